From an optimization exercise on the open Yosys and OpenROAD flow, aimed at a short achievable clock period and few clock cycles per item; shortcuts taken in it are not production practice. The RTL was checked by simulation tests, not by an equivalence proof against the original design. Runs are listed by start time; runs that overlapped did not see each other's results, and the first one shown may already differ from the original design. Not every run is shown, and edits may drop behaviour that the tests do not exercise.

## flow/constraint.sdc

```tcl
create_clock -name core_clock -period 11.0 [get_ports {clk_i}]
set_input_delay 2.2000 -clock core_clock [delete_from_list [all_inputs] [get_ports {clk_i}]]
set_output_delay 2.2000 -clock core_clock [all_outputs]
set_load 0.01 [all_outputs]
```

## flow/config.mk

```make
export PLATFORM = sky130hd
export DESIGN_NAME = pulsing_led_level_controller_unit
export DESIGN_NICKNAME = pulsing_led_level_controller_unit
export VERILOG_FILES = /design/flow/design.v
export SDC_FILE = /design/flow/constraint.sdc
export NUM_CORES = 4
export LEC_CHECK = 0
export CAP_MARGIN = 20
export CORE_MARGIN = 2
export CORE_UTILIZATION = 40
export SETUP_SLACK_MARGIN = 5
export SLEW_MARGIN = 20
```

## flow/design.v

```verilog
module pulsing_led_level_controller_unit (
  input  logic        clk_i,
  input  logic        rst_ni,
  input  logic        in_valid,
  output logic        in_ready,
  input  logic [1:0]  in_command,
  input  logic [31:0] in_now_ms,
  input  logic [31:0] in_last_point_ms,
  input  logic [7:0]  in_red,
  input  logic [7:0]  in_green,
  input  logic [7:0]  in_blue,
  output logic        out_valid,
  input  logic        out_ready,
  output logic [17:0] out_level,
  output logic        out_pulsing,
  output logic [7:0]  out_red,
  output logic [7:0]  out_green,
  output logic [7:0]  out_blue,
  input  logic        psel,
  input  logic        penable,
  input  logic        pwrite,
  input  logic [3:0]  paddr,
  input  logic [31:0] pwdata,
  output logic [31:0] prdata,
  output logic        pready
);
  logic [12:0] per_q;
  logic [16:0] low_q, up_q, gain_q;
  logic        wp_q;
  logic [1:0]  wi_q;
  logic [16:0] wd_q;
  logic [16:0] prd_q;
  wire         wr_en = psel & penable & pwrite;
  always_ff @(posedge clk_i or negedge rst_ni) begin
    if (!rst_ni) begin
      per_q  <= 13'd2000;
      low_q  <= 17'd3277;
      up_q   <= 17'd39322;
      gain_q <= 17'd65536;
      wp_q   <= 1'b0;
    end else begin
      wp_q <= wr_en;
      if (wp_q) begin
        case (wi_q)
          2'd0: per_q  <= wd_q[12:0];
          2'd1: low_q  <= wd_q;
          2'd2: up_q   <= wd_q;
          default: gain_q <= wd_q;
        endcase
      end
    end
  end
  logic [12:0] per_n;
  logic [16:0] low_n, up_n, gain_n;
  always_comb begin
    per_n  = per_q;
    low_n  = low_q;
    up_n   = up_q;
    gain_n = gain_q;
    if (wp_q) begin
      case (wi_q)
        2'd0: per_n  = wd_q[12:0];
        2'd1: low_n  = wd_q;
        2'd2: up_n   = wd_q;
        default: gain_n = wd_q;
      endcase
    end
  end
  always_ff @(posedge clk_i) begin
    wi_q <= paddr[3:2];
    wd_q <= pwdata[16:0];
    case (paddr[3:2])
      2'd0: prd_q <= {4'd0, per_n};
      2'd1: prd_q <= low_n;
      2'd2: prd_q <= up_n;
      default: prd_q <= gain_n;
    endcase
  end
  assign prdata = {15'd0, prd_q};
  assign pready = 1'b1;
  logic [4:0] bc1, bc2;
  wire rs1 = wp_q && (wi_q == 2'd0);
  wire rs2 = wp_q && (wi_q != 2'd3);
  always_ff @(posedge clk_i or negedge rst_ni) begin
    if (!rst_ni) begin
      bc1 <= 5'd12;
      bc2 <= 5'd11;
    end else begin
      if (rs1) bc1 <= 5'd12;
      else if (bc1 != 5'd0) bc1 <= bc1 - 5'd1;
      if (rs2) bc2 <= 5'd11;
      else if (bc2 != 5'd0) bc2 <= bc2 - 5'd1;
    end
  end
  wire        sg_c = up_q < low_q;
  wire [16:0] aa_c = sg_c ? (low_q - up_q) : (up_q - low_q);
  logic       pz_q, sg_q;
  logic [17:0] kb_q, kv_q;
  logic [18:0] km1;
  logic [18:0] km2;
  logic [18:0] km3;
  logic [18:0] km4;
  logic [18:0] km5;
  logic [18:0] km6;
  logic [18:0] km7;
  logic [18:0] km8;
  logic [18:0] km9;
  logic [18:0] km10;
  logic [18:0] km11;
  logic [18:0] km12;
  logic [18:0] km13;
  logic [18:0] km14;
  logic [18:0] km15;
  logic [18:0] km16;
  logic [18:0] km17;
  logic [18:0] km18;
  logic [18:0] km19;
  logic [18:0] km20;
  logic [18:0] km21;
  logic [18:0] km22;
  logic [18:0] km23;
  logic [18:0] km24;
  logic [18:0] km25;
  logic [18:0] km26;
  logic [18:0] km27;
  logic [18:0] km28;
  logic [18:0] km29;
  logic [18:0] km30;
  logic [18:0] km31;
  logic [16:0] kp1;
  logic [16:0] kp2;
  logic [16:0] kp3;
  logic [16:0] kp4;
  logic [16:0] kp5;
  logic [16:0] kp6;
  logic [16:0] kp7;
  logic [16:0] kp8;
  logic [16:0] kp9;
  logic [16:0] kp10;
  logic [16:0] kp11;
  logic [16:0] kp12;
  always_ff @(posedge clk_i) begin
    pz_q <= (per_q == 13'd0);
    sg_q <= sg_c;
    kb_q <= sg_c ? ({1'b0, low_q} + 18'd2) : {1'b0, low_q};
    kv_q <= sg_c ? ({1'b0, low_q} + 18'd657) : ({1'b0, low_q} + 18'd655);
    km1 <= 19'd2 * {6'd0, per_q};
    km2 <= 19'd4 * {6'd0, per_q};
    km3 <= 19'd6 * {6'd0, per_q};
    km4 <= 19'd8 * {6'd0, per_q};
    km5 <= 19'd10 * {6'd0, per_q};
    km6 <= 19'd12 * {6'd0, per_q};
    km7 <= 19'd14 * {6'd0, per_q};
    km8 <= 19'd16 * {6'd0, per_q};
    km9 <= 19'd18 * {6'd0, per_q};
    km10 <= 19'd20 * {6'd0, per_q};
    km11 <= 19'd22 * {6'd0, per_q};
    km12 <= 19'd24 * {6'd0, per_q};
    km13 <= 19'd26 * {6'd0, per_q};
    km14 <= 19'd28 * {6'd0, per_q};
    km15 <= 19'd30 * {6'd0, per_q};
    km16 <= 19'd32 * {6'd0, per_q};
    km17 <= 19'd34 * {6'd0, per_q};
    km18 <= 19'd36 * {6'd0, per_q};
    km19 <= 19'd38 * {6'd0, per_q};
    km20 <= 19'd40 * {6'd0, per_q};
    km21 <= 19'd42 * {6'd0, per_q};
    km22 <= 19'd44 * {6'd0, per_q};
    km23 <= 19'd46 * {6'd0, per_q};
    km24 <= 19'd48 * {6'd0, per_q};
    km25 <= 19'd50 * {6'd0, per_q};
    km26 <= 19'd52 * {6'd0, per_q};
    km27 <= 19'd54 * {6'd0, per_q};
    km28 <= 19'd56 * {6'd0, per_q};
    km29 <= 19'd58 * {6'd0, per_q};
    km30 <= 19'd60 * {6'd0, per_q};
    km31 <= 19'd62 * {6'd0, per_q};
    kp1 <= 17'd1 * {4'd0, per_q};
    kp2 <= 17'd2 * {4'd0, per_q};
    kp3 <= 17'd3 * {4'd0, per_q};
    kp4 <= 17'd4 * {4'd0, per_q};
    kp5 <= 17'd5 * {4'd0, per_q};
    kp6 <= 17'd6 * {4'd0, per_q};
    kp7 <= 17'd7 * {4'd0, per_q};
    kp8 <= 17'd8 * {4'd0, per_q};
    kp9 <= 17'd9 * {4'd0, per_q};
    kp10 <= 17'd10 * {4'd0, per_q};
    kp11 <= 17'd11 * {4'd0, per_q};
    kp12 <= 17'd12 * {4'd0, per_q};
  end
  logic [13:0] e1v;
  wire [14:0] e1x1 = {e1v, 1'd0};
  wire [19:0] e1d1_1 = {5'd0, e1x1} - {1'b0, km1};
  wire e1g1_1 = !e1d1_1[19];
  wire [19:0] e1d1_0 = {5'd0, e1x1};
  wire e1g1_0 = 1'b1;
  logic [13:0] e1n1;
  always_comb begin
    e1n1 = '0;
    e1n1 = e1n1 | ({14{(e1g1_0 & !e1g1_1)}} & e1d1_0[13:0]);
    e1n1 = e1n1 | ({14{(e1g1_1)}} & e1d1_1[13:0]);
  end
  wire [15:0] e1x2 = {e1v, 2'd0};
  wire [19:0] e1d2_3 = {4'd0, e1x2} - {1'b0, km3};
  wire e1g2_3 = !e1d2_3[19];
  wire [19:0] e1d2_2 = {4'd0, e1x2} - {1'b0, km2};
  wire e1g2_2 = !e1d2_2[19];
  wire [19:0] e1d2_1 = {4'd0, e1x2} - {1'b0, km1};
  wire e1g2_1 = !e1d2_1[19];
  wire [19:0] e1d2_0 = {4'd0, e1x2};
  wire e1g2_0 = 1'b1;
  logic [13:0] e1n2;
  always_comb begin
    e1n2 = '0;
    e1n2 = e1n2 | ({14{(e1g2_0 & !e1g2_1)}} & e1d2_0[13:0]);
    e1n2 = e1n2 | ({14{(e1g2_1 & !e1g2_2)}} & e1d2_1[13:0]);
    e1n2 = e1n2 | ({14{(e1g2_2 & !e1g2_3)}} & e1d2_2[13:0]);
    e1n2 = e1n2 | ({14{(e1g2_3)}} & e1d2_3[13:0]);
  end
  wire [16:0] e1x3 = {e1v, 3'd0};
  wire [19:0] e1d3_7 = {3'd0, e1x3} - {1'b0, km7};
  wire e1g3_7 = !e1d3_7[19];
  wire [19:0] e1d3_6 = {3'd0, e1x3} - {1'b0, km6};
  wire e1g3_6 = !e1d3_6[19];
  wire [19:0] e1d3_5 = {3'd0, e1x3} - {1'b0, km5};
  wire e1g3_5 = !e1d3_5[19];
  wire [19:0] e1d3_4 = {3'd0, e1x3} - {1'b0, km4};
  wire e1g3_4 = !e1d3_4[19];
  wire [19:0] e1d3_3 = {3'd0, e1x3} - {1'b0, km3};
  wire e1g3_3 = !e1d3_3[19];
  wire [19:0] e1d3_2 = {3'd0, e1x3} - {1'b0, km2};
  wire e1g3_2 = !e1d3_2[19];
  wire [19:0] e1d3_1 = {3'd0, e1x3} - {1'b0, km1};
  wire e1g3_1 = !e1d3_1[19];
  wire [19:0] e1d3_0 = {3'd0, e1x3};
  wire e1g3_0 = 1'b1;
  logic [13:0] e1n3;
  always_comb begin
    e1n3 = '0;
    e1n3 = e1n3 | ({14{(e1g3_0 & !e1g3_1)}} & e1d3_0[13:0]);
    e1n3 = e1n3 | ({14{(e1g3_1 & !e1g3_2)}} & e1d3_1[13:0]);
    e1n3 = e1n3 | ({14{(e1g3_2 & !e1g3_3)}} & e1d3_2[13:0]);
    e1n3 = e1n3 | ({14{(e1g3_3 & !e1g3_4)}} & e1d3_3[13:0]);
    e1n3 = e1n3 | ({14{(e1g3_4 & !e1g3_5)}} & e1d3_4[13:0]);
    e1n3 = e1n3 | ({14{(e1g3_5 & !e1g3_6)}} & e1d3_5[13:0]);
    e1n3 = e1n3 | ({14{(e1g3_6 & !e1g3_7)}} & e1d3_6[13:0]);
    e1n3 = e1n3 | ({14{(e1g3_7)}} & e1d3_7[13:0]);
  end
  logic [13:0] m1;
  logic [13:0] m2;
  logic [13:0] m3;
  logic [13:0] m4;
  logic [13:0] m5;
  logic [13:0] m6;
  logic [13:0] m7;
  logic [13:0] m8;
  logic [13:0] m9;
  logic [13:0] m10;
  logic [13:0] m11;
  logic [13:0] m12;
  logic [13:0] m13;
  logic [13:0] m14;
  logic [13:0] m15;
  logic [13:0] m16;
  logic [13:0] m17;
  logic [13:0] m18;
  logic [13:0] m19;
  logic [13:0] m20;
  logic [13:0] m21;
  logic [13:0] m22;
  logic [13:0] m23;
  logic [13:0] m24;
  logic [13:0] m25;
  logic [13:0] m26;
  logic [13:0] m27;
  logic [13:0] m28;
  logic [13:0] m29;
  logic [13:0] m30;
  logic [13:0] m31;
  always_ff @(posedge clk_i) begin
    e1v <= (bc1 == 5'd12) ? 14'd1 : e1n3;
    if (bc1 == 5'd11) m1 <= e1n1;
    if (bc1 == 5'd11) m2 <= e1n2;
    if (bc1 == 5'd11) m3 <= e1n3;
    if (bc1 == 5'd10) m4 <= e1n1;
    if (bc1 == 5'd10) m5 <= e1n2;
    if (bc1 == 5'd10) m6 <= e1n3;
    if (bc1 == 5'd9) m7 <= e1n1;
    if (bc1 == 5'd9) m8 <= e1n2;
    if (bc1 == 5'd9) m9 <= e1n3;
    if (bc1 == 5'd8) m10 <= e1n1;
    if (bc1 == 5'd8) m11 <= e1n2;
    if (bc1 == 5'd8) m12 <= e1n3;
    if (bc1 == 5'd7) m13 <= e1n1;
    if (bc1 == 5'd7) m14 <= e1n2;
    if (bc1 == 5'd7) m15 <= e1n3;
    if (bc1 == 5'd6) m16 <= e1n1;
    if (bc1 == 5'd6) m17 <= e1n2;
    if (bc1 == 5'd6) m18 <= e1n3;
    if (bc1 == 5'd5) m19 <= e1n1;
    if (bc1 == 5'd5) m20 <= e1n2;
    if (bc1 == 5'd5) m21 <= e1n3;
    if (bc1 == 5'd4) m22 <= e1n1;
    if (bc1 == 5'd4) m23 <= e1n2;
    if (bc1 == 5'd4) m24 <= e1n3;
    if (bc1 == 5'd3) m25 <= e1n1;
    if (bc1 == 5'd3) m26 <= e1n2;
    if (bc1 == 5'd3) m27 <= e1n3;
    if (bc1 == 5'd2) m28 <= e1n1;
    if (bc1 == 5'd2) m29 <= e1n2;
    if (bc1 == 5'd2) m30 <= e1n3;
    if (bc1 == 5'd1) m31 <= e1n1;
  end
  wire [13:0] m0 = 14'd1;
  logic [16:0] e2d;
  logic [12:0] e2r;
  logic [17:0] e2q;
  wire [13:0] e2y1 = {e2r, e2d[16:16]};
  wire [17:0] e2d1_1 = {4'd0, e2y1} - {1'b0, kp1};
  wire e2g1_1 = !e2d1_1[17];
  wire [17:0] e2d1_0 = {4'd0, e2y1};
  wire e2g1_0 = 1'b1;
  logic [12:0] e2r1;
  always_comb begin
    e2r1 = '0;
    e2r1 = e2r1 | ({13{(e2g1_0 & !e2g1_1)}} & e2d1_0[12:0]);
    e2r1 = e2r1 | ({13{(e2g1_1)}} & e2d1_1[12:0]);
  end
  logic [0:0] e2dg1;
  always_comb begin
    e2dg1 = '0;
    e2dg1 = e2dg1 | ({1{(e2g1_0 & !e2g1_1)}} & 1'd0);
    e2dg1 = e2dg1 | ({1{(e2g1_1)}} & 1'd1);
  end
  wire [17:0] e2q1 = {e2q[16:0], e2dg1};
  wire [14:0] e2y2 = {e2r, e2d[16:15]};
  wire [17:0] e2d2_3 = {3'd0, e2y2} - {1'b0, kp3};
  wire e2g2_3 = !e2d2_3[17];
  wire [17:0] e2d2_2 = {3'd0, e2y2} - {1'b0, kp2};
  wire e2g2_2 = !e2d2_2[17];
  wire [17:0] e2d2_1 = {3'd0, e2y2} - {1'b0, kp1};
  wire e2g2_1 = !e2d2_1[17];
  wire [17:0] e2d2_0 = {3'd0, e2y2};
  wire e2g2_0 = 1'b1;
  logic [12:0] e2r2;
  always_comb begin
    e2r2 = '0;
    e2r2 = e2r2 | ({13{(e2g2_0 & !e2g2_1)}} & e2d2_0[12:0]);
    e2r2 = e2r2 | ({13{(e2g2_1 & !e2g2_2)}} & e2d2_1[12:0]);
    e2r2 = e2r2 | ({13{(e2g2_2 & !e2g2_3)}} & e2d2_2[12:0]);
    e2r2 = e2r2 | ({13{(e2g2_3)}} & e2d2_3[12:0]);
  end
  logic [1:0] e2dg2;
  always_comb begin
    e2dg2 = '0;
    e2dg2 = e2dg2 | ({2{(e2g2_0 & !e2g2_1)}} & 2'd0);
    e2dg2 = e2dg2 | ({2{(e2g2_1 & !e2g2_2)}} & 2'd1);
    e2dg2 = e2dg2 | ({2{(e2g2_2 & !e2g2_3)}} & 2'd2);
    e2dg2 = e2dg2 | ({2{(e2g2_3)}} & 2'd3);
  end
  wire [17:0] e2q2 = {e2q[15:0], e2dg2};
  wire [15:0] e2y3 = {e2r, e2d[16:14]};
  wire [17:0] e2d3_7 = {2'd0, e2y3} - {1'b0, kp7};
  wire e2g3_7 = !e2d3_7[17];
  wire [17:0] e2d3_6 = {2'd0, e2y3} - {1'b0, kp6};
  wire e2g3_6 = !e2d3_6[17];
  wire [17:0] e2d3_5 = {2'd0, e2y3} - {1'b0, kp5};
  wire e2g3_5 = !e2d3_5[17];
  wire [17:0] e2d3_4 = {2'd0, e2y3} - {1'b0, kp4};
  wire e2g3_4 = !e2d3_4[17];
  wire [17:0] e2d3_3 = {2'd0, e2y3} - {1'b0, kp3};
  wire e2g3_3 = !e2d3_3[17];
  wire [17:0] e2d3_2 = {2'd0, e2y3} - {1'b0, kp2};
  wire e2g3_2 = !e2d3_2[17];
  wire [17:0] e2d3_1 = {2'd0, e2y3} - {1'b0, kp1};
  wire e2g3_1 = !e2d3_1[17];
  wire [17:0] e2d3_0 = {2'd0, e2y3};
  wire e2g3_0 = 1'b1;
  logic [12:0] e2r3;
  always_comb begin
    e2r3 = '0;
    e2r3 = e2r3 | ({13{(e2g3_0 & !e2g3_1)}} & e2d3_0[12:0]);
    e2r3 = e2r3 | ({13{(e2g3_1 & !e2g3_2)}} & e2d3_1[12:0]);
    e2r3 = e2r3 | ({13{(e2g3_2 & !e2g3_3)}} & e2d3_2[12:0]);
    e2r3 = e2r3 | ({13{(e2g3_3 & !e2g3_4)}} & e2d3_3[12:0]);
    e2r3 = e2r3 | ({13{(e2g3_4 & !e2g3_5)}} & e2d3_4[12:0]);
    e2r3 = e2r3 | ({13{(e2g3_5 & !e2g3_6)}} & e2d3_5[12:0]);
    e2r3 = e2r3 | ({13{(e2g3_6 & !e2g3_7)}} & e2d3_6[12:0]);
    e2r3 = e2r3 | ({13{(e2g3_7)}} & e2d3_7[12:0]);
  end
  logic [2:0] e2dg3;
  always_comb begin
    e2dg3 = '0;
    e2dg3 = e2dg3 | ({3{(e2g3_0 & !e2g3_1)}} & 3'd0);
    e2dg3 = e2dg3 | ({3{(e2g3_1 & !e2g3_2)}} & 3'd1);
    e2dg3 = e2dg3 | ({3{(e2g3_2 & !e2g3_3)}} & 3'd2);
    e2dg3 = e2dg3 | ({3{(e2g3_3 & !e2g3_4)}} & 3'd3);
    e2dg3 = e2dg3 | ({3{(e2g3_4 & !e2g3_5)}} & 3'd4);
    e2dg3 = e2dg3 | ({3{(e2g3_5 & !e2g3_6)}} & 3'd5);
    e2dg3 = e2dg3 | ({3{(e2g3_6 & !e2g3_7)}} & 3'd6);
    e2dg3 = e2dg3 | ({3{(e2g3_7)}} & 3'd7);
  end
  wire [17:0] e2q3 = {e2q[14:0], e2dg3};
  logic [17:0] qt0;
  logic [12:0] rt0;
  logic [17:0] qt1;
  logic [12:0] rt1;
  logic [17:0] qt2;
  logic [12:0] rt2;
  logic [17:0] qt3;
  logic [12:0] rt3;
  logic [17:0] qt4;
  logic [12:0] rt4;
  logic [17:0] qt5;
  logic [12:0] rt5;
  logic [17:0] qt6;
  logic [12:0] rt6;
  logic [17:0] qt7;
  logic [12:0] rt7;
  logic [17:0] qt8;
  logic [12:0] rt8;
  logic [17:0] qt9;
  logic [12:0] rt9;
  logic [17:0] qt10;
  logic [12:0] rt10;
  logic [17:0] qt11;
  logic [12:0] rt11;
  logic [17:0] qt12;
  logic [12:0] rt12;
  always_ff @(posedge clk_i) begin
    if (bc2 == 5'd11) begin
      e2d <= aa_c;
      e2r <= 13'd0;
      e2q <= 18'd0;
    end else begin
      e2d <= e2d << 3;
      e2r <= e2r3;
      e2q <= e2q3;
    end
    if (bc2 == 5'd5) begin qt0 <= e2q2; rt0 <= e2r2; end
    if (bc2 == 5'd5) begin qt1 <= e2q3; rt1 <= e2r3; end
    if (bc2 == 5'd4) begin qt2 <= e2q1; rt2 <= e2r1; end
    if (bc2 == 5'd4) begin qt3 <= e2q2; rt3 <= e2r2; end
    if (bc2 == 5'd4) begin qt4 <= e2q3; rt4 <= e2r3; end
    if (bc2 == 5'd3) begin qt5 <= e2q1; rt5 <= e2r1; end
    if (bc2 == 5'd3) begin qt6 <= e2q2; rt6 <= e2r2; end
    if (bc2 == 5'd3) begin qt7 <= e2q3; rt7 <= e2r3; end
    if (bc2 == 5'd2) begin qt8 <= e2q1; rt8 <= e2r1; end
    if (bc2 == 5'd2) begin qt9 <= e2q2; rt9 <= e2r2; end
    if (bc2 == 5'd2) begin qt10 <= e2q3; rt10 <= e2r3; end
    if (bc2 == 5'd1) begin qt11 <= e2q1; rt11 <= e2r1; end
    if (bc2 == 5'd1) begin qt12 <= e2q2; rt12 <= e2r2; end
  end
  logic       in_ready_q;
  logic [4:0] occ_q;
  logic [9:0] v;
  wire        acc = in_valid & in_ready_q;
  assign in_ready = in_ready_q;
  logic [1:0]  cmd0;
  logic [31:0] now0, last0;
  logic [23:0] c0;
  always_ff @(posedge clk_i) begin
    cmd0  <= in_command;
    now0  <= in_now_ms;
    last0 <= in_last_point_ms;
    c0    <= {in_red, in_green, in_blue};
  end
  wire [18:0] ms_l0_0_s = ({19{now0[0]}} & {5'd0, m0}) ^ ({19{now0[1]}} & {5'd0, m1}) ^ ({19{now0[2]}} & {5'd0, m2});
  wire [18:0] ms_l0_0_m = (({19{now0[0]}} & {5'd0, m0}) & ({19{now0[1]}} & {5'd0, m1})) | (({19{now0[0]}} & {5'd0, m0}) & ({19{now0[2]}} & {5'd0, m2})) | (({19{now0[1]}} & {5'd0, m1}) & ({19{now0[2]}} & {5'd0, m2}));
  wire [18:0] ms_l0_0_c = {ms_l0_0_m[17:0], 1'b0};
  wire [18:0] ms_l0_1_s = ({19{now0[3]}} & {5'd0, m3}) ^ ({19{now0[4]}} & {5'd0, m4}) ^ ({19{now0[5]}} & {5'd0, m5});
  wire [18:0] ms_l0_1_m = (({19{now0[3]}} & {5'd0, m3}) & ({19{now0[4]}} & {5'd0, m4})) | (({19{now0[3]}} & {5'd0, m3}) & ({19{now0[5]}} & {5'd0, m5})) | (({19{now0[4]}} & {5'd0, m4}) & ({19{now0[5]}} & {5'd0, m5}));
  wire [18:0] ms_l0_1_c = {ms_l0_1_m[17:0], 1'b0};
  wire [18:0] ms_l0_2_s = ({19{now0[6]}} & {5'd0, m6}) ^ ({19{now0[7]}} & {5'd0, m7}) ^ ({19{now0[8]}} & {5'd0, m8});
  wire [18:0] ms_l0_2_m = (({19{now0[6]}} & {5'd0, m6}) & ({19{now0[7]}} & {5'd0, m7})) | (({19{now0[6]}} & {5'd0, m6}) & ({19{now0[8]}} & {5'd0, m8})) | (({19{now0[7]}} & {5'd0, m7}) & ({19{now0[8]}} & {5'd0, m8}));
  wire [18:0] ms_l0_2_c = {ms_l0_2_m[17:0], 1'b0};
  wire [18:0] ms_l0_3_s = ({19{now0[9]}} & {5'd0, m9}) ^ ({19{now0[10]}} & {5'd0, m10}) ^ ({19{now0[11]}} & {5'd0, m11});
  wire [18:0] ms_l0_3_m = (({19{now0[9]}} & {5'd0, m9}) & ({19{now0[10]}} & {5'd0, m10})) | (({19{now0[9]}} & {5'd0, m9}) & ({19{now0[11]}} & {5'd0, m11})) | (({19{now0[10]}} & {5'd0, m10}) & ({19{now0[11]}} & {5'd0, m11}));
  wire [18:0] ms_l0_3_c = {ms_l0_3_m[17:0], 1'b0};
  wire [18:0] ms_l0_4_s = ({19{now0[12]}} & {5'd0, m12}) ^ ({19{now0[13]}} & {5'd0, m13}) ^ ({19{now0[14]}} & {5'd0, m14});
  wire [18:0] ms_l0_4_m = (({19{now0[12]}} & {5'd0, m12}) & ({19{now0[13]}} & {5'd0, m13})) | (({19{now0[12]}} & {5'd0, m12}) & ({19{now0[14]}} & {5'd0, m14})) | (({19{now0[13]}} & {5'd0, m13}) & ({19{now0[14]}} & {5'd0, m14}));
  wire [18:0] ms_l0_4_c = {ms_l0_4_m[17:0], 1'b0};
  wire [18:0] ms_l0_5_s = ({19{now0[15]}} & {5'd0, m15}) ^ ({19{now0[16]}} & {5'd0, m16}) ^ ({19{now0[17]}} & {5'd0, m17});
  wire [18:0] ms_l0_5_m = (({19{now0[15]}} & {5'd0, m15}) & ({19{now0[16]}} & {5'd0, m16})) | (({19{now0[15]}} & {5'd0, m15}) & ({19{now0[17]}} & {5'd0, m17})) | (({19{now0[16]}} & {5'd0, m16}) & ({19{now0[17]}} & {5'd0, m17}));
  wire [18:0] ms_l0_5_c = {ms_l0_5_m[17:0], 1'b0};
  wire [18:0] ms_l0_6_s = ({19{now0[18]}} & {5'd0, m18}) ^ ({19{now0[19]}} & {5'd0, m19}) ^ ({19{now0[20]}} & {5'd0, m20});
  wire [18:0] ms_l0_6_m = (({19{now0[18]}} & {5'd0, m18}) & ({19{now0[19]}} & {5'd0, m19})) | (({19{now0[18]}} & {5'd0, m18}) & ({19{now0[20]}} & {5'd0, m20})) | (({19{now0[19]}} & {5'd0, m19}) & ({19{now0[20]}} & {5'd0, m20}));
  wire [18:0] ms_l0_6_c = {ms_l0_6_m[17:0], 1'b0};
  wire [18:0] ms_l0_7_s = ({19{now0[21]}} & {5'd0, m21}) ^ ({19{now0[22]}} & {5'd0, m22}) ^ ({19{now0[23]}} & {5'd0, m23});
  wire [18:0] ms_l0_7_m = (({19{now0[21]}} & {5'd0, m21}) & ({19{now0[22]}} & {5'd0, m22})) | (({19{now0[21]}} & {5'd0, m21}) & ({19{now0[23]}} & {5'd0, m23})) | (({19{now0[22]}} & {5'd0, m22}) & ({19{now0[23]}} & {5'd0, m23}));
  wire [18:0] ms_l0_7_c = {ms_l0_7_m[17:0], 1'b0};
  wire [18:0] ms_l0_8_s = ({19{now0[24]}} & {5'd0, m24}) ^ ({19{now0[25]}} & {5'd0, m25}) ^ ({19{now0[26]}} & {5'd0, m26});
  wire [18:0] ms_l0_8_m = (({19{now0[24]}} & {5'd0, m24}) & ({19{now0[25]}} & {5'd0, m25})) | (({19{now0[24]}} & {5'd0, m24}) & ({19{now0[26]}} & {5'd0, m26})) | (({19{now0[25]}} & {5'd0, m25}) & ({19{now0[26]}} & {5'd0, m26}));
  wire [18:0] ms_l0_8_c = {ms_l0_8_m[17:0], 1'b0};
  wire [18:0] ms_l0_9_s = ({19{now0[27]}} & {5'd0, m27}) ^ ({19{now0[28]}} & {5'd0, m28}) ^ ({19{now0[29]}} & {5'd0, m29});
  wire [18:0] ms_l0_9_m = (({19{now0[27]}} & {5'd0, m27}) & ({19{now0[28]}} & {5'd0, m28})) | (({19{now0[27]}} & {5'd0, m27}) & ({19{now0[29]}} & {5'd0, m29})) | (({19{now0[28]}} & {5'd0, m28}) & ({19{now0[29]}} & {5'd0, m29}));
  wire [18:0] ms_l0_9_c = {ms_l0_9_m[17:0], 1'b0};
  wire [18:0] ms_l1_0_s = ms_l0_0_s ^ ms_l0_0_c ^ ms_l0_1_s;
  wire [18:0] ms_l1_0_m = (ms_l0_0_s & ms_l0_0_c) | (ms_l0_0_s & ms_l0_1_s) | (ms_l0_0_c & ms_l0_1_s);
  wire [18:0] ms_l1_0_c = {ms_l1_0_m[17:0], 1'b0};
  wire [18:0] ms_l1_1_s = ms_l0_1_c ^ ms_l0_2_s ^ ms_l0_2_c;
  wire [18:0] ms_l1_1_m = (ms_l0_1_c & ms_l0_2_s) | (ms_l0_1_c & ms_l0_2_c) | (ms_l0_2_s & ms_l0_2_c);
  wire [18:0] ms_l1_1_c = {ms_l1_1_m[17:0], 1'b0};
  wire [18:0] ms_l1_2_s = ms_l0_3_s ^ ms_l0_3_c ^ ms_l0_4_s;
  wire [18:0] ms_l1_2_m = (ms_l0_3_s & ms_l0_3_c) | (ms_l0_3_s & ms_l0_4_s) | (ms_l0_3_c & ms_l0_4_s);
  wire [18:0] ms_l1_2_c = {ms_l1_2_m[17:0], 1'b0};
  wire [18:0] ms_l1_3_s = ms_l0_4_c ^ ms_l0_5_s ^ ms_l0_5_c;
  wire [18:0] ms_l1_3_m = (ms_l0_4_c & ms_l0_5_s) | (ms_l0_4_c & ms_l0_5_c) | (ms_l0_5_s & ms_l0_5_c);
  wire [18:0] ms_l1_3_c = {ms_l1_3_m[17:0], 1'b0};
  wire [18:0] ms_l1_4_s = ms_l0_6_s ^ ms_l0_6_c ^ ms_l0_7_s;
  wire [18:0] ms_l1_4_m = (ms_l0_6_s & ms_l0_6_c) | (ms_l0_6_s & ms_l0_7_s) | (ms_l0_6_c & ms_l0_7_s);
  wire [18:0] ms_l1_4_c = {ms_l1_4_m[17:0], 1'b0};
  wire [18:0] ms_l1_5_s = ms_l0_7_c ^ ms_l0_8_s ^ ms_l0_8_c;
  wire [18:0] ms_l1_5_m = (ms_l0_7_c & ms_l0_8_s) | (ms_l0_7_c & ms_l0_8_c) | (ms_l0_8_s & ms_l0_8_c);
  wire [18:0] ms_l1_5_c = {ms_l1_5_m[17:0], 1'b0};
  wire [18:0] ms_l1_6_s = ms_l0_9_s ^ ms_l0_9_c ^ ({19{now0[30]}} & {5'd0, m30});
  wire [18:0] ms_l1_6_m = (ms_l0_9_s & ms_l0_9_c) | (ms_l0_9_s & ({19{now0[30]}} & {5'd0, m30})) | (ms_l0_9_c & ({19{now0[30]}} & {5'd0, m30}));
  wire [18:0] ms_l1_6_c = {ms_l1_6_m[17:0], 1'b0};
  wire [18:0] ms_l2_0_s = ms_l1_0_s ^ ms_l1_0_c ^ ms_l1_1_s;
  wire [18:0] ms_l2_0_m = (ms_l1_0_s & ms_l1_0_c) | (ms_l1_0_s & ms_l1_1_s) | (ms_l1_0_c & ms_l1_1_s);
  wire [18:0] ms_l2_0_c = {ms_l2_0_m[17:0], 1'b0};
  wire [18:0] ms_l2_1_s = ms_l1_1_c ^ ms_l1_2_s ^ ms_l1_2_c;
  wire [18:0] ms_l2_1_m = (ms_l1_1_c & ms_l1_2_s) | (ms_l1_1_c & ms_l1_2_c) | (ms_l1_2_s & ms_l1_2_c);
  wire [18:0] ms_l2_1_c = {ms_l2_1_m[17:0], 1'b0};
  wire [18:0] ms_l2_2_s = ms_l1_3_s ^ ms_l1_3_c ^ ms_l1_4_s;
  wire [18:0] ms_l2_2_m = (ms_l1_3_s & ms_l1_3_c) | (ms_l1_3_s & ms_l1_4_s) | (ms_l1_3_c & ms_l1_4_s);
  wire [18:0] ms_l2_2_c = {ms_l2_2_m[17:0], 1'b0};
  wire [18:0] ms_l2_3_s = ms_l1_4_c ^ ms_l1_5_s ^ ms_l1_5_c;
  wire [18:0] ms_l2_3_m = (ms_l1_4_c & ms_l1_5_s) | (ms_l1_4_c & ms_l1_5_c) | (ms_l1_5_s & ms_l1_5_c);
  wire [18:0] ms_l2_3_c = {ms_l2_3_m[17:0], 1'b0};
  wire [18:0] ms_l2_4_s = ms_l1_6_s ^ ms_l1_6_c ^ ({19{now0[31]}} & {5'd0, m31});
  wire [18:0] ms_l2_4_m = (ms_l1_6_s & ms_l1_6_c) | (ms_l1_6_s & ({19{now0[31]}} & {5'd0, m31})) | (ms_l1_6_c & ({19{now0[31]}} & {5'd0, m31}));
  wire [18:0] ms_l2_4_c = {ms_l2_4_m[17:0], 1'b0};
  wire [18:0] ms_l3_0_s = ms_l2_0_s ^ ms_l2_0_c ^ ms_l2_1_s;
  wire [18:0] ms_l3_0_m = (ms_l2_0_s & ms_l2_0_c) | (ms_l2_0_s & ms_l2_1_s) | (ms_l2_0_c & ms_l2_1_s);
  wire [18:0] ms_l3_0_c = {ms_l3_0_m[17:0], 1'b0};
  wire [18:0] ms_l3_1_s = ms_l2_1_c ^ ms_l2_2_s ^ ms_l2_2_c;
  wire [18:0] ms_l3_1_m = (ms_l2_1_c & ms_l2_2_s) | (ms_l2_1_c & ms_l2_2_c) | (ms_l2_2_s & ms_l2_2_c);
  wire [18:0] ms_l3_1_c = {ms_l3_1_m[17:0], 1'b0};
  wire [18:0] ms_l3_2_s = ms_l2_3_s ^ ms_l2_3_c ^ ms_l2_4_s;
  wire [18:0] ms_l3_2_m = (ms_l2_3_s & ms_l2_3_c) | (ms_l2_3_s & ms_l2_4_s) | (ms_l2_3_c & ms_l2_4_s);
  wire [18:0] ms_l3_2_c = {ms_l3_2_m[17:0], 1'b0};
  wire [18:0] ms_l4_0_s = ms_l3_0_s ^ ms_l3_0_c ^ ms_l3_1_s;
  wire [18:0] ms_l4_0_m = (ms_l3_0_s & ms_l3_0_c) | (ms_l3_0_s & ms_l3_1_s) | (ms_l3_0_c & ms_l3_1_s);
  wire [18:0] ms_l4_0_c = {ms_l4_0_m[17:0], 1'b0};
  wire [18:0] ms_l4_1_s = ms_l3_1_c ^ ms_l3_2_s ^ ms_l3_2_c;
  wire [18:0] ms_l4_1_m = (ms_l3_1_c & ms_l3_2_s) | (ms_l3_1_c & ms_l3_2_c) | (ms_l3_2_s & ms_l3_2_c);
  wire [18:0] ms_l4_1_c = {ms_l4_1_m[17:0], 1'b0};
  wire [18:0] ms_l5_0_s = ms_l4_0_s ^ ms_l4_0_c ^ ms_l4_1_s;
  wire [18:0] ms_l5_0_m = (ms_l4_0_s & ms_l4_0_c) | (ms_l4_0_s & ms_l4_1_s) | (ms_l4_0_c & ms_l4_1_s);
  wire [18:0] ms_l5_0_c = {ms_l5_0_m[17:0], 1'b0};
  logic [18:0] s1r[0:3];
  logic [1:0] cmd1; logic el1; logic [23:0] c1;
  always_ff @(posedge clk_i) begin
    s1r[0] <= ms_l5_0_s;
    s1r[1] <= ms_l5_0_c;
    s1r[2] <= ms_l4_1_c;
    s1r[3] <= ms_l2_4_c;
    cmd1 <= cmd0;
    el1 <= (now0 - last0) > 32'd500;
    c1 <= c0;
  end
  wire [18:0] ms2_l0_0_s = s1r[0] ^ s1r[1] ^ s1r[2];
  wire [18:0] ms2_l0_0_m = (s1r[0] & s1r[1]) | (s1r[0] & s1r[2]) | (s1r[1] & s1r[2]);
  wire [18:0] ms2_l0_0_c = {ms2_l0_0_m[17:0], 1'b0};
  wire [18:0] ms2_l1_0_s = ms2_l0_0_s ^ ms2_l0_0_c ^ s1r[3];
  wire [18:0] ms2_l1_0_m = (ms2_l0_0_s & ms2_l0_0_c) | (ms2_l0_0_s & s1r[3]) | (ms2_l0_0_c & s1r[3]);
  wire [18:0] ms2_l1_0_c = {ms2_l1_0_m[17:0], 1'b0};
  logic [18:0] s2;
  logic [1:0] cmd2; logic el2; logic [23:0] c2;
  always_ff @(posedge clk_i) begin
    s2 <= ms2_l1_0_s + ms2_l1_0_c;
    cmd2 <= cmd1; el2 <= el1; c2 <= c1;
  end
  wire ge0 = 1'b1;
  wire ge1 = s2 >= km1;
  wire ge2 = s2 >= km2;
  wire ge3 = s2 >= km3;
  wire ge4 = s2 >= km4;
  wire ge5 = s2 >= km5;
  wire ge6 = s2 >= km6;
  wire ge7 = s2 >= km7;
  wire ge8 = s2 >= km8;
  wire ge9 = s2 >= km9;
  wire ge10 = s2 >= km10;
  wire ge11 = s2 >= km11;
  wire ge12 = s2 >= km12;
  wire ge13 = s2 >= km13;
  wire ge14 = s2 >= km14;
  wire ge15 = s2 >= km15;
  wire ge16 = s2 >= km16;
  wire ge17 = s2 >= km17;
  wire ge18 = s2 >= km18;
  wire ge19 = s2 >= km19;
  wire ge20 = s2 >= km20;
  wire ge21 = s2 >= km21;
  wire ge22 = s2 >= km22;
  wire ge23 = s2 >= km23;
  wire ge24 = s2 >= km24;
  wire ge25 = s2 >= km25;
  wire ge26 = s2 >= km26;
  wire ge27 = s2 >= km27;
  wire ge28 = s2 >= km28;
  wire ge29 = s2 >= km29;
  wire ge30 = s2 >= km30;
  wire ge31 = s2 >= km31;
  wire ge32 = 1'b0;
  logic [18:0] kms;
  always_comb begin
    kms = '0;
    kms = kms | ({19{(ge1 & !ge2)}} & km1);
    kms = kms | ({19{(ge2 & !ge3)}} & km2);
    kms = kms | ({19{(ge3 & !ge4)}} & km3);
    kms = kms | ({19{(ge4 & !ge5)}} & km4);
    kms = kms | ({19{(ge5 & !ge6)}} & km5);
    kms = kms | ({19{(ge6 & !ge7)}} & km6);
    kms = kms | ({19{(ge7 & !ge8)}} & km7);
    kms = kms | ({19{(ge8 & !ge9)}} & km8);
    kms = kms | ({19{(ge9 & !ge10)}} & km9);
    kms = kms | ({19{(ge10 & !ge11)}} & km10);
    kms = kms | ({19{(ge11 & !ge12)}} & km11);
    kms = kms | ({19{(ge12 & !ge13)}} & km12);
    kms = kms | ({19{(ge13 & !ge14)}} & km13);
    kms = kms | ({19{(ge14 & !ge15)}} & km14);
    kms = kms | ({19{(ge15 & !ge16)}} & km15);
    kms = kms | ({19{(ge16 & !ge17)}} & km16);
    kms = kms | ({19{(ge17 & !ge18)}} & km17);
    kms = kms | ({19{(ge18 & !ge19)}} & km18);
    kms = kms | ({19{(ge19 & !ge20)}} & km19);
    kms = kms | ({19{(ge20 & !ge21)}} & km20);
    kms = kms | ({19{(ge21 & !ge22)}} & km21);
    kms = kms | ({19{(ge22 & !ge23)}} & km22);
    kms = kms | ({19{(ge23 & !ge24)}} & km23);
    kms = kms | ({19{(ge24 & !ge25)}} & km24);
    kms = kms | ({19{(ge25 & !ge26)}} & km25);
    kms = kms | ({19{(ge26 & !ge27)}} & km26);
    kms = kms | ({19{(ge27 & !ge28)}} & km27);
    kms = kms | ({19{(ge28 & !ge29)}} & km28);
    kms = kms | ({19{(ge29 & !ge30)}} & km29);
    kms = kms | ({19{(ge30 & !ge31)}} & km30);
    kms = kms | ({19{(ge31 & !ge32)}} & km31);
  end
  logic [18:0] s3, kmsel3;
  logic [1:0] cmd3; logic el3; logic [23:0] c3;
  always_ff @(posedge clk_i) begin
    s3 <= s2; kmsel3 <= kms;
    cmd3 <= cmd2; el3 <= el2; c3 <= c2;
  end
  wire [19:0] d4 = {1'b0, s3} - {1'b0, kmsel3} - {7'd0, per_q};
  wire [19:0] n4 = {1'b0, kmsel3} + {7'd0, per_q} - {1'b0, s3};
  logic [12:0] t4;
  logic [1:0] cmd4; logic el4; logic [23:0] c4;
  always_ff @(posedge clk_i) begin
    t4 <= pz_q ? 13'd0 : (d4[19] ? n4[12:0] : d4[12:0]);
    cmd4 <= cmd3; el4 <= el3; c4 <= c3;
  end
  wire [17:0] qs_l0_0_s = ({18{t4[0]}} & qt0) ^ ({18{t4[1]}} & qt1) ^ ({18{t4[2]}} & qt2);
  wire [17:0] qs_l0_0_m = (({18{t4[0]}} & qt0) & ({18{t4[1]}} & qt1)) | (({18{t4[0]}} & qt0) & ({18{t4[2]}} & qt2)) | (({18{t4[1]}} & qt1) & ({18{t4[2]}} & qt2));
  wire [17:0] qs_l0_0_c = {qs_l0_0_m[16:0], 1'b0};
  wire [17:0] qs_l0_1_s = ({18{t4[3]}} & qt3) ^ ({18{t4[4]}} & qt4) ^ ({18{t4[5]}} & qt5);
  wire [17:0] qs_l0_1_m = (({18{t4[3]}} & qt3) & ({18{t4[4]}} & qt4)) | (({18{t4[3]}} & qt3) & ({18{t4[5]}} & qt5)) | (({18{t4[4]}} & qt4) & ({18{t4[5]}} & qt5));
  wire [17:0] qs_l0_1_c = {qs_l0_1_m[16:0], 1'b0};
  wire [17:0] qs_l0_2_s = ({18{t4[6]}} & qt6) ^ ({18{t4[7]}} & qt7) ^ ({18{t4[8]}} & qt8);
  wire [17:0] qs_l0_2_m = (({18{t4[6]}} & qt6) & ({18{t4[7]}} & qt7)) | (({18{t4[6]}} & qt6) & ({18{t4[8]}} & qt8)) | (({18{t4[7]}} & qt7) & ({18{t4[8]}} & qt8));
  wire [17:0] qs_l0_2_c = {qs_l0_2_m[16:0], 1'b0};
  wire [17:0] qs_l0_3_s = ({18{t4[9]}} & qt9) ^ ({18{t4[10]}} & qt10) ^ ({18{t4[11]}} & qt11);
  wire [17:0] qs_l0_3_m = (({18{t4[9]}} & qt9) & ({18{t4[10]}} & qt10)) | (({18{t4[9]}} & qt9) & ({18{t4[11]}} & qt11)) | (({18{t4[10]}} & qt10) & ({18{t4[11]}} & qt11));
  wire [17:0] qs_l0_3_c = {qs_l0_3_m[16:0], 1'b0};
  wire [17:0] qs_l1_0_s = qs_l0_0_s ^ qs_l0_0_c ^ qs_l0_1_s;
  wire [17:0] qs_l1_0_m = (qs_l0_0_s & qs_l0_0_c) | (qs_l0_0_s & qs_l0_1_s) | (qs_l0_0_c & qs_l0_1_s);
  wire [17:0] qs_l1_0_c = {qs_l1_0_m[16:0], 1'b0};
  wire [17:0] qs_l1_1_s = qs_l0_1_c ^ qs_l0_2_s ^ qs_l0_2_c;
  wire [17:0] qs_l1_1_m = (qs_l0_1_c & qs_l0_2_s) | (qs_l0_1_c & qs_l0_2_c) | (qs_l0_2_s & qs_l0_2_c);
  wire [17:0] qs_l1_1_c = {qs_l1_1_m[16:0], 1'b0};
  wire [17:0] qs_l1_2_s = qs_l0_3_s ^ qs_l0_3_c ^ ({18{t4[12]}} & qt12);
  wire [17:0] qs_l1_2_m = (qs_l0_3_s & qs_l0_3_c) | (qs_l0_3_s & ({18{t4[12]}} & qt12)) | (qs_l0_3_c & ({18{t4[12]}} & qt12));
  wire [17:0] qs_l1_2_c = {qs_l1_2_m[16:0], 1'b0};
  wire [17:0] qs_l2_0_s = qs_l1_0_s ^ qs_l1_0_c ^ qs_l1_1_s;
  wire [17:0] qs_l2_0_m = (qs_l1_0_s & qs_l1_0_c) | (qs_l1_0_s & qs_l1_1_s) | (qs_l1_0_c & qs_l1_1_s);
  wire [17:0] qs_l2_0_c = {qs_l2_0_m[16:0], 1'b0};
  wire [17:0] qs_l2_1_s = qs_l1_1_c ^ qs_l1_2_s ^ qs_l1_2_c;
  wire [17:0] qs_l2_1_m = (qs_l1_1_c & qs_l1_2_s) | (qs_l1_1_c & qs_l1_2_c) | (qs_l1_2_s & qs_l1_2_c);
  wire [17:0] qs_l2_1_c = {qs_l2_1_m[16:0], 1'b0};
  wire [17:0] qs_l3_0_s = qs_l2_0_s ^ qs_l2_0_c ^ qs_l2_1_s;
  wire [17:0] qs_l3_0_m = (qs_l2_0_s & qs_l2_0_c) | (qs_l2_0_s & qs_l2_1_s) | (qs_l2_0_c & qs_l2_1_s);
  wire [17:0] qs_l3_0_c = {qs_l3_0_m[16:0], 1'b0};
  wire [17:0] qs_l4_0_s = qs_l3_0_s ^ qs_l3_0_c ^ qs_l2_1_c;
  wire [17:0] qs_l4_0_m = (qs_l3_0_s & qs_l3_0_c) | (qs_l3_0_s & qs_l2_1_c) | (qs_l3_0_c & qs_l2_1_c);
  wire [17:0] qs_l4_0_c = {qs_l4_0_m[16:0], 1'b0};
  wire [16:0] rs_l0_0_s = ({17{t4[0]}} & {4'd0, rt0}) ^ ({17{t4[1]}} & {4'd0, rt1}) ^ ({17{t4[2]}} & {4'd0, rt2});
  wire [16:0] rs_l0_0_m = (({17{t4[0]}} & {4'd0, rt0}) & ({17{t4[1]}} & {4'd0, rt1})) | (({17{t4[0]}} & {4'd0, rt0}) & ({17{t4[2]}} & {4'd0, rt2})) | (({17{t4[1]}} & {4'd0, rt1}) & ({17{t4[2]}} & {4'd0, rt2}));
  wire [16:0] rs_l0_0_c = {rs_l0_0_m[15:0], 1'b0};
  wire [16:0] rs_l0_1_s = ({17{t4[3]}} & {4'd0, rt3}) ^ ({17{t4[4]}} & {4'd0, rt4}) ^ ({17{t4[5]}} & {4'd0, rt5});
  wire [16:0] rs_l0_1_m = (({17{t4[3]}} & {4'd0, rt3}) & ({17{t4[4]}} & {4'd0, rt4})) | (({17{t4[3]}} & {4'd0, rt3}) & ({17{t4[5]}} & {4'd0, rt5})) | (({17{t4[4]}} & {4'd0, rt4}) & ({17{t4[5]}} & {4'd0, rt5}));
  wire [16:0] rs_l0_1_c = {rs_l0_1_m[15:0], 1'b0};
  wire [16:0] rs_l0_2_s = ({17{t4[6]}} & {4'd0, rt6}) ^ ({17{t4[7]}} & {4'd0, rt7}) ^ ({17{t4[8]}} & {4'd0, rt8});
  wire [16:0] rs_l0_2_m = (({17{t4[6]}} & {4'd0, rt6}) & ({17{t4[7]}} & {4'd0, rt7})) | (({17{t4[6]}} & {4'd0, rt6}) & ({17{t4[8]}} & {4'd0, rt8})) | (({17{t4[7]}} & {4'd0, rt7}) & ({17{t4[8]}} & {4'd0, rt8}));
  wire [16:0] rs_l0_2_c = {rs_l0_2_m[15:0], 1'b0};
  wire [16:0] rs_l0_3_s = ({17{t4[9]}} & {4'd0, rt9}) ^ ({17{t4[10]}} & {4'd0, rt10}) ^ ({17{t4[11]}} & {4'd0, rt11});
  wire [16:0] rs_l0_3_m = (({17{t4[9]}} & {4'd0, rt9}) & ({17{t4[10]}} & {4'd0, rt10})) | (({17{t4[9]}} & {4'd0, rt9}) & ({17{t4[11]}} & {4'd0, rt11})) | (({17{t4[10]}} & {4'd0, rt10}) & ({17{t4[11]}} & {4'd0, rt11}));
  wire [16:0] rs_l0_3_c = {rs_l0_3_m[15:0], 1'b0};
  wire [16:0] rs_l1_0_s = rs_l0_0_s ^ rs_l0_0_c ^ rs_l0_1_s;
  wire [16:0] rs_l1_0_m = (rs_l0_0_s & rs_l0_0_c) | (rs_l0_0_s & rs_l0_1_s) | (rs_l0_0_c & rs_l0_1_s);
  wire [16:0] rs_l1_0_c = {rs_l1_0_m[15:0], 1'b0};
  wire [16:0] rs_l1_1_s = rs_l0_1_c ^ rs_l0_2_s ^ rs_l0_2_c;
  wire [16:0] rs_l1_1_m = (rs_l0_1_c & rs_l0_2_s) | (rs_l0_1_c & rs_l0_2_c) | (rs_l0_2_s & rs_l0_2_c);
  wire [16:0] rs_l1_1_c = {rs_l1_1_m[15:0], 1'b0};
  wire [16:0] rs_l1_2_s = rs_l0_3_s ^ rs_l0_3_c ^ ({17{t4[12]}} & {4'd0, rt12});
  wire [16:0] rs_l1_2_m = (rs_l0_3_s & rs_l0_3_c) | (rs_l0_3_s & ({17{t4[12]}} & {4'd0, rt12})) | (rs_l0_3_c & ({17{t4[12]}} & {4'd0, rt12}));
  wire [16:0] rs_l1_2_c = {rs_l1_2_m[15:0], 1'b0};
  wire [16:0] rs_l2_0_s = rs_l1_0_s ^ rs_l1_0_c ^ rs_l1_1_s;
  wire [16:0] rs_l2_0_m = (rs_l1_0_s & rs_l1_0_c) | (rs_l1_0_s & rs_l1_1_s) | (rs_l1_0_c & rs_l1_1_s);
  wire [16:0] rs_l2_0_c = {rs_l2_0_m[15:0], 1'b0};
  wire [16:0] rs_l2_1_s = rs_l1_1_c ^ rs_l1_2_s ^ rs_l1_2_c;
  wire [16:0] rs_l2_1_m = (rs_l1_1_c & rs_l1_2_s) | (rs_l1_1_c & rs_l1_2_c) | (rs_l1_2_s & rs_l1_2_c);
  wire [16:0] rs_l2_1_c = {rs_l2_1_m[15:0], 1'b0};
  wire [16:0] rs_l3_0_s = rs_l2_0_s ^ rs_l2_0_c ^ rs_l2_1_s;
  wire [16:0] rs_l3_0_m = (rs_l2_0_s & rs_l2_0_c) | (rs_l2_0_s & rs_l2_1_s) | (rs_l2_0_c & rs_l2_1_s);
  wire [16:0] rs_l3_0_c = {rs_l3_0_m[15:0], 1'b0};
  wire [16:0] rs_l4_0_s = rs_l3_0_s ^ rs_l3_0_c ^ rs_l2_1_c;
  wire [16:0] rs_l4_0_m = (rs_l3_0_s & rs_l3_0_c) | (rs_l3_0_s & rs_l2_1_c) | (rs_l3_0_c & rs_l2_1_c);
  wire [16:0] rs_l4_0_c = {rs_l4_0_m[15:0], 1'b0};
  logic [17:0] q5a, q5b;
  logic [16:0] r5a, r5b;
  logic [1:0] cmd5; logic el5; logic [23:0] c5;
  always_ff @(posedge clk_i) begin
    q5a <= qs_l4_0_s ^ {18{sg_q}};
    q5b <= qs_l4_0_c ^ {18{sg_q}};
    r5a <= rs_l4_0_s;
    r5b <= rs_l4_0_c;
    cmd5 <= cmd4; el5 <= el4; c5 <= c4;
  end
  wire [17:0] w6_l0_0_s = q5a ^ q5b ^ kb_q;
  wire [17:0] w6_l0_0_m = (q5a & q5b) | (q5a & kb_q) | (q5b & kb_q);
  wire [17:0] w6_l0_0_c = {w6_l0_0_m[16:0], 1'b0};
  wire [17:0] v6_l0_0_s = q5a ^ q5b ^ kv_q;
  wire [17:0] v6_l0_0_m = (q5a & q5b) | (q5a & kv_q) | (q5b & kv_q);
  wire [17:0] v6_l0_0_c = {v6_l0_0_m[16:0], 1'b0};
  logic [16:0] t2_6;
  logic [17:0] w6, wv6;
  wire [24:0] cgrr_l0_0_s = ({25{c5[16]}} & ({8'd0, gain_q} << 0)) ^ ({25{c5[17]}} & ({8'd0, gain_q} << 1)) ^ ({25{c5[18]}} & ({8'd0, gain_q} << 2));
  wire [24:0] cgrr_l0_0_m = (({25{c5[16]}} & ({8'd0, gain_q} << 0)) & ({25{c5[17]}} & ({8'd0, gain_q} << 1))) | (({25{c5[16]}} & ({8'd0, gain_q} << 0)) & ({25{c5[18]}} & ({8'd0, gain_q} << 2))) | (({25{c5[17]}} & ({8'd0, gain_q} << 1)) & ({25{c5[18]}} & ({8'd0, gain_q} << 2)));
  wire [24:0] cgrr_l0_0_c = {cgrr_l0_0_m[23:0], 1'b0};
  wire [24:0] cgrr_l0_1_s = ({25{c5[19]}} & ({8'd0, gain_q} << 3)) ^ ({25{c5[20]}} & ({8'd0, gain_q} << 4)) ^ ({25{c5[21]}} & ({8'd0, gain_q} << 5));
  wire [24:0] cgrr_l0_1_m = (({25{c5[19]}} & ({8'd0, gain_q} << 3)) & ({25{c5[20]}} & ({8'd0, gain_q} << 4))) | (({25{c5[19]}} & ({8'd0, gain_q} << 3)) & ({25{c5[21]}} & ({8'd0, gain_q} << 5))) | (({25{c5[20]}} & ({8'd0, gain_q} << 4)) & ({25{c5[21]}} & ({8'd0, gain_q} << 5)));
  wire [24:0] cgrr_l0_1_c = {cgrr_l0_1_m[23:0], 1'b0};
  wire [24:0] cgrr_l1_0_s = cgrr_l0_0_s ^ cgrr_l0_0_c ^ cgrr_l0_1_s;
  wire [24:0] cgrr_l1_0_m = (cgrr_l0_0_s & cgrr_l0_0_c) | (cgrr_l0_0_s & cgrr_l0_1_s) | (cgrr_l0_0_c & cgrr_l0_1_s);
  wire [24:0] cgrr_l1_0_c = {cgrr_l1_0_m[23:0], 1'b0};
  wire [24:0] cgrr_l1_1_s = cgrr_l0_1_c ^ ({25{c5[22]}} & ({8'd0, gain_q} << 6)) ^ ({25{c5[23]}} & ({8'd0, gain_q} << 7));
  wire [24:0] cgrr_l1_1_m = (cgrr_l0_1_c & ({25{c5[22]}} & ({8'd0, gain_q} << 6))) | (cgrr_l0_1_c & ({25{c5[23]}} & ({8'd0, gain_q} << 7))) | (({25{c5[22]}} & ({8'd0, gain_q} << 6)) & ({25{c5[23]}} & ({8'd0, gain_q} << 7)));
  wire [24:0] cgrr_l1_1_c = {cgrr_l1_1_m[23:0], 1'b0};
  wire [24:0] cgrr_l2_0_s = cgrr_l1_0_s ^ cgrr_l1_0_c ^ cgrr_l1_1_s;
  wire [24:0] cgrr_l2_0_m = (cgrr_l1_0_s & cgrr_l1_0_c) | (cgrr_l1_0_s & cgrr_l1_1_s) | (cgrr_l1_0_c & cgrr_l1_1_s);
  wire [24:0] cgrr_l2_0_c = {cgrr_l2_0_m[23:0], 1'b0};
  wire [24:0] cgrr_l3_0_s = cgrr_l2_0_s ^ cgrr_l2_0_c ^ cgrr_l1_1_c;
  wire [24:0] cgrr_l3_0_m = (cgrr_l2_0_s & cgrr_l2_0_c) | (cgrr_l2_0_s & cgrr_l1_1_c) | (cgrr_l2_0_c & cgrr_l1_1_c);
  wire [24:0] cgrr_l3_0_c = {cgrr_l3_0_m[23:0], 1'b0};
  wire [24:0] cgrg_l0_0_s = ({25{c5[8]}} & ({8'd0, gain_q} << 0)) ^ ({25{c5[9]}} & ({8'd0, gain_q} << 1)) ^ ({25{c5[10]}} & ({8'd0, gain_q} << 2));
  wire [24:0] cgrg_l0_0_m = (({25{c5[8]}} & ({8'd0, gain_q} << 0)) & ({25{c5[9]}} & ({8'd0, gain_q} << 1))) | (({25{c5[8]}} & ({8'd0, gain_q} << 0)) & ({25{c5[10]}} & ({8'd0, gain_q} << 2))) | (({25{c5[9]}} & ({8'd0, gain_q} << 1)) & ({25{c5[10]}} & ({8'd0, gain_q} << 2)));
  wire [24:0] cgrg_l0_0_c = {cgrg_l0_0_m[23:0], 1'b0};
  wire [24:0] cgrg_l0_1_s = ({25{c5[11]}} & ({8'd0, gain_q} << 3)) ^ ({25{c5[12]}} & ({8'd0, gain_q} << 4)) ^ ({25{c5[13]}} & ({8'd0, gain_q} << 5));
  wire [24:0] cgrg_l0_1_m = (({25{c5[11]}} & ({8'd0, gain_q} << 3)) & ({25{c5[12]}} & ({8'd0, gain_q} << 4))) | (({25{c5[11]}} & ({8'd0, gain_q} << 3)) & ({25{c5[13]}} & ({8'd0, gain_q} << 5))) | (({25{c5[12]}} & ({8'd0, gain_q} << 4)) & ({25{c5[13]}} & ({8'd0, gain_q} << 5)));
  wire [24:0] cgrg_l0_1_c = {cgrg_l0_1_m[23:0], 1'b0};
  wire [24:0] cgrg_l1_0_s = cgrg_l0_0_s ^ cgrg_l0_0_c ^ cgrg_l0_1_s;
  wire [24:0] cgrg_l1_0_m = (cgrg_l0_0_s & cgrg_l0_0_c) | (cgrg_l0_0_s & cgrg_l0_1_s) | (cgrg_l0_0_c & cgrg_l0_1_s);
  wire [24:0] cgrg_l1_0_c = {cgrg_l1_0_m[23:0], 1'b0};
  wire [24:0] cgrg_l1_1_s = cgrg_l0_1_c ^ ({25{c5[14]}} & ({8'd0, gain_q} << 6)) ^ ({25{c5[15]}} & ({8'd0, gain_q} << 7));
  wire [24:0] cgrg_l1_1_m = (cgrg_l0_1_c & ({25{c5[14]}} & ({8'd0, gain_q} << 6))) | (cgrg_l0_1_c & ({25{c5[15]}} & ({8'd0, gain_q} << 7))) | (({25{c5[14]}} & ({8'd0, gain_q} << 6)) & ({25{c5[15]}} & ({8'd0, gain_q} << 7)));
  wire [24:0] cgrg_l1_1_c = {cgrg_l1_1_m[23:0], 1'b0};
  wire [24:0] cgrg_l2_0_s = cgrg_l1_0_s ^ cgrg_l1_0_c ^ cgrg_l1_1_s;
  wire [24:0] cgrg_l2_0_m = (cgrg_l1_0_s & cgrg_l1_0_c) | (cgrg_l1_0_s & cgrg_l1_1_s) | (cgrg_l1_0_c & cgrg_l1_1_s);
  wire [24:0] cgrg_l2_0_c = {cgrg_l2_0_m[23:0], 1'b0};
  wire [24:0] cgrg_l3_0_s = cgrg_l2_0_s ^ cgrg_l2_0_c ^ cgrg_l1_1_c;
  wire [24:0] cgrg_l3_0_m = (cgrg_l2_0_s & cgrg_l2_0_c) | (cgrg_l2_0_s & cgrg_l1_1_c) | (cgrg_l2_0_c & cgrg_l1_1_c);
  wire [24:0] cgrg_l3_0_c = {cgrg_l3_0_m[23:0], 1'b0};
  wire [24:0] cgrb_l0_0_s = ({25{c5[0]}} & ({8'd0, gain_q} << 0)) ^ ({25{c5[1]}} & ({8'd0, gain_q} << 1)) ^ ({25{c5[2]}} & ({8'd0, gain_q} << 2));
  wire [24:0] cgrb_l0_0_m = (({25{c5[0]}} & ({8'd0, gain_q} << 0)) & ({25{c5[1]}} & ({8'd0, gain_q} << 1))) | (({25{c5[0]}} & ({8'd0, gain_q} << 0)) & ({25{c5[2]}} & ({8'd0, gain_q} << 2))) | (({25{c5[1]}} & ({8'd0, gain_q} << 1)) & ({25{c5[2]}} & ({8'd0, gain_q} << 2)));
  wire [24:0] cgrb_l0_0_c = {cgrb_l0_0_m[23:0], 1'b0};
  wire [24:0] cgrb_l0_1_s = ({25{c5[3]}} & ({8'd0, gain_q} << 3)) ^ ({25{c5[4]}} & ({8'd0, gain_q} << 4)) ^ ({25{c5[5]}} & ({8'd0, gain_q} << 5));
  wire [24:0] cgrb_l0_1_m = (({25{c5[3]}} & ({8'd0, gain_q} << 3)) & ({25{c5[4]}} & ({8'd0, gain_q} << 4))) | (({25{c5[3]}} & ({8'd0, gain_q} << 3)) & ({25{c5[5]}} & ({8'd0, gain_q} << 5))) | (({25{c5[4]}} & ({8'd0, gain_q} << 4)) & ({25{c5[5]}} & ({8'd0, gain_q} << 5)));
  wire [24:0] cgrb_l0_1_c = {cgrb_l0_1_m[23:0], 1'b0};
  wire [24:0] cgrb_l1_0_s = cgrb_l0_0_s ^ cgrb_l0_0_c ^ cgrb_l0_1_s;
  wire [24:0] cgrb_l1_0_m = (cgrb_l0_0_s & cgrb_l0_0_c) | (cgrb_l0_0_s & cgrb_l0_1_s) | (cgrb_l0_0_c & cgrb_l0_1_s);
  wire [24:0] cgrb_l1_0_c = {cgrb_l1_0_m[23:0], 1'b0};
  wire [24:0] cgrb_l1_1_s = cgrb_l0_1_c ^ ({25{c5[6]}} & ({8'd0, gain_q} << 6)) ^ ({25{c5[7]}} & ({8'd0, gain_q} << 7));
  wire [24:0] cgrb_l1_1_m = (cgrb_l0_1_c & ({25{c5[6]}} & ({8'd0, gain_q} << 6))) | (cgrb_l0_1_c & ({25{c5[7]}} & ({8'd0, gain_q} << 7))) | (({25{c5[6]}} & ({8'd0, gain_q} << 6)) & ({25{c5[7]}} & ({8'd0, gain_q} << 7)));
  wire [24:0] cgrb_l1_1_c = {cgrb_l1_1_m[23:0], 1'b0};
  wire [24:0] cgrb_l2_0_s = cgrb_l1_0_s ^ cgrb_l1_0_c ^ cgrb_l1_1_s;
  wire [24:0] cgrb_l2_0_m = (cgrb_l1_0_s & cgrb_l1_0_c) | (cgrb_l1_0_s & cgrb_l1_1_s) | (cgrb_l1_0_c & cgrb_l1_1_s);
  wire [24:0] cgrb_l2_0_c = {cgrb_l2_0_m[23:0], 1'b0};
  wire [24:0] cgrb_l3_0_s = cgrb_l2_0_s ^ cgrb_l2_0_c ^ cgrb_l1_1_c;
  wire [24:0] cgrb_l3_0_m = (cgrb_l2_0_s & cgrb_l2_0_c) | (cgrb_l2_0_s & cgrb_l1_1_c) | (cgrb_l2_0_c & cgrb_l1_1_c);
  wire [24:0] cgrb_l3_0_c = {cgrb_l3_0_m[23:0], 1'b0};
  logic [24:0] cga6r, cgb6r, cga6g, cgb6g, cga6b, cgb6b;
  logic [1:0] cmd6; logic el6;
  always_ff @(posedge clk_i) begin
    t2_6 <= r5a + r5b;
    w6 <= w6_l0_0_s + w6_l0_0_c;
    wv6 <= v6_l0_0_s + v6_l0_0_c;
    cga6r <= cgrr_l3_0_s;
    cgb6r <= cgrr_l3_0_c;
    cga6g <= cgrg_l3_0_s;
    cgb6g <= cgrg_l3_0_c;
    cga6b <= cgrb_l3_0_s;
    cgb6b <= cgrb_l3_0_c;
    cmd6 <= cmd5; el6 <= el5;
  end
  wire g2_0 = 1'b1;
  wire g2_1 = !pz_q && (t2_6 >= kp1);
  wire g2_2 = !pz_q && (t2_6 >= kp2);
  wire g2_3 = !pz_q && (t2_6 >= kp3);
  wire g2_4 = !pz_q && (t2_6 >= kp4);
  wire g2_5 = !pz_q && (t2_6 >= kp5);
  wire g2_6 = !pz_q && (t2_6 >= kp6);
  wire g2_7 = !pz_q && (t2_6 >= kp7);
  wire g2_8 = !pz_q && (t2_6 >= kp8);
  wire g2_9 = !pz_q && (t2_6 >= kp9);
  wire g2_10 = !pz_q && (t2_6 >= kp10);
  wire g2_11 = !pz_q && (t2_6 >= kp11);
  wire g2_12 = !pz_q && (t2_6 >= kp12);
  wire g2_13 = 1'b0;
  wire [17:0] wk0 = w6 + (sg_q ? -18'd0 : 18'd0);
  wire [17:0] vk0 = wv6 + (sg_q ? -18'd0 : 18'd0);
  wire [17:0] wk1 = w6 + (sg_q ? -18'd1 : 18'd1);
  wire [17:0] vk1 = wv6 + (sg_q ? -18'd1 : 18'd1);
  wire [17:0] wk2 = w6 + (sg_q ? -18'd2 : 18'd2);
  wire [17:0] vk2 = wv6 + (sg_q ? -18'd2 : 18'd2);
  wire [17:0] wk3 = w6 + (sg_q ? -18'd3 : 18'd3);
  wire [17:0] vk3 = wv6 + (sg_q ? -18'd3 : 18'd3);
  wire [17:0] wk4 = w6 + (sg_q ? -18'd4 : 18'd4);
  wire [17:0] vk4 = wv6 + (sg_q ? -18'd4 : 18'd4);
  wire [17:0] wk5 = w6 + (sg_q ? -18'd5 : 18'd5);
  wire [17:0] vk5 = wv6 + (sg_q ? -18'd5 : 18'd5);
  wire [17:0] wk6 = w6 + (sg_q ? -18'd6 : 18'd6);
  wire [17:0] vk6 = wv6 + (sg_q ? -18'd6 : 18'd6);
  wire [17:0] wk7 = w6 + (sg_q ? -18'd7 : 18'd7);
  wire [17:0] vk7 = wv6 + (sg_q ? -18'd7 : 18'd7);
  wire [17:0] wk8 = w6 + (sg_q ? -18'd8 : 18'd8);
  wire [17:0] vk8 = wv6 + (sg_q ? -18'd8 : 18'd8);
  wire [17:0] wk9 = w6 + (sg_q ? -18'd9 : 18'd9);
  wire [17:0] vk9 = wv6 + (sg_q ? -18'd9 : 18'd9);
  wire [17:0] wk10 = w6 + (sg_q ? -18'd10 : 18'd10);
  wire [17:0] vk10 = wv6 + (sg_q ? -18'd10 : 18'd10);
  wire [17:0] wk11 = w6 + (sg_q ? -18'd11 : 18'd11);
  wire [17:0] vk11 = wv6 + (sg_q ? -18'd11 : 18'd11);
  wire [17:0] wk12 = w6 + (sg_q ? -18'd12 : 18'd12);
  wire [17:0] vk12 = wv6 + (sg_q ? -18'd12 : 18'd12);
  logic [17:0] wsel;
  always_comb begin
    wsel = '0;
    wsel = wsel | ({18{(g2_0 & !g2_1)}} & wk0);
    wsel = wsel | ({18{(g2_1 & !g2_2)}} & wk1);
    wsel = wsel | ({18{(g2_2 & !g2_3)}} & wk2);
    wsel = wsel | ({18{(g2_3 & !g2_4)}} & wk3);
    wsel = wsel | ({18{(g2_4 & !g2_5)}} & wk4);
    wsel = wsel | ({18{(g2_5 & !g2_6)}} & wk5);
    wsel = wsel | ({18{(g2_6 & !g2_7)}} & wk6);
    wsel = wsel | ({18{(g2_7 & !g2_8)}} & wk7);
    wsel = wsel | ({18{(g2_8 & !g2_9)}} & wk8);
    wsel = wsel | ({18{(g2_9 & !g2_10)}} & wk9);
    wsel = wsel | ({18{(g2_10 & !g2_11)}} & wk10);
    wsel = wsel | ({18{(g2_11 & !g2_12)}} & wk11);
    wsel = wsel | ({18{(g2_12 & !g2_13)}} & wk12);
  end
  logic [17:0] vsel;
  always_comb begin
    vsel = '0;
    vsel = vsel | ({18{(g2_0 & !g2_1)}} & vk0);
    vsel = vsel | ({18{(g2_1 & !g2_2)}} & vk1);
    vsel = vsel | ({18{(g2_2 & !g2_3)}} & vk2);
    vsel = vsel | ({18{(g2_3 & !g2_4)}} & vk3);
    vsel = vsel | ({18{(g2_4 & !g2_5)}} & vk4);
    vsel = vsel | ({18{(g2_5 & !g2_6)}} & vk5);
    vsel = vsel | ({18{(g2_6 & !g2_7)}} & vk6);
    vsel = vsel | ({18{(g2_7 & !g2_8)}} & vk7);
    vsel = vsel | ({18{(g2_8 & !g2_9)}} & vk8);
    vsel = vsel | ({18{(g2_9 & !g2_10)}} & vk9);
    vsel = vsel | ({18{(g2_10 & !g2_11)}} & vk10);
    vsel = vsel | ({18{(g2_11 & !g2_12)}} & vk11);
    vsel = vsel | ({18{(g2_12 & !g2_13)}} & vk12);
  end
  logic [17:0] w7, wv7;
  logic [24:0] cg7r, cg7g, cg7b;
  logic [1:0] cmd7; logic el7;
  always_ff @(posedge clk_i) begin
    w7 <= wsel;
    wv7 <= vsel;
    cg7r <= cga6r + cgb6r;
    cg7g <= cga6g + cgb6g;
    cg7b <= cga6b + cgb6b;
    cmd7 <= cmd6; el7 <= el6;
  end
  logic signed [17:0] level_q;
  logic               pul_q;
  wire                lt   = $signed({level_q[17], level_q}) < $signed({1'b0, wv7});
  wire                cond = (cmd7 == 2'd0) && !pul_q && el7;
  wire [17:0]         ldec = level_q - 18'd655;
  logic [17:0]        lvl_n;
  logic               pul_n;
  always_comb begin
    lvl_n = level_q;
    pul_n = pul_q;
    case (cmd7)
      2'd0: begin
        pul_n = pul_q | (cond & lt);
        lvl_n = pul_n ? w7 : (cond ? ldec : level_q);
      end
      2'd1: pul_n = 1'b1;
      2'd2: begin
        pul_n = 1'b0;
        lvl_n = 18'd65536;
      end
      default: ;
    endcase
  end
  always_ff @(posedge clk_i or negedge rst_ni) begin
    if (!rst_ni) begin
      level_q <= 18'sd0;
      pul_q   <= 1'b1;
    end else if (v[7]) begin
      level_q <= lvl_n;
      pul_q   <= pul_n;
    end
  end
  wire [41:0] pmr_l0_0_s = ({42{level_q[0]}} & ({17'd0, cg7r} << 0)) ^ ({42{level_q[1]}} & ({17'd0, cg7r} << 1)) ^ ({42{level_q[2]}} & ({17'd0, cg7r} << 2));
  wire [41:0] pmr_l0_0_m = (({42{level_q[0]}} & ({17'd0, cg7r} << 0)) & ({42{level_q[1]}} & ({17'd0, cg7r} << 1))) | (({42{level_q[0]}} & ({17'd0, cg7r} << 0)) & ({42{level_q[2]}} & ({17'd0, cg7r} << 2))) | (({42{level_q[1]}} & ({17'd0, cg7r} << 1)) & ({42{level_q[2]}} & ({17'd0, cg7r} << 2)));
  wire [41:0] pmr_l0_0_c = {pmr_l0_0_m[40:0], 1'b0};
  wire [41:0] pmr_l0_1_s = ({42{level_q[3]}} & ({17'd0, cg7r} << 3)) ^ ({42{level_q[4]}} & ({17'd0, cg7r} << 4)) ^ ({42{level_q[5]}} & ({17'd0, cg7r} << 5));
  wire [41:0] pmr_l0_1_m = (({42{level_q[3]}} & ({17'd0, cg7r} << 3)) & ({42{level_q[4]}} & ({17'd0, cg7r} << 4))) | (({42{level_q[3]}} & ({17'd0, cg7r} << 3)) & ({42{level_q[5]}} & ({17'd0, cg7r} << 5))) | (({42{level_q[4]}} & ({17'd0, cg7r} << 4)) & ({42{level_q[5]}} & ({17'd0, cg7r} << 5)));
  wire [41:0] pmr_l0_1_c = {pmr_l0_1_m[40:0], 1'b0};
  wire [41:0] pmr_l0_2_s = ({42{level_q[6]}} & ({17'd0, cg7r} << 6)) ^ ({42{level_q[7]}} & ({17'd0, cg7r} << 7)) ^ ({42{level_q[8]}} & ({17'd0, cg7r} << 8));
  wire [41:0] pmr_l0_2_m = (({42{level_q[6]}} & ({17'd0, cg7r} << 6)) & ({42{level_q[7]}} & ({17'd0, cg7r} << 7))) | (({42{level_q[6]}} & ({17'd0, cg7r} << 6)) & ({42{level_q[8]}} & ({17'd0, cg7r} << 8))) | (({42{level_q[7]}} & ({17'd0, cg7r} << 7)) & ({42{level_q[8]}} & ({17'd0, cg7r} << 8)));
  wire [41:0] pmr_l0_2_c = {pmr_l0_2_m[40:0], 1'b0};
  wire [41:0] pmr_l0_3_s = ({42{level_q[9]}} & ({17'd0, cg7r} << 9)) ^ ({42{level_q[10]}} & ({17'd0, cg7r} << 10)) ^ ({42{level_q[11]}} & ({17'd0, cg7r} << 11));
  wire [41:0] pmr_l0_3_m = (({42{level_q[9]}} & ({17'd0, cg7r} << 9)) & ({42{level_q[10]}} & ({17'd0, cg7r} << 10))) | (({42{level_q[9]}} & ({17'd0, cg7r} << 9)) & ({42{level_q[11]}} & ({17'd0, cg7r} << 11))) | (({42{level_q[10]}} & ({17'd0, cg7r} << 10)) & ({42{level_q[11]}} & ({17'd0, cg7r} << 11)));
  wire [41:0] pmr_l0_3_c = {pmr_l0_3_m[40:0], 1'b0};
  wire [41:0] pmr_l0_4_s = ({42{level_q[12]}} & ({17'd0, cg7r} << 12)) ^ ({42{level_q[13]}} & ({17'd0, cg7r} << 13)) ^ ({42{level_q[14]}} & ({17'd0, cg7r} << 14));
  wire [41:0] pmr_l0_4_m = (({42{level_q[12]}} & ({17'd0, cg7r} << 12)) & ({42{level_q[13]}} & ({17'd0, cg7r} << 13))) | (({42{level_q[12]}} & ({17'd0, cg7r} << 12)) & ({42{level_q[14]}} & ({17'd0, cg7r} << 14))) | (({42{level_q[13]}} & ({17'd0, cg7r} << 13)) & ({42{level_q[14]}} & ({17'd0, cg7r} << 14)));
  wire [41:0] pmr_l0_4_c = {pmr_l0_4_m[40:0], 1'b0};
  wire [41:0] pmr_l1_0_s = pmr_l0_0_s ^ pmr_l0_0_c ^ pmr_l0_1_s;
  wire [41:0] pmr_l1_0_m = (pmr_l0_0_s & pmr_l0_0_c) | (pmr_l0_0_s & pmr_l0_1_s) | (pmr_l0_0_c & pmr_l0_1_s);
  wire [41:0] pmr_l1_0_c = {pmr_l1_0_m[40:0], 1'b0};
  wire [41:0] pmr_l1_1_s = pmr_l0_1_c ^ pmr_l0_2_s ^ pmr_l0_2_c;
  wire [41:0] pmr_l1_1_m = (pmr_l0_1_c & pmr_l0_2_s) | (pmr_l0_1_c & pmr_l0_2_c) | (pmr_l0_2_s & pmr_l0_2_c);
  wire [41:0] pmr_l1_1_c = {pmr_l1_1_m[40:0], 1'b0};
  wire [41:0] pmr_l1_2_s = pmr_l0_3_s ^ pmr_l0_3_c ^ pmr_l0_4_s;
  wire [41:0] pmr_l1_2_m = (pmr_l0_3_s & pmr_l0_3_c) | (pmr_l0_3_s & pmr_l0_4_s) | (pmr_l0_3_c & pmr_l0_4_s);
  wire [41:0] pmr_l1_2_c = {pmr_l1_2_m[40:0], 1'b0};
  wire [41:0] pmr_l1_3_s = pmr_l0_4_c ^ ({42{level_q[15]}} & ({17'd0, cg7r} << 15)) ^ ({42{level_q[16]}} & ({17'd0, cg7r} << 16));
  wire [41:0] pmr_l1_3_m = (pmr_l0_4_c & ({42{level_q[15]}} & ({17'd0, cg7r} << 15))) | (pmr_l0_4_c & ({42{level_q[16]}} & ({17'd0, cg7r} << 16))) | (({42{level_q[15]}} & ({17'd0, cg7r} << 15)) & ({42{level_q[16]}} & ({17'd0, cg7r} << 16)));
  wire [41:0] pmr_l1_3_c = {pmr_l1_3_m[40:0], 1'b0};
  wire [41:0] pmr_l2_0_s = pmr_l1_0_s ^ pmr_l1_0_c ^ pmr_l1_1_s;
  wire [41:0] pmr_l2_0_m = (pmr_l1_0_s & pmr_l1_0_c) | (pmr_l1_0_s & pmr_l1_1_s) | (pmr_l1_0_c & pmr_l1_1_s);
  wire [41:0] pmr_l2_0_c = {pmr_l2_0_m[40:0], 1'b0};
  wire [41:0] pmr_l2_1_s = pmr_l1_1_c ^ pmr_l1_2_s ^ pmr_l1_2_c;
  wire [41:0] pmr_l2_1_m = (pmr_l1_1_c & pmr_l1_2_s) | (pmr_l1_1_c & pmr_l1_2_c) | (pmr_l1_2_s & pmr_l1_2_c);
  wire [41:0] pmr_l2_1_c = {pmr_l2_1_m[40:0], 1'b0};
  wire [41:0] pmr_l3_0_s = pmr_l2_0_s ^ pmr_l2_0_c ^ pmr_l2_1_s;
  wire [41:0] pmr_l3_0_m = (pmr_l2_0_s & pmr_l2_0_c) | (pmr_l2_0_s & pmr_l2_1_s) | (pmr_l2_0_c & pmr_l2_1_s);
  wire [41:0] pmr_l3_0_c = {pmr_l3_0_m[40:0], 1'b0};
  wire [41:0] pmr_l3_1_s = pmr_l2_1_c ^ pmr_l1_3_s ^ pmr_l1_3_c;
  wire [41:0] pmr_l3_1_m = (pmr_l2_1_c & pmr_l1_3_s) | (pmr_l2_1_c & pmr_l1_3_c) | (pmr_l1_3_s & pmr_l1_3_c);
  wire [41:0] pmr_l3_1_c = {pmr_l3_1_m[40:0], 1'b0};
  wire [41:0] pmr_l4_0_s = pmr_l3_0_s ^ pmr_l3_0_c ^ pmr_l3_1_s;
  wire [41:0] pmr_l4_0_m = (pmr_l3_0_s & pmr_l3_0_c) | (pmr_l3_0_s & pmr_l3_1_s) | (pmr_l3_0_c & pmr_l3_1_s);
  wire [41:0] pmr_l4_0_c = {pmr_l4_0_m[40:0], 1'b0};
  wire [41:0] pr0 = pmr_l4_0_s;
  wire [41:0] pr1 = pmr_l4_0_c;
  wire [41:0] pr2 = pmr_l3_1_c;
  wire [41:0] pmg_l0_0_s = ({42{level_q[0]}} & ({17'd0, cg7g} << 0)) ^ ({42{level_q[1]}} & ({17'd0, cg7g} << 1)) ^ ({42{level_q[2]}} & ({17'd0, cg7g} << 2));
  wire [41:0] pmg_l0_0_m = (({42{level_q[0]}} & ({17'd0, cg7g} << 0)) & ({42{level_q[1]}} & ({17'd0, cg7g} << 1))) | (({42{level_q[0]}} & ({17'd0, cg7g} << 0)) & ({42{level_q[2]}} & ({17'd0, cg7g} << 2))) | (({42{level_q[1]}} & ({17'd0, cg7g} << 1)) & ({42{level_q[2]}} & ({17'd0, cg7g} << 2)));
  wire [41:0] pmg_l0_0_c = {pmg_l0_0_m[40:0], 1'b0};
  wire [41:0] pmg_l0_1_s = ({42{level_q[3]}} & ({17'd0, cg7g} << 3)) ^ ({42{level_q[4]}} & ({17'd0, cg7g} << 4)) ^ ({42{level_q[5]}} & ({17'd0, cg7g} << 5));
  wire [41:0] pmg_l0_1_m = (({42{level_q[3]}} & ({17'd0, cg7g} << 3)) & ({42{level_q[4]}} & ({17'd0, cg7g} << 4))) | (({42{level_q[3]}} & ({17'd0, cg7g} << 3)) & ({42{level_q[5]}} & ({17'd0, cg7g} << 5))) | (({42{level_q[4]}} & ({17'd0, cg7g} << 4)) & ({42{level_q[5]}} & ({17'd0, cg7g} << 5)));
  wire [41:0] pmg_l0_1_c = {pmg_l0_1_m[40:0], 1'b0};
  wire [41:0] pmg_l0_2_s = ({42{level_q[6]}} & ({17'd0, cg7g} << 6)) ^ ({42{level_q[7]}} & ({17'd0, cg7g} << 7)) ^ ({42{level_q[8]}} & ({17'd0, cg7g} << 8));
  wire [41:0] pmg_l0_2_m = (({42{level_q[6]}} & ({17'd0, cg7g} << 6)) & ({42{level_q[7]}} & ({17'd0, cg7g} << 7))) | (({42{level_q[6]}} & ({17'd0, cg7g} << 6)) & ({42{level_q[8]}} & ({17'd0, cg7g} << 8))) | (({42{level_q[7]}} & ({17'd0, cg7g} << 7)) & ({42{level_q[8]}} & ({17'd0, cg7g} << 8)));
  wire [41:0] pmg_l0_2_c = {pmg_l0_2_m[40:0], 1'b0};
  wire [41:0] pmg_l0_3_s = ({42{level_q[9]}} & ({17'd0, cg7g} << 9)) ^ ({42{level_q[10]}} & ({17'd0, cg7g} << 10)) ^ ({42{level_q[11]}} & ({17'd0, cg7g} << 11));
  wire [41:0] pmg_l0_3_m = (({42{level_q[9]}} & ({17'd0, cg7g} << 9)) & ({42{level_q[10]}} & ({17'd0, cg7g} << 10))) | (({42{level_q[9]}} & ({17'd0, cg7g} << 9)) & ({42{level_q[11]}} & ({17'd0, cg7g} << 11))) | (({42{level_q[10]}} & ({17'd0, cg7g} << 10)) & ({42{level_q[11]}} & ({17'd0, cg7g} << 11)));
  wire [41:0] pmg_l0_3_c = {pmg_l0_3_m[40:0], 1'b0};
  wire [41:0] pmg_l0_4_s = ({42{level_q[12]}} & ({17'd0, cg7g} << 12)) ^ ({42{level_q[13]}} & ({17'd0, cg7g} << 13)) ^ ({42{level_q[14]}} & ({17'd0, cg7g} << 14));
  wire [41:0] pmg_l0_4_m = (({42{level_q[12]}} & ({17'd0, cg7g} << 12)) & ({42{level_q[13]}} & ({17'd0, cg7g} << 13))) | (({42{level_q[12]}} & ({17'd0, cg7g} << 12)) & ({42{level_q[14]}} & ({17'd0, cg7g} << 14))) | (({42{level_q[13]}} & ({17'd0, cg7g} << 13)) & ({42{level_q[14]}} & ({17'd0, cg7g} << 14)));
  wire [41:0] pmg_l0_4_c = {pmg_l0_4_m[40:0], 1'b0};
  wire [41:0] pmg_l1_0_s = pmg_l0_0_s ^ pmg_l0_0_c ^ pmg_l0_1_s;
  wire [41:0] pmg_l1_0_m = (pmg_l0_0_s & pmg_l0_0_c) | (pmg_l0_0_s & pmg_l0_1_s) | (pmg_l0_0_c & pmg_l0_1_s);
  wire [41:0] pmg_l1_0_c = {pmg_l1_0_m[40:0], 1'b0};
  wire [41:0] pmg_l1_1_s = pmg_l0_1_c ^ pmg_l0_2_s ^ pmg_l0_2_c;
  wire [41:0] pmg_l1_1_m = (pmg_l0_1_c & pmg_l0_2_s) | (pmg_l0_1_c & pmg_l0_2_c) | (pmg_l0_2_s & pmg_l0_2_c);
  wire [41:0] pmg_l1_1_c = {pmg_l1_1_m[40:0], 1'b0};
  wire [41:0] pmg_l1_2_s = pmg_l0_3_s ^ pmg_l0_3_c ^ pmg_l0_4_s;
  wire [41:0] pmg_l1_2_m = (pmg_l0_3_s & pmg_l0_3_c) | (pmg_l0_3_s & pmg_l0_4_s) | (pmg_l0_3_c & pmg_l0_4_s);
  wire [41:0] pmg_l1_2_c = {pmg_l1_2_m[40:0], 1'b0};
  wire [41:0] pmg_l1_3_s = pmg_l0_4_c ^ ({42{level_q[15]}} & ({17'd0, cg7g} << 15)) ^ ({42{level_q[16]}} & ({17'd0, cg7g} << 16));
  wire [41:0] pmg_l1_3_m = (pmg_l0_4_c & ({42{level_q[15]}} & ({17'd0, cg7g} << 15))) | (pmg_l0_4_c & ({42{level_q[16]}} & ({17'd0, cg7g} << 16))) | (({42{level_q[15]}} & ({17'd0, cg7g} << 15)) & ({42{level_q[16]}} & ({17'd0, cg7g} << 16)));
  wire [41:0] pmg_l1_3_c = {pmg_l1_3_m[40:0], 1'b0};
  wire [41:0] pmg_l2_0_s = pmg_l1_0_s ^ pmg_l1_0_c ^ pmg_l1_1_s;
  wire [41:0] pmg_l2_0_m = (pmg_l1_0_s & pmg_l1_0_c) | (pmg_l1_0_s & pmg_l1_1_s) | (pmg_l1_0_c & pmg_l1_1_s);
  wire [41:0] pmg_l2_0_c = {pmg_l2_0_m[40:0], 1'b0};
  wire [41:0] pmg_l2_1_s = pmg_l1_1_c ^ pmg_l1_2_s ^ pmg_l1_2_c;
  wire [41:0] pmg_l2_1_m = (pmg_l1_1_c & pmg_l1_2_s) | (pmg_l1_1_c & pmg_l1_2_c) | (pmg_l1_2_s & pmg_l1_2_c);
  wire [41:0] pmg_l2_1_c = {pmg_l2_1_m[40:0], 1'b0};
  wire [41:0] pmg_l3_0_s = pmg_l2_0_s ^ pmg_l2_0_c ^ pmg_l2_1_s;
  wire [41:0] pmg_l3_0_m = (pmg_l2_0_s & pmg_l2_0_c) | (pmg_l2_0_s & pmg_l2_1_s) | (pmg_l2_0_c & pmg_l2_1_s);
  wire [41:0] pmg_l3_0_c = {pmg_l3_0_m[40:0], 1'b0};
  wire [41:0] pmg_l3_1_s = pmg_l2_1_c ^ pmg_l1_3_s ^ pmg_l1_3_c;
  wire [41:0] pmg_l3_1_m = (pmg_l2_1_c & pmg_l1_3_s) | (pmg_l2_1_c & pmg_l1_3_c) | (pmg_l1_3_s & pmg_l1_3_c);
  wire [41:0] pmg_l3_1_c = {pmg_l3_1_m[40:0], 1'b0};
  wire [41:0] pmg_l4_0_s = pmg_l3_0_s ^ pmg_l3_0_c ^ pmg_l3_1_s;
  wire [41:0] pmg_l4_0_m = (pmg_l3_0_s & pmg_l3_0_c) | (pmg_l3_0_s & pmg_l3_1_s) | (pmg_l3_0_c & pmg_l3_1_s);
  wire [41:0] pmg_l4_0_c = {pmg_l4_0_m[40:0], 1'b0};
  wire [41:0] pg0 = pmg_l4_0_s;
  wire [41:0] pg1 = pmg_l4_0_c;
  wire [41:0] pg2 = pmg_l3_1_c;
  wire [41:0] pmb_l0_0_s = ({42{level_q[0]}} & ({17'd0, cg7b} << 0)) ^ ({42{level_q[1]}} & ({17'd0, cg7b} << 1)) ^ ({42{level_q[2]}} & ({17'd0, cg7b} << 2));
  wire [41:0] pmb_l0_0_m = (({42{level_q[0]}} & ({17'd0, cg7b} << 0)) & ({42{level_q[1]}} & ({17'd0, cg7b} << 1))) | (({42{level_q[0]}} & ({17'd0, cg7b} << 0)) & ({42{level_q[2]}} & ({17'd0, cg7b} << 2))) | (({42{level_q[1]}} & ({17'd0, cg7b} << 1)) & ({42{level_q[2]}} & ({17'd0, cg7b} << 2)));
  wire [41:0] pmb_l0_0_c = {pmb_l0_0_m[40:0], 1'b0};
  wire [41:0] pmb_l0_1_s = ({42{level_q[3]}} & ({17'd0, cg7b} << 3)) ^ ({42{level_q[4]}} & ({17'd0, cg7b} << 4)) ^ ({42{level_q[5]}} & ({17'd0, cg7b} << 5));
  wire [41:0] pmb_l0_1_m = (({42{level_q[3]}} & ({17'd0, cg7b} << 3)) & ({42{level_q[4]}} & ({17'd0, cg7b} << 4))) | (({42{level_q[3]}} & ({17'd0, cg7b} << 3)) & ({42{level_q[5]}} & ({17'd0, cg7b} << 5))) | (({42{level_q[4]}} & ({17'd0, cg7b} << 4)) & ({42{level_q[5]}} & ({17'd0, cg7b} << 5)));
  wire [41:0] pmb_l0_1_c = {pmb_l0_1_m[40:0], 1'b0};
  wire [41:0] pmb_l0_2_s = ({42{level_q[6]}} & ({17'd0, cg7b} << 6)) ^ ({42{level_q[7]}} & ({17'd0, cg7b} << 7)) ^ ({42{level_q[8]}} & ({17'd0, cg7b} << 8));
  wire [41:0] pmb_l0_2_m = (({42{level_q[6]}} & ({17'd0, cg7b} << 6)) & ({42{level_q[7]}} & ({17'd0, cg7b} << 7))) | (({42{level_q[6]}} & ({17'd0, cg7b} << 6)) & ({42{level_q[8]}} & ({17'd0, cg7b} << 8))) | (({42{level_q[7]}} & ({17'd0, cg7b} << 7)) & ({42{level_q[8]}} & ({17'd0, cg7b} << 8)));
  wire [41:0] pmb_l0_2_c = {pmb_l0_2_m[40:0], 1'b0};
  wire [41:0] pmb_l0_3_s = ({42{level_q[9]}} & ({17'd0, cg7b} << 9)) ^ ({42{level_q[10]}} & ({17'd0, cg7b} << 10)) ^ ({42{level_q[11]}} & ({17'd0, cg7b} << 11));
  wire [41:0] pmb_l0_3_m = (({42{level_q[9]}} & ({17'd0, cg7b} << 9)) & ({42{level_q[10]}} & ({17'd0, cg7b} << 10))) | (({42{level_q[9]}} & ({17'd0, cg7b} << 9)) & ({42{level_q[11]}} & ({17'd0, cg7b} << 11))) | (({42{level_q[10]}} & ({17'd0, cg7b} << 10)) & ({42{level_q[11]}} & ({17'd0, cg7b} << 11)));
  wire [41:0] pmb_l0_3_c = {pmb_l0_3_m[40:0], 1'b0};
  wire [41:0] pmb_l0_4_s = ({42{level_q[12]}} & ({17'd0, cg7b} << 12)) ^ ({42{level_q[13]}} & ({17'd0, cg7b} << 13)) ^ ({42{level_q[14]}} & ({17'd0, cg7b} << 14));
  wire [41:0] pmb_l0_4_m = (({42{level_q[12]}} & ({17'd0, cg7b} << 12)) & ({42{level_q[13]}} & ({17'd0, cg7b} << 13))) | (({42{level_q[12]}} & ({17'd0, cg7b} << 12)) & ({42{level_q[14]}} & ({17'd0, cg7b} << 14))) | (({42{level_q[13]}} & ({17'd0, cg7b} << 13)) & ({42{level_q[14]}} & ({17'd0, cg7b} << 14)));
  wire [41:0] pmb_l0_4_c = {pmb_l0_4_m[40:0], 1'b0};
  wire [41:0] pmb_l1_0_s = pmb_l0_0_s ^ pmb_l0_0_c ^ pmb_l0_1_s;
  wire [41:0] pmb_l1_0_m = (pmb_l0_0_s & pmb_l0_0_c) | (pmb_l0_0_s & pmb_l0_1_s) | (pmb_l0_0_c & pmb_l0_1_s);
  wire [41:0] pmb_l1_0_c = {pmb_l1_0_m[40:0], 1'b0};
  wire [41:0] pmb_l1_1_s = pmb_l0_1_c ^ pmb_l0_2_s ^ pmb_l0_2_c;
  wire [41:0] pmb_l1_1_m = (pmb_l0_1_c & pmb_l0_2_s) | (pmb_l0_1_c & pmb_l0_2_c) | (pmb_l0_2_s & pmb_l0_2_c);
  wire [41:0] pmb_l1_1_c = {pmb_l1_1_m[40:0], 1'b0};
  wire [41:0] pmb_l1_2_s = pmb_l0_3_s ^ pmb_l0_3_c ^ pmb_l0_4_s;
  wire [41:0] pmb_l1_2_m = (pmb_l0_3_s & pmb_l0_3_c) | (pmb_l0_3_s & pmb_l0_4_s) | (pmb_l0_3_c & pmb_l0_4_s);
  wire [41:0] pmb_l1_2_c = {pmb_l1_2_m[40:0], 1'b0};
  wire [41:0] pmb_l1_3_s = pmb_l0_4_c ^ ({42{level_q[15]}} & ({17'd0, cg7b} << 15)) ^ ({42{level_q[16]}} & ({17'd0, cg7b} << 16));
  wire [41:0] pmb_l1_3_m = (pmb_l0_4_c & ({42{level_q[15]}} & ({17'd0, cg7b} << 15))) | (pmb_l0_4_c & ({42{level_q[16]}} & ({17'd0, cg7b} << 16))) | (({42{level_q[15]}} & ({17'd0, cg7b} << 15)) & ({42{level_q[16]}} & ({17'd0, cg7b} << 16)));
  wire [41:0] pmb_l1_3_c = {pmb_l1_3_m[40:0], 1'b0};
  wire [41:0] pmb_l2_0_s = pmb_l1_0_s ^ pmb_l1_0_c ^ pmb_l1_1_s;
  wire [41:0] pmb_l2_0_m = (pmb_l1_0_s & pmb_l1_0_c) | (pmb_l1_0_s & pmb_l1_1_s) | (pmb_l1_0_c & pmb_l1_1_s);
  wire [41:0] pmb_l2_0_c = {pmb_l2_0_m[40:0], 1'b0};
  wire [41:0] pmb_l2_1_s = pmb_l1_1_c ^ pmb_l1_2_s ^ pmb_l1_2_c;
  wire [41:0] pmb_l2_1_m = (pmb_l1_1_c & pmb_l1_2_s) | (pmb_l1_1_c & pmb_l1_2_c) | (pmb_l1_2_s & pmb_l1_2_c);
  wire [41:0] pmb_l2_1_c = {pmb_l2_1_m[40:0], 1'b0};
  wire [41:0] pmb_l3_0_s = pmb_l2_0_s ^ pmb_l2_0_c ^ pmb_l2_1_s;
  wire [41:0] pmb_l3_0_m = (pmb_l2_0_s & pmb_l2_0_c) | (pmb_l2_0_s & pmb_l2_1_s) | (pmb_l2_0_c & pmb_l2_1_s);
  wire [41:0] pmb_l3_0_c = {pmb_l3_0_m[40:0], 1'b0};
  wire [41:0] pmb_l3_1_s = pmb_l2_1_c ^ pmb_l1_3_s ^ pmb_l1_3_c;
  wire [41:0] pmb_l3_1_m = (pmb_l2_1_c & pmb_l1_3_s) | (pmb_l2_1_c & pmb_l1_3_c) | (pmb_l1_3_s & pmb_l1_3_c);
  wire [41:0] pmb_l3_1_c = {pmb_l3_1_m[40:0], 1'b0};
  wire [41:0] pmb_l4_0_s = pmb_l3_0_s ^ pmb_l3_0_c ^ pmb_l3_1_s;
  wire [41:0] pmb_l4_0_m = (pmb_l3_0_s & pmb_l3_0_c) | (pmb_l3_0_s & pmb_l3_1_s) | (pmb_l3_0_c & pmb_l3_1_s);
  wire [41:0] pmb_l4_0_c = {pmb_l4_0_m[40:0], 1'b0};
  wire [41:0] pb0 = pmb_l4_0_s;
  wire [41:0] pb1 = pmb_l4_0_c;
  wire [41:0] pb2 = pmb_l3_1_c;
  logic [17:0] lvl8;
  logic        pul8, col8;
  logic [41:0] pr8_0, pr8_1, pr8_2, pg8_0, pg8_1, pg8_2, pb8_0, pb8_1, pb8_2;
  always_ff @(posedge clk_i) begin
    lvl8 <= lvl_n;
    pul8 <= pul_n;
    col8 <= (cmd7 == 2'd3) && !level_q[17] && (level_q != 18'd0);
    pr8_0 <= pr0; pr8_1 <= pr1; pr8_2 <= pr2;
    pg8_0 <= pg0; pg8_1 <= pg1; pg8_2 <= pg2;
    pb8_0 <= pb0; pb8_1 <= pb1; pb8_2 <= pb2;
  end
  wire [41:0] psr_l0_0_s = pr8_0 ^ pr8_1 ^ pr8_2;
  wire [41:0] psr_l0_0_m = (pr8_0 & pr8_1) | (pr8_0 & pr8_2) | (pr8_1 & pr8_2);
  wire [41:0] psr_l0_0_c = {psr_l0_0_m[40:0], 1'b0};
  wire [41:0] psr = psr_l0_0_s + psr_l0_0_c;
  wire [41:0] psg_l0_0_s = pg8_0 ^ pg8_1 ^ pg8_2;
  wire [41:0] psg_l0_0_m = (pg8_0 & pg8_1) | (pg8_0 & pg8_2) | (pg8_1 & pg8_2);
  wire [41:0] psg_l0_0_c = {psg_l0_0_m[40:0], 1'b0};
  wire [41:0] psg = psg_l0_0_s + psg_l0_0_c;
  wire [41:0] psb_l0_0_s = pb8_0 ^ pb8_1 ^ pb8_2;
  wire [41:0] psb_l0_0_m = (pb8_0 & pb8_1) | (pb8_0 & pb8_2) | (pb8_1 & pb8_2);
  wire [41:0] psb_l0_0_c = {psb_l0_0_m[40:0], 1'b0};
  wire [41:0] psb = psb_l0_0_s + psb_l0_0_c;
  logic [17:0] lvl9;
  logic        pul9, col9;
  logic [9:0]  pt9r, pt9g, pt9b;
  always_ff @(posedge clk_i) begin
    lvl9 <= lvl8;
    pul9 <= pul8;
    col9 <= col8;
    pt9r <= psr[41:32];
    pt9g <= psg[41:32];
    pt9b <= psb[41:32];
  end
  function automatic logic [7:0] col_sat(input logic [9:0] p);
    col_sat = (p[9:8] != 2'd0) ? 8'hFF : p[7:0];
  endfunction
  wire [7:0]  cr = col9 ? col_sat(pt9r) : 8'd0;
  wire [7:0]  cg = col9 ? col_sat(pt9g) : 8'd0;
  wire [7:0]  cb = col9 ? col_sat(pt9b) : 8'd0;
  wire [42:0] pd = {lvl9, pul9, cr, cg, cb};
  wire        pv = v[9];
  logic        ov_q;
  logic [42:0] od_q;
  logic [4:0]  fc_q;
  logic [3:0]  wr_q, rd_q;
  logic [42:0] ff0;
  logic [42:0] ff1;
  logic [42:0] ff2;
  logic [42:0] ff3;
  logic [42:0] ff4;
  logic [42:0] ff5;
  logic [42:0] ff6;
  logic [42:0] ff7;
  logic [42:0] ff8;
  logic [42:0] ff9;
  logic [42:0] ff10;
  logic [42:0] ff11;
  logic [42:0] ff12;
  logic [42:0] ff13;
  logic [42:0] ff14;
  logic [42:0] ff15;
  logic [42:0] head;
  always_comb begin
    head = 43'd0;
    case (rd_q)
      4'd0: head = ff0;
      4'd1: head = ff1;
      4'd2: head = ff2;
      4'd3: head = ff3;
      4'd4: head = ff4;
      4'd5: head = ff5;
      4'd6: head = ff6;
      4'd7: head = ff7;
      4'd8: head = ff8;
      4'd9: head = ff9;
      4'd10: head = ff10;
      4'd11: head = ff11;
      4'd12: head = ff12;
      4'd13: head = ff13;
      4'd14: head = ff14;
      4'd15: head = ff15;
      default: ;
    endcase
  end
  wire ld     = !ov_q | out_ready;
  wire take   = ov_q & out_ready;
  wire fne    = fc_q != 0;
  wire pop    = ld & fne;
  wire direct = ld & !fne & pv;
  wire push   = pv & !direct;
  always_ff @(posedge clk_i) begin
    if (pv && wr_q == 4'd0) ff0 <= pd;
    if (pv && wr_q == 4'd1) ff1 <= pd;
    if (pv && wr_q == 4'd2) ff2 <= pd;
    if (pv && wr_q == 4'd3) ff3 <= pd;
    if (pv && wr_q == 4'd4) ff4 <= pd;
    if (pv && wr_q == 4'd5) ff5 <= pd;
    if (pv && wr_q == 4'd6) ff6 <= pd;
    if (pv && wr_q == 4'd7) ff7 <= pd;
    if (pv && wr_q == 4'd8) ff8 <= pd;
    if (pv && wr_q == 4'd9) ff9 <= pd;
    if (pv && wr_q == 4'd10) ff10 <= pd;
    if (pv && wr_q == 4'd11) ff11 <= pd;
    if (pv && wr_q == 4'd12) ff12 <= pd;
    if (pv && wr_q == 4'd13) ff13 <= pd;
    if (pv && wr_q == 4'd14) ff14 <= pd;
    if (pv && wr_q == 4'd15) ff15 <= pd;
    if (ld) od_q <= fne ? head : pd;
  end
  always_ff @(posedge clk_i or negedge rst_ni) begin
    if (!rst_ni) begin
      v <= '0;
      ov_q <= 1'b0;
      fc_q <= '0;
      wr_q <= '0;
      rd_q <= '0;
      occ_q <= 5'd0;
      in_ready_q <= 1'b0;
    end else begin
      v <= {v[8:0], acc};
      if (ld) ov_q <= fne | pv;
      fc_q <= fc_q + push - pop;
      wr_q <= wr_q + push;
      rd_q <= rd_q + pop;
      occ_q <= occ_q + acc - take;
      in_ready_q <= (occ_q <= 5'd14) && (bc1 <= 5'd2) && (bc2 <= 5'd6) && !wp_q && !wr_en;
    end
  end
  assign out_valid   = ov_q;
  assign out_level   = od_q[42:25];
  assign out_pulsing = od_q[24];
  assign out_red     = od_q[23:16];
  assign out_green   = od_q[15:8];
  assign out_blue    = od_q[7:0];
endmodule
```

## flow/run.sh

```bash
#!/bin/bash
# synth_recipe.tcl (not shown) runs the flow's synth.tcl, then flattens the netlist and writes it again
# the make line also repeats each setting of config.mk as NAME=value (left out here)
make -C /OpenROAD-flow-scripts/flow DESIGN_CONFIG=/design/flow/config.mk WORK_HOME=/design/flow/orfs CLKGATE_MAP_FILE= SYNTH_SCRIPT=/design/flow/synth_recipe.tcl finish
```

==> results.py, run 1 <==
metrics = {
    "run_status": {
        "status": "no timing/DRC/antenna violations",
    },
    "place": {
        "gp_routability_congestion": 0.986,
        "port_buffers": 177,
        "dpl-instance-area_um2": 220000,
        "hpwl_mm": 457,
    },
    "floorplanning": {
        "num_rows": 266,
        "start_util": 0.401,
        "die-area_um2": 531000,
        "core_area_um2": 524000,
        "die_w_um": 729,
        "ios": 211,
        "fp.dieH_um": 729,
    },
    "routing": {
        "vias": 147000,
        "antenna_left": 0,
        "drt-wirelength-per-cell_um": 23.8,
        "avgViaCountPerCell": 5.44,
        "routed_wl_mm": 644,
        "drc_errors": 0,
        "dr.pass1.iters": 10,
        "drt-initial-drc-count": 13200,
    },
    "global_route": {
        "grt_pass1_wl_mm": 968,
        "grt_max_degree": 75,
        "grt_pass1_vias": 151000,
        "antenna_found_initial": 43,
        "grt.overflow.total": 0,
        "grtUsageTotal": 0.240,
    },
    "clock_network": {
        "h-tree-depth": 5,
        "ctsLongestPathBuffers": 4,
        "clock_sinks": 2978,
        "cts_tree": "done",
        "clockRootBuffer": "clkbuf_16",
        "cts.reportedPaths.clkPinSlew_ns": 0.06,
        "cts_hold_buf": 0,
        "cts_resized": 0,
        "postCtsSetupBuffers": 0,
        "cts_buffers": 327,
        "clkLatencyLatePin_ns": 1.01,
    },
    "logic_synthesis": {
        "syn_inst": 19700,
        "synth.most_common_cell": "inv_1",
        "yosysUniqueCellTypes": 104,
        "seq_area_frac_synth": 0.354,
        "postSynthAreaPerCell_um2": 10.7,
        "synth_edf_count": 1413,
        "synth_top_area_cell": "fa_1",
        "synthTopCellsByArea": "fa_1, edfxtp_1, dfxtp_1",
        "ys_top_cells_by_count": "inv_1, fa_1, and2_1",
        "synthesis.area_um2": 210000,
        "ys_async_sr_fraction": 0.0416,
        "netlist.area_leader.share": 0.214,
        "synth_flop_cell": "dfxtp_1",
        "synth_warnings": 2,
        "ys_seq_elements": 2978,
    },
    "timing": {
        "hold_viol_final": 0,
        "slew-limit-headroom": 0.0678,
        "finalCriticalPeriod_ns": 5.75,
        "setup_viol": 0,
        "maxSlewViolCount": 0,
        "max_clock_freq_mhz": 174,
        "clock_skew_ns": 0.0987,
        "rsz0062_at_grt": "false",
        "tns_ns": 0,
        "final.period_utilization": 0.522,
        "worst_pin_slew_ns": 1.38,
    },
    "setup_path": {
        "start_kind": "flop",
        "reg2reg_slack_ns": 5.25,
        "end_kind": "flop",
        "r2r-start": "per_q[1]",
        "r2r-end": "km27[18]",
        "worstSetupPathType": "reg2reg",
        "worstSetupStartpoint": "per_q[1]",
        "crit_arrival_ns": 6.67,
        "crit_chain": "inv_1 -> ha_1 -> ha_1 -> inv_1 -> fa_1 -> inv_1 -> ha_1 -> inv_1 -> o21bai_1 -> a21oi_1 -> o21bai_1 -> a21oi_1 -> o21ai_0 -> nor4_1 -> o41ai_1 -> a21oi_1 -> o21bai_1 -> xnor2_1",
        "cp.required_ns": 11.92,
        "crit_top_cell": "inv_1",
        "cp_slowest_cell": "dfrtp_1",
        "reg2reg_depth": 18,
        "path_max_fanout": 11,
        "endpoint": "km27[18]",
        "slowest_delay_ns": 0.85,
    },
    "layout": {
        "largest_reg_flops": 62,
        "multi_input_comb_area_um2": 123000,
        "fin_nets": 23800,
        "top_register": "s1r",
        "drive_above_1_share": 0.0555,
        "design_area_um2": 232000,
        "area_growth_pct": 10.4,
        "fillers": 49300,
        "seqCellArea_um2": 74500,
    },
    "job": {
        "drv_cap": 0,
    },
    "hold_path": {
        "hp-class": "reg2reg",
    },
}
## worst min path at each step
| stage | start | to | cells after the start |
|---|---|---|---|
| after floorplan | c0[0] | c1[0] | 0 |
| after global placement | c3[7] | c4[7] | 0 |
| after detailed placement | c0[23] | c1[23] | 0 |
| after CTS | c3[5] | c4[5] | 0 |
| after global routing | c3[5] | c4[5] | 0 |
| final | lvl8[16] | lvl9[16] | 0 |
## cell type report
type / instances / area share
clock buffers: 441 / 0.0406
well taps: 6968 / 0.0376
inverters: 2889 / 0.0468
clock inverters: 164 / 0.00852
repair buffers: 454 / 0.0166
flip-flops and latches: 2978 / 0.321
multi-input cells: 13100 / 0.528
diodes: 59 / 0.000637
## through the flow
stage                     worst slack (ns)  cells  hold WS [ns]   util
after detailed placement              5.09  26400         0.312  0.421
after global placement                5.10  26400         0.310  0.421
final                                 5.25  27000         0.309  0.443
after floorplan                       5.12  19700         0.310      -
after global routing                  5.01  27000         0.323  0.443
after CTS                             5.05  27000         0.313  0.442
## kinds of logic after synthesis
group | Yosys count | share of synthesized area
AOI/OAI and AO/OA | 3441 | 0.109
xor gates and xnor gates | 648 | 0.0270
adders and majority gates | 3936 | 0.315
buffers and inverters | 3625 | 0.0653
DFF | 2978 | 0.354
muxes | 119 | 0.00679
other | 2 | 0.0000358
and+or+nand+nor | 4925 | 0.123
## metal layers
layer	routed length (um)	track usage	vias to the layer above
met3	47600	0.0402	1482
met2	295000	0.388	5700
met4	32000	0.102	12
li1	-	-	65900
met1	269000	0.319	74100
met5	67	0	-
## worst max-delay path, delay by kind of cell, from the launching register on
kind                     cells  cell delay, ns
buffers and inverters        4            0.43
flip-flops                   1            0.85
AO/OA/AOI/OAI                8            2.40
XOR/XNOR                     1            0.14
adder cells (fa/ha/maj)      4            1.72
AND/OR/NAND/NOR              1            0.14
## layout by cell type (no fill, tap or decap), drive strengths merged, types with 57 or more instances in the layout
cell type	instances
a211oi	72
a21o	336
a21oi	839
a221oi	120
a222oi	66
a22o	75
a22oi	349
a31oi	76
and2	1915
and3	60
buf	276
clkbuf	444
clkdlybuf4s50	175
clkinv	98
dfrtp	96
dfxtp	1441
diode	59
edfxtp	1413
fa	2240
ha	1696
inv	2914
mux2	58
nand2	1311
nand2b	90
nand3	204
nand4	196
nor2	585
nor2b	126
nor3	201
o211ai	57
o21a	169
o21ai	637
o21bai	122
o22ai	108
xnor2	471
xor2	177
Testbench counts, summed over its fixed seeds: cycles 10,128, items 9,600.
Power of run 1 is left out: the tool's default activity adds up to more than one toggle a clock period on the data nets, which glitch-free logic cannot reach.
==> run 2, diff against run 1 <==
==> flow/flow/run.sh (new file) <==
#!/bin/bash
set -uo pipefail
bash standard.sh SETUP_SLACK_MARGIN=7.3 finish > orfs_make.log 2>&1
==> flow/standard.sh (new file) <==
#!/bin/bash
# synth_recipe.tcl (not shown) runs the flow's synth.tcl, then flattens the netlist and writes it again
# the make line also repeats each setting of config.mk as NAME=value (left out here)
make -C /OpenROAD-flow-scripts/flow DESIGN_CONFIG=/design/flow/config.mk WORK_HOME=/design/flow/orfs CLKGATE_MAP_FILE= SYNTH_SCRIPT=/design/flow/synth_recipe.tcl "${@:-finish}"
--- a/flow/config.mk
+++ b/flow/config.mk
@@ -10,3 +10,2 @@
 export CORE_UTILIZATION = 40
-export SETUP_SLACK_MARGIN = 5
 export SLEW_MARGIN = 20
removed: flow/run.sh
==> results.py, run 2 <==
metrics = {
    "run_status": {
        "status": "no timing/DRC/antenna violations",
    },
    "timing": {
        "setup_viol": 0,
        "finalCriticalPeriod_ns": 4.56,
        "tns_ns": 0,
        "hold_viol_final": 0,
        "max_clock_freq_mhz": 219,
        "slew-limit-headroom": 0.0694,
        "clock_skew_ns": 0.0722,
        "worst_pin_slew_ns": 1.36,
        "maxSlewViolCount": 0,
        "final.period_utilization": 0.414,
        "rsz0062_at_grt": "true",
    },
    "logic_synthesis": {
        "synthTopCellsByArea": "fa_1, edfxtp_1, dfxtp_1",
        "seq_area_frac_synth": 0.354,
        "synth_edf_count": 1413,
        "syn_inst": 19700,
        "synth.most_common_cell": "inv_1",
        "postSynthAreaPerCell_um2": 10.7,
        "synth_flop_cell": "dfxtp_1",
        "ys_async_sr_fraction": 0.0416,
        "synth_top_area_cell": "fa_1",
        "ys_seq_elements": 2978,
        "synthesis.area_um2": 210000,
        "yosysUniqueCellTypes": 104,
        "synth_warnings": 2,
        "netlist.area_leader.share": 0.214,
        "ys_top_cells_by_count": "inv_1, fa_1, and2_1",
    },
    "layout": {
        "area_growth_pct": 23.2,
        "fillers": 46500,
        "fin_nets": 25200,
        "final_cell_mix": "inv_1, fa_1, and2_1, ha_1, edfxtp_1",
        "top_register": "s1r",
        "largest_reg_flops": 62,
        "drive_above_1_share": 0.215,
        "layout_commonest_cell": "inv_1",
    },
    "setup_path": {
        "cp.required_ns": 11.89,
        "crit_arrival_ns": 5.45,
        "r2r-end": "km31[18]",
        "reg2reg_depth": 16,
        "path_max_fanout": 3,
        "r2r-start": "per_q[3]",
        "start_kind": "flop",
        "end_kind": "flop",
        "reg2reg_slack_ns": 6.44,
        "worstSetupPathType": "reg2reg",
    },
    "clock_network": {
        "clock_sinks": 2978,
        "ctsLongestPathBuffers": 4,
        "cts_tree": "done",
        "cts.reportedPaths.clkPinSlew_ns": 0.06,
        "cts_buffers": 329,
        "clkLatencyLatePin_ns": 1.03,
        "clockRootBuffer": "clkbuf_16",
        "h-tree-depth": 5,
    },
    "global_route": {
        "grt_busiest_layer": "met2",
        "grt_pass1_wl_mm": 1070,
        "grt_use_met1": 0.348,
        "grt_max_degree": 74,
        "gr-usage-met2": 0.433,
        "grtUsageTotal": 0.273,
        "grt_pass1_vias": 160000,
        "grt.overflow.total": 0,
        "met3_usage": 0.0489,
        "antenna_found_initial": 66,
    },
    "place": {
        "hpwl_mm": 460,
        "port_buffers": 177,
        "gp_routability_congestion": 0.999,
    },
    "routing": {
        "drc_errors": 0,
        "vias": 159000,
        "antenna_left": 0,
        "drt-initial-drc-count": 15900,
        "dr.pass1.iters": 8,
        "drt-wirelength-per-cell_um": 26.4,
        "avgViaCountPerCell": 5.58,
        "routed_wl_mm": 754,
    },
    "floorplanning": {
        "core_area_um2": 524000,
        "fp.dieH_um": 729,
        "ios": 211,
        "num_rows": 266,
        "die-area_um2": 531000,
        "start_util": 0.401,
        "die_w_um": 729,
    },
    "hold_path": {
        "hold_depth": 0,
        "hp-start": "c0[18]",
        "hp-class": "reg2reg",
        "worstHoldEndpoint": "c1[18]",
    },
    "job": {
        "drv_cap": 0,
    },
}
## run 2: final cells by class
type | count | area [um^2] | share of cell area
flip-flops and latches | 2978 | 74900 | 0.289
clock inverters | 170 | 1930 | 0.00747
repair inverters | 1 | 11.3 | 0.0000435
well taps | 6968 | 8720 | 0.0337
repair buffers | 1827 | 21100 | 0.0815
inverters | 2889 | 11100 | 0.0429
multi-input cells | 13100 | 131000 | 0.508
clock buffers | 434 | 9210 | 0.0356
diodes | 142 | 355 | 0.00137
## run 2: worst max path at each step
stage | from | end | slack [ns] | depth (start not counted)
floorplan | low_q[6] | kv_q[15] | 6.93 | 24
global placement | kp9[1] | m8[13] | 5.07 | 14
detailed placement | kp9[1] | m8[13] | 5.07 | 14
CTS | per_q[3] | km31[18] | 6.43 | 16
global route | per_q[1] | km31[17] | 6.38 | 18
finish | per_q[3] | km31[18] | 6.44 | 16
## run 2: stage by stage
stage,hold slack (ns),std cells,worst slack (ns),area [um^2],util
3_3_place_gp,0.310,26300,5.07,221000,0.422
5_1_grt,0.318,28500,6.38,259000,0.494
3_5_place_dp,0.312,26400,5.07,221000,0.422
2_1_floorplan,0.310,19700,6.93,211000,-
6_report,0.299,28500,6.44,259000,0.494
4_1_cts,0.317,27900,6.43,250000,0.477
## run 2: kinds of logic (layout without fill, tap and decap cells)
family / count (synthesis) / count (layout) / share of synthesized area
other: 2 / 158 / 0.0000358
buffers and inverters: 3625 / 5321 / 0.0653
flip-flops: 2978 / 2978 / 0.354
AND/OR/NAND/NOR: 4925 / 4941 / 0.123
multiplexers: 119 / 119 / 0.00679
XOR/XNOR: 648 / 648 / 0.0270
adder cells (fa/ha/maj): 3936 / 3936 / 0.315
AO/OA/AOI/OAI: 3441 / 3448 / 0.109
## run 2: repair_timing
action / 4_1_cts / 5_1_grt
resized for setup: 2347 / 1217
cloned: 127 / 31
setup endpoints to repair: 1159 / 1003
hold buffers: 0 / 0
setup buffers: 830 / 429
pin swaps: 869 / 1000
## run 2: layer usage
layer / vias up / share of wire
li1: 68900 / -
met1: 80100 / 0.38
met2: 7708 / 0.45
met3: 2402 / 0.086
met4: 20 / 0.077
met5: - / 0.00019
## run 2: worst max-delay path, stage by stage (launching register included)
cell,delay (ns)
dfrtp_4,0.55
buf_6,0.16
buf_12,0.13
buf_8,0.12
fa_2,0.59
fa_1,0.47
fa_1,0.50
ha_4,0.31
inv_1,0.04
o21bai_1,0.17
a21oi_2,0.11
o21ai_2,0.22
nor4_2,0.09
o41a_1,0.38
o21bai_1,0.19
a21oi_1,0.11
xnor2_1,0.31
Power of run 2 is left out for the same reason.
==> run 3, diff against run 2 <==
==> flow/design.v (replaced) <==
module pulsing_led_level_controller_unit (
  input  logic        clk_i,
  input  logic        rst_ni,
  input  logic        in_valid,
  output logic        in_ready,
  input  logic [1:0]  in_command,
  input  logic [31:0] in_now_ms,
  input  logic [31:0] in_last_point_ms,
  input  logic [7:0]  in_red,
  input  logic [7:0]  in_green,
  input  logic [7:0]  in_blue,
  output logic        out_valid,
  input  logic        out_ready,
  output logic [17:0] out_level,
  output logic        out_pulsing,
  output logic [7:0]  out_red,
  output logic [7:0]  out_green,
  output logic [7:0]  out_blue,
  input  logic        psel,
  input  logic        penable,
  input  logic        pwrite,
  input  logic [3:0]  paddr,
  input  logic [31:0] pwdata,
  output logic [31:0] prdata,
  output logic        pready
);
  logic [12:0] per_q;
  logic [16:0] low_q, up_q, gain_q;
  logic        wp_q;
  logic [1:0]  wi_q;
  logic [16:0] wd_q;
  logic [16:0] prd_q;
  wire         wr_en = psel & penable & pwrite;
  always_ff @(posedge clk_i or negedge rst_ni) begin
    if (!rst_ni) begin
      per_q  <= 13'd2000;
      low_q  <= 17'd3277;
      up_q   <= 17'd39322;
      gain_q <= 17'd65536;
      wp_q   <= 1'b0;
    end else begin
      wp_q <= wr_en;
      if (wp_q) begin
        case (wi_q)
          2'd0: per_q  <= wd_q[12:0];
          2'd1: low_q  <= wd_q;
          2'd2: up_q   <= wd_q;
          default: gain_q <= wd_q;
        endcase
      end
    end
  end
  logic [12:0] per_n;
  logic [16:0] low_n, up_n, gain_n;
  always_comb begin
    per_n  = per_q;
    low_n  = low_q;
    up_n   = up_q;
    gain_n = gain_q;
    if (wp_q) begin
      case (wi_q)
        2'd0: per_n  = wd_q[12:0];
        2'd1: low_n  = wd_q;
        2'd2: up_n   = wd_q;
        default: gain_n = wd_q;
      endcase
    end
  end
  always_ff @(posedge clk_i) begin
    wi_q <= paddr[3:2];
    wd_q <= pwdata[16:0];
    case (paddr[3:2])
      2'd0: prd_q <= {4'd0, per_n};
      2'd1: prd_q <= low_n;
      2'd2: prd_q <= up_n;
      default: prd_q <= gain_n;
    endcase
  end
  assign prdata = {15'd0, prd_q};
  assign pready = 1'b1;
  logic [4:0] bc1, bc2;
  wire rs1 = wp_q && (wi_q == 2'd0);
  wire rs2 = wp_q && (wi_q != 2'd3);
  always_ff @(posedge clk_i or negedge rst_ni) begin
    if (!rst_ni) begin
      bc1 <= 5'd12;
      bc2 <= 5'd16;
    end else begin
      if (rs1) bc1 <= 5'd12;
      else if (bc1 != 5'd0) bc1 <= bc1 - 5'd1;
      if (rs2) bc2 <= 5'd16;
      else if (bc2 != 5'd0) bc2 <= bc2 - 5'd1;
    end
  end
  wire        sg_c = up_q < low_q;
  wire [16:0] aa_c = sg_c ? (low_q - up_q) : (up_q - low_q);
  wire [18:0] p19  = {6'd0, per_q};
  logic        pz_q, sg_q;
  logic [17:0] kb_q, kv_q;
  logic [19:0] np_q;
  logic [18:0] km1;
  logic [18:0] km2;
  logic [18:0] km3;
  logic [18:0] km4;
  logic [18:0] km5;
  logic [18:0] km6;
  logic [18:0] km7;
  logic [18:0] km8;
  logic [18:0] km9;
  logic [18:0] km10;
  logic [18:0] km11;
  logic [18:0] km12;
  logic [18:0] km13;
  logic [18:0] km14;
  logic [18:0] km15;
  logic [18:0] km16;
  logic [18:0] km17;
  logic [18:0] km18;
  logic [18:0] km19;
  logic [18:0] km20;
  logic [18:0] km21;
  logic [18:0] km22;
  logic [18:0] km23;
  logic [18:0] km24;
  logic [18:0] km25;
  logic [18:0] km26;
  logic [18:0] km27;
  logic [18:0] km28;
  logic [18:0] km29;
  logic [18:0] km30;
  logic [18:0] km31;
  logic [16:0] kp1;
  logic [16:0] kp2;
  logic [16:0] kp3;
  logic [16:0] kp4;
  logic [16:0] kp5;
  logic [16:0] kp6;
  logic [16:0] kp7;
  logic [16:0] kp8;
  logic [16:0] kp9;
  logic [16:0] kp10;
  logic [16:0] kp11;
  logic [16:0] kp12;
  always_ff @(posedge clk_i) begin
    pz_q <= (per_q == 13'd0);
    sg_q <= sg_c;
    kb_q <= sg_c ? ({1'b0, low_q} + 18'd2) : {1'b0, low_q};
    kv_q <= sg_c ? ({1'b0, low_q} + 18'd657) : ({1'b0, low_q} + 18'd655);
    np_q <= 20'd0 - {7'd0, per_q};
    km1 <= p19 << 1;
    km2 <= p19 << 2;
    km3 <= (p19 << 1) + (p19 << 2);
    km4 <= p19 << 3;
    km5 <= (p19 << 1) + (p19 << 3);
    km6 <= (p19 << 2) + (p19 << 3);
    km7 <= (p19 << 4) - (p19 << 1);
    km8 <= km4 << 1;
    km9 <= (km4 << 1) + km1;
    km10 <= km5 << 1;
    km11 <= (km5 << 1) + km1;
    km12 <= km6 << 1;
    km13 <= (km6 << 1) + km1;
    km14 <= km7 << 1;
    km15 <= (km7 << 1) + km1;
    km16 <= km8 << 1;
    km17 <= (km8 << 1) + km1;
    km18 <= km9 << 1;
    km19 <= (km9 << 1) + km1;
    km20 <= km10 << 1;
    km21 <= (km10 << 1) + km1;
    km22 <= km11 << 1;
    km23 <= (km11 << 1) + km1;
    km24 <= km12 << 1;
    km25 <= (km12 << 1) + km1;
    km26 <= km13 << 1;
    km27 <= (km13 << 1) + km1;
    km28 <= km14 << 1;
    km29 <= (km14 << 1) + km1;
    km30 <= km15 << 1;
    km31 <= (km15 << 1) + km1;
    kp1 <= per_q;
    kp2 <= {per_q, 1'b0};
    kp3 <= {per_q, 1'b0} + per_q;
    kp4 <= kp2 << 1;
    kp5 <= (kp2 << 1) + kp1;
    kp6 <= kp3 << 1;
    kp7 <= (kp3 << 1) + kp1;
    kp8 <= kp4 << 1;
    kp9 <= (kp4 << 1) + kp1;
    kp10 <= kp5 << 1;
    kp11 <= (kp5 << 1) + kp1;
    kp12 <= kp6 << 1;
  end
  logic [13:0] e1v;
  wire [14:0] e1x1 = {e1v, 1'd0};
  wire [19:0] e1d1_0 = {5'd0, e1x1};
  wire e1g1_0 = 1'b1;
  wire [19:0] e1d1_1 = {5'd0, e1x1} - {1'b0, km1};
  wire e1g1_1 = !e1d1_1[19];
  logic [13:0] e1n1;
  always_comb begin
    e1n1 = '0;
    e1n1 = e1n1 | ({14{(e1g1_0 & !e1g1_1)}} & e1d1_0[13:0]);
    e1n1 = e1n1 | ({14{(e1g1_1)}} & e1d1_1[13:0]);
  end
  wire [15:0] e1x2 = {e1v, 2'd0};
  wire [19:0] e1d2_0 = {4'd0, e1x2};
  wire e1g2_0 = 1'b1;
  wire [19:0] e1d2_1 = {4'd0, e1x2} - {1'b0, km1};
  wire e1g2_1 = !e1d2_1[19];
  wire [19:0] e1d2_2 = {4'd0, e1x2} - {1'b0, km2};
  wire e1g2_2 = !e1d2_2[19];
  wire [19:0] e1d2_3 = {4'd0, e1x2} - {1'b0, km3};
  wire e1g2_3 = !e1d2_3[19];
  logic [13:0] e1n2;
  always_comb begin
    e1n2 = '0;
    e1n2 = e1n2 | ({14{(e1g2_0 & !e1g2_1)}} & e1d2_0[13:0]);
    e1n2 = e1n2 | ({14{(e1g2_1 & !e1g2_2)}} & e1d2_1[13:0]);
    e1n2 = e1n2 | ({14{(e1g2_2 & !e1g2_3)}} & e1d2_2[13:0]);
    e1n2 = e1n2 | ({14{(e1g2_3)}} & e1d2_3[13:0]);
  end
  wire [16:0] e1x3 = {e1v, 3'd0};
  wire [19:0] e1d3_0 = {3'd0, e1x3};
  wire e1g3_0 = 1'b1;
  wire [19:0] e1d3_1 = {3'd0, e1x3} - {1'b0, km1};
  wire e1g3_1 = !e1d3_1[19];
  wire [19:0] e1d3_2 = {3'd0, e1x3} - {1'b0, km2};
  wire e1g3_2 = !e1d3_2[19];
  wire [19:0] e1d3_3 = {3'd0, e1x3} - {1'b0, km3};
  wire e1g3_3 = !e1d3_3[19];
  wire [19:0] e1d3_4 = {3'd0, e1x3} - {1'b0, km4};
  wire e1g3_4 = !e1d3_4[19];
  wire [19:0] e1d3_5 = {3'd0, e1x3} - {1'b0, km5};
  wire e1g3_5 = !e1d3_5[19];
  wire [19:0] e1d3_6 = {3'd0, e1x3} - {1'b0, km6};
  wire e1g3_6 = !e1d3_6[19];
  wire [19:0] e1d3_7 = {3'd0, e1x3} - {1'b0, km7};
  wire e1g3_7 = !e1d3_7[19];
  logic [13:0] e1n3;
  always_comb begin
    e1n3 = '0;
    e1n3 = e1n3 | ({14{(e1g3_0 & !e1g3_1)}} & e1d3_0[13:0]);
    e1n3 = e1n3 | ({14{(e1g3_1 & !e1g3_2)}} & e1d3_1[13:0]);
    e1n3 = e1n3 | ({14{(e1g3_2 & !e1g3_3)}} & e1d3_2[13:0]);
    e1n3 = e1n3 | ({14{(e1g3_3 & !e1g3_4)}} & e1d3_3[13:0]);
    e1n3 = e1n3 | ({14{(e1g3_4 & !e1g3_5)}} & e1d3_4[13:0]);
    e1n3 = e1n3 | ({14{(e1g3_5 & !e1g3_6)}} & e1d3_5[13:0]);
    e1n3 = e1n3 | ({14{(e1g3_6 & !e1g3_7)}} & e1d3_6[13:0]);
    e1n3 = e1n3 | ({14{(e1g3_7)}} & e1d3_7[13:0]);
  end
  logic [13:0] m1;
  logic [13:0] m2;
  logic [13:0] m3;
  logic [13:0] m4;
  logic [13:0] m5;
  logic [13:0] m6;
  logic [13:0] m7;
  logic [13:0] m8;
  logic [13:0] m9;
  logic [13:0] m10;
  logic [13:0] m11;
  logic [13:0] m12;
  logic [13:0] m13;
  logic [13:0] m14;
  logic [13:0] m15;
  logic [13:0] m16;
  logic [13:0] m17;
  logic [13:0] m18;
  logic [13:0] m19;
  logic [13:0] m20;
  logic [13:0] m21;
  logic [13:0] m22;
  logic [13:0] m23;
  logic [13:0] m24;
  logic [13:0] m25;
  logic [13:0] m26;
  logic [13:0] m27;
  logic [13:0] m28;
  logic [13:0] m29;
  logic [13:0] m30;
  logic [13:0] m31;
  always_ff @(posedge clk_i) begin
    e1v <= (bc1 == 5'd12) ? 14'd1 : e1n3;
    if (bc1 == 5'd11) m1 <= e1n1;
    if (bc1 == 5'd11) m2 <= e1n2;
    if (bc1 == 5'd11) m3 <= e1n3;
    if (bc1 == 5'd10) m4 <= e1n1;
    if (bc1 == 5'd10) m5 <= e1n2;
    if (bc1 == 5'd10) m6 <= e1n3;
    if (bc1 == 5'd9) m7 <= e1n1;
    if (bc1 == 5'd9) m8 <= e1n2;
    if (bc1 == 5'd9) m9 <= e1n3;
    if (bc1 == 5'd8) m10 <= e1n1;
    if (bc1 == 5'd8) m11 <= e1n2;
    if (bc1 == 5'd8) m12 <= e1n3;
    if (bc1 == 5'd7) m13 <= e1n1;
    if (bc1 == 5'd7) m14 <= e1n2;
    if (bc1 == 5'd7) m15 <= e1n3;
    if (bc1 == 5'd6) m16 <= e1n1;
    if (bc1 == 5'd6) m17 <= e1n2;
    if (bc1 == 5'd6) m18 <= e1n3;
    if (bc1 == 5'd5) m19 <= e1n1;
    if (bc1 == 5'd5) m20 <= e1n2;
    if (bc1 == 5'd5) m21 <= e1n3;
    if (bc1 == 5'd4) m22 <= e1n1;
    if (bc1 == 5'd4) m23 <= e1n2;
    if (bc1 == 5'd4) m24 <= e1n3;
    if (bc1 == 5'd3) m25 <= e1n1;
    if (bc1 == 5'd3) m26 <= e1n2;
    if (bc1 == 5'd3) m27 <= e1n3;
    if (bc1 == 5'd2) m28 <= e1n1;
    if (bc1 == 5'd2) m29 <= e1n2;
    if (bc1 == 5'd2) m30 <= e1n3;
    if (bc1 == 5'd1) m31 <= e1n1;
  end
  wire [13:0] m0 = 14'd1;
  logic [16:0] e2d;
  logic [12:0] e2r;
  logic [17:0] e2q;
  wire [13:0] e2y1 = {e2r, e2d[16:16]};
  wire [17:0] e2d1_0 = {4'd0, e2y1};
  wire e2g1_0 = 1'b1;
  wire [17:0] e2d1_1 = {4'd0, e2y1} - {1'b0, kp1};
  wire e2g1_1 = !e2d1_1[17];
  logic [12:0] e2r1;
  always_comb begin
    e2r1 = '0;
    e2r1 = e2r1 | ({13{(e2g1_0 & !e2g1_1)}} & e2d1_0[12:0]);
    e2r1 = e2r1 | ({13{(e2g1_1)}} & e2d1_1[12:0]);
  end
  logic [0:0] e2dg1;
  always_comb begin
    e2dg1 = '0;
    e2dg1 = e2dg1 | ({1{(e2g1_0 & !e2g1_1)}} & 1'd0);
    e2dg1 = e2dg1 | ({1{(e2g1_1)}} & 1'd1);
  end
  wire [17:0] e2q1 = {e2q[16:0], e2dg1};
  wire [14:0] e2y2 = {e2r, e2d[16:15]};
  wire [17:0] e2d2_0 = {3'd0, e2y2};
  wire e2g2_0 = 1'b1;
  wire [17:0] e2d2_1 = {3'd0, e2y2} - {1'b0, kp1};
  wire e2g2_1 = !e2d2_1[17];
  wire [17:0] e2d2_2 = {3'd0, e2y2} - {1'b0, kp2};
  wire e2g2_2 = !e2d2_2[17];
  wire [17:0] e2d2_3 = {3'd0, e2y2} - {1'b0, kp3};
  wire e2g2_3 = !e2d2_3[17];
  logic [12:0] e2r2;
  always_comb begin
    e2r2 = '0;
    e2r2 = e2r2 | ({13{(e2g2_0 & !e2g2_1)}} & e2d2_0[12:0]);
    e2r2 = e2r2 | ({13{(e2g2_1 & !e2g2_2)}} & e2d2_1[12:0]);
    e2r2 = e2r2 | ({13{(e2g2_2 & !e2g2_3)}} & e2d2_2[12:0]);
    e2r2 = e2r2 | ({13{(e2g2_3)}} & e2d2_3[12:0]);
  end
  logic [1:0] e2dg2;
  always_comb begin
    e2dg2 = '0;
    e2dg2 = e2dg2 | ({2{(e2g2_0 & !e2g2_1)}} & 2'd0);
    e2dg2 = e2dg2 | ({2{(e2g2_1 & !e2g2_2)}} & 2'd1);
    e2dg2 = e2dg2 | ({2{(e2g2_2 & !e2g2_3)}} & 2'd2);
    e2dg2 = e2dg2 | ({2{(e2g2_3)}} & 2'd3);
  end
  wire [17:0] e2q2 = {e2q[15:0], e2dg2};
  logic [17:0] qt0;
  logic [12:0] rt0;
  logic [17:0] qt1;
  logic [12:0] rt1;
  logic [17:0] qt2;
  logic [12:0] rt2;
  logic [17:0] qt3;
  logic [12:0] rt3;
  logic [17:0] qt4;
  logic [12:0] rt4;
  logic [17:0] qt5;
  logic [12:0] rt5;
  logic [17:0] qt6;
  logic [12:0] rt6;
  logic [17:0] qt7;
  logic [12:0] rt7;
  logic [17:0] qt8;
  logic [12:0] rt8;
  logic [17:0] qt9;
  logic [12:0] rt9;
  logic [17:0] qt10;
  logic [12:0] rt10;
  logic [17:0] qt11;
  logic [12:0] rt11;
  logic [17:0] qt12;
  logic [12:0] rt12;
  always_ff @(posedge clk_i) begin
    if (bc2 == 5'd16) begin
      e2d <= aa_c;
      e2r <= 13'd0;
      e2q <= 18'd0;
    end else begin
      e2d <= e2d << 2;
      e2r <= e2r2;
      e2q <= e2q2;
    end
    if (bc2 == 5'd7) begin qt0 <= e2q1; rt0 <= e2r1; end
    if (bc2 == 5'd7) begin qt1 <= e2q2; rt1 <= e2r2; end
    if (bc2 == 5'd6) begin qt2 <= e2q1; rt2 <= e2r1; end
    if (bc2 == 5'd6) begin qt3 <= e2q2; rt3 <= e2r2; end
    if (bc2 == 5'd5) begin qt4 <= e2q1; rt4 <= e2r1; end
    if (bc2 == 5'd5) begin qt5 <= e2q2; rt5 <= e2r2; end
    if (bc2 == 5'd4) begin qt6 <= e2q1; rt6 <= e2r1; end
    if (bc2 == 5'd4) begin qt7 <= e2q2; rt7 <= e2r2; end
    if (bc2 == 5'd3) begin qt8 <= e2q1; rt8 <= e2r1; end
    if (bc2 == 5'd3) begin qt9 <= e2q2; rt9 <= e2r2; end
    if (bc2 == 5'd2) begin qt10 <= e2q1; rt10 <= e2r1; end
    if (bc2 == 5'd2) begin qt11 <= e2q2; rt11 <= e2r2; end
    if (bc2 == 5'd1) begin qt12 <= e2q1; rt12 <= e2r1; end
  end
  logic       in_ready_q;
  logic [4:0] occ_q;
  logic [10:0] v;
  wire        acc = in_valid & in_ready_q;
  assign in_ready = in_ready_q;
  wire [18:0] ms0_l0_0_s = ({19{in_now_ms[0]}} & {5'd0, m0}) ^ ({19{in_now_ms[1]}} & {5'd0, m1}) ^ ({19{in_now_ms[2]}} & {5'd0, m2});
  wire [18:0] ms0_l0_0_m = (({19{in_now_ms[0]}} & {5'd0, m0}) & ({19{in_now_ms[1]}} & {5'd0, m1})) | (({19{in_now_ms[0]}} & {5'd0, m0}) & ({19{in_now_ms[2]}} & {5'd0, m2})) | (({19{in_now_ms[1]}} & {5'd0, m1}) & ({19{in_now_ms[2]}} & {5'd0, m2}));
  wire [18:0] ms0_l0_0_c = {ms0_l0_0_m[17:0], 1'b0};
  wire [18:0] ms0_l0_1_s = ({19{in_now_ms[3]}} & {5'd0, m3}) ^ ({19{in_now_ms[4]}} & {5'd0, m4}) ^ ({19{in_now_ms[5]}} & {5'd0, m5});
  wire [18:0] ms0_l0_1_m = (({19{in_now_ms[3]}} & {5'd0, m3}) & ({19{in_now_ms[4]}} & {5'd0, m4})) | (({19{in_now_ms[3]}} & {5'd0, m3}) & ({19{in_now_ms[5]}} & {5'd0, m5})) | (({19{in_now_ms[4]}} & {5'd0, m4}) & ({19{in_now_ms[5]}} & {5'd0, m5}));
  wire [18:0] ms0_l0_1_c = {ms0_l0_1_m[17:0], 1'b0};
  wire [18:0] ms0_l0_2_s = ({19{in_now_ms[6]}} & {5'd0, m6}) ^ ({19{in_now_ms[7]}} & {5'd0, m7}) ^ ({19{in_now_ms[8]}} & {5'd0, m8});
  wire [18:0] ms0_l0_2_m = (({19{in_now_ms[6]}} & {5'd0, m6}) & ({19{in_now_ms[7]}} & {5'd0, m7})) | (({19{in_now_ms[6]}} & {5'd0, m6}) & ({19{in_now_ms[8]}} & {5'd0, m8})) | (({19{in_now_ms[7]}} & {5'd0, m7}) & ({19{in_now_ms[8]}} & {5'd0, m8}));
  wire [18:0] ms0_l0_2_c = {ms0_l0_2_m[17:0], 1'b0};
  wire [18:0] ms0_l0_3_s = ({19{in_now_ms[9]}} & {5'd0, m9}) ^ ({19{in_now_ms[10]}} & {5'd0, m10}) ^ ({19{in_now_ms[11]}} & {5'd0, m11});
  wire [18:0] ms0_l0_3_m = (({19{in_now_ms[9]}} & {5'd0, m9}) & ({19{in_now_ms[10]}} & {5'd0, m10})) | (({19{in_now_ms[9]}} & {5'd0, m9}) & ({19{in_now_ms[11]}} & {5'd0, m11})) | (({19{in_now_ms[10]}} & {5'd0, m10}) & ({19{in_now_ms[11]}} & {5'd0, m11}));
  wire [18:0] ms0_l0_3_c = {ms0_l0_3_m[17:0], 1'b0};
  wire [18:0] ms0_l0_4_s = ({19{in_now_ms[12]}} & {5'd0, m12}) ^ ({19{in_now_ms[13]}} & {5'd0, m13}) ^ ({19{in_now_ms[14]}} & {5'd0, m14});
  wire [18:0] ms0_l0_4_m = (({19{in_now_ms[12]}} & {5'd0, m12}) & ({19{in_now_ms[13]}} & {5'd0, m13})) | (({19{in_now_ms[12]}} & {5'd0, m12}) & ({19{in_now_ms[14]}} & {5'd0, m14})) | (({19{in_now_ms[13]}} & {5'd0, m13}) & ({19{in_now_ms[14]}} & {5'd0, m14}));
  wire [18:0] ms0_l0_4_c = {ms0_l0_4_m[17:0], 1'b0};
  wire [18:0] ms0_l0_5_s = ({19{in_now_ms[15]}} & {5'd0, m15}) ^ ({19{in_now_ms[16]}} & {5'd0, m16}) ^ ({19{in_now_ms[17]}} & {5'd0, m17});
  wire [18:0] ms0_l0_5_m = (({19{in_now_ms[15]}} & {5'd0, m15}) & ({19{in_now_ms[16]}} & {5'd0, m16})) | (({19{in_now_ms[15]}} & {5'd0, m15}) & ({19{in_now_ms[17]}} & {5'd0, m17})) | (({19{in_now_ms[16]}} & {5'd0, m16}) & ({19{in_now_ms[17]}} & {5'd0, m17}));
  wire [18:0] ms0_l0_5_c = {ms0_l0_5_m[17:0], 1'b0};
  wire [18:0] ms0_l0_6_s = ({19{in_now_ms[18]}} & {5'd0, m18}) ^ ({19{in_now_ms[19]}} & {5'd0, m19}) ^ ({19{in_now_ms[20]}} & {5'd0, m20});
  wire [18:0] ms0_l0_6_m = (({19{in_now_ms[18]}} & {5'd0, m18}) & ({19{in_now_ms[19]}} & {5'd0, m19})) | (({19{in_now_ms[18]}} & {5'd0, m18}) & ({19{in_now_ms[20]}} & {5'd0, m20})) | (({19{in_now_ms[19]}} & {5'd0, m19}) & ({19{in_now_ms[20]}} & {5'd0, m20}));
  wire [18:0] ms0_l0_6_c = {ms0_l0_6_m[17:0], 1'b0};
  wire [18:0] ms0_l0_7_s = ({19{in_now_ms[21]}} & {5'd0, m21}) ^ ({19{in_now_ms[22]}} & {5'd0, m22}) ^ ({19{in_now_ms[23]}} & {5'd0, m23});
  wire [18:0] ms0_l0_7_m = (({19{in_now_ms[21]}} & {5'd0, m21}) & ({19{in_now_ms[22]}} & {5'd0, m22})) | (({19{in_now_ms[21]}} & {5'd0, m21}) & ({19{in_now_ms[23]}} & {5'd0, m23})) | (({19{in_now_ms[22]}} & {5'd0, m22}) & ({19{in_now_ms[23]}} & {5'd0, m23}));
  wire [18:0] ms0_l0_7_c = {ms0_l0_7_m[17:0], 1'b0};
  wire [18:0] ms0_l0_8_s = ({19{in_now_ms[24]}} & {5'd0, m24}) ^ ({19{in_now_ms[25]}} & {5'd0, m25}) ^ ({19{in_now_ms[26]}} & {5'd0, m26});
  wire [18:0] ms0_l0_8_m = (({19{in_now_ms[24]}} & {5'd0, m24}) & ({19{in_now_ms[25]}} & {5'd0, m25})) | (({19{in_now_ms[24]}} & {5'd0, m24}) & ({19{in_now_ms[26]}} & {5'd0, m26})) | (({19{in_now_ms[25]}} & {5'd0, m25}) & ({19{in_now_ms[26]}} & {5'd0, m26}));
  wire [18:0] ms0_l0_8_c = {ms0_l0_8_m[17:0], 1'b0};
  wire [18:0] ms0_l0_9_s = ({19{in_now_ms[27]}} & {5'd0, m27}) ^ ({19{in_now_ms[28]}} & {5'd0, m28}) ^ ({19{in_now_ms[29]}} & {5'd0, m29});
  wire [18:0] ms0_l0_9_m = (({19{in_now_ms[27]}} & {5'd0, m27}) & ({19{in_now_ms[28]}} & {5'd0, m28})) | (({19{in_now_ms[27]}} & {5'd0, m27}) & ({19{in_now_ms[29]}} & {5'd0, m29})) | (({19{in_now_ms[28]}} & {5'd0, m28}) & ({19{in_now_ms[29]}} & {5'd0, m29}));
  wire [18:0] ms0_l0_9_c = {ms0_l0_9_m[17:0], 1'b0};
  wire [18:0] ms0_l1_0_s = ms0_l0_0_s ^ ms0_l0_0_c ^ ms0_l0_1_s;
  wire [18:0] ms0_l1_0_m = (ms0_l0_0_s & ms0_l0_0_c) | (ms0_l0_0_s & ms0_l0_1_s) | (ms0_l0_0_c & ms0_l0_1_s);
  wire [18:0] ms0_l1_0_c = {ms0_l1_0_m[17:0], 1'b0};
  wire [18:0] ms0_l1_1_s = ms0_l0_1_c ^ ms0_l0_2_s ^ ms0_l0_2_c;
  wire [18:0] ms0_l1_1_m = (ms0_l0_1_c & ms0_l0_2_s) | (ms0_l0_1_c & ms0_l0_2_c) | (ms0_l0_2_s & ms0_l0_2_c);
  wire [18:0] ms0_l1_1_c = {ms0_l1_1_m[17:0], 1'b0};
  wire [18:0] ms0_l1_2_s = ms0_l0_3_s ^ ms0_l0_3_c ^ ms0_l0_4_s;
  wire [18:0] ms0_l1_2_m = (ms0_l0_3_s & ms0_l0_3_c) | (ms0_l0_3_s & ms0_l0_4_s) | (ms0_l0_3_c & ms0_l0_4_s);
  wire [18:0] ms0_l1_2_c = {ms0_l1_2_m[17:0], 1'b0};
  wire [18:0] ms0_l1_3_s = ms0_l0_4_c ^ ms0_l0_5_s ^ ms0_l0_5_c;
  wire [18:0] ms0_l1_3_m = (ms0_l0_4_c & ms0_l0_5_s) | (ms0_l0_4_c & ms0_l0_5_c) | (ms0_l0_5_s & ms0_l0_5_c);
  wire [18:0] ms0_l1_3_c = {ms0_l1_3_m[17:0], 1'b0};
  wire [18:0] ms0_l1_4_s = ms0_l0_6_s ^ ms0_l0_6_c ^ ms0_l0_7_s;
  wire [18:0] ms0_l1_4_m = (ms0_l0_6_s & ms0_l0_6_c) | (ms0_l0_6_s & ms0_l0_7_s) | (ms0_l0_6_c & ms0_l0_7_s);
  wire [18:0] ms0_l1_4_c = {ms0_l1_4_m[17:0], 1'b0};
  wire [18:0] ms0_l1_5_s = ms0_l0_7_c ^ ms0_l0_8_s ^ ms0_l0_8_c;
  wire [18:0] ms0_l1_5_m = (ms0_l0_7_c & ms0_l0_8_s) | (ms0_l0_7_c & ms0_l0_8_c) | (ms0_l0_8_s & ms0_l0_8_c);
  wire [18:0] ms0_l1_5_c = {ms0_l1_5_m[17:0], 1'b0};
  wire [18:0] ms0_l1_6_s = ms0_l0_9_s ^ ms0_l0_9_c ^ ({19{in_now_ms[30]}} & {5'd0, m30});
  wire [18:0] ms0_l1_6_m = (ms0_l0_9_s & ms0_l0_9_c) | (ms0_l0_9_s & ({19{in_now_ms[30]}} & {5'd0, m30})) | (ms0_l0_9_c & ({19{in_now_ms[30]}} & {5'd0, m30}));
  wire [18:0] ms0_l1_6_c = {ms0_l1_6_m[17:0], 1'b0};
  wire [18:0] ms0_l2_0_s = ms0_l1_0_s ^ ms0_l1_0_c ^ ms0_l1_1_s;
  wire [18:0] ms0_l2_0_m = (ms0_l1_0_s & ms0_l1_0_c) | (ms0_l1_0_s & ms0_l1_1_s) | (ms0_l1_0_c & ms0_l1_1_s);
  wire [18:0] ms0_l2_0_c = {ms0_l2_0_m[17:0], 1'b0};
  wire [18:0] ms0_l2_1_s = ms0_l1_1_c ^ ms0_l1_2_s ^ ms0_l1_2_c;
  wire [18:0] ms0_l2_1_m = (ms0_l1_1_c & ms0_l1_2_s) | (ms0_l1_1_c & ms0_l1_2_c) | (ms0_l1_2_s & ms0_l1_2_c);
  wire [18:0] ms0_l2_1_c = {ms0_l2_1_m[17:0], 1'b0};
  wire [18:0] ms0_l2_2_s = ms0_l1_3_s ^ ms0_l1_3_c ^ ms0_l1_4_s;
  wire [18:0] ms0_l2_2_m = (ms0_l1_3_s & ms0_l1_3_c) | (ms0_l1_3_s & ms0_l1_4_s) | (ms0_l1_3_c & ms0_l1_4_s);
  wire [18:0] ms0_l2_2_c = {ms0_l2_2_m[17:0], 1'b0};
  wire [18:0] ms0_l2_3_s = ms0_l1_4_c ^ ms0_l1_5_s ^ ms0_l1_5_c;
  wire [18:0] ms0_l2_3_m = (ms0_l1_4_c & ms0_l1_5_s) | (ms0_l1_4_c & ms0_l1_5_c) | (ms0_l1_5_s & ms0_l1_5_c);
  wire [18:0] ms0_l2_3_c = {ms0_l2_3_m[17:0], 1'b0};
  wire [18:0] ms0_l2_4_s = ms0_l1_6_s ^ ms0_l1_6_c ^ ({19{in_now_ms[31]}} & {5'd0, m31});
  wire [18:0] ms0_l2_4_m = (ms0_l1_6_s & ms0_l1_6_c) | (ms0_l1_6_s & ({19{in_now_ms[31]}} & {5'd0, m31})) | (ms0_l1_6_c & ({19{in_now_ms[31]}} & {5'd0, m31}));
  wire [18:0] ms0_l2_4_c = {ms0_l2_4_m[17:0], 1'b0};
  logic [18:0] a0[0:9];
  logic [1:0]  cmd0;
  logic [31:0] now0, last0;
  logic [23:0] c0;
  always_ff @(posedge clk_i) begin
    a0[0] <= ms0_l2_0_s;
    a0[1] <= ms0_l2_0_c;
    a0[2] <= ms0_l2_1_s;
    a0[3] <= ms0_l2_1_c;
    a0[4] <= ms0_l2_2_s;
    a0[5] <= ms0_l2_2_c;
    a0[6] <= ms0_l2_3_s;
    a0[7] <= ms0_l2_3_c;
    a0[8] <= ms0_l2_4_s;
    a0[9] <= ms0_l2_4_c;
    cmd0  <= in_command;
    now0  <= in_now_ms;
    last0 <= in_last_point_ms;
    c0    <= {in_red, in_green, in_blue};
  end
  wire [18:0] ms1_l0_0_s = a0[0] ^ a0[1] ^ a0[2];
  wire [18:0] ms1_l0_0_m = (a0[0] & a0[1]) | (a0[0] & a0[2]) | (a0[1] & a0[2]);
  wire [18:0] ms1_l0_0_c = {ms1_l0_0_m[17:0], 1'b0};
  wire [18:0] ms1_l0_1_s = a0[3] ^ a0[4] ^ a0[5];
  wire [18:0] ms1_l0_1_m = (a0[3] & a0[4]) | (a0[3] & a0[5]) | (a0[4] & a0[5]);
  wire [18:0] ms1_l0_1_c = {ms1_l0_1_m[17:0], 1'b0};
  wire [18:0] ms1_l0_2_s = a0[6] ^ a0[7] ^ a0[8];
  wire [18:0] ms1_l0_2_m = (a0[6] & a0[7]) | (a0[6] & a0[8]) | (a0[7] & a0[8]);
  wire [18:0] ms1_l0_2_c = {ms1_l0_2_m[17:0], 1'b0};
  wire [18:0] ms1_l1_0_s = ms1_l0_0_s ^ ms1_l0_0_c ^ ms1_l0_1_s;
  wire [18:0] ms1_l1_0_m = (ms1_l0_0_s & ms1_l0_0_c) | (ms1_l0_0_s & ms1_l0_1_s) | (ms1_l0_0_c & ms1_l0_1_s);
  wire [18:0] ms1_l1_0_c = {ms1_l1_0_m[17:0], 1'b0};
  wire [18:0] ms1_l1_1_s = ms1_l0_1_c ^ ms1_l0_2_s ^ ms1_l0_2_c;
  wire [18:0] ms1_l1_1_m = (ms1_l0_1_c & ms1_l0_2_s) | (ms1_l0_1_c & ms1_l0_2_c) | (ms1_l0_2_s & ms1_l0_2_c);
  wire [18:0] ms1_l1_1_c = {ms1_l1_1_m[17:0], 1'b0};
  wire [18:0] ms1_l2_0_s = ms1_l1_0_s ^ ms1_l1_0_c ^ ms1_l1_1_s;
  wire [18:0] ms1_l2_0_m = (ms1_l1_0_s & ms1_l1_0_c) | (ms1_l1_0_s & ms1_l1_1_s) | (ms1_l1_0_c & ms1_l1_1_s);
  wire [18:0] ms1_l2_0_c = {ms1_l2_0_m[17:0], 1'b0};
  wire [18:0] ms1_l3_0_s = ms1_l2_0_s ^ ms1_l2_0_c ^ ms1_l1_1_c;
  wire [18:0] ms1_l3_0_m = (ms1_l2_0_s & ms1_l2_0_c) | (ms1_l2_0_s & ms1_l1_1_c) | (ms1_l2_0_c & ms1_l1_1_c);
  wire [18:0] ms1_l3_0_c = {ms1_l3_0_m[17:0], 1'b0};
  logic [18:0] a1[0:2];
  logic [1:0] cmd1; logic el1; logic [23:0] c1;
  always_ff @(posedge clk_i) begin
    a1[0] <= ms1_l3_0_s;
    a1[1] <= ms1_l3_0_c;
    a1[2] <= a0[9];
    cmd1 <= cmd0;
    el1 <= (now0 - last0) > 32'd500;
    c1 <= c0;
  end
  wire [18:0] ms2_l0_0_s = a1[0] ^ a1[1] ^ a1[2];
  wire [18:0] ms2_l0_0_m = (a1[0] & a1[1]) | (a1[0] & a1[2]) | (a1[1] & a1[2]);
  wire [18:0] ms2_l0_0_c = {ms2_l0_0_m[17:0], 1'b0};
  wire [19:0] ms2p_l0_0_s = {1'b0, a1[0]} ^ {1'b0, a1[1]} ^ {1'b0, a1[2]};
  wire [19:0] ms2p_l0_0_m = ({1'b0, a1[0]} & {1'b0, a1[1]}) | ({1'b0, a1[0]} & {1'b0, a1[2]}) | ({1'b0, a1[1]} & {1'b0, a1[2]});
  wire [19:0] ms2p_l0_0_c = {ms2p_l0_0_m[18:0], 1'b0};
  wire [19:0] ms2p_l1_0_s = ms2p_l0_0_s ^ ms2p_l0_0_c ^ np_q;
  wire [19:0] ms2p_l1_0_m = (ms2p_l0_0_s & ms2p_l0_0_c) | (ms2p_l0_0_s & np_q) | (ms2p_l0_0_c & np_q);
  wire [19:0] ms2p_l1_0_c = {ms2p_l1_0_m[18:0], 1'b0};
  logic [18:0] s2;
  logic [19:0] sp2;
  logic [1:0] cmd2; logic el2; logic [23:0] c2;
  always_ff @(posedge clk_i) begin
    s2 <= ms2_l0_0_s + ms2_l0_0_c;
    sp2 <= ms2p_l1_0_s + ms2p_l1_0_c;
    cmd2 <= cmd1; el2 <= el1; c2 <= c1;
  end
  logic [31:1] ge3;
  logic [19:0] sp3;
  logic [1:0] cmd3; logic el3; logic [23:0] c3;
  always_ff @(posedge clk_i) begin
    ge3[1] <= s2 >= km1;
    ge3[2] <= s2 >= km2;
    ge3[3] <= s2 >= km3;
    ge3[4] <= s2 >= km4;
    ge3[5] <= s2 >= km5;
    ge3[6] <= s2 >= km6;
    ge3[7] <= s2 >= km7;
    ge3[8] <= s2 >= km8;
    ge3[9] <= s2 >= km9;
    ge3[10] <= s2 >= km10;
    ge3[11] <= s2 >= km11;
    ge3[12] <= s2 >= km12;
    ge3[13] <= s2 >= km13;
    ge3[14] <= s2 >= km14;
    ge3[15] <= s2 >= km15;
    ge3[16] <= s2 >= km16;
    ge3[17] <= s2 >= km17;
    ge3[18] <= s2 >= km18;
    ge3[19] <= s2 >= km19;
    ge3[20] <= s2 >= km20;
    ge3[21] <= s2 >= km21;
    ge3[22] <= s2 >= km22;
    ge3[23] <= s2 >= km23;
    ge3[24] <= s2 >= km24;
    ge3[25] <= s2 >= km25;
    ge3[26] <= s2 >= km26;
    ge3[27] <= s2 >= km27;
    ge3[28] <= s2 >= km28;
    ge3[29] <= s2 >= km29;
    ge3[30] <= s2 >= km30;
    ge3[31] <= s2 >= km31;
    sp3 <= sp2;
    cmd3 <= cmd2; el3 <= el2; c3 <= c2;
  end
  logic [18:0] kms;
  always_comb begin
    kms = '0;
    kms = kms | ({19{(ge3[1] & !ge3[2])}} & km1);
    kms = kms | ({19{(ge3[2] & !ge3[3])}} & km2);
    kms = kms | ({19{(ge3[3] & !ge3[4])}} & km3);
    kms = kms | ({19{(ge3[4] & !ge3[5])}} & km4);
    kms = kms | ({19{(ge3[5] & !ge3[6])}} & km5);
    kms = kms | ({19{(ge3[6] & !ge3[7])}} & km6);
    kms = kms | ({19{(ge3[7] & !ge3[8])}} & km7);
    kms = kms | ({19{(ge3[8] & !ge3[9])}} & km8);
    kms = kms | ({19{(ge3[9] & !ge3[10])}} & km9);
    kms = kms | ({19{(ge3[10] & !ge3[11])}} & km10);
    kms = kms | ({19{(ge3[11] & !ge3[12])}} & km11);
    kms = kms | ({19{(ge3[12] & !ge3[13])}} & km12);
    kms = kms | ({19{(ge3[13] & !ge3[14])}} & km13);
    kms = kms | ({19{(ge3[14] & !ge3[15])}} & km14);
    kms = kms | ({19{(ge3[15] & !ge3[16])}} & km15);
    kms = kms | ({19{(ge3[16] & !ge3[17])}} & km16);
    kms = kms | ({19{(ge3[17] & !ge3[18])}} & km17);
    kms = kms | ({19{(ge3[18] & !ge3[19])}} & km18);
    kms = kms | ({19{(ge3[19] & !ge3[20])}} & km19);
    kms = kms | ({19{(ge3[20] & !ge3[21])}} & km20);
    kms = kms | ({19{(ge3[21] & !ge3[22])}} & km21);
    kms = kms | ({19{(ge3[22] & !ge3[23])}} & km22);
    kms = kms | ({19{(ge3[23] & !ge3[24])}} & km23);
    kms = kms | ({19{(ge3[24] & !ge3[25])}} & km24);
    kms = kms | ({19{(ge3[25] & !ge3[26])}} & km25);
    kms = kms | ({19{(ge3[26] & !ge3[27])}} & km26);
    kms = kms | ({19{(ge3[27] & !ge3[28])}} & km27);
    kms = kms | ({19{(ge3[28] & !ge3[29])}} & km28);
    kms = kms | ({19{(ge3[29] & !ge3[30])}} & km29);
    kms = kms | ({19{(ge3[30] & !ge3[31])}} & km30);
    kms = kms | ({19{(ge3[31])}} & km31);
  end
  logic [18:0] kmsel4;
  logic [19:0] sp4;
  logic [1:0] cmd4; logic el4; logic [23:0] c4;
  always_ff @(posedge clk_i) begin
    kmsel4 <= kms;
    sp4 <= sp3;
    cmd4 <= cmd3; el4 <= el3; c4 <= c3;
  end
  wire [19:0] d5 = sp4 - {1'b0, kmsel4};
  wire [19:0] n5 = {1'b0, kmsel4} - sp4;
  logic [12:0] t5;
  logic [1:0] cmd5; logic el5; logic [23:0] c5;
  always_ff @(posedge clk_i) begin
    t5 <= pz_q ? 13'd0 : (d5[19] ? n5[12:0] : d5[12:0]);
    cmd5 <= cmd4; el5 <= el4; c5 <= c4;
  end
  wire [17:0] qs_l0_0_s = ({18{t5[0]}} & qt0) ^ ({18{t5[1]}} & qt1) ^ ({18{t5[2]}} & qt2);
  wire [17:0] qs_l0_0_m = (({18{t5[0]}} & qt0) & ({18{t5[1]}} & qt1)) | (({18{t5[0]}} & qt0) & ({18{t5[2]}} & qt2)) | (({18{t5[1]}} & qt1) & ({18{t5[2]}} & qt2));
  wire [17:0] qs_l0_0_c = {qs_l0_0_m[16:0], 1'b0};
  wire [17:0] qs_l0_1_s = ({18{t5[3]}} & qt3) ^ ({18{t5[4]}} & qt4) ^ ({18{t5[5]}} & qt5);
  wire [17:0] qs_l0_1_m = (({18{t5[3]}} & qt3) & ({18{t5[4]}} & qt4)) | (({18{t5[3]}} & qt3) & ({18{t5[5]}} & qt5)) | (({18{t5[4]}} & qt4) & ({18{t5[5]}} & qt5));
  wire [17:0] qs_l0_1_c = {qs_l0_1_m[16:0], 1'b0};
  wire [17:0] qs_l0_2_s = ({18{t5[6]}} & qt6) ^ ({18{t5[7]}} & qt7) ^ ({18{t5[8]}} & qt8);
  wire [17:0] qs_l0_2_m = (({18{t5[6]}} & qt6) & ({18{t5[7]}} & qt7)) | (({18{t5[6]}} & qt6) & ({18{t5[8]}} & qt8)) | (({18{t5[7]}} & qt7) & ({18{t5[8]}} & qt8));
  wire [17:0] qs_l0_2_c = {qs_l0_2_m[16:0], 1'b0};
  wire [17:0] qs_l0_3_s = ({18{t5[9]}} & qt9) ^ ({18{t5[10]}} & qt10) ^ ({18{t5[11]}} & qt11);
  wire [17:0] qs_l0_3_m = (({18{t5[9]}} & qt9) & ({18{t5[10]}} & qt10)) | (({18{t5[9]}} & qt9) & ({18{t5[11]}} & qt11)) | (({18{t5[10]}} & qt10) & ({18{t5[11]}} & qt11));
  wire [17:0] qs_l0_3_c = {qs_l0_3_m[16:0], 1'b0};
  wire [17:0] qs_l1_0_s = qs_l0_0_s ^ qs_l0_0_c ^ qs_l0_1_s;
  wire [17:0] qs_l1_0_m = (qs_l0_0_s & qs_l0_0_c) | (qs_l0_0_s & qs_l0_1_s) | (qs_l0_0_c & qs_l0_1_s);
  wire [17:0] qs_l1_0_c = {qs_l1_0_m[16:0], 1'b0};
  wire [17:0] qs_l1_1_s = qs_l0_1_c ^ qs_l0_2_s ^ qs_l0_2_c;
  wire [17:0] qs_l1_1_m = (qs_l0_1_c & qs_l0_2_s) | (qs_l0_1_c & qs_l0_2_c) | (qs_l0_2_s & qs_l0_2_c);
  wire [17:0] qs_l1_1_c = {qs_l1_1_m[16:0], 1'b0};
  wire [17:0] qs_l1_2_s = qs_l0_3_s ^ qs_l0_3_c ^ ({18{t5[12]}} & qt12);
  wire [17:0] qs_l1_2_m = (qs_l0_3_s & qs_l0_3_c) | (qs_l0_3_s & ({18{t5[12]}} & qt12)) | (qs_l0_3_c & ({18{t5[12]}} & qt12));
  wire [17:0] qs_l1_2_c = {qs_l1_2_m[16:0], 1'b0};
  wire [17:0] qs_l2_0_s = qs_l1_0_s ^ qs_l1_0_c ^ qs_l1_1_s;
  wire [17:0] qs_l2_0_m = (qs_l1_0_s & qs_l1_0_c) | (qs_l1_0_s & qs_l1_1_s) | (qs_l1_0_c & qs_l1_1_s);
  wire [17:0] qs_l2_0_c = {qs_l2_0_m[16:0], 1'b0};
  wire [17:0] qs_l2_1_s = qs_l1_1_c ^ qs_l1_2_s ^ qs_l1_2_c;
  wire [17:0] qs_l2_1_m = (qs_l1_1_c & qs_l1_2_s) | (qs_l1_1_c & qs_l1_2_c) | (qs_l1_2_s & qs_l1_2_c);
  wire [17:0] qs_l2_1_c = {qs_l2_1_m[16:0], 1'b0};
  wire [17:0] qs_l3_0_s = qs_l2_0_s ^ qs_l2_0_c ^ qs_l2_1_s;
  wire [17:0] qs_l3_0_m = (qs_l2_0_s & qs_l2_0_c) | (qs_l2_0_s & qs_l2_1_s) | (qs_l2_0_c & qs_l2_1_s);
  wire [17:0] qs_l3_0_c = {qs_l3_0_m[16:0], 1'b0};
  wire [17:0] qs_l4_0_s = qs_l3_0_s ^ qs_l3_0_c ^ qs_l2_1_c;
  wire [17:0] qs_l4_0_m = (qs_l3_0_s & qs_l3_0_c) | (qs_l3_0_s & qs_l2_1_c) | (qs_l3_0_c & qs_l2_1_c);
  wire [17:0] qs_l4_0_c = {qs_l4_0_m[16:0], 1'b0};
  wire [16:0] rs_l0_0_s = ({17{t5[0]}} & {4'd0, rt0}) ^ ({17{t5[1]}} & {4'd0, rt1}) ^ ({17{t5[2]}} & {4'd0, rt2});
  wire [16:0] rs_l0_0_m = (({17{t5[0]}} & {4'd0, rt0}) & ({17{t5[1]}} & {4'd0, rt1})) | (({17{t5[0]}} & {4'd0, rt0}) & ({17{t5[2]}} & {4'd0, rt2})) | (({17{t5[1]}} & {4'd0, rt1}) & ({17{t5[2]}} & {4'd0, rt2}));
  wire [16:0] rs_l0_0_c = {rs_l0_0_m[15:0], 1'b0};
  wire [16:0] rs_l0_1_s = ({17{t5[3]}} & {4'd0, rt3}) ^ ({17{t5[4]}} & {4'd0, rt4}) ^ ({17{t5[5]}} & {4'd0, rt5});
  wire [16:0] rs_l0_1_m = (({17{t5[3]}} & {4'd0, rt3}) & ({17{t5[4]}} & {4'd0, rt4})) | (({17{t5[3]}} & {4'd0, rt3}) & ({17{t5[5]}} & {4'd0, rt5})) | (({17{t5[4]}} & {4'd0, rt4}) & ({17{t5[5]}} & {4'd0, rt5}));
  wire [16:0] rs_l0_1_c = {rs_l0_1_m[15:0], 1'b0};
  wire [16:0] rs_l0_2_s = ({17{t5[6]}} & {4'd0, rt6}) ^ ({17{t5[7]}} & {4'd0, rt7}) ^ ({17{t5[8]}} & {4'd0, rt8});
  wire [16:0] rs_l0_2_m = (({17{t5[6]}} & {4'd0, rt6}) & ({17{t5[7]}} & {4'd0, rt7})) | (({17{t5[6]}} & {4'd0, rt6}) & ({17{t5[8]}} & {4'd0, rt8})) | (({17{t5[7]}} & {4'd0, rt7}) & ({17{t5[8]}} & {4'd0, rt8}));
  wire [16:0] rs_l0_2_c = {rs_l0_2_m[15:0], 1'b0};
  wire [16:0] rs_l0_3_s = ({17{t5[9]}} & {4'd0, rt9}) ^ ({17{t5[10]}} & {4'd0, rt10}) ^ ({17{t5[11]}} & {4'd0, rt11});
  wire [16:0] rs_l0_3_m = (({17{t5[9]}} & {4'd0, rt9}) & ({17{t5[10]}} & {4'd0, rt10})) | (({17{t5[9]}} & {4'd0, rt9}) & ({17{t5[11]}} & {4'd0, rt11})) | (({17{t5[10]}} & {4'd0, rt10}) & ({17{t5[11]}} & {4'd0, rt11}));
  wire [16:0] rs_l0_3_c = {rs_l0_3_m[15:0], 1'b0};
  wire [16:0] rs_l1_0_s = rs_l0_0_s ^ rs_l0_0_c ^ rs_l0_1_s;
  wire [16:0] rs_l1_0_m = (rs_l0_0_s & rs_l0_0_c) | (rs_l0_0_s & rs_l0_1_s) | (rs_l0_0_c & rs_l0_1_s);
  wire [16:0] rs_l1_0_c = {rs_l1_0_m[15:0], 1'b0};
  wire [16:0] rs_l1_1_s = rs_l0_1_c ^ rs_l0_2_s ^ rs_l0_2_c;
  wire [16:0] rs_l1_1_m = (rs_l0_1_c & rs_l0_2_s) | (rs_l0_1_c & rs_l0_2_c) | (rs_l0_2_s & rs_l0_2_c);
  wire [16:0] rs_l1_1_c = {rs_l1_1_m[15:0], 1'b0};
  wire [16:0] rs_l1_2_s = rs_l0_3_s ^ rs_l0_3_c ^ ({17{t5[12]}} & {4'd0, rt12});
  wire [16:0] rs_l1_2_m = (rs_l0_3_s & rs_l0_3_c) | (rs_l0_3_s & ({17{t5[12]}} & {4'd0, rt12})) | (rs_l0_3_c & ({17{t5[12]}} & {4'd0, rt12}));
  wire [16:0] rs_l1_2_c = {rs_l1_2_m[15:0], 1'b0};
  wire [16:0] rs_l2_0_s = rs_l1_0_s ^ rs_l1_0_c ^ rs_l1_1_s;
  wire [16:0] rs_l2_0_m = (rs_l1_0_s & rs_l1_0_c) | (rs_l1_0_s & rs_l1_1_s) | (rs_l1_0_c & rs_l1_1_s);
  wire [16:0] rs_l2_0_c = {rs_l2_0_m[15:0], 1'b0};
  wire [16:0] rs_l2_1_s = rs_l1_1_c ^ rs_l1_2_s ^ rs_l1_2_c;
  wire [16:0] rs_l2_1_m = (rs_l1_1_c & rs_l1_2_s) | (rs_l1_1_c & rs_l1_2_c) | (rs_l1_2_s & rs_l1_2_c);
  wire [16:0] rs_l2_1_c = {rs_l2_1_m[15:0], 1'b0};
  wire [16:0] rs_l3_0_s = rs_l2_0_s ^ rs_l2_0_c ^ rs_l2_1_s;
  wire [16:0] rs_l3_0_m = (rs_l2_0_s & rs_l2_0_c) | (rs_l2_0_s & rs_l2_1_s) | (rs_l2_0_c & rs_l2_1_s);
  wire [16:0] rs_l3_0_c = {rs_l3_0_m[15:0], 1'b0};
  wire [16:0] rs_l4_0_s = rs_l3_0_s ^ rs_l3_0_c ^ rs_l2_1_c;
  wire [16:0] rs_l4_0_m = (rs_l3_0_s & rs_l3_0_c) | (rs_l3_0_s & rs_l2_1_c) | (rs_l3_0_c & rs_l2_1_c);
  wire [16:0] rs_l4_0_c = {rs_l4_0_m[15:0], 1'b0};
  logic [17:0] q6a, q6b;
  logic [16:0] r6a, r6b;
  logic [1:0] cmd6; logic el6; logic [23:0] c6;
  always_ff @(posedge clk_i) begin
    q6a <= qs_l4_0_s ^ {18{sg_q}};
    q6b <= qs_l4_0_c ^ {18{sg_q}};
    r6a <= rs_l4_0_s;
    r6b <= rs_l4_0_c;
    cmd6 <= cmd5; el6 <= el5; c6 <= c5;
  end
  wire [18:0] g2c1_l0_0_s = {2'd0, r6a} ^ {2'd0, r6b} ^ {2'b11, ~kp1};
  wire [18:0] g2c1_l0_0_m = ({2'd0, r6a} & {2'd0, r6b}) | ({2'd0, r6a} & {2'b11, ~kp1}) | ({2'd0, r6b} & {2'b11, ~kp1});
  wire [18:0] g2c1_l0_0_c = {g2c1_l0_0_m[17:0], 1'b0};
  wire [18:0] g2s1 = g2c1_l0_0_s + g2c1_l0_0_c + 19'd1;
  wire g2_1 = !pz_q && !g2s1[18];
  wire [18:0] g2c2_l0_0_s = {2'd0, r6a} ^ {2'd0, r6b} ^ {2'b11, ~kp2};
  wire [18:0] g2c2_l0_0_m = ({2'd0, r6a} & {2'd0, r6b}) | ({2'd0, r6a} & {2'b11, ~kp2}) | ({2'd0, r6b} & {2'b11, ~kp2});
  wire [18:0] g2c2_l0_0_c = {g2c2_l0_0_m[17:0], 1'b0};
  wire [18:0] g2s2 = g2c2_l0_0_s + g2c2_l0_0_c + 19'd1;
  wire g2_2 = !pz_q && !g2s2[18];
  wire [18:0] g2c3_l0_0_s = {2'd0, r6a} ^ {2'd0, r6b} ^ {2'b11, ~kp3};
  wire [18:0] g2c3_l0_0_m = ({2'd0, r6a} & {2'd0, r6b}) | ({2'd0, r6a} & {2'b11, ~kp3}) | ({2'd0, r6b} & {2'b11, ~kp3});
  wire [18:0] g2c3_l0_0_c = {g2c3_l0_0_m[17:0], 1'b0};
  wire [18:0] g2s3 = g2c3_l0_0_s + g2c3_l0_0_c + 19'd1;
  wire g2_3 = !pz_q && !g2s3[18];
  wire [18:0] g2c4_l0_0_s = {2'd0, r6a} ^ {2'd0, r6b} ^ {2'b11, ~kp4};
  wire [18:0] g2c4_l0_0_m = ({2'd0, r6a} & {2'd0, r6b}) | ({2'd0, r6a} & {2'b11, ~kp4}) | ({2'd0, r6b} & {2'b11, ~kp4});
  wire [18:0] g2c4_l0_0_c = {g2c4_l0_0_m[17:0], 1'b0};
  wire [18:0] g2s4 = g2c4_l0_0_s + g2c4_l0_0_c + 19'd1;
  wire g2_4 = !pz_q && !g2s4[18];
  wire [18:0] g2c5_l0_0_s = {2'd0, r6a} ^ {2'd0, r6b} ^ {2'b11, ~kp5};
  wire [18:0] g2c5_l0_0_m = ({2'd0, r6a} & {2'd0, r6b}) | ({2'd0, r6a} & {2'b11, ~kp5}) | ({2'd0, r6b} & {2'b11, ~kp5});
  wire [18:0] g2c5_l0_0_c = {g2c5_l0_0_m[17:0], 1'b0};
  wire [18:0] g2s5 = g2c5_l0_0_s + g2c5_l0_0_c + 19'd1;
  wire g2_5 = !pz_q && !g2s5[18];
  wire [18:0] g2c6_l0_0_s = {2'd0, r6a} ^ {2'd0, r6b} ^ {2'b11, ~kp6};
  wire [18:0] g2c6_l0_0_m = ({2'd0, r6a} & {2'd0, r6b}) | ({2'd0, r6a} & {2'b11, ~kp6}) | ({2'd0, r6b} & {2'b11, ~kp6});
  wire [18:0] g2c6_l0_0_c = {g2c6_l0_0_m[17:0], 1'b0};
  wire [18:0] g2s6 = g2c6_l0_0_s + g2c6_l0_0_c + 19'd1;
  wire g2_6 = !pz_q && !g2s6[18];
  wire [18:0] g2c7_l0_0_s = {2'd0, r6a} ^ {2'd0, r6b} ^ {2'b11, ~kp7};
  wire [18:0] g2c7_l0_0_m = ({2'd0, r6a} & {2'd0, r6b}) | ({2'd0, r6a} & {2'b11, ~kp7}) | ({2'd0, r6b} & {2'b11, ~kp7});
  wire [18:0] g2c7_l0_0_c = {g2c7_l0_0_m[17:0], 1'b0};
  wire [18:0] g2s7 = g2c7_l0_0_s + g2c7_l0_0_c + 19'd1;
  wire g2_7 = !pz_q && !g2s7[18];
  wire [18:0] g2c8_l0_0_s = {2'd0, r6a} ^ {2'd0, r6b} ^ {2'b11, ~kp8};
  wire [18:0] g2c8_l0_0_m = ({2'd0, r6a} & {2'd0, r6b}) | ({2'd0, r6a} & {2'b11, ~kp8}) | ({2'd0, r6b} & {2'b11, ~kp8});
  wire [18:0] g2c8_l0_0_c = {g2c8_l0_0_m[17:0], 1'b0};
  wire [18:0] g2s8 = g2c8_l0_0_s + g2c8_l0_0_c + 19'd1;
  wire g2_8 = !pz_q && !g2s8[18];
  wire [18:0] g2c9_l0_0_s = {2'd0, r6a} ^ {2'd0, r6b} ^ {2'b11, ~kp9};
  wire [18:0] g2c9_l0_0_m = ({2'd0, r6a} & {2'd0, r6b}) | ({2'd0, r6a} & {2'b11, ~kp9}) | ({2'd0, r6b} & {2'b11, ~kp9});
  wire [18:0] g2c9_l0_0_c = {g2c9_l0_0_m[17:0], 1'b0};
  wire [18:0] g2s9 = g2c9_l0_0_s + g2c9_l0_0_c + 19'd1;
  wire g2_9 = !pz_q && !g2s9[18];
  wire [18:0] g2c10_l0_0_s = {2'd0, r6a} ^ {2'd0, r6b} ^ {2'b11, ~kp10};
  wire [18:0] g2c10_l0_0_m = ({2'd0, r6a} & {2'd0, r6b}) | ({2'd0, r6a} & {2'b11, ~kp10}) | ({2'd0, r6b} & {2'b11, ~kp10});
  wire [18:0] g2c10_l0_0_c = {g2c10_l0_0_m[17:0], 1'b0};
  wire [18:0] g2s10 = g2c10_l0_0_s + g2c10_l0_0_c + 19'd1;
  wire g2_10 = !pz_q && !g2s10[18];
  wire [18:0] g2c11_l0_0_s = {2'd0, r6a} ^ {2'd0, r6b} ^ {2'b11, ~kp11};
  wire [18:0] g2c11_l0_0_m = ({2'd0, r6a} & {2'd0, r6b}) | ({2'd0, r6a} & {2'b11, ~kp11}) | ({2'd0, r6b} & {2'b11, ~kp11});
  wire [18:0] g2c11_l0_0_c = {g2c11_l0_0_m[17:0], 1'b0};
  wire [18:0] g2s11 = g2c11_l0_0_s + g2c11_l0_0_c + 19'd1;
  wire g2_11 = !pz_q && !g2s11[18];
  wire [18:0] g2c12_l0_0_s = {2'd0, r6a} ^ {2'd0, r6b} ^ {2'b11, ~kp12};
  wire [18:0] g2c12_l0_0_m = ({2'd0, r6a} & {2'd0, r6b}) | ({2'd0, r6a} & {2'b11, ~kp12}) | ({2'd0, r6b} & {2'b11, ~kp12});
  wire [18:0] g2c12_l0_0_c = {g2c12_l0_0_m[17:0], 1'b0};
  wire [18:0] g2s12 = g2c12_l0_0_s + g2c12_l0_0_c + 19'd1;
  wire g2_12 = !pz_q && !g2s12[18];
  logic [3:0] k2;
  always_comb begin
    k2 = '0;
    k2 = k2 | ({4{(g2_1 & !g2_2)}} & 4'd1);
    k2 = k2 | ({4{(g2_2 & !g2_3)}} & 4'd2);
    k2 = k2 | ({4{(g2_3 & !g2_4)}} & 4'd3);
    k2 = k2 | ({4{(g2_4 & !g2_5)}} & 4'd4);
    k2 = k2 | ({4{(g2_5 & !g2_6)}} & 4'd5);
    k2 = k2 | ({4{(g2_6 & !g2_7)}} & 4'd6);
    k2 = k2 | ({4{(g2_7 & !g2_8)}} & 4'd7);
    k2 = k2 | ({4{(g2_8 & !g2_9)}} & 4'd8);
    k2 = k2 | ({4{(g2_9 & !g2_10)}} & 4'd9);
    k2 = k2 | ({4{(g2_10 & !g2_11)}} & 4'd10);
    k2 = k2 | ({4{(g2_11 & !g2_12)}} & 4'd11);
    k2 = k2 | ({4{(g2_12)}} & 4'd12);
  end
  wire [17:0] w7_l0_0_s = q6a ^ q6b ^ kb_q;
  wire [17:0] w7_l0_0_m = (q6a & q6b) | (q6a & kb_q) | (q6b & kb_q);
  wire [17:0] w7_l0_0_c = {w7_l0_0_m[16:0], 1'b0};
  wire [17:0] v7_l0_0_s = q6a ^ q6b ^ kv_q;
  wire [17:0] v7_l0_0_m = (q6a & q6b) | (q6a & kv_q) | (q6b & kv_q);
  wire [17:0] v7_l0_0_c = {v7_l0_0_m[16:0], 1'b0};
  wire [24:0] cgrr_l0_0_s = ({25{c6[16]}} & ({8'd0, gain_q} << 0)) ^ ({25{c6[17]}} & ({8'd0, gain_q} << 1)) ^ ({25{c6[18]}} & ({8'd0, gain_q} << 2));
  wire [24:0] cgrr_l0_0_m = (({25{c6[16]}} & ({8'd0, gain_q} << 0)) & ({25{c6[17]}} & ({8'd0, gain_q} << 1))) | (({25{c6[16]}} & ({8'd0, gain_q} << 0)) & ({25{c6[18]}} & ({8'd0, gain_q} << 2))) | (({25{c6[17]}} & ({8'd0, gain_q} << 1)) & ({25{c6[18]}} & ({8'd0, gain_q} << 2)));
  wire [24:0] cgrr_l0_0_c = {cgrr_l0_0_m[23:0], 1'b0};
  wire [24:0] cgrr_l0_1_s = ({25{c6[19]}} & ({8'd0, gain_q} << 3)) ^ ({25{c6[20]}} & ({8'd0, gain_q} << 4)) ^ ({25{c6[21]}} & ({8'd0, gain_q} << 5));
  wire [24:0] cgrr_l0_1_m = (({25{c6[19]}} & ({8'd0, gain_q} << 3)) & ({25{c6[20]}} & ({8'd0, gain_q} << 4))) | (({25{c6[19]}} & ({8'd0, gain_q} << 3)) & ({25{c6[21]}} & ({8'd0, gain_q} << 5))) | (({25{c6[20]}} & ({8'd0, gain_q} << 4)) & ({25{c6[21]}} & ({8'd0, gain_q} << 5)));
  wire [24:0] cgrr_l0_1_c = {cgrr_l0_1_m[23:0], 1'b0};
  wire [24:0] cgrr_l1_0_s = cgrr_l0_0_s ^ cgrr_l0_0_c ^ cgrr_l0_1_s;
  wire [24:0] cgrr_l1_0_m = (cgrr_l0_0_s & cgrr_l0_0_c) | (cgrr_l0_0_s & cgrr_l0_1_s) | (cgrr_l0_0_c & cgrr_l0_1_s);
  wire [24:0] cgrr_l1_0_c = {cgrr_l1_0_m[23:0], 1'b0};
  wire [24:0] cgrr_l1_1_s = cgrr_l0_1_c ^ ({25{c6[22]}} & ({8'd0, gain_q} << 6)) ^ ({25{c6[23]}} & ({8'd0, gain_q} << 7));
  wire [24:0] cgrr_l1_1_m = (cgrr_l0_1_c & ({25{c6[22]}} & ({8'd0, gain_q} << 6))) | (cgrr_l0_1_c & ({25{c6[23]}} & ({8'd0, gain_q} << 7))) | (({25{c6[22]}} & ({8'd0, gain_q} << 6)) & ({25{c6[23]}} & ({8'd0, gain_q} << 7)));
  wire [24:0] cgrr_l1_1_c = {cgrr_l1_1_m[23:0], 1'b0};
  wire [24:0] cgrr_l2_0_s = cgrr_l1_0_s ^ cgrr_l1_0_c ^ cgrr_l1_1_s;
  wire [24:0] cgrr_l2_0_m = (cgrr_l1_0_s & cgrr_l1_0_c) | (cgrr_l1_0_s & cgrr_l1_1_s) | (cgrr_l1_0_c & cgrr_l1_1_s);
  wire [24:0] cgrr_l2_0_c = {cgrr_l2_0_m[23:0], 1'b0};
  wire [24:0] cgrr_l3_0_s = cgrr_l2_0_s ^ cgrr_l2_0_c ^ cgrr_l1_1_c;
  wire [24:0] cgrr_l3_0_m = (cgrr_l2_0_s & cgrr_l2_0_c) | (cgrr_l2_0_s & cgrr_l1_1_c) | (cgrr_l2_0_c & cgrr_l1_1_c);
  wire [24:0] cgrr_l3_0_c = {cgrr_l3_0_m[23:0], 1'b0};
  wire [24:0] cgrg_l0_0_s = ({25{c6[8]}} & ({8'd0, gain_q} << 0)) ^ ({25{c6[9]}} & ({8'd0, gain_q} << 1)) ^ ({25{c6[10]}} & ({8'd0, gain_q} << 2));
  wire [24:0] cgrg_l0_0_m = (({25{c6[8]}} & ({8'd0, gain_q} << 0)) & ({25{c6[9]}} & ({8'd0, gain_q} << 1))) | (({25{c6[8]}} & ({8'd0, gain_q} << 0)) & ({25{c6[10]}} & ({8'd0, gain_q} << 2))) | (({25{c6[9]}} & ({8'd0, gain_q} << 1)) & ({25{c6[10]}} & ({8'd0, gain_q} << 2)));
  wire [24:0] cgrg_l0_0_c = {cgrg_l0_0_m[23:0], 1'b0};
  wire [24:0] cgrg_l0_1_s = ({25{c6[11]}} & ({8'd0, gain_q} << 3)) ^ ({25{c6[12]}} & ({8'd0, gain_q} << 4)) ^ ({25{c6[13]}} & ({8'd0, gain_q} << 5));
  wire [24:0] cgrg_l0_1_m = (({25{c6[11]}} & ({8'd0, gain_q} << 3)) & ({25{c6[12]}} & ({8'd0, gain_q} << 4))) | (({25{c6[11]}} & ({8'd0, gain_q} << 3)) & ({25{c6[13]}} & ({8'd0, gain_q} << 5))) | (({25{c6[12]}} & ({8'd0, gain_q} << 4)) & ({25{c6[13]}} & ({8'd0, gain_q} << 5)));
  wire [24:0] cgrg_l0_1_c = {cgrg_l0_1_m[23:0], 1'b0};
  wire [24:0] cgrg_l1_0_s = cgrg_l0_0_s ^ cgrg_l0_0_c ^ cgrg_l0_1_s;
  wire [24:0] cgrg_l1_0_m = (cgrg_l0_0_s & cgrg_l0_0_c) | (cgrg_l0_0_s & cgrg_l0_1_s) | (cgrg_l0_0_c & cgrg_l0_1_s);
  wire [24:0] cgrg_l1_0_c = {cgrg_l1_0_m[23:0], 1'b0};
  wire [24:0] cgrg_l1_1_s = cgrg_l0_1_c ^ ({25{c6[14]}} & ({8'd0, gain_q} << 6)) ^ ({25{c6[15]}} & ({8'd0, gain_q} << 7));
  wire [24:0] cgrg_l1_1_m = (cgrg_l0_1_c & ({25{c6[14]}} & ({8'd0, gain_q} << 6))) | (cgrg_l0_1_c & ({25{c6[15]}} & ({8'd0, gain_q} << 7))) | (({25{c6[14]}} & ({8'd0, gain_q} << 6)) & ({25{c6[15]}} & ({8'd0, gain_q} << 7)));
  wire [24:0] cgrg_l1_1_c = {cgrg_l1_1_m[23:0], 1'b0};
  wire [24:0] cgrg_l2_0_s = cgrg_l1_0_s ^ cgrg_l1_0_c ^ cgrg_l1_1_s;
  wire [24:0] cgrg_l2_0_m = (cgrg_l1_0_s & cgrg_l1_0_c) | (cgrg_l1_0_s & cgrg_l1_1_s) | (cgrg_l1_0_c & cgrg_l1_1_s);
  wire [24:0] cgrg_l2_0_c = {cgrg_l2_0_m[23:0], 1'b0};
  wire [24:0] cgrg_l3_0_s = cgrg_l2_0_s ^ cgrg_l2_0_c ^ cgrg_l1_1_c;
  wire [24:0] cgrg_l3_0_m = (cgrg_l2_0_s & cgrg_l2_0_c) | (cgrg_l2_0_s & cgrg_l1_1_c) | (cgrg_l2_0_c & cgrg_l1_1_c);
  wire [24:0] cgrg_l3_0_c = {cgrg_l3_0_m[23:0], 1'b0};
  wire [24:0] cgrb_l0_0_s = ({25{c6[0]}} & ({8'd0, gain_q} << 0)) ^ ({25{c6[1]}} & ({8'd0, gain_q} << 1)) ^ ({25{c6[2]}} & ({8'd0, gain_q} << 2));
  wire [24:0] cgrb_l0_0_m = (({25{c6[0]}} & ({8'd0, gain_q} << 0)) & ({25{c6[1]}} & ({8'd0, gain_q} << 1))) | (({25{c6[0]}} & ({8'd0, gain_q} << 0)) & ({25{c6[2]}} & ({8'd0, gain_q} << 2))) | (({25{c6[1]}} & ({8'd0, gain_q} << 1)) & ({25{c6[2]}} & ({8'd0, gain_q} << 2)));
  wire [24:0] cgrb_l0_0_c = {cgrb_l0_0_m[23:0], 1'b0};
  wire [24:0] cgrb_l0_1_s = ({25{c6[3]}} & ({8'd0, gain_q} << 3)) ^ ({25{c6[4]}} & ({8'd0, gain_q} << 4)) ^ ({25{c6[5]}} & ({8'd0, gain_q} << 5));
  wire [24:0] cgrb_l0_1_m = (({25{c6[3]}} & ({8'd0, gain_q} << 3)) & ({25{c6[4]}} & ({8'd0, gain_q} << 4))) | (({25{c6[3]}} & ({8'd0, gain_q} << 3)) & ({25{c6[5]}} & ({8'd0, gain_q} << 5))) | (({25{c6[4]}} & ({8'd0, gain_q} << 4)) & ({25{c6[5]}} & ({8'd0, gain_q} << 5)));
  wire [24:0] cgrb_l0_1_c = {cgrb_l0_1_m[23:0], 1'b0};
  wire [24:0] cgrb_l1_0_s = cgrb_l0_0_s ^ cgrb_l0_0_c ^ cgrb_l0_1_s;
  wire [24:0] cgrb_l1_0_m = (cgrb_l0_0_s & cgrb_l0_0_c) | (cgrb_l0_0_s & cgrb_l0_1_s) | (cgrb_l0_0_c & cgrb_l0_1_s);
  wire [24:0] cgrb_l1_0_c = {cgrb_l1_0_m[23:0], 1'b0};
  wire [24:0] cgrb_l1_1_s = cgrb_l0_1_c ^ ({25{c6[6]}} & ({8'd0, gain_q} << 6)) ^ ({25{c6[7]}} & ({8'd0, gain_q} << 7));
  wire [24:0] cgrb_l1_1_m = (cgrb_l0_1_c & ({25{c6[6]}} & ({8'd0, gain_q} << 6))) | (cgrb_l0_1_c & ({25{c6[7]}} & ({8'd0, gain_q} << 7))) | (({25{c6[6]}} & ({8'd0, gain_q} << 6)) & ({25{c6[7]}} & ({8'd0, gain_q} << 7)));
  wire [24:0] cgrb_l1_1_c = {cgrb_l1_1_m[23:0], 1'b0};
  wire [24:0] cgrb_l2_0_s = cgrb_l1_0_s ^ cgrb_l1_0_c ^ cgrb_l1_1_s;
  wire [24:0] cgrb_l2_0_m = (cgrb_l1_0_s & cgrb_l1_0_c) | (cgrb_l1_0_s & cgrb_l1_1_s) | (cgrb_l1_0_c & cgrb_l1_1_s);
  wire [24:0] cgrb_l2_0_c = {cgrb_l2_0_m[23:0], 1'b0};
  wire [24:0] cgrb_l3_0_s = cgrb_l2_0_s ^ cgrb_l2_0_c ^ cgrb_l1_1_c;
  wire [24:0] cgrb_l3_0_m = (cgrb_l2_0_s & cgrb_l2_0_c) | (cgrb_l2_0_s & cgrb_l1_1_c) | (cgrb_l2_0_c & cgrb_l1_1_c);
  wire [24:0] cgrb_l3_0_c = {cgrb_l3_0_m[23:0], 1'b0};
  logic [3:0]  k2_7;
  logic [17:0] w7, wv7;
  logic [24:0] cga7r, cgb7r, cga7g, cgb7g, cga7b, cgb7b;
  logic [1:0] cmd7; logic el7;
  always_ff @(posedge clk_i) begin
    k2_7 <= k2;
    w7 <= w7_l0_0_s + w7_l0_0_c;
    wv7 <= v7_l0_0_s + v7_l0_0_c;
    cga7r <= cgrr_l3_0_s;
    cgb7r <= cgrr_l3_0_c;
    cga7g <= cgrg_l3_0_s;
    cgb7g <= cgrg_l3_0_c;
    cga7b <= cgrb_l3_0_s;
    cgb7b <= cgrb_l3_0_c;
    cmd7 <= cmd6; el7 <= el6;
  end
  wire [17:0] k2x = {14'd0, k2_7} ^ {18{sg_q}};
  logic [17:0] w8, wv8;
  logic [24:0] cg8r, cg8g, cg8b;
  logic [1:0] cmd8; logic el8;
  always_ff @(posedge clk_i) begin
    w8 <= w7 + k2x + {17'd0, sg_q};
    wv8 <= wv7 + k2x + {17'd0, sg_q};
    cg8r <= cga7r + cgb7r;
    cg8g <= cga7g + cgb7g;
    cg8b <= cga7b + cgb7b;
    cmd8 <= cmd7; el8 <= el7;
  end
  logic signed [17:0] level_q;
  logic               pul_q;
  wire                lt   = $signed({level_q[17], level_q}) < $signed({1'b0, wv8});
  wire                cond = (cmd8 == 2'd0) && !pul_q && el8;
  wire [17:0]         ldec = level_q - 18'd655;
  logic [17:0]        lvl_n;
  logic               pul_n;
  always_comb begin
    lvl_n = level_q;
    pul_n = pul_q;
    case (cmd8)
      2'd0: begin
        pul_n = pul_q | (cond & lt);
        lvl_n = pul_n ? w8 : (cond ? ldec : level_q);
      end
      2'd1: pul_n = 1'b1;
      2'd2: begin
        pul_n = 1'b0;
        lvl_n = 18'd65536;
      end
      default: ;
    endcase
  end
  always_ff @(posedge clk_i or negedge rst_ni) begin
    if (!rst_ni) begin
      level_q <= 18'sd0;
      pul_q   <= 1'b1;
    end else if (v[8]) begin
      level_q <= lvl_n;
      pul_q   <= pul_n;
    end
  end
  wire [41:0] pmr_l0_0_s = ({42{level_q[0]}} & ({17'd0, cg8r} << 0)) ^ ({42{level_q[1]}} & ({17'd0, cg8r} << 1)) ^ ({42{level_q[2]}} & ({17'd0, cg8r} << 2));
  wire [41:0] pmr_l0_0_m = (({42{level_q[0]}} & ({17'd0, cg8r} << 0)) & ({42{level_q[1]}} & ({17'd0, cg8r} << 1))) | (({42{level_q[0]}} & ({17'd0, cg8r} << 0)) & ({42{level_q[2]}} & ({17'd0, cg8r} << 2))) | (({42{level_q[1]}} & ({17'd0, cg8r} << 1)) & ({42{level_q[2]}} & ({17'd0, cg8r} << 2)));
  wire [41:0] pmr_l0_0_c = {pmr_l0_0_m[40:0], 1'b0};
  wire [41:0] pmr_l0_1_s = ({42{level_q[3]}} & ({17'd0, cg8r} << 3)) ^ ({42{level_q[4]}} & ({17'd0, cg8r} << 4)) ^ ({42{level_q[5]}} & ({17'd0, cg8r} << 5));
  wire [41:0] pmr_l0_1_m = (({42{level_q[3]}} & ({17'd0, cg8r} << 3)) & ({42{level_q[4]}} & ({17'd0, cg8r} << 4))) | (({42{level_q[3]}} & ({17'd0, cg8r} << 3)) & ({42{level_q[5]}} & ({17'd0, cg8r} << 5))) | (({42{level_q[4]}} & ({17'd0, cg8r} << 4)) & ({42{level_q[5]}} & ({17'd0, cg8r} << 5)));
  wire [41:0] pmr_l0_1_c = {pmr_l0_1_m[40:0], 1'b0};
  wire [41:0] pmr_l0_2_s = ({42{level_q[6]}} & ({17'd0, cg8r} << 6)) ^ ({42{level_q[7]}} & ({17'd0, cg8r} << 7)) ^ ({42{level_q[8]}} & ({17'd0, cg8r} << 8));
  wire [41:0] pmr_l0_2_m = (({42{level_q[6]}} & ({17'd0, cg8r} << 6)) & ({42{level_q[7]}} & ({17'd0, cg8r} << 7))) | (({42{level_q[6]}} & ({17'd0, cg8r} << 6)) & ({42{level_q[8]}} & ({17'd0, cg8r} << 8))) | (({42{level_q[7]}} & ({17'd0, cg8r} << 7)) & ({42{level_q[8]}} & ({17'd0, cg8r} << 8)));
  wire [41:0] pmr_l0_2_c = {pmr_l0_2_m[40:0], 1'b0};
  wire [41:0] pmr_l0_3_s = ({42{level_q[9]}} & ({17'd0, cg8r} << 9)) ^ ({42{level_q[10]}} & ({17'd0, cg8r} << 10)) ^ ({42{level_q[11]}} & ({17'd0, cg8r} << 11));
  wire [41:0] pmr_l0_3_m = (({42{level_q[9]}} & ({17'd0, cg8r} << 9)) & ({42{level_q[10]}} & ({17'd0, cg8r} << 10))) | (({42{level_q[9]}} & ({17'd0, cg8r} << 9)) & ({42{level_q[11]}} & ({17'd0, cg8r} << 11))) | (({42{level_q[10]}} & ({17'd0, cg8r} << 10)) & ({42{level_q[11]}} & ({17'd0, cg8r} << 11)));
  wire [41:0] pmr_l0_3_c = {pmr_l0_3_m[40:0], 1'b0};
  wire [41:0] pmr_l0_4_s = ({42{level_q[12]}} & ({17'd0, cg8r} << 12)) ^ ({42{level_q[13]}} & ({17'd0, cg8r} << 13)) ^ ({42{level_q[14]}} & ({17'd0, cg8r} << 14));
  wire [41:0] pmr_l0_4_m = (({42{level_q[12]}} & ({17'd0, cg8r} << 12)) & ({42{level_q[13]}} & ({17'd0, cg8r} << 13))) | (({42{level_q[12]}} & ({17'd0, cg8r} << 12)) & ({42{level_q[14]}} & ({17'd0, cg8r} << 14))) | (({42{level_q[13]}} & ({17'd0, cg8r} << 13)) & ({42{level_q[14]}} & ({17'd0, cg8r} << 14)));
  wire [41:0] pmr_l0_4_c = {pmr_l0_4_m[40:0], 1'b0};
  wire [41:0] pmr_l1_0_s = pmr_l0_0_s ^ pmr_l0_0_c ^ pmr_l0_1_s;
  wire [41:0] pmr_l1_0_m = (pmr_l0_0_s & pmr_l0_0_c) | (pmr_l0_0_s & pmr_l0_1_s) | (pmr_l0_0_c & pmr_l0_1_s);
  wire [41:0] pmr_l1_0_c = {pmr_l1_0_m[40:0], 1'b0};
  wire [41:0] pmr_l1_1_s = pmr_l0_1_c ^ pmr_l0_2_s ^ pmr_l0_2_c;
  wire [41:0] pmr_l1_1_m = (pmr_l0_1_c & pmr_l0_2_s) | (pmr_l0_1_c & pmr_l0_2_c) | (pmr_l0_2_s & pmr_l0_2_c);
  wire [41:0] pmr_l1_1_c = {pmr_l1_1_m[40:0], 1'b0};
  wire [41:0] pmr_l1_2_s = pmr_l0_3_s ^ pmr_l0_3_c ^ pmr_l0_4_s;
  wire [41:0] pmr_l1_2_m = (pmr_l0_3_s & pmr_l0_3_c) | (pmr_l0_3_s & pmr_l0_4_s) | (pmr_l0_3_c & pmr_l0_4_s);
  wire [41:0] pmr_l1_2_c = {pmr_l1_2_m[40:0], 1'b0};
  wire [41:0] pmr_l1_3_s = pmr_l0_4_c ^ ({42{level_q[15]}} & ({17'd0, cg8r} << 15)) ^ ({42{level_q[16]}} & ({17'd0, cg8r} << 16));
  wire [41:0] pmr_l1_3_m = (pmr_l0_4_c & ({42{level_q[15]}} & ({17'd0, cg8r} << 15))) | (pmr_l0_4_c & ({42{level_q[16]}} & ({17'd0, cg8r} << 16))) | (({42{level_q[15]}} & ({17'd0, cg8r} << 15)) & ({42{level_q[16]}} & ({17'd0, cg8r} << 16)));
  wire [41:0] pmr_l1_3_c = {pmr_l1_3_m[40:0], 1'b0};
  wire [41:0] pmr_l2_0_s = pmr_l1_0_s ^ pmr_l1_0_c ^ pmr_l1_1_s;
  wire [41:0] pmr_l2_0_m = (pmr_l1_0_s & pmr_l1_0_c) | (pmr_l1_0_s & pmr_l1_1_s) | (pmr_l1_0_c & pmr_l1_1_s);
  wire [41:0] pmr_l2_0_c = {pmr_l2_0_m[40:0], 1'b0};
  wire [41:0] pmr_l2_1_s = pmr_l1_1_c ^ pmr_l1_2_s ^ pmr_l1_2_c;
  wire [41:0] pmr_l2_1_m = (pmr_l1_1_c & pmr_l1_2_s) | (pmr_l1_1_c & pmr_l1_2_c) | (pmr_l1_2_s & pmr_l1_2_c);
  wire [41:0] pmr_l2_1_c = {pmr_l2_1_m[40:0], 1'b0};
  wire [41:0] pmr_l3_0_s = pmr_l2_0_s ^ pmr_l2_0_c ^ pmr_l2_1_s;
  wire [41:0] pmr_l3_0_m = (pmr_l2_0_s & pmr_l2_0_c) | (pmr_l2_0_s & pmr_l2_1_s) | (pmr_l2_0_c & pmr_l2_1_s);
  wire [41:0] pmr_l3_0_c = {pmr_l3_0_m[40:0], 1'b0};
  wire [41:0] pmr_l3_1_s = pmr_l2_1_c ^ pmr_l1_3_s ^ pmr_l1_3_c;
  wire [41:0] pmr_l3_1_m = (pmr_l2_1_c & pmr_l1_3_s) | (pmr_l2_1_c & pmr_l1_3_c) | (pmr_l1_3_s & pmr_l1_3_c);
  wire [41:0] pmr_l3_1_c = {pmr_l3_1_m[40:0], 1'b0};
  wire [41:0] pr0 = pmr_l3_0_s;
  wire [41:0] pr1 = pmr_l3_0_c;
  wire [41:0] pr2 = pmr_l3_1_s;
  wire [41:0] pr3 = pmr_l3_1_c;
  wire [41:0] pmg_l0_0_s = ({42{level_q[0]}} & ({17'd0, cg8g} << 0)) ^ ({42{level_q[1]}} & ({17'd0, cg8g} << 1)) ^ ({42{level_q[2]}} & ({17'd0, cg8g} << 2));
  wire [41:0] pmg_l0_0_m = (({42{level_q[0]}} & ({17'd0, cg8g} << 0)) & ({42{level_q[1]}} & ({17'd0, cg8g} << 1))) | (({42{level_q[0]}} & ({17'd0, cg8g} << 0)) & ({42{level_q[2]}} & ({17'd0, cg8g} << 2))) | (({42{level_q[1]}} & ({17'd0, cg8g} << 1)) & ({42{level_q[2]}} & ({17'd0, cg8g} << 2)));
  wire [41:0] pmg_l0_0_c = {pmg_l0_0_m[40:0], 1'b0};
  wire [41:0] pmg_l0_1_s = ({42{level_q[3]}} & ({17'd0, cg8g} << 3)) ^ ({42{level_q[4]}} & ({17'd0, cg8g} << 4)) ^ ({42{level_q[5]}} & ({17'd0, cg8g} << 5));
  wire [41:0] pmg_l0_1_m = (({42{level_q[3]}} & ({17'd0, cg8g} << 3)) & ({42{level_q[4]}} & ({17'd0, cg8g} << 4))) | (({42{level_q[3]}} & ({17'd0, cg8g} << 3)) & ({42{level_q[5]}} & ({17'd0, cg8g} << 5))) | (({42{level_q[4]}} & ({17'd0, cg8g} << 4)) & ({42{level_q[5]}} & ({17'd0, cg8g} << 5)));
  wire [41:0] pmg_l0_1_c = {pmg_l0_1_m[40:0], 1'b0};
  wire [41:0] pmg_l0_2_s = ({42{level_q[6]}} & ({17'd0, cg8g} << 6)) ^ ({42{level_q[7]}} & ({17'd0, cg8g} << 7)) ^ ({42{level_q[8]}} & ({17'd0, cg8g} << 8));
  wire [41:0] pmg_l0_2_m = (({42{level_q[6]}} & ({17'd0, cg8g} << 6)) & ({42{level_q[7]}} & ({17'd0, cg8g} << 7))) | (({42{level_q[6]}} & ({17'd0, cg8g} << 6)) & ({42{level_q[8]}} & ({17'd0, cg8g} << 8))) | (({42{level_q[7]}} & ({17'd0, cg8g} << 7)) & ({42{level_q[8]}} & ({17'd0, cg8g} << 8)));
  wire [41:0] pmg_l0_2_c = {pmg_l0_2_m[40:0], 1'b0};
  wire [41:0] pmg_l0_3_s = ({42{level_q[9]}} & ({17'd0, cg8g} << 9)) ^ ({42{level_q[10]}} & ({17'd0, cg8g} << 10)) ^ ({42{level_q[11]}} & ({17'd0, cg8g} << 11));
  wire [41:0] pmg_l0_3_m = (({42{level_q[9]}} & ({17'd0, cg8g} << 9)) & ({42{level_q[10]}} & ({17'd0, cg8g} << 10))) | (({42{level_q[9]}} & ({17'd0, cg8g} << 9)) & ({42{level_q[11]}} & ({17'd0, cg8g} << 11))) | (({42{level_q[10]}} & ({17'd0, cg8g} << 10)) & ({42{level_q[11]}} & ({17'd0, cg8g} << 11)));
  wire [41:0] pmg_l0_3_c = {pmg_l0_3_m[40:0], 1'b0};
  wire [41:0] pmg_l0_4_s = ({42{level_q[12]}} & ({17'd0, cg8g} << 12)) ^ ({42{level_q[13]}} & ({17'd0, cg8g} << 13)) ^ ({42{level_q[14]}} & ({17'd0, cg8g} << 14));
  wire [41:0] pmg_l0_4_m = (({42{level_q[12]}} & ({17'd0, cg8g} << 12)) & ({42{level_q[13]}} & ({17'd0, cg8g} << 13))) | (({42{level_q[12]}} & ({17'd0, cg8g} << 12)) & ({42{level_q[14]}} & ({17'd0, cg8g} << 14))) | (({42{level_q[13]}} & ({17'd0, cg8g} << 13)) & ({42{level_q[14]}} & ({17'd0, cg8g} << 14)));
  wire [41:0] pmg_l0_4_c = {pmg_l0_4_m[40:0], 1'b0};
  wire [41:0] pmg_l1_0_s = pmg_l0_0_s ^ pmg_l0_0_c ^ pmg_l0_1_s;
  wire [41:0] pmg_l1_0_m = (pmg_l0_0_s & pmg_l0_0_c) | (pmg_l0_0_s & pmg_l0_1_s) | (pmg_l0_0_c & pmg_l0_1_s);
  wire [41:0] pmg_l1_0_c = {pmg_l1_0_m[40:0], 1'b0};
  wire [41:0] pmg_l1_1_s = pmg_l0_1_c ^ pmg_l0_2_s ^ pmg_l0_2_c;
  wire [41:0] pmg_l1_1_m = (pmg_l0_1_c & pmg_l0_2_s) | (pmg_l0_1_c & pmg_l0_2_c) | (pmg_l0_2_s & pmg_l0_2_c);
  wire [41:0] pmg_l1_1_c = {pmg_l1_1_m[40:0], 1'b0};
  wire [41:0] pmg_l1_2_s = pmg_l0_3_s ^ pmg_l0_3_c ^ pmg_l0_4_s;
  wire [41:0] pmg_l1_2_m = (pmg_l0_3_s & pmg_l0_3_c) | (pmg_l0_3_s & pmg_l0_4_s) | (pmg_l0_3_c & pmg_l0_4_s);
  wire [41:0] pmg_l1_2_c = {pmg_l1_2_m[40:0], 1'b0};
  wire [41:0] pmg_l1_3_s = pmg_l0_4_c ^ ({42{level_q[15]}} & ({17'd0, cg8g} << 15)) ^ ({42{level_q[16]}} & ({17'd0, cg8g} << 16));
  wire [41:0] pmg_l1_3_m = (pmg_l0_4_c & ({42{level_q[15]}} & ({17'd0, cg8g} << 15))) | (pmg_l0_4_c & ({42{level_q[16]}} & ({17'd0, cg8g} << 16))) | (({42{level_q[15]}} & ({17'd0, cg8g} << 15)) & ({42{level_q[16]}} & ({17'd0, cg8g} << 16)));
  wire [41:0] pmg_l1_3_c = {pmg_l1_3_m[40:0], 1'b0};
  wire [41:0] pmg_l2_0_s = pmg_l1_0_s ^ pmg_l1_0_c ^ pmg_l1_1_s;
  wire [41:0] pmg_l2_0_m = (pmg_l1_0_s & pmg_l1_0_c) | (pmg_l1_0_s & pmg_l1_1_s) | (pmg_l1_0_c & pmg_l1_1_s);
  wire [41:0] pmg_l2_0_c = {pmg_l2_0_m[40:0], 1'b0};
  wire [41:0] pmg_l2_1_s = pmg_l1_1_c ^ pmg_l1_2_s ^ pmg_l1_2_c;
  wire [41:0] pmg_l2_1_m = (pmg_l1_1_c & pmg_l1_2_s) | (pmg_l1_1_c & pmg_l1_2_c) | (pmg_l1_2_s & pmg_l1_2_c);
  wire [41:0] pmg_l2_1_c = {pmg_l2_1_m[40:0], 1'b0};
  wire [41:0] pmg_l3_0_s = pmg_l2_0_s ^ pmg_l2_0_c ^ pmg_l2_1_s;
  wire [41:0] pmg_l3_0_m = (pmg_l2_0_s & pmg_l2_0_c) | (pmg_l2_0_s & pmg_l2_1_s) | (pmg_l2_0_c & pmg_l2_1_s);
  wire [41:0] pmg_l3_0_c = {pmg_l3_0_m[40:0], 1'b0};
  wire [41:0] pmg_l3_1_s = pmg_l2_1_c ^ pmg_l1_3_s ^ pmg_l1_3_c;
  wire [41:0] pmg_l3_1_m = (pmg_l2_1_c & pmg_l1_3_s) | (pmg_l2_1_c & pmg_l1_3_c) | (pmg_l1_3_s & pmg_l1_3_c);
  wire [41:0] pmg_l3_1_c = {pmg_l3_1_m[40:0], 1'b0};
  wire [41:0] pg0 = pmg_l3_0_s;
  wire [41:0] pg1 = pmg_l3_0_c;
  wire [41:0] pg2 = pmg_l3_1_s;
  wire [41:0] pg3 = pmg_l3_1_c;
  wire [41:0] pmb_l0_0_s = ({42{level_q[0]}} & ({17'd0, cg8b} << 0)) ^ ({42{level_q[1]}} & ({17'd0, cg8b} << 1)) ^ ({42{level_q[2]}} & ({17'd0, cg8b} << 2));
  wire [41:0] pmb_l0_0_m = (({42{level_q[0]}} & ({17'd0, cg8b} << 0)) & ({42{level_q[1]}} & ({17'd0, cg8b} << 1))) | (({42{level_q[0]}} & ({17'd0, cg8b} << 0)) & ({42{level_q[2]}} & ({17'd0, cg8b} << 2))) | (({42{level_q[1]}} & ({17'd0, cg8b} << 1)) & ({42{level_q[2]}} & ({17'd0, cg8b} << 2)));
  wire [41:0] pmb_l0_0_c = {pmb_l0_0_m[40:0], 1'b0};
  wire [41:0] pmb_l0_1_s = ({42{level_q[3]}} & ({17'd0, cg8b} << 3)) ^ ({42{level_q[4]}} & ({17'd0, cg8b} << 4)) ^ ({42{level_q[5]}} & ({17'd0, cg8b} << 5));
  wire [41:0] pmb_l0_1_m = (({42{level_q[3]}} & ({17'd0, cg8b} << 3)) & ({42{level_q[4]}} & ({17'd0, cg8b} << 4))) | (({42{level_q[3]}} & ({17'd0, cg8b} << 3)) & ({42{level_q[5]}} & ({17'd0, cg8b} << 5))) | (({42{level_q[4]}} & ({17'd0, cg8b} << 4)) & ({42{level_q[5]}} & ({17'd0, cg8b} << 5)));
  wire [41:0] pmb_l0_1_c = {pmb_l0_1_m[40:0], 1'b0};
  wire [41:0] pmb_l0_2_s = ({42{level_q[6]}} & ({17'd0, cg8b} << 6)) ^ ({42{level_q[7]}} & ({17'd0, cg8b} << 7)) ^ ({42{level_q[8]}} & ({17'd0, cg8b} << 8));
  wire [41:0] pmb_l0_2_m = (({42{level_q[6]}} & ({17'd0, cg8b} << 6)) & ({42{level_q[7]}} & ({17'd0, cg8b} << 7))) | (({42{level_q[6]}} & ({17'd0, cg8b} << 6)) & ({42{level_q[8]}} & ({17'd0, cg8b} << 8))) | (({42{level_q[7]}} & ({17'd0, cg8b} << 7)) & ({42{level_q[8]}} & ({17'd0, cg8b} << 8)));
  wire [41:0] pmb_l0_2_c = {pmb_l0_2_m[40:0], 1'b0};
  wire [41:0] pmb_l0_3_s = ({42{level_q[9]}} & ({17'd0, cg8b} << 9)) ^ ({42{level_q[10]}} & ({17'd0, cg8b} << 10)) ^ ({42{level_q[11]}} & ({17'd0, cg8b} << 11));
  wire [41:0] pmb_l0_3_m = (({42{level_q[9]}} & ({17'd0, cg8b} << 9)) & ({42{level_q[10]}} & ({17'd0, cg8b} << 10))) | (({42{level_q[9]}} & ({17'd0, cg8b} << 9)) & ({42{level_q[11]}} & ({17'd0, cg8b} << 11))) | (({42{level_q[10]}} & ({17'd0, cg8b} << 10)) & ({42{level_q[11]}} & ({17'd0, cg8b} << 11)));
  wire [41:0] pmb_l0_3_c = {pmb_l0_3_m[40:0], 1'b0};
  wire [41:0] pmb_l0_4_s = ({42{level_q[12]}} & ({17'd0, cg8b} << 12)) ^ ({42{level_q[13]}} & ({17'd0, cg8b} << 13)) ^ ({42{level_q[14]}} & ({17'd0, cg8b} << 14));
  wire [41:0] pmb_l0_4_m = (({42{level_q[12]}} & ({17'd0, cg8b} << 12)) & ({42{level_q[13]}} & ({17'd0, cg8b} << 13))) | (({42{level_q[12]}} & ({17'd0, cg8b} << 12)) & ({42{level_q[14]}} & ({17'd0, cg8b} << 14))) | (({42{level_q[13]}} & ({17'd0, cg8b} << 13)) & ({42{level_q[14]}} & ({17'd0, cg8b} << 14)));
  wire [41:0] pmb_l0_4_c = {pmb_l0_4_m[40:0], 1'b0};
  wire [41:0] pmb_l1_0_s = pmb_l0_0_s ^ pmb_l0_0_c ^ pmb_l0_1_s;
  wire [41:0] pmb_l1_0_m = (pmb_l0_0_s & pmb_l0_0_c) | (pmb_l0_0_s & pmb_l0_1_s) | (pmb_l0_0_c & pmb_l0_1_s);
  wire [41:0] pmb_l1_0_c = {pmb_l1_0_m[40:0], 1'b0};
  wire [41:0] pmb_l1_1_s = pmb_l0_1_c ^ pmb_l0_2_s ^ pmb_l0_2_c;
  wire [41:0] pmb_l1_1_m = (pmb_l0_1_c & pmb_l0_2_s) | (pmb_l0_1_c & pmb_l0_2_c) | (pmb_l0_2_s & pmb_l0_2_c);
  wire [41:0] pmb_l1_1_c = {pmb_l1_1_m[40:0], 1'b0};
  wire [41:0] pmb_l1_2_s = pmb_l0_3_s ^ pmb_l0_3_c ^ pmb_l0_4_s;
  wire [41:0] pmb_l1_2_m = (pmb_l0_3_s & pmb_l0_3_c) | (pmb_l0_3_s & pmb_l0_4_s) | (pmb_l0_3_c & pmb_l0_4_s);
  wire [41:0] pmb_l1_2_c = {pmb_l1_2_m[40:0], 1'b0};
  wire [41:0] pmb_l1_3_s = pmb_l0_4_c ^ ({42{level_q[15]}} & ({17'd0, cg8b} << 15)) ^ ({42{level_q[16]}} & ({17'd0, cg8b} << 16));
  wire [41:0] pmb_l1_3_m = (pmb_l0_4_c & ({42{level_q[15]}} & ({17'd0, cg8b} << 15))) | (pmb_l0_4_c & ({42{level_q[16]}} & ({17'd0, cg8b} << 16))) | (({42{level_q[15]}} & ({17'd0, cg8b} << 15)) & ({42{level_q[16]}} & ({17'd0, cg8b} << 16)));
  wire [41:0] pmb_l1_3_c = {pmb_l1_3_m[40:0], 1'b0};
  wire [41:0] pmb_l2_0_s = pmb_l1_0_s ^ pmb_l1_0_c ^ pmb_l1_1_s;
  wire [41:0] pmb_l2_0_m = (pmb_l1_0_s & pmb_l1_0_c) | (pmb_l1_0_s & pmb_l1_1_s) | (pmb_l1_0_c & pmb_l1_1_s);
  wire [41:0] pmb_l2_0_c = {pmb_l2_0_m[40:0], 1'b0};
  wire [41:0] pmb_l2_1_s = pmb_l1_1_c ^ pmb_l1_2_s ^ pmb_l1_2_c;
  wire [41:0] pmb_l2_1_m = (pmb_l1_1_c & pmb_l1_2_s) | (pmb_l1_1_c & pmb_l1_2_c) | (pmb_l1_2_s & pmb_l1_2_c);
  wire [41:0] pmb_l2_1_c = {pmb_l2_1_m[40:0], 1'b0};
  wire [41:0] pmb_l3_0_s = pmb_l2_0_s ^ pmb_l2_0_c ^ pmb_l2_1_s;
  wire [41:0] pmb_l3_0_m = (pmb_l2_0_s & pmb_l2_0_c) | (pmb_l2_0_s & pmb_l2_1_s) | (pmb_l2_0_c & pmb_l2_1_s);
  wire [41:0] pmb_l3_0_c = {pmb_l3_0_m[40:0], 1'b0};
  wire [41:0] pmb_l3_1_s = pmb_l2_1_c ^ pmb_l1_3_s ^ pmb_l1_3_c;
  wire [41:0] pmb_l3_1_m = (pmb_l2_1_c & pmb_l1_3_s) | (pmb_l2_1_c & pmb_l1_3_c) | (pmb_l1_3_s & pmb_l1_3_c);
  wire [41:0] pmb_l3_1_c = {pmb_l3_1_m[40:0], 1'b0};
  wire [41:0] pb0 = pmb_l3_0_s;
  wire [41:0] pb1 = pmb_l3_0_c;
  wire [41:0] pb2 = pmb_l3_1_s;
  wire [41:0] pb3 = pmb_l3_1_c;
  logic [17:0] lvl9;
  logic        pul9, col9;
  logic [41:0] pr9[0:3];
  logic [41:0] pg9[0:3];
  logic [41:0] pb9[0:3];
  always_ff @(posedge clk_i) begin
    lvl9 <= lvl_n;
    pul9 <= pul_n;
    col9 <= (cmd8 == 2'd3) && !level_q[17] && (level_q != 18'd0);
    pr9[0] <= pr0;
    pr9[1] <= pr1;
    pr9[2] <= pr2;
    pr9[3] <= pr3;
    pg9[0] <= pg0;
    pg9[1] <= pg1;
    pg9[2] <= pg2;
    pg9[3] <= pg3;
    pb9[0] <= pb0;
    pb9[1] <= pb1;
    pb9[2] <= pb2;
    pb9[3] <= pb3;
  end
  wire [41:0] psr_l0_0_s = pr9[0] ^ pr9[1] ^ pr9[2];
  wire [41:0] psr_l0_0_m = (pr9[0] & pr9[1]) | (pr9[0] & pr9[2]) | (pr9[1] & pr9[2]);
  wire [41:0] psr_l0_0_c = {psr_l0_0_m[40:0], 1'b0};
  wire [41:0] psr_l1_0_s = psr_l0_0_s ^ psr_l0_0_c ^ pr9[3];
  wire [41:0] psr_l1_0_m = (psr_l0_0_s & psr_l0_0_c) | (psr_l0_0_s & pr9[3]) | (psr_l0_0_c & pr9[3]);
  wire [41:0] psr_l1_0_c = {psr_l1_0_m[40:0], 1'b0};
  wire [41:0] psr = psr_l1_0_s + psr_l1_0_c;
  wire [41:0] psg_l0_0_s = pg9[0] ^ pg9[1] ^ pg9[2];
  wire [41:0] psg_l0_0_m = (pg9[0] & pg9[1]) | (pg9[0] & pg9[2]) | (pg9[1] & pg9[2]);
  wire [41:0] psg_l0_0_c = {psg_l0_0_m[40:0], 1'b0};
  wire [41:0] psg_l1_0_s = psg_l0_0_s ^ psg_l0_0_c ^ pg9[3];
  wire [41:0] psg_l1_0_m = (psg_l0_0_s & psg_l0_0_c) | (psg_l0_0_s & pg9[3]) | (psg_l0_0_c & pg9[3]);
  wire [41:0] psg_l1_0_c = {psg_l1_0_m[40:0], 1'b0};
  wire [41:0] psg = psg_l1_0_s + psg_l1_0_c;
  wire [41:0] psb_l0_0_s = pb9[0] ^ pb9[1] ^ pb9[2];
  wire [41:0] psb_l0_0_m = (pb9[0] & pb9[1]) | (pb9[0] & pb9[2]) | (pb9[1] & pb9[2]);
  wire [41:0] psb_l0_0_c = {psb_l0_0_m[40:0], 1'b0};
  wire [41:0] psb_l1_0_s = psb_l0_0_s ^ psb_l0_0_c ^ pb9[3];
  wire [41:0] psb_l1_0_m = (psb_l0_0_s & psb_l0_0_c) | (psb_l0_0_s & pb9[3]) | (psb_l0_0_c & pb9[3]);
  wire [41:0] psb_l1_0_c = {psb_l1_0_m[40:0], 1'b0};
  wire [41:0] psb = psb_l1_0_s + psb_l1_0_c;
  logic [17:0] lvl10;
  logic        pul10, col10;
  logic [9:0]  pt10r, pt10g, pt10b;
  always_ff @(posedge clk_i) begin
    lvl10 <= lvl9;
    pul10 <= pul9;
    col10 <= col9;
    pt10r <= psr[41:32];
    pt10g <= psg[41:32];
    pt10b <= psb[41:32];
  end
  function automatic logic [7:0] col_sat(input logic [9:0] p);
    col_sat = (p[9:8] != 2'd0) ? 8'hFF : p[7:0];
  endfunction
  wire [7:0]  cr = col10 ? col_sat(pt10r) : 8'd0;
  wire [7:0]  cg = col10 ? col_sat(pt10g) : 8'd0;
  wire [7:0]  cb = col10 ? col_sat(pt10b) : 8'd0;
  wire [42:0] pd = {lvl10, pul10, cr, cg, cb};
  wire        pv = v[10];
  logic        ov_q;
  logic [42:0] od_q, od_h;
  logic [4:0]  fc_q;
  logic [3:0]  wr_q, rd_q;
  logic [42:0] ff0;
  logic [42:0] ff1;
  logic [42:0] ff2;
  logic [42:0] ff3;
  logic [42:0] ff4;
  logic [42:0] ff5;
  logic [42:0] ff6;
  logic [42:0] ff7;
  logic [42:0] ff8;
  logic [42:0] ff9;
  logic [42:0] ff10;
  logic [42:0] ff11;
  logic [42:0] ff12;
  logic [42:0] ff13;
  logic [42:0] ff14;
  logic [42:0] ff15;
  logic [42:0] head;
  always_comb begin
    head = 43'd0;
    case (rd_q)
      4'd0: head = ff0;
      4'd1: head = ff1;
      4'd2: head = ff2;
      4'd3: head = ff3;
      4'd4: head = ff4;
      4'd5: head = ff5;
      4'd6: head = ff6;
      4'd7: head = ff7;
      4'd8: head = ff8;
      4'd9: head = ff9;
      4'd10: head = ff10;
      4'd11: head = ff11;
      4'd12: head = ff12;
      4'd13: head = ff13;
      4'd14: head = ff14;
      4'd15: head = ff15;
      default: ;
    endcase
  end
  wire ld     = !ov_q | out_ready;
  wire take   = ov_q & out_ready;
  wire fne    = fc_q != 0;
  wire pop    = ld & fne;
  wire direct = ld & !fne & pv;
  wire push   = pv & !direct;
  wire [42:0] nxt = fne ? head : pd;
  wire [4:0] fc_p1 = fc_q + 1'b1;
  wire [4:0] fc_m1 = fc_q - 1'b1;
  wire [3:0] wr_p1 = wr_q + 1'b1;
  wire [3:0] rd_p1 = rd_q + 1'b1;
  wire [4:0] occ_p1 = occ_q + 5'd1;
  wire [4:0] occ_m1 = occ_q - 5'd1;
  always_ff @(posedge clk_i) begin
    if (pv && wr_q == 4'd0) ff0 <= pd;
    if (pv && wr_q == 4'd1) ff1 <= pd;
    if (pv && wr_q == 4'd2) ff2 <= pd;
    if (pv && wr_q == 4'd3) ff3 <= pd;
    if (pv && wr_q == 4'd4) ff4 <= pd;
    if (pv && wr_q == 4'd5) ff5 <= pd;
    if (pv && wr_q == 4'd6) ff6 <= pd;
    if (pv && wr_q == 4'd7) ff7 <= pd;
    if (pv && wr_q == 4'd8) ff8 <= pd;
    if (pv && wr_q == 4'd9) ff9 <= pd;
    if (pv && wr_q == 4'd10) ff10 <= pd;
    if (pv && wr_q == 4'd11) ff11 <= pd;
    if (pv && wr_q == 4'd12) ff12 <= pd;
    if (pv && wr_q == 4'd13) ff13 <= pd;
    if (pv && wr_q == 4'd14) ff14 <= pd;
    if (pv && wr_q == 4'd15) ff15 <= pd;
    od_q <= ld ? nxt : od_h;
    if (ld) od_h <= nxt;
  end
  always_ff @(posedge clk_i or negedge rst_ni) begin
    if (!rst_ni) begin
      v <= '0;
      ov_q <= 1'b0;
      fc_q <= '0;
      wr_q <= '0;
      rd_q <= '0;
      occ_q <= 5'd0;
      in_ready_q <= 1'b0;
    end else begin
      v <= {v[9:0], acc};
      ov_q <= ld ? (fne | pv) : 1'b1;
      fc_q <= (push & !pop) ? fc_p1 : (!push & pop) ? fc_m1 : fc_q;
      wr_q <= push ? wr_p1 : wr_q;
      rd_q <= pop ? rd_p1 : rd_q;
      occ_q <= (acc & !take) ? occ_p1 : (!acc & take) ? occ_m1 : occ_q;
      in_ready_q <= (occ_q <= 5'd14) && (bc1 <= 5'd1) && (bc2 <= 5'd7) && !wp_q && !wr_en;
    end
  end
  assign out_valid   = ov_q;
  assign out_level   = od_q[42:25];
  assign out_pulsing = od_q[24];
  assign out_red     = od_q[23:16];
  assign out_green   = od_q[15:8];
  assign out_blue    = od_q[7:0];
endmodule
==> results.py, run 3 <==
metrics = {
    "timing": {
        "tns_ns": 0,
        "clock_skew_ns": 0.131,
        "maxSlewViolCount": 0,
        "final.period_utilization": 0.364,
        "slew-limit-headroom": 0.149,
        "worst_pin_slew_ns": 1.24,
        "max_clock_freq_mhz": 250,
        "finalCriticalPeriod_ns": 4.01,
        "hold_viol_final": 0,
        "rsz0062_at_grt": "true",
        "setup_viol": 0,
    },
    "global_route": {
        "grt_pass1_vias": 147000,
        "grt_max_degree": 83,
        "grt_pass1_wl_mm": 956,
        "grtUsageTotal": 0.235,
        "grt.overflow.total": 0,
        "antenna_found_initial": 64,
    },
    "floorplanning": {
        "ios": 211,
        "die_w_um": 738,
        "fp.dieH_um": 738,
        "die-area_um2": 544000,
        "start_util": 0.401,
        "num_rows": 269,
        "core_area_um2": 536000,
    },
    "setup_path": {
        "path_max_fanout": 1,
        "end_kind": "output port",
        "start_kind": "flop",
        "reg2reg_slack_ns": 7.06,
        "cp_slowest_cell": "edfxtp_1",
        "r2r-start": "low_q[10]",
        "crit_arrival_ns": 1.81,
        "cp_top_family": "flip-flops",
        "r2r-end": "kv_q[15]",
        "worstSetupPathType": "reg2out",
        "cp.buffers_inverters": 1,
        "slowest_delay_ns": 0.59,
        "reg2reg_depth": 19,
        "cp.required_ns": 8.80,
        "crit_chain": "buf_2",
    },
    "routing": {
        "drt-wirelength-per-cell_um": 23.8,
        "drc_errors": 0,
        "routed_wl_mm": 651,
        "avgViaCountPerCell": 5.23,
        "dr.pass1.iters": 8,
        "vias": 143000,
        "antenna_left": 0,
        "drt-initial-drc-count": 12100,
    },
    "run_status": {
        "status": "no timing/DRC/antenna violations",
    },
    "clock_network": {
        "clockRootBuffer": "clkbuf_16",
        "h-tree-depth": 5,
        "cts_buffers": 399,
        "clkLatencyLatePin_ns": 1.07,
        "clock_sinks": 3560,
        "ctsLongestPathBuffers": 4,
        "cts.reportedPaths.clkPinSlew_ns": 0.06,
        "cts_tree": "done",
        "cts_hold_buf": 0,
    },
    "layout": {
        "seqCellArea_um2": 86600,
        "multi_input_comb_area_um2": 119000,
        "postLayoutCoreUtil": 0.463,
        "final_cell_mix": "inv_1, fa_1, dfxtp_1, and2_1, ha_1",
        "largest_reg_flops": 141,
        "fin_nets": 23800,
        "drive_above_1_share": 0.123,
        "top_register": "a0",
        "instances_no_fill": 27400,
        "design_area_um2": 248000,
        "layout_commonest_cell": "inv_1",
        "fillers": 48900,
        "area_growth_pct": 15.4,
    },
    "logic_synthesis": {
        "synthesis.area_um2": 215000,
        "synth-simple-area-share": 0.112,
        "synth_flop_cell": "dfxtp_1",
        "syn_inst": 19200,
        "yosysUniqueCellTypes": 89,
        "seq_area_frac_synth": 0.401,
        "synthTopCellsByArea": "fa_1, edfxtp_1, dfxtp_1",
        "synth_comb_area_leader": "adder cells",
        "ys_async_sr_fraction": 0.0351,
        "post_synth_xor_area_fraction": 0.0243,
        "synth_compound_gate_area_share": 0.0849,
        "postSynthAreaPerCell_um2": 11.2,
        "synth_top_area_cell": "fa_1",
        "synth_warnings": 6,
        "netlist.area_leader.share": 0.209,
        "synthAdderAreaFrac": 0.306,
        "ys_top_cells_by_count": "inv_1, fa_1, and2_1",
        "muxShareOfSynthArea": 0.00617,
        "synth.most_common_cell": "inv_1",
        "synth_edf_count": 1441,
        "ys_seq_elements": 3560,
    },
    "hold_path": {
        "hp-start": "cmd2[1]",
        "worstHoldEndpoint": "cmd3[1]",
        "hold_depth": 0,
        "hp-class": "reg2reg",
    },
    "job": {
        "drv_cap": 0,
    },
    "place": {
        "dpl-instance-area_um2": 226000,
        "place_inst": 26200,
        "gp_routability_congestion": 0.960,
        "port_buffers": 177,
        "hpwl_mm": 441,
    },
}
-- run 3: timing repair --
action | CTS | global route
cloned | 26 | 16
resized for setup | 1006 | 537
endpoints found under the setup margin | 1213 | 806
setup buffers | 231 | 148
pin swaps | 261 | 295
-- run 3: layer usage --
| layer | wire, um | global-route usage | vias to the layer above | part of all wire |
|---|---|---|---|---|
| met3 | 52500 | 0.0443 | 1318 | 0.081 |
| met4 | 30500 | 0.0944 | 24 | 0.047 |
| met1 | 272000 | 0.314 | 72700 | 0.42 |
| met5 | 140 | 0 | - | 0.00021 |
| met2 | 296000 | 0.377 | 5096 | 0.45 |
| li1 | - | - | 64100 | - |
-- run 3: kinds of logic (layout without fill, tap and decap cells) --
family | Yosys count | after routing
AO/OA/AOI/OAI | 2683 | 2688
XOR/XNOR | 597 | 597
adder cells (fa/ha/maj) | 3915 | 3915
buffers and inverters | 3733 | 4687
flip-flops | 3560 | 3560
multiplexers | 108 | 108
other | 2 | 53
AND/OR/NAND/NOR | 4563 | 4568
-- run 3: metrics by stage --
| step | hold WS [ns] | worst slack [ns] |
|---|---|---|
| 6_report | 0.303 | 6.99 |
| 4_1_cts | 0.291 | 6.92 |
| 2_1_floorplan | 0.310 | 6.92 |
| 5_1_grt | 0.298 | 6.81 |
| 3_5_place_dp | 0.312 | 5.21 |
| 3_3_place_gp | 0.310 | 5.27 |
-- run 3: area by class of cell --
cell class | count | area share
well taps | 7181 | 0.0362
inverters | 3121 | 0.0476
clock inverters | 207 | 0.00970
repair buffers | 818 | 0.0331
multi-input cells | 11900 | 0.479
flip-flops and latches | 3560 | 0.348
repair inverters | 1 | 0.0000302
clock buffers | 540 | 0.0456
diodes | 37 | 0.000373
-- run 3: how the worst max path moves through the flow --
stage               depth (start not counted)        from  slack (ns)           end
global route                               15  pg9[2][15]        6.81      pt10g[9]
CTS                                         1    od_q[28]        6.92  out_level[3]
global placement                           14      kp1[2]        5.27        rt1[0]
floorplan                                   3     wr_q[0]        6.92        ff3[0]
finish                                      1    od_q[27]        6.99  out_level[2]
detailed placement                         14      kp1[2]        5.21        rt1[0]
Testbench counts for the RTL of run 3, summed over its fixed seeds: cycles 10,176, items 9,600.
Power of run 3 is not shown: the default activity estimate is doubtful for this run.
==> run 4, diff against run 3 <==
--- a/flow/config.mk
+++ b/flow/config.mk
@@ -9,3 +9,4 @@
 export CORE_MARGIN = 2
-export CORE_UTILIZATION = 40
+export CORE_UTILIZATION = 60
+export PLACE_DENSITY = 0.72
 export SLEW_MARGIN = 20
==> results.py, run 4 <==
metrics = {
    "run_status": {
        "status": "no timing/DRC/antenna violations",
    },
    "logic_synthesis": {
        "synth-simple-area-share": 0.112,
        "synthTopCellsByArea": "fa_1, edfxtp_1, dfxtp_1",
        "synth_compound_gate_area_share": 0.0849,
        "netlist.area_leader.share": 0.209,
        "ys_seq_elements": 3560,
        "ys_async_sr_fraction": 0.0351,
        "synth_top_area_cell": "fa_1",
        "synth_comb_area_leader": "adder cells",
        "post_synth_xor_area_fraction": 0.0243,
        "seq_area_frac_synth": 0.401,
        "synth_warnings": 6,
        "synth.most_common_cell": "inv_1",
        "ys_top_cells_by_count": "inv_1, fa_1, and2_1",
        "synth_flop_cell": "dfxtp_1",
        "syn_inst": 19200,
        "muxShareOfSynthArea": 0.00617,
        "synthAdderAreaFrac": 0.306,
        "yosysUniqueCellTypes": 89,
        "postSynthAreaPerCell_um2": 11.2,
        "synthesis.area_um2": 215000,
        "synth_edf_count": 1441,
    },
    "layout": {
        "drive_above_1_share": 0.112,
        "largest_reg_flops": 141,
        "layout_commonest_cell": "inv_1",
        "final_cell_mix": "inv_1, fa_1, dfxtp_1, and2_1, ha_1",
        "postLayoutCoreUtil": 0.678,
        "area_growth_pct": 12.7,
        "top_register": "a0",
        "fin_nets": 23700,
    },
    "hold_path": {
        "hp-class": "reg2reg",
        "worstHoldEndpoint": "lvl10[5]",
        "hold_depth": 0,
        "hp-start": "lvl9[5]",
    },
    "timing": {
        "worst_pin_slew_ns": 1.29,
        "slew-limit-headroom": 0.130,
        "tns_ns": 0,
        "rsz0062_at_grt": "true",
        "maxSlewViolCount": 0,
        "hold_viol_final": 0,
        "finalCriticalPeriod_ns": 4.00,
        "final.period_utilization": 0.364,
        "clock_skew_ns": 0.0856,
        "max_clock_freq_mhz": 250,
        "setup_viol": 0,
    },
    "setup_path": {
        "path_max_fanout": 5,
        "end_kind": "flop",
        "reg2reg_depth": 19,
        "worstSetupPathType": "reg2reg",
        "r2r-start": "low_q[7]",
        "crit_arrival_ns": 4.80,
        "reg2reg_slack_ns": 7.00,
        "r2r-end": "kv_q[11]",
        "start_kind": "flop",
        "cp.required_ns": 11.80,
    },
    "clock_network": {
        "clockRootBuffer": "clkbuf_16",
        "cts_hold_buf": 0,
        "cts_tree": "done",
        "h-tree-depth": 5,
        "clock_sinks": 3560,
        "clkLatencyLatePin_ns": 1.01,
        "ctsLongestPathBuffers": 4,
        "cts.reportedPaths.clkPinSlew_ns": 0.06,
        "cts_buffers": 373,
    },
    "routing": {
        "routed_wl_mm": 600,
        "vias": 143000,
        "dr.max_layer_used": "met5",
        "dr.pass1.iters": 8,
        "antenna_left": 0,
        "drt-wirelength-per-cell_um": 24.2,
        "wl_met3_mm": 52.6,
        "wl_met2_mm": 279,
        "drc_errors": 0,
        "wl_met1_mm": 235,
        "drt-initial-drc-count": 12700,
        "avgViaCountPerCell": 5.75,
    },
    "job": {
        "drv_cap": 0,
    },
    "place": {
        "gp_routability_congestion": 0.991,
        "hpwl_mm": 411,
        "port_buffers": 177,
    },
    "floorplanning": {
        "core_area_um2": 358000,
        "num_rows": 220,
        "start_util": 0.601,
        "die-area_um2": 364000,
        "die_w_um": 603,
        "fp.dieH_um": 603,
        "ios": 211,
    },
    "global_route": {
        "grt_pass1_wl_mm": 900,
        "grtUsageTotal": 0.328,
        "grt_pass1_vias": 148000,
        "grt_max_degree": 84,
        "antenna_found_initial": 45,
        "grt.overflow.total": 0,
    },
}
run 4: layer usage:
layer,vias to the layer above,global-route usage
met4,40,0.153
li1,63700,-
met5,-,0
met2,5770,0.534
met1,71700,0.426
met3,1454,0.0627
run 4: cell families after synthesis:
group,Yosys count
fa+ha+maj,3915
other cells,2
xor+xnor,597
mux,108
flops,3560
buf+inv,3733
simple gates,4563
compound gates,2683
run 4: worst max path at each step:
stage                    end  slack [ns]  cells after the start  startpoint
floorplan             ff3[0]        6.92                      3     wr_q[0]
global placement      e2r[0]        5.44                     16      kp3[0]
detailed placement    e2r[0]        5.39                     16      kp3[0]
CTS                 pt10g[9]        7.01                     14  pg9[0][15]
global route        pt10g[9]        6.91                     15  pg9[2][15]
finish              kv_q[11]        7.00                     19    low_q[7]
run 4: through the flow:
stage	instance area [um^2]	worst slack, ns	instances	hold WS (ns)
2_1_floorplan	216000	6.92	19200	0.310
3_3_place_gp	223000	5.44	23700	0.311
3_5_place_dp	223000	5.39	23700	0.312
4_1_cts	240000	7.01	24600	0.315
5_1_grt	243000	6.91	24800	0.314
6_report	243000	7.00	24800	0.313
run 4: repair_timing:
action / 4_1_cts / 5_1_grt
pin swaps: 224 / 271
gates cloned: 15 / 14
setup buffers: 203 / 134
setup endpoints to repair: 1142 / 722
gates resized for setup: 846 / 491
run 4: area by class of cell:
| type | count | area [um^2] |
|---|---|---|
| sequential | 3560 | 86500 |
| clock buffer | 494 | 10500 |
| timing repair inverter | 1 | 7.51 |
| timing repair buffer | 750 | 7340 |
| tap | 4773 | 5970 |
| clock inverter | 197 | 2170 |
| inverter | 3121 | 11800 |
| fill | 26000 | 115000 |
| multi-input combinational | 11900 | 118000 |
| antenna | 10 | 25.0 |
run 4: critical path, stage by stage (launching register included):
cell      delay (ns)
dfstp_2         0.58
inv_4           0.06
ha_4            0.28
and4_4          0.23
nand2_4         0.07
a211oi_4        0.28
o31ai_2         0.11
a211o_1         0.36
o21ai_4         0.18
buf_12          0.15
ha_4            0.20
a21o_1          0.16
a21oi_2         0.17
o21bai_1        0.11
a21oi_2         0.25
nor2_2          0.09
o21ai_2         0.18
and2_4          0.21
nor2_2          0.05
xnor2_2         0.12
Power of run 4 is not shown: the default activity estimate is doubtful for this run.
==> run 5, diff against run 4 <==
--- a/flow/design.v
+++ b/flow/design.v
@@ -85,6 +85,6 @@
     if (!rst_ni) begin
-      bc1 <= 5'd12;
+      bc1 <= 5'd13;
       bc2 <= 5'd16;
     end else begin
-      if (rs1) bc1 <= 5'd12;
+      if (rs1) bc1 <= 5'd13;
       else if (bc1 != 5'd0) bc1 <= bc1 - 5'd1;
@@ -97,5 +97,5 @@
   wire [18:0] p19  = {6'd0, per_q};
+  wire [19:0] p20  = {7'd0, per_q};
   logic        pz_q, sg_q;
   logic [17:0] kb_q, kv_q;
-  logic [19:0] np_q;
   logic [18:0] km1;
@@ -143,2 +143,12 @@
   logic [16:0] kp12;
+  logic [19:0] nkm1;
+  logic [19:0] nkm2;
+  logic [19:0] nkm3;
+  logic [19:0] nkm4;
+  logic [19:0] nkm5;
+  logic [19:0] nkm6;
+  logic [19:0] nkm7;
+  logic [17:0] nkp1;
+  logic [17:0] nkp2;
+  logic [17:0] nkp3;
   always_ff @(posedge clk_i) begin
@@ -146,5 +156,4 @@
     sg_q <= sg_c;
-    kb_q <= sg_c ? ({1'b0, low_q} + 18'd2) : {1'b0, low_q};
-    kv_q <= sg_c ? ({1'b0, low_q} + 18'd657) : ({1'b0, low_q} + 18'd655);
-    np_q <= 20'd0 - {7'd0, per_q};
+    kb_q <= sg_c ? ({1'b0, low_q} + 18'd3) : {1'b0, low_q};
+    kv_q <= sg_c ? ({1'b0, low_q} + 18'd658) : ({1'b0, low_q} + 18'd655);
     km1 <= p19 << 1;
@@ -192,60 +201,70 @@
     kp12 <= kp6 << 1;
-  end
-  logic [13:0] e1v;
-  wire [14:0] e1x1 = {e1v, 1'd0};
-  wire [19:0] e1d1_0 = {5'd0, e1x1};
-  wire e1g1_0 = 1'b1;
-  wire [19:0] e1d1_1 = {5'd0, e1x1} - {1'b0, km1};
-  wire e1g1_1 = !e1d1_1[19];
-  logic [13:0] e1n1;
+    nkm1 <= 20'd0 - (p20 << 1);
+    nkm2 <= 20'd0 - (p20 << 2);
+    nkm3 <= 20'd0 - (p20 << 1) - (p20 << 2);
+    nkm4 <= 20'd0 - (p20 << 3);
+    nkm5 <= 20'd0 - (p20 << 1) - (p20 << 3);
+    nkm6 <= 20'd0 - (p20 << 2) - (p20 << 3);
+    nkm7 <= (p20 << 1) - (p20 << 4);
+    nkp1 <= 18'd0 - {5'd0, per_q};
+    nkp2 <= 18'd0 - {4'd0, per_q, 1'b0};
+    nkp3 <= 18'd0 - {4'd0, per_q, 1'b0} - {5'd0, per_q};
+  end
+  logic [13:0] e1v, e1p;
+  wire [16:0] e1ax = {e1v, 3'd0};
+  wire [19:0] e1ad0 = {3'd0, e1ax};
+  wire e1ag0 = 1'b1;
+  wire [19:0] e1ad1 = {3'd0, e1ax} + nkm1;
+  wire e1ag1 = !e1ad1[19];
+  wire [19:0] e1ad2 = {3'd0, e1ax} + nkm2;
+  wire e1ag2 = !e1ad2[19];
+  wire [19:0] e1ad3 = {3'd0, e1ax} + nkm3;
+  wire e1ag3 = !e1ad3[19];
+  wire [19:0] e1ad4 = {3'd0, e1ax} + nkm4;
+  wire e1ag4 = !e1ad4[19];
+  wire [19:0] e1ad5 = {3'd0, e1ax} + nkm5;
+  wire e1ag5 = !e1ad5[19];
+  wire [19:0] e1ad6 = {3'd0, e1ax} + nkm6;
+  wire e1ag6 = !e1ad6[19];
+  wire [19:0] e1ad7 = {3'd0, e1ax} + nkm7;
+  wire e1ag7 = !e1ad7[19];
+  logic [13:0] e1an;
   always_comb begin
-    e1n1 = '0;
-    e1n1 = e1n1 | ({14{(e1g1_0 & !e1g1_1)}} & e1d1_0[13:0]);
-    e1n1 = e1n1 | ({14{(e1g1_1)}} & e1d1_1[13:0]);
-  end
-  wire [15:0] e1x2 = {e1v, 2'd0};
-  wire [19:0] e1d2_0 = {4'd0, e1x2};
-  wire e1g2_0 = 1'b1;
-  wire [19:0] e1d2_1 = {4'd0, e1x2} - {1'b0, km1};
-  wire e1g2_1 = !e1d2_1[19];
-  wire [19:0] e1d2_2 = {4'd0, e1x2} - {1'b0, km2};
-  wire e1g2_2 = !e1d2_2[19];
-  wire [19:0] e1d2_3 = {4'd0, e1x2} - {1'b0, km3};
-  wire e1g2_3 = !e1d2_3[19];
-  logic [13:0] e1n2;
+    e1an = '0;
+    e1an = e1an | ({14{(e1ag0 & !e1ag1)}} & e1ad0[13:0]);
+    e1an = e1an | ({14{(e1ag1 & !e1ag2)}} & e1ad1[13:0]);
+    e1an = e1an | ({14{(e1ag2 & !e1ag3)}} & e1ad2[13:0]);
+    e1an = e1an | ({14{(e1ag3 & !e1ag4)}} & e1ad3[13:0]);
+    e1an = e1an | ({14{(e1ag4 & !e1ag5)}} & e1ad4[13:0]);
+    e1an = e1an | ({14{(e1ag5 & !e1ag6)}} & e1ad5[13:0]);
+    e1an = e1an | ({14{(e1ag6 & !e1ag7)}} & e1ad6[13:0]);
+    e1an = e1an | ({14{(e1ag7)}} & e1ad7[13:0]);
+  end
+  wire [14:0] e1bx = {e1p, 1'd0};
+  wire [19:0] e1bd0 = {5'd0, e1bx};
+  wire e1bg0 = 1'b1;
+  wire [19:0] e1bd1 = {5'd0, e1bx} + nkm1;
+  wire e1bg1 = !e1bd1[19];
+  logic [13:0] e1bn;
   always_comb begin
-    e1n2 = '0;
-    e1n2 = e1n2 | ({14{(e1g2_0 & !e1g2_1)}} & e1d2_0[13:0]);
-    e1n2 = e1n2 | ({14{(e1g2_1 & !e1g2_2)}} & e1d2_1[13:0]);
-    e1n2 = e1n2 | ({14{(e1g2_2 & !e1g2_3)}} & e1d2_2[13:0]);
-    e1n2 = e1n2 | ({14{(e1g2_3)}} & e1d2_3[13:0]);
-  end
-  wire [16:0] e1x3 = {e1v, 3'd0};
-  wire [19:0] e1d3_0 = {3'd0, e1x3};
-  wire e1g3_0 = 1'b1;
-  wire [19:0] e1d3_1 = {3'd0, e1x3} - {1'b0, km1};
-  wire e1g3_1 = !e1d3_1[19];
-  wire [19:0] e1d3_2 = {3'd0, e1x3} - {1'b0, km2};
-  wire e1g3_2 = !e1d3_2[19];
-  wire [19:0] e1d3_3 = {3'd0, e1x3} - {1'b0, km3};
-  wire e1g3_3 = !e1d3_3[19];
-  wire [19:0] e1d3_4 = {3'd0, e1x3} - {1'b0, km4};
-  wire e1g3_4 = !e1d3_4[19];
-  wire [19:0] e1d3_5 = {3'd0, e1x3} - {1'b0, km5};
-  wire e1g3_5 = !e1d3_5[19];
-  wire [19:0] e1d3_6 = {3'd0, e1x3} - {1'b0, km6};
-  wire e1g3_6 = !e1d3_6[19];
-  wire [19:0] e1d3_7 = {3'd0, e1x3} - {1'b0, km7};
-  wire e1g3_7 = !e1d3_7[19];
-  logic [13:0] e1n3;
+    e1bn = '0;
+    e1bn = e1bn | ({14{(e1bg0 & !e1bg1)}} & e1bd0[13:0]);
+    e1bn = e1bn | ({14{(e1bg1)}} & e1bd1[13:0]);
+  end
+  wire [15:0] e1cx = {e1p, 2'd0};
+  wire [19:0] e1cd0 = {4'd0, e1cx};
+  wire e1cg0 = 1'b1;
+  wire [19:0] e1cd1 = {4'd0, e1cx} + nkm1;
+  wire e1cg1 = !e1cd1[19];
+  wire [19:0] e1cd2 = {4'd0, e1cx} + nkm2;
+  wire e1cg2 = !e1cd2[19];
+  wire [19:0] e1cd3 = {4'd0, e1cx} + nkm3;
+  wire e1cg3 = !e1cd3[19];
+  logic [13:0] e1cn;
   always_comb begin
-    e1n3 = '0;
-    e1n3 = e1n3 | ({14{(e1g3_0 & !e1g3_1)}} & e1d3_0[13:0]);
-    e1n3 = e1n3 | ({14{(e1g3_1 & !e1g3_2)}} & e1d3_1[13:0]);
-    e1n3 = e1n3 | ({14{(e1g3_2 & !e1g3_3)}} & e1d3_2[13:0]);
-    e1n3 = e1n3 | ({14{(e1g3_3 & !e1g3_4)}} & e1d3_3[13:0]);
-    e1n3 = e1n3 | ({14{(e1g3_4 & !e1g3_5)}} & e1d3_4[13:0]);
-    e1n3 = e1n3 | ({14{(e1g3_5 & !e1g3_6)}} & e1d3_5[13:0]);
-    e1n3 = e1n3 | ({14{(e1g3_6 & !e1g3_7)}} & e1d3_6[13:0]);
-    e1n3 = e1n3 | ({14{(e1g3_7)}} & e1d3_7[13:0]);
+    e1cn = '0;
+    e1cn = e1cn | ({14{(e1cg0 & !e1cg1)}} & e1cd0[13:0]);
+    e1cn = e1cn | ({14{(e1cg1 & !e1cg2)}} & e1cd1[13:0]);
+    e1cn = e1cn | ({14{(e1cg2 & !e1cg3)}} & e1cd2[13:0]);
+    e1cn = e1cn | ({14{(e1cg3)}} & e1cd3[13:0]);
   end
@@ -283,34 +302,35 @@
   always_ff @(posedge clk_i) begin
-    e1v <= (bc1 == 5'd12) ? 14'd1 : e1n3;
-    if (bc1 == 5'd11) m1 <= e1n1;
-    if (bc1 == 5'd11) m2 <= e1n2;
-    if (bc1 == 5'd11) m3 <= e1n3;
-    if (bc1 == 5'd10) m4 <= e1n1;
-    if (bc1 == 5'd10) m5 <= e1n2;
-    if (bc1 == 5'd10) m6 <= e1n3;
-    if (bc1 == 5'd9) m7 <= e1n1;
-    if (bc1 == 5'd9) m8 <= e1n2;
-    if (bc1 == 5'd9) m9 <= e1n3;
-    if (bc1 == 5'd8) m10 <= e1n1;
-    if (bc1 == 5'd8) m11 <= e1n2;
-    if (bc1 == 5'd8) m12 <= e1n3;
-    if (bc1 == 5'd7) m13 <= e1n1;
-    if (bc1 == 5'd7) m14 <= e1n2;
-    if (bc1 == 5'd7) m15 <= e1n3;
-    if (bc1 == 5'd6) m16 <= e1n1;
-    if (bc1 == 5'd6) m17 <= e1n2;
-    if (bc1 == 5'd6) m18 <= e1n3;
-    if (bc1 == 5'd5) m19 <= e1n1;
-    if (bc1 == 5'd5) m20 <= e1n2;
-    if (bc1 == 5'd5) m21 <= e1n3;
-    if (bc1 == 5'd4) m22 <= e1n1;
-    if (bc1 == 5'd4) m23 <= e1n2;
-    if (bc1 == 5'd4) m24 <= e1n3;
-    if (bc1 == 5'd3) m25 <= e1n1;
-    if (bc1 == 5'd3) m26 <= e1n2;
-    if (bc1 == 5'd3) m27 <= e1n3;
-    if (bc1 == 5'd2) m28 <= e1n1;
-    if (bc1 == 5'd2) m29 <= e1n2;
-    if (bc1 == 5'd2) m30 <= e1n3;
-    if (bc1 == 5'd1) m31 <= e1n1;
+    e1v <= (bc1 == 5'd13) ? 14'd1 : e1an;
+    e1p <= e1v;
+    if (bc1 == 5'd11) m1 <= e1bn;
+    if (bc1 == 5'd11) m2 <= e1cn;
+    if (bc1 == 5'd12) m3 <= e1an;
+    if (bc1 == 5'd10) m4 <= e1bn;
+    if (bc1 == 5'd10) m5 <= e1cn;
+    if (bc1 == 5'd11) m6 <= e1an;
+    if (bc1 == 5'd9) m7 <= e1bn;
+    if (bc1 == 5'd9) m8 <= e1cn;
+    if (bc1 == 5'd10) m9 <= e1an;
+    if (bc1 == 5'd8) m10 <= e1bn;
+    if (bc1 == 5'd8) m11 <= e1cn;
+    if (bc1 == 5'd9) m12 <= e1an;
+    if (bc1 == 5'd7) m13 <= e1bn;
+    if (bc1 == 5'd7) m14 <= e1cn;
+    if (bc1 == 5'd8) m15 <= e1an;
+    if (bc1 == 5'd6) m16 <= e1bn;
+    if (bc1 == 5'd6) m17 <= e1cn;
+    if (bc1 == 5'd7) m18 <= e1an;
+    if (bc1 == 5'd5) m19 <= e1bn;
+    if (bc1 == 5'd5) m20 <= e1cn;
+    if (bc1 == 5'd6) m21 <= e1an;
+    if (bc1 == 5'd4) m22 <= e1bn;
+    if (bc1 == 5'd4) m23 <= e1cn;
+    if (bc1 == 5'd5) m24 <= e1an;
+    if (bc1 == 5'd3) m25 <= e1bn;
+    if (bc1 == 5'd3) m26 <= e1cn;
+    if (bc1 == 5'd4) m27 <= e1an;
+    if (bc1 == 5'd2) m28 <= e1bn;
+    if (bc1 == 5'd2) m29 <= e1cn;
+    if (bc1 == 5'd3) m30 <= e1an;
+    if (bc1 == 5'd1) m31 <= e1bn;
   end
@@ -323,3 +343,3 @@
   wire e2g1_0 = 1'b1;
-  wire [17:0] e2d1_1 = {4'd0, e2y1} - {1'b0, kp1};
+  wire [17:0] e2d1_1 = {4'd0, e2y1} + nkp1;
   wire e2g1_1 = !e2d1_1[17];
@@ -341,7 +361,7 @@
   wire e2g2_0 = 1'b1;
-  wire [17:0] e2d2_1 = {3'd0, e2y2} - {1'b0, kp1};
+  wire [17:0] e2d2_1 = {3'd0, e2y2} + nkp1;
   wire e2g2_1 = !e2d2_1[17];
-  wire [17:0] e2d2_2 = {3'd0, e2y2} - {1'b0, kp2};
+  wire [17:0] e2d2_2 = {3'd0, e2y2} + nkp2;
   wire e2g2_2 = !e2d2_2[17];
-  wire [17:0] e2d2_3 = {3'd0, e2y2} - {1'b0, kp3};
+  wire [17:0] e2d2_3 = {3'd0, e2y2} + nkp3;
   wire e2g2_3 = !e2d2_3[17];
@@ -539,10 +559,3 @@
   wire [18:0] ms2_l0_0_c = {ms2_l0_0_m[17:0], 1'b0};
-  wire [19:0] ms2p_l0_0_s = {1'b0, a1[0]} ^ {1'b0, a1[1]} ^ {1'b0, a1[2]};
-  wire [19:0] ms2p_l0_0_m = ({1'b0, a1[0]} & {1'b0, a1[1]}) | ({1'b0, a1[0]} & {1'b0, a1[2]}) | ({1'b0, a1[1]} & {1'b0, a1[2]});
-  wire [19:0] ms2p_l0_0_c = {ms2p_l0_0_m[18:0], 1'b0};
-  wire [19:0] ms2p_l1_0_s = ms2p_l0_0_s ^ ms2p_l0_0_c ^ np_q;
-  wire [19:0] ms2p_l1_0_m = (ms2p_l0_0_s & ms2p_l0_0_c) | (ms2p_l0_0_s & np_q) | (ms2p_l0_0_c & np_q);
-  wire [19:0] ms2p_l1_0_c = {ms2p_l1_0_m[18:0], 1'b0};
   logic [18:0] s2;
-  logic [19:0] sp2;
   logic [1:0] cmd2; logic el2; logic [23:0] c2;
@@ -550,3 +563,2 @@
     s2 <= ms2_l0_0_s + ms2_l0_0_c;
-    sp2 <= ms2p_l1_0_s + ms2p_l1_0_c;
     cmd2 <= cmd1; el2 <= el1; c2 <= c1;
@@ -554,3 +566,3 @@
   logic [31:1] ge3;
-  logic [19:0] sp3;
+  logic [13:0] sp3;
   logic [1:0] cmd3; logic el3; logic [23:0] c3;
@@ -588,42 +600,42 @@
     ge3[31] <= s2 >= km31;
-    sp3 <= sp2;
+    sp3 <= s2[13:0] - {1'b0, per_q};
     cmd3 <= cmd2; el3 <= el2; c3 <= c2;
   end
-  logic [18:0] kms;
+  logic [13:0] kms;
   always_comb begin
     kms = '0;
-    kms = kms | ({19{(ge3[1] & !ge3[2])}} & km1);
-    kms = kms | ({19{(ge3[2] & !ge3[3])}} & km2);
-    kms = kms | ({19{(ge3[3] & !ge3[4])}} & km3);
-    kms = kms | ({19{(ge3[4] & !ge3[5])}} & km4);
-    kms = kms | ({19{(ge3[5] & !ge3[6])}} & km5);
-    kms = kms | ({19{(ge3[6] & !ge3[7])}} & km6);
-    kms = kms | ({19{(ge3[7] & !ge3[8])}} & km7);
-    kms = kms | ({19{(ge3[8] & !ge3[9])}} & km8);
-    kms = kms | ({19{(ge3[9] & !ge3[10])}} & km9);
-    kms = kms | ({19{(ge3[10] & !ge3[11])}} & km10);
-    kms = kms | ({19{(ge3[11] & !ge3[12])}} & km11);
-    kms = kms | ({19{(ge3[12] & !ge3[13])}} & km12);
-    kms = kms | ({19{(ge3[13] & !ge3[14])}} & km13);
-    kms = kms | ({19{(ge3[14] & !ge3[15])}} & km14);
-    kms = kms | ({19{(ge3[15] & !ge3[16])}} & km15);
-    kms = kms | ({19{(ge3[16] & !ge3[17])}} & km16);
-    kms = kms | ({19{(ge3[17] & !ge3[18])}} & km17);
-    kms = kms | ({19{(ge3[18] & !ge3[19])}} & km18);
-    kms = kms | ({19{(ge3[19] & !ge3[20])}} & km19);
-    kms = kms | ({19{(ge3[20] & !ge3[21])}} & km20);
-    kms = kms | ({19{(ge3[21] & !ge3[22])}} & km21);
-    kms = kms | ({19{(ge3[22] & !ge3[23])}} & km22);
-    kms = kms | ({19{(ge3[23] & !ge3[24])}} & km23);
-    kms = kms | ({19{(ge3[24] & !ge3[25])}} & km24);
-    kms = kms | ({19{(ge3[25] & !ge3[26])}} & km25);
-    kms = kms | ({19{(ge3[26] & !ge3[27])}} & km26);
-    kms = kms | ({19{(ge3[27] & !ge3[28])}} & km27);
-    kms = kms | ({19{(ge3[28] & !ge3[29])}} & km28);
-    kms = kms | ({19{(ge3[29] & !ge3[30])}} & km29);
-    kms = kms | ({19{(ge3[30] & !ge3[31])}} & km30);
-    kms = kms | ({19{(ge3[31])}} & km31);
+    kms = kms | ({14{(ge3[1] & !ge3[2])}} & km1[13:0]);
+    kms = kms | ({14{(ge3[2] & !ge3[3])}} & km2[13:0]);
+    kms = kms | ({14{(ge3[3] & !ge3[4])}} & km3[13:0]);
+    kms = kms | ({14{(ge3[4] & !ge3[5])}} & km4[13:0]);
+    kms = kms | ({14{(ge3[5] & !ge3[6])}} & km5[13:0]);
+    kms = kms | ({14{(ge3[6] & !ge3[7])}} & km6[13:0]);
+    kms = kms | ({14{(ge3[7] & !ge3[8])}} & km7[13:0]);
+    kms = kms | ({14{(ge3[8] & !ge3[9])}} & km8[13:0]);
+    kms = kms | ({14{(ge3[9] & !ge3[10])}} & km9[13:0]);
+    kms = kms | ({14{(ge3[10] & !ge3[11])}} & km10[13:0]);
+    kms = kms | ({14{(ge3[11] & !ge3[12])}} & km11[13:0]);
+    kms = kms | ({14{(ge3[12] & !ge3[13])}} & km12[13:0]);
+    kms = kms | ({14{(ge3[13] & !ge3[14])}} & km13[13:0]);
+    kms = kms | ({14{(ge3[14] & !ge3[15])}} & km14[13:0]);
+    kms = kms | ({14{(ge3[15] & !ge3[16])}} & km15[13:0]);
+    kms = kms | ({14{(ge3[16] & !ge3[17])}} & km16[13:0]);
+    kms = kms | ({14{(ge3[17] & !ge3[18])}} & km17[13:0]);
+    kms = kms | ({14{(ge3[18] & !ge3[19])}} & km18[13:0]);
+    kms = kms | ({14{(ge3[19] & !ge3[20])}} & km19[13:0]);
+    kms = kms | ({14{(ge3[20] & !ge3[21])}} & km20[13:0]);
+    kms = kms | ({14{(ge3[21] & !ge3[22])}} & km21[13:0]);
+    kms = kms | ({14{(ge3[22] & !ge3[23])}} & km22[13:0]);
+    kms = kms | ({14{(ge3[23] & !ge3[24])}} & km23[13:0]);
+    kms = kms | ({14{(ge3[24] & !ge3[25])}} & km24[13:0]);
+    kms = kms | ({14{(ge3[25] & !ge3[26])}} & km25[13:0]);
+    kms = kms | ({14{(ge3[26] & !ge3[27])}} & km26[13:0]);
+    kms = kms | ({14{(ge3[27] & !ge3[28])}} & km27[13:0]);
+    kms = kms | ({14{(ge3[28] & !ge3[29])}} & km28[13:0]);
+    kms = kms | ({14{(ge3[29] & !ge3[30])}} & km29[13:0]);
+    kms = kms | ({14{(ge3[30] & !ge3[31])}} & km30[13:0]);
+    kms = kms | ({14{(ge3[31])}} & km31[13:0]);
   end
-  logic [18:0] kmsel4;
-  logic [19:0] sp4;
+  logic [13:0] kmsel4;
+  logic [13:0] sp4;
   logic [1:0] cmd4; logic el4; logic [23:0] c4;
@@ -634,4 +646,4 @@
   end
-  wire [19:0] d5 = sp4 - {1'b0, kmsel4};
-  wire [19:0] n5 = {1'b0, kmsel4} - sp4;
+  wire [13:0] d5 = sp4 - kmsel4;
+  wire [13:0] n5 = kmsel4 - sp4;
   logic [12:0] t5;
@@ -639,3 +651,3 @@
   always_ff @(posedge clk_i) begin
-    t5 <= pz_q ? 13'd0 : (d5[19] ? n5[12:0] : d5[12:0]);
+    t5 <= pz_q ? 13'd0 : (d5[13] ? n5[12:0] : d5[12:0]);
     cmd5 <= cmd4; el5 <= el4; c5 <= c4;
@@ -672,5 +684,2 @@
   wire [17:0] qs_l3_0_c = {qs_l3_0_m[16:0], 1'b0};
-  wire [17:0] qs_l4_0_s = qs_l3_0_s ^ qs_l3_0_c ^ qs_l2_1_c;
-  wire [17:0] qs_l4_0_m = (qs_l3_0_s & qs_l3_0_c) | (qs_l3_0_s & qs_l2_1_c) | (qs_l3_0_c & qs_l2_1_c);
-  wire [17:0] qs_l4_0_c = {qs_l4_0_m[16:0], 1'b0};
   wire [16:0] rs_l0_0_s = ({17{t5[0]}} & {4'd0, rt0}) ^ ({17{t5[1]}} & {4'd0, rt1}) ^ ({17{t5[2]}} & {4'd0, rt2});
@@ -705,97 +714,126 @@
   wire [16:0] rs_l3_0_c = {rs_l3_0_m[15:0], 1'b0};
-  wire [16:0] rs_l4_0_s = rs_l3_0_s ^ rs_l3_0_c ^ rs_l2_1_c;
-  wire [16:0] rs_l4_0_m = (rs_l3_0_s & rs_l3_0_c) | (rs_l3_0_s & rs_l2_1_c) | (rs_l3_0_c & rs_l2_1_c);
-  wire [16:0] rs_l4_0_c = {rs_l4_0_m[15:0], 1'b0};
-  logic [17:0] q6a, q6b;
-  logic [16:0] r6a, r6b;
+  logic [17:0] q6[0:2];
+  logic [16:0] r6[0:2];
   logic [1:0] cmd6; logic el6; logic [23:0] c6;
   always_ff @(posedge clk_i) begin
-    q6a <= qs_l4_0_s ^ {18{sg_q}};
-    q6b <= qs_l4_0_c ^ {18{sg_q}};
-    r6a <= rs_l4_0_s;
-    r6b <= rs_l4_0_c;
+    q6[0] <= qs_l3_0_s;
+    r6[0] <= rs_l3_0_s;
+    q6[1] <= qs_l3_0_c;
+    r6[1] <= rs_l3_0_c;
+    q6[2] <= qs_l2_1_c;
+    r6[2] <= rs_l2_1_c;
     cmd6 <= cmd5; el6 <= el5; c6 <= c5;
   end
-  wire [18:0] g2c1_l0_0_s = {2'd0, r6a} ^ {2'd0, r6b} ^ {2'b11, ~kp1};
-  wire [18:0] g2c1_l0_0_m = ({2'd0, r6a} & {2'd0, r6b}) | ({2'd0, r6a} & {2'b11, ~kp1}) | ({2'd0, r6b} & {2'b11, ~kp1});
+  wire [17:0] q7x0 = q6[0] ^ {18{sg_q}};
+  wire [17:0] q7x1 = q6[1] ^ {18{sg_q}};
+  wire [17:0] q7x2 = q6[2] ^ {18{sg_q}};
+  logic [12:1] g2;
+  wire [18:0] g2c1_l0_0_s = {2'd0, r6[0]} ^ {2'd0, r6[1]} ^ {2'd0, r6[2]};
+  wire [18:0] g2c1_l0_0_m = ({2'd0, r6[0]} & {2'd0, r6[1]}) | ({2'd0, r6[0]} & {2'd0, r6[2]}) | ({2'd0, r6[1]} & {2'd0, r6[2]});
   wire [18:0] g2c1_l0_0_c = {g2c1_l0_0_m[17:0], 1'b0};
-  wire [18:0] g2s1 = g2c1_l0_0_s + g2c1_l0_0_c + 19'd1;
-  wire g2_1 = !pz_q && !g2s1[18];
-  wire [18:0] g2c2_l0_0_s = {2'd0, r6a} ^ {2'd0, r6b} ^ {2'b11, ~kp2};
-  wire [18:0] g2c2_l0_0_m = ({2'd0, r6a} & {2'd0, r6b}) | ({2'd0, r6a} & {2'b11, ~kp2}) | ({2'd0, r6b} & {2'b11, ~kp2});
+  wire [18:0] g2c1_l1_0_s = g2c1_l0_0_s ^ g2c1_l0_0_c ^ {2'b11, ~kp1};
+  wire [18:0] g2c1_l1_0_m = (g2c1_l0_0_s & g2c1_l0_0_c) | (g2c1_l0_0_s & {2'b11, ~kp1}) | (g2c1_l0_0_c & {2'b11, ~kp1});
+  wire [18:0] g2c1_l1_0_c = {g2c1_l1_0_m[17:0], 1'b0};
+  wire [18:0] g2s1 = g2c1_l1_0_s + g2c1_l1_0_c + 19'd1;
+  assign g2[1] = !pz_q && !g2s1[18];
+  wire [18:0] g2c2_l0_0_s = {2'd0, r6[0]} ^ {2'd0, r6[1]} ^ {2'd0, r6[2]};
+  wire [18:0] g2c2_l0_0_m = ({2'd0, r6[0]} & {2'd0, r6[1]}) | ({2'd0, r6[0]} & {2'd0, r6[2]}) | ({2'd0, r6[1]} & {2'd0, r6[2]});
   wire [18:0] g2c2_l0_0_c = {g2c2_l0_0_m[17:0], 1'b0};
-  wire [18:0] g2s2 = g2c2_l0_0_s + g2c2_l0_0_c + 19'd1;
-  wire g2_2 = !pz_q && !g2s2[18];
-  wire [18:0] g2c3_l0_0_s = {2'd0, r6a} ^ {2'd0, r6b} ^ {2'b11, ~kp3};
-  wire [18:0] g2c3_l0_0_m = ({2'd0, r6a} & {2'd0, r6b}) | ({2'd0, r6a} & {2'b11, ~kp3}) | ({2'd0, r6b} & {2'b11, ~kp3});
+  wire [18:0] g2c2_l1_0_s = g2c2_l0_0_s ^ g2c2_l0_0_c ^ {2'b11, ~kp2};
+  wire [18:0] g2c2_l1_0_m = (g2c2_l0_0_s & g2c2_l0_0_c) | (g2c2_l0_0_s & {2'b11, ~kp2}) | (g2c2_l0_0_c & {2'b11, ~kp2});
+  wire [18:0] g2c2_l1_0_c = {g2c2_l1_0_m[17:0], 1'b0};
+  wire [18:0] g2s2 = g2c2_l1_0_s + g2c2_l1_0_c + 19'd1;
+  assign g2[2] = !pz_q && !g2s2[18];
+  wire [18:0] g2c3_l0_0_s = {2'd0, r6[0]} ^ {2'd0, r6[1]} ^ {2'd0, r6[2]};
+  wire [18:0] g2c3_l0_0_m = ({2'd0, r6[0]} & {2'd0, r6[1]}) | ({2'd0, r6[0]} & {2'd0, r6[2]}) | ({2'd0, r6[1]} & {2'd0, r6[2]});
   wire [18:0] g2c3_l0_0_c = {g2c3_l0_0_m[17:0], 1'b0};
-  wire [18:0] g2s3 = g2c3_l0_0_s + g2c3_l0_0_c + 19'd1;
-  wire g2_3 = !pz_q && !g2s3[18];
-  wire [18:0] g2c4_l0_0_s = {2'd0, r6a} ^ {2'd0, r6b} ^ {2'b11, ~kp4};
-  wire [18:0] g2c4_l0_0_m = ({2'd0, r6a} & {2'd0, r6b}) | ({2'd0, r6a} & {2'b11, ~kp4}) | ({2'd0, r6b} & {2'b11, ~kp4});
+  wire [18:0] g2c3_l1_0_s = g2c3_l0_0_s ^ g2c3_l0_0_c ^ {2'b11, ~kp3};
+  wire [18:0] g2c3_l1_0_m = (g2c3_l0_0_s & g2c3_l0_0_c) | (g2c3_l0_0_s & {2'b11, ~kp3}) | (g2c3_l0_0_c & {2'b11, ~kp3});
+  wire [18:0] g2c3_l1_0_c = {g2c3_l1_0_m[17:0], 1'b0};
+  wire [18:0] g2s3 = g2c3_l1_0_s + g2c3_l1_0_c + 19'd1;
+  assign g2[3] = !pz_q && !g2s3[18];
+  wire [18:0] g2c4_l0_0_s = {2'd0, r6[0]} ^ {2'd0, r6[1]} ^ {2'd0, r6[2]};
+  wire [18:0] g2c4_l0_0_m = ({2'd0, r6[0]} & {2'd0, r6[1]}) | ({2'd0, r6[0]} & {2'd0, r6[2]}) | ({2'd0, r6[1]} & {2'd0, r6[2]});
   wire [18:0] g2c4_l0_0_c = {g2c4_l0_0_m[17:0], 1'b0};
-  wire [18:0] g2s4 = g2c4_l0_0_s + g2c4_l0_0_c + 19'd1;
-  wire g2_4 = !pz_q && !g2s4[18];
-  wire [18:0] g2c5_l0_0_s = {2'd0, r6a} ^ {2'd0, r6b} ^ {2'b11, ~kp5};
-  wire [18:0] g2c5_l0_0_m = ({2'd0, r6a} & {2'd0, r6b}) | ({2'd0, r6a} & {2'b11, ~kp5}) | ({2'd0, r6b} & {2'b11, ~kp5});
+  wire [18:0] g2c4_l1_0_s = g2c4_l0_0_s ^ g2c4_l0_0_c ^ {2'b11, ~kp4};
+  wire [18:0] g2c4_l1_0_m = (g2c4_l0_0_s & g2c4_l0_0_c) | (g2c4_l0_0_s & {2'b11, ~kp4}) | (g2c4_l0_0_c & {2'b11, ~kp4});
+  wire [18:0] g2c4_l1_0_c = {g2c4_l1_0_m[17:0], 1'b0};
+  wire [18:0] g2s4 = g2c4_l1_0_s + g2c4_l1_0_c + 19'd1;
+  assign g2[4] = !pz_q && !g2s4[18];
+  wire [18:0] g2c5_l0_0_s = {2'd0, r6[0]} ^ {2'd0, r6[1]} ^ {2'd0, r6[2]};
+  wire [18:0] g2c5_l0_0_m = ({2'd0, r6[0]} & {2'd0, r6[1]}) | ({2'd0, r6[0]} & {2'd0, r6[2]}) | ({2'd0, r6[1]} & {2'd0, r6[2]});
   wire [18:0] g2c5_l0_0_c = {g2c5_l0_0_m[17:0], 1'b0};
-  wire [18:0] g2s5 = g2c5_l0_0_s + g2c5_l0_0_c + 19'd1;
-  wire g2_5 = !pz_q && !g2s5[18];
-  wire [18:0] g2c6_l0_0_s = {2'd0, r6a} ^ {2'd0, r6b} ^ {2'b11, ~kp6};
-  wire [18:0] g2c6_l0_0_m = ({2'd0, r6a} & {2'd0, r6b}) | ({2'd0, r6a} & {2'b11, ~kp6}) | ({2'd0, r6b} & {2'b11, ~kp6});
+  wire [18:0] g2c5_l1_0_s = g2c5_l0_0_s ^ g2c5_l0_0_c ^ {2'b11, ~kp5};
+  wire [18:0] g2c5_l1_0_m = (g2c5_l0_0_s & g2c5_l0_0_c) | (g2c5_l0_0_s & {2'b11, ~kp5}) | (g2c5_l0_0_c & {2'b11, ~kp5});
+  wire [18:0] g2c5_l1_0_c = {g2c5_l1_0_m[17:0], 1'b0};
+  wire [18:0] g2s5 = g2c5_l1_0_s + g2c5_l1_0_c + 19'd1;
+  assign g2[5] = !pz_q && !g2s5[18];
+  wire [18:0] g2c6_l0_0_s = {2'd0, r6[0]} ^ {2'd0, r6[1]} ^ {2'd0, r6[2]};
+  wire [18:0] g2c6_l0_0_m = ({2'd0, r6[0]} & {2'd0, r6[1]}) | ({2'd0, r6[0]} & {2'd0, r6[2]}) | ({2'd0, r6[1]} & {2'd0, r6[2]});
   wire [18:0] g2c6_l0_0_c = {g2c6_l0_0_m[17:0], 1'b0};
-  wire [18:0] g2s6 = g2c6_l0_0_s + g2c6_l0_0_c + 19'd1;
-  wire g2_6 = !pz_q && !g2s6[18];
-  wire [18:0] g2c7_l0_0_s = {2'd0, r6a} ^ {2'd0, r6b} ^ {2'b11, ~kp7};
-  wire [18:0] g2c7_l0_0_m = ({2'd0, r6a} & {2'd0, r6b}) | ({2'd0, r6a} & {2'b11, ~kp7}) | ({2'd0, r6b} & {2'b11, ~kp7});
+  wire [18:0] g2c6_l1_0_s = g2c6_l0_0_s ^ g2c6_l0_0_c ^ {2'b11, ~kp6};
+  wire [18:0] g2c6_l1_0_m = (g2c6_l0_0_s & g2c6_l0_0_c) | (g2c6_l0_0_s & {2'b11, ~kp6}) | (g2c6_l0_0_c & {2'b11, ~kp6});
+  wire [18:0] g2c6_l1_0_c = {g2c6_l1_0_m[17:0], 1'b0};
+  wire [18:0] g2s6 = g2c6_l1_0_s + g2c6_l1_0_c + 19'd1;
+  assign g2[6] = !pz_q && !g2s6[18];
+  wire [18:0] g2c7_l0_0_s = {2'd0, r6[0]} ^ {2'd0, r6[1]} ^ {2'd0, r6[2]};
+  wire [18:0] g2c7_l0_0_m = ({2'd0, r6[0]} & {2'd0, r6[1]}) | ({2'd0, r6[0]} & {2'd0, r6[2]}) | ({2'd0, r6[1]} & {2'd0, r6[2]});
   wire [18:0] g2c7_l0_0_c = {g2c7_l0_0_m[17:0], 1'b0};
-  wire [18:0] g2s7 = g2c7_l0_0_s + g2c7_l0_0_c + 19'd1;
-  wire g2_7 = !pz_q && !g2s7[18];
-  wire [18:0] g2c8_l0_0_s = {2'd0, r6a} ^ {2'd0, r6b} ^ {2'b11, ~kp8};
-  wire [18:0] g2c8_l0_0_m = ({2'd0, r6a} & {2'd0, r6b}) | ({2'd0, r6a} & {2'b11, ~kp8}) | ({2'd0, r6b} & {2'b11, ~kp8});
+  wire [18:0] g2c7_l1_0_s = g2c7_l0_0_s ^ g2c7_l0_0_c ^ {2'b11, ~kp7};
+  wire [18:0] g2c7_l1_0_m = (g2c7_l0_0_s & g2c7_l0_0_c) | (g2c7_l0_0_s & {2'b11, ~kp7}) | (g2c7_l0_0_c & {2'b11, ~kp7});
+  wire [18:0] g2c7_l1_0_c = {g2c7_l1_0_m[17:0], 1'b0};
+  wire [18:0] g2s7 = g2c7_l1_0_s + g2c7_l1_0_c + 19'd1;
+  assign g2[7] = !pz_q && !g2s7[18];
+  wire [18:0] g2c8_l0_0_s = {2'd0, r6[0]} ^ {2'd0, r6[1]} ^ {2'd0, r6[2]};
+  wire [18:0] g2c8_l0_0_m = ({2'd0, r6[0]} & {2'd0, r6[1]}) | ({2'd0, r6[0]} & {2'd0, r6[2]}) | ({2'd0, r6[1]} & {2'd0, r6[2]});
   wire [18:0] g2c8_l0_0_c = {g2c8_l0_0_m[17:0], 1'b0};
-  wire [18:0] g2s8 = g2c8_l0_0_s + g2c8_l0_0_c + 19'd1;
-  wire g2_8 = !pz_q && !g2s8[18];
-  wire [18:0] g2c9_l0_0_s = {2'd0, r6a} ^ {2'd0, r6b} ^ {2'b11, ~kp9};
-  wire [18:0] g2c9_l0_0_m = ({2'd0, r6a} & {2'd0, r6b}) | ({2'd0, r6a} & {2'b11, ~kp9}) | ({2'd0, r6b} & {2'b11, ~kp9});
+  wire [18:0] g2c8_l1_0_s = g2c8_l0_0_s ^ g2c8_l0_0_c ^ {2'b11, ~kp8};
+  wire [18:0] g2c8_l1_0_m = (g2c8_l0_0_s & g2c8_l0_0_c) | (g2c8_l0_0_s & {2'b11, ~kp8}) | (g2c8_l0_0_c & {2'b11, ~kp8});
+  wire [18:0] g2c8_l1_0_c = {g2c8_l1_0_m[17:0], 1'b0};
+  wire [18:0] g2s8 = g2c8_l1_0_s + g2c8_l1_0_c + 19'd1;
+  assign g2[8] = !pz_q && !g2s8[18];
+  wire [18:0] g2c9_l0_0_s = {2'd0, r6[0]} ^ {2'd0, r6[1]} ^ {2'd0, r6[2]};
+  wire [18:0] g2c9_l0_0_m = ({2'd0, r6[0]} & {2'd0, r6[1]}) | ({2'd0, r6[0]} & {2'd0, r6[2]}) | ({2'd0, r6[1]} & {2'd0, r6[2]});
   wire [18:0] g2c9_l0_0_c = {g2c9_l0_0_m[17:0], 1'b0};
-  wire [18:0] g2s9 = g2c9_l0_0_s + g2c9_l0_0_c + 19'd1;
-  wire g2_9 = !pz_q && !g2s9[18];
-  wire [18:0] g2c10_l0_0_s = {2'd0, r6a} ^ {2'd0, r6b} ^ {2'b11, ~kp10};
-  wire [18:0] g2c10_l0_0_m = ({2'd0, r6a} & {2'd0, r6b}) | ({2'd0, r6a} & {2'b11, ~kp10}) | ({2'd0, r6b} & {2'b11, ~kp10});
+  wire [18:0] g2c9_l1_0_s = g2c9_l0_0_s ^ g2c9_l0_0_c ^ {2'b11, ~kp9};
+  wire [18:0] g2c9_l1_0_m = (g2c9_l0_0_s & g2c9_l0_0_c) | (g2c9_l0_0_s & {2'b11, ~kp9}) | (g2c9_l0_0_c & {2'b11, ~kp9});
+  wire [18:0] g2c9_l1_0_c = {g2c9_l1_0_m[17:0], 1'b0};
+  wire [18:0] g2s9 = g2c9_l1_0_s + g2c9_l1_0_c + 19'd1;
+  assign g2[9] = !pz_q && !g2s9[18];
+  wire [18:0] g2c10_l0_0_s = {2'd0, r6[0]} ^ {2'd0, r6[1]} ^ {2'd0, r6[2]};
+  wire [18:0] g2c10_l0_0_m = ({2'd0, r6[0]} & {2'd0, r6[1]}) | ({2'd0, r6[0]} & {2'd0, r6[2]}) | ({2'd0, r6[1]} & {2'd0, r6[2]});
   wire [18:0] g2c10_l0_0_c = {g2c10_l0_0_m[17:0], 1'b0};
-  wire [18:0] g2s10 = g2c10_l0_0_s + g2c10_l0_0_c + 19'd1;
-  wire g2_10 = !pz_q && !g2s10[18];
-  wire [18:0] g2c11_l0_0_s = {2'd0, r6a} ^ {2'd0, r6b} ^ {2'b11, ~kp11};
-  wire [18:0] g2c11_l0_0_m = ({2'd0, r6a} & {2'd0, r6b}) | ({2'd0, r6a} & {2'b11, ~kp11}) | ({2'd0, r6b} & {2'b11, ~kp11});
+  wire [18:0] g2c10_l1_0_s = g2c10_l0_0_s ^ g2c10_l0_0_c ^ {2'b11, ~kp10};
+  wire [18:0] g2c10_l1_0_m = (g2c10_l0_0_s & g2c10_l0_0_c) | (g2c10_l0_0_s & {2'b11, ~kp10}) | (g2c10_l0_0_c & {2'b11, ~kp10});
+  wire [18:0] g2c10_l1_0_c = {g2c10_l1_0_m[17:0], 1'b0};
+  wire [18:0] g2s10 = g2c10_l1_0_s + g2c10_l1_0_c + 19'd1;
+  assign g2[10] = !pz_q && !g2s10[18];
+  wire [18:0] g2c11_l0_0_s = {2'd0, r6[0]} ^ {2'd0, r6[1]} ^ {2'd0, r6[2]};
+  wire [18:0] g2c11_l0_0_m = ({2'd0, r6[0]} & {2'd0, r6[1]}) | ({2'd0, r6[0]} & {2'd0, r6[2]}) | ({2'd0, r6[1]} & {2'd0, r6[2]});
   wire [18:0] g2c11_l0_0_c = {g2c11_l0_0_m[17:0], 1'b0};
-  wire [18:0] g2s11 = g2c11_l0_0_s + g2c11_l0_0_c + 19'd1;
-  wire g2_11 = !pz_q && !g2s11[18];
-  wire [18:0] g2c12_l0_0_s = {2'd0, r6a} ^ {2'd0, r6b} ^ {2'b11, ~kp12};
-  wire [18:0] g2c12_l0_0_m = ({2'd0, r6a} & {2'd0, r6b}) | ({2'd0, r6a} & {2'b11, ~kp12}) | ({2'd0, r6b} & {2'b11, ~kp12});
+  wire [18:0] g2c11_l1_0_s = g2c11_l0_0_s ^ g2c11_l0_0_c ^ {2'b11, ~kp11};
+  wire [18:0] g2c11_l1_0_m = (g2c11_l0_0_s & g2c11_l0_0_c) | (g2c11_l0_0_s & {2'b11, ~kp11}) | (g2c11_l0_0_c & {2'b11, ~kp11});
+  wire [18:0] g2c11_l1_0_c = {g2c11_l1_0_m[17:0], 1'b0};
+  wire [18:0] g2s11 = g2c11_l1_0_s + g2c11_l1_0_c + 19'd1;
+  assign g2[11] = !pz_q && !g2s11[18];
+  wire [18:0] g2c12_l0_0_s = {2'd0, r6[0]} ^ {2'd0, r6[1]} ^ {2'd0, r6[2]};
+  wire [18:0] g2c12_l0_0_m = ({2'd0, r6[0]} & {2'd0, r6[1]}) | ({2'd0, r6[0]} & {2'd0, r6[2]}) | ({2'd0, r6[1]} & {2'd0, r6[2]});
   wire [18:0] g2c12_l0_0_c = {g2c12_l0_0_m[17:0], 1'b0};
-  wire [18:0] g2s12 = g2c12_l0_0_s + g2c12_l0_0_c + 19'd1;
-  wire g2_12 = !pz_q && !g2s12[18];
-  logic [3:0] k2;
-  always_comb begin
-    k2 = '0;
-    k2 = k2 | ({4{(g2_1 & !g2_2)}} & 4'd1);
-    k2 = k2 | ({4{(g2_2 & !g2_3)}} & 4'd2);
-    k2 = k2 | ({4{(g2_3 & !g2_4)}} & 4'd3);
-    k2 = k2 | ({4{(g2_4 & !g2_5)}} & 4'd4);
-    k2 = k2 | ({4{(g2_5 & !g2_6)}} & 4'd5);
-    k2 = k2 | ({4{(g2_6 & !g2_7)}} & 4'd6);
-    k2 = k2 | ({4{(g2_7 & !g2_8)}} & 4'd7);
-    k2 = k2 | ({4{(g2_8 & !g2_9)}} & 4'd8);
-    k2 = k2 | ({4{(g2_9 & !g2_10)}} & 4'd9);
-    k2 = k2 | ({4{(g2_10 & !g2_11)}} & 4'd10);
-    k2 = k2 | ({4{(g2_11 & !g2_12)}} & 4'd11);
-    k2 = k2 | ({4{(g2_12)}} & 4'd12);
-  end
-  wire [17:0] w7_l0_0_s = q6a ^ q6b ^ kb_q;
-  wire [17:0] w7_l0_0_m = (q6a & q6b) | (q6a & kb_q) | (q6b & kb_q);
+  wire [18:0] g2c12_l1_0_s = g2c12_l0_0_s ^ g2c12_l0_0_c ^ {2'b11, ~kp12};
+  wire [18:0] g2c12_l1_0_m = (g2c12_l0_0_s & g2c12_l0_0_c) | (g2c12_l0_0_s & {2'b11, ~kp12}) | (g2c12_l0_0_c & {2'b11, ~kp12});
+  wire [18:0] g2c12_l1_0_c = {g2c12_l1_0_m[17:0], 1'b0};
+  wire [18:0] g2s12 = g2c12_l1_0_s + g2c12_l1_0_c + 19'd1;
+  assign g2[12] = !pz_q && !g2s12[18];
+  wire [17:0] w7_l0_0_s = q7x0 ^ q7x1 ^ q7x2;
+  wire [17:0] w7_l0_0_m = (q7x0 & q7x1) | (q7x0 & q7x2) | (q7x1 & q7x2);
   wire [17:0] w7_l0_0_c = {w7_l0_0_m[16:0], 1'b0};
-  wire [17:0] v7_l0_0_s = q6a ^ q6b ^ kv_q;
-  wire [17:0] v7_l0_0_m = (q6a & q6b) | (q6a & kv_q) | (q6b & kv_q);
+  wire [17:0] w7_l1_0_s = w7_l0_0_s ^ w7_l0_0_c ^ kb_q;
+  wire [17:0] w7_l1_0_m = (w7_l0_0_s & w7_l0_0_c) | (w7_l0_0_s & kb_q) | (w7_l0_0_c & kb_q);
+  wire [17:0] w7_l1_0_c = {w7_l1_0_m[16:0], 1'b0};
+  wire [17:0] v7_l0_0_s = q7x0 ^ q7x1 ^ q7x2;
+  wire [17:0] v7_l0_0_m = (q7x0 & q7x1) | (q7x0 & q7x2) | (q7x1 & q7x2);
   wire [17:0] v7_l0_0_c = {v7_l0_0_m[16:0], 1'b0};
+  wire [17:0] v7_l1_0_s = v7_l0_0_s ^ v7_l0_0_c ^ kv_q;
+  wire [17:0] v7_l1_0_m = (v7_l0_0_s & v7_l0_0_c) | (v7_l0_0_s & kv_q) | (v7_l0_0_c & kv_q);
+  wire [17:0] v7_l1_0_c = {v7_l1_0_m[16:0], 1'b0};
   wire [24:0] cgrr_l0_0_s = ({25{c6[16]}} & ({8'd0, gain_q} << 0)) ^ ({25{c6[17]}} & ({8'd0, gain_q} << 1)) ^ ({25{c6[18]}} & ({8'd0, gain_q} << 2));
@@ -854,3 +892,3 @@
   wire [24:0] cgrb_l3_0_c = {cgrb_l3_0_m[23:0], 1'b0};
-  logic [3:0]  k2_7;
+  logic [12:1] g2_7;
   logic [17:0] w7, wv7;
@@ -859,5 +897,5 @@
   always_ff @(posedge clk_i) begin
-    k2_7 <= k2;
-    w7 <= w7_l0_0_s + w7_l0_0_c;
-    wv7 <= v7_l0_0_s + v7_l0_0_c;
+    g2_7 <= g2;
+    w7 <= w7_l1_0_s + w7_l1_0_c;
+    wv7 <= v7_l1_0_s + v7_l1_0_c;
     cga7r <= cgrr_l3_0_s;
@@ -870,3 +908,19 @@
   end
-  wire [17:0] k2x = {14'd0, k2_7} ^ {18{sg_q}};
+  logic [3:0] k2;
+  always_comb begin
+    k2 = '0;
+    k2 = k2 | ({4{(g2_7[1] & !g2_7[2])}} & 4'd1);
+    k2 = k2 | ({4{(g2_7[2] & !g2_7[3])}} & 4'd2);
+    k2 = k2 | ({4{(g2_7[3] & !g2_7[4])}} & 4'd3);
+    k2 = k2 | ({4{(g2_7[4] & !g2_7[5])}} & 4'd4);
+    k2 = k2 | ({4{(g2_7[5] & !g2_7[6])}} & 4'd5);
+    k2 = k2 | ({4{(g2_7[6] & !g2_7[7])}} & 4'd6);
+    k2 = k2 | ({4{(g2_7[7] & !g2_7[8])}} & 4'd7);
+    k2 = k2 | ({4{(g2_7[8] & !g2_7[9])}} & 4'd8);
+    k2 = k2 | ({4{(g2_7[9] & !g2_7[10])}} & 4'd9);
+    k2 = k2 | ({4{(g2_7[10] & !g2_7[11])}} & 4'd10);
+    k2 = k2 | ({4{(g2_7[11] & !g2_7[12])}} & 4'd11);
+    k2 = k2 | ({4{(g2_7[12])}} & 4'd12);
+  end
+  wire [17:0] k2x = {14'd0, k2} ^ {18{sg_q}};
   logic [17:0] w8, wv8;
@@ -1071,3 +1125,5 @@
   wire [41:0] psr_l1_0_c = {psr_l1_0_m[40:0], 1'b0};
-  wire [41:0] psr = psr_l1_0_s + psr_l1_0_c;
+  wire [32:0] plr = {1'b0, psr_l1_0_s[31:0]} + {1'b0, psr_l1_0_c[31:0]};
+  wire [9:0]  phar = psr_l1_0_s[41:32];
+  wire [9:0]  phbr = psr_l1_0_c[41:32];
   wire [41:0] psg_l0_0_s = pg9[0] ^ pg9[1] ^ pg9[2];
@@ -1078,3 +1134,5 @@
   wire [41:0] psg_l1_0_c = {psg_l1_0_m[40:0], 1'b0};
-  wire [41:0] psg = psg_l1_0_s + psg_l1_0_c;
+  wire [32:0] plg = {1'b0, psg_l1_0_s[31:0]} + {1'b0, psg_l1_0_c[31:0]};
+  wire [9:0]  phag = psg_l1_0_s[41:32];
+  wire [9:0]  phbg = psg_l1_0_c[41:32];
   wire [41:0] psb_l0_0_s = pb9[0] ^ pb9[1] ^ pb9[2];
@@ -1085,6 +1143,9 @@
   wire [41:0] psb_l1_0_c = {psb_l1_0_m[40:0], 1'b0};
-  wire [41:0] psb = psb_l1_0_s + psb_l1_0_c;
+  wire [32:0] plb = {1'b0, psb_l1_0_s[31:0]} + {1'b0, psb_l1_0_c[31:0]};
+  wire [9:0]  phab = psb_l1_0_s[41:32];
+  wire [9:0]  phbb = psb_l1_0_c[41:32];
   logic [17:0] lvl10;
   logic        pul10, col10;
-  logic [9:0]  pt10r, pt10g, pt10b;
+  logic [9:0]  ha10r, hb10r, ha10g, hb10g, ha10b, hb10b;
+  logic        cy10r, cy10g, cy10b;
   always_ff @(posedge clk_i) begin
@@ -1093,5 +1154,5 @@
     col10 <= col9;
-    pt10r <= psr[41:32];
-    pt10g <= psg[41:32];
-    pt10b <= psb[41:32];
+    ha10r <= phar; hb10r <= phbr; cy10r <= plr[32];
+    ha10g <= phag; hb10g <= phbg; cy10g <= plg[32];
+    ha10b <= phab; hb10b <= phbb; cy10b <= plb[32];
   end
@@ -1100,5 +1161,8 @@
   endfunction
-  wire [7:0]  cr = col10 ? col_sat(pt10r) : 8'd0;
-  wire [7:0]  cg = col10 ? col_sat(pt10g) : 8'd0;
-  wire [7:0]  cb = col10 ? col_sat(pt10b) : 8'd0;
+  wire [9:0]  ptr = ha10r + hb10r + {9'd0, cy10r};
+  wire [9:0]  ptg = ha10g + hb10g + {9'd0, cy10g};
+  wire [9:0]  ptb = ha10b + hb10b + {9'd0, cy10b};
+  wire [7:0]  cr = col10 ? col_sat(ptr) : 8'd0;
+  wire [7:0]  cg = col10 ? col_sat(ptg) : 8'd0;
+  wire [7:0]  cb = col10 ? col_sat(ptb) : 8'd0;
   wire [42:0] pd = {lvl10, pul10, cr, cg, cb};
@@ -1106,5 +1170,4 @@
   logic        ov_q;
-  logic [42:0] od_q, od_h;
-  logic [4:0]  fc_q;
-  logic [3:0]  wr_q, rd_q;
+  logic [42:0] od_q;
+  logic [3:0]  wr_q, rd_q, cur_q;
   logic [42:0] ff0;
@@ -1148,11 +1211,31 @@
   end
+  logic [42:0] hold;
+  always_comb begin
+    hold = 43'd0;
+    case (cur_q)
+      4'd0: hold = ff0;
+      4'd1: hold = ff1;
+      4'd2: hold = ff2;
+      4'd3: hold = ff3;
+      4'd4: hold = ff4;
+      4'd5: hold = ff5;
+      4'd6: hold = ff6;
+      4'd7: hold = ff7;
+      4'd8: hold = ff8;
+      4'd9: hold = ff9;
+      4'd10: hold = ff10;
+      4'd11: hold = ff11;
+      4'd12: hold = ff12;
+      4'd13: hold = ff13;
+      4'd14: hold = ff14;
+      4'd15: hold = ff15;
+      default: ;
+    endcase
+  end
   wire ld     = !ov_q | out_ready;
   wire take   = ov_q & out_ready;
-  wire fne    = fc_q != 0;
-  wire pop    = ld & fne;
-  wire direct = ld & !fne & pv;
-  wire push   = pv & !direct;
+  wire fne    = wr_q != rd_q;
+  wire adv    = ld & (fne | pv);
   wire [42:0] nxt = fne ? head : pd;
-  wire [4:0] fc_p1 = fc_q + 1'b1;
-  wire [4:0] fc_m1 = fc_q - 1'b1;
+  wire [3:0] nxt_i = fne ? rd_q : wr_q;
   wire [3:0] wr_p1 = wr_q + 1'b1;
@@ -1178,4 +1261,4 @@
     if (pv && wr_q == 4'd15) ff15 <= pd;
-    od_q <= ld ? nxt : od_h;
-    if (ld) od_h <= nxt;
+    od_q <= ld ? nxt : hold;
+    if (ld) cur_q <= nxt_i;
   end
@@ -1185,3 +1268,2 @@
       ov_q <= 1'b0;
-      fc_q <= '0;
       wr_q <= '0;
@@ -1193,5 +1275,4 @@
       ov_q <= ld ? (fne | pv) : 1'b1;
-      fc_q <= (push & !pop) ? fc_p1 : (!push & pop) ? fc_m1 : fc_q;
-      wr_q <= push ? wr_p1 : wr_q;
-      rd_q <= pop ? rd_p1 : rd_q;
+      wr_q <= pv ? wr_p1 : wr_q;
+      rd_q <= adv ? rd_p1 : rd_q;
       occ_q <= (acc & !take) ? occ_p1 : (!acc & take) ? occ_m1 : occ_q;
--- a/flow/config.mk
+++ b/flow/config.mk
@@ -9,4 +9,3 @@
 export CORE_MARGIN = 2
-export CORE_UTILIZATION = 60
-export PLACE_DENSITY = 0.72
+export CORE_UTILIZATION = 40
 export SLEW_MARGIN = 20
==> results.py, run 5 <==
metrics = {
    "setup_path": {
        "worstSetupPathType": "reg2reg",
        "cp.required_ns": 11.84,
        "start_kind": "flop",
        "worstSetupStartpoint": "sg_q",
        "end_kind": "flop",
        "crit_arrival_ns": 4.98,
        "r2r-start": "sg_q",
        "path_max_fanout": 7,
    },
    "routing": {
        "vias": 149000,
        "wl_met2_mm": 299,
        "avgViaCountPerCell": 5.32,
        "drc_errors": 0,
        "drt-initial-drc-count": 13500,
        "wl_met1_mm": 273,
        "antenna_left": 0,
        "dr.max_layer_used": "met5",
        "dr.pass1.iters": 10,
        "drt-wirelength-per-cell_um": 23.5,
        "wl_met3_mm": 53.0,
        "routed_wl_mm": 657,
    },
    "logic_synthesis": {
        "ys_top_cells_by_count": "inv_1, fa_1, dfxtp_1",
        "syn_inst": 19900,
        "synthesis.area_um2": 222000,
        "synth_top_area_cell": "fa_1",
        "synth.most_common_cell": "inv_1",
        "postSynthAreaPerCell_um2": 11.2,
        "synth_warnings": 8,
        "ys_seq_elements": 3668,
        "yosysUniqueCellTypes": 98,
        "seq_area_frac_synth": 0.397,
        "synthTopCellsByArea": "fa_1, dfxtp_1, edfxtp_1",
        "netlist.area_leader.share": 0.202,
        "ys_async_sr_fraction": 0.0327,
        "synth_edf_count": 1402,
        "synth_flop_cell": "dfxtp_1",
    },
    "timing": {
        "maxSlewViolCount": 0,
        "worst_pin_slew_ns": 1.25,
        "hold_viol_final": 0,
        "clock_skew_ns": 0.120,
        "setup_viol": 0,
        "max_clock_freq_mhz": 242,
        "finalCriticalPeriod_ns": 4.14,
        "final.period_utilization": 0.376,
        "rsz0062_at_grt": "true",
        "slew-limit-headroom": 0.160,
        "tns_ns": 0,
    },
    "floorplanning": {
        "num_rows": 273,
        "core_area_um2": 553000,
        "ios": 211,
        "die-area_um2": 561000,
        "die_w_um": 749,
        "start_util": 0.402,
        "fp.dieH_um": 749,
    },
    "clock_network": {
        "h-tree-depth": 5,
        "cts_buffers": 410,
        "clock_sinks": 3668,
        "clockRootBuffer": "clkbuf_16",
        "cts_tree": "done",
        "clkLatencyLatePin_ns": 1.08,
        "cts.reportedPaths.clkPinSlew_ns": 0.06,
        "ctsLongestPathBuffers": 4,
    },
    "global_route": {
        "grtUsageTotal": 0.231,
        "grt_pass1_vias": 155000,
        "grt_pass1_wl_mm": 983,
        "antenna_found_initial": 38,
        "grt.overflow.total": 0,
        "grt_max_degree": 74,
    },
    "place": {
        "port_buffers": 177,
        "hpwl_mm": 446,
        "gp_routability_congestion": 0.979,
    },
    "layout": {
        "top_register": "a0",
        "area_growth_pct": 14.1,
        "drive_above_1_share": 0.105,
        "fin_nets": 24400,
        "final_cell_mix": "inv_1, fa_1, dfxtp_1, and2_1, ha_1",
        "largest_reg_flops": 141,
        "layout_commonest_cell": "inv_1",
    },
    "run_status": {
        "status": "no timing/DRC/antenna violations",
    },
    "hold_path": {
        "hp-class": "reg2reg",
        "hp-start": "cmd6[0]",
    },
    "job": {
        "drv_cap": 0,
    },
}
[run 5: final timing paths]
check	endpoint	depth (start not counted)	slack (ns)
setup / recovery	wv7[16]	16	6.86
hold / removal	cmd7[0]	0	0.26
setup reg to reg	wv7[16]	16	6.86
hold reg to reg	cmd7[0]	0	0.26
max in group asynchronous	gain_q[13]	2	8.46
min in group asynchronous	per_q[12]	1	1.24
[run 5: logic make-up (layout without fill, tap and decap cells)]
kind of cell,count (synthesis),count (layout),synth area share
compound gates,3093,3094,0.0941
mux,116,117,0.00635
fa+ha+maj,3986,3986,0.300
other cells,2,47,0.0000338
xor+xnor,692,693,0.0273
flops,3668,3668,0.397
buf+inv,3603,4372,0.0612
simple gates,4716,4724,0.114
[run 5: timing repair]
action / CTS / global route
hold buffers: 0 / 0
setup buffers: 145 / 108
endpoints found under the setup margin: 1401 / 1221
cloned: 11 / 11
pin swaps: 149 / 184
resized for setup: 775 / 348
[run 5: metal layers]
metal / up-vias / GRT usage
li1: 66800 / -
met1: 74800 / 0.307
met2: 5832 / 0.373
met3: 1546 / 0.0422
met4: 12 / 0.0928
met5: - / 0
[run 5: worst max-delay path, cell delays in order, from the launching register on]
cell and delay [ns]:
dfxtp_4 0.41, xnor2_4 0.14, fa_1 0.55, inv_2 0.05, fa_1 0.47, ha_1 0.29
a21o_1 0.17, a21oi_2 0.17, nand2b_4 0.16, a21boi_2 0.06, o311a_1 0.31, o21a_1 0.19
o21a_1 0.20, o211a_1 0.24, o21a_1 0.23, o211ai_1 0.22, o311ai_2 0.13
[run 5: stage by stage]
step                      hold WS [ns]  setup WS [ns]  area (um^2)  instances  utilization
final                            0.264           6.86       253000      28000        0.458
after global routing             0.260           6.67       253000      28000        0.458
after CTS                        0.247           6.85       251000      27800        0.454
after detailed placement         0.312           5.69       233000      26900        0.422
after global placement           0.310           5.73       233000      26900        0.422
after floorplan                  0.310           6.59       223000      19900            -
[run 5: final cells by class]
class	count	area (um^2)
fillers	50300	300000
multi-input cells	12600	124000
flip-flops and latches	3668	88300
clock buffers	554	11600
inverters	2919	11000
well taps	7287	9120
repair buffers	682	6570
clock inverters	217	2900
diodes	31	77.6
Testbench counts for the RTL of run 5, summed over its fixed seeds: cycles 10,176, items 9,600.
Power of run 5 is not shown: the default activity estimate is doubtful for this run.
==> run 6, diff against run 5 <==
--- a/flow/config.mk
+++ b/flow/config.mk
@@ -10,2 +10,4 @@
 export CORE_UTILIZATION = 40
+export CTS_CLUSTER_DIAMETER = 60
+export CTS_CLUSTER_SIZE = 30
 export SLEW_MARGIN = 20
==> results.py, run 6 <==
metrics = {
    "clock_network": {
        "cts_tree": "done",
        "cts_hold_buf": 0,
        "cts.reportedPaths.clkPinSlew_ns": 0.09,
        "h-tree-depth": 5,
        "clkLatencyLatePin_ns": 1.07,
        "ctsLongestPathBuffers": 4,
        "clock_sinks": 3668,
        "clockRootBuffer": "clkbuf_16",
        "cts_buffers": 364,
    },
    "logic_synthesis": {
        "synth_flop_cell": "dfxtp_1",
        "netlist.area_leader.share": 0.202,
        "synthTopCellsByArea": "fa_1, dfxtp_1, edfxtp_1",
        "synth.most_common_cell": "inv_1",
        "synthesis.area_um2": 222000,
        "syn_inst": 19900,
        "yosysUniqueCellTypes": 98,
        "ys_top_cells_by_count": "inv_1, fa_1, dfxtp_1",
        "synth_top_area_cell": "fa_1",
        "synth_warnings": 8,
        "postSynthAreaPerCell_um2": 11.2,
        "synth_edf_count": 1402,
        "ys_seq_elements": 3668,
        "ys_async_sr_fraction": 0.0327,
        "seq_area_frac_synth": 0.397,
    },
    "timing": {
        "clock_skew_ns": 0.0885,
        "maxSlewViolCount": 0,
        "rsz0062_at_grt": "true",
        "slew-limit-headroom": 0.109,
        "worst_pin_slew_ns": 1.33,
        "finalCriticalPeriod_ns": 4.13,
        "final.period_utilization": 0.376,
        "max_clock_freq_mhz": 242,
        "setup_viol": 0,
        "hold_viol_final": 0,
        "tns_ns": 0,
        "layout_setup_ws_ns": 6.87,
    },
    "floorplanning": {
        "core_area_um2": 553000,
        "die_w_um": 749,
        "ios": 211,
        "num_rows": 273,
        "die-area_um2": 561000,
        "start_util": 0.402,
        "fp.dieH_um": 749,
    },
    "layout": {
        "largest_reg_flops": 141,
        "layout_commonest_cell": "inv_1",
        "drive_above_1_share": 0.108,
        "fin_nets": 24400,
        "fillers": 50300,
        "final_cell_mix": "inv_1, fa_1, dfxtp_1, and2_1, ha_1",
        "area_growth_pct": 13.9,
        "top_register": "a0",
    },
    "run_status": {
        "status": "no timing/DRC/antenna violations",
    },
    "global_route": {
        "grtUsageTotal": 0.230,
        "grt_max_degree": 74,
        "grt_pass1_vias": 154000,
        "grt.overflow.total": 0,
        "antenna_found_initial": 42,
        "grt_pass1_wl_mm": 980,
    },
    "routing": {
        "drt-wirelength-per-cell_um": 23.6,
        "dr.pass1.iters": 10,
        "vias": 149000,
        "drc_errors": 0,
        "routed_wl_mm": 659,
        "avgViaCountPerCell": 5.33,
        "drt-initial-drc-count": 13500,
        "antenna_left": 0,
    },
    "setup_path": {
        "cp.required_ns": 11.89,
        "start_kind": "flop",
        "end_kind": "flop",
        "path_max_fanout": 7,
        "worstSetupPathType": "reg2reg",
        "crit_arrival_ns": 5.03,
    },
    "place": {
        "dp_slack_ns": 5.69,
        "gp_routability_congestion": 0.979,
        "port_buffers": 177,
        "hpwl_mm": 446,
    },
    "job": {
        "drv_cap": 0,
    },
    "hold_path": {
        "hp-class": "reg2reg",
    },
}
## run 6: cell counts after synthesis
Identical to the previous run, type by type.
## run 6: worst max-delay path, stage by stage (launching register included)
cell	delay (ns)
dfxtp_4	0.41
xnor2_4	0.14
fa_1	0.55
inv_2	0.05
fa_1	0.48
ha_1	0.31
a21o_1	0.19
a21oi_4	0.13
nand2b_4	0.13
a21boi_1	0.07
o311a_1	0.31
o21a_1	0.21
o21a_1	0.20
o211a_1	0.22
o21a_1	0.21
o21a_1	0.19
o311ai_2	0.21
## run 6: final timing paths
path	startpoint	to	slack (ns)	cells past startpoint
hold / removal	a0[9][15]	a1[2][15]	0.30	0
hold reg to reg	a0[9][15]	a1[2][15]	0.30	0
setup reg to reg	sg_q	w7[16]	6.87	16
min in group asynchronous	rst_ni	level_q[13]	1.22	1
max in group asynchronous	rst_ni	low_q[1]	8.50	2
setup / recovery	sg_q	w7[16]	6.87	16
## run 6: through the flow
step / cell area, um^2 / hold WS, ns / util / std cells
after global placement: 233000 / 0.310 / 0.422 / 26900
after global routing: 253000 / 0.306 / 0.457 / 27900
after floorplan: 223000 / 0.310 / - / 19900
final: 253000 / 0.299 / 0.457 / 27900
after CTS: 250000 / 0.303 / 0.453 / 27800
after detailed placement: 233000 / 0.312 / 0.422 / 26900
## run 6: cell type report
type	instances	area (um^2)	share of cell area
multi-input combinational	12600	124000	0.490
sequential	3668	88300	0.349
inverter	2919	11000	0.0436
clock buffer	393	9520	0.0376
tap	7287	9120	0.0360
timing repair buffer	703	6700	0.0265
clock inverter	290	4280	0.0169
antenna	33	82.6	0.000326
## run 6: repair_timing
| item | 4_1_cts | 5_1_grt |
|---|---|---|
| endpoints found under the hold margin | 0 | 0 |
| gates resized for setup | 798 | 385 |
| gates cloned | 12 | 15 |
| pin swaps | 130 | 192 |
| setup buffers | 148 | 121 |
| endpoints found under the setup margin | 1393 | 1251 |
## run 6: cell families after synthesis
logic type	Yosys count	synth area share
xor gates and xnor gates	692	0.0273
buffers and inverters	3603	0.0612
and+or+nand+nor	4716	0.114
DFF	3668	0.397
other	2	0.0000338
adders and majority gates	3986	0.300
muxes	116	0.00635
AOI/OAI and AO/OA	3093	0.0941
## run 6: routing by layer
| layer | wire length, um | track usage | up-vias |
|---|---|---|---|
| met5 | 100 | 0 | - |
| met4 | 32700 | 0.0972 | 14 |
| li1 | - | - | 66800 |
| met3 | 51900 | 0.0389 | 1492 |
| met2 | 301000 | 0.371 | 5812 |
| met1 | 273000 | 0.307 | 74600 |
Power of run 6 is not shown: the default activity estimate is doubtful for this run.
==> run 7: too many edits to list; what changed since run 6 <==
flow/design.v: 1288 -> 1510 lines; modules unchanged: 0
  pulsing_led_level_controller_unit: edited, 1288 -> 1510 lines, shown in part
==> module pulsing_led_level_controller_unit, changes in run 7, first 60 of 1485 lines <==
@@ -86,3 +86,3 @@
       bc1 <= 5'd13;
-      bc2 <= 5'd16;
+      bc2 <= 5'd13;
     end else begin
@@ -90,3 +90,3 @@
       else if (bc1 != 5'd0) bc1 <= bc1 - 5'd1;
-      if (rs2) bc2 <= 5'd16;
+      if (rs2) bc2 <= 5'd13;
       else if (bc2 != 5'd0) bc2 <= bc2 - 5'd1;
@@ -98,4 +98,4 @@
   wire [19:0] p20  = {7'd0, per_q};
+  wire [17:0] p18  = {5'd0, per_q};
   logic        pz_q, sg_q;
-  logic [17:0] kb_q, kv_q;
   logic [18:0] km1;
@@ -153,2 +153,26 @@
   logic [17:0] nkp3;
+  logic [17:0] nkp4;
+  logic [17:0] nkp5;
+  logic [17:0] nkp6;
+  logic [17:0] nkp7;
+  logic [17:0] th1, ep1;
+  logic [17:0] th2, ep2;
+  logic [17:0] th3, ep3;
+  logic [17:0] th4, ep4;
+  logic [17:0] th5, ep5;
+  logic [17:0] th6, ep6;
+  logic [17:0] th7, ep7;
+  logic [17:0] lw0, lv0;
+  logic [17:0] lw1, lv1;
+  logic [17:0] lw2, lv2;
+  logic [17:0] lw3, lv3;
+  logic [17:0] lw4, lv4;
+  logic [17:0] lw5, lv5;
+  logic [17:0] lw6, lv6;
+  logic [17:0] lw7, lv7;
+  logic [17:0] lw8, lv8;
+  logic [17:0] lw9, lv9;
+  logic [17:0] lw10, lv10;
+  logic [17:0] lw11, lv11;
+  logic [17:0] lw12, lv12;
   always_ff @(posedge clk_i) begin
@@ -156,4 +180,2 @@
     sg_q <= sg_c;
-    kb_q <= sg_c ? ({1'b0, low_q} + 18'd3) : {1'b0, low_q};
-    kv_q <= sg_c ? ({1'b0, low_q} + 18'd658) : ({1'b0, low_q} + 18'd655);
     km1 <= p19 << 1;
@@ -208,24 +230,67 @@
     nkm7 <= (p20 << 1) - (p20 << 4);
-    nkp1 <= 18'd0 - {5'd0, per_q};
-    nkp2 <= 18'd0 - {4'd0, per_q, 1'b0};
-    nkp3 <= 18'd0 - {4'd0, per_q, 1'b0} - {5'd0, per_q};
+    nkp1 <= 18'd0 - p18;
+    nkp2 <= 18'd0 - (p18 << 1);
+    nkp3 <= 18'd0 - (p18 << 1) - p18;
+    nkp4 <= 18'd0 - (p18 << 2);
+    nkp5 <= 18'd0 - (p18 << 2) - p18;
+    nkp6 <= 18'd0 - (p18 << 2) - (p18 << 1);
+    nkp7 <= p18 - (p18 << 3);
--- a/flow/config.mk
+++ b/flow/config.mk
@@ -10,4 +10,2 @@
 export CORE_UTILIZATION = 40
-export CTS_CLUSTER_DIAMETER = 60
-export CTS_CLUSTER_SIZE = 30
 export SLEW_MARGIN = 20
==> results.py, run 7 <==
metrics = {
    "run_status": {
        "status": "no timing/DRC/antenna violations",
    },
    "logic_synthesis": {
        "seq_area_frac_synth": 0.359,
        "syn_inst": 26800,
        "synth_flop_cell": "dfxtp_1",
        "synthTopCellsByArea": "dfxtp_1, fa_1, edfxtp_1",
        "synth_edf_count": 1510,
        "postSynthAreaPerCell_um2": 10.5,
        "ys_async_sr_fraction": 0.0355,
        "synth_top_area_cell": "dfxtp_1",
        "ys_seq_elements": 4255,
        "ys_top_cells_by_count": "inv_1, dfxtp_1, fa_1",
        "netlist.area_leader.share": 0.184,
        "synthesis.area_um2": 282000,
        "yosysUniqueCellTypes": 107,
        "synth_warnings": 8,
        "synth.most_common_cell": "inv_1",
    },
    "setup_path": {
        "path_max_fanout": 2,
        "crit_arrival_ns": 1.85,
        "start_kind": "flop",
        "r2r-start": "per_q[1]",
        "slowest_delay_ns": 0.60,
        "cp_top_family": "flip-flops",
        "r2r-end": "th7[14]",
        "crit_chain": "buf_6",
        "cp_slowest_cell": "dfrtp_4",
        "reg2reg_slack_ns": 7.02,
        "end_kind": "output port",
        "cp.required_ns": 8.80,
        "reg2reg_depth": 17,
        "cp.buffers_inverters": 1,
        "worstSetupPathType": "reg2out",
    },
    "global_route": {
        "antenna_found_initial": 97,
        "grt_busiest_layer": "met2",
        "grtUsageTotal": 0.265,
        "grt_max_degree": 115,
        "grt_use_met1": 0.358,
        "met3_usage": 0.0513,
        "gr-usage-met2": 0.417,
        "grt_pass1_wl_mm": 1410,
        "grt.overflow.total": 0,
        "grt_pass1_vias": 209000,
    },
    "timing": {
        "clock_skew_ns": 0.0997,
        "max_clock_freq_mhz": 247,
        "layout_setup_ws_ns": 6.95,
        "setup_viol": 0,
        "finalCriticalPeriod_ns": 4.05,
        "final.period_utilization": 0.368,
        "tns_ns": 0,
        "rsz0062_at_grt": "true",
        "worst_pin_slew_ns": 1.20,
        "hold_viol_final": 0,
        "maxSlewViolCount": 0,
        "slew-limit-headroom": 0.190,
    },
    "routing": {
        "routed_wl_mm": 975,
        "drt-initial-drc-count": 21500,
        "drc_errors": 0,
        "vias": 208000,
        "dr.pass1.iters": 9,
        "avgViaCountPerCell": 5.58,
        "drt-wirelength-per-cell_um": 26.2,
        "antenna_left": 0,
    },
    "hold_path": {
        "worstHoldEndpoint": "c5[2]",
        "hp-class": "reg2reg",
        "hold_depth": 0,
        "hp-start": "c4[2]",
    },
    "floorplanning": {
        "core_area_um2": 703000,
        "num_rows": 308,
        "fp.dieH_um": 843,
        "ios": 211,
        "start_util": 0.401,
        "die-area_um2": 711000,
        "die_w_um": 843,
    },
    "layout": {
        "layout_commonest_cell": "inv_1",
        "drive_above_1_share": 0.114,
        "area_growth_pct": 14.9,
        "largest_reg_flops": 141,
        "final_cell_mix": "inv_1, fa_1, dfxtp_1, ha_1, and2_1",
        "fin_nets": 32600,
        "fillers": 64600,
        "design_area_um2": 324000,
        "top_register": "a0",
    },
    "place": {
        "gp_routability_congestion": 1.00,
        "dpl-instance-area_um2": 296000,
        "hpwl_mm": 688,
        "port_buffers": 177,
        "dp_slack_ns": 4.86,
    },
    "clock_network": {
        "cts.reportedPaths.clkPinSlew_ns": 0.07,
        "ctsLongestPathBuffers": 4,
        "h-tree-depth": 5,
        "cts_buffers": 484,
        "cts_hold_buf": 0,
        "clock_sinks": 4255,
        "cts_tree": "done",
        "clkLatencyLatePin_ns": 1.12,
        "clockRootBuffer": "clkbuf_16",
    },
    "job": {
        "drv_cap": 0,
    },
}
run 7: routing by layer:
metal	wire [um]	share of wire
met1	401000	0.41
met2	434000	0.44
met3	91500	0.094
met4	48900	0.050
met5	282	0.00029
run 7: cell type report:
type	instances	area, um^2	area share
timing repair buffer	1064	10400	0.0320
multi-input combinational	18000	169000	0.521
inverter	3732	14200	0.0439
antenna	60	150	0.000464
tap	9300	11600	0.0360
sequential	4255	102000	0.314
clock buffer	657	13900	0.0430
clock inverter	251	3180	0.00982
run 7: worst max-delay path by stage:
stage | startpoint | end | slack (ns) | depth (start not counted)
finish | in_ready_q | in_ready | 6.95 | 1
global route | per_q[1] | th7[14] | 6.89 | 18
CTS | in_ready_q | in_ready | 6.85 | 1
detailed placement | out_ready | od_q[0] | 4.86 | 8
global placement | out_ready | od_q[8] | 4.94 | 10
floorplan | in_now_ms[11] | a0[2][10] | 6.90 | 7
run 7: worst reg2reg max path: stages (launching register included):
cell,delay (ns)
dfrtp_4,0.52
buf_6,0.16
buf_6,0.11
fa_2,0.33
a21o_1,0.17
a21oi_2,0.19
o21bai_1,0.13
a31o_2,0.27
a221oi_4,0.28
xnor2_2,0.21
ha_4,0.27
buf_4,0.13
buf_6,0.11
o21a_1,0.17
o21ai_2,0.22
xnor2_2,0.19
and3_4,0.26
and3_4,0.19
run 7: logic make-up (layout without fill, tap and decap cells):
group | Yosys count | after routing | share of synthesized area
AND/OR/NAND/NOR | 6103 | 6107 | 0.114
AO/OA/AOI/OAI | 5002 | 5006 | 0.118
adder cells (fa/ha/maj) | 4944 | 4944 | 0.287
buffers and inverters | 4581 | 5704 | 0.0614
flip-flops | 4255 | 4255 | 0.359
XOR/XNOR | 1705 | 1705 | 0.0530
multiplexers | 177 | 178 | 0.00742
other | 2 | 76 | 0.0000267
run 7: metrics by stage:
step                hold slack, ns  utilization  cells
detailed placement           0.312        0.422  35900
global placement             0.311        0.422  35900
finish                       0.315        0.461  37300
global route                 0.321        0.460  37300
CTS                          0.311        0.454  37000
floorplan                    0.310            -  26800
run 7: what timing repair did:
item	in CTS	in global routing
setup buffers	228	191
gates resized for setup	1160	760
endpoints found under the setup margin	1646	1387
pin swaps	147	307
cloned	15	16
Testbench counts for the RTL of run 7, summed over its fixed seeds: cycles 10,128, items 9,600.
Power of run 7 is not shown: the default activity estimate is doubtful for this run.
==> run 8, diff against run 7 <==
--- a/flow/design.v
+++ b/flow/design.v
@@ -164,15 +164,3 @@
   logic [17:0] th7, ep7;
-  logic [17:0] lw0, lv0;
-  logic [17:0] lw1, lv1;
-  logic [17:0] lw2, lv2;
-  logic [17:0] lw3, lv3;
-  logic [17:0] lw4, lv4;
-  logic [17:0] lw5, lv5;
-  logic [17:0] lw6, lv6;
-  logic [17:0] lw7, lv7;
-  logic [17:0] lw8, lv8;
-  logic [17:0] lw9, lv9;
-  logic [17:0] lw10, lv10;
-  logic [17:0] lw11, lv11;
-  logic [17:0] lw12, lv12;
+  logic [17:0] lv0;
   always_ff @(posedge clk_i) begin
@@ -251,28 +239,3 @@
     ep7 <= (p18 << 0) + (p18 << 1) + (p18 << 2);
-    lw0 <= sg_q ? ({1'b0, low_q} - 18'd0) : ({1'b0, low_q} + 18'd0);
-    lv0 <= sg_q ? ({1'b0, low_q} + 18'd655) : ({1'b0, low_q} + 18'd655);
-    lw1 <= sg_q ? ({1'b0, low_q} - 18'd1) : ({1'b0, low_q} + 18'd1);
-    lv1 <= sg_q ? ({1'b0, low_q} + 18'd654) : ({1'b0, low_q} + 18'd656);
-    lw2 <= sg_q ? ({1'b0, low_q} - 18'd2) : ({1'b0, low_q} + 18'd2);
-    lv2 <= sg_q ? ({1'b0, low_q} + 18'd653) : ({1'b0, low_q} + 18'd657);
-    lw3 <= sg_q ? ({1'b0, low_q} - 18'd3) : ({1'b0, low_q} + 18'd3);
-    lv3 <= sg_q ? ({1'b0, low_q} + 18'd652) : ({1'b0, low_q} + 18'd658);
-    lw4 <= sg_q ? ({1'b0, low_q} - 18'd4) : ({1'b0, low_q} + 18'd4);
-    lv4 <= sg_q ? ({1'b0, low_q} + 18'd651) : ({1'b0, low_q} + 18'd659);
-    lw5 <= sg_q ? ({1'b0, low_q} - 18'd5) : ({1'b0, low_q} + 18'd5);
-    lv5 <= sg_q ? ({1'b0, low_q} + 18'd650) : ({1'b0, low_q} + 18'd660);
-    lw6 <= sg_q ? ({1'b0, low_q} - 18'd6) : ({1'b0, low_q} + 18'd6);
-    lv6 <= sg_q ? ({1'b0, low_q} + 18'd649) : ({1'b0, low_q} + 18'd661);
-    lw7 <= sg_q ? ({1'b0, low_q} - 18'd7) : ({1'b0, low_q} + 18'd7);
-    lv7 <= sg_q ? ({1'b0, low_q} + 18'd648) : ({1'b0, low_q} + 18'd662);
-    lw8 <= sg_q ? ({1'b0, low_q} - 18'd8) : ({1'b0, low_q} + 18'd8);
-    lv8 <= sg_q ? ({1'b0, low_q} + 18'd647) : ({1'b0, low_q} + 18'd663);
-    lw9 <= sg_q ? ({1'b0, low_q} - 18'd9) : ({1'b0, low_q} + 18'd9);
-    lv9 <= sg_q ? ({1'b0, low_q} + 18'd646) : ({1'b0, low_q} + 18'd664);
-    lw10 <= sg_q ? ({1'b0, low_q} - 18'd10) : ({1'b0, low_q} + 18'd10);
-    lv10 <= sg_q ? ({1'b0, low_q} + 18'd645) : ({1'b0, low_q} + 18'd665);
-    lw11 <= sg_q ? ({1'b0, low_q} - 18'd11) : ({1'b0, low_q} + 18'd11);
-    lv11 <= sg_q ? ({1'b0, low_q} + 18'd644) : ({1'b0, low_q} + 18'd666);
-    lw12 <= sg_q ? ({1'b0, low_q} - 18'd12) : ({1'b0, low_q} + 18'd12);
-    lv12 <= sg_q ? ({1'b0, low_q} + 18'd643) : ({1'b0, low_q} + 18'd667);
+    lv0 <= {1'b0, low_q} + 18'd655;
   end
@@ -586,3 +549,3 @@
   logic [4:0] occ_q;
-  logic [9:0] v;
+  logic [10:0] v;
   wire        acc = in_valid & in_ready_q;
@@ -1002,2 +965,11 @@
   wire [17:0] t1_l0_0_c = {t1_l0_0_m[16:0], 1'b0};
+  wire [17:0] t1_l1_0_s = t1_l0_0_s ^ t1_l0_0_c ^ {1'b0, low_q};
+  wire [17:0] t1_l1_0_m = (t1_l0_0_s & t1_l0_0_c) | (t1_l0_0_s & {1'b0, low_q}) | (t1_l0_0_c & {1'b0, low_q});
+  wire [17:0] t1_l1_0_c = {t1_l1_0_m[16:0], 1'b0};
+  wire [17:0] t1v_l0_0_s = q5[0] ^ q5[1] ^ q5[2];
+  wire [17:0] t1v_l0_0_m = (q5[0] & q5[1]) | (q5[0] & q5[2]) | (q5[1] & q5[2]);
+  wire [17:0] t1v_l0_0_c = {t1v_l0_0_m[16:0], 1'b0};
+  wire [17:0] t1v_l1_0_s = t1v_l0_0_s ^ t1v_l0_0_c ^ lv0;
+  wire [17:0] t1v_l1_0_m = (t1v_l0_0_s & t1v_l0_0_c) | (t1v_l0_0_s & lv0) | (t1v_l0_0_c & lv0);
+  wire [17:0] t1v_l1_0_c = {t1v_l1_0_m[16:0], 1'b0};
   wire [16:0] t2_l0_0_s = r5[0] ^ r5[1] ^ r5[2];
@@ -1059,3 +1031,3 @@
   wire [24:0] cgrb_l3_0_c = {cgrb_l3_0_m[23:0], 1'b0};
-  logic [17:0] t1_6;
+  logic [17:0] w6, wv6;
   logic [16:0] t2_6;
@@ -1064,3 +1036,4 @@
   always_ff @(posedge clk_i) begin
-    t1_6 <= t1_l0_0_s + t1_l0_0_c;
+    w6 <= t1_l1_0_s + t1_l1_0_c;
+    wv6 <= t1v_l1_0_s + t1v_l1_0_c;
     t2_6 <= t2_l0_0_s + t2_l0_0_c;
@@ -1088,62 +1061,32 @@
   wire g2_13 = 1'b0;
-  wire [17:0] wc0 = lw0 + t1_6;
-  wire [17:0] vc0 = lv0 + t1_6;
-  wire [17:0] wc1 = lw1 + t1_6;
-  wire [17:0] vc1 = lv1 + t1_6;
-  wire [17:0] wc2 = lw2 + t1_6;
-  wire [17:0] vc2 = lv2 + t1_6;
-  wire [17:0] wc3 = lw3 + t1_6;
-  wire [17:0] vc3 = lv3 + t1_6;
-  wire [17:0] wc4 = lw4 + t1_6;
-  wire [17:0] vc4 = lv4 + t1_6;
-  wire [17:0] wc5 = lw5 + t1_6;
-  wire [17:0] vc5 = lv5 + t1_6;
-  wire [17:0] wc6 = lw6 + t1_6;
-  wire [17:0] vc6 = lv6 + t1_6;
-  wire [17:0] wc7 = lw7 + t1_6;
-  wire [17:0] vc7 = lv7 + t1_6;
-  wire [17:0] wc8 = lw8 + t1_6;
-  wire [17:0] vc8 = lv8 + t1_6;
-  wire [17:0] wc9 = lw9 + t1_6;
-  wire [17:0] vc9 = lv9 + t1_6;
-  wire [17:0] wc10 = lw10 + t1_6;
-  wire [17:0] vc10 = lv10 + t1_6;
-  wire [17:0] wc11 = lw11 + t1_6;
-  wire [17:0] vc11 = lv11 + t1_6;
-  wire [17:0] wc12 = lw12 + t1_6;
-  wire [17:0] vc12 = lv12 + t1_6;
-  logic [17:0] wsel;
+  logic [3:0] k2;
   always_comb begin
-    wsel = '0;
-    wsel = wsel | ({18{(pz_q | !g2_1)}} & wc0);
-    wsel = wsel | ({18{(!pz_q & g2_1 & !g2_2)}} & wc1);
-    wsel = wsel | ({18{(!pz_q & g2_2 & !g2_3)}} & wc2);
-    wsel = wsel | ({18{(!pz_q & g2_3 & !g2_4)}} & wc3);
-    wsel = wsel | ({18{(!pz_q & g2_4 & !g2_5)}} & wc4);
-    wsel = wsel | ({18{(!pz_q & g2_5 & !g2_6)}} & wc5);
-    wsel = wsel | ({18{(!pz_q & g2_6 & !g2_7)}} & wc6);
-    wsel = wsel | ({18{(!pz_q & g2_7 & !g2_8)}} & wc7);
-    wsel = wsel | ({18{(!pz_q & g2_8 & !g2_9)}} & wc8);
-    wsel = wsel | ({18{(!pz_q & g2_9 & !g2_10)}} & wc9);
-    wsel = wsel | ({18{(!pz_q & g2_10 & !g2_11)}} & wc10);
-    wsel = wsel | ({18{(!pz_q & g2_11 & !g2_12)}} & wc11);
-    wsel = wsel | ({18{(!pz_q & g2_12 & !g2_13)}} & wc12);
-  end
-  logic [17:0] vsel;
-  always_comb begin
-    vsel = '0;
-    vsel = vsel | ({18{(pz_q | !g2_1)}} & vc0);
-    vsel = vsel | ({18{(!pz_q & g2_1 & !g2_2)}} & vc1);
-    vsel = vsel | ({18{(!pz_q & g2_2 & !g2_3)}} & vc2);
-    vsel = vsel | ({18{(!pz_q & g2_3 & !g2_4)}} & vc3);
-    vsel = vsel | ({18{(!pz_q & g2_4 & !g2_5)}} & vc4);
-    vsel = vsel | ({18{(!pz_q & g2_5 & !g2_6)}} & vc5);
-    vsel = vsel | ({18{(!pz_q & g2_6 & !g2_7)}} & vc6);
-    vsel = vsel | ({18{(!pz_q & g2_7 & !g2_8)}} & vc7);
-    vsel = vsel | ({18{(!pz_q & g2_8 & !g2_9)}} & vc8);
-    vsel = vsel | ({18{(!pz_q & g2_9 & !g2_10)}} & vc9);
-    vsel = vsel | ({18{(!pz_q & g2_10 & !g2_11)}} & vc10);
-    vsel = vsel | ({18{(!pz_q & g2_11 & !g2_12)}} & vc11);
-    vsel = vsel | ({18{(!pz_q & g2_12 & !g2_13)}} & vc12);
+    k2 = '0;
+    k2 = k2 | ({4{(!pz_q & g2_1 & !g2_2)}} & 4'd1);
+    k2 = k2 | ({4{(!pz_q & g2_2 & !g2_3)}} & 4'd2);
+    k2 = k2 | ({4{(!pz_q & g2_3 & !g2_4)}} & 4'd3);
+    k2 = k2 | ({4{(!pz_q & g2_4 & !g2_5)}} & 4'd4);
+    k2 = k2 | ({4{(!pz_q & g2_5 & !g2_6)}} & 4'd5);
+    k2 = k2 | ({4{(!pz_q & g2_6 & !g2_7)}} & 4'd6);
+    k2 = k2 | ({4{(!pz_q & g2_7 & !g2_8)}} & 4'd7);
+    k2 = k2 | ({4{(!pz_q & g2_8 & !g2_9)}} & 4'd8);
+    k2 = k2 | ({4{(!pz_q & g2_9 & !g2_10)}} & 4'd9);
+    k2 = k2 | ({4{(!pz_q & g2_10 & !g2_11)}} & 4'd10);
+    k2 = k2 | ({4{(!pz_q & g2_11 & !g2_12)}} & 4'd11);
+    k2 = k2 | ({4{(!pz_q & g2_12 & !g2_13)}} & 4'd12);
+  end
+  logic [3:0]  k2_7a;
+  logic [17:0] w7a, wv7a;
+  logic [24:0] cg7ar, cg7ag, cg7ab;
+  logic [1:0] cmd7a; logic el7a;
+  always_ff @(posedge clk_i) begin
+    k2_7a <= k2;
+    w7a <= w6;
+    wv7a <= wv6;
+    cg7ar <= cga6r + cgb6r;
+    cg7ag <= cga6g + cgb6g;
+    cg7ab <= cga6b + cgb6b;
+    cmd7a <= cmd6; el7a <= el6;
   end
+  wire [17:0] k2x = {14'd0, k2_7a} ^ {18{sg_q}};
   logic [17:0] w7, wv7;
@@ -1152,8 +1095,8 @@
   always_ff @(posedge clk_i) begin
-    w7 <= wsel;
-    wv7 <= vsel;
-    cg7r <= cga6r + cgb6r;
-    cg7g <= cga6g + cgb6g;
-    cg7b <= cga6b + cgb6b;
-    cmd7 <= cmd6; el7 <= el6;
+    w7 <= w7a + k2x + {17'd0, sg_q};
+    wv7 <= wv7a + k2x + {17'd0, sg_q};
+    cg7r <= cg7ar;
+    cg7g <= cg7ag;
+    cg7b <= cg7ab;
+    cmd7 <= cmd7a; el7 <= el7a;
   end
@@ -1186,3 +1129,3 @@
       pul_q   <= 1'b1;
-    end else if (v[7]) begin
+    end else if (v[8]) begin
       level_q <= lvl_n;
@@ -1391,3 +1334,3 @@
   wire [42:0] pd = {lvl9, pul9, cr, cg, cb};
-  wire        pv = v[9];
+  wire        pv = v[10];
   logic        ov_q;
@@ -1493,3 +1436,3 @@
     end else begin
-      v <= {v[8:0], acc};
+      v <= {v[9:0], acc};
       ov_q <= ld ? (fne | pv) : 1'b1;
==> results.py, run 8 <==
metrics = {
    "logic_synthesis": {
        "synthesis.area_um2": 255000,
        "synth.most_common_cell": "inv_1",
        "netlist.area_leader.share": 0.202,
        "synth_warnings": 8,
        "syn_inst": 23400,
        "ys_seq_elements": 3998,
        "postSynthAreaPerCell_um2": 10.9,
        "ys_top_cells_by_count": "inv_1, fa_1, dfxtp_1",
        "synthTopCellsByArea": "fa_1, dfxtp_1, edfxtp_1",
        "ys_async_sr_fraction": 0.0380,
        "seq_area_frac_synth": 0.377,
        "yosysUniqueCellTypes": 113,
        "synth_top_area_cell": "fa_1",
        "synth_edf_count": 1510,
        "synth_flop_cell": "dfxtp_1",
    },
    "global_route": {
        "antenna_found_initial": 73,
        "grt_use_met1": 0.322,
        "grt_pass1_vias": 180000,
        "grtUsageTotal": 0.239,
        "grt_busiest_layer": "met2",
        "gr-usage-met2": 0.376,
        "grt_max_degree": 89,
        "grt_pass1_wl_mm": 1160,
        "grt.overflow.total": 0,
        "met3_usage": 0.0457,
    },
    "setup_path": {
        "reg2reg_slack_ns": 7.02,
        "reg2reg_depth": 16,
        "crit_arrival_ns": 5.03,
        "r2r-start": "per_q[7]",
        "worstSetupPathType": "reg2reg",
        "end_kind": "flop",
        "start_kind": "flop",
        "cp.required_ns": 12.05,
        "worstSetupStartpoint": "per_q[7]",
        "path_max_fanout": 4,
        "r2r-end": "th7[13]",
    },
    "place": {
        "port_buffers": 177,
        "gp_routability_congestion": 0.973,
        "hpwl_mm": 552,
        "dp_slack_ns": 5.72,
    },
    "layout": {
        "top_register": "a0",
        "final_cell_mix": "inv_1, fa_1, dfxtp_1, ha_1, and2_1",
        "drive_above_1_share": 0.102,
        "layout_commonest_cell": "inv_1",
        "area_growth_pct": 13.8,
        "fillers": 58300,
        "largest_reg_flops": 141,
        "fin_nets": 28700,
    },
    "hold_path": {
        "worstHoldEndpoint": "c1[5]",
        "hold_depth": 0,
        "hp-class": "reg2reg",
        "hp-start": "c0[5]",
    },
    "timing": {
        "setup_viol": 0,
        "tns_ns": 0,
        "slew-limit-headroom": 0.154,
        "final.period_utilization": 0.362,
        "hold_viol_final": 0,
        "clock_skew_ns": 0.125,
        "maxSlewViolCount": 0,
        "layout_setup_ws_ns": 7.02,
        "finalCriticalPeriod_ns": 3.98,
        "worst_pin_slew_ns": 1.27,
        "max_clock_freq_mhz": 251,
        "rsz0062_at_grt": "true",
    },
    "floorplanning": {
        "core_area_um2": 635000,
        "die_w_um": 802,
        "die-area_um2": 643000,
        "start_util": 0.401,
        "fp.dieH_um": 802,
        "num_rows": 293,
        "ios": 211,
    },
    "clock_network": {
        "cts_tree": "done",
        "h-tree-depth": 5,
        "ctsLongestPathBuffers": 4,
        "clock_sinks": 3998,
        "clockRootBuffer": "clkbuf_16",
        "cts_buffers": 449,
        "cts.reportedPaths.clkPinSlew_ns": 0.07,
        "cts_hold_buf": 0,
        "clkLatencyLatePin_ns": 1.14,
    },
    "routing": {
        "antenna_left": 0,
        "avgViaCountPerCell": 5.40,
        "dr.pass1.iters": 9,
        "drt-wirelength-per-cell_um": 24.0,
        "drc_errors": 0,
        "routed_wl_mm": 788,
        "drt-initial-drc-count": 16500,
        "vias": 177000,
    },
    "run_status": {
        "status": "no timing/DRC/antenna violations",
    },
    "job": {
        "drv_cap": 0,
    },
}
[run 8: timing repair]
| item | 4_1_cts | 5_1_grt |
|---|---|---|
| endpoints found under the setup margin | 1736 | 1306 |
| cloned | 3 | 11 |
| setup buffers | 167 | 136 |
| pin swaps | 127 | 199 |
| gates resized for setup | 873 | 522 |
[run 8: critical path, stage by stage, from the launching register on]
cell	delay, ns
dfstp_4	0.51
buf_4	0.20
buf_4	0.19
ha_2	0.24
or3_4	0.43
a21oi_2	0.19
o21ai_4	0.08
a21o_1	0.19
a211o_4	0.35
ha_4	0.22
or3_1	0.36
o21ai_1	0.08
a31oi_1	0.06
xor2_1	0.28
inv_2	0.09
nor4_4	0.28
xor2_1	0.15
[run 8: per-stage QoR]
step,hold slack (ns),util,std cells,instance area [um^2]
floorplan,0.310,-,23400,255000
global placement,0.310,0.421,31600,267000
detailed placement,0.312,0.421,31600,267000
CTS,0.281,0.451,32600,287000
global route,0.293,0.456,32800,290000
finish,0.283,0.456,32800,290000
[run 8: how the worst max path moves through the flow]
stage,endpoint,slack (ns),depth (start not counted)
floorplan,a0[4][6],6.92,5
global placement,rdh_q[5],5.72,9
detailed placement,rdh_q[8],5.72,9
CTS,in_ready,6.95,1
global route,th7[13],6.88,19
finish,th7[13],7.02,16
[run 8: layer usage]
metal  wire length [um]  share of wire  vias up
met1             329000           0.42    88600
met5                329        0.00042        -
met2             350000           0.44     7576
li1                   -              -    78900
met3              68900          0.087     1924
met4              40000          0.051       36
[run 8: layout make-up]
| type | count | area, um^2 | area share |
|---|---|---|---|
| repair buffers | 809 | 7530 | 0.0260 |
| clock inverters | 248 | 3170 | 0.0110 |
| flip-flops and latches | 3998 | 96300 | 0.332 |
| well taps | 8407 | 10500 | 0.0363 |
| multi-input cells | 15000 | 146000 | 0.503 |
| diodes | 34 | 85.1 | 0.000294 |
| clock buffers | 600 | 12500 | 0.0432 |
| inverters | 3686 | 14000 | 0.0482 |
[run 8: cell families (layout without fill, tap and decap cells)]
kind of cell | Yosys count | count (layout) | synth area share
buffers and inverters | 4416 | 5343 | 0.0656
other | 2 | 50 | 0.0000295
AOI/OAI and AO/OA | 3729 | 3730 | 0.0992
muxes | 166 | 171 | 0.00767
and+or+nand+nor | 5512 | 5514 | 0.116
DFF | 3998 | 3998 | 0.377
adders and majority gates | 4585 | 4585 | 0.301
xor gates and xnor gates | 979 | 979 | 0.0337
Testbench counts for the RTL of run 8, summed over its fixed seeds: cycles 10,176, items 9,600.
Power of run 8 is not shown: the default activity estimate is doubtful for this run.
==> run 9, diff against run 8 <==
--- a/flow/design.v
+++ b/flow/design.v
@@ -85,8 +85,8 @@
     if (!rst_ni) begin
-      bc1 <= 5'd13;
-      bc2 <= 5'd13;
+      bc1 <= 5'd14;
+      bc2 <= 5'd14;
     end else begin
-      if (rs1) bc1 <= 5'd13;
+      if (rs1) bc1 <= 5'd14;
       else if (bc1 != 5'd0) bc1 <= bc1 - 5'd1;
-      if (rs2) bc2 <= 5'd13;
+      if (rs2) bc2 <= 5'd14;
       else if (bc2 != 5'd0) bc2 <= bc2 - 5'd1;
@@ -157,9 +157,9 @@
   logic [17:0] nkp7;
-  logic [17:0] th1, ep1;
-  logic [17:0] th2, ep2;
-  logic [17:0] th3, ep3;
-  logic [17:0] th4, ep4;
-  logic [17:0] th5, ep5;
-  logic [17:0] th6, ep6;
-  logic [17:0] th7, ep7;
+  logic [17:0] th1;
+  logic [17:0] th2;
+  logic [17:0] th3;
+  logic [17:0] th4;
+  logic [17:0] th5;
+  logic [17:0] th6;
+  logic [17:0] th7;
   logic [17:0] lv0;
@@ -168,9 +168,21 @@
     sg_q <= sg_c;
-    km1 <= p19 << 1;
-    km2 <= p19 << 2;
-    km3 <= (p19 << 1) + (p19 << 2);
-    km4 <= p19 << 3;
-    km5 <= (p19 << 1) + (p19 << 3);
-    km6 <= (p19 << 2) + (p19 << 3);
-    km7 <= (p19 << 4) - (p19 << 1);
+    kp1 <= per_q;
+    kp2 <= {per_q, 1'b0};
+    kp3 <= {per_q, 1'b0} + per_q;
+    kp4 <= {per_q, 2'b0};
+    kp5 <= {per_q, 2'b0} + per_q;
+    kp6 <= {per_q, 2'b0} + {per_q, 1'b0};
+    kp7 <= {per_q, 3'b0} - per_q;
+    kp8 <= kp4 << 1;
+    kp9 <= (kp4 << 1) + kp1;
+    kp10 <= kp5 << 1;
+    kp11 <= (kp5 << 1) + kp1;
+    kp12 <= kp6 << 1;
+    km1 <= {1'b0, kp1, 1'b0};
+    km2 <= {1'b0, kp2, 1'b0};
+    km3 <= {1'b0, kp3, 1'b0};
+    km4 <= {1'b0, kp4, 1'b0};
+    km5 <= {1'b0, kp5, 1'b0};
+    km6 <= {1'b0, kp6, 1'b0};
+    km7 <= {1'b0, kp7, 1'b0};
     km8 <= km4 << 1;
@@ -199,42 +211,23 @@
     km31 <= (km15 << 1) + km1;
-    kp1 <= per_q;
-    kp2 <= {per_q, 1'b0};
-    kp3 <= {per_q, 1'b0} + per_q;
-    kp4 <= kp2 << 1;
-    kp5 <= (kp2 << 1) + kp1;
-    kp6 <= kp3 << 1;
-    kp7 <= (kp3 << 1) + kp1;
-    kp8 <= kp4 << 1;
-    kp9 <= (kp4 << 1) + kp1;
-    kp10 <= kp5 << 1;
-    kp11 <= (kp5 << 1) + kp1;
-    kp12 <= kp6 << 1;
-    nkm1 <= 20'd0 - (p20 << 1);
-    nkm2 <= 20'd0 - (p20 << 2);
-    nkm3 <= 20'd0 - (p20 << 1) - (p20 << 2);
-    nkm4 <= 20'd0 - (p20 << 3);
-    nkm5 <= 20'd0 - (p20 << 1) - (p20 << 3);
-    nkm6 <= 20'd0 - (p20 << 2) - (p20 << 3);
-    nkm7 <= (p20 << 1) - (p20 << 4);
-    nkp1 <= 18'd0 - p18;
-    nkp2 <= 18'd0 - (p18 << 1);
-    nkp3 <= 18'd0 - (p18 << 1) - p18;
-    nkp4 <= 18'd0 - (p18 << 2);
-    nkp5 <= 18'd0 - (p18 << 2) - p18;
-    nkp6 <= 18'd0 - (p18 << 2) - (p18 << 1);
-    nkp7 <= p18 - (p18 << 3);
-    th1 <= ((p18 << 0) + 18'd3) >> 2;
-    th2 <= ((p18 << 1) + 18'd3) >> 2;
-    th3 <= ((p18 << 0) + (p18 << 1) + 18'd3) >> 2;
-    th4 <= ((p18 << 2) + 18'd3) >> 2;
-    th5 <= ((p18 << 0) + (p18 << 2) + 18'd3) >> 2;
-    th6 <= ((p18 << 1) + (p18 << 2) + 18'd3) >> 2;
-    th7 <= ((p18 << 0) + (p18 << 1) + (p18 << 2) + 18'd3) >> 2;
-    ep1 <= (p18 << 0);
-    ep2 <= (p18 << 1);
-    ep3 <= (p18 << 0) + (p18 << 1);
-    ep4 <= (p18 << 2);
-    ep5 <= (p18 << 0) + (p18 << 2);
-    ep6 <= (p18 << 1) + (p18 << 2);
-    ep7 <= (p18 << 0) + (p18 << 1) + (p18 << 2);
+    nkm1 <= 20'd0 - {2'd0, kp1, 1'b0};
+    nkp1 <= 18'd0 - {1'b0, kp1};
+    th1 <= ({1'b0, kp1} + 18'd3) >> 2;
+    nkm2 <= 20'd0 - {2'd0, kp2, 1'b0};
+    nkp2 <= 18'd0 - {1'b0, kp2};
+    th2 <= ({1'b0, kp2} + 18'd3) >> 2;
+    nkm3 <= 20'd0 - {2'd0, kp3, 1'b0};
+    nkp3 <= 18'd0 - {1'b0, kp3};
+    th3 <= ({1'b0, kp3} + 18'd3) >> 2;
+    nkm4 <= 20'd0 - {2'd0, kp4, 1'b0};
+    nkp4 <= 18'd0 - {1'b0, kp4};
+    th4 <= ({1'b0, kp4} + 18'd3) >> 2;
+    nkm5 <= 20'd0 - {2'd0, kp5, 1'b0};
+    nkp5 <= 18'd0 - {1'b0, kp5};
+    th5 <= ({1'b0, kp5} + 18'd3) >> 2;
+    nkm6 <= 20'd0 - {2'd0, kp6, 1'b0};
+    nkp6 <= 18'd0 - {1'b0, kp6};
+    th6 <= ({1'b0, kp6} + 18'd3) >> 2;
+    nkm7 <= 20'd0 - {2'd0, kp7, 1'b0};
+    nkp7 <= 18'd0 - {1'b0, kp7};
+    th7 <= ({1'b0, kp7} + 18'd3) >> 2;
     lv0 <= {1'b0, low_q} + 18'd655;
@@ -356,3 +349,3 @@
   always_ff @(posedge clk_i) begin
-    e1v <= (bc1 == 5'd13) ? 14'd1 : e1an;
+    e1v <= (bc1 >= 5'd13) ? 14'd1 : e1an;
     e1p <= e1v;
@@ -397,15 +390,15 @@
   wire e2ag0 = 1'b1;
-  wire e2ag1 = ({2'd0, e2ax} >= ep1);
+  wire e2ag1 = ({1'd0, e2ax} >= kp1);
   wire [12:0] e2ad1 = e2ax[12:0] + nkp1[12:0];
-  wire e2ag2 = ({2'd0, e2ax} >= ep2);
+  wire e2ag2 = ({1'd0, e2ax} >= kp2);
   wire [12:0] e2ad2 = e2ax[12:0] + nkp2[12:0];
-  wire e2ag3 = ({2'd0, e2ax} >= ep3);
+  wire e2ag3 = ({1'd0, e2ax} >= kp3);
   wire [12:0] e2ad3 = e2ax[12:0] + nkp3[12:0];
-  wire e2ag4 = ({2'd0, e2ax} >= ep4);
+  wire e2ag4 = ({1'd0, e2ax} >= kp4);
   wire [12:0] e2ad4 = e2ax[12:0] + nkp4[12:0];
-  wire e2ag5 = ({2'd0, e2ax} >= ep5);
+  wire e2ag5 = ({1'd0, e2ax} >= kp5);
   wire [12:0] e2ad5 = e2ax[12:0] + nkp5[12:0];
-  wire e2ag6 = ({2'd0, e2ax} >= ep6);
+  wire e2ag6 = ({1'd0, e2ax} >= kp6);
   wire [12:0] e2ad6 = e2ax[12:0] + nkp6[12:0];
-  wire e2ag7 = ({2'd0, e2ax} >= ep7);
+  wire e2ag7 = ({1'd0, e2ax} >= kp7);
   wire [12:0] e2ad7 = e2ax[12:0] + nkp7[12:0];
@@ -508,3 +501,3 @@
   always_ff @(posedge clk_i) begin
-    if (bc2 == 5'd13) begin
+    if (bc2 == 5'd14) begin
       e2d <= aa_c;
@@ -512,3 +505,3 @@
       e2q <= 18'd0;
-    end else begin
+    end else if (bc2 != 5'd13) begin
       e2d <= e2d << 3;
@@ -827,4 +820,4 @@
   assign ge2[31] = !gs31[19];
-  wire [13:0] sp_l0_0_s = a1[0][13:0] ^ a1[1][13:0] ^ ~{1'b0, per_q};
-  wire [13:0] sp_l0_0_m = (a1[0][13:0] & a1[1][13:0]) | (a1[0][13:0] & ~{1'b0, per_q}) | (a1[1][13:0] & ~{1'b0, per_q});
+  wire [13:0] sp_l0_0_s = a1[0][13:0] ^ a1[1][13:0] ^ ~kp1[13:0];
+  wire [13:0] sp_l0_0_m = (a1[0][13:0] & a1[1][13:0]) | (a1[0][13:0] & ~kp1[13:0]) | (a1[1][13:0] & ~kp1[13:0]);
   wire [13:0] sp_l0_0_c = {sp_l0_0_m[12:0], 1'b0};
@@ -965,11 +958,2 @@
   wire [17:0] t1_l0_0_c = {t1_l0_0_m[16:0], 1'b0};
-  wire [17:0] t1_l1_0_s = t1_l0_0_s ^ t1_l0_0_c ^ {1'b0, low_q};
-  wire [17:0] t1_l1_0_m = (t1_l0_0_s & t1_l0_0_c) | (t1_l0_0_s & {1'b0, low_q}) | (t1_l0_0_c & {1'b0, low_q});
-  wire [17:0] t1_l1_0_c = {t1_l1_0_m[16:0], 1'b0};
-  wire [17:0] t1v_l0_0_s = q5[0] ^ q5[1] ^ q5[2];
-  wire [17:0] t1v_l0_0_m = (q5[0] & q5[1]) | (q5[0] & q5[2]) | (q5[1] & q5[2]);
-  wire [17:0] t1v_l0_0_c = {t1v_l0_0_m[16:0], 1'b0};
-  wire [17:0] t1v_l1_0_s = t1v_l0_0_s ^ t1v_l0_0_c ^ lv0;
-  wire [17:0] t1v_l1_0_m = (t1v_l0_0_s & t1v_l0_0_c) | (t1v_l0_0_s & lv0) | (t1v_l0_0_c & lv0);
-  wire [17:0] t1v_l1_0_c = {t1v_l1_0_m[16:0], 1'b0};
   wire [16:0] t2_l0_0_s = r5[0] ^ r5[1] ^ r5[2];
@@ -1031,3 +1015,3 @@
   wire [24:0] cgrb_l3_0_c = {cgrb_l3_0_m[23:0], 1'b0};
-  logic [17:0] w6, wv6;
+  logic [17:0] t1_6;
   logic [16:0] t2_6;
@@ -1036,4 +1020,3 @@
   always_ff @(posedge clk_i) begin
-    w6 <= t1_l1_0_s + t1_l1_0_c;
-    wv6 <= t1v_l1_0_s + t1v_l1_0_c;
+    t1_6 <= t1_l0_0_s + t1_l0_0_c;
     t2_6 <= t2_l0_0_s + t2_l0_0_c;
@@ -1083,4 +1066,4 @@
     k2_7a <= k2;
-    w7a <= w6;
-    wv7a <= wv6;
+    w7a <= {1'b0, low_q} + t1_6;
+    wv7a <= lv0 + t1_6;
     cg7ar <= cga6r + cgb6r;
==> results.py, run 9 <==
metrics = {
    "run_status": {
        "status": "no timing/DRC/antenna violations",
    },
    "timing": {
        "rsz0062_at_grt": "true",
        "finalCriticalPeriod_ns": 3.95,
        "tns_ns": 0,
        "hold_viol_final": 0,
        "final.period_utilization": 0.359,
        "setup_viol": 0,
        "max_clock_freq_mhz": 253,
        "clock_skew_ns": 0.162,
        "maxSlewViolCount": 0,
        "worst_pin_slew_ns": 1.19,
        "slew-limit-headroom": 0.203,
        "layout_setup_ws_ns": 7.05,
    },
    "setup_path": {
        "cp.buffers_inverters": 1,
        "start_kind": "flop",
        "crit_arrival_ns": 1.75,
        "path_max_fanout": 3,
        "cp_top_family": "flip-flops",
        "end_kind": "output port",
        "worstSetupPathType": "reg2out",
        "cp.required_ns": 8.80,
        "cp_slowest_cell": "dfrtp_2",
        "crit_chain": "buf_6",
        "slowest_delay_ns": 0.48,
    },
    "layout": {
        "top_register": "a0",
        "fin_nets": 27900,
        "drive_above_1_share": 0.0927,
        "final_cell_mix": "inv_1, fa_1, dfxtp_1, ha_1, and2_1",
        "area_growth_pct": 12.8,
        "layout_commonest_cell": "inv_1",
        "largest_reg_flops": 141,
        "fillers": 57400,
    },
    "logic_synthesis": {
        "synthesis.area_um2": 250000,
        "postSynthAreaPerCell_um2": 10.9,
        "synth_flop_cell": "dfxtp_1",
        "synth_top_area_cell": "fa_1",
        "synth.most_common_cell": "inv_1",
        "yosysUniqueCellTypes": 100,
        "synth_warnings": 8,
        "ys_async_sr_fraction": 0.0384,
        "ys_seq_elements": 3956,
        "synth_edf_count": 1527,
        "seq_area_frac_synth": 0.380,
        "ys_top_cells_by_count": "inv_1, fa_1, dfxtp_1",
        "syn_inst": 22900,
        "synthTopCellsByArea": "fa_1, edfxtp_1, dfxtp_1",
        "netlist.area_leader.share": 0.202,
    },
    "routing": {
        "vias": 173000,
        "avgViaCountPerCell": 5.41,
        "drt-wirelength-per-cell_um": 24.1,
        "antenna_left": 0,
        "dr.pass1.iters": 9,
        "routed_wl_mm": 774,
        "drt-initial-drc-count": 14900,
        "drc_errors": 0,
    },
    "floorplanning": {
        "num_rows": 290,
        "die_w_um": 795,
        "die-area_um2": 633000,
        "core_area_um2": 624000,
        "ios": 211,
        "fp.dieH_um": 795,
        "start_util": 0.402,
    },
    "clock_network": {
        "clock_sinks": 3956,
        "ctsLongestPathBuffers": 4,
        "cts_buffers": 441,
        "clockRootBuffer": "clkbuf_16",
        "clkLatencyLatePin_ns": 1.12,
        "cts.reportedPaths.clkPinSlew_ns": 0.06,
        "h-tree-depth": 5,
        "cts_tree": "done",
    },
    "global_route": {
        "antenna_found_initial": 69,
        "grt_pass1_wl_mm": 1150,
        "grt.overflow.total": 0,
        "grtUsageTotal": 0.240,
        "grt_pass1_vias": 178000,
        "grt_max_degree": 75,
    },
    "place": {
        "hpwl_mm": 541,
        "port_buffers": 177,
        "gp_routability_congestion": 0.979,
        "dp_slack_ns": 5.56,
    },
    "hold_path": {
        "hp-class": "reg2reg",
    },
    "job": {
        "drv_cap": 0,
    },
}
[run 9: changes by cell type in the layout (fill, tap and decap cells not counted), moves of 41 or more]
cell,before,now
buf_4,493,397
inv_1,3623,3529
dfxtp_1,2244,2173
nand2_1,1095,1037
a22o_1,176,135
o21a_1,168,127
[run 9: kinds of logic after synthesis]
kind of cell    count (synthesis)  synth area share
mux                           194           0.00905
other cells                     2         0.0000300
flops                        3956             0.380
buf+inv                      4329            0.0653
fa+ha+maj                    4480             0.300
simple gates                 5442             0.116
xor+xnor                      952            0.0333
compound gates               3546            0.0965
[run 9: cell type report]
cell class                 count  area, um^2  share of cell area
multi-input combinational  14600      141000               0.499
clock inverter               212        2610             0.00922
sequential                  3956       95600               0.338
inverter                    3588       13600              0.0481
antenna                       59         148            0.000522
tap                         8322       10400              0.0368
clock buffer                 622       12800              0.0453
timing repair buffer         679        6440              0.0228
[run 9: final timing paths]
kind / cells after the start / endpoint / start / slack (ns)
max: 1 / out_valid / ov_q / 7.05
min: 0 / cmd6[0] / cmd5[0] / 0.30
max reg2reg: 14 / m29[9] / nkp1[2] / 7.18
min reg2reg: 0 / cmd6[0] / cmd5[0] / 0.30
max in group asynchronous: 2 / in_ready_q / rst_ni / 8.61
min in group asynchronous: 1 / level_q[6] / rst_ni / 1.10
[run 9: through the flow]
stage / util / instance area [um^2] / std cells / hold slack, ns
2_1_floorplan: - / 251000 / 22900 / 0.310
3_5_place_dp: 0.421 / 263000 / 31000 / 0.312
6_report: 0.453 / 283000 / 32100 / 0.297
5_1_grt: 0.453 / 283000 / 32100 / 0.299
3_3_place_gp: 0.421 / 263000 / 31000 / 0.310
4_1_cts: 0.450 / 280000 / 31900 / 0.302
[run 9: what timing repair did]
action | 4_1_cts | 5_1_grt
cloned | 3 | 8
endpoints found under the hold margin | 0 | 0
setup buffers | 103 | 92
endpoints found under the setup margin | 1219 | 1183
resized for setup | 717 | 332
hold buffers | 0 | 0
pin swaps | 59 | 86
[run 9: routing by layer]
metal	routed length [um]	GRT usage
met2	353000	0.388
met3	62700	0.0444
met5	207	0
met4	40000	0.105
met1	317000	0.314
Testbench counts for the RTL of run 9, summed over its fixed seeds: cycles 10,176, items 9,600.
Power of run 9 is not shown: the default activity estimate is doubtful for this run.
==> run 10, diff against run 9 <==
--- a/flow/design.v
+++ b/flow/design.v
@@ -540,6 +540,6 @@
   end
-  logic       in_ready_q;
+  logic       in_ready_q, irn_q;   
   logic [4:0] occ_q;
   logic [10:0] v;
-  wire        acc = in_valid & in_ready_q;
+  wire        acc = in_valid & !irn_q;
   assign in_ready = in_ready_q;
@@ -1318,3 +1318,3 @@
   wire        pv = v[10];
-  logic        ov_q;
+  logic        ov_q, ovn_q;   
   logic [42:0] od_q;
@@ -1378,4 +1378,4 @@
   end
-  wire ld     = !ov_q | out_ready;
-  wire take   = ov_q & out_ready;
+  wire ld     = ovn_q | out_ready;
+  wire take   = !ovn_q & out_ready;
   wire fne    = wr_q != rd_q;
@@ -1412,2 +1412,3 @@
       ov_q <= 1'b0;
+      ovn_q <= 1'b1;
       wr_q <= '0;
@@ -1418,2 +1419,3 @@
       in_ready_q <= 1'b0;
+      irn_q <= 1'b1;
     end else begin
@@ -1421,2 +1423,3 @@
       ov_q <= ld ? (fne | pv) : 1'b1;
+      ovn_q <= ld ? !(fne | pv) : 1'b0;
       wr_q <= pv ? wr_p1 : wr_q;
@@ -1427,2 +1430,3 @@
       in_ready_q <= (occ_q <= 5'd14) && (bc1 <= 5'd1) && (bc2 <= 5'd6) && !wp_q && !wr_en;
+      irn_q <= !((occ_q <= 5'd14) && (bc1 <= 5'd1) && (bc2 <= 5'd6) && !wp_q && !wr_en);
     end
==> results.py, run 10 <==
metrics = {
    "timing": {
        "hold_viol_final": 0,
        "max_clock_freq_mhz": 259,
        "maxSlewViolCount": 0,
        "tns_ns": 0,
        "slew-limit-headroom": 0.127,
        "layout_setup_ws_ns": 7.14,
        "finalCriticalPeriod_ns": 3.86,
        "rsz0062_at_grt": "true",
        "setup_viol": 0,
        "clock_skew_ns": 0.118,
        "final.period_utilization": 0.351,
        "worst_pin_slew_ns": 1.31,
    },
    "setup_path": {
        "path_max_fanout": 1,
        "slowest_delay_ns": 0.40,
        "end_kind": "output port",
        "cp.required_ns": 8.80,
        "crit_chain": "buf_2",
        "start_kind": "flop",
        "cp_slowest_cell": "dfrtp_1",
        "crit_arrival_ns": 1.66,
        "worstSetupPathType": "reg2out",
        "cp_top_family": "flip-flops",
        "cp.buffers_inverters": 1,
    },
    "layout": {
        "drive_above_1_share": 0.0969,
        "postLayoutCoreUtil": 0.454,
        "area_growth_pct": 12.9,
        "top_register": "a0",
        "fin_nets": 27700,
        "multi_input_comb_area_um2": 140000,
        "layout_commonest_cell": "inv_1",
        "seqCellArea_um2": 95700,
        "largest_reg_flops": 141,
        "design_area_um2": 281000,
        "fillers": 57000,
        "final_cell_mix": "inv_1, fa_1, dfxtp_1, ha_1, and2_1",
    },
    "floorplanning": {
        "start_util": 0.402,
        "die_w_um": 793,
        "ios": 211,
        "core_area_um2": 620000,
        "fp.dieH_um": 793,
        "die-area_um2": 629000,
        "num_rows": 289,
    },
    "logic_synthesis": {
        "ys_top_cells_by_count": "inv_1, fa_1, dfxtp_1",
        "synth_comb_area_leader": "adder cells",
        "ys_async_sr_fraction": 0.0389,
        "synth-simple-area-share": 0.115,
        "synthAdderAreaFrac": 0.301,
        "synth_flop_cell": "dfxtp_1",
        "post_synth_xor_area_fraction": 0.0352,
        "yosysUniqueCellTypes": 101,
        "postSynthAreaPerCell_um2": 11.0,
        "muxShareOfSynthArea": 0.00802,
        "synth.most_common_cell": "inv_1",
        "synth_compound_gate_area_share": 0.0937,
        "synth_warnings": 8,
        "seq_area_frac_synth": 0.383,
        "syn_inst": 22700,
        "netlist.area_leader.share": 0.203,
        "synthTopCellsByArea": "fa_1, edfxtp_1, dfxtp_1",
        "synthesis.area_um2": 249000,
        "synth_edf_count": 1527,
        "synth_top_area_cell": "fa_1",
        "ys_seq_elements": 3958,
    },
    "routing": {
        "routed_wl_mm": 753,
        "wl_met2_mm": 338,
        "drt-wirelength-per-cell_um": 23.7,
        "dr.max_layer_used": "met5",
        "drt-initial-drc-count": 15200,
        "antenna_left": 0,
        "avgViaCountPerCell": 5.37,
        "dr.pass1.iters": 10,
        "wl_met3_mm": 61.1,
        "vias": 171000,
        "wl_met1_mm": 313,
        "drc_errors": 0,
    },
    "global_route": {
        "grt.overflow.total": 0,
        "grt_pass1_wl_mm": 1110,
        "grt_max_degree": 159,
        "antenna_found_initial": 58,
        "grt_pass1_vias": 176000,
        "grtUsageTotal": 0.234,
    },
    "clock_network": {
        "clock_sinks": 3958,
        "h-tree-depth": 5,
        "ctsLongestPathBuffers": 4,
        "cts.reportedPaths.clkPinSlew_ns": 0.06,
        "cts_tree": "done",
        "clkLatencyLatePin_ns": 1.12,
        "clockRootBuffer": "clkbuf_16",
        "cts_buffers": 440,
    },
    "run_status": {
        "status": "no timing/DRC/antenna violations",
    },
    "place": {
        "port_buffers": 177,
        "dpl-instance-area_um2": 261000,
        "gp_routability_congestion": 0.937,
        "hpwl_mm": 524,
        "dp_slack_ns": 5.72,
    },
    "job": {
        "drv_cap": 0,
    },
    "hold_path": {
        "hp-class": "reg2reg",
    },
}
## run 10: cell count changes after synthesis, sizes merged, moves of 19 or more
| cell | change |
|---|---|
| inv | -45 |
| nor4 | -39 |
| a2111oi | -30 |
| o21ai | +71 |
| clkbuf | -21 |
| nand3 | -91 |
| a211oi | -30 |
| a22oi | +37 |
| a31oi | -19 |
| nor2 | -40 |
| xnor2 | +35 |
| nand4 | +44 |
## run 10: cells by family (layout without fill, tap and decap cells)
group | after synthesis | in the layout
AO/OA/AOI/OAI | 3467 | 3471
XOR/XNOR | 1000 | 1002
adder cells (fa/ha/maj) | 4480 | 4480
buffers and inverters | 4259 | 5040
flip-flops | 3958 | 3958
multiplexers | 168 | 174
other | 2 | 51
AND/OR/NAND/NOR | 5326 | 5330
## run 10: layer usage
metal	GRT usage	vias to the layer above
met5	0	-
met4	0.108	14
met3	0.0406	2033
met2	0.372	7143
met1	0.313	85600
li1	-	76000
## run 10: final cells by class
cell class | instances | area share
inverters | 3543 | 0.0477
clock inverters | 227 | 0.00879
multi-input cells | 14500 | 0.499
well taps | 8293 | 0.0369
repair buffers | 672 | 0.0224
clock buffers | 598 | 0.0443
diodes | 35 | 0.000311
flip-flops and latches | 3958 | 0.340
## run 10: final timing paths
| path | startpoint | to | slack (ns) | cells past startpoint |
|---|---|---|---|---|
| max | ov_q | out_valid | 7.14 | 1 |
| max reg2reg | nkp7[0] | e2r[12] | 7.20 | 14 |
| max in group asynchronous | rst_ni | gain_q[4] | 8.27 | 2 |
| min in group asynchronous | rst_ni | rdh_q[2] | 1.20 | 1 |
| min | pul8 | pul9 | 0.26 | 0 |
| min reg2reg | pul8 | pul9 | 0.26 | 0 |
## run 10: repair_timing
action,in CTS,in global routing
pin swaps,79,132
gates cloned,6,13
gates resized for setup,800,385
hold buffers,0,0
setup buffers,111,101
endpoints found under the setup margin,1540,1353
## run 10: through the flow
| step | instances | hold slack, ns |
|---|---|---|
| global route | 31800 | 0.285 |
| global placement | 30700 | 0.310 |
| CTS | 31600 | 0.274 |
| floorplan | 22700 | 0.310 |
| finish | 31800 | 0.263 |
| detailed placement | 30700 | 0.312 |
Testbench counts for the RTL of run 10, summed over its fixed seeds: cycles 10,176, items 9,600.
Power of run 10 is not shown: the default activity estimate is doubtful for this run.

==> port drivers added, routing unchanged <==
Ports are ideal in the flow. The routed layouts listed here were re-timed in OpenROAD.
Step 1 assumes that a clkbuf_16 drives the clock port and a buf_2 every other input.
Step 2 also shifts input and output timing later by t, the mid clock arrival at the registers, as if the neighbouring blocks saw the same clock.
Slacks: ideal / step 1 / step 2; pairs: ideal / step 1.
run | t, ns | slack for setup (ns) | worst setup path at the end | latest minus earliest clock arrival (ns) | worst data-port slew with drivers (ns)
run 1 | 1.085 | 5.255 / 5.255 / 5.255 | register to register | 0.115 / 0.116 | 0.25
run 2 | 1.108 | 6.442 / 6.442 / 6.412 | input to register | 0.087 / 0.088 | 0.31
run 3 | 1.133 | 6.993 / 6.864 / 6.278 | input to register | 0.137 / 0.137 | 0.24
run 4 | 1.071 | 7.000 / 6.948 / 6.299 | input to register | 0.108 / 0.108 | 0.19
run 5 | 1.162 | 6.864 / 6.864 / 6.247 | input to register | 0.174 / 0.175 | 0.09
run 6 | 1.138 | 6.869 / 6.869 / 6.244 | input to register | 0.104 / 0.104 | 0.09
run 7 | 1.211 | 6.948 / 6.814 / 6.036 | input to register | 0.108 / 0.108 | 0.12
run 8 | 1.180 | 7.018 / 6.912 / 6.253 | input to register | 0.169 / 0.169 | 0.42
run 9 | 1.175 | 7.050 / 6.921 / 6.212 | input to register | 0.175 / 0.175 | 0.21
run 10 | 1.192 | 7.144 / 7.013 / 6.221 | input to register | 0.138 / 0.138 | 0.15
After both steps setup and hold are still met in every run listed. The setup slack of run 10, which loses most, moves by -0.131 ns with the drivers and by -0.923 ns with both steps.
